Background: an optimization exercise with open tools, aiming at small area. Do not read the settings as production practice.
Where RTL was checked, it was by simulation tests only, not by an equivalence proof against the original.
Order is by start time. A run may have started before the one above it ended, and the first run may already hold edits.
The series may have gaps, and a smaller design here may also do less where the tests do not look.
No functional check of the RTL was part of runs 15, 16, 19 to 21, 23, 24, 26 to 29 and 31.
Power figures rest on the tool's default switching activity, not on a simulated workload.

==> flow/design.v <==
`default_nettype none
package dd_pkg;
	typedef logic [1:0] chan_idx_t;
	typedef logic [12:0] fifo_usedw_t;
	typedef logic [24:0] ddr_count_t;
	typedef logic [15:0] xfer_bytes_t;
	typedef logic [31:0] fdma_addr_t;
	typedef logic [31:0] word_t;
	typedef enum logic [1:0] {
		IDLE,
		WAIT_ACK,
		WAIT_OVER
	} sched_state_e;
endpackage
`default_nettype wire
`default_nettype none
module dd_chan #(
	parameter dd_pkg::chan_idx_t CHAN = '0
) (
	input wire logic clk_i,
	input wire logic rst_rd_flag1,
	input wire logic rxd_ena_i,
	input dd_pkg::fifo_usedw_t fifo_usedw_i,
	input dd_pkg::ddr_count_t clr_usedw_i,
	output dd_pkg::ddr_count_t ddr_usedw_o,
	output logic ready_o,
	output dd_pkg::xfer_bytes_t xfer_bytes_o,
	output dd_pkg::fdma_addr_t xfer_addr_o,
	input wire logic commit_i,
	input dd_pkg::xfer_bytes_t commit_bytes_i
);
	dd_pkg::ddr_count_t ptr_q;
	dd_pkg::ddr_count_t usedw_q;
	dd_pkg::ddr_count_t ptr_sum;
	dd_pkg::ddr_count_t add_bytes;
	dd_pkg::xfer_bytes_t burst_bytes;
	logic full_burst;
	assign full_burst = (fifo_usedw_i >= 13'd1024);
	assign ready_o = full_burst || ((fifo_usedw_i != '0) && !rxd_ena_i);
	assign burst_bytes = full_burst ? 16'd4096 :
		dd_pkg::xfer_bytes_t'({fifo_usedw_i, 2'b00});
	assign xfer_bytes_o = burst_bytes;
	assign xfer_addr_o = dd_pkg::fdma_addr_t'(32'h3000_0000)
		+ dd_pkg::fdma_addr_t'(CHAN) * 32'h0200_0000
		+ dd_pkg::fdma_addr_t'(ptr_q);
	assign ptr_sum = ptr_q + dd_pkg::ddr_count_t'(commit_bytes_i);
	assign add_bytes = commit_i ? dd_pkg::ddr_count_t'(commit_bytes_i) : '0;
	always_ff @(posedge clk_i or negedge rst_rd_flag1) begin
		if (!rst_rd_flag1) begin
			ptr_q <= '0;
		end else if (commit_i) begin
			if (ptr_sum >= 25'h1f0_0000) begin
				ptr_q <= '0;
			end else begin
				ptr_q <= ptr_sum;
			end
		end
	end
	always_ff @(posedge clk_i or negedge rst_rd_flag1) begin
		if (!rst_rd_flag1) begin
			usedw_q <= '0;
		end else begin
			usedw_q <= usedw_q - clr_usedw_i + add_bytes;
		end
	end
	assign ddr_usedw_o = usedw_q;
endmodule
`default_nettype wire
`default_nettype none
module dd_sched (
	input wire logic clk_i,
	input wire logic rst_rd_flag1,
	input wire logic fdma_wbusy_i,
	output logic fdma_wareq_o,
	output dd_pkg::fdma_addr_t fdma_waddr_o,
	output logic [15:0] fdma_wsize_o,
	output dd_pkg::chan_idx_t grant_sel_o,
	input wire logic [4-1:0] ready_i,
	input wire logic [4*16-1:0] xfer_bytes_i,
	input wire logic [4*32-1:0] xfer_addr_i,
	output logic [4-1:0] commit_o,
	output dd_pkg::xfer_bytes_t commit_bytes_o
);
	dd_pkg::sched_state_e state_q;
	dd_pkg::chan_idx_t grant_sel_q;
	dd_pkg::chan_idx_t grant_idx;
	logic grant_any;
	dd_pkg::xfer_bytes_t size_q;
	dd_pkg::fdma_addr_t addr_q;
	logic busy_q;
	logic busy_rise;
	logic busy_fall;
	always_comb begin
		grant_any = 1'b0;
		grant_idx = '0;
		for (int i = 4 - 1; i >= 0; i--) begin
			if (ready_i[i]) begin
				grant_any = 1'b1;
				grant_idx = dd_pkg::chan_idx_t'(i);
			end
		end
	end
	always_ff @(posedge clk_i or negedge rst_rd_flag1) begin
		if (!rst_rd_flag1) begin
			busy_q <= 1'b0;
		end else begin
			busy_q <= fdma_wbusy_i;
		end
	end
	assign busy_rise = !busy_q && fdma_wbusy_i;
	assign busy_fall = busy_q && !fdma_wbusy_i;
	always_ff @(posedge clk_i or negedge rst_rd_flag1) begin
		if (!rst_rd_flag1) begin
			state_q <= dd_pkg::IDLE;
		end else begin
			case (state_q)
				dd_pkg::IDLE: if (grant_any && !fdma_wbusy_i) state_q <= dd_pkg::WAIT_ACK;
				dd_pkg::WAIT_ACK: if (busy_rise) state_q <= dd_pkg::WAIT_OVER;
				dd_pkg::WAIT_OVER: if (busy_fall) state_q <= dd_pkg::IDLE;
				default: state_q <= dd_pkg::IDLE;
			endcase
		end
	end
	always_ff @(posedge clk_i or negedge rst_rd_flag1) begin
		if (!rst_rd_flag1) begin
			grant_sel_q <= '0;
			size_q <= '0;
			addr_q <= 32'h3000_0000;
		end else if ((state_q == dd_pkg::IDLE) && grant_any && !fdma_wbusy_i) begin
			grant_sel_q <= grant_idx;
			size_q <= xfer_bytes_i[grant_idx*16 +: 16];
			addr_q <= xfer_addr_i[grant_idx*32 +: 32];
		end
	end
	always_ff @(posedge clk_i or negedge rst_rd_flag1) begin
		if (!rst_rd_flag1) begin
			fdma_wareq_o <= 1'b0;
		end else begin
			fdma_wareq_o <= (state_q == dd_pkg::WAIT_ACK) && !fdma_wbusy_i;
		end
	end
	always_comb begin
		commit_o = '0;
		commit_o[grant_sel_q] = (state_q == dd_pkg::WAIT_OVER) && busy_fall;
	end
	assign fdma_wsize_o = size_q >> 2;
	assign fdma_waddr_o = addr_q;
	assign grant_sel_o = grant_sel_q;
	assign commit_bytes_o = size_q;
endmodule
`default_nettype wire
`default_nettype none
module dd_data_mux (
	input dd_pkg::chan_idx_t grant_sel_i,
	input wire logic [4*32-1:0] fifo_rd_data_i,
	input wire logic fdma_wvalid_i,
	output dd_pkg::word_t fdma_wdata_o,
	output logic [4-1:0] fifo_rd_req_o
);
	assign fdma_wdata_o = fifo_rd_data_i[grant_sel_i*32 +: 32];
	always_comb begin
		fifo_rd_req_o = '0;
		fifo_rd_req_o[grant_sel_i] = fdma_wvalid_i;
	end
endmodule
`default_nettype wire
`default_nettype none
module dd_top (
	input wire logic clk_i,
	input wire logic rst_rd_flag1,
	input wire logic [4-1:0] rxd_ena_i,
	input wire logic [4*13-1:0] fifo_usedw_i,
	input wire logic [4*32-1:0] fifo_rd_data_i,
	output logic [4-1:0] fifo_rd_req_o,
	input wire logic [4*25-1:0] clr_usedw_i,
	output logic [4*25-1:0] ddr_usedw_o,
	output logic [31:0] fdma_waddr_o,
	output logic [15:0] fdma_wsize_o,
	output logic fdma_wareq_o,
	input wire logic fdma_wbusy_i,
	output logic [31:0] fdma_wdata_o,
	input wire logic fdma_wvalid_i
);
	dd_pkg::chan_idx_t grant_sel;
	logic [4-1:0] ready;
	logic [4*16-1:0] xfer_bytes;
	logic [4*32-1:0] xfer_addr;
	logic [4-1:0] commit;
	dd_pkg::xfer_bytes_t commit_bytes;
	for (genvar g = 0; g < 4; g++) begin : g_chan
		dd_chan #(
			.CHAN(dd_pkg::chan_idx_t'(g))
		) u_chan (
			.clk_i(clk_i),
			.rst_rd_flag1(rst_rd_flag1),
			.rxd_ena_i(rxd_ena_i[g]),
			.fifo_usedw_i(fifo_usedw_i[g*13 +: 13]),
			.clr_usedw_i(clr_usedw_i[g*25 +: 25]),
			.ddr_usedw_o(ddr_usedw_o[g*25 +: 25]),
			.ready_o(ready[g]),
			.xfer_bytes_o(xfer_bytes[g*16 +: 16]),
			.xfer_addr_o(xfer_addr[g*32 +: 32]),
			.commit_i(commit[g]),
			.commit_bytes_i(commit_bytes)
		);
	end
	dd_sched u_sched (
		.clk_i(clk_i),
		.rst_rd_flag1(rst_rd_flag1),
		.fdma_wbusy_i(fdma_wbusy_i),
		.fdma_wareq_o(fdma_wareq_o),
		.fdma_waddr_o(fdma_waddr_o),
		.fdma_wsize_o(fdma_wsize_o),
		.grant_sel_o(grant_sel),
		.ready_i(ready),
		.xfer_bytes_i(xfer_bytes),
		.xfer_addr_i(xfer_addr),
		.commit_o(commit),
		.commit_bytes_o(commit_bytes)
	);
	dd_data_mux u_data_mux (
		.grant_sel_i(grant_sel),
		.fifo_rd_data_i(fifo_rd_data_i),
		.fdma_wvalid_i(fdma_wvalid_i),
		.fdma_wdata_o(fdma_wdata_o),
		.fifo_rd_req_o(fifo_rd_req_o)
	);
endmodule
`default_nettype wire
==> flow/run.sh <==
#!/bin/bash
# synth_recipe.tcl (not shown) runs the flow's synth.tcl, then flattens the netlist and writes it again
# the make line also repeats each setting of config.mk as NAME=value (left out here)
make -C /OpenROAD-flow-scripts/flow DESIGN_CONFIG=/design/flow/config.mk WORK_HOME=/design/flow/orfs CLKGATE_MAP_FILE= SYNTH_SCRIPT=/design/flow/synth_recipe.tcl finish
==> flow/config.mk <==
export PLATFORM = sky130hd
export DESIGN_NAME = dd_top
export DESIGN_NICKNAME = dd_top
export VERILOG_FILES = /design/flow/design.v
export SDC_FILE = /design/flow/constraint.sdc
export NUM_CORES = 4
export LEC_CHECK = 0
export CAP_MARGIN = 20
export CORE_MARGIN = 2
export CORE_UTILIZATION = 40
export SLEW_MARGIN = 20
==> flow/constraint.sdc <==
create_clock -name core_clock -period 6.0 [get_ports {clk_i}]
set_input_delay 1.2000 -clock core_clock [delete_from_list [all_inputs] [get_ports {clk_i}]]
set_output_delay 1.2000 -clock core_clock [all_outputs]
set_load 0.01 [all_outputs]
==> qor.csv, run 1 <==
stage,metric,value,unit
outcome,run status,"complete, no violations",
timing,RSZ-0062 raised after global routing,false,
placement,instance area after placement,24720,µm²
routing,WL per Instance,21.02,µm
global_routing,"Remaining Overflow, GRT",0,
cells_and_area,share of post-route cells with drive strength above 1,5.229,%
critical_path,Critical Setup Path Class,primary input to flop,
placement,weighted congestion reported at the end of routability-driven placement,0.9744,
clock_network,clock tree buffer depth,3,
critical_path,endpoint of the lowest-slack register-to-register path,g_chan[0].u_chan.usedw_q[24]$_DFF_PN0_,
timing,Final Skew,49.55,ps
die,core box area,47750,µm²
die,number of placement rows,80,
clock_network,TritonCTS clock tree,built,
cells_and_area,"non-filler cells, final",3286,
die,Die ar.,50100,µm²
clock_network,total of cells resized after clock tree synthesis,0,
routing,detailed-router iteration count before antenna repair,5,
timing,transition at the pin with the smallest max-transition slack,1063,ps
placement,HPWL after detailed placement,55710,µm
synth,Synthesis Warnings,6,
pwr,Static Leakage,11.90,nW
critical_path,reg2reg setup slack,1260,ps
critical_path,largest driver fanout on the critical path,19,
placement,quantity of I/O buffers inserted on ports,462,
timing,number of endpoints with negative hold slack in the final report,0,
run,number of max-cap violations,0,
clock_network,post-CTS setup buffer count,0,
placement,placement-stage worst setup slack,162.7,ps
placement,number of cells after detailed placement,3215,
clock_network,number of CTS-inserted buffers,30,
critical_path,Worst Path Required,6500,ps
timing,final setup violation count,0,
global_routing,pin count of the biggest net entering global routing,98,
clock_network,Sink Count,234,
synth,Synth Instances,2172,
clock_network,deepest level of the CTS H-tree,1,
die,Chip Width,223.8,µm
critical_path,Crit. Startpoint,fdma_wbusy_i,
hold_path,hold crit path type,flop to flop,
critical_path,FF-to-FF Start,u_sched.grant_sel_q[0]$_DFFE_PN0P_,
synth,"Primary FF master, synth",sky130_fd_sc_hd__dfrtp_1,
clock_network,clock root buffer,sky130_fd_sc_hd__clkbuf_16,
clock_network,clock-pin slew of the registers on the worst-case setup and hold paths,60,ps
routing,iteration-0 DRC count of the detailed router,878,
cells_and_area,final standard cell area without fillers,25900,µm²
timing,f_max,188.2,MHz
synth,Async SR Flop Fraction,100.0,%
synth,average cell area after synthesis,8.900,µm²
global_routing,global-route wire length before repair,105100,µm
routing,"antenna viol nets, final",0,
routing,number of remaining DRC errors,0,
synth,count of unique library cells instantiated by Yosys,74,
synth,number of enable flip-flop cells after synthesis,0,
timing,Worst Slack Setup Final,687.4,ps
routing,via count,17630,
cells_and_area,Post-Route Utilization,54.25,%
timing,post-route fraction of the period consumed by the critical path,88.54,%
critical_path,worst-case reg-to-reg path depth,18,
timing,final total negative setup slack,0,ps
timing,post-route minimum period,5313,ps
critical_path,CP arrival,5810,ps
timing,slew margin rel.,29.11,%
synth,sequential fraction of the synthesis area,30.29,%
cells_and_area,Layout Nets,3172,
synth,combined area of all synthesized cells,19330,µm²
critical_path,kind of start point of the critical path,primary input,
critical_path,Critical Path Sink Type,flop,
die,number of top-level pins,473,
pwr,worst supply voltage drop on vdd,0.2893,mV
critical_path,crit path to,g_chan[3].u_chan.usedw_q[24]$_DFF_PN0_,
synth,post-synthesis sequential element count,234,
global_routing,initial antenna violation count,16,
die,die height,223.8,µm
pwr,power per unit of standard cell area,404.7,nW/µm²
global_routing,global-route total usage across every layer,27.39,%
global_routing,vias in the first global route,17697,
clock_network,"Clk Latency, worst-skew pair",610,ps
routing,final wirelength,69080,µm
hold_path,worst hold stages,2,
cells_and_area,post-synthesis to final-layout area growth,33.99,%
clock_network,"Hold-fix buffers, CTS",0,
timing,final count of pins violating max slew,0,
die,starting utilization of the core area,40.49,%
routing,Via-to-Cell Ratio,5.365,
[cells in the mapped netlist, types with 6 or more instances]
master,n,area [µm²]
sky130_fd_sc_hd__a22oi_1,13,97.59
sky130_fd_sc_hd__nor2b_1,29,181.4
sky130_fd_sc_hd__or3_1,11,68.82
sky130_fd_sc_hd__a21o_1,61,457.9
sky130_fd_sc_hd__and3_1,28,175.2
sky130_fd_sc_hd__nand3_1,50,250.2
sky130_fd_sc_hd__a211oi_1,21,157.7
sky130_fd_sc_hd__nor4_1,12,75.07
sky130_fd_sc_hd__o21ai_1,45,225.2
sky130_fd_sc_hd__a21oi_1,155,775.7
sky130_fd_sc_hd__xor2_1,44,385.4
sky130_fd_sc_hd__clkbuf_1,43,161.4
sky130_fd_sc_hd__nor2_1,153,574.3
sky130_fd_sc_hd__nand3b_1,6,45.04
sky130_fd_sc_hd__fa_1,60,1201
sky130_fd_sc_hd__nand4_1,8,50.05
sky130_fd_sc_hd__nor3_1,33,165.2
sky130_fd_sc_hd__o31ai_1,14,105.1
sky130_fd_sc_hd__inv_1,261,979.7
sky130_fd_sc_hd__o21ai_0,91,455.4
sky130_fd_sc_hd__o21a_1,16,120.1
sky130_fd_sc_hd__o21bai_1,14,105.1
sky130_fd_sc_hd__o41ai_1,6,52.55
sky130_fd_sc_hd__xnor2_1,99,867.1
sky130_fd_sc_hd__a31oi_1,24,150.1
sky130_fd_sc_hd__o22ai_1,9,56.30
sky130_fd_sc_hd__and2_1,15,93.84
sky130_fd_sc_hd__nand2b_1,36,225.2
sky130_fd_sc_hd__ha_1,190,2377
sky130_fd_sc_hd__buf_1,7,26.28
sky130_fd_sc_hd__buf_4,12,90.09
sky130_fd_sc_hd__mux2i_1,48,480.5
sky130_fd_sc_hd__mux4_2,32,720.7
sky130_fd_sc_hd__buf_2,8,40.04
sky130_fd_sc_hd__dfrtp_1,234,5856
sky130_fd_sc_hd__nand2_1,202,758.2
sky130_fd_sc_hd__o211ai_1,8,60.06
[routing by layer]
layer	share of wire, %	wire length, µm	vias to the layer above	GRT usage (%)
met2	52	35590	507	50.23
li1	-	-	8447	-
met4	4.5	3138	0	12.39
met3	4.6	3205	129	3.948
met5	0	0	-	0
met1	39	27140	8547	31.51
[through the flow]
stage          total power, W  hold WS (ps)
6_report              0.01048         497.5
5_1_grt               0.01133         512.6
4_1_cts               0.01057         500.1
3_5_place_dp         0.008495         487.1
3_3_place_gp         0.008376         476.5
2_1_floorplan        0.006272         458.9
[state kept, by name (all words and copies together), names as in the netlist]
| name | flops |
|---|---|
| g_chan.u_chan.ptr_q | 92 |
| u_sched.state_q | 2 |
| u_sched.grant_sel_q | 1 |
| u_sched.size_q | 13 |
| g_chan.u_chan.usedw_q | 100 |
| u_sched.addr_q | 24 |
| u_sched.busy_q | 1 |
| u_sched.fdma_wareq_o | 1 |
[kinds of logic (layout without fill, tap and decap cells)]
kind of cell / count (synthesis) / in the layout / synth area share (%)
XOR/XNOR: 143 / 143 / 6.479
adder cells (fa/ha/maj): 250 / 250 / 18.51
buffers and inverters: 331 / 809 / 6.712
multiplexers: 81 / 81 / 6.272
flip-flops: 234 / 234 / 30.29
other: 2 / 23 / 0.03885
AO/OA/AOI/OAI: 533 / 533 / 17.33
AND/OR/NAND/NOR: 598 / 598 / 14.37
[power breakdown]
group          switching, W  internal [W]  total, W  leakage, nW
clock network      0.000787       0.00123   0.00202        0.536
logic               0.00307       0.00290   0.00597         8.38
registers          0.000401       0.00209   0.00249         2.98
[worst max-delay path: stages]
cell and delay, ps:
sky130_fd_sc_hd__clkdlybuf4s50_1 480, sky130_fd_sc_hd__nor2b_1 210, sky130_fd_sc_hd__nor2b_1 200, sky130_fd_sc_hd__nand2_1 90, sky130_fd_sc_hd__nor3_2 180, sky130_fd_sc_hd__buf_12 200
sky130_fd_sc_hd__nand2_1 80, sky130_fd_sc_hd__fa_1 510, sky130_fd_sc_hd__inv_1 40, sky130_fd_sc_hd__ha_1 340, sky130_fd_sc_hd__and3_1 230, sky130_fd_sc_hd__a2111o_1 400
sky130_fd_sc_hd__a31o_1 210, sky130_fd_sc_hd__a21oi_1 270, sky130_fd_sc_hd__a211oi_1 160, sky130_fd_sc_hd__a2111oi_2 570, sky130_fd_sc_hd__o21ai_1 110, sky130_fd_sc_hd__a21oi_1 190
sky130_fd_sc_hd__xnor2_1 140
[cells in the final DEF, fill, tap and decap left out, types with 8 or more instances in the layout]
cell                              count
sky130_fd_sc_hd__ha_1               190
sky130_fd_sc_hd__diode_2             13
sky130_fd_sc_hd__o21a_1              16
sky130_fd_sc_hd__or3_1               11
sky130_fd_sc_hd__clkbuf_16           30
sky130_fd_sc_hd__mux2i_1             48
sky130_fd_sc_hd__xnor2_1             99
sky130_fd_sc_hd__nand3_1             50
sky130_fd_sc_hd__a22oi_1             13
sky130_fd_sc_hd__buf_4               25
sky130_fd_sc_hd__o211ai_1             8
sky130_fd_sc_hd__clkdlybuf4s50_1    461
sky130_fd_sc_hd__a21oi_1            155
sky130_fd_sc_hd__inv_1              261
sky130_fd_sc_hd__nand4_1              8
sky130_fd_sc_hd__o21bai_1            14
sky130_fd_sc_hd__a31oi_1             24
sky130_fd_sc_hd__a21o_1              61
sky130_fd_sc_hd__xor2_1              44
sky130_fd_sc_hd__and2_1              15
sky130_fd_sc_hd__clkinv_2             8
sky130_fd_sc_hd__nor2b_1             29
sky130_fd_sc_hd__and3_1              28
sky130_fd_sc_hd__fa_1                60
sky130_fd_sc_hd__o31ai_1             14
sky130_fd_sc_hd__o21ai_1             45
sky130_fd_sc_hd__nor2_1             153
sky130_fd_sc_hd__a211oi_1            21
sky130_fd_sc_hd__nor4_1              12
sky130_fd_sc_hd__nand2_1            202
sky130_fd_sc_hd__o21ai_0             91
sky130_fd_sc_hd__o22ai_1              9
sky130_fd_sc_hd__dfrtp_1            233
sky130_fd_sc_hd__nand2b_1            36
sky130_fd_sc_hd__conb_1              10
sky130_fd_sc_hd__nor3_1              29
sky130_fd_sc_hd__mux4_2              32
[cell type report]
type	instances	area, µm²
inverter	261	979.7
antenna	13	32.53
sequential	234	5857
tap	615	769.5
multi-input combinational	1615	12240
timing repair buffer	492	4916
clock inverter	21	297.8
clock buffer	35	809.5
fill	4446	21840
[worst min path at each step]
stage	start	slack (ps)	endpoint
2_1_floorplan	g_chan[1].u_chan.ptr_q[24]$_DFFE_PN0N_	460	g_chan[1].u_chan.ptr_q[24]$_DFFE_PN0N_
3_3_place_gp	u_sched.addr_q[5]$_DFFE_PN0P_	480	u_sched.addr_q[5]$_DFFE_PN0P_
6_report	u_sched.addr_q[5]$_DFFE_PN0P_	500	u_sched.addr_q[5]$_DFFE_PN0P_
3_5_place_dp	u_sched.addr_q[4]$_DFFE_PN0P_	490	u_sched.addr_q[4]$_DFFE_PN0P_
4_1_cts	u_sched.addr_q[4]$_DFFE_PN0P_	500	u_sched.addr_q[4]$_DFFE_PN0P_
5_1_grt	u_sched.addr_q[3]$_DFFE_PN0P_	510	u_sched.addr_q[3]$_DFFE_PN0P_
==> run 2, diff against run 1 <==
==> flow/design.v (replaced) <==
`default_nettype none
package dd_pkg;
	typedef logic [1:0] chan_idx_t;
	typedef logic [12:0] fifo_usedw_t;
	typedef logic [24:0] ddr_count_t;
	typedef logic [15:0] xfer_bytes_t;
	typedef logic [31:0] fdma_addr_t;
	typedef logic [31:0] word_t;
	typedef enum logic [1:0] {
		IDLE,
		WAIT_ACK,
		WAIT_OVER
	} sched_state_e;
endpackage
`default_nettype wire
`default_nettype none
module dd_top (
	input wire logic clk_i,
	input wire logic rst_rd_flag1,
	input wire logic [4-1:0] rxd_ena_i,
	input wire logic [4*13-1:0] fifo_usedw_i,
	input wire logic [4*32-1:0] fifo_rd_data_i,
	output logic [4-1:0] fifo_rd_req_o,
	input wire logic [4*25-1:0] clr_usedw_i,
	output logic [4*25-1:0] ddr_usedw_o,
	output logic [31:0] fdma_waddr_o,
	output logic [15:0] fdma_wsize_o,
	output logic fdma_wareq_o,
	input wire logic fdma_wbusy_i,
	output logic [31:0] fdma_wdata_o,
	input wire logic fdma_wvalid_i
);
	localparam logic [1:0] S_IDLE = 2'b00;
	localparam logic [1:0] S_WACK = 2'b01;
	localparam logic [1:0] S_WOVER = 2'b10;
	localparam logic [1:0] S_IDLEP = 2'b11;
	logic [1:0] st_q;
	logic busy_q;
	logic wareq_q;
	logic [1:0] gsel_q;
	logic [10:0] size_q;
	logic [22:0] ptr_q [4];
	logic [24:0] usedw_q [4];
	logic [4-1:0] ready;
	logic [10:0] words [4];
	always_comb begin
		for (int c = 0; c < 4; c++) begin
			ready[c] = (|fifo_usedw_i[c*13+10 +: 3])
				|| ((|fifo_usedw_i[c*13 +: 10]) && !rxd_ena_i[c]);
			words[c] = (|fifo_usedw_i[c*13+10 +: 3]) ? 11'd1024
				: {1'b0, fifo_usedw_i[c*13 +: 10]};
		end
	end
	logic [1:0] gidx;
	always_comb begin
		gidx = 2'd0;
		for (int i = 4 - 1; i >= 0; i--)
			if (ready[i]) gidx = 2'(i);
	end
	logic idle;
	logic grant;
	logic busy_rise;
	logic busy_fall;
	logic commit;
	assign idle = (st_q == S_IDLE) || (st_q == S_IDLEP);
	assign grant = idle && (|ready) && !fdma_wbusy_i;
	assign busy_rise = !busy_q && fdma_wbusy_i;
	assign busy_fall = busy_q && !fdma_wbusy_i;
	assign commit = (st_q == S_WOVER) && busy_fall;
	logic [22:0] cur_ptr;
	logic [22:0] ptr_sum;
	logic [22:0] ptr_next;
	assign cur_ptr = ptr_q[gsel_q];
	assign ptr_sum = cur_ptr + 23'(size_q);
	assign ptr_next = (&ptr_sum[22:18]) ? 23'd0 : ptr_sum;
	always_ff @(posedge clk_i or negedge rst_rd_flag1) begin
		if (!rst_rd_flag1) begin
			busy_q <= 1'b0;
		end else begin
			busy_q <= fdma_wbusy_i;
		end
	end
	always_ff @(posedge clk_i or negedge rst_rd_flag1) begin
		if (!rst_rd_flag1) begin
			st_q <= S_IDLE;
		end else begin
			case (st_q)
				S_WACK: if (busy_rise) st_q <= S_WOVER;
				S_WOVER: if (busy_fall) st_q <= S_IDLEP;
				default: if (grant) st_q <= S_WACK;
			endcase
		end
	end
	always_ff @(posedge clk_i or negedge rst_rd_flag1) begin
		if (!rst_rd_flag1) begin
			gsel_q <= '0;
			size_q <= '0;
		end else if (grant) begin
			gsel_q <= gidx;
			size_q <= words[gidx];
		end
	end
	always_ff @(posedge clk_i or negedge rst_rd_flag1) begin
		if (!rst_rd_flag1) begin
			wareq_q <= 1'b0;
		end else begin
			wareq_q <= (st_q == S_WACK) && !fdma_wbusy_i;
		end
	end
	for (genvar g = 0; g < 4; g++) begin : g_chan
		always_ff @(posedge clk_i or negedge rst_rd_flag1) begin
			if (!rst_rd_flag1) begin
				ptr_q[g] <= '0;
			end else if (grant && (st_q == S_IDLEP) && (gsel_q == 2'(g))) begin
				ptr_q[g] <= ptr_next;
			end
		end
		logic [24:0] add_bytes;
		assign add_bytes = (commit && (gsel_q == 2'(g))) ? {12'd0, size_q, 2'b00} : 25'd0;
		always_ff @(posedge clk_i or negedge rst_rd_flag1) begin
			if (!rst_rd_flag1) begin
				usedw_q[g] <= '0;
			end else begin
				usedw_q[g] <= usedw_q[g] - clr_usedw_i[g*25 +: 25] + add_bytes;
			end
		end
		assign ddr_usedw_o[g*25 +: 25] = usedw_q[g];
	end
	assign fdma_wareq_o = wareq_q;
	assign fdma_wsize_o = {5'd0, size_q};
	assign fdma_waddr_o = {5'b00110, gsel_q, cur_ptr, 2'b00};
	assign fdma_wdata_o = fifo_rd_data_i[gsel_q*32 +: 32];
	always_comb begin
		fifo_rd_req_o = '0;
		fifo_rd_req_o[gsel_q] = fdma_wvalid_i;
	end
endmodule
`default_nettype wire
==> run 2 against run 1 <==
  * Still clean on timing, DRC and antenna
  * Routed wire length decreased by 17%
  * Critical path depth decreased by 3
  * Setup slack improved by 300 ps
  * Core utilization increased by 1.5 points
  * Area after synthesis decreased by 17%
  * Clock-buffer cell count decreased by 1
  * Critical path type unchanged
  * Largest cell class unchanged
  * Largest power group unchanged
  * Highest routed layer is now met5
==> qor.csv, run 2 <==
stage,metric,value,unit
outcome,run status,"complete, no violations",
timing,f_max,199.4,MHz
timing,final count of pins violating max slew,0,
global_routing,"Remaining Overflow, GRT",0,
synth,count of unique library cells instantiated by Yosys,75,
global_routing,initial antenna violation count,20,
synth,average cell area after synthesis,9.412,µm²
timing,transition at the pin with the smallest max-transition slack,1033,ps
timing,slew margin rel.,31.12,%
timing,post-route minimum period,5014,ps
synth,area fraction of the dominant cell type after synthesis,32.42,%
critical_path,cell at the slowest stage of the critical path,sky130_fd_sc_hd__o41ai_1,
synth,number of enable flip-flop cells after synthesis,0,
critical_path,total number of cells along the worst setup path,16,
synth,Async SR Flop Fraction,100.0,%
run,number of max-cap violations,0,
synth,synthesized-area fraction occupied by adder cells,18.80,%
clock_network,post-CTS setup buffer count,0,
routing,"antenna viol nets, final",0,
die,core box area,39730,µm²
cells_and_area,share of post-route cells with drive strength above 1,5.263,%
cells_and_area,register with the most flip-flops,usedw_q,
critical_path,reg2reg setup slack,1280,ps
synth,combined area of all synthesized cells,16130,µm²
global_routing,global-route wire length before repair,86680,µm
critical_path,CP arrival,5470,ps
critical_path,endpoint of the lowest-slack register-to-register path,ptr_q[0][10]$_DFFE_PN0P_,
global_routing,vias in the first global route,14951,
timing,final setup violation count,0,
critical_path,crit-path max cell delay,570,ps
synth,"basic-gate share of the synthesized area counting and, or, nand and nor cells",11.40,%
die,die height,204.8,µm
critical_path,FF-to-FF Start,gsel_q[0]$_DFFE_PN0P_,
cells_and_area,most frequent cells in the layout,"459 x sky130_fd_sc_hd__clkdlybuf4s50_1, 252 x sky130_fd_sc_hd__inv_1, 208 x sky130_fd_sc_hd__dfrtp_1",
cells_and_area,Layout Nets,2669,
critical_path,Critical Setup Path Class,primary input to flop,
placement,quantity of I/O buffers inserted on ports,460,
die,number of placement rows,73,
critical_path,worst-case reg-to-reg path depth,14,
synth,sequential fraction of the synthesis area,32.42,%
clock_network,clock tree buffer depth,3,
clock_network,number of CTS-inserted buffers,26,
cells_and_area,largest registers,"usedw_q: 100 flops, ptr_q: 92 flops, size_q: 11 flops",
cells_and_area,post-synthesis to final-layout area growth,37.28,%
placement,HPWL after detailed placement,45310,µm
die,Chip Width,204.8,µm
critical_path,largest driver fanout on the critical path,10,
clock_network,deepest level of the CTS H-tree,1,
clock_network,total of cells resized after clock tree synthesis,0,
critical_path,Crit. Startpoint,fdma_wbusy_i,
clock_network,TritonCTS clock tree,built,
routing,via count,14459,
routing,iteration-0 DRC count of the detailed router,920,
die,starting utilization of the core area,40.60,%
routing,number of remaining DRC errors,0,
cells_and_area,most common library cell in the layout ignoring fill and taps,sky130_fd_sc_hd__clkdlybuf4s50_1,
timing,Final Skew,18.36,ps
synth,"Primary FF master, synth",sky130_fd_sc_hd__dfrtp_1,
synth,Area contributors post-synth,"sky130_fd_sc_hd__dfrtp_1 32%, sky130_fd_sc_hd__ha_1 13%, sky130_fd_sc_hd__fa_1 6.1%, sky130_fd_sc_hd__inv_1 5.9%, sky130_fd_sc_hd__mux4_2 4.5%",
routing,Via-to-Cell Ratio,5.300,
critical_path,sum of buffers and inverters on the critical path,3,
synth,share of the synthesized area in compound gates (AO/OA/AOI/OAI),18.03,%
timing,RSZ-0062 raised after global routing,false,
placement,number of cells after detailed placement,2665,
global_routing,pin count of the biggest net entering global routing,123,
critical_path,kind of start point of the critical path,primary input,
critical_path,cell breakdown of the critical path,clkdlybuf4s50_1 -> nor2_1 -> buf_4 -> and2_1 -> nand2_1 -> fa_1 -> inv_1 -> ha_1 -> o21ai_0 -> nand2_1 -> a2111o_1 -> o211ai_1 -> o31ai_1 -> o41ai_1 -> nand4b_1 -> o211ai_1,
die,number of top-level pins,473,
routing,final wirelength,57190,µm
synth,Synthesis Warnings,4,
hold_path,hold crit path type,flop to flop,
synth,post-synthesis sequential element count,209,
synth,Synth Instances,1714,
die,Die ar.,41950,µm²
synth,main combinational cell family by area after synthesis,adder cells,
timing,post-route fraction of the period consumed by the critical path,83.57,%
placement,weighted congestion reported at the end of routability-driven placement,0.9538,
clock_network,Sink Count,209,
critical_path,top cell family by delay on the critical path,compound AO/OA/AOI/OAI gates,
routing,WL per Instance,20.97,µm
cells_and_area,"non-filler cells, final",2728,
clock_network,clock-pin slew of the registers on the worst-case setup and hold paths,60,ps
routing,detailed-router iteration count before antenna repair,5,
cells_and_area,Post-Route Utilization,55.74,%
synth,most numerous cell in the Yosys netlist,sky130_fd_sc_hd__inv_1,
pwr,worst supply voltage drop on vdd,0.3033,mV
cells_and_area,flip-flop count of the largest register after layout,100,
critical_path,crit path to,usedw_q[3][23]$_DFF_PN0_,
pwr,power per unit of standard cell area,523.3,nW/µm²
pwr,Static Leakage,10.16,nW
clock_network,"Hold-fix buffers, CTS",0,
synth,xor/xnor share of the synthesized area,5.375,%
clock_network,clock root buffer,sky130_fd_sc_hd__clkbuf_16,
critical_path,Worst Path Required,6460,ps
synth,cell type contributing the most total cell area after synthesis,sky130_fd_sc_hd__dfrtp_1,
global_routing,global-route total usage across every layer,27.05,%
synth,top cells by instance count after synthesis,"252 x sky130_fd_sc_hd__inv_1, 209 x sky130_fd_sc_hd__dfrtp_1, 164 x sky130_fd_sc_hd__ha_1, 162 x sky130_fd_sc_hd__nand2_1, 101 x sky130_fd_sc_hd__a21oi_1",
synth,multiplexer share of the synthesized area,6.081,%
critical_path,Critical Path Sink Type,flop,
clock_network,"Clk Latency, worst-skew pair",560,ps
timing,number of endpoints with negative hold slack in the final report,0,
timing,final total negative setup slack,0,ps
run 2: worst min-delay path by stage:
stage	start	endpoint	cells after the start
5_1_grt	ptr_q[0][2]$_DFFE_PN0P_	ptr_q[0][2]$_DFFE_PN0P_	2
3_5_place_dp	ptr_q[2][22]$_DFFE_PN0P_	ptr_q[2][22]$_DFFE_PN0P_	2
6_report	ptr_q[0][17]$_DFFE_PN0P_	ptr_q[0][17]$_DFFE_PN0P_	2
2_1_floorplan	ptr_q[2][2]$_DFFE_PN0P_	ptr_q[2][2]$_DFFE_PN0P_	2
4_1_cts	ptr_q[2][22]$_DFFE_PN0P_	ptr_q[2][22]$_DFFE_PN0P_	2
3_3_place_gp	ptr_q[1][22]$_DFFE_PN0P_	ptr_q[1][22]$_DFFE_PN0P_	2
run 2: tightest hold or removal path, cell delays in order, from the launching register on:
cell                      delay [ps]
sky130_fd_sc_hd__dfrtp_1         340
sky130_fd_sc_hd__nand2_1          40
sky130_fd_sc_hd__o21ai_0          60
run 2: per-stage QoR:
step	hold slack (ps)	area [µm²]	total power, W	setup slack (ps)
6_report	475.7	22150	0.01159	985.5
5_1_grt	504.6	22140	0.01261	649.0
4_1_cts	483.3	22100	0.01167	1030
3_5_place_dp	469.5	21240	0.009964	458.3
3_3_place_gp	462.0	21240	0.009884	558.2
2_1_floorplan	448.8	16170	0.007269	404.7
run 2: cell families (layout without fill, tap and decap cells):
logic type	after synthesis	count (layout)
XOR/XNOR	99	99
buffers and inverters	311	772
other	2	30
flip-flops	209	209
AND/OR/NAND/NOR	390	390
adder cells (fa/ha/maj)	213	213
AO/OA/AOI/OAI	432	432
multiplexers	58	58
run 2: layout make-up:
type	count	area (µm²)
Sequential cell	209	5231
Multi-Input combinational cell	1204	9681
Timing Repair Buffer	475	4722
Fill cell	3596	17590
Clock buffer	34	720.7
Clock inverter	11	143.9
Antenna cell	18	45.04
Tap cell	525	656.9
Inverter	252	945.9
run 2: report_power, final:
group | internal [W] | switching, W
Combinational | 0.00356 | 0.00388
Clock | 0.000969 | 0.000642
Sequential | 0.00203 | 0.000517
run 2: per-layer routing:
layer	share of wire (%)	track usage, %	vias to the layer above
met1	39	31.34	6947
met2	49	46.91	505
met4	4.9	13.64	4
li1	-	-	6892
met5	0.044	0	-
met3	7.6	5.982	111
==> run 3, diff against run 2 <==
==> flow/flow/run.sh (new file) <==
#!/bin/bash
# Standard ORFS layout; the only change is the cell used for the port
# buffers (the smallest buffer instead of the resizer's default pick).
set -euo pipefail
bash standard.sh 'BUFFER_PORTS_ARGS=-buffer_cell sky130_fd_sc_hd__buf_1' finish > standard_make.log 2>&1
==> flow/standard.sh (new file) <==
#!/bin/bash
# synth_recipe.tcl (not shown) runs the flow's synth.tcl, then flattens the netlist and writes it again
# the make line also repeats each setting of config.mk as NAME=value (left out here)
make -C /OpenROAD-flow-scripts/flow DESIGN_CONFIG=/design/flow/config.mk WORK_HOME=/design/flow/orfs CLKGATE_MAP_FILE= SYNTH_SCRIPT=/design/flow/synth_recipe.tcl "${@:-finish}"
--- a/flow/config.mk
+++ b/flow/config.mk
@@ -9,3 +9,4 @@
 export CORE_MARGIN = 2
 export CORE_UTILIZATION = 40
+export CTS_BUF_LIST = sky130_fd_sc_hd__clkbuf_4
 export SLEW_MARGIN = 20
removed: flow/run.sh
==> run 3 against run 2 <==
  * Still clean
  * Register-to-register slack worse by 160 ps
  * Setup slack better by 130 ps
  * Sequential share of layout area is 3.5 points higher
  * Clock-buffer cell count is 64 higher
  * Core utilization is 7.3 points lower
  * Area after synthesis stayed put
  * Global-route usage is 0.17 points lower
  * Die area stayed put
  * Via count is 3.2% higher
  * Sequential power hardly changed
  * Critical path type is now flop to flop
  * Critical endpoint unchanged
==> qor.csv, run 3 <==
stage,metric,value,unit
clock_network,clock root buffer,sky130_fd_sc_hd__clkbuf_4,
synth,area fraction of the dominant cell type after synthesis,32.42,%
cells_and_area,share of post-route cells with drive strength above 1,7.853,%
die,Chip Width,204.8,µm
placement,HPWL after detailed placement,44150,µm
critical_path,CP arrival,5490,ps
run,number of max-cap violations,0,
clock_network,number of CTS-inserted buffers,68,
timing,transition at the pin with the smallest max-transition slack,908.1,ps
clock_network,total of cells resized after clock tree synthesis,0,
routing,via count,14917,
timing,Final Skew,73.58,ps
cells_and_area,Layout Nets,2709,
timing,number of endpoints with negative hold slack in the final report,0,
timing,final count of pins violating max slew,0,
critical_path,largest driver fanout on the critical path,10,
timing,final total negative setup slack,0,ps
pwr,power per unit of standard cell area,555.4,nW/µm²
global_routing,"Remaining Overflow, GRT",0,
routing,final wirelength,56470,µm
placement,quantity of I/O buffers inserted on ports,460,
pwr,Static Leakage,8.996,nW
cells_and_area,Post-Route Utilization,48.46,%
cells_and_area,flip-flop count of the largest register after layout,100,
clock_network,"Hold-fix buffers, CTS",0,
clock_network,post-CTS setup buffer count,0,
global_routing,vias in the first global route,14882,
clock_network,deepest level of the CTS H-tree,3,
synth,post-synthesis sequential element count,209,
synth,Synthesis Warnings,4,
timing,final setup violation count,0,
clock_network,"Clk Latency, worst-skew pair",760,ps
placement,number of cells after detailed placement,2663,
critical_path,Worst Path Required,6610,ps
die,starting utilization of the core area,40.60,%
global_routing,global-route wire length before repair,85010,µm
cells_and_area,largest registers,"usedw_q: 100 flops, ptr_q: 92 flops, size_q: 11 flops",
synth,"Primary FF master, synth",sky130_fd_sc_hd__dfrtp_1,
routing,Via-to-Cell Ratio,5.333,
routing,WL per Instance,20.19,µm
die,Die ar.,41950,µm²
timing,post-route minimum period,4882,ps
routing,detailed-router iteration count before antenna repair,9,
synth,count of unique library cells instantiated by Yosys,75,
die,number of placement rows,73,
synth,Area contributors post-synth,"sky130_fd_sc_hd__dfrtp_1 32%, sky130_fd_sc_hd__ha_1 13%, sky130_fd_sc_hd__fa_1 6.1%, sky130_fd_sc_hd__inv_1 5.9%, sky130_fd_sc_hd__mux4_2 4.5%",
critical_path,kind of start point of the critical path,flop,
synth,most numerous cell in the Yosys netlist,sky130_fd_sc_hd__inv_1,
placement,placement-stage worst setup slack,471.1,ps
routing,"antenna viol nets, final",0,
global_routing,initial antenna violation count,23,
clock_network,Sink Count,209,
cells_and_area,post-synthesis to final-layout area growth,19.35,%
timing,post-route fraction of the period consumed by the critical path,81.37,%
cells_and_area,"non-filler cells, final",2797,
clock_network,TritonCTS clock tree,built,
timing,slew margin rel.,39.46,%
synth,Async SR Flop Fraction,100.0,%
timing,RSZ-0062 raised after global routing,false,
cells_and_area,most frequent cells in the layout,"459 x sky130_fd_sc_hd__buf_1, 252 x sky130_fd_sc_hd__inv_1, 208 x sky130_fd_sc_hd__dfrtp_1",
synth,Synth Instances,1714,
critical_path,Critical Path Sink Type,flop,
critical_path,Critical Setup Path Class,flop to flop,
clock_network,clock-pin slew of the registers on the worst-case setup and hold paths,70,ps
cells_and_area,register with the most flip-flops,usedw_q,
hold_path,hold crit path type,primary input to asynchronous set/reset pin,
synth,sequential fraction of the synthesis area,32.42,%
synth,average cell area after synthesis,9.412,µm²
die,core box area,39730,µm²
global_routing,pin count of the biggest net entering global routing,69,
global_routing,global-route total usage across every layer,26.88,%
routing,iteration-0 DRC count of the detailed router,936,
synth,combined area of all synthesized cells,16130,µm²
synth,cell type contributing the most total cell area after synthesis,sky130_fd_sc_hd__dfrtp_1,
die,number of top-level pins,473,
cells_and_area,most common library cell in the layout ignoring fill and taps,sky130_fd_sc_hd__buf_1,
cells_and_area,number of inserted filler cells in the final layout,3970,
outcome,run status,"complete, no violations",
clock_network,clock tree buffer depth,3,
timing,f_max,204.8,MHz
timing,Worst Slack Setup Final,1118,ps
die,die height,204.8,µm
routing,number of remaining DRC errors,0,
placement,weighted congestion reported at the end of routability-driven placement,0.9900,
synth,number of enable flip-flop cells after synthesis,0,
pwr,worst supply voltage drop on vdd,0.2626,mV
synth,top cells by instance count after synthesis,"252 x sky130_fd_sc_hd__inv_1, 209 x sky130_fd_sc_hd__dfrtp_1, 164 x sky130_fd_sc_hd__ha_1, 162 x sky130_fd_sc_hd__nand2_1, 101 x sky130_fd_sc_hd__a21oi_1",
timing,worst hold slack after final layout,471.1,ps
run 3: metal layers:
metal | track usage [%] | up-vias | wire length (µm)
met5 | 0 | - | 29
met4 | 14.42 | 4 | 2379
met3 | 6.713 | 129 | 4244
met2 | 45.76 | 599 | 27800
met1 | 31.02 | 7154 | 22020
li1 | - | 7031 | -
run 3: power by group:
| group | switching [W] | internal, W |
|---|---|---|
| Combinational | 0.00386 | 0.00277 |
| Sequential | 0.000517 | 0.00203 |
| Clock | 0.000694 | 0.000833 |
run 3: worst paths after layout:
path,start,to,slack [ps],cells after the start
min in group core_clock,ptr_q[0][17]$_DFFE_PN0P_,ptr_q[0][17]$_DFFE_PN0P_,480,2
setup / recovery,st_q[0]$_DFFE_PN0P_,usedw_q[3][23]$_DFF_PN0_,1120,17
hold / removal,rst_rd_flag1,usedw_q[0][9]$_DFF_PN0_,470,1
setup reg to reg,st_q[0]$_DFFE_PN0P_,usedw_q[3][23]$_DFF_PN0_,1120,17
max in group asynchronous,rst_rd_flag1,gsel_q[0]$_DFFE_PN0P_,4130,2
hold reg to reg,ptr_q[0][17]$_DFFE_PN0P_,ptr_q[0][17]$_DFFE_PN0P_,480,2
run 3: kinds of logic after synthesis:
logic type | count (synthesis) | share of synthesized area [%]
adder cells (fa/ha/maj) | 213 | 18.80
buffers and inverters | 311 | 7.841
AND/OR/NAND/NOR | 390 | 11.40
other | 2 | 0.04655
AO/OA/AOI/OAI | 432 | 18.03
multiplexers | 58 | 6.081
flip-flops | 209 | 32.42
XOR/XNOR | 99 | 5.375
run 3: critical path: stages (launching register included):
cell and delay, ps:
sky130_fd_sc_hd__dfrtp_1 420, sky130_fd_sc_hd__inv_1 80, sky130_fd_sc_hd__ha_1 160, sky130_fd_sc_hd__nand2_1 70
sky130_fd_sc_hd__nor2_1 510, sky130_fd_sc_hd__and2_1 440, sky130_fd_sc_hd__nand2_1 130, sky130_fd_sc_hd__fa_1 510
sky130_fd_sc_hd__inv_1 40, sky130_fd_sc_hd__ha_1 310, sky130_fd_sc_hd__o21ai_0 310, sky130_fd_sc_hd__nand2_1 90
sky130_fd_sc_hd__a2111o_1 420, sky130_fd_sc_hd__o211ai_1 210, sky130_fd_sc_hd__o31ai_1 170, sky130_fd_sc_hd__o41ai_1 580
sky130_fd_sc_hd__nand4b_1 160, sky130_fd_sc_hd__o211ai_1 140
run 3: per-stage QoR:
stage / total power [W] / cell area, µm²
3_3_place_gp: 0.009039 / 18340
4_1_cts: 0.01078 / 19210
5_1_grt: 0.01171 / 19240
6_report: 0.01069 / 19250
3_5_place_dp: 0.009147 / 18340
2_1_floorplan: 0.007269 / 16170
run 3: cell type report:
cell class	count	area [µm²]	share of cell area, %
well taps	525	656.9	3.412
flip-flops and latches	209	5231	27.17
inverters	252	945.9	4.913
diodes	18	45.04	0.2339
multi-input cells	1204	9681	50.28
repair buffers	473	1828	9.494
clock inverters	18	130.1	0.6759
clock buffers	98	735.7	3.821
==> run 4, diff against run 3 <==
==> flow/flow/run.sh (replaced) <==
#!/bin/bash
# Standard ORFS layout with two changes: the port buffers use the smallest
# buffer cell, and clock tree synthesis uses larger sink clusters without
# dummy loads.
set -euo pipefail
bash standard.sh \
  'BUFFER_PORTS_ARGS=-buffer_cell sky130_fd_sc_hd__buf_1' \
  'CTS_ARGS=-sink_clustering_enable -repair_clock_nets -buf_list {sky130_fd_sc_hd__clkbuf_8 sky130_fd_sc_hd__clkbuf_16} -sink_clustering_size 30 -sink_clustering_max_diameter 60 -dont_use_dummy_load' \
  finish > standard_make.log 2>&1
--- a/flow/config.mk
+++ b/flow/config.mk
@@ -9,4 +9,3 @@
 export CORE_MARGIN = 2
 export CORE_UTILIZATION = 40
-export CTS_BUF_LIST = sky130_fd_sc_hd__clkbuf_4
 export SLEW_MARGIN = 20
==> run 4 against run 3 <==
  * Global-route usage decreased by 0.64 points
  * Area after synthesis is the same
  * Sequential power hardly changed
  * Still clean on timing, DRC and antenna
  * First-iteration DRC count is 1.4% lower
  * Largest cell class unchanged
==> qor.csv, run 4 <==
stage,metric,value,unit
outcome,run status,"complete, no violations",
placement,weighted congestion reported at the end of routability-driven placement,0.9900,
clock_network,total of cells resized after clock tree synthesis,0,
die,Die ar.,41950,µm²
global_routing,initial antenna violation count,23,
synth,Area contributors post-synth,"sky130_fd_sc_hd__dfrtp_1 32%, sky130_fd_sc_hd__ha_1 13%, sky130_fd_sc_hd__fa_1 6.1%, sky130_fd_sc_hd__inv_1 5.9%, sky130_fd_sc_hd__mux4_2 4.5%",
synth,share of the synthesized area in compound gates (AO/OA/AOI/OAI),18.03,%
routing,final wirelength,55790,µm
die,die height,204.8,µm
placement,placement-stage worst setup slack,471.1,ps
synth,Async SR Flop Fraction,100.0,%
timing,final count of pins violating max slew,0,
clock_network,clock-pin slew of the registers on the worst-case setup and hold paths,60,ps
synth,number of enable flip-flop cells after synthesis,0,
timing,final setup violation count,0,
cells_and_area,most common library cell in the layout ignoring fill and taps,sky130_fd_sc_hd__buf_1,
routing,iteration-0 DRC count of the detailed router,923,
cells_and_area,share of post-route cells with drive strength above 1,4.573,%
synth,"basic-gate share of the synthesized area counting and, or, nand and nor cells",11.40,%
synth,"Primary FF master, synth",sky130_fd_sc_hd__dfrtp_1,
clock_network,TritonCTS clock tree,built,
synth,top cells by instance count after synthesis,"252 x sky130_fd_sc_hd__inv_1, 209 x sky130_fd_sc_hd__dfrtp_1, 164 x sky130_fd_sc_hd__ha_1, 162 x sky130_fd_sc_hd__nand2_1, 101 x sky130_fd_sc_hd__a21oi_1",
synth,average cell area after synthesis,9.412,µm²
routing,via count,14523,
clock_network,Sink Count,209,
cells_and_area,final standard cell area without fillers,19060,µm²
cells_and_area,largest registers,"usedw_q: 100 flops, ptr_q: 92 flops, size_q: 11 flops",
timing,number of endpoints with negative hold slack in the final report,0,
clock_network,"Hold-fix buffers, CTS",0,
timing,worst hold slack after final layout,479.7,ps
cells_and_area,multi-input combinational cell area,9681,µm²
cells_and_area,flip-flop count of the largest register after layout,100,
pwr,power per unit of standard cell area,552.3,nW/µm²
global_routing,pin count of the biggest net entering global routing,69,
placement,instance area after placement,18340,µm²
clock_network,deepest level of the CTS H-tree,1,
synth,sequential fraction of the synthesis area,32.42,%
timing,post-route fraction of the period consumed by the critical path,82.56,%
timing,post-route minimum period,4954,ps
timing,Worst Slack Setup Final,1046,ps
synth,area fraction of the dominant cell type after synthesis,32.42,%
timing,RSZ-0062 raised after global routing,false,
cells_and_area,most frequent cells in the layout,"459 x sky130_fd_sc_hd__buf_1, 252 x sky130_fd_sc_hd__inv_1, 208 x sky130_fd_sc_hd__dfrtp_1",
synth,cell type contributing the most total cell area after synthesis,sky130_fd_sc_hd__dfrtp_1,
routing,Via-to-Cell Ratio,5.367,
critical_path,Critical Path Sink Type,flop,
timing,Final Skew,56.12,ps
synth,multiplexer share of the synthesized area,6.081,%
timing,slew margin rel.,38.71,%
cells_and_area,register with the most flip-flops,usedw_q,
pwr,Static Leakage,8.816,nW
routing,detailed-router iteration count before antenna repair,5,
clock_network,clock root buffer,sky130_fd_sc_hd__clkbuf_16,
timing,final total negative setup slack,0,ps
die,number of placement rows,73,
timing,transition at the pin with the smallest max-transition slack,919.4,ps
synth,post-synthesis sequential element count,209,
global_routing,global-route wire length before repair,83840,µm
synth,most numerous cell in the Yosys netlist,sky130_fd_sc_hd__inv_1,
critical_path,Critical Setup Path Class,primary input to flop,
critical_path,largest driver fanout on the critical path,10,
clock_network,post-CTS setup buffer count,0,
critical_path,CP arrival,5390,ps
critical_path,kind of start point of the critical path,primary input,
cells_and_area,number of inserted filler cells in the final layout,3944,
pwr,worst supply voltage drop on vdd,0.2853,mV
synth,count of unique library cells instantiated by Yosys,75,
die,number of top-level pins,473,
synth,main combinational cell family by area after synthesis,adder cells,
hold_path,endpoint of the worst hold path,ptr_q[3][17]$_DFFE_PN0P_,
routing,WL per Instance,20.62,µm
timing,f_max,201.9,MHz
routing,number of remaining DRC errors,0,
clock_network,"Clk Latency, worst-skew pair",570,ps
critical_path,reg2reg setup slack,1100,ps
hold_path,launch point of the worst hold path,ptr_q[3][17]$_DFFE_PN0P_,
clock_network,number of CTS-inserted buffers,27,
clock_network,clock tree buffer depth,3,
synth,Synth Instances,1714,
hold_path,hold crit path type,flop to flop,
critical_path,endpoint of the lowest-slack register-to-register path,usedw_q[3][23]$_DFF_PN0_,
critical_path,Worst Path Required,6440,ps
cells_and_area,post-synthesis to final-layout area growth,18.14,%
placement,quantity of I/O buffers inserted on ports,460,
synth,combined area of all synthesized cells,16130,µm²
run,number of max-cap violations,0,
global_routing,vias in the first global route,14468,
global_routing,"Remaining Overflow, GRT",0,
synth,Synthesis Warnings,4,
cells_and_area,register area,5231,µm²
synth,xor/xnor share of the synthesized area,5.375,%
synth,synthesized-area fraction occupied by adder cells,18.80,%
die,core box area,39730,µm²
global_routing,global-route total usage across every layer,26.24,%
critical_path,worst-case reg-to-reg path depth,17,
routing,"antenna viol nets, final",0,
hold_path,worst hold stages,2,
die,starting utilization of the core area,40.60,%
placement,HPWL after detailed placement,44150,µm
die,Chip Width,204.8,µm
critical_path,FF-to-FF Start,st_q[0]$_DFFE_PN0P_,
cells_and_area,Layout Nets,2668,
==> run 4: cell counts after synthesis <==
No cell type changed its count.
==> run 4: worst max path at each step <==
| stage | from | end | slack, ps | cells after the start |
|---|---|---|---|---|
| after floorplan | gsel_q[0]$_DFFE_PN0P_ | ptr_q[0][10]$_DFFE_PN0P_ | 400 | 20 |
| after global placement | fdma_wbusy_i | usedw_q[3][23]$_DFF_PN0_ | 660 | 15 |
| after detailed placement | fdma_wbusy_i | usedw_q[3][23]$_DFF_PN0_ | 470 | 15 |
| after CTS | fdma_wbusy_i | usedw_q[3][23]$_DFF_PN0_ | 1050 | 15 |
| after global routing | st_q[0]$_DFFE_PN0P_ | usedw_q[3][23]$_DFF_PN0_ | 690 | 17 |
| final | fdma_wbusy_i | usedw_q[3][23]$_DFF_PN0_ | 1050 | 15 |
==> run 4: metal layers <==
metal | vias to the layer above | wire length (µm) | track usage, % | part of all wire, %
met5 | - | 29 | 0 | 0.052
met4 | 4 | 2519 | 12.06 | 4.5
met3 | 121 | 4077 | 5.345 | 7.3
met2 | 527 | 27340 | 45.38 | 49
met1 | 7005 | 21820 | 31.26 | 39
li1 | 6866 | - | - | -
==> run 4: stage by stage <==
| stage | power [W] | std cells | utilization, % |
|---|---|---|---|
| after floorplan | 0.007269 | 1724 | - |
| after global placement | 0.009039 | 2663 | 46.17 |
| after detailed placement | 0.009147 | 2663 | 46.17 |
| after CTS | 0.01060 | 2690 | 47.87 |
| after global routing | 0.01150 | 2703 | 47.95 |
| final | 0.01053 | 2706 | 47.97 |
==> run 4: worst max-delay path: stages <==
cell and delay, ps:
sky130_fd_sc_hd__buf_1 130, sky130_fd_sc_hd__nor2_1 540, sky130_fd_sc_hd__and2_1 450, sky130_fd_sc_hd__nand2_1 130, sky130_fd_sc_hd__fa_1 510, sky130_fd_sc_hd__inv_1 40, sky130_fd_sc_hd__ha_1 310, sky130_fd_sc_hd__o21ai_0 320
sky130_fd_sc_hd__nand2_1 90, sky130_fd_sc_hd__a2111o_1 420, sky130_fd_sc_hd__o211ai_1 210, sky130_fd_sc_hd__o31ai_1 160, sky130_fd_sc_hd__o41ai_1 590, sky130_fd_sc_hd__nand4b_1 160, sky130_fd_sc_hd__o211ai_1 130
==> run 4: kinds of logic after synthesis <==
logic type,after synthesis
buffers and inverters,311
AOI/OAI and AO/OA,432
adders and majority gates,213
muxes,58
and+or+nand+nor,390
xor gates and xnor gates,99
DFF,209
other,2
==> run 4: power by group <==
group          leakage (nW)  switching [W]  total (W)  internal [W]
Combinational          5.88        0.00386    0.00663       0.00277
Sequential             2.61       0.000510    0.00254       0.00203
Clock                 0.333       0.000583    0.00136      0.000779
==> run 4: final cells by class <==
type,instances,area share [%]
well taps,525,3.447
clock buffers,27,3.545
diodes,16,0.2101
multi-input cells,1204,50.79
inverters,252,4.963
flip-flops and latches,209,27.45
repair buffers,473,9.592
==> run 5, diff against run 4 <==
==> flow/flow/run.sh (replaced) <==
#!/bin/bash
# Standard ORFS layout with two changes: the port buffers use the smallest
# buffer cell, and clock tree synthesis uses larger sink clusters without
# dummy loads.
set -euo pipefail
bash standard.sh \
  'BUFFER_PORTS_ARGS=-buffer_cell sky130_fd_sc_hd__buf_1' \
  'CTS_ARGS=-sink_clustering_enable -repair_clock_nets -buf_list sky130_fd_sc_hd__clkbuf_8 -sink_clustering_size 20 -sink_clustering_max_diameter 50 -dont_use_dummy_load' \
  finish > standard_make.log 2>&1
==> run 5 against run 4 <==
  * Still clean
  * Final cell count is 0.41% higher
  * Combinational power hardly changed
  * Fmax is 0.86% lower
  * Setup slack worse by 43 ps
  * Flip-flop and latch count stayed put
  * Area after synthesis stayed put
  * Core utilization is 0.44 points lower
  * Sequential power hardly changed
  * Critical path type unchanged
  * Critical endpoint unchanged
  * Largest cell class unchanged
==> qor.csv, run 5 <==
stage,metric,value,unit
outcome,run status,"complete, no violations",
cells_and_area,most common library cell in the layout ignoring fill and taps,sky130_fd_sc_hd__buf_1,
synth,Area contributors post-synth,"sky130_fd_sc_hd__dfrtp_1 32%, sky130_fd_sc_hd__ha_1 13%, sky130_fd_sc_hd__fa_1 6.1%, sky130_fd_sc_hd__inv_1 5.9%, sky130_fd_sc_hd__mux4_2 4.5%",
hold_path,launch point of the worst hold path,ptr_q[3][17]$_DFFE_PN0P_,
synth,combined area of all synthesized cells,16130,µm²
critical_path,sum of buffers and inverters on the critical path,2,
pwr,power per unit of standard cell area,542.8,nW/µm²
die,number of placement rows,73,
synth,count of unique library cells instantiated by Yosys,75,
global_routing,global-route wire length before repair,84000,µm
placement,HPWL after detailed placement,44150,µm
timing,RSZ-0062 raised after global routing,false,
critical_path,reg2reg setup slack,1090,ps
cells_and_area,register with the most flip-flops,usedw_q,
run,number of max-cap violations,0,
cells_and_area,most frequent cells in the layout,"459 x sky130_fd_sc_hd__buf_1, 252 x sky130_fd_sc_hd__inv_1, 208 x sky130_fd_sc_hd__dfrtp_1",
critical_path,Critical Path Sink Type,flop,
timing,number of endpoints with negative hold slack in the final report,0,
routing,detailed-router iteration count before antenna repair,5,
critical_path,CP arrival,5460,ps
global_routing,pin count of the biggest net entering global routing,69,
die,number of top-level pins,473,
global_routing,vias in the first global route,14537,
synth,Async SR Flop Fraction,100.0,%
routing,highest metal layer with signal wires,met5,
critical_path,Crit. Startpoint,fdma_wbusy_i,
global_routing,global-route total usage across every layer,26.54,%
timing,f_max,200.1,MHz
timing,post-route minimum period,4996,ps
clock_network,total of cells resized after clock tree synthesis,0,
synth,Synth Instances,1714,
timing,final total negative setup slack,0,ps
critical_path,kind of start point of the critical path,primary input,
clock_network,Sink Count,209,
cells_and_area,flip-flop count of the largest register after layout,100,
critical_path,top cell family by delay on the critical path,compound AO/OA/AOI/OAI gates,
synth,average cell area after synthesis,9.412,µm²
cells_and_area,number of inserted filler cells in the final layout,3961,
pwr,Static Leakage,8.742,nW
routing,"antenna viol nets, final",0,
routing,detailed route wirelength on metal3,4034,µm
die,core box area,39730,µm²
clock_network,clock root buffer,sky130_fd_sc_hd__clkbuf_8,
critical_path,Critical Setup Path Class,primary input to flop,
die,Die ar.,41950,µm²
routing,wire length on met2,27280,µm
critical_path,largest driver fanout on the critical path,10,
timing,post-route fraction of the period consumed by the critical path,83.27,%
routing,via count,14523,
synth,"Primary FF master, synth",sky130_fd_sc_hd__dfrtp_1,
clock_network,number of CTS-inserted buffers,36,
global_routing,initial antenna violation count,21,
synth,number of enable flip-flop cells after synthesis,0,
timing,Final Skew,81.58,ps
critical_path,crit path to,usedw_q[3][23]$_DFF_PN0_,
pwr,Total Power,0.01025,W
timing,final setup violation count,0,
routing,Via-to-Cell Ratio,5.345,
routing,Met1 Routed Length,21900,µm
clock_network,"Clk Latency, worst-skew pair",600,ps
hold_path,hold crit path type,flop to flop,
timing,transition at the pin with the smallest max-transition slack,920.7,ps
routing,final wirelength,55850,µm
synth,top cells by instance count after synthesis,"252 x sky130_fd_sc_hd__inv_1, 209 x sky130_fd_sc_hd__dfrtp_1, 164 x sky130_fd_sc_hd__ha_1, 162 x sky130_fd_sc_hd__nand2_1, 101 x sky130_fd_sc_hd__a21oi_1",
critical_path,endpoint of the lowest-slack register-to-register path,usedw_q[3][23]$_DFF_PN0_,
synth,sequential fraction of the synthesis area,32.42,%
cells_and_area,Layout Nets,2677,
die,starting utilization of the core area,40.60,%
global_routing,"Remaining Overflow, GRT",0,
synth,area fraction of the dominant cell type after synthesis,32.42,%
synth,post-synthesis sequential element count,209,
cells_and_area,Post-Route Utilization,47.53,%
critical_path,worst-case reg-to-reg path depth,17,
clock_network,"Hold-fix buffers, CTS",0,
critical_path,cell at the slowest stage of the critical path,sky130_fd_sc_hd__nor2_1,
timing,slew margin rel.,38.62,%
placement,number of cells after detailed placement,2663,
critical_path,crit-path max cell delay,590,ps
cells_and_area,largest registers,"usedw_q: 100 flops, ptr_q: 92 flops, size_q: 11 flops",
clock_network,clock tree buffer depth,3,
clock_network,TritonCTS clock tree,built,
cells_and_area,post-synthesis to final-layout area growth,17.06,%
die,Chip Width,204.8,µm
cells_and_area,share of post-route cells with drive strength above 1,4.968,%
synth,Synthesis Warnings,4,
synth,most numerous cell in the Yosys netlist,sky130_fd_sc_hd__inv_1,
routing,WL per Instance,20.55,µm
die,die height,204.8,µm
routing,number of remaining DRC errors,0,
clock_network,deepest level of the CTS H-tree,2,
cells_and_area,"non-filler cells, final",2717,
placement,quantity of I/O buffers inserted on ports,460,
critical_path,FF-to-FF Start,st_q[0]$_DFFE_PN0P_,
placement,weighted congestion reported at the end of routability-driven placement,0.9900,
pwr,worst supply voltage drop on vdd,0.2929,mV
synth,cell type contributing the most total cell area after synthesis,sky130_fd_sc_hd__dfrtp_1,
critical_path,Worst Path Required,6460,ps
routing,iteration-0 DRC count of the detailed router,990,
critical_path,cell breakdown of the critical path,buf_1 -> nor2_1 -> and2_1 -> nand2_1 -> fa_1 -> inv_1 -> ha_1 -> o21ai_0 -> nand2_1 -> a2111o_1 -> o211ai_1 -> o31ai_1 -> o41ai_1 -> nand4b_1 -> o211ai_1,
clock_network,clock-pin slew of the registers on the worst-case setup and hold paths,60,ps
timing,final count of pins violating max slew,0,
clock_network,post-CTS setup buffer count,0,
critical_path,total number of cells along the worst setup path,15,
[run 5: routing by layer]
layer | global-route usage, % | vias up
li1 | - | 6885
met1 | 31.41 | 6978
met2 | 45.33 | 548
met3 | 5.584 | 110
met4 | 13.69 | 2
met5 | 0 | -
[run 5: final cells by class]
cell class / count / area [µm²] / share of cell area, %
flip-flops and latches: 209 / 5231 / 27.70
multi-input cells: 1204 / 9681 / 51.27
well taps: 525 / 656.9 / 3.479
inverters: 252 / 945.9 / 5.009
repair buffers: 473 / 1828 / 9.681
clock buffers: 36 / 495.5 / 2.624
diodes: 18 / 45.04 / 0.2385
[run 5: worst reg2reg max path, cell delays in order, from the launching register on]
cell and delay (ps):
sky130_fd_sc_hd__dfrtp_1 420, sky130_fd_sc_hd__inv_1 80, sky130_fd_sc_hd__ha_1 160, sky130_fd_sc_hd__nand2_1 70
sky130_fd_sc_hd__nor2_1 550, sky130_fd_sc_hd__and2_1 460, sky130_fd_sc_hd__nand2_1 130, sky130_fd_sc_hd__fa_1 510
sky130_fd_sc_hd__inv_1 40, sky130_fd_sc_hd__ha_1 310, sky130_fd_sc_hd__o21ai_0 310, sky130_fd_sc_hd__nand2_1 90
sky130_fd_sc_hd__a2111o_1 420, sky130_fd_sc_hd__o211ai_1 220, sky130_fd_sc_hd__o31ai_1 170, sky130_fd_sc_hd__o41ai_1 590
sky130_fd_sc_hd__nand4b_1 160, sky130_fd_sc_hd__o211ai_1 140
[run 5: logic make-up (layout without fill, tap and decap cells)]
kind of cell / count (synthesis) / in the layout / synth area share [%]
adders and majority gates: 213 / 213 / 18.80
muxes: 58 / 58 / 6.081
DFF: 209 / 209 / 32.42
other: 2 / 30 / 0.04655
and+or+nand+nor: 390 / 390 / 11.40
xor gates and xnor gates: 99 / 99 / 5.375
AOI/OAI and AO/OA: 432 / 432 / 18.03
buffers and inverters: 311 / 761 / 7.841
[run 5: report_power, final]
| group | switching (W) | total [W] | internal (W) |
|---|---|---|---|
| Clock | 0.000560 | 0.00109 | 0.000529 |
| Sequential | 0.000516 | 0.00254 | 0.00203 |
| Combinational | 0.00385 | 0.00662 | 0.00277 |
| Total | 0.00493 | 0.0103 | 0.00532 |
[run 5: stage by stage]
stage | hold WS, ps | cell area (µm²) | setup slack [ps]
global route | 506.8 | 18870 | 742.0
finish | 479.8 | 18880 | 1004
CTS | 484.8 | 18840 | 1089
detailed placement | 473.8 | 18340 | 471.1
global placement | 462.8 | 18340 | 659.3
floorplan | 448.8 | 16170 | 404.7
[run 5: worst min-delay path by stage]
stage	cells after the start	end	slack, ps
4_1_cts	2	ptr_q[0][2]$_DFFE_PN0P_	480
5_1_grt	2	ptr_q[3][20]$_DFFE_PN0P_	510
3_3_place_gp	2	ptr_q[0][17]$_DFFE_PN0P_	460
2_1_floorplan	2	ptr_q[2][2]$_DFFE_PN0P_	450
6_report	2	ptr_q[3][17]$_DFFE_PN0P_	480
3_5_place_dp	2	ptr_q[2][22]$_DFFE_PN0P_	470
==> run 6, diff against run 5 <==
==> flow/flow/run.sh (replaced) <==
#!/bin/bash
# Standard ORFS layout with two changes: the port buffers use the smallest
# buffer cell, and clock tree synthesis uses larger sink clusters without
# dummy loads.
set -euo pipefail
bash standard.sh \
  'BUFFER_PORTS_ARGS=-buffer_cell sky130_fd_sc_hd__buf_1' \
  'CTS_ARGS=-sink_clustering_enable -repair_clock_nets -buf_list sky130_fd_sc_hd__clkbuf_8 -sink_clustering_size 28 -sink_clustering_max_diameter 45 -dont_use_dummy_load' \
  finish > standard_make.log 2>&1
==> run 6 against run 5 <==
  * Hold slack better by 2.2 ps
  * Flip-flop and latch count did not move
  * First-iteration DRC count fell by 10%
  * Sequential share of layout area shrank 0.068 points
  * Total power rose by 0.48%
  * Global-route usage is 0.062 points higher
  * Routed wire length is 0.27% higher
  * Still clean
  * Register-to-register slack about the same
==> qor.csv, run 6 <==
stage,metric,value,unit
timing,RSZ-0062 raised after global routing,false,
global_routing,global-route total usage across every layer,26.61,%
synth,combined area of all synthesized cells,16130,µm²
timing,worst hold slack after final layout,481.9,ps
synth,Async SR Flop Fraction,100.0,%
clock_network,deepest level of the CTS H-tree,2,
timing,final total negative setup slack,0,ps
synth,Synthesis Warnings,4,
synth,synthesized-area fraction occupied by adder cells,18.80,%
synth,post-synthesis sequential element count,209,
timing,slew margin rel.,39.83,%
clock_network,number of CTS-inserted buffers,39,
cells_and_area,Layout Nets,2680,
critical_path,kind of start point of the critical path,primary input,
die,die height,204.8,µm
routing,WL per Instance,20.57,µm
timing,post-route fraction of the period consumed by the critical path,82.67,%
routing,Via-to-Cell Ratio,5.364,
clock_network,clock root buffer,sky130_fd_sc_hd__clkbuf_8,
clock_network,clock-pin slew of the registers on the worst-case setup and hold paths,50,ps
synth,most numerous cell in the Yosys netlist,sky130_fd_sc_hd__inv_1,
pwr,Total Power,0.01030,W
synth,sequential fraction of the synthesis area,32.42,%
die,core box area,39730,µm²
die,starting utilization of the core area,40.60,%
synth,number of enable flip-flop cells after synthesis,0,
timing,Final Skew,92.00,ps
cells_and_area,largest registers,"usedw_q: 100 flops, ptr_q: 92 flops, size_q: 11 flops",
timing,transition at the pin with the smallest max-transition slack,902.6,ps
critical_path,CP arrival,5420,ps
die,number of top-level pins,473,
global_routing,vias in the first global route,14561,
cells_and_area,most frequent cells in the layout,"459 x sky130_fd_sc_hd__buf_1, 252 x sky130_fd_sc_hd__inv_1, 208 x sky130_fd_sc_hd__dfrtp_1",
global_routing,global-route wire length before repair,84190,µm
routing,iteration-0 DRC count of the detailed router,890,
clock_network,clock tree buffer depth,3,
cells_and_area,register with the most flip-flops,usedw_q,
synth,count of unique library cells instantiated by Yosys,75,
clock_network,Sink Count,209,
die,Chip Width,204.8,µm
critical_path,Critical Setup Path Class,primary input to flop,
routing,via count,14601,
synth,area fraction of the dominant cell type after synthesis,32.42,%
routing,detailed-router iteration count before antenna repair,6,
global_routing,pin count of the biggest net entering global routing,69,
clock_network,post-CTS setup buffer count,0,
routing,number of remaining DRC errors,0,
cells_and_area,post-synthesis to final-layout area growth,17.34,%
clock_network,TritonCTS clock tree,built,
synth,xor/xnor share of the synthesized area,5.375,%
clock_network,total of cells resized after clock tree synthesis,0,
synth,"basic-gate share of the synthesized area counting and, or, nand and nor cells",11.40,%
critical_path,largest driver fanout on the critical path,10,
synth,"Primary FF master, synth",sky130_fd_sc_hd__dfrtp_1,
synth,share of the synthesized area in compound gates (AO/OA/AOI/OAI),18.03,%
die,Die ar.,41950,µm²
synth,cell type contributing the most total cell area after synthesis,sky130_fd_sc_hd__dfrtp_1,
die,number of placement rows,73,
routing,final wirelength,56000,µm
timing,number of endpoints with negative hold slack in the final report,0,
critical_path,reg2reg setup slack,1080,ps
placement,weighted congestion reported at the end of routability-driven placement,0.9900,
run,number of max-cap violations,0,
synth,main combinational cell family by area after synthesis,adder cells,
routing,"antenna viol nets, final",0,
synth,Synth Instances,1714,
timing,final count of pins violating max slew,0,
clock_network,"Hold-fix buffers, CTS",0,
pwr,power per unit of standard cell area,544.1,nW/µm²
global_routing,initial antenna violation count,23,
pwr,worst supply voltage drop on vdd,0.2921,mV
pwr,Static Leakage,8.763,nW
timing,final setup violation count,0,
timing,post-route minimum period,4960,ps
critical_path,Worst Path Required,6460,ps
synth,top cells by instance count after synthesis,"252 x sky130_fd_sc_hd__inv_1, 209 x sky130_fd_sc_hd__dfrtp_1, 164 x sky130_fd_sc_hd__ha_1, 162 x sky130_fd_sc_hd__nand2_1, 101 x sky130_fd_sc_hd__a21oi_1",
outcome,run status,"complete, no violations",
placement,quantity of I/O buffers inserted on ports,460,
cells_and_area,share of post-route cells with drive strength above 1,5.099,%
hold_path,hold crit path type,flop to flop,
global_routing,"Remaining Overflow, GRT",0,
placement,HPWL after detailed placement,44150,µm
timing,f_max,201.6,MHz
synth,average cell area after synthesis,9.412,µm²
synth,multiplexer share of the synthesized area,6.081,%
cells_and_area,most common library cell in the layout ignoring fill and taps,sky130_fd_sc_hd__buf_1,
clock_network,"Clk Latency, worst-skew pair",610,ps
cells_and_area,number of inserted filler cells in the final layout,3960,
synth,Area contributors post-synth,"sky130_fd_sc_hd__dfrtp_1 32%, sky130_fd_sc_hd__ha_1 13%, sky130_fd_sc_hd__fa_1 6.1%, sky130_fd_sc_hd__inv_1 5.9%, sky130_fd_sc_hd__mux4_2 4.5%",
cells_and_area,flip-flop count of the largest register after layout,100,
critical_path,Critical Path Sink Type,flop,
## run 6: per-stage QoR
step | cells | setup slack (ps) | cell area (µm²) | utilization (%)
final | 2722 | 1040 | 18930 | 47.64
after global routing | 2714 | 721.4 | 18910 | 47.59
after CTS | 2702 | 1080 | 18880 | 47.52
after detailed placement | 2663 | 471.1 | 18340 | 46.17
after global placement | 2663 | 659.3 | 18340 | 46.17
after floorplan | 1724 | 404.7 | 16170 | -
## run 6: path summary, 6_finish.rpt
| kind | end | cells after the start | startpoint |
|---|---|---|---|
| max | usedw_q[3][23]$_DFF_PN0_ | 15 | fdma_wbusy_i |
| min | ptr_q[1][17]$_DFFE_PN0P_ | 2 | ptr_q[1][17]$_DFFE_PN0P_ |
| max reg2reg | usedw_q[3][23]$_DFF_PN0_ | 17 | st_q[0]$_DFFE_PN0P_ |
| min reg2reg | ptr_q[1][17]$_DFFE_PN0P_ | 2 | ptr_q[1][17]$_DFFE_PN0P_ |
| max in group asynchronous | gsel_q[0]$_DFFE_PN0P_ | 2 | rst_rd_flag1 |
| min in group asynchronous | usedw_q[0][20]$_DFF_PN0_ | 1 | rst_rd_flag1 |
## run 6: area by class of cell
cell class	count	area, µm²	share of cell area [%]
diodes	20	50.05	0.2644
clock buffers	39	536.8	2.836
inverters	252	945.9	4.997
multi-input cells	1204	9681	51.14
flip-flops and latches	209	5231	27.64
well taps	525	656.9	3.470
repair buffers	473	1828	9.657
## run 6: worst max-delay path, cell delays in order
cell and delay (ps):
sky130_fd_sc_hd__buf_1 130, sky130_fd_sc_hd__nor2_1 560, sky130_fd_sc_hd__and2_1 450, sky130_fd_sc_hd__nand2_1 130
sky130_fd_sc_hd__fa_1 510, sky130_fd_sc_hd__inv_1 40, sky130_fd_sc_hd__ha_1 310, sky130_fd_sc_hd__o21ai_0 310
sky130_fd_sc_hd__nand2_1 90, sky130_fd_sc_hd__a2111o_1 420, sky130_fd_sc_hd__o211ai_1 210, sky130_fd_sc_hd__o31ai_1 160
sky130_fd_sc_hd__o41ai_1 580, sky130_fd_sc_hd__nand4b_1 160, sky130_fd_sc_hd__o211ai_1 130
## run 6: kinds of logic (layout without fill, tap and decap cells)
family / after synthesis / count (layout)
muxes: 58 / 58
and+or+nand+nor: 390 / 390
xor gates and xnor gates: 99 / 99
DFF: 209 / 209
buffers and inverters: 311 / 764
AOI/OAI and AO/OA: 432 / 432
other: 2 / 32
adders and majority gates: 213 / 213
## run 6: report_power, final
part / internal (W) / leakage, nW / switching, W / total [W]
sequential: 0.00203 / 2.61 / 0.000512 / 0.00254
clock: 0.000569 / 0.281 / 0.000572 / 0.00114
combinational: 0.00277 / 5.88 / 0.00385 / 0.00662
total: 0.00536 / 8.76 / 0.00494 / 0.0103
## run 6: per-layer routing
layer  part of all wire [%]  vias up  track usage (%)
li1                       -     6895                -
met1                     39     7016            31.24
met2                     49      562            45.50
met3                    7.3      124            6.443
met4                    4.5        4            12.84
met5                  0.055        -                0
==> run 7, diff against run 6 <==
--- a/flow/design.v
+++ b/flow/design.v
@@ -13,4 +13,25 @@
 	} sched_state_e;
 endpackage
+`default_nettype wire
+`default_nettype none
+module dd_fa (
+	input wire logic a,
+	input wire logic b,
+	input wire logic ci,
+	output logic s,
+	output logic co
+);
+	assign s = a ^ b ^ ci;
+	assign co = (a & b) | (a & ci) | (b & ci);
+endmodule
+module dd_ha (
+	input wire logic a,
+	input wire logic b,
+	output logic s,
+	output logic co
+);
+	assign s = a ^ b;
+	assign co = a & b;
+endmodule
 `default_nettype wire
 `default_nettype none
@@ -38,9 +59,10 @@
 	logic busy_q;
 	logic wareq_q;
-	logic [1:0] gsel_q;
+	logic [3:0] gsel_q;
 	logic [10:0] size_q;
+	logic [3:0] pval_q;
 	logic [22:0] ptr_q [4];
 	logic [24:0] usedw_q [4];
-	logic [4-1:0] ready;
+	logic [3:0] ready;
 	logic [10:0] words [4];
 	always_comb begin
@@ -52,9 +74,14 @@
 		end
 	end
-	logic [1:0] gidx;
-	always_comb begin
-		gidx = 2'd0;
-		for (int i = 4 - 1; i >= 0; i--)
-			if (ready[i]) gidx = 2'(i);
+	logic [3:0] gnt;
+	assign gnt[0] = ready[0];
+	assign gnt[1] = ready[1] && !ready[0];
+	assign gnt[2] = ready[2] && !(|ready[1:0]);
+	assign gnt[3] = ready[3] && !(|ready[2:0]);
+	logic [10:0] gnt_words;
+	always_comb begin
+		gnt_words = '0;
+		for (int c = 0; c < 4; c++)
+			gnt_words = gnt_words | (gnt[c] ? words[c] : 11'd0);
 	end
 	logic idle;
@@ -62,14 +89,18 @@
 	logic busy_rise;
 	logic busy_fall;
-	logic commit;
+	logic over_fall;
 	assign idle = (st_q == S_IDLE) || (st_q == S_IDLEP);
 	assign grant = idle && (|ready) && !fdma_wbusy_i;
 	assign busy_rise = !busy_q && fdma_wbusy_i;
 	assign busy_fall = busy_q && !fdma_wbusy_i;
-	assign commit = (st_q == S_WOVER) && busy_fall;
+	assign over_fall = (st_q == S_WOVER) && busy_q && !fdma_wbusy_i;
 	logic [22:0] cur_ptr;
 	logic [22:0] ptr_sum;
 	logic [22:0] ptr_next;
-	assign cur_ptr = ptr_q[gsel_q];
+	always_comb begin
+		cur_ptr = '0;
+		for (int c = 0; c < 4; c++)
+			cur_ptr = cur_ptr | ((gsel_q[c] && pval_q[c]) ? ptr_q[c] : 23'd0);
+	end
 	assign ptr_sum = cur_ptr + 23'(size_q);
 	assign ptr_next = (&ptr_sum[22:18]) ? 23'd0 : ptr_sum;
@@ -94,9 +125,9 @@
 	always_ff @(posedge clk_i or negedge rst_rd_flag1) begin
 		if (!rst_rd_flag1) begin
-			gsel_q <= '0;
+			gsel_q <= 4'b0001;
 			size_q <= '0;
 		end else if (grant) begin
-			gsel_q <= gidx;
-			size_q <= words[gidx];
+			gsel_q <= gnt;
+			size_q <= gnt_words;
 		end
 	end
@@ -108,19 +139,125 @@
 		end
 	end
+	logic wback;
+	assign wback = grant && (st_q == S_IDLEP);
 	for (genvar g = 0; g < 4; g++) begin : g_chan
 		always_ff @(posedge clk_i or negedge rst_rd_flag1) begin
 			if (!rst_rd_flag1) begin
-				ptr_q[g] <= '0;
-			end else if (grant && (st_q == S_IDLEP) && (gsel_q == 2'(g))) begin
+				pval_q[g] <= 1'b0;
+			end else if (wback && gsel_q[g]) begin
+				pval_q[g] <= 1'b1;
+			end
+		end
+		always_ff @(posedge clk_i) begin
+			if (wback && gsel_q[g]) begin
 				ptr_q[g] <= ptr_next;
 			end
 		end
-		logic [24:0] add_bytes;
-		assign add_bytes = (commit && (gsel_q == 2'(g))) ? {12'd0, size_q, 2'b00} : 25'd0;
+		logic [24:0] u, clr, A, x;
+		assign u = usedw_q[g];
+		assign clr = clr_usedw_i[g*25 +: 25];
+		assign A = (over_fall && gsel_q[g]) ? {12'd0, size_q, 2'b00} : 25'd0;
+		logic [24:0] nclr, P, s0;
+		logic [25:0] K;
+		logic [25:0] rc;
+		assign nclr = ~clr;
+		assign K[2:0] = 3'b000;
+		assign P[1:0] = u[1:0];
+		for (genvar i = 2; i <= 12; i++) begin : g_csa
+			dd_fa u_fa (.a(u[i]), .b(nclr[i]), .ci(A[i]), .s(P[i]), .co(K[i+1]));
+		end
+		for (genvar i = 13; i <= 23; i++) begin : g_csh
+			dd_ha u_ha (.a(u[i]), .b(nclr[i]), .s(P[i]), .co(K[i+1]));
+		end
+		assign P[24] = u[24] ^ nclr[24];
+		assign K[25] = 1'b0;
+		assign s0[0] = ~(P[0] ^ nclr[0]);
+		assign rc[1] = P[0] | nclr[0];
+		dd_fa u_fa1 (.a(P[1]), .b(nclr[1]), .ci(rc[1]), .s(s0[1]), .co(rc[2]));
+		dd_ha u_ha2 (.a(P[2]), .b(rc[2]), .s(s0[2]), .co(rc[3]));
+		dd_fa u_fa3 (.a(P[3]), .b(K[3]), .ci(rc[3]), .s(s0[3]), .co(rc[4]));
+		dd_fa u_fa4 (.a(P[4]), .b(K[4]), .ci(rc[4]), .s(s0[4]), .co(rc[5]));
+		dd_ha u_ha5 (.a(P[5]), .b(K[5]), .s(s0[5]), .co(rc[6]));
+		dd_fa u_fa6 (.a(P[6]), .b(K[6]), .ci(rc[6]), .s(s0[6]), .co(rc[7]));
+		dd_fa u_fa7 (.a(P[7]), .b(K[7]), .ci(rc[7]), .s(s0[7]), .co(rc[8]));
+		dd_fa u_fa8 (.a(P[8]), .b(K[8]), .ci(rc[8]), .s(s0[8]), .co(rc[9]));
+		dd_ha u_ha9 (.a(P[9]), .b(K[9]), .s(s0[9]), .co(rc[10]));
+		dd_fa u_fa10 (.a(P[10]), .b(K[10]), .ci(rc[10]), .s(s0[10]), .co(rc[11]));
+		dd_fa u_fa11 (.a(P[11]), .b(K[11]), .ci(rc[11]), .s(s0[11]), .co(rc[12]));
+		dd_fa u_fa12 (.a(P[12]), .b(K[12]), .ci(rc[12]), .s(s0[12]), .co(rc[13]));
+		dd_ha u_ha13 (.a(P[13]), .b(K[13]), .s(s0[13]), .co(rc[14]));
+		dd_fa u_fa14 (.a(P[14]), .b(K[14]), .ci(rc[14]), .s(s0[14]), .co(rc[15]));
+		dd_fa u_fa15 (.a(P[15]), .b(K[15]), .ci(rc[15]), .s(s0[15]), .co(rc[16]));
+		dd_fa u_fa16 (.a(P[16]), .b(K[16]), .ci(rc[16]), .s(s0[16]), .co(rc[17]));
+		dd_ha u_ha17 (.a(P[17]), .b(K[17]), .s(s0[17]), .co(rc[18]));
+		dd_fa u_fa18 (.a(P[18]), .b(K[18]), .ci(rc[18]), .s(s0[18]), .co(rc[19]));
+		dd_fa u_fa19 (.a(P[19]), .b(K[19]), .ci(rc[19]), .s(s0[19]), .co(rc[20]));
+		dd_fa u_fa20 (.a(P[20]), .b(K[20]), .ci(rc[20]), .s(s0[20]), .co(rc[21]));
+		dd_ha u_ha21 (.a(P[21]), .b(K[21]), .s(s0[21]), .co(rc[22]));
+		dd_fa u_fa22 (.a(P[22]), .b(K[22]), .ci(rc[22]), .s(s0[22]), .co(rc[23]));
+		dd_fa u_fa23 (.a(P[23]), .b(K[23]), .ci(rc[23]), .s(s0[23]), .co(rc[24]));
+		dd_fa u_fa24 (.a(P[24]), .b(K[24]), .ci(rc[24]), .s(s0[24]), .co(rc[25]));
+		logic [6:0] cy;
+		always_comb begin
+			logic ao;
+			x[4:0] = s0[4:0];
+			cy[1] = rc[5];
+			ao = 1'b1;
+			x[5] = s0[5] ^ (cy[1] & ao);
+			ao = ao & s0[5];
+			x[6] = s0[6] ^ (cy[1] & ao);
+			ao = ao & s0[6];
+			x[7] = s0[7] ^ (cy[1] & ao);
+			ao = ao & s0[7];
+			x[8] = s0[8] ^ (cy[1] & ao);
+			ao = ao & s0[8];
+			cy[2] = rc[9] | (cy[1] & ao);
+			ao = 1'b1;
+			x[9] = s0[9] ^ (cy[2] & ao);
+			ao = ao & s0[9];
+			x[10] = s0[10] ^ (cy[2] & ao);
+			ao = ao & s0[10];
+			x[11] = s0[11] ^ (cy[2] & ao);
+			ao = ao & s0[11];
+			x[12] = s0[12] ^ (cy[2] & ao);
+			ao = ao & s0[12];
+			cy[3] = rc[13] | (cy[2] & ao);
+			ao = 1'b1;
+			x[13] = s0[13] ^ (cy[3] & ao);
+			ao = ao & s0[13];
+			x[14] = s0[14] ^ (cy[3] & ao);
+			ao = ao & s0[14];
+			x[15] = s0[15] ^ (cy[3] & ao);
+			ao = ao & s0[15];
+			x[16] = s0[16] ^ (cy[3] & ao);
+			ao = ao & s0[16];
+			cy[4] = rc[17] | (cy[3] & ao);
+			ao = 1'b1;
+			x[17] = s0[17] ^ (cy[4] & ao);
+			ao = ao & s0[17];
+			x[18] = s0[18] ^ (cy[4] & ao);
+			ao = ao & s0[18];
+			x[19] = s0[19] ^ (cy[4] & ao);
+			ao = ao & s0[19];
+			x[20] = s0[20] ^ (cy[4] & ao);
+			ao = ao & s0[20];
+			cy[5] = rc[21] | (cy[4] & ao);
+			ao = 1'b1;
+			x[21] = s0[21] ^ (cy[5] & ao);
+			ao = ao & s0[21];
+			x[22] = s0[22] ^ (cy[5] & ao);
+			ao = ao & s0[22];
+			x[23] = s0[23] ^ (cy[5] & ao);
+			ao = ao & s0[23];
+			x[24] = s0[24] ^ (cy[5] & ao);
+			ao = ao & s0[24];
+			cy[6] = rc[25] | (cy[5] & ao);
+		end
+		assign cy[0] = 1'b0;
 		always_ff @(posedge clk_i or negedge rst_rd_flag1) begin
 			if (!rst_rd_flag1) begin
 				usedw_q[g] <= '0;
 			end else begin
-				usedw_q[g] <= usedw_q[g] - clr_usedw_i[g*25 +: 25] + add_bytes;
+				usedw_q[g] <= x;
 			end
 		end
@@ -129,9 +266,10 @@
 	assign fdma_wareq_o = wareq_q;
 	assign fdma_wsize_o = {5'd0, size_q};
-	assign fdma_waddr_o = {5'b00110, gsel_q, cur_ptr, 2'b00};
-	assign fdma_wdata_o = fifo_rd_data_i[gsel_q*32 +: 32];
-	always_comb begin
-		fifo_rd_req_o = '0;
-		fifo_rd_req_o[gsel_q] = fdma_wvalid_i;
+	assign fdma_waddr_o = {5'b00110, gsel_q[3] | gsel_q[2], gsel_q[3] | gsel_q[1], cur_ptr, 2'b00};
+	always_comb begin
+		fdma_wdata_o = '0;
+		for (int c = 0; c < 4; c++)
+			fdma_wdata_o = fdma_wdata_o | (gsel_q[c] ? fifo_rd_data_i[c*32 +: 32] : 32'd0);
+		fifo_rd_req_o = gsel_q & {4{fdma_wvalid_i}};
 	end
 endmodule
==> flow/flow/run.sh (replaced) <==
#!/bin/bash
# Standard ORFS layout with two changes: the port buffers use the smallest
# buffer cell, and clock tree synthesis uses larger sink clusters without
# dummy loads.
set -euo pipefail
bash standard.sh \
  'BUFFER_PORTS_ARGS=-buffer_cell sky130_fd_sc_hd__buf_1' \
  'CTS_ARGS=-sink_clustering_enable -repair_clock_nets -buf_list {sky130_fd_sc_hd__clkbuf_4 sky130_fd_sc_hd__clkbuf_8} -sink_clustering_size 14 -sink_clustering_max_diameter 40 -dont_use_dummy_load' \
  finish > standard_make.log 2>&1
--- a/flow/config.mk
+++ b/flow/config.mk
@@ -10,2 +10,3 @@
 export CORE_UTILIZATION = 40
 export SLEW_MARGIN = 20
+export SYNTH_HIERARCHICAL = 1
==> run 7 against run 6 <==
  * Synthesized cell count decreased by 30%
  * Final cell count down 23%
  * Highest routed layer unchanged
  * Cell area decreased by 12%
  * Still clean
  * Via count shrank 24%
  * Hold slack better by 91 ps
  * Critical path type unchanged
==> qor.csv, run 7 <==
stage,metric,value,unit
cells_and_area,most common library cell in the layout ignoring fill and taps,sky130_fd_sc_hd__buf_1,
synth,Synthesis Warnings,14,
timing,transition at the pin with the smallest max-transition slack,1028,ps
critical_path,crit-path max cell delay,550,ps
synth,sequential fraction of the synthesis area,41.54,%
synth,number of enable flip-flop cells after synthesis,92,
cells_and_area,flip-flop count of the largest register after layout,100,
die,Chip Width,191.5,µm
routing,number of remaining DRC errors,0,
timing,final total negative setup slack,0,ps
clock_network,"Clk Latency, worst-skew pair",570,ps
global_routing,"Remaining Overflow, GRT",0,
critical_path,kind of start point of the critical path,primary input,
critical_path,cell at the slowest stage of the critical path,sky130_fd_sc_hd__fa_1,
routing,Via-to-Cell Ratio,5.242,
cells_and_area,Layout Nets,2165,
critical_path,Critical Setup Path Class,primary input to flop,
timing,number of endpoints with negative hold slack in the final report,0,
critical_path,endpoint of the lowest-slack register-to-register path,ptr_q[0][18]$_DFFE_PP_,
cells_and_area,largest registers,"usedw_q: 100 flops, ptr_q: 92 flops, size_q: 11 flops",
placement,instance area after placement,16170,µm²
hold_path,worst hold stages,2,
timing,post-route minimum period,4846,ps
timing,RSZ-0062 raised after global routing,false,
critical_path,worst-case reg-to-reg path depth,14,
critical_path,Critical Path Sink Type,flop,
die,number of placement rows,68,
die,number of top-level pins,473,
clock_network,clock tree buffer depth,3,
timing,post-route fraction of the period consumed by the critical path,80.77,%
cells_and_area,number of inserted filler cells in the final layout,3229,
critical_path,cell repeated most along the worst path,sky130_fd_sc_hd__fa_1,
cells_and_area,share of post-route cells with drive strength above 1,4.543,%
synth,top cells by instance count after synthesis,"122 x sky130_fd_sc_hd__dfrtp_1, 117 x sky130_fd_sc_hd__fa_1, 117 x sky130_fd_sc_hd__inv_1, 107 x sky130_fd_sc_hd__ha_1, 93 x sky130_fd_sc_hd__a22oi_1",
pwr,worst supply voltage drop on vdd,0.3347,mV
synth,most numerous cell in the Yosys netlist,sky130_fd_sc_hd__dfrtp_1,
timing,final setup violation count,0,
critical_path,Worst Path Required,6430,ps
pwr,power per unit of standard cell area,562.8,nW/µm²
clock_network,post-CTS setup buffer count,0,
timing,f_max,206.4,MHz
routing,WL per Instance,20.51,µm
hold_path,hold crit path type,flop to flop,
critical_path,CP arrival,5280,ps
cells_and_area,register with the most flip-flops,usedw_q,
critical_path,FF-to-FF Start,pval_q[3]$_DFFE_PN0P_,
critical_path,top cell family by delay on the critical path,adder cells,
clock_network,clock-pin slew of the registers on the worst-case setup and hold paths,60,ps
routing,iteration-0 DRC count of the detailed router,622,
critical_path,cell breakdown of the critical path,buf_1 -> and3b_1 -> buf_12 -> and3_1 -> fa_1 -> ha_1 -> fa_1 -> fa_1 -> fa_1 -> nand4_1 -> o21bai_1 -> a21oi_1 -> o21bai_1 -> nand4_1 -> xnor2_1,
routing,final wirelength,43250,µm
global_routing,global-route wire length before repair,64010,µm
cells_and_area,final standard cell area without fillers,16680,µm²
hold_path,endpoint of the worst hold path,st_q[1]$_DFFE_PN0P_,
synth,post-synthesis sequential element count,215,
timing,slew margin rel.,31.48,%
synth,Synth Instances,1198,
global_routing,vias in the first global route,11110,
synth,Async SR Flop Fraction,57.21,%
global_routing,initial antenna violation count,9,
placement,quantity of I/O buffers inserted on ports,460,
global_routing,global-route total usage across every layer,23.26,%
placement,number of cells after detailed placement,2069,
die,starting utilization of the core area,40.71,%
clock_network,number of CTS-inserted buffers,37,
die,Die ar.,36670,µm²
critical_path,largest driver fanout on the critical path,45,
outcome,run status,"complete, no violations",
clock_network,TritonCTS clock tree,built,
die,die height,191.5,µm
synth,count of unique library cells instantiated by Yosys,68,
cells_and_area,most frequent cells in the layout,"459 x sky130_fd_sc_hd__buf_1, 119 x sky130_fd_sc_hd__dfrtp_1, 117 x sky130_fd_sc_hd__inv_1, 117 x sky130_fd_sc_hd__fa_1, 107 x sky130_fd_sc_hd__ha_1",
synth,area fraction of the dominant cell type after synthesis,21.71,%
synth,Area contributors post-synth,"sky130_fd_sc_hd__dfrtp_1 22%, sky130_fd_sc_hd__edfxtp_1 20%, sky130_fd_sc_hd__fa_1 17%, sky130_fd_sc_hd__ha_1 9.5%, sky130_fd_sc_hd__a22oi_1 5.0%",
routing,via count,11056,
clock_network,Sink Count,215,
clock_network,clock root buffer,sky130_fd_sc_hd__clkbuf_8,
clock_network,"Hold-fix buffers, CTS",0,
cells_and_area,post-synthesis to final-layout area growth,18.64,%
synth,combined area of all synthesized cells,14060,µm²
global_routing,pin count of the biggest net entering global routing,56,
run,number of max-cap violations,0,
clock_network,deepest level of the CTS H-tree,2,
placement,HPWL after detailed placement,32960,µm
critical_path,reg2reg setup slack,1290,ps
clock_network,total of cells resized after clock tree synthesis,0,
synth,cell type contributing the most total cell area after synthesis,sky130_fd_sc_hd__dfrtp_1,
die,core box area,34540,µm²
pwr,Static Leakage,7.223,nW
routing,"antenna viol nets, final",0,
timing,final count of pins violating max slew,0,
cells_and_area,"non-filler cells, final",2109,
synth,"Primary FF master, synth",sky130_fd_sc_hd__dfrtp_1,
cells_and_area,Post-Route Utilization,48.30,%
placement,weighted congestion reported at the end of routability-driven placement,0.8589,
synth,average cell area after synthesis,11.74,µm²
hold_path,launch point of the worst hold path,st_q[1]$_DFFE_PN0P_,
timing,Final Skew,78.24,ps
routing,detailed-router iteration count before antenna repair,6,
critical_path,sum of buffers and inverters on the critical path,2,
## run 7: cell types whose count changed in the layout (fill, tap and decap cells not counted), sizes merged, moves of 40 or more
cell	previous run	this run
edfxtp	0	92
fa	49	117
inv	252	118
and3	13	53
dfrtp	209	122
a21oi	103	26
nand2	162	74
o21ai	107	9
a22oi	10	93
ha	164	107
## run 7: kinds of logic (layout without fill, tap and decap cells)
group	after synthesis	count (layout)	share of synthesized area [%]
simple gates	296	296	11.29
other cells	2	15	0.05340
fa+ha+maj	224	224	26.17
buf+inv	186	629	5.667
mux	3	3	0.2224
xor+xnor	81	81	5.044
flops	215	215	41.54
compound gates	191	191	10.01
## run 7: worst max-delay path by stage
stage | from | to | depth (start not counted)
floorplan | fdma_wbusy_i | usedw_q[0][22]$_DFF_PN0_ | 15
global placement | fdma_wbusy_i | usedw_q[0][22]$_DFF_PN0_ | 15
detailed placement | fdma_wbusy_i | usedw_q[0][24]$_DFF_PN0_ | 15
CTS | fdma_wbusy_i | usedw_q[0][24]$_DFF_PN0_ | 15
global route | fdma_wbusy_i | usedw_q[0][22]$_DFF_PN0_ | 15
finish | fdma_wbusy_i | usedw_q[0][24]$_DFF_PN0_ | 15
## run 7: metrics by stage
step / hold WS (ps) / setup WS [ps] / power (W)
global route: 594.2 / 940.8 / 0.01028
finish: 572.6 / 1154 / 0.009391
global placement: 526.0 / 829.9 / 0.008229
detailed placement: 552.7 / 629.6 / 0.008343
CTS: 569.2 / 1207 / 0.009498
floorplan: 500.1 / 1043 / 0.006652
## run 7: area by class of cell
type / instances / area (µm²) / area share (%)
multi-input cells: 807 / 7462 / 44.72
flip-flops and latches: 215 / 5846 / 35.04
repair buffers: 474 / 1848 / 11.08
well taps: 455 / 569.3 / 3.412
clock buffers: 37 / 509.2 / 3.052
inverters: 118 / 442.9 / 2.655
diodes: 3 / 7.507 / 0.04499
## run 7: worst register-to-register path: cells and delay by family, from the launching register on
kind	cells	cell delay, ps
buffers and inverters	2	460
adders and majority gates	2	530
DFF	1	560
AOI/OAI and AO/OA	7	1800
and+or+nand+nor	3	1090
## run 7: routing by layer
| layer | track usage [%] | share of wire, % |
|---|---|---|
| met4 | 7.456 | 2.5 |
| met2 | 38.61 | 49 |
| met1 | 30.28 | 41 |
| met3 | 5.104 | 7.5 |
| met5 | 0 | 0.18 |
## run 7: per-module statistics from Yosys (local to each module, per instance)
module  flops+latches  cell area (µm²)  times used  cells inside
dd_fa               0            20.02         116             1
dd_top            215            10890           1          1014
dd_ha               0            12.51          68             1
## run 7: report_power, final
part | total [W] | internal [W] | switching [W]
sequential | 0.00289 | 0.00238 | 0.000511
combinational | 0.00541 | 0.00222 | 0.00319
clock | 0.00109 | 0.000542 | 0.000546
==> run 8, diff against run 7 <==
==> flow/flow/run.sh (replaced) <==
#!/bin/bash
# Standard ORFS layout with two changes: the port buffers use the smallest
# buffer cell, and clock tree synthesis uses larger sink clusters without
# dummy loads.
set -euo pipefail
bash standard.sh \
  'BUFFER_PORTS_ARGS=-buffer_cell sky130_fd_sc_hd__buf_1' \
  'CTS_ARGS=-sink_clustering_enable -repair_clock_nets -buf_list sky130_fd_sc_hd__clkbuf_4 -sink_clustering_size 10 -sink_clustering_max_diameter 35 -dont_use_dummy_load' \
  finish > standard_make.log 2>&1
==> run 8 against run 7 <==
  * Total power down 2.3%
  * Still clean
  * Flip-flop and latch count unchanged
  * Critical endpoint unchanged
  * Area after synthesis unchanged
  * Highest routed layer unchanged
  * Setup slack better by 73 ps
==> qor.csv, run 8 <==
stage,metric,value,unit
outcome,run status,"complete, no violations",
placement,quantity of I/O buffers inserted on ports,460,
routing,via count,11127,
synth,area fraction of the dominant cell type after synthesis,21.71,%
cells_and_area,Layout Nets,2174,
clock_network,TritonCTS clock tree,built,
routing,WL per Instance,20.44,µm
timing,number of endpoints with negative hold slack in the final report,0,
synth,share of the synthesized area in compound gates (AO/OA/AOI/OAI),10.01,%
clock_network,clock-pin slew of the registers on the worst-case setup and hold paths,80,ps
die,Die ar.,36670,µm²
die,starting utilization of the core area,40.71,%
routing,Via-to-Cell Ratio,5.251,
cells_and_area,"non-filler cells, final",2119,
synth,post-synthesis sequential element count,215,
pwr,worst supply voltage drop on vdd,0.2775,mV
timing,post-route fraction of the period consumed by the critical path,79.54,%
hold_path,hold crit path type,flop to flop,
critical_path,Critical Path Sink Type,flop,
global_routing,vias in the first global route,11147,
clock_network,clock root buffer,sky130_fd_sc_hd__clkbuf_4,
routing,detailed-router iteration count before antenna repair,5,
synth,count of unique library cells instantiated by Yosys,68,
timing,RSZ-0062 raised after global routing,false,
timing,Final Skew,111.8,ps
synth,average cell area after synthesis,11.74,µm²
critical_path,largest driver fanout on the critical path,45,
routing,number of remaining DRC errors,0,
cells_and_area,most common library cell in the layout ignoring fill and taps,sky130_fd_sc_hd__buf_1,
critical_path,reg2reg setup slack,1270,ps
critical_path,FF-to-FF Start,st_q[0]$_DFFE_PN0P_,
cells_and_area,flip-flop count of the largest register after layout,100,
placement,weighted congestion reported at the end of routability-driven placement,0.8589,
timing,final total negative setup slack,0,ps
timing,f_max,209.5,MHz
clock_network,deepest level of the CTS H-tree,2,
routing,final wirelength,43310,µm
routing,"antenna viol nets, final",0,
routing,iteration-0 DRC count of the detailed router,657,
placement,HPWL after detailed placement,32960,µm
critical_path,worst-case reg-to-reg path depth,16,
critical_path,Worst Path Required,6510,ps
synth,Synth Instances,1198,
die,Chip Width,191.5,µm
pwr,power per unit of standard cell area,555.0,nW/µm²
cells_and_area,most frequent cells in the layout,"459 x sky130_fd_sc_hd__buf_1, 119 x sky130_fd_sc_hd__dfrtp_1, 117 x sky130_fd_sc_hd__inv_1, 117 x sky130_fd_sc_hd__fa_1, 107 x sky130_fd_sc_hd__ha_1",
critical_path,Crit. Startpoint,fdma_wbusy_i,
clock_network,"Clk Latency, worst-skew pair",680,ps
routing,detailed route wirelength on metal3,3318,µm
global_routing,"Remaining Overflow, GRT",0,
synth,synthesized-area fraction occupied by adder cells,26.17,%
timing,slew margin rel.,31.80,%
routing,highest metal layer with signal wires,met5,
die,core box area,34540,µm²
timing,final setup violation count,0,
critical_path,CP arrival,5280,ps
critical_path,crit path to,usedw_q[0][24]$_DFF_PN0_,
die,number of placement rows,68,
global_routing,global-route wire length before repair,63630,µm
placement,number of cells after detailed placement,2069,
synth,xor/xnor share of the synthesized area,5.044,%
synth,main combinational cell family by area after synthesis,adder cells,
cells_and_area,post-synthesis to final-layout area growth,17.49,%
global_routing,initial antenna violation count,8,
cells_and_area,register with the most flip-flops,usedw_q,
synth,sequential fraction of the synthesis area,41.54,%
clock_network,clock tree buffer depth,3,
pwr,Static Leakage,7.169,nW
run,number of max-cap violations,0,
global_routing,global-route total usage across every layer,23.17,%
synth,Synthesis Warnings,14,
synth,Async SR Flop Fraction,57.21,%
routing,Met1 Routed Length,17800,µm
timing,post-route minimum period,4773,ps
critical_path,Critical Setup Path Class,primary input to flop,
synth,most numerous cell in the Yosys netlist,sky130_fd_sc_hd__dfrtp_1,
die,number of top-level pins,473,
clock_network,Sink Count,215,
clock_network,total of cells resized after clock tree synthesis,0,
synth,top cells by instance count after synthesis,"122 x sky130_fd_sc_hd__dfrtp_1, 117 x sky130_fd_sc_hd__fa_1, 117 x sky130_fd_sc_hd__inv_1, 107 x sky130_fd_sc_hd__ha_1, 93 x sky130_fd_sc_hd__a22oi_1",
cells_and_area,largest registers,"usedw_q: 100 flops, ptr_q: 92 flops, size_q: 11 flops",
synth,Area contributors post-synth,"sky130_fd_sc_hd__dfrtp_1 22%, sky130_fd_sc_hd__edfxtp_1 20%, sky130_fd_sc_hd__fa_1 17%, sky130_fd_sc_hd__ha_1 9.5%, sky130_fd_sc_hd__a22oi_1 5.0%",
clock_network,post-CTS setup buffer count,0,
critical_path,kind of start point of the critical path,primary input,
die,die height,191.5,µm
routing,wire length on met2,20980,µm
timing,final count of pins violating max slew,0,
timing,transition at the pin with the smallest max-transition slack,1023,ps
global_routing,pin count of the biggest net entering global routing,56,
synth,number of enable flip-flop cells after synthesis,92,
synth,multiplexer share of the synthesized area,0.2224,%
critical_path,endpoint of the lowest-slack register-to-register path,usedw_q[0][24]$_DFF_PN0_,
synth,"basic-gate share of the synthesized area counting and, or, nand and nor cells",11.29,%
clock_network,number of CTS-inserted buffers,46,
cells_and_area,share of post-route cells with drive strength above 1,5.060,%
clock_network,"Hold-fix buffers, CTS",0,
synth,"Primary FF master, synth",sky130_fd_sc_hd__dfrtp_1,
synth,combined area of all synthesized cells,14060,µm²
synth,cell type contributing the most total cell area after synthesis,sky130_fd_sc_hd__dfrtp_1,
-- run 8: cell counts after synthesis --
No cell type changed its count.
-- run 8: per-layer routing --
layer,global-route usage (%),vias up
met5,0,-
met4,7.929,8
met3,5.067,92
met2,38.35,428
met1,30.06,5473
li1,-,5126
-- run 8: cells by family (layout without fill, tap and decap cells) --
kind of cell | Yosys count | after routing
AND/OR/NAND/NOR | 296 | 296
adder cells (fa/ha/maj) | 224 | 224
flip-flops | 215 | 215
AO/OA/AOI/OAI | 191 | 191
buffers and inverters | 186 | 638
XOR/XNOR | 81 | 81
multiplexers | 3 | 3
other | 2 | 16
-- run 8: power breakdown --
part	internal [W]	switching (W)	total, W	leakage [nW]
clock	0.000347	0.000514	0.000861	0.212
combinational	0.00222	0.00319	0.00541	4.69
sequential	0.00238	0.000519	0.00290	2.27
-- run 8: per-module statistics from Yosys, one instance, submodules excluded --
module / area, µm² / cells / times used / flops+latches
dd_ha: 12.51 / 1 / 68 / 0
dd_top: 10890 / 1014 / 1 / 215
dd_fa: 20.02 / 1 / 116 / 0
-- run 8: final cells by class --
cell class | instances | area (µm²)
repair buffers | 474 | 1848
flip-flops and latches | 215 | 5846
inverters | 118 | 442.9
well taps | 455 | 569.3
fillers | 3254 | 18020
diodes | 4 | 10.01
multi-input cells | 807 | 7462
clock buffers | 46 | 345.3
-- run 8: critical path, cell delays in order --
cell,delay (ps)
sky130_fd_sc_hd__buf_1,210
sky130_fd_sc_hd__and3b_1,240
sky130_fd_sc_hd__buf_12,180
sky130_fd_sc_hd__and3_1,210
sky130_fd_sc_hd__fa_1,430
sky130_fd_sc_hd__ha_1,220
sky130_fd_sc_hd__fa_1,370
sky130_fd_sc_hd__fa_1,390
sky130_fd_sc_hd__fa_1,540
sky130_fd_sc_hd__nand4_1,110
sky130_fd_sc_hd__o21bai_1,340
sky130_fd_sc_hd__a21oi_1,190
sky130_fd_sc_hd__o21bai_1,280
sky130_fd_sc_hd__nand4_1,170
sky130_fd_sc_hd__xnor2_1,150
-- run 8: through the flow --
step	total power (W)	hold slack [ps]	worst slack [ps]	util [%]	area, µm²
finish	0.009170	572.6	1227	47.83	16520
global route	0.01005	594.7	941.5	47.81	16520
CTS	0.009266	570.2	1271	47.81	16510
detailed placement	0.008343	552.7	629.6	46.81	16170
global placement	0.008229	526.0	829.9	46.81	16170
floorplan	0.006652	500.1	1043	-	14100
-- run 8: worst min-delay path by stage --
stage                              startpoint                   to  slack, ps  depth (start not counted)
after floorplan           st_q[1]$_DFFE_PN0P_  st_q[1]$_DFFE_PN0P_        500                          2
after global placement    st_q[1]$_DFFE_PN0P_  st_q[1]$_DFFE_PN0P_        530                          2
after detailed placement  st_q[1]$_DFFE_PN0P_  st_q[1]$_DFFE_PN0P_        550                          2
after CTS                 st_q[1]$_DFFE_PN0P_  st_q[1]$_DFFE_PN0P_        570                          2
after global routing      st_q[1]$_DFFE_PN0P_  st_q[1]$_DFFE_PN0P_        590                          2
final                     st_q[1]$_DFFE_PN0P_  st_q[1]$_DFFE_PN0P_        570                          2
==> run 9, diff against run 8 <==
==> flow/flow/run.sh (replaced) <==
#!/bin/bash
# Standard ORFS layout with two changes: the port buffers use the smallest
# buffer cell, and clock tree synthesis uses larger sink clusters without
# dummy loads.
set -euo pipefail
bash standard.sh \
  'BUFFER_PORTS_ARGS=-buffer_cell sky130_fd_sc_hd__buf_1' \
  'CTS_ARGS=-sink_clustering_enable -repair_clock_nets -buf_list sky130_fd_sc_hd__clkbuf_4 -sink_clustering_size 10 -sink_clustering_max_diameter 50 -dont_use_dummy_load' \
  finish > standard_make.log 2>&1
==> run 9 against run 8 <==
  * Setup slack lost 41 ps
  * Combinational power is essentially flat
  * Sequential share of layout area is 0.19 points higher
  * Critical path depth did not move
  * Fmax shrank 0.84%
  * Flip-flop and latch count unchanged
  * Die area did not move
  * Area after synthesis did not move
  * Clock power is 12% lower
  * Register-to-register slack worse by 50 ps
  * Critical path type unchanged
  * Highest routed layer unchanged
==> qor.csv, run 9 <==
stage,metric,value,unit
synth,count of unique library cells instantiated by Yosys,68,
clock_network,"Clk Latency, worst-skew pair",700,ps
global_routing,initial antenna violation count,9,
synth,number of enable flip-flop cells after synthesis,92,
routing,"antenna viol nets, final",0,
timing,RSZ-0062 raised after global routing,false,
pwr,register share of total power,31.9,%
routing,Via-to-Cell Ratio,5.234,
die,Chip Width,191.5,µm
global_routing,vias in the first global route,11032,
timing,final setup violation count,0,
synth,most numerous cell in the Yosys netlist,sky130_fd_sc_hd__dfrtp_1,
placement,quantity of I/O buffers inserted on ports,460,
routing,WL per Instance,20.45,µm
synth,"Primary FF master, synth",sky130_fd_sc_hd__dfrtp_1,
cells_and_area,most common library cell in the layout ignoring fill and taps,sky130_fd_sc_hd__buf_1,
clock_network,TritonCTS clock tree,built,
synth,Area contributors post-synth,"sky130_fd_sc_hd__dfrtp_1 22%, sky130_fd_sc_hd__edfxtp_1 20%, sky130_fd_sc_hd__fa_1 17%, sky130_fd_sc_hd__ha_1 9.5%, sky130_fd_sc_hd__a22oi_1 5.0%",
timing,number of endpoints with negative hold slack in the final report,0,
critical_path,Worst Path Required,6460,ps
clock_network,clock root buffer,sky130_fd_sc_hd__clkbuf_4,
cells_and_area,multi-input combinational cell area,7462,µm²
critical_path,Critical Setup Path Class,primary input to flop,
global_routing,global-route wire length before repair,63590,µm
synth,top cells by instance count after synthesis,"122 x sky130_fd_sc_hd__dfrtp_1, 117 x sky130_fd_sc_hd__fa_1, 117 x sky130_fd_sc_hd__inv_1, 107 x sky130_fd_sc_hd__ha_1, 93 x sky130_fd_sc_hd__a22oi_1",
die,core box area,34540,µm²
pwr,clock group share of total power,8.4,%
cells_and_area,share of post-route cells with drive strength above 1,4.369,%
critical_path,kind of start point of the critical path,primary input,
synth,area fraction of the dominant cell type after synthesis,21.71,%
synth,Synthesis Warnings,14,
critical_path,largest driver fanout on the critical path,45,
synth,Async SR Flop Fraction,57.21,%
synth,average cell area after synthesis,11.74,µm²
timing,slew margin rel.,30.19,%
timing,post-route fraction of the period consumed by the critical path,80.22,%
outcome,run status,"complete, no violations",
global_routing,global-route total usage across every layer,23.20,%
timing,final count of pins violating max slew,0,
clock_network,number of CTS-inserted buffers,34,
critical_path,Critical Path Sink Type,flop,
timing,transition at the pin with the smallest max-transition slack,1047,ps
pwr,net switching power of the design,0.004200,W
die,number of placement rows,68,
clock_network,clock tree buffer depth,3,
clock_network,Sink Count,215,
placement,HPWL after detailed placement,32960,µm
global_routing,pin count of the biggest net entering global routing,56,
clock_network,post-CTS setup buffer count,0,
synth,Synth Instances,1198,
cells_and_area,most frequent cells in the layout,"459 x sky130_fd_sc_hd__buf_1, 119 x sky130_fd_sc_hd__dfrtp_1, 117 x sky130_fd_sc_hd__inv_1, 117 x sky130_fd_sc_hd__fa_1, 107 x sky130_fd_sc_hd__ha_1",
synth,post-synthesis sequential element count,215,
die,starting utilization of the core area,40.71,%
timing,final total negative setup slack,0,ps
clock_network,"Hold-fix buffers, CTS",0,
routing,final wirelength,43090,µm
pwr,Internal Power,0.004858,W
cells_and_area,flip-flop count of the largest register after layout,100,
placement,weighted congestion reported at the end of routability-driven placement,0.8589,
pwr,worst supply voltage drop on vdd,0.2925,mV
cells_and_area,post-synthesis to final-layout area growth,16.85,%
synth,combined area of all synthesized cells,14060,µm²
pwr,Total Power,0.009059,W
pwr,Static Leakage,7.113,nW
pwr,Comb power frac,59.7,%
pwr,power per unit of standard cell area,551.3,nW/µm²
die,number of top-level pins,473,
cells_and_area,register with the most flip-flops,usedw_q,
cells_and_area,"non-filler cells, final",2107,
timing,post-route minimum period,4813,ps
clock_network,clock-pin slew of the registers on the worst-case setup and hold paths,80,ps
die,die height,191.5,µm
hold_path,hold crit path type,flop to flop,
cells_and_area,Layout Nets,2162,
cells_and_area,register area,5846,µm²
clock_network,deepest level of the CTS H-tree,2,
run,number of max-cap violations,0,
routing,iteration-0 DRC count of the detailed router,610,
timing,Final Skew,161.3,ps
placement,number of cells after detailed placement,2069,
routing,detailed-router iteration count before antenna repair,6,
routing,via count,11029,
pwr,switching part of the total,46.37,%
global_routing,"Remaining Overflow, GRT",0,
cells_and_area,number of inserted filler cells in the final layout,3259,
routing,number of remaining DRC errors,0,
synth,cell type contributing the most total cell area after synthesis,sky130_fd_sc_hd__dfrtp_1,
synth,sequential fraction of the synthesis area,41.54,%
cells_and_area,largest registers,"usedw_q: 100 flops, ptr_q: 92 flops, size_q: 11 flops",
clock_network,total of cells resized after clock tree synthesis,0,
timing,f_max,207.8,MHz
die,Die ar.,36670,µm²
critical_path,CP arrival,5270,ps
run 9: cell types whose count changed in the layout (fill, tap and decap cells not counted):
cell / delta
sky130_fd_sc_hd__clkbuf_4: -12
run 9: critical path, cell delays in order:
cell	delay, ps
sky130_fd_sc_hd__buf_1	200
sky130_fd_sc_hd__and3b_1	240
sky130_fd_sc_hd__buf_12	180
sky130_fd_sc_hd__and3_1	210
sky130_fd_sc_hd__fa_1	430
sky130_fd_sc_hd__ha_1	220
sky130_fd_sc_hd__fa_1	370
sky130_fd_sc_hd__fa_1	400
sky130_fd_sc_hd__fa_1	550
sky130_fd_sc_hd__nand4_1	110
sky130_fd_sc_hd__o21bai_1	340
sky130_fd_sc_hd__a21oi_1	190
sky130_fd_sc_hd__o21bai_1	280
sky130_fd_sc_hd__nand4_1	170
sky130_fd_sc_hd__xnor2_1	150
run 9: metrics by stage:
step                cell area [µm²]  hold WS, ps  setup slack, ps  util [%]
floorplan                     14100        500.1             1043         -
global placement              16170        526.0            829.9     46.81
detailed placement            16170        552.7            629.6     46.81
CTS                           16420        571.6             1195     47.54
global route                  16430        597.9            884.5     47.55
finish                        16430        572.8             1187     47.57
run 9: cells by family after synthesis:
kind of cell               share of synthesized area, %
AOI/OAI and AO/OA                                 10.01
xor gates and xnor gates                          5.044
adders and majority gates                         26.17
buffers and inverters                             5.667
DFF                                               41.54
muxes                                            0.2224
other                                           0.05340
and+or+nand+nor                                   11.29
run 9: power groups by stage:
stage / sequential (W) / combinational, W / clock (W)
floorplan: 0.00288 / 0.00378 / 0
global placement: 0.00293 / 0.00529 / 0
detailed placement: 0.00294 / 0.00540 / 0
CTS: 0.00291 / 0.00546 / 0.000798
global route: 0.00297 / 0.00612 / 0.000848
finish: 0.00289 / 0.00541 / 0.000759
run 9: cell type report:
class                   count  share of cell area (%)
diodes                      4                 0.06091
clock buffers              34                   1.553
inverters                 118                   2.695
multi-input cells         807                   45.41
flip-flops and latches    215                   35.57
well taps                 455                   3.464
repair buffers            474                   11.25
run 9: worst paths after layout:
check                               startpoint  cells past startpoint  slack [ps]                        to
max                               fdma_wbusy_i                     15        1190  usedw_q[0][24]$_DFF_PN0_
min                        st_q[1]$_DFFE_PN0P_                      2         570       st_q[1]$_DFFE_PN0P_
max reg2reg                st_q[0]$_DFFE_PN0P_                     16        1220  usedw_q[0][24]$_DFF_PN0_
min reg2reg                st_q[1]$_DFFE_PN0P_                      2         570       st_q[1]$_DFFE_PN0P_
max in group asynchronous         rst_rd_flag1                      2        4270   usedw_q[2][7]$_DFF_PN0_
min in group asynchronous         rst_rd_flag1                      1         660   usedw_q[2][0]$_DFF_PN0_
run 9: routing by layer:
metal	up-vias	part of all wire (%)	GRT usage, %
met2	439	48	38.27
met3	79	8.4	5.049
met4	10	2.5	7.515
li1	5094	-	-
met1	5407	41	30.40
met5	-	0.15	0
run 9: per-module statistics from Yosys, one instance, submodules excluded:
| module | copies in the design | area, µm² |
|---|---|---|
| dd_fa | 116 | 20.02 |
| dd_ha | 68 | 12.51 |
| dd_top | 1 | 10890 |
==> run 10, diff against run 9 <==
==> flow/flow/run.sh (replaced) <==
#!/bin/bash
# Standard ORFS layout with two changes: the port buffers use the smallest
# buffer cell, and clock tree synthesis uses larger sink clusters without
# dummy loads.
set -euo pipefail
bash standard.sh \
  'BUFFER_PORTS_ARGS=-buffer_cell sky130_fd_sc_hd__buf_1' \
  'CTS_ARGS=-sink_clustering_enable -repair_clock_nets -buf_list sky130_fd_sc_hd__clkbuf_2 -sink_clustering_size 6 -sink_clustering_max_diameter 30 -dont_use_dummy_load' \
  finish > standard_make.log 2>&1
==> run 10 against run 9 <==
  * Die area is the same
  * Clock-buffer cell count grew 23
  * Largest power group unchanged
  * Global-route usage grew 0.064 points
  * Critical path type is now flop to flop
  * Final cell count grew 1.1%
  * Critical path depth shrank 1
  * Combinational power is essentially flat
  * Setup slack gained 140 ps
  * Register-to-register slack gained 110 ps
  * Core utilization grew 0.087 points
  * Fmax grew 3.1%
  * Routed wire length grew 0.46%
==> qor.csv, run 10 <==
stage,metric,value,unit
outcome,run status,"complete, no violations",
die,number of placement rows,68,
critical_path,Worst Path Required,6660,ps
clock_network,clock-pin slew of the registers on the worst-case setup and hold paths,120,ps
clock_network,clock root buffer,sky130_fd_sc_hd__clkbuf_2,
pwr,power per unit of standard cell area,551.9,nW/µm²
global_routing,global-route wire length before repair,64140,µm
pwr,worst supply voltage drop on vdd,0.2786,mV
timing,f_max,214.1,MHz
critical_path,largest driver fanout on the critical path,22,
routing,"antenna viol nets, final",0,
global_routing,pin count of the biggest net entering global routing,56,
timing,post-route minimum period,4670,ps
die,Chip Width,191.5,µm
cells_and_area,flip-flop count of the largest register after layout,100,
pwr,Static Leakage,7.194,nW
cells_and_area,Layout Nets,2185,
global_routing,"Remaining Overflow, GRT",0,
global_routing,global-route total usage across every layer,23.26,%
synth,most numerous cell in the Yosys netlist,sky130_fd_sc_hd__dfrtp_1,
routing,WL per Instance,20.32,µm
cells_and_area,post-synthesis to final-layout area growth,17.06,%
timing,final count of pins violating max slew,0,
timing,number of endpoints with negative hold slack in the final report,0,
clock_network,Sink Count,215,
synth,Synth Instances,1198,
global_routing,"Most Used Layer, Global Route",met2,
synth,sequential fraction of the synthesis area,41.54,%
critical_path,Critical Setup Path Class,flop to flop,
synth,area fraction of the dominant cell type after synthesis,21.71,%
clock_network,clock tree buffer depth,3,
synth,average cell area after synthesis,11.74,µm²
timing,RSZ-0062 raised after global routing,false,
placement,HPWL after detailed placement,32960,µm
synth,top cells by instance count after synthesis,"122 x sky130_fd_sc_hd__dfrtp_1, 117 x sky130_fd_sc_hd__fa_1, 117 x sky130_fd_sc_hd__inv_1, 107 x sky130_fd_sc_hd__ha_1, 93 x sky130_fd_sc_hd__a22oi_1",
synth,"Primary FF master, synth",sky130_fd_sc_hd__dfrtp_1,
timing,post-route fraction of the period consumed by the critical path,77.83,%
cells_and_area,final standard cell area without fillers,16460,µm²
critical_path,kind of start point of the critical path,flop,
synth,number of enable flip-flop cells after synthesis,92,
timing,worst hold slack after final layout,389.5,ps
timing,transition at the pin with the smallest max-transition slack,1022,ps
clock_network,TritonCTS clock tree,built,
cells_and_area,"non-filler cells, final",2130,
global_routing,met1 capacity usage during global routing,30.32,%
timing,Final Skew,165.9,ps
placement,quantity of I/O buffers inserted on ports,460,
routing,iteration-0 DRC count of the detailed router,568,
routing,detailed-router iteration count before antenna repair,7,
synth,post-synthesis sequential element count,215,
synth,cell type contributing the most total cell area after synthesis,sky130_fd_sc_hd__dfrtp_1,
timing,Worst Slack Setup Final,1330,ps
global_routing,vias in the first global route,11227,
placement,number of cells after detailed placement,2069,
die,core box area,34540,µm²
die,starting utilization of the core area,40.71,%
run,number of max-cap violations,0,
global_routing,met2 GRT Util,38.54,%
die,Die ar.,36670,µm²
clock_network,"Clk Latency, worst-skew pair",910,ps
clock_network,"Hold-fix buffers, CTS",0,
hold_path,hold crit path type,primary input to asynchronous set/reset pin,
timing,final total negative setup slack,0,ps
critical_path,CP arrival,5330,ps
placement,placement-stage worst setup slack,629.6,ps
clock_network,total of cells resized after clock tree synthesis,0,
timing,final setup violation count,0,
global_routing,initial antenna violation count,9,
cells_and_area,most common library cell in the layout ignoring fill and taps,sky130_fd_sc_hd__buf_1,
synth,Area contributors post-synth,"sky130_fd_sc_hd__dfrtp_1 22%, sky130_fd_sc_hd__edfxtp_1 20%, sky130_fd_sc_hd__fa_1 17%, sky130_fd_sc_hd__ha_1 9.5%, sky130_fd_sc_hd__a22oi_1 5.0%",
synth,count of unique library cells instantiated by Yosys,68,
timing,slew margin rel.,31.90,%
critical_path,Critical Path Sink Type,flop,
synth,combined area of all synthesized cells,14060,µm²
cells_and_area,largest registers,"usedw_q: 100 flops, ptr_q: 92 flops, size_q: 11 flops",
routing,number of remaining DRC errors,0,
clock_network,number of CTS-inserted buffers,57,
placement,instance area after placement,16170,µm²
placement,weighted congestion reported at the end of routability-driven placement,0.8589,
cells_and_area,share of post-route cells with drive strength above 1,5.685,%
synth,Synthesis Warnings,14,
global_routing,met3 demand-to-capacity share in global routing,4.902,%
routing,via count,11178,
cells_and_area,most frequent cells in the layout,"459 x sky130_fd_sc_hd__buf_1, 119 x sky130_fd_sc_hd__dfrtp_1, 117 x sky130_fd_sc_hd__inv_1, 117 x sky130_fd_sc_hd__fa_1, 107 x sky130_fd_sc_hd__ha_1",
clock_network,post-CTS setup buffer count,0,
clock_network,deepest level of the CTS H-tree,2,
cells_and_area,register with the most flip-flops,usedw_q,
synth,Async SR Flop Fraction,57.21,%
die,number of top-level pins,473,
routing,final wirelength,43290,µm
die,die height,191.5,µm
routing,Via-to-Cell Ratio,5.248,
run 10: stage by stage:
| stage | util, % | power, W |
|---|---|---|
| finish | 47.66 | 0.009086 |
| floorplan | - | 0.006652 |
| detailed placement | 46.81 | 0.008343 |
| global placement | 46.81 | 0.008229 |
| global route | 47.64 | 0.009985 |
| CTS | 47.63 | 0.009196 |
run 10: worst max-delay path, stage by stage (launching register included):
cell and delay, ps:
sky130_fd_sc_hd__dfrtp_1 560, sky130_fd_sc_hd__and2_1 750, sky130_fd_sc_hd__a22oi_1 200, sky130_fd_sc_hd__nand2_1 160, sky130_fd_sc_hd__ha_1 250, sky130_fd_sc_hd__fa_1 260, sky130_fd_sc_hd__a211oi_1 90, sky130_fd_sc_hd__o21ai_0 400
sky130_fd_sc_hd__o221ai_1 250, sky130_fd_sc_hd__a31oi_2 290, sky130_fd_sc_hd__buf_4 220, sky130_fd_sc_hd__a211oi_1 90, sky130_fd_sc_hd__nor4b_2 190, sky130_fd_sc_hd__buf_4 240, sky130_fd_sc_hd__a211oi_1 470
run 10: cells by family after synthesis:
logic type	after synthesis	synth area share, %
AO/OA/AOI/OAI	191	10.01
adder cells (fa/ha/maj)	224	26.17
AND/OR/NAND/NOR	296	11.29
buffers and inverters	186	5.667
other	2	0.05340
multiplexers	3	0.2224
flip-flops	215	41.54
XOR/XNOR	81	5.044
run 10: area by class of cell:
cell class,count,area [µm²]
timing repair buffer,474,1848
fill,3261,18080
clock buffer,57,285.3
multi-input combinational,807,7462
antenna,4,10.01
inverter,118,442.9
sequential,215,5846
tap,455,569.3
run 10: path summary, 6_finish.rpt:
path                       slack, ps                       to             startpoint  cells past startpoint
max reg2reg                     1330   ptr_q[3][18]$_DFFE_PP_  pval_q[3]$_DFFE_PN0P_                     14
max                             1330   ptr_q[3][18]$_DFFE_PP_  pval_q[3]$_DFFE_PN0P_                     14
max in group asynchronous       4500    size_q[7]$_DFFE_PN0P_           rst_rd_flag1                      2
min                              390  usedw_q[2][0]$_DFF_PN0_           rst_rd_flag1                      1
min reg2reg                      570      st_q[1]$_DFFE_PN0P_    st_q[1]$_DFFE_PN0P_                      2
min in group core_clock          570      st_q[1]$_DFFE_PN0P_    st_q[1]$_DFFE_PN0P_                      2
run 10: report_power, final:
| part | switching [W] | internal, W | total [W] |
|---|---|---|---|
| clock | 0.000542 | 0.000246 | 0.000788 |
| combinational | 0.00319 | 0.00222 | 0.00541 |
| sequential | 0.000511 | 0.00237 | 0.00289 |
run 10: per-layer routing:
layer | part of all wire, % | vias to the layer above
li1 | - | 5149
met1 | 42 | 5537
met2 | 49 | 398
met3 | 6.8 | 84
met4 | 2.5 | 10
met5 | 0.17 | -
run 10: modules after synthesis (local to each module, per instance):
module  area [µm²]  cells inside
dd_fa        20.02             1
dd_top       10890          1014
dd_ha        12.51             1
==> run 11, diff against run 10 <==
==> flow/flow/run.sh (replaced) <==
#!/bin/bash
# Standard ORFS layout with two changes: the port buffers use the smallest
# buffer cell, and clock tree synthesis uses larger sink clusters without
# dummy loads.
set -euo pipefail
bash standard.sh \
  'BUFFER_PORTS_ARGS=-buffer_cell sky130_fd_sc_hd__buf_1' \
  'CTS_ARGS=-sink_clustering_enable -repair_clock_nets -buf_list sky130_fd_sc_hd__clkbuf_4 -sink_clustering_size 10 -sink_clustering_max_diameter 35 -dont_use_dummy_load' \
  finish > standard_make.log 2>&1
--- a/flow/config.mk
+++ b/flow/config.mk
@@ -8,5 +8,5 @@
 export CAP_MARGIN = 20
 export CORE_MARGIN = 2
-export CORE_UTILIZATION = 40
+export CORE_UTILIZATION = 60
 export SLEW_MARGIN = 20
 export SYNTH_HIERARCHICAL = 1
==> run 11 against run 10 <==
  * Still clean
  * Global-route usage is 12 points higher
  * Clock skew is 110 ps lower
  * Flip-flop and latch count stayed put
  * Final cell count is 6.3% lower
  * Combinational power is 2% higher
  * Critical path depth is 1 lower
  * Area after synthesis stayed put
  * Critical path type unchanged
  * Largest power group unchanged
  * Highest routed layer unchanged
==> qor.csv, run 11 <==
stage,metric,value,unit
outcome,run status,"complete, no violations",
synth,most numerous cell in the Yosys netlist,sky130_fd_sc_hd__dfrtp_1,
critical_path,Critical Path Sink Type,flop,
critical_path,cell repeated most along the worst path,sky130_fd_sc_hd__fa_1,
global_routing,vias in the first global route,11167,
critical_path,kind of start point of the critical path,flop,
synth,Async SR Flop Fraction,57.21,%
clock_network,Sink Count,215,
pwr,switching part of the total,46.67,%
synth,"Primary FF master, synth",sky130_fd_sc_hd__dfrtp_1,
timing,post-route fraction of the period consumed by the critical path,81.93,%
critical_path,largest driver fanout on the critical path,34,
synth,Synthesis Warnings,14,
routing,detailed-router iteration count before antenna repair,5,
critical_path,crit-path max cell delay,980,ps
synth,average cell area after synthesis,11.74,µm²
timing,final setup violation count,0,
routing,final wirelength,43450,µm
critical_path,cell breakdown of the critical path,buf_4 -> and3_1 -> fa_1 -> ha_1 -> fa_1 -> fa_1 -> fa_1 -> nand4_1 -> o21bai_1 -> a21oi_1 -> o21bai_1 -> ha_1 -> xor2_1,
pwr,power per unit of standard cell area,565.8,nW/µm²
routing,number of remaining DRC errors,0,
placement,quantity of I/O buffers inserted on ports,460,
routing,iteration-0 DRC count of the detailed router,1054,
synth,Synth Instances,1198,
timing,post-route minimum period,4916,ps
die,die height,157.1,µm
die,Chip Width,157.1,µm
clock_network,number of CTS-inserted buffers,41,
timing,transition at the pin with the smallest max-transition slack,1052,ps
timing,final total negative setup slack,0,ps
routing,WL per Instance,21.78,µm
timing,Final Skew,58.29,ps
clock_network,clock root buffer,sky130_fd_sc_hd__clkbuf_4,
clock_network,"Clk Latency, worst-skew pair",660,ps
clock_network,clock-pin slew of the registers on the worst-case setup and hold paths,90,ps
clock_network,total of cells resized after clock tree synthesis,0,
die,number of placement rows,56,
critical_path,cell at the slowest stage of the critical path,sky130_fd_sc_hd__dfstp_2,
critical_path,Worst Path Required,6560,ps
cells_and_area,register with the most flip-flops,usedw_q,
placement,HPWL after detailed placement,33510,µm
pwr,Total Power,0.009258,W
timing,final count of pins violating max slew,0,
clock_network,deepest level of the CTS H-tree,2,
global_routing,pin count of the biggest net entering global routing,56,
cells_and_area,Post-Route Utilization,70.35,%
global_routing,global-route wire length before repair,63370,µm
pwr,Comb power frac,59.9,%
synth,top cells by instance count after synthesis,"122 x sky130_fd_sc_hd__dfrtp_1, 117 x sky130_fd_sc_hd__fa_1, 117 x sky130_fd_sc_hd__inv_1, 107 x sky130_fd_sc_hd__ha_1, 93 x sky130_fd_sc_hd__a22oi_1",
global_routing,"Remaining Overflow, GRT",0,
pwr,register share of total power,31.3,%
synth,number of enable flip-flop cells after synthesis,92,
pwr,worst supply voltage drop on vdd,0.3844,mV
cells_and_area,Layout Nets,2172,
timing,f_max,203.4,MHz
pwr,net switching power of the design,0.004321,W
routing,via count,11371,
timing,number of endpoints with negative hold slack in the final report,0,
clock_network,clock tree buffer depth,3,
run,number of max-cap violations,0,
cells_and_area,most common library cell in the layout ignoring fill and taps,sky130_fd_sc_hd__buf_1,
routing,"antenna viol nets, final",0,
critical_path,CP arrival,5470,ps
die,number of top-level pins,473,
synth,sequential fraction of the synthesis area,41.54,%
cells_and_area,post-synthesis to final-layout area growth,16.36,%
cells_and_area,largest registers,"usedw_q: 100 flops, ptr_q: 92 flops, size_q: 11 flops",
placement,weighted congestion reported at the end of routability-driven placement,0.9122,
pwr,Static Leakage,7.160,nW
clock_network,post-CTS setup buffer count,0,
die,Die ar.,24680,µm²
timing,slew margin rel.,29.88,%
die,core box area,23260,µm²
pwr,clock group share of total power,8.9,%
synth,combined area of all synthesized cells,14060,µm²
cells_and_area,flip-flop count of the largest register after layout,100,
cells_and_area,most frequent cells in the layout,"459 x sky130_fd_sc_hd__buf_1, 119 x sky130_fd_sc_hd__dfrtp_1, 117 x sky130_fd_sc_hd__inv_1, 117 x sky130_fd_sc_hd__fa_1, 107 x sky130_fd_sc_hd__ha_1",
cells_and_area,share of post-route cells with drive strength above 1,4.946,%
timing,RSZ-0062 raised after global routing,false,
clock_network,"Hold-fix buffers, CTS",0,
pwr,Internal Power,0.004938,W
die,starting utilization of the core area,60.46,%
synth,cell type contributing the most total cell area after synthesis,sky130_fd_sc_hd__dfrtp_1,
hold_path,hold crit path type,flop to flop,
synth,area fraction of the dominant cell type after synthesis,21.71,%
routing,Via-to-Cell Ratio,5.700,
global_routing,global-route total usage across every layer,35.02,%
global_routing,initial antenna violation count,19,
synth,Area contributors post-synth,"sky130_fd_sc_hd__dfrtp_1 22%, sky130_fd_sc_hd__edfxtp_1 20%, sky130_fd_sc_hd__fa_1 17%, sky130_fd_sc_hd__ha_1 9.5%, sky130_fd_sc_hd__a22oi_1 5.0%",
synth,post-synthesis sequential element count,215,
clock_network,TritonCTS clock tree,built,
critical_path,Critical Setup Path Class,flop to flop,
synth,count of unique library cells instantiated by Yosys,68,
run 11: cell counts after synthesis:
No cell type changed its count.
run 11: cell type report:
cell class,instances,area [µm²]
multi-input combinational,807,7462
fill,1789,6898
sequential,215,5846
timing repair buffer,477,1862
inverter,118,442.9
tap,319,399.1
clock buffer,41,307.8
antenna,18,45.04
run 11: layer usage:
metal / vias up / global-route usage [%] / part of all wire (%)
met5: - / 3.520 / 0.085
met4: 6 / 13.94 / 3.2
met3: 98 / 20.04 / 16
met2: 636 / 49.81 / 43
met1: 5494 / 43.90 / 38
li1: 5137 / - / -
run 11: modules after synthesis (local to each module, per instance):
module  cell area, µm²  copies in the design  cells
dd_top           10890                     1   1014
dd_fa            20.02                   116      1
dd_ha            12.51                    68      1
run 11: final timing paths:
| kind | slack [ps] | to | from | cells after the start |
|---|---|---|---|---|
| worst min-delay path | 570 | st_q[1]$_DFFE_PN0P_ | st_q[1]$_DFFE_PN0P_ | 2 |
| worst min register to register | 570 | st_q[1]$_DFFE_PN0P_ | st_q[1]$_DFFE_PN0P_ | 2 |
| min in group asynchronous | 680 | usedw_q[3][9]$_DFF_PN0_ | rst_rd_flag1 | 1 |
| worst max register to register | 1080 | usedw_q[0][22]$_DFF_PN0_ | gsel_q[0]$_DFFE_PN1P_ | 13 |
| max in group asynchronous | 4300 | size_q[0]$_DFFE_PN0P_ | rst_rd_flag1 | 2 |
| worst max-delay path | 1080 | usedw_q[0][22]$_DFF_PN0_ | gsel_q[0]$_DFFE_PN1P_ | 13 |
run 11: per-stage QoR:
step / cells / hold WS [ps] / instance area [µm²] / worst slack (ps)
5_1_grt: 1987 / 596.3 / 16340 / 874.1
3_5_place_dp: 1935 / 550.4 / 16000 / 645.0
2_1_floorplan: 1208 / 500.1 / 14100 / 1043
3_3_place_gp: 1935 / 536.3 / 16000 / 773.4
6_report: 1995 / 568.2 / 16360 / 1084
4_1_cts: 1976 / 560.3 / 16310 / 1096
run 11: power groups by stage:
stage / Combinational (W) / Sequential (W) / Clock [W]
finish: 0.00554 / 0.00289 / 0.000821
global route: 0.00619 / 0.00295 / 0.000906
CTS: 0.00551 / 0.00289 / 0.000848
detailed placement: 0.00545 / 0.00292 / 0
global placement: 0.00528 / 0.00290 / 0
floorplan: 0.00378 / 0.00288 / 0
run 11: kinds of logic after synthesis:
group / share of synthesized area [%]
xor gates and xnor gates: 5.044
adders and majority gates: 26.17
buffers and inverters: 5.667
DFF: 41.54
other: 0.05340
AOI/OAI and AO/OA: 10.01
muxes: 0.2224
and+or+nand+nor: 11.29
run 11: critical path, delay by kind of cell, from the launching register on:
kind                     cells  cell delay [ps]
AO/OA/AOI/OAI                3              820
XOR/XNOR                     1              140
adder cells (fa/ha/maj)      6             2150
buffers and inverters        1              380
flip-flops                   1              980
AND/OR/NAND/NOR              2              310
==> run 12, diff against run 11 <==
==> flow/flow/run.sh (replaced) <==
#!/bin/bash
# Standard ORFS layout with two changes: the port buffers use the smallest
# buffer cell, and clock tree synthesis uses larger sink clusters without
# dummy loads.
set -euo pipefail
bash standard.sh \
  'BUFFER_PORTS_ARGS=-buffer_cell sky130_fd_sc_hd__buf_1' \
  'CTS_ARGS=-sink_clustering_enable -repair_clock_nets -buf_list sky130_fd_sc_hd__clkbuf_4 -sink_clustering_size 10 -sink_clustering_max_diameter 50 -dont_use_dummy_load' \
  finish > standard_make.log 2>&1
==> run 12 against run 11 <==
  * First-iteration DRC count up 6.9%
  * Largest cell class unchanged
  * Final cell count down 0.80%
  * Hold slack better by 9.4 ps
  * Non-clock buffer count down 1
  * Critical path depth unchanged
  * Still clean on timing, DRC and antenna
  * Area after synthesis unchanged
  * Global-route usage down 0.22 points
  * Critical endpoint unchanged
  * Sequential share of layout area up 0.23 points
  * Synthesized cell count unchanged
  * Core utilization down 0.45 points
==> qor.csv, run 12 <==
stage,metric,value,unit
outcome,run status,"complete, no violations",
run,number of max-cap violations,0,
cells_and_area,register with the most flip-flops,usedw_q,
routing,WL per Instance,21.95,µm
timing,final setup violation count,0,
pwr,Static Leakage,7.103,nW
global_routing,global-route total usage across every layer,34.79,%
clock_network,"Clk Latency, worst-skew pair",750,ps
synth,sequential fraction of the synthesis area,41.54,%
synth,top cells by instance count after synthesis,"122 x sky130_fd_sc_hd__dfrtp_1, 117 x sky130_fd_sc_hd__fa_1, 117 x sky130_fd_sc_hd__inv_1, 107 x sky130_fd_sc_hd__ha_1, 93 x sky130_fd_sc_hd__a22oi_1",
critical_path,crit-path max cell delay,980,ps
global_routing,initial antenna violation count,17,
critical_path,endpoint of the lowest-slack register-to-register path,usedw_q[0][22]$_DFF_PN0_,
cells_and_area,Layout Nets,2160,
global_routing,pin count of the biggest net entering global routing,56,
critical_path,cell at the slowest stage of the critical path,sky130_fd_sc_hd__dfstp_2,
routing,number of remaining DRC errors,0,
timing,number of endpoints with negative hold slack in the final report,0,
die,die height,157.1,µm
pwr,Internal Power,0.004843,W
cells_and_area,share of post-route cells with drive strength above 1,4.253,%
critical_path,cell repeated most along the worst path,sky130_fd_sc_hd__fa_1,
cells_and_area,flip-flop count of the largest register after layout,100,
routing,final wirelength,43430,µm
clock_network,clock-pin slew of the registers on the worst-case setup and hold paths,120,ps
synth,count of unique library cells instantiated by Yosys,68,
timing,f_max,200.0,MHz
clock_network,deepest level of the CTS H-tree,1,
global_routing,"Remaining Overflow, GRT",0,
synth,cell type contributing the most total cell area after synthesis,sky130_fd_sc_hd__dfrtp_1,
die,Chip Width,157.1,µm
synth,average cell area after synthesis,11.74,µm²
timing,final total negative setup slack,0,ps
synth,post-synthesis sequential element count,215,
cells_and_area,largest registers,"usedw_q: 100 flops, ptr_q: 92 flops, size_q: 11 flops",
synth,most numerous cell in the Yosys netlist,sky130_fd_sc_hd__dfrtp_1,
critical_path,Critical Setup Path Class,flop to flop,
pwr,register share of total power,31.7,%
synth,Synthesis Warnings,14,
pwr,worst supply voltage drop on vdd,0.3958,mV
pwr,clock group share of total power,7.8,%
synth,number of enable flip-flop cells after synthesis,92,
cells_and_area,most frequent cells in the layout,"459 x sky130_fd_sc_hd__buf_1, 119 x sky130_fd_sc_hd__dfrtp_1, 117 x sky130_fd_sc_hd__inv_1, 117 x sky130_fd_sc_hd__fa_1, 107 x sky130_fd_sc_hd__ha_1",
die,starting utilization of the core area,60.46,%
clock_network,number of CTS-inserted buffers,30,
cells_and_area,"non-filler cells, final",1979,
critical_path,Worst Path Required,6600,ps
timing,transition at the pin with the smallest max-transition slack,1129,ps
clock_network,"Hold-fix buffers, CTS",0,
critical_path,kind of start point of the critical path,flop,
synth,combined area of all synthesized cells,14060,µm²
routing,"antenna viol nets, final",0,
synth,Area contributors post-synth,"sky130_fd_sc_hd__dfrtp_1 22%, sky130_fd_sc_hd__edfxtp_1 20%, sky130_fd_sc_hd__fa_1 17%, sky130_fd_sc_hd__ha_1 9.5%, sky130_fd_sc_hd__a22oi_1 5.0%",
critical_path,largest driver fanout on the critical path,34,
clock_network,clock root buffer,sky130_fd_sc_hd__clkbuf_4,
routing,via count,11364,
die,number of top-level pins,473,
timing,post-route fraction of the period consumed by the critical path,83.33,%
timing,post-route minimum period,5000,ps
pwr,power per unit of standard cell area,561.5,nW/µm²
synth,"Primary FF master, synth",sky130_fd_sc_hd__dfrtp_1,
die,number of placement rows,56,
clock_network,post-CTS setup buffer count,0,
cells_and_area,post-synthesis to final-layout area growth,15.62,%
critical_path,CP arrival,5600,ps
routing,iteration-0 DRC count of the detailed router,1127,
timing,RSZ-0062 raised after global routing,false,
global_routing,global-route wire length before repair,63120,µm
cells_and_area,most common library cell in the layout ignoring fill and taps,sky130_fd_sc_hd__buf_1,
critical_path,FF-to-FF Start,gsel_q[0]$_DFFE_PN1P_,
timing,final count of pins violating max slew,0,
routing,detailed-router iteration count before antenna repair,9,
timing,slew margin rel.,24.76,%
placement,number of cells after detailed placement,1935,
critical_path,cell breakdown of the critical path,buf_4 -> and3_1 -> fa_1 -> ha_1 -> fa_1 -> fa_1 -> fa_1 -> nand4_1 -> o21bai_1 -> a21oi_1 -> o21bai_1 -> ha_1 -> xor2_1,
pwr,net switching power of the design,0.004287,W
hold_path,hold crit path type,primary input to asynchronous set/reset pin,
clock_network,clock tree buffer depth,3,
placement,HPWL after detailed placement,33510,µm
critical_path,Critical Path Sink Type,flop,
pwr,Total Power,0.009130,W
critical_path,worst-case reg-to-reg path depth,13,
die,core box area,23260,µm²
clock_network,Sink Count,215,
routing,Via-to-Cell Ratio,5.742,
synth,area fraction of the dominant cell type after synthesis,21.71,%
critical_path,reg2reg setup slack,1000,ps
synth,Synth Instances,1198,
clock_network,TritonCTS clock tree,built,
placement,weighted congestion reported at the end of routability-driven placement,0.9122,
die,Die ar.,24680,µm²
global_routing,vias in the first global route,11044,
pwr,Comb power frac,60.5,%
placement,quantity of I/O buffers inserted on ports,460,
clock_network,total of cells resized after clock tree synthesis,0,
timing,Final Skew,138.9,ps
pwr,switching part of the total,46.95,%
synth,Async SR Flop Fraction,57.21,%
-- run 12: cell counts after synthesis --
Identical to the previous run, type by type.
-- run 12: through the flow --
stage	utilization [%]	setup slack [ps]	hold WS [ps]	instance area [µm²]
after floorplan	-	1043	500.1	14100
after global placement	68.78	773.4	536.3	16000
after detailed placement	68.78	645.0	550.4	16000
after CTS	69.75	1029	567.6	16230
after global routing	69.80	818.5	604.5	16240
final	69.90	1000	577.6	16260
-- run 12: cells by family (layout without fill, tap and decap cells) --
| logic type | after synthesis | count (layout) | synth area share, % |
|---|---|---|---|
| AO/OA/AOI/OAI | 191 | 191 | 10.01 |
| buffers and inverters | 186 | 624 | 5.667 |
| adder cells (fa/ha/maj) | 224 | 224 | 26.17 |
| multiplexers | 3 | 3 | 0.2224 |
| AND/OR/NAND/NOR | 296 | 296 | 11.29 |
| flip-flops | 215 | 215 | 41.54 |
| other | 2 | 26 | 0.05340 |
| XOR/XNOR | 81 | 81 | 5.044 |
-- run 12: routing by layer --
layer / track usage [%] / up-vias / wire length, µm
met5: 0 / - / 46
met2: 49.67 / 612 / 18580
met3: 18.72 / 108 / 6649
met4: 12.99 / 8 / 1570
met1: 44.97 / 5532 / 16590
li1: - / 5104 / -
-- run 12: Yosys stat by module, one instance, submodules excluded --
module  cell area [µm²]  cells
dd_ha             12.51      1
dd_fa             20.02      1
dd_top            10890   1014
-- run 12: final cells by class --
class | count | area, µm²
multi-input combinational | 807 | 7462
fill | 1792 | 7002
sequential | 215 | 5846
timing repair buffer | 476 | 1851
inverter | 118 | 442.9
tap | 319 | 399.1
clock buffer | 30 | 225.2
antenna | 14 | 35.03
-- run 12: worst max-delay path by stage --
stage | startpoint | end | slack, ps | cells after the start
global route | gsel_q[0]$_DFFE_PN1P_ | usedw_q[0][22]$_DFF_PN0_ | 820 | 13
global placement | fdma_wbusy_i | usedw_q[0][22]$_DFF_PN0_ | 770 | 15
finish | gsel_q[0]$_DFFE_PN1P_ | usedw_q[0][22]$_DFF_PN0_ | 1000 | 13
CTS | gsel_q[0]$_DFFE_PN1P_ | usedw_q[0][22]$_DFF_PN0_ | 1030 | 13
floorplan | fdma_wbusy_i | usedw_q[0][22]$_DFF_PN0_ | 1040 | 15
detailed placement | fdma_wbusy_i | usedw_q[0][22]$_DFF_PN0_ | 640 | 15
-- run 12: power groups by stage --
stage	clock network (W)	logic [W]	registers (W)
CTS	0.000733	0.00550	0.00289
floorplan	0	0.00378	0.00288
global route	0.000789	0.00617	0.00295
global placement	0	0.00528	0.00290
detailed placement	0	0.00545	0.00292
finish	0.000709	0.00553	0.00289
-- run 12: worst max-delay path, delay by kind of cell (launching register included) --
family          cells  cell delay, ps
fa+ha+maj           6            2150
compound gates      3             830
buf+inv             1             390
xor+xnor            1             140
simple gates        2             310
flops               1             980
==> run 13, diff against run 12 <==
==> flow/flow/run.sh (replaced) <==
#!/bin/bash
# Standard ORFS layout with two changes: the port buffers use the smallest
# buffer cell, and clock tree synthesis uses larger sink clusters without
# dummy loads, and gates off the critical paths are downsized after
# global routing (ORFS's power recovery).
set -euo pipefail
bash standard.sh \
  'BUFFER_PORTS_ARGS=-buffer_cell sky130_fd_sc_hd__buf_1' \
  'CTS_ARGS=-sink_clustering_enable -repair_clock_nets -buf_list sky130_fd_sc_hd__clkbuf_4 -sink_clustering_size 10 -sink_clustering_max_diameter 50 -dont_use_dummy_load' \
  'RECOVER_POWER=100' \
  'REMOVE_ABC_BUFFERS=1' \
  finish > standard_make.log 2>&1
--- a/flow/config.mk
+++ b/flow/config.mk
@@ -8,5 +8,5 @@
 export CAP_MARGIN = 20
 export CORE_MARGIN = 2
-export CORE_UTILIZATION = 60
+export CORE_UTILIZATION = 40
 export SLEW_MARGIN = 20
 export SYNTH_HIERARCHICAL = 1
==> run 13 against run 12 <==
  * Now fails the layout checks on capacitance limit, slew limit
  * Cell area increased by 0.62%
  * Hold slack got worse by 13 ps
  * Clock power rose by 6.1%
  * Area after synthesis unchanged
  * Sequential share of layout area down 0.23 points
  * Flip-flop and latch count stayed put
  * Critical path depth rose by 2
  * Die area increased by 49%
  * Critical path type is now primary input to flop
  * Critical endpoint is now usedw_q[0][24]$_DFF_PN0_
==> qor.csv, run 13 <==
stage,metric,value,unit
routing,number of remaining DRC errors,0,
timing,final count of pins violating max slew,170,
synth,multiplexer share of the synthesized area,0.2224,%
global_routing,pin count of the biggest net entering global routing,56,
critical_path,Critical Path Sink Type,flop,
cells_and_area,flip-flop count of the largest register after layout,100,
cells_and_area,multi-input combinational cell area,7411,µm²
die,starting utilization of the core area,40.71,%
synth,post-synthesis sequential element count,215,
synth,combined area of all synthesized cells,14060,µm²
clock_network,TritonCTS clock tree,built,
routing,detailed-router iteration count before antenna repair,5,
cells_and_area,largest registers,"usedw_q: 100 flops, ptr_q: 92 flops, size_q: 11 flops",
hold_path,launch point of the worst hold path,st_q[1]$_DFFE_PN0P_,
placement,weighted congestion reported at the end of routability-driven placement,0.9102,
critical_path,FF-to-FF Start,st_q[0]$_DFFE_PN0P_,
cells_and_area,number of inserted filler cells in the final layout,3296,
clock_network,Sink Count,215,
clock_network,number of CTS-inserted buffers,34,
cells_and_area,share of post-route cells with drive strength above 1,3.396,%
clock_network,total of cells resized after clock tree synthesis,0,
placement,instance area after placement,16180,µm²
synth,Async SR Flop Fraction,57.21,%
critical_path,largest driver fanout on the critical path,36,
global_routing,global-route wire length before repair,63940,µm
critical_path,Worst Path Required,6440,ps
pwr,worst supply voltage drop on vdd,0.2177,mV
clock_network,deepest level of the CTS H-tree,2,
synth,synthesized-area fraction occupied by adder cells,26.17,%
cells_and_area,most common library cell in the layout ignoring fill and taps,sky130_fd_sc_hd__buf_1,
hold_path,hold crit path type,flop to flop,
clock_network,clock root buffer,sky130_fd_sc_hd__clkbuf_4,
timing,post-route minimum period,5270,ps
synth,"Primary FF master, synth",sky130_fd_sc_hd__dfrtp_1,
synth,count of unique library cells instantiated by Yosys,68,
routing,final wirelength,42930,µm
timing,final total negative setup slack,0,ps
cells_and_area,Layout Nets,2163,
synth,xor/xnor share of the synthesized area,5.044,%
critical_path,Crit. Startpoint,fdma_wbusy_i,
routing,WL per Instance,20.35,µm
pwr,Static Leakage,7.076,nW
synth,main combinational cell family by area after synthesis,adder cells,
synth,Synth Instances,1198,
placement,HPWL after detailed placement,33430,µm
global_routing,"Remaining Overflow, GRT",0,
pwr,power per unit of standard cell area,553.9,nW/µm²
clock_network,"Hold-fix buffers, CTS",0,
global_routing,initial antenna violation count,7,
synth,"basic-gate share of the synthesized area counting and, or, nand and nor cells",11.29,%
critical_path,cell repeated most along the worst path,sky130_fd_sc_hd__fa_1,
cells_and_area,register area,5844,µm²
global_routing,global-route total usage across every layer,23.13,%
placement,quantity of I/O buffers inserted on ports,460,
timing,transition at the pin with the smallest max-transition slack,2594,ps
synth,share of the synthesized area in compound gates (AO/OA/AOI/OAI),10.01,%
synth,Area contributors post-synth,"sky130_fd_sc_hd__dfrtp_1 22%, sky130_fd_sc_hd__edfxtp_1 20%, sky130_fd_sc_hd__fa_1 17%, sky130_fd_sc_hd__ha_1 9.5%, sky130_fd_sc_hd__a22oi_1 5.0%",
cells_and_area,most frequent cells in the layout,"454 x sky130_fd_sc_hd__buf_1, 120 x sky130_fd_sc_hd__dfrtp_1, 117 x sky130_fd_sc_hd__inv_1, 117 x sky130_fd_sc_hd__fa_1, 107 x sky130_fd_sc_hd__ha_1",
die,die height,191.5,µm
cells_and_area,Post-Route Utilization,47.36,%
critical_path,crit-path max cell delay,660,ps
cells_and_area,register with the most flip-flops,usedw_q,
routing,Via-to-Cell Ratio,5.249,
routing,iteration-0 DRC count of the detailed router,830,
cells_and_area,post-synthesis to final-layout area growth,16.33,%
synth,average cell area after synthesis,11.74,µm²
timing,RSZ-0062 raised after global routing,false,
timing,f_max,189.8,MHz
die,core box area,34540,µm²
timing,post-route fraction of the period consumed by the critical path,87.83,%
clock_network,clock-pin slew of the registers on the worst-case setup and hold paths,110,ps
timing,Final Skew,120.1,ps
clock_network,"Clk Latency, worst-skew pair",620,ps
timing,final setup violation count,0,
die,number of placement rows,68,
synth,most numerous cell in the Yosys netlist,sky130_fd_sc_hd__dfrtp_1,
synth,Synthesis Warnings,14,
synth,cell type contributing the most total cell area after synthesis,sky130_fd_sc_hd__dfrtp_1,
timing,number of endpoints with negative hold slack in the final report,0,
pwr,Total Power,0.009063,W
run,number of max-cap violations,4,
die,number of top-level pins,473,
synth,area fraction of the dominant cell type after synthesis,21.71,%
critical_path,Critical Setup Path Class,primary input to flop,
global_routing,vias in the first global route,11017,
synth,sequential fraction of the synthesis area,41.54,%
outcome,run status,"complete, but fails checks",
routing,via count,11071,
die,Die ar.,36670,µm²
synth,top cells by instance count after synthesis,"122 x sky130_fd_sc_hd__dfrtp_1, 117 x sky130_fd_sc_hd__fa_1, 117 x sky130_fd_sc_hd__inv_1, 107 x sky130_fd_sc_hd__ha_1, 93 x sky130_fd_sc_hd__a22oi_1",
critical_path,kind of start point of the critical path,primary input,
critical_path,CP arrival,5710,ps
critical_path,cell at the slowest stage of the critical path,sky130_fd_sc_hd__and3b_2,
routing,"antenna viol nets, final",0,
synth,number of enable flip-flop cells after synthesis,92,
clock_network,clock tree buffer depth,3,
timing,slew margin rel.,-72.93,%
clock_network,post-CTS setup buffer count,0,
outcome,Blocking Checks,"capacitance limit, slew limit",
cells_and_area,final standard cell area without fillers,16360,µm²
die,Chip Width,191.5,µm
critical_path,cell breakdown of the critical path,buf_1 -> and3b_2 -> clkbuf_1 -> and3_1 -> fa_1 -> ha_1 -> fa_1 -> fa_1 -> fa_1 -> a21oi_1 -> o21bai_1 -> a21oi_1 -> o21bai_1 -> nand4_1 -> xnor2_1,
-- run 13: cell counts after synthesis --
Identical to the previous run, type by type.
-- run 13: area by class of cell --
type | count | area share [%]
Sequential cell | 215 | 35.72
Multi-Input combinational cell | 807 | 45.30
Timing Repair Buffer | 475 | 11.16
Tap cell | 455 | 3.480
Clock buffer | 34 | 1.560
Inverter | 118 | 2.707
Antenna cell | 5 | 0.07648
-- run 13: worst max-delay path: cells and delay by family --
kind                       cells  cell delay [ps]
buffers and inverters          2              500
adders and majority gates      5             1970
AOI/OAI and AO/OA              4              830
and+or+nand+nor                3             1050
xor gates and xnor gates       1              140
-- run 13: layer usage --
layer  global-route usage (%)  vias up  routed length, µm
li1                         -     5107                  -
met1                    31.76     5437              18100
met2                    36.39      448              20410
met3                    4.461       77               3010
met4                    8.609        2               1388
met5                        0        -                 13
-- run 13: cell families after synthesis --
| kind of cell | count (synthesis) |
|---|---|
| flip-flops | 215 |
| AO/OA/AOI/OAI | 191 |
| AND/OR/NAND/NOR | 296 |
| XOR/XNOR | 81 |
| other | 2 |
| buffers and inverters | 186 |
| adder cells (fa/ha/maj) | 224 |
| multiplexers | 3 |
-- run 13: worst paths after layout --
check | to | slack, ps | cells past startpoint
hold / removal | st_q[1]$_DFFE_PN0P_ | 560 | 2
max in group asynchronous | usedw_q[1][5]$_DFF_PN0_ | 1220 | 2
hold reg to reg | st_q[1]$_DFFE_PN0P_ | 560 | 2
setup / recovery | usedw_q[0][24]$_DFF_PN0_ | 730 | 15
setup reg to reg | usedw_q[0][24]$_DFF_PN0_ | 780 | 16
min in group asynchronous | wareq_q$_DFF_PN0_ | 1370 | 1
-- run 13: modules after synthesis (local to each module, per instance) --
module  cells  flip-flops and latches
dd_fa       1                       0
dd_top   1014                     215
dd_ha       1                       0
-- run 13: power breakdown --
part / internal (W) / leakage (nW) / switching [W]
Clock: 0.000261 / 0.156 / 0.000491
Sequential: 0.00237 / 2.27 / 0.000477
Combinational: 0.00223 / 4.65 / 0.00323
-- run 13: stage by stage --
step | hold slack (ps) | worst slack, ps | std cells
floorplan | 500.1 | 918.9 | 1140
global placement | 540.5 | 442.2 | 2070
detailed placement | 540.7 | 319.0 | 2070
CTS | 566.3 | 904.5 | 2104
global route | 596.6 | 329.8 | 2108
finish | 564.7 | 730.1 | 2109
==> run 14, diff against run 13 <==
--- a/flow/flow/run.sh
+++ b/flow/flow/run.sh
@@ -9,4 +9,3 @@
   'CTS_ARGS=-sink_clustering_enable -repair_clock_nets -buf_list sky130_fd_sc_hd__clkbuf_4 -sink_clustering_size 10 -sink_clustering_max_diameter 50 -dont_use_dummy_load' \
   'RECOVER_POWER=100' \
-  'REMOVE_ABC_BUFFERS=1' \
   finish > standard_make.log 2>&1
==> run 14 against run 13 <==
  * Hold slack better by 10 ps
  * Critical path type is now flop to output pin
  * Largest cell class unchanged
  * Synthesized cell count stayed put
  * Still fails the layout checks on capacitance limit, slew limit
  * Clock skew is 43 ps higher
==> qor.csv, run 14 <==
stage,metric,value,unit
outcome,Blocking Checks,"capacitance limit, slew limit",
die,Die ar.,36670,µm²
routing,detailed-router iteration count before antenna repair,6,
timing,post-route fraction of the period consumed by the critical path,85.04,%
routing,"antenna viol nets, final",0,
die,number of top-level pins,473,
die,starting utilization of the core area,40.71,%
die,Chip Width,191.5,µm
timing,number of endpoints with negative hold slack in the final report,0,
global_routing,global-route total usage across every layer,23.20,%
timing,post-route minimum period,5103,ps
timing,final total negative setup slack,0,ps
synth,Synth Instances,1198,
pwr,worst supply voltage drop on vdd,0.2921,mV
cells_and_area,share of post-route cells with drive strength above 1,3.459,%
critical_path,cell at the slowest stage of the critical path,sky130_fd_sc_hd__clkbuf_1,
synth,count of unique library cells instantiated by Yosys,68,
timing,Final Skew,162.6,ps
cells_and_area,Layout Nets,2162,
placement,HPWL after detailed placement,32960,µm
synth,sequential fraction of the synthesis area,41.54,%
routing,number of remaining DRC errors,0,
hold_path,launch point of the worst hold path,st_q[1]$_DFFE_PN0P_,
cells_and_area,flip-flop count of the largest register after layout,100,
routing,via count,11040,
critical_path,Critical Path Sink Type,output pin,
clock_network,Sink Count,215,
synth,top cells by instance count after synthesis,"122 x sky130_fd_sc_hd__dfrtp_1, 117 x sky130_fd_sc_hd__fa_1, 117 x sky130_fd_sc_hd__inv_1, 107 x sky130_fd_sc_hd__ha_1, 93 x sky130_fd_sc_hd__a22oi_1",
critical_path,largest driver fanout on the critical path,40,
clock_network,clock-pin slew of the registers on the worst-case setup and hold paths,110,ps
routing,WL per Instance,20.48,µm
critical_path,reg2reg setup slack,950,ps
synth,Area contributors post-synth,"sky130_fd_sc_hd__dfrtp_1 22%, sky130_fd_sc_hd__edfxtp_1 20%, sky130_fd_sc_hd__fa_1 17%, sky130_fd_sc_hd__ha_1 9.5%, sky130_fd_sc_hd__a22oi_1 5.0%",
die,core box area,34540,µm²
clock_network,post-CTS setup buffer count,0,
global_routing,vias in the first global route,11032,
global_routing,"Remaining Overflow, GRT",0,
critical_path,Crit. Startpoint,gsel_q[0]$_DFFE_PN1P_,
critical_path,crit-path max cell delay,1650,ps
pwr,Static Leakage,7.081,nW
global_routing,global-route wire length before repair,63590,µm
synth,area fraction of the dominant cell type after synthesis,21.71,%
critical_path,Critical Setup Path Class,flop to output pin,
critical_path,kind of start point of the critical path,flop,
timing,slew margin rel.,-78.45,%
clock_network,deepest level of the CTS H-tree,2,
die,die height,191.5,µm
critical_path,CP arrival,3900,ps
synth,Synthesis Warnings,14,
cells_and_area,register with the most flip-flops,usedw_q,
cells_and_area,post-synthesis to final-layout area growth,16.31,%
placement,quantity of I/O buffers inserted on ports,460,
timing,f_max,196.0,MHz
clock_network,"Clk Latency, worst-skew pair",700,ps
clock_network,clock tree buffer depth,3,
routing,iteration-0 DRC count of the detailed router,592,
critical_path,FF-to-FF Start,gsel_q[0]$_DFFE_PN1P_,
timing,RSZ-0062 raised after global routing,false,
synth,Async SR Flop Fraction,57.21,%
timing,final count of pins violating max slew,218,
timing,final setup violation count,0,
clock_network,TritonCTS clock tree,built,
synth,number of enable flip-flop cells after synthesis,92,
global_routing,pin count of the biggest net entering global routing,56,
hold_path,hold crit path type,flop to flop,
clock_network,clock root buffer,sky130_fd_sc_hd__clkbuf_4,
clock_network,total of cells resized after clock tree synthesis,0,
synth,"Primary FF master, synth",sky130_fd_sc_hd__dfrtp_1,
pwr,Total Power,0.009054,W
synth,cell type contributing the most total cell area after synthesis,sky130_fd_sc_hd__dfrtp_1,
outcome,run status,"complete, but fails checks",
global_routing,initial antenna violation count,9,
placement,weighted congestion reported at the end of routability-driven placement,0.8589,
cells_and_area,largest registers,"usedw_q: 100 flops, ptr_q: 92 flops, size_q: 11 flops",
cells_and_area,most frequent cells in the layout,"458 x sky130_fd_sc_hd__buf_1, 119 x sky130_fd_sc_hd__dfrtp_1, 118 x sky130_fd_sc_hd__inv_1",
routing,Via-to-Cell Ratio,5.242,
clock_network,number of CTS-inserted buffers,34,
cells_and_area,most common library cell in the layout ignoring fill and taps,sky130_fd_sc_hd__buf_1,
cells_and_area,number of inserted filler cells in the final layout,3273,
die,number of placement rows,68,
pwr,power per unit of standard cell area,553.5,nW/µm²
synth,most numerous cell in the Yosys netlist,sky130_fd_sc_hd__dfrtp_1,
timing,transition at the pin with the smallest max-transition slack,2677,ps
critical_path,cell breakdown of the critical path,clkbuf_1 -> a22oi_1 -> nand2_1 -> buf_1,
synth,post-synthesis sequential element count,215,
synth,average cell area after synthesis,11.74,µm²
run,number of max-cap violations,6,
synth,combined area of all synthesized cells,14060,µm²
clock_network,"Hold-fix buffers, CTS",0,
routing,final wirelength,43130,µm
critical_path,Worst Path Required,4800,ps
-- run 14: cell counts after synthesis --
Identical to the previous run, type by type.
-- run 14: final timing paths --
check                                          end  cells after the start
max                               fdma_wdata_o[14]                      4
min                            st_q[1]$_DFFE_PN0P_                      2
max reg2reg                  ptr_q[3][2]$_DFFE_PP_                      9
min reg2reg                    st_q[1]$_DFFE_PN0P_                      2
max in group asynchronous  usedw_q[2][7]$_DFF_PN0_                      2
min in group asynchronous  usedw_q[2][0]$_DFF_PN0_                      1
-- run 14: metrics by stage --
| step | instances | util, % | instance area (µm²) | hold slack [ps] | setup slack (ps) |
|---|---|---|---|---|---|
| 2_1_floorplan | 1208 | - | 14100 | 500.1 | 1043 |
| 3_3_place_gp | 2069 | 46.81 | 16170 | 526.0 | 829.9 |
| 3_5_place_dp | 2069 | 46.81 | 16170 | 552.7 | 629.6 |
| 4_1_cts | 2103 | 47.54 | 16420 | 571.6 | 1195 |
| 5_1_grt | 2104 | 47.34 | 16350 | 597.9 | 524.0 |
| 6_report | 2106 | 47.35 | 16360 | 575.0 | 897.5 |
-- run 14: per-module statistics from Yosys, one instance, submodules excluded --
module / flops+latches / cells / cell area, µm²
dd_ha: 0 / 1 / 12.51
dd_top: 215 / 1014 / 10890
dd_fa: 0 / 1 / 20.02
-- run 14: worst max-delay path: cells and delay by family (launching register included) --
| kind | cells | cell delay [ps] |
|---|---|---|
| AND/OR/NAND/NOR | 1 | 160 |
| flip-flops | 1 | 770 |
| buffers and inverters | 2 | 1810 |
| AO/OA/AOI/OAI | 1 | 430 |
-- run 14: logic make-up after synthesis --
logic type      count (synthesis)  synth area share, %
compound gates                191                10.01
fa+ha+maj                     224                26.17
buf+inv                       186                5.667
flops                         215                41.54
xor+xnor                       81                5.044
mux                             3               0.2224
other cells                     2              0.05340
simple gates                  296                11.29
-- run 14: where the power goes --
group / switching (W) / leakage (nW) / internal (W)
combinational: 0.00319 / 4.66 / 0.00222
sequential: 0.000515 / 2.27 / 0.00238
clock: 0.000500 / 0.156 / 0.000261
-- run 14: area by class of cell --
type | count | area [µm²] | share of cell area (%)
timing repair buffer | 474 | 1822 | 11.14
antenna | 3 | 7.507 | 0.04590
inverter | 118 | 442.9 | 2.708
clock buffer | 34 | 255.2 | 1.560
multi-input combinational | 807 | 7415 | 45.33
tap | 455 | 569.3 | 3.480
sequential | 215 | 5846 | 35.74
-- run 14: metal layers --
| layer | routed length [µm] | up-vias | GRT usage [%] |
|---|---|---|---|
| li1 | - | 5091 | - |
| met1 | 17840 | 5422 | 30.40 |
| met2 | 20660 | 427 | 38.27 |
| met3 | 3267 | 90 | 5.049 |
| met4 | 1290 | 10 | 7.515 |
| met5 | 65 | - | 0 |
==> run 15, diff against run 14 <==
--- a/flow/design.v
+++ b/flow/design.v
@@ -57,7 +57,7 @@
 	localparam logic [1:0] S_IDLEP = 2'b11;
 	logic [1:0] st_q;
-	logic busy_q;
 	logic wareq_q;
-	logic [3:0] gsel_q;
+	logic [1:0] gsel_q;
+	logic [3:0] gsel;
 	logic [10:0] size_q;
 	logic [3:0] pval_q;
@@ -74,4 +74,5 @@
 		end
 	end
+	assign gsel = 4'b0001 << gsel_q;
 	logic [3:0] gnt;
 	assign gnt[0] = ready[0];
@@ -79,4 +80,6 @@
 	assign gnt[2] = ready[2] && !(|ready[1:0]);
 	assign gnt[3] = ready[3] && !(|ready[2:0]);
+	logic [1:0] gidx;
+	assign gidx = {gnt[3] | gnt[2], gnt[3] | gnt[1]};
 	logic [10:0] gnt_words;
 	always_comb begin
@@ -87,12 +90,8 @@
 	logic idle;
 	logic grant;
-	logic busy_rise;
-	logic busy_fall;
 	logic over_fall;
 	assign idle = (st_q == S_IDLE) || (st_q == S_IDLEP);
 	assign grant = idle && (|ready) && !fdma_wbusy_i;
-	assign busy_rise = !busy_q && fdma_wbusy_i;
-	assign busy_fall = busy_q && !fdma_wbusy_i;
-	assign over_fall = (st_q == S_WOVER) && busy_q && !fdma_wbusy_i;
+	assign over_fall = (st_q == S_WOVER) && !fdma_wbusy_i;
 	logic [22:0] cur_ptr;
 	logic [22:0] ptr_sum;
@@ -101,15 +100,8 @@
 		cur_ptr = '0;
 		for (int c = 0; c < 4; c++)
-			cur_ptr = cur_ptr | ((gsel_q[c] && pval_q[c]) ? ptr_q[c] : 23'd0);
+			cur_ptr = cur_ptr | ((gsel[c] && pval_q[c]) ? ptr_q[c] : 23'd0);
 	end
 	assign ptr_sum = cur_ptr + 23'(size_q);
 	assign ptr_next = (&ptr_sum[22:18]) ? 23'd0 : ptr_sum;
-	always_ff @(posedge clk_i or negedge rst_rd_flag1) begin
-		if (!rst_rd_flag1) begin
-			busy_q <= 1'b0;
-		end else begin
-			busy_q <= fdma_wbusy_i;
-		end
-	end
 	always_ff @(posedge clk_i or negedge rst_rd_flag1) begin
 		if (!rst_rd_flag1) begin
@@ -117,6 +109,6 @@
 		end else begin
 			case (st_q)
-				S_WACK: if (busy_rise) st_q <= S_WOVER;
-				S_WOVER: if (busy_fall) st_q <= S_IDLEP;
+				S_WACK: if (fdma_wbusy_i) st_q <= S_WOVER;
+				S_WOVER: if (!fdma_wbusy_i) st_q <= S_IDLEP;
 				default: if (grant) st_q <= S_WACK;
 			endcase
@@ -125,8 +117,8 @@
 	always_ff @(posedge clk_i or negedge rst_rd_flag1) begin
 		if (!rst_rd_flag1) begin
-			gsel_q <= 4'b0001;
+			gsel_q <= 2'd0;
 			size_q <= '0;
 		end else if (grant) begin
-			gsel_q <= gnt;
+			gsel_q <= gidx;
 			size_q <= gnt_words;
 		end
@@ -145,10 +137,10 @@
 			if (!rst_rd_flag1) begin
 				pval_q[g] <= 1'b0;
-			end else if (wback && gsel_q[g]) begin
+			end else if (wback && gsel[g]) begin
 				pval_q[g] <= 1'b1;
 			end
 		end
 		always_ff @(posedge clk_i) begin
-			if (wback && gsel_q[g]) begin
+			if (wback && gsel[g]) begin
 				ptr_q[g] <= ptr_next;
 			end
@@ -157,5 +149,5 @@
 		assign u = usedw_q[g];
 		assign clr = clr_usedw_i[g*25 +: 25];
-		assign A = (over_fall && gsel_q[g]) ? {12'd0, size_q, 2'b00} : 25'd0;
+		assign A = (over_fall && gsel[g]) ? {12'd0, size_q, 2'b00} : 25'd0;
 		logic [24:0] nclr, P, s0;
 		logic [25:0] K;
@@ -266,10 +258,10 @@
 	assign fdma_wareq_o = wareq_q;
 	assign fdma_wsize_o = {5'd0, size_q};
-	assign fdma_waddr_o = {5'b00110, gsel_q[3] | gsel_q[2], gsel_q[3] | gsel_q[1], cur_ptr, 2'b00};
+	assign fdma_waddr_o = {5'b00110, gsel_q, cur_ptr, 2'b00};
 	always_comb begin
 		fdma_wdata_o = '0;
 		for (int c = 0; c < 4; c++)
-			fdma_wdata_o = fdma_wdata_o | (gsel_q[c] ? fifo_rd_data_i[c*32 +: 32] : 32'd0);
-		fifo_rd_req_o = gsel_q & {4{fdma_wvalid_i}};
+			fdma_wdata_o = fdma_wdata_o | (gsel[c] ? fifo_rd_data_i[c*32 +: 32] : 32'd0);
+		fifo_rd_req_o = gsel & {4{fdma_wvalid_i}};
 	end
 endmodule
==> flow/flow/run.sh (replaced) <==
#!/bin/bash
# Standard ORFS layout with two changes: the port buffers use the smallest
# buffer cell, and clock tree synthesis uses larger sink clusters without
# dummy loads.
set -euo pipefail
bash standard.sh \
  'BUFFER_PORTS_ARGS=-buffer_cell sky130_fd_sc_hd__buf_1' \
  'CTS_ARGS=-sink_clustering_enable -repair_clock_nets -buf_list sky130_fd_sc_hd__clkbuf_4 -sink_clustering_size 10 -sink_clustering_max_diameter 50 -dont_use_dummy_load' \
  finish > standard_make.log 2>&1
==> run 15 against run 14 <==
  * Now clean on timing, DRC and antenna
  * Critical path depth increased by 12
  * Clock-buffer cell count down 4
  * Non-clock buffer count grew 6
  * Hold slack got worse by 70 ps
  * Synthesized cell count fell by 4.6%
  * Total power rose by 4.6%
  * Via count down 0.28%
  * Sequential power decreased by 2%
  * First-iteration DRC count rose by 26%
  * Routed wire length grew 3.2%
==> qor.csv, run 15 <==
stage,metric,value,unit
outcome,run status,"complete, no violations",
timing,post-route minimum period,5076,ps
timing,final setup violation count,0,
global_routing,global-route total usage across every layer,23.32,%
timing,final count of pins violating max slew,0,
clock_network,Sink Count,212,
clock_network,clock tree buffer depth,3,
cells_and_area,most common library cell in the layout ignoring fill and taps,sky130_fd_sc_hd__buf_1,
synth,Area contributors post-synth,"sky130_fd_sc_hd__dfrtp_1 21%, sky130_fd_sc_hd__edfxtp_1 19%, sky130_fd_sc_hd__fa_1 16%, sky130_fd_sc_hd__ha_1 9.3%, sky130_fd_sc_hd__mux4_2 5.0%",
routing,WL per Instance,21.47,µm
timing,transition at the pin with the smallest max-transition slack,895.9,ps
cells_and_area,post-synthesis to final-layout area growth,16.81,%
clock_network,post-CTS setup buffer count,0,
clock_network,number of CTS-inserted buffers,30,
pwr,Static Leakage,7.154,nW
clock_network,"Clk Latency, worst-skew pair",750,ps
die,Die ar.,37710,µm²
clock_network,TritonCTS clock tree,built,
synth,most numerous cell in the Yosys netlist,sky130_fd_sc_hd__inv_1,
pwr,Total Power,0.009467,W
critical_path,CP arrival,5620,ps
synth,top cells by instance count after synthesis,"140 x sky130_fd_sc_hd__inv_1, 120 x sky130_fd_sc_hd__dfrtp_1, 117 x sky130_fd_sc_hd__fa_1, 107 x sky130_fd_sc_hd__ha_1, 92 x sky130_fd_sc_hd__edfxtp_1",
critical_path,largest driver fanout on the critical path,21,
routing,"antenna viol nets, final",0,
synth,post-synthesis sequential element count,212,
synth,count of unique library cells instantiated by Yosys,71,
timing,slew margin rel.,40.13,%
placement,weighted congestion reported at the end of routability-driven placement,0.8933,
synth,Async SR Flop Fraction,56.60,%
timing,post-route fraction of the period consumed by the critical path,84.60,%
synth,Synthesis Warnings,14,
global_routing,initial antenna violation count,14,
cells_and_area,Layout Nets,2124,
critical_path,Worst Path Required,6550,ps
pwr,power per unit of standard cell area,560.2,nW/µm²
cells_and_area,register with the most flip-flops,usedw_q,
synth,"Primary FF master, synth",sky130_fd_sc_hd__dfrtp_1,
clock_network,deepest level of the CTS H-tree,1,
timing,final total negative setup slack,0,ps
die,number of placement rows,69,
die,starting utilization of the core area,40.68,%
global_routing,"Remaining Overflow, GRT",0,
synth,cell type contributing the most total cell area after synthesis,sky130_fd_sc_hd__dfrtp_1,
routing,final wirelength,44520,µm
timing,Final Skew,118.2,ps
clock_network,clock-pin slew of the registers on the worst-case setup and hold paths,120,ps
cells_and_area,share of post-route cells with drive strength above 1,7.764,%
routing,iteration-0 DRC count of the detailed router,745,
routing,via count,11009,
synth,sequential fraction of the synthesis area,39.85,%
synth,Synth Instances,1143,
die,Chip Width,194.2,µm
hold_path,hold crit path type,primary input to asynchronous set/reset pin,
global_routing,pin count of the biggest net entering global routing,46,
die,number of top-level pins,473,
routing,Via-to-Cell Ratio,5.308,
timing,f_max,197.0,MHz
cells_and_area,most frequent cells in the layout,"459 x sky130_fd_sc_hd__buf_1, 140 x sky130_fd_sc_hd__inv_1, 118 x sky130_fd_sc_hd__dfrtp_1",
critical_path,Critical Path Sink Type,flop,
synth,number of enable flip-flop cells after synthesis,92,
timing,RSZ-0062 raised after global routing,false,
run,number of max-cap violations,0,
synth,area fraction of the dominant cell type after synthesis,20.75,%
clock_network,"Hold-fix buffers, CTS",0,
clock_network,clock root buffer,sky130_fd_sc_hd__clkbuf_4,
clock_network,total of cells resized after clock tree synthesis,0,
global_routing,vias in the first global route,11531,
pwr,worst supply voltage drop on vdd,0.2459,mV
die,die height,194.2,µm
placement,HPWL after detailed placement,35710,µm
critical_path,Critical Setup Path Class,flop to flop,
die,core box area,35570,µm²
routing,number of remaining DRC errors,0,
routing,detailed-router iteration count before antenna repair,5,
synth,average cell area after synthesis,12.66,µm²
synth,combined area of all synthesized cells,14470,µm²
cells_and_area,largest registers,"usedw_q: 100 flops, ptr_q: 92 flops, size_q: 11 flops",
cells_and_area,flip-flop count of the largest register after layout,100,
timing,number of endpoints with negative hold slack in the final report,0,
placement,quantity of I/O buffers inserted on ports,460,
critical_path,kind of start point of the critical path,flop,
global_routing,global-route wire length before repair,67690,µm
-- run 15: changes by cell type in the layout (fill, tap and decap cells not counted), moves of 25 or more --
cell,delta
sky130_fd_sc_hd__and3_1,-42
sky130_fd_sc_hd__a22oi_1,-93
sky130_fd_sc_hd__mux4_2,+32
sky130_fd_sc_hd__nand3_1,-25
sky130_fd_sc_hd__nand2_1,-28
sky130_fd_sc_hd__and2_1,+38
-- run 15: stage by stage --
stage | hold slack, ps | cell area, µm² | cells | util [%] | worst slack (ps)
3_3_place_gp | 560.1 | 16660 | 2041 | 46.84 | 407.3
3_5_place_dp | 574.3 | 16670 | 2041 | 46.86 | 285.6
4_1_cts | 488.9 | 16890 | 2071 | 47.50 | 883.3
5_1_grt | 512.5 | 16900 | 2074 | 47.52 | 543.7
6_report | 505.4 | 16900 | 2074 | 47.52 | 924.0
2_1_floorplan | 505.0 | 14510 | 1153 | - | 932.9
-- run 15: power by group --
part | switching, W | leakage, nW | internal, W
Clock | 0.000482 | 0.138 | 0.000227
Sequential | 0.000491 | 2.23 | 0.00235
Combinational | 0.00340 | 4.78 | 0.00252
-- run 15: layer usage --
metal	global-route usage, %	wire length (µm)	vias to the layer above
li1	-	-	4951
met1	32.12	18880	5557
met2	36.92	20860	416
met3	5.688	3456	75
met4	6.397	1270	10
met5	0	60	-
-- run 15: per-module statistics from Yosys (local to each module, per instance) --
module  times used  area [µm²]
dd_fa          116       20.02
dd_top           1       11300
dd_ha           68       12.51
-- run 15: critical path: stages (launching register included) --
cell	delay (ps)
sky130_fd_sc_hd__dfrtp_2	580
sky130_fd_sc_hd__or2_2	460
sky130_fd_sc_hd__nor2_1	420
sky130_fd_sc_hd__and2_1	210
sky130_fd_sc_hd__fa_1	420
sky130_fd_sc_hd__ha_1	220
sky130_fd_sc_hd__fa_1	380
sky130_fd_sc_hd__fa_1	380
sky130_fd_sc_hd__fa_1	470
sky130_fd_sc_hd__a21oi_1	280
sky130_fd_sc_hd__o31ai_1	130
sky130_fd_sc_hd__buf_4	150
sky130_fd_sc_hd__a21o_1	180
sky130_fd_sc_hd__a21oi_1	260
sky130_fd_sc_hd__inv_1	70
sky130_fd_sc_hd__ha_1	190
sky130_fd_sc_hd__xor2_1	160
-- run 15: path summary, 6_finish.rpt --
check | startpoint | to | slack (ps) | depth (start not counted)
min in group core_clock | usedw_q[1][1]$_DFF_PN0_ | usedw_q[1][1]$_DFF_PN0_ | 600 | 1
hold reg to reg | usedw_q[1][1]$_DFF_PN0_ | usedw_q[1][1]$_DFF_PN0_ | 600 | 1
hold / removal | rst_rd_flag1 | usedw_q[3][8]$_DFF_PN0_ | 510 | 1
setup / recovery | gsel_q[1]$_DFFE_PN0P_ | usedw_q[0][22]$_DFF_PN0_ | 920 | 16
setup reg to reg | gsel_q[1]$_DFFE_PN0P_ | usedw_q[0][22]$_DFF_PN0_ | 920 | 16
max in group asynchronous | rst_rd_flag1 | usedw_q[2][1]$_DFF_PN0_ | 4380 | 2
-- run 15: final cells by class --
cell class              count  area, µm²
fillers                  3389      18670
multi-input cells         746       7910
flip-flops and latches    212       5768
repair buffers            480       1881
well taps                 461      576.8
inverters                 142      533.0
clock buffers              30      225.2
diodes                      3      7.507
-- run 15: cells by family after synthesis --
kind of cell | share of synthesized area [%]
AND/OR/NAND/NOR | 9.253
flip-flops | 39.85
XOR/XNOR | 4.964
AO/OA/AOI/OAI | 9.236
buffers and inverters | 6.070
other | 0.05190
multiplexers | 5.137
adder cells (fa/ha/maj) | 25.44
==> run 16, diff against run 15 <==
--- a/flow/design.v
+++ b/flow/design.v
@@ -58,6 +58,5 @@
 	logic [1:0] st_q;
 	logic wareq_q;
-	logic [1:0] gsel_q;
-	logic [3:0] gsel;
+	logic [3:0] gsel_q;
 	logic [10:0] size_q;
 	logic [3:0] pval_q;
@@ -74,5 +73,4 @@
 		end
 	end
-	assign gsel = 4'b0001 << gsel_q;
 	logic [3:0] gnt;
 	assign gnt[0] = ready[0];
@@ -80,6 +78,4 @@
 	assign gnt[2] = ready[2] && !(|ready[1:0]);
 	assign gnt[3] = ready[3] && !(|ready[2:0]);
-	logic [1:0] gidx;
-	assign gidx = {gnt[3] | gnt[2], gnt[3] | gnt[1]};
 	logic [10:0] gnt_words;
 	always_comb begin
@@ -100,5 +96,5 @@
 		cur_ptr = '0;
 		for (int c = 0; c < 4; c++)
-			cur_ptr = cur_ptr | ((gsel[c] && pval_q[c]) ? ptr_q[c] : 23'd0);
+			cur_ptr = cur_ptr | ((gsel_q[c] && pval_q[c]) ? ptr_q[c] : 23'd0);
 	end
 	assign ptr_sum = cur_ptr + 23'(size_q);
@@ -117,8 +113,8 @@
 	always_ff @(posedge clk_i or negedge rst_rd_flag1) begin
 		if (!rst_rd_flag1) begin
-			gsel_q <= 2'd0;
+			gsel_q <= 4'b0001;
 			size_q <= '0;
 		end else if (grant) begin
-			gsel_q <= gidx;
+			gsel_q <= gnt;
 			size_q <= gnt_words;
 		end
@@ -137,10 +133,10 @@
 			if (!rst_rd_flag1) begin
 				pval_q[g] <= 1'b0;
-			end else if (wback && gsel[g]) begin
+			end else if (wback && gsel_q[g]) begin
 				pval_q[g] <= 1'b1;
 			end
 		end
 		always_ff @(posedge clk_i) begin
-			if (wback && gsel[g]) begin
+			if (wback && gsel_q[g]) begin
 				ptr_q[g] <= ptr_next;
 			end
@@ -149,5 +145,5 @@
 		assign u = usedw_q[g];
 		assign clr = clr_usedw_i[g*25 +: 25];
-		assign A = (over_fall && gsel[g]) ? {12'd0, size_q, 2'b00} : 25'd0;
+		assign A = (over_fall && gsel_q[g]) ? {12'd0, size_q, 2'b00} : 25'd0;
 		logic [24:0] nclr, P, s0;
 		logic [25:0] K;
@@ -258,10 +254,10 @@
 	assign fdma_wareq_o = wareq_q;
 	assign fdma_wsize_o = {5'd0, size_q};
-	assign fdma_waddr_o = {5'b00110, gsel_q, cur_ptr, 2'b00};
+	assign fdma_waddr_o = {5'b00110, gsel_q[3] | gsel_q[2], gsel_q[3] | gsel_q[1], cur_ptr, 2'b00};
 	always_comb begin
 		fdma_wdata_o = '0;
 		for (int c = 0; c < 4; c++)
-			fdma_wdata_o = fdma_wdata_o | (gsel[c] ? fifo_rd_data_i[c*32 +: 32] : 32'd0);
-		fifo_rd_req_o = gsel & {4{fdma_wvalid_i}};
+			fdma_wdata_o = fdma_wdata_o | (gsel_q[c] ? fifo_rd_data_i[c*32 +: 32] : 32'd0);
+		fifo_rd_req_o = gsel_q & {4{fdma_wvalid_i}};
 	end
 endmodule
==> run 16 against run 15 <==
  * Area after synthesis increased by 0.43%
  * Hold slack got worse by 10 ps
  * Register-to-register slack barely moved
  * Die area grew 0.42%
  * Combinational power down 12%
  * Final cell count grew 3.4%
  * Total power decreased by 8.6%
  * First-iteration DRC count fell by 10%
  * Critical path depth increased by 1
  * Sequential share of layout area grew 0.57 points
  * Clock power up 0.7%
  * Cell area is 0.67% lower
==> qor.csv, run 16 <==
stage,metric,value,unit
cells_and_area,post-synthesis to final-layout area growth,15.52,%
clock_network,deepest level of the CTS H-tree,1,
cells_and_area,share of post-route cells with drive strength above 1,5.423,%
die,core box area,35660,µm²
critical_path,cell at the slowest stage of the critical path,sky130_fd_sc_hd__fa_1,
synth,"Primary FF master, synth",sky130_fd_sc_hd__dfrtp_1,
timing,Final Skew,184.5,ps
cells_and_area,most frequent cells in the layout,"459 x sky130_fd_sc_hd__buf_1, 126 x sky130_fd_sc_hd__inv_1, 118 x sky130_fd_sc_hd__dfrtp_1",
die,Die ar.,37870,µm²
synth,average cell area after synthesis,11.76,µm²
run,number of max-cap violations,0,
pwr,Static Leakage,7.288,nW
pwr,clock group share of total power,8.3,%
synth,sequential fraction of the synthesis area,40.03,%
clock_network,total of cells resized after clock tree synthesis,0,
timing,post-route fraction of the period consumed by the critical path,84.51,%
timing,slew margin rel.,45.79,%
outcome,run status,"complete, no violations",
clock_network,Sink Count,214,
cells_and_area,number of inserted filler cells in the final layout,3419,
cells_and_area,most common library cell in the layout ignoring fill and taps,sky130_fd_sc_hd__buf_1,
critical_path,largest driver fanout on the critical path,33,
cells_and_area,Layout Nets,2192,
die,Chip Width,194.6,µm
placement,HPWL after detailed placement,34240,µm
synth,most numerous cell in the Yosys netlist,sky130_fd_sc_hd__inv_1,
routing,iteration-0 DRC count of the detailed router,670,
clock_network,"Clk Latency, worst-skew pair",770,ps
critical_path,Worst Path Required,6510,ps
global_routing,pin count of the biggest net entering global routing,56,
routing,Via-to-Cell Ratio,5.329,
placement,placement-stage worst setup slack,520.2,ps
timing,transition at the pin with the smallest max-transition slack,813.1,ps
cells_and_area,flip-flop count of the largest register after layout,100,
clock_network,TritonCTS clock tree,built,
timing,post-route minimum period,5071,ps
timing,Worst Slack Setup Final,929.5,ps
pwr,power per unit of standard cell area,515.2,nW/µm²
critical_path,cell repeated most along the worst path,sky130_fd_sc_hd__fa_1,
critical_path,kind of start point of the critical path,flop,
routing,number of remaining DRC errors,0,
synth,Synthesis Warnings,14,
synth,post-synthesis sequential element count,214,
global_routing,global-route total usage across every layer,23.05,%
die,starting utilization of the core area,40.76,%
pwr,Internal Power,0.004613,W
critical_path,CP arrival,5580,ps
pwr,Comb power frac,60.0,%
routing,detailed-router iteration count before antenna repair,6,
synth,area fraction of the dominant cell type after synthesis,20.84,%
routing,WL per Instance,20.55,µm
placement,quantity of I/O buffers inserted on ports,460,
placement,instance area after placement,16550,µm²
critical_path,crit-path max cell delay,470,ps
die,die height,194.6,µm
cells_and_area,final standard cell area without fillers,16790,µm²
critical_path,sum of buffers and inverters on the critical path,3,
clock_network,post-CTS setup buffer count,0,
critical_path,Critical Path Sink Type,flop,
pwr,register share of total power,31.7,%
timing,final count of pins violating max slew,0,
synth,cell type contributing the most total cell area after synthesis,sky130_fd_sc_hd__dfrtp_1,
cells_and_area,register with the most flip-flops,usedw_q,
timing,f_max,197.2,MHz
hold_path,hold crit path type,primary input to asynchronous set/reset pin,
global_routing,initial antenna violation count,7,
pwr,worst supply voltage drop on vdd,0.2123,mV
clock_network,"Hold-fix buffers, CTS",0,
synth,Async SR Flop Fraction,57.01,%
timing,final setup violation count,0,
timing,final total negative setup slack,0,ps
routing,"antenna viol nets, final",0,
pwr,net switching power of the design,0.004036,W
synth,number of enable flip-flop cells after synthesis,92,
global_routing,"Remaining Overflow, GRT",0,
die,number of placement rows,69,
synth,combined area of all synthesized cells,14530,µm²
critical_path,cell breakdown of the critical path,inv_1 -> ha_1 -> nor2b_2 -> buf_4 -> and3_1 -> fa_1 -> ha_1 -> fa_1 -> fa_1 -> fa_1 -> a21oi_1 -> o31ai_1 -> a21o_1 -> a21oi_1 -> inv_1 -> ha_1 -> xor2_1,
clock_network,number of CTS-inserted buffers,30,
routing,via count,11426,
global_routing,global-route wire length before repair,67970,µm
synth,Area contributors post-synth,"sky130_fd_sc_hd__dfrtp_1 21%, sky130_fd_sc_hd__edfxtp_1 19%, sky130_fd_sc_hd__fa_1 16%, sky130_fd_sc_hd__ha_1 9.2%, sky130_fd_sc_hd__a22oi_1 5.2%",
critical_path,Critical Setup Path Class,flop to flop,
clock_network,clock tree buffer depth,3,
critical_path,top cell family by delay on the critical path,adder cells,
routing,final wirelength,44050,µm
clock_network,clock-pin slew of the registers on the worst-case setup and hold paths,100,ps
synth,top cells by instance count after synthesis,"126 x sky130_fd_sc_hd__inv_1, 121 x sky130_fd_sc_hd__dfrtp_1, 117 x sky130_fd_sc_hd__fa_1, 107 x sky130_fd_sc_hd__ha_1, 101 x sky130_fd_sc_hd__a22oi_1",
die,number of top-level pins,473,
pwr,switching part of the total,46.66,%
placement,weighted congestion reported at the end of routability-driven placement,0.9115,
cells_and_area,largest registers,"usedw_q: 100 flops, ptr_q: 92 flops, size_q: 11 flops",
timing,number of endpoints with negative hold slack in the final report,0,
global_routing,vias in the first global route,11739,
timing,RSZ-0062 raised after global routing,false,
synth,count of unique library cells instantiated by Yosys,78,
clock_network,clock root buffer,sky130_fd_sc_hd__clkbuf_4,
synth,Synth Instances,1236,
[run 16: metal layers]
metal | up-vias | part of all wire (%) | global-route usage, %
li1 | 5212 | - | -
met1 | 5702 | 42 | 31.04
met2 | 440 | 49 | 38.82
met3 | 68 | 6.7 | 3.783
met4 | 4 | 2.5 | 5.926
met5 | - | 0.061 | 0
[run 16: path summary, 6_finish.rpt]
kind	startpoint	end	slack, ps	cells past startpoint
max in group asynchronous	rst_rd_flag1	usedw_q[0][7]$_DFF_PN0_	4320	2
max	st_q[0]$_DFFE_PN0P_	usedw_q[1][22]$_DFF_PN0_	930	17
min reg2reg	st_q[1]$_DFFE_PN0P_	st_q[1]$_DFFE_PN0P_	580	2
min	rst_rd_flag1	st_q[0]$_DFFE_PN0P_	500	1
min in group core_clock	st_q[1]$_DFFE_PN0P_	st_q[1]$_DFFE_PN0P_	580	2
max reg2reg	st_q[0]$_DFFE_PN0P_	usedw_q[1][22]$_DFF_PN0_	930	17
[run 16: through the flow]
| step | utilization (%) | hold WS [ps] | instances | power [W] |
|---|---|---|---|---|
| global route | 47.05 | 516.3 | 2140 | 0.009476 |
| floorplan | - | 516.1 | 1246 | 0.006445 |
| global placement | 46.40 | 562.2 | 2109 | 0.007853 |
| detailed placement | 46.40 | 566.3 | 2109 | 0.007986 |
| CTS | 47.04 | 481.4 | 2139 | 0.008752 |
| finish | 47.08 | 495.3 | 2144 | 0.008650 |
[run 16: power by group through the flow]
stage | Clock (W) | Combinational, W | Sequential (W)
finish | 0.000714 | 0.00519 | 0.00274
CTS | 0.000745 | 0.00525 | 0.00276
global route | 0.000797 | 0.00585 | 0.00282
global placement | 0 | 0.00507 | 0.00279
floorplan | 0 | 0.00372 | 0.00272
detailed placement | 0 | 0.00519 | 0.00279
[run 16: logic make-up (layout without fill, tap and decap cells)]
logic type | count (synthesis) | in the layout | synth area share, %
XOR/XNOR | 84 | 84 | 5.192
AO/OA/AOI/OAI | 213 | 213 | 10.94
other | 2 | 17 | 0.05168
AND/OR/NAND/NOR | 298 | 298 | 12.04
adder cells (fa/ha/maj) | 224 | 224 | 25.33
flip-flops | 214 | 214 | 40.03
multiplexers | 1 | 1 | 0.06889
buffers and inverters | 200 | 632 | 6.346
[run 16: modules after synthesis, one instance, submodules excluded]
| module | flip-flops and latches | area, µm² | cells | times used |
|---|---|---|---|---|
| dd_ha | 0 | 12.51 | 1 | 68 |
| dd_fa | 0 | 20.02 | 1 | 116 |
| dd_top | 214 | 11360 | 1052 | 1 |
[run 16: layout make-up]
class | instances | area (µm²) | area share (%)
Multi-Input combinational cell | 832 | 7833 | 46.66
Timing Repair Buffer | 474 | 1836 | 10.93
Sequential cell | 214 | 5824 | 34.69
Tap cell | 461 | 576.8 | 3.436
Antenna cell | 5 | 12.51 | 0.07453
Clock buffer | 30 | 225.2 | 1.342
Inverter | 128 | 480.5 | 2.862
[run 16: worst register-to-register path, stage by stage, from the launching register on]
cell                      delay [ps]
sky130_fd_sc_hd__dfrtp_1         440
sky130_fd_sc_hd__inv_1           100
sky130_fd_sc_hd__ha_1            250
sky130_fd_sc_hd__nor2b_2         200
sky130_fd_sc_hd__buf_4           310
sky130_fd_sc_hd__and3_1          250
sky130_fd_sc_hd__fa_1            430
sky130_fd_sc_hd__ha_1            220
sky130_fd_sc_hd__fa_1            380
sky130_fd_sc_hd__fa_1            390
sky130_fd_sc_hd__fa_1            470
sky130_fd_sc_hd__a21oi_1         290
sky130_fd_sc_hd__o31ai_1         190
sky130_fd_sc_hd__a21o_1          210
sky130_fd_sc_hd__a21oi_1         250
sky130_fd_sc_hd__inv_1            80
sky130_fd_sc_hd__ha_1            200
sky130_fd_sc_hd__xor2_1          160
==> run 17, diff against run 16 <==
--- a/flow/design.v
+++ b/flow/design.v
@@ -57,4 +57,5 @@
 	localparam logic [1:0] S_IDLEP = 2'b11;
 	logic [1:0] st_q;
+	logic busy_q;
 	logic wareq_q;
 	logic [3:0] gsel_q;
@@ -86,8 +87,12 @@
 	logic idle;
 	logic grant;
+	logic busy_rise;
+	logic busy_fall;
 	logic over_fall;
 	assign idle = (st_q == S_IDLE) || (st_q == S_IDLEP);
 	assign grant = idle && (|ready) && !fdma_wbusy_i;
-	assign over_fall = (st_q == S_WOVER) && !fdma_wbusy_i;
+	assign busy_rise = !busy_q && fdma_wbusy_i;
+	assign busy_fall = busy_q && !fdma_wbusy_i;
+	assign over_fall = (st_q == S_WOVER) && busy_q && !fdma_wbusy_i;
 	logic [22:0] cur_ptr;
 	logic [22:0] ptr_sum;
@@ -102,9 +107,16 @@
 	always_ff @(posedge clk_i or negedge rst_rd_flag1) begin
 		if (!rst_rd_flag1) begin
+			busy_q <= 1'b0;
+		end else begin
+			busy_q <= fdma_wbusy_i;
+		end
+	end
+	always_ff @(posedge clk_i or negedge rst_rd_flag1) begin
+		if (!rst_rd_flag1) begin
 			st_q <= S_IDLE;
 		end else begin
 			case (st_q)
-				S_WACK: if (fdma_wbusy_i) st_q <= S_WOVER;
-				S_WOVER: if (!fdma_wbusy_i) st_q <= S_IDLEP;
+				S_WACK: if (busy_rise) st_q <= S_WOVER;
+				S_WOVER: if (busy_fall) st_q <= S_IDLEP;
 				default: if (grant) st_q <= S_WACK;
 			endcase
==> flow/flow/run.sh (replaced) <==
#!/bin/bash
# Standard ORFS layout with two changes: the port buffers use the smallest
# buffer cell, and clock tree synthesis uses larger sink clusters without
# dummy loads, and the buffers synthesis inserted are removed before
# placement (the resizer re-buffers where needed).
set -euo pipefail
bash standard.sh \
  'BUFFER_PORTS_ARGS=-buffer_cell sky130_fd_sc_hd__buf_1' \
  'CTS_ARGS=-sink_clustering_enable -repair_clock_nets -buf_list sky130_fd_sc_hd__clkbuf_4 -sink_clustering_size 10 -sink_clustering_max_diameter 50 -dont_use_dummy_load' \
  'REMOVE_ABC_BUFFERS=1' \
  finish > standard_make.log 2>&1
==> run 17 against run 16 <==
  * Still clean on timing, DRC and antenna
  * Core utilization increased by 0.52 points
  * First-iteration DRC count increased by 11%
  * Routed wire length decreased by 2.3%
  * Critical path depth decreased by 2
  * Clock power increased by 5.3%
  * Clock-buffer cell count increased by 4
  * Final cell count decreased by 1.6%
  * Clock skew decreased by 60 ps
  * Total power increased by 5.0%
  * Synthesized cell count decreased by 3.1%
  * Die area decreased by 3.2%
  * Cell area decreased by 2.0%
  * Critical path type is now primary input to flop
  * Largest cell class unchanged
==> qor.csv, run 17 <==
stage,metric,value,unit
global_routing,pin count of the biggest net entering global routing,56,
clock_network,TritonCTS clock tree,built,
pwr,worst supply voltage drop on vdd,0.2179,mV
synth,top cells by instance count after synthesis,"122 x sky130_fd_sc_hd__dfrtp_1, 117 x sky130_fd_sc_hd__fa_1, 117 x sky130_fd_sc_hd__inv_1, 107 x sky130_fd_sc_hd__ha_1, 93 x sky130_fd_sc_hd__a22oi_1",
cells_and_area,register with the most flip-flops,usedw_q,
global_routing,met1 capacity usage during global routing,31.76,%
timing,post-route fraction of the period consumed by the critical path,85.47,%
critical_path,cell repeated most along the worst path,sky130_fd_sc_hd__fa_1,
routing,iteration-0 DRC count of the detailed router,746,
synth,Synthesis Warnings,14,
synth,count of unique library cells instantiated by Yosys,68,
clock_network,number of CTS-inserted buffers,34,
global_routing,met2 GRT Util,36.39,%
placement,quantity of I/O buffers inserted on ports,460,
die,core box area,34540,µm²
pwr,power per unit of standard cell area,552.4,nW/µm²
cells_and_area,post-synthesis to final-layout area growth,16.93,%
pwr,Static Leakage,7.118,nW
critical_path,Critical Path Sink Type,flop,
synth,number of enable flip-flop cells after synthesis,92,
die,die height,191.5,µm
synth,multiplexer share of the synthesized area,0.2224,%
synth,area fraction of the dominant cell type after synthesis,21.71,%
timing,Final Skew,124.3,ps
clock_network,clock root buffer,sky130_fd_sc_hd__clkbuf_4,
clock_network,post-CTS setup buffer count,0,
routing,via count,11054,
clock_network,"Hold-fix buffers, CTS",0,
cells_and_area,share of post-route cells with drive strength above 1,4.488,%
die,Chip Width,191.5,µm
clock_network,clock-pin slew of the registers on the worst-case setup and hold paths,100,ps
routing,final wirelength,43010,µm
synth,Area contributors post-synth,"sky130_fd_sc_hd__dfrtp_1 22%, sky130_fd_sc_hd__edfxtp_1 20%, sky130_fd_sc_hd__fa_1 17%, sky130_fd_sc_hd__ha_1 9.5%, sky130_fd_sc_hd__a22oi_1 5.0%",
global_routing,global-route wire length before repair,63940,µm
cells_and_area,Layout Nets,2163,
synth,xor/xnor share of the synthesized area,5.044,%
routing,Via-to-Cell Ratio,5.241,
timing,transition at the pin with the smallest max-transition slack,1023,ps
global_routing,initial antenna violation count,7,
outcome,run status,"complete, no violations",
die,number of top-level pins,473,
timing,worst hold slack after final layout,562.8,ps
placement,HPWL after detailed placement,33430,µm
global_routing,met3 demand-to-capacity share in global routing,4.461,%
clock_network,"Clk Latency, worst-skew pair",640,ps
die,starting utilization of the core area,40.71,%
cells_and_area,flip-flop count of the largest register after layout,100,
cells_and_area,Post-Route Utilization,47.61,%
timing,post-route minimum period,5128,ps
die,number of placement rows,68,
synth,Synth Instances,1198,
timing,final total negative setup slack,0,ps
global_routing,global-route total usage across every layer,23.13,%
synth,share of the synthesized area in compound gates (AO/OA/AOI/OAI),10.01,%
routing,detailed-router iteration count before antenna repair,7,
global_routing,"Remaining Overflow, GRT",0,
run,number of max-cap violations,0,
synth,synthesized-area fraction occupied by adder cells,26.17,%
critical_path,Critical Setup Path Class,primary input to flop,
cells_and_area,most common library cell in the layout ignoring fill and taps,sky130_fd_sc_hd__buf_1,
clock_network,deepest level of the CTS H-tree,2,
synth,Async SR Flop Fraction,57.21,%
synth,sequential fraction of the synthesis area,41.54,%
critical_path,Worst Path Required,6440,ps
clock_network,total of cells resized after clock tree synthesis,0,
timing,number of endpoints with negative hold slack in the final report,0,
synth,combined area of all synthesized cells,14060,µm²
synth,post-synthesis sequential element count,215,
timing,final count of pins violating max slew,0,
synth,most numerous cell in the Yosys netlist,sky130_fd_sc_hd__dfrtp_1,
critical_path,cell at the slowest stage of the critical path,sky130_fd_sc_hd__and3b_2,
clock_network,clock tree buffer depth,3,
routing,"antenna viol nets, final",0,
routing,number of remaining DRC errors,0,
timing,RSZ-0062 raised after global routing,false,
clock_network,Sink Count,215,
critical_path,crit-path max cell delay,670,ps
critical_path,kind of start point of the critical path,primary input,
pwr,Total Power,0.009084,W
timing,final setup violation count,0,
synth,average cell area after synthesis,11.74,µm²
cells_and_area,most frequent cells in the layout,"459 x sky130_fd_sc_hd__buf_1, 119 x sky130_fd_sc_hd__dfrtp_1, 117 x sky130_fd_sc_hd__inv_1, 117 x sky130_fd_sc_hd__fa_1, 107 x sky130_fd_sc_hd__ha_1",
die,Die ar.,36670,µm²
synth,main combinational cell family by area after synthesis,adder cells,
critical_path,CP arrival,5570,ps
cells_and_area,largest registers,"usedw_q: 100 flops, ptr_q: 92 flops, size_q: 11 flops",
placement,number of cells after detailed placement,2070,
global_routing,vias in the first global route,11017,
critical_path,largest driver fanout on the critical path,36,
timing,slew margin rel.,31.78,%
placement,weighted congestion reported at the end of routability-driven placement,0.9102,
timing,f_max,195.0,MHz
routing,WL per Instance,20.40,µm
hold_path,hold crit path type,flop to flop,
global_routing,"Most Used Layer, Global Route",met2,
synth,"basic-gate share of the synthesized area counting and, or, nand and nor cells",11.29,%
synth,cell type contributing the most total cell area after synthesis,sky130_fd_sc_hd__dfrtp_1,
critical_path,cell breakdown of the critical path,buf_1 -> and3b_2 -> buf_4 -> and3_1 -> fa_1 -> ha_1 -> fa_1 -> fa_1 -> fa_1 -> a21oi_1 -> o21bai_1 -> a21oi_1 -> o21bai_1 -> nand4_1 -> xnor2_1,
synth,"Primary FF master, synth",sky130_fd_sc_hd__dfrtp_1,
cells_and_area,"non-filler cells, final",2109,
run 17: cell types whose count changed after synthesis, sizes merged, moves of 8 or more:
| cell | change |
|---|---|
| a22oi | -8 |
| a31oi | -23 |
| inv | -10 |
| nand2 | -13 |
| nand4 | +13 |
| nor2 | +9 |
| xnor2 | +9 |
| xor2 | -12 |
run 17: layout make-up:
cell class                      count  area (µm²)
Multi-Input combinational cell    807        7463
Fill cell                        3279       18100
Sequential cell                   215        5846
Tap cell                          455       569.3
Inverter                          118       442.9
Timing Repair Buffer              475        1856
Antenna cell                        5       12.51
Clock buffer                       34       255.2
run 17: logic make-up (layout without fill, tap and decap cells):
logic type / after synthesis / in the layout
flops: 215 / 215
other cells: 2 / 17
fa+ha+maj: 224 / 224
compound gates: 191 / 191
xor+xnor: 81 / 81
simple gates: 296 / 296
buf+inv: 186 / 627
mux: 3 / 3
run 17: layer usage:
metal / vias up / share of wire (%)
li1: 5103 / -
met1: 5396 / 42
met2: 470 / 47
met3: 83 / 7.3
met4: 2 / 3.4
met5: - / 0.030
run 17: Yosys stat by module, one instance, submodules excluded:
module,cells,area (µm²),flops+latches,times used
dd_fa,1,20.02,0,116
dd_top,1014,10890,215,1
dd_ha,1,12.51,0,68
run 17: path summary, 6_finish.rpt:
check,cells past startpoint,to,startpoint,slack [ps]
worst max-delay path,15,usedw_q[0][24]$_DFF_PN0_,fdma_wbusy_i,870
worst min-delay path,2,st_q[1]$_DFFE_PN0P_,st_q[1]$_DFFE_PN0P_,560
worst max register to register,16,usedw_q[0][24]$_DFF_PN0_,st_q[0]$_DFFE_PN0P_,910
worst min register to register,2,st_q[1]$_DFFE_PN0P_,st_q[1]$_DFFE_PN0P_,560
max in group asynchronous,2,usedw_q[1][5]$_DFF_PN0_,rst_rd_flag1,4190
min in group asynchronous,1,usedw_q[3][20]$_DFF_PN0_,rst_rd_flag1,610
run 17: where the power goes:
group / switching (W) / total (W) / internal (W)
clock: 0.000491 / 0.000752 / 0.000261
combinational: 0.00324 / 0.00548 / 0.00224
sequential: 0.000480 / 0.00285 / 0.00237
total: 0.00421 / 0.00908 / 0.00487
run 17: worst max-delay path, delay by kind of cell:
kind | cells | cell delay (ps)
adders and majority gates | 5 | 1970
and+or+nand+nor | 3 | 1010
AOI/OAI and AO/OA | 4 | 830
buffers and inverters | 2 | 400
xor gates and xnor gates | 1 | 140
run 17: metrics by stage:
stage               setup WS, ps  instance area [µm²]
floorplan                  918.9                13750
global placement           442.2                16180
detailed placement         319.0                16180
CTS                        904.5                16430
global route               539.1                16440
finish                     872.1                16440
==> run 18, diff against run 17 <==
==> flow/flow/run.sh (replaced) <==
#!/bin/bash
# Standard ORFS layout with two changes: the port buffers use the smallest
# buffer cell, and clock tree synthesis uses larger sink clusters without
# dummy loads.
set -euo pipefail
bash standard.sh \
  'BUFFER_PORTS_ARGS=-buffer_cell sky130_fd_sc_hd__buf_1' \
  'CTS_ARGS=-sink_clustering_enable -repair_clock_nets -buf_list {sky130_fd_sc_hd__clkbuf_2 sky130_fd_sc_hd__clkbuf_4} -sink_clustering_size 10 -sink_clustering_max_diameter 50 -dont_use_dummy_load' \
  finish > standard_make.log 2>&1
==> run 18 against run 17 <==
  * Register-to-register slack better by 310 ps
  * Combinational power is 1% lower
  * Clock-buffer cell count stayed put
  * Total power is 0.28% lower
  * Critical path depth stayed put
  * Non-clock buffer count is 1 lower
  * Setup slack better by 310 ps
  * Hold slack better by 10 ps
==> qor.csv, run 18 <==
stage,metric,value,unit
outcome,run status,"complete, no violations",
cells_and_area,register with the most flip-flops,usedw_q,
synth,number of enable flip-flop cells after synthesis,92,
synth,average cell area after synthesis,11.74,µm²
routing,WL per Instance,20.45,µm
routing,final wirelength,43090,µm
pwr,Total Power,0.009059,W
clock_network,"Clk Latency, worst-skew pair",700,ps
global_routing,global-route total usage across every layer,23.20,%
routing,iteration-0 DRC count of the detailed router,610,
hold_path,hold crit path type,flop to flop,
clock_network,clock-pin slew of the registers on the worst-case setup and hold paths,80,ps
clock_network,Sink Count,215,
synth,"Primary FF master, synth",sky130_fd_sc_hd__dfrtp_1,
die,number of placement rows,68,
synth,Synth Instances,1198,
die,die height,191.5,µm
global_routing,vias in the first global route,11032,
cells_and_area,most common library cell in the layout ignoring fill and taps,sky130_fd_sc_hd__buf_1,
cells_and_area,most frequent cells in the layout,"459 x sky130_fd_sc_hd__buf_1, 119 x sky130_fd_sc_hd__dfrtp_1, 117 x sky130_fd_sc_hd__inv_1, 117 x sky130_fd_sc_hd__fa_1, 107 x sky130_fd_sc_hd__ha_1",
timing,Final Skew,161.3,ps
timing,RSZ-0062 raised after global routing,false,
die,Chip Width,191.5,µm
clock_network,clock tree buffer depth,3,
clock_network,post-CTS setup buffer count,0,
die,Die ar.,36670,µm²
timing,final total negative setup slack,0,ps
cells_and_area,post-synthesis to final-layout area growth,16.85,%
timing,f_max,207.8,MHz
critical_path,Worst Path Required,6460,ps
placement,quantity of I/O buffers inserted on ports,460,
timing,number of endpoints with negative hold slack in the final report,0,
die,number of top-level pins,473,
critical_path,Critical Path Sink Type,flop,
pwr,worst supply voltage drop on vdd,0.2925,mV
clock_network,number of CTS-inserted buffers,34,
synth,area fraction of the dominant cell type after synthesis,21.71,%
pwr,Static Leakage,7.113,nW
synth,post-synthesis sequential element count,215,
cells_and_area,share of post-route cells with drive strength above 1,4.369,%
global_routing,"Remaining Overflow, GRT",0,
synth,combined area of all synthesized cells,14060,µm²
synth,top cells by instance count after synthesis,"122 x sky130_fd_sc_hd__dfrtp_1, 117 x sky130_fd_sc_hd__fa_1, 117 x sky130_fd_sc_hd__inv_1, 107 x sky130_fd_sc_hd__ha_1, 93 x sky130_fd_sc_hd__a22oi_1",
run,number of max-cap violations,0,
routing,number of remaining DRC errors,0,
timing,final setup violation count,0,
critical_path,CP arrival,5270,ps
clock_network,deepest level of the CTS H-tree,2,
critical_path,cell breakdown of the critical path,buf_1 -> and3b_1 -> buf_12 -> and3_1 -> fa_1 -> ha_1 -> fa_1 -> fa_1 -> fa_1 -> nand4_1 -> o21bai_1 -> a21oi_1 -> o21bai_1 -> nand4_1 -> xnor2_1,
clock_network,"Hold-fix buffers, CTS",0,
timing,transition at the pin with the smallest max-transition slack,1047,ps
global_routing,initial antenna violation count,9,
die,core box area,34540,µm²
clock_network,clock root buffer,sky130_fd_sc_hd__clkbuf_4,
timing,post-route fraction of the period consumed by the critical path,80.22,%
placement,weighted congestion reported at the end of routability-driven placement,0.8589,
synth,Async SR Flop Fraction,57.21,%
synth,sequential fraction of the synthesis area,41.54,%
cells_and_area,"non-filler cells, final",2107,
critical_path,cell repeated most along the worst path,sky130_fd_sc_hd__fa_1,
cells_and_area,largest registers,"usedw_q: 100 flops, ptr_q: 92 flops, size_q: 11 flops",
synth,cell type contributing the most total cell area after synthesis,sky130_fd_sc_hd__dfrtp_1,
clock_network,total of cells resized after clock tree synthesis,0,
critical_path,crit-path max cell delay,550,ps
timing,worst hold slack after final layout,572.8,ps
synth,count of unique library cells instantiated by Yosys,68,
pwr,power per unit of standard cell area,551.3,nW/µm²
synth,Area contributors post-synth,"sky130_fd_sc_hd__dfrtp_1 22%, sky130_fd_sc_hd__edfxtp_1 20%, sky130_fd_sc_hd__fa_1 17%, sky130_fd_sc_hd__ha_1 9.5%, sky130_fd_sc_hd__a22oi_1 5.0%",
critical_path,kind of start point of the critical path,primary input,
clock_network,TritonCTS clock tree,built,
timing,post-route minimum period,4813,ps
critical_path,largest driver fanout on the critical path,45,
routing,detailed-router iteration count before antenna repair,6,
die,starting utilization of the core area,40.71,%
placement,number of cells after detailed placement,2069,
routing,"antenna viol nets, final",0,
timing,slew margin rel.,30.19,%
critical_path,Critical Setup Path Class,primary input to flop,
routing,Via-to-Cell Ratio,5.234,
global_routing,global-route wire length before repair,63590,µm
cells_and_area,Layout Nets,2162,
synth,Synthesis Warnings,14,
cells_and_area,flip-flop count of the largest register after layout,100,
routing,via count,11029,
synth,most numerous cell in the Yosys netlist,sky130_fd_sc_hd__dfrtp_1,
global_routing,pin count of the biggest net entering global routing,56,
timing,final count of pins violating max slew,0,
critical_path,cell at the slowest stage of the critical path,sky130_fd_sc_hd__fa_1,
placement,HPWL after detailed placement,32960,µm
==> run 18: layer usage <==
| layer | part of all wire, % | up-vias | GRT usage, % |
|---|---|---|---|
| met3 | 8.4 | 79 | 5.049 |
| met2 | 48 | 439 | 38.27 |
| li1 | - | 5094 | - |
| met5 | 0.15 | - | 0 |
| met1 | 41 | 5407 | 30.40 |
| met4 | 2.5 | 10 | 7.515 |
==> run 18: Yosys stat by module (local to each module, per instance) <==
module  copies in the design  flops+latches  cells
dd_fa                    116              0      1
dd_top                     1            215   1014
dd_ha                     68              0      1
==> run 18: kinds of logic (layout without fill, tap and decap cells) <==
kind of cell	after synthesis	in the layout	share of synthesized area [%]
other	2	16	0.05340
XOR/XNOR	81	81	5.044
multiplexers	3	3	0.2224
AND/OR/NAND/NOR	296	296	11.29
flip-flops	215	215	41.54
buffers and inverters	186	626	5.667
adder cells (fa/ha/maj)	224	224	26.17
AO/OA/AOI/OAI	191	191	10.01
==> run 18: critical path, delay by kind of cell <==
kind,cells,cell delay (ps)
simple gates,4,730
xor+xnor,1,150
buf+inv,2,380
fa+ha+maj,5,1970
compound gates,3,810
==> run 18: final cells by class <==
| class | count | area [µm²] |
|---|---|---|
| fill | 3259 | 18110 |
| clock buffer | 34 | 255.2 |
| sequential | 215 | 5846 |
| multi-input combinational | 807 | 7462 |
| tap | 455 | 569.3 |
| timing repair buffer | 474 | 1848 |
| inverter | 118 | 442.9 |
| antenna | 4 | 10.01 |
==> run 18: path summary, 6_finish.rpt <==
kind                                startpoint                  endpoint  slack [ps]  cells after the start
setup / recovery                  fdma_wbusy_i  usedw_q[0][24]$_DFF_PN0_        1190                     15
hold / removal             st_q[1]$_DFFE_PN0P_       st_q[1]$_DFFE_PN0P_         570                      2
setup reg to reg           st_q[0]$_DFFE_PN0P_  usedw_q[0][24]$_DFF_PN0_        1220                     16
hold reg to reg            st_q[1]$_DFFE_PN0P_       st_q[1]$_DFFE_PN0P_         570                      2
max in group asynchronous         rst_rd_flag1   usedw_q[2][7]$_DFF_PN0_        4270                      2
min in group asynchronous         rst_rd_flag1   usedw_q[2][0]$_DFF_PN0_         660                      1
==> run 18: power by group <==
group | leakage, nW | total (W) | switching, W | internal, W
registers | 2.27 | 0.00289 | 0.000514 | 0.00237
clock network | 0.156 | 0.000759 | 0.000499 | 0.000261
logic | 4.69 | 0.00541 | 0.00319 | 0.00222
total | 7.11 | 0.00906 | 0.00420 | 0.00486
==> run 18: stage by stage <==
| step | utilization, % | area, µm² | setup slack (ps) |
|---|---|---|---|
| final | 47.57 | 16430 | 1187 |
| after global placement | 46.81 | 16170 | 829.9 |
| after CTS | 47.54 | 16420 | 1195 |
| after floorplan | - | 14100 | 1043 |
| after detailed placement | 46.81 | 16170 | 629.6 |
| after global routing | 47.55 | 16430 | 884.5 |
==> run 19, diff against run 18 <==
--- a/flow/design.v
+++ b/flow/design.v
@@ -178,9 +178,9 @@
 		dd_fa u_fa3 (.a(P[3]), .b(K[3]), .ci(rc[3]), .s(s0[3]), .co(rc[4]));
 		dd_fa u_fa4 (.a(P[4]), .b(K[4]), .ci(rc[4]), .s(s0[4]), .co(rc[5]));
-		dd_ha u_ha5 (.a(P[5]), .b(K[5]), .s(s0[5]), .co(rc[6]));
+		dd_fa u_fa5 (.a(P[5]), .b(K[5]), .ci(rc[5]), .s(s0[5]), .co(rc[6]));
 		dd_fa u_fa6 (.a(P[6]), .b(K[6]), .ci(rc[6]), .s(s0[6]), .co(rc[7]));
-		dd_fa u_fa7 (.a(P[7]), .b(K[7]), .ci(rc[7]), .s(s0[7]), .co(rc[8]));
+		dd_ha u_ha7 (.a(P[7]), .b(K[7]), .s(s0[7]), .co(rc[8]));
 		dd_fa u_fa8 (.a(P[8]), .b(K[8]), .ci(rc[8]), .s(s0[8]), .co(rc[9]));
-		dd_ha u_ha9 (.a(P[9]), .b(K[9]), .s(s0[9]), .co(rc[10]));
+		dd_fa u_fa9 (.a(P[9]), .b(K[9]), .ci(rc[9]), .s(s0[9]), .co(rc[10]));
 		dd_fa u_fa10 (.a(P[10]), .b(K[10]), .ci(rc[10]), .s(s0[10]), .co(rc[11]));
 		dd_fa u_fa11 (.a(P[11]), .b(K[11]), .ci(rc[11]), .s(s0[11]), .co(rc[12]));
@@ -190,67 +190,59 @@
 		dd_fa u_fa15 (.a(P[15]), .b(K[15]), .ci(rc[15]), .s(s0[15]), .co(rc[16]));
 		dd_fa u_fa16 (.a(P[16]), .b(K[16]), .ci(rc[16]), .s(s0[16]), .co(rc[17]));
-		dd_ha u_ha17 (.a(P[17]), .b(K[17]), .s(s0[17]), .co(rc[18]));
+		dd_fa u_fa17 (.a(P[17]), .b(K[17]), .ci(rc[17]), .s(s0[17]), .co(rc[18]));
 		dd_fa u_fa18 (.a(P[18]), .b(K[18]), .ci(rc[18]), .s(s0[18]), .co(rc[19]));
-		dd_fa u_fa19 (.a(P[19]), .b(K[19]), .ci(rc[19]), .s(s0[19]), .co(rc[20]));
+		dd_ha u_ha19 (.a(P[19]), .b(K[19]), .s(s0[19]), .co(rc[20]));
 		dd_fa u_fa20 (.a(P[20]), .b(K[20]), .ci(rc[20]), .s(s0[20]), .co(rc[21]));
-		dd_ha u_ha21 (.a(P[21]), .b(K[21]), .s(s0[21]), .co(rc[22]));
+		dd_fa u_fa21 (.a(P[21]), .b(K[21]), .ci(rc[21]), .s(s0[21]), .co(rc[22]));
 		dd_fa u_fa22 (.a(P[22]), .b(K[22]), .ci(rc[22]), .s(s0[22]), .co(rc[23]));
 		dd_fa u_fa23 (.a(P[23]), .b(K[23]), .ci(rc[23]), .s(s0[23]), .co(rc[24]));
 		dd_fa u_fa24 (.a(P[24]), .b(K[24]), .ci(rc[24]), .s(s0[24]), .co(rc[25]));
-		logic [6:0] cy;
+		logic [4:0] cy;
 		always_comb begin
 			logic ao;
-			x[4:0] = s0[4:0];
-			cy[1] = rc[5];
+			x[6:0] = s0[6:0];
+			cy[1] = rc[7];
 			ao = 1'b1;
-			x[5] = s0[5] ^ (cy[1] & ao);
-			ao = ao & s0[5];
-			x[6] = s0[6] ^ (cy[1] & ao);
-			ao = ao & s0[6];
 			x[7] = s0[7] ^ (cy[1] & ao);
 			ao = ao & s0[7];
 			x[8] = s0[8] ^ (cy[1] & ao);
 			ao = ao & s0[8];
-			cy[2] = rc[9] | (cy[1] & ao);
+			x[9] = s0[9] ^ (cy[1] & ao);
+			ao = ao & s0[9];
+			x[10] = s0[10] ^ (cy[1] & ao);
+			ao = ao & s0[10];
+			x[11] = s0[11] ^ (cy[1] & ao);
+			ao = ao & s0[11];
+			x[12] = s0[12] ^ (cy[1] & ao);
+			ao = ao & s0[12];
+			cy[2] = rc[13] | (cy[1] & ao);
 			ao = 1'b1;
-			x[9] = s0[9] ^ (cy[2] & ao);
-			ao = ao & s0[9];
-			x[10] = s0[10] ^ (cy[2] & ao);
-			ao = ao & s0[10];
-			x[11] = s0[11] ^ (cy[2] & ao);
-			ao = ao & s0[11];
-			x[12] = s0[12] ^ (cy[2] & ao);
-			ao = ao & s0[12];
-			cy[3] = rc[13] | (cy[2] & ao);
+			x[13] = s0[13] ^ (cy[2] & ao);
+			ao = ao & s0[13];
+			x[14] = s0[14] ^ (cy[2] & ao);
+			ao = ao & s0[14];
+			x[15] = s0[15] ^ (cy[2] & ao);
+			ao = ao & s0[15];
+			x[16] = s0[16] ^ (cy[2] & ao);
+			ao = ao & s0[16];
+			x[17] = s0[17] ^ (cy[2] & ao);
+			ao = ao & s0[17];
+			x[18] = s0[18] ^ (cy[2] & ao);
+			ao = ao & s0[18];
+			cy[3] = rc[19] | (cy[2] & ao);
 			ao = 1'b1;
-			x[13] = s0[13] ^ (cy[3] & ao);
-			ao = ao & s0[13];
-			x[14] = s0[14] ^ (cy[3] & ao);
-			ao = ao & s0[14];
-			x[15] = s0[15] ^ (cy[3] & ao);
-			ao = ao & s0[15];
-			x[16] = s0[16] ^ (cy[3] & ao);
-			ao = ao & s0[16];
-			cy[4] = rc[17] | (cy[3] & ao);
-			ao = 1'b1;
-			x[17] = s0[17] ^ (cy[4] & ao);
-			ao = ao & s0[17];
-			x[18] = s0[18] ^ (cy[4] & ao);
-			ao = ao & s0[18];
-			x[19] = s0[19] ^ (cy[4] & ao);
+			x[19] = s0[19] ^ (cy[3] & ao);
 			ao = ao & s0[19];
-			x[20] = s0[20] ^ (cy[4] & ao);
+			x[20] = s0[20] ^ (cy[3] & ao);
 			ao = ao & s0[20];
-			cy[5] = rc[21] | (cy[4] & ao);
-			ao = 1'b1;
-			x[21] = s0[21] ^ (cy[5] & ao);
+			x[21] = s0[21] ^ (cy[3] & ao);
 			ao = ao & s0[21];
-			x[22] = s0[22] ^ (cy[5] & ao);
+			x[22] = s0[22] ^ (cy[3] & ao);
 			ao = ao & s0[22];
-			x[23] = s0[23] ^ (cy[5] & ao);
+			x[23] = s0[23] ^ (cy[3] & ao);
 			ao = ao & s0[23];
-			x[24] = s0[24] ^ (cy[5] & ao);
+			x[24] = s0[24] ^ (cy[3] & ao);
 			ao = ao & s0[24];
-			cy[6] = rc[25] | (cy[5] & ao);
+			cy[4] = rc[25] | (cy[3] & ao);
 		end
 		assign cy[0] = 1'b0;
==> flow/flow/run.sh (replaced) <==
#!/bin/bash
# Standard ORFS layout with two changes: the port buffers use the smallest
# buffer cell, and clock tree synthesis uses larger sink clusters without
# dummy loads.
set -euo pipefail
bash standard.sh \
  'BUFFER_PORTS_ARGS=-buffer_cell sky130_fd_sc_hd__buf_1' \
  'CTS_ARGS=-sink_clustering_enable -repair_clock_nets -buf_list sky130_fd_sc_hd__clkbuf_4 -sink_clustering_size 10 -sink_clustering_max_diameter 50 -dont_use_dummy_load' \
  finish > standard_make.log 2>&1
==> run 19 against run 18 <==
  * Critical path type unchanged
  * Total power is 6.2% higher
  * Non-clock buffer count is 3 higher
  * Largest cell class unchanged
  * Critical endpoint unchanged
  * Area after synthesis hardly changed
  * Routed wire length is 3.7% higher
==> qor.csv, run 19 <==
stage,metric,value,unit
routing,wire length on met2,22710,µm
placement,weighted congestion reported at the end of routability-driven placement,0.8977,
cells_and_area,register area,5846,µm²
die,starting utilization of the core area,40.65,%
global_routing,vias in the first global route,11197,
synth,sequential fraction of the synthesis area,41.50,%
cells_and_area,multi-input combinational cell area,7427,µm²
critical_path,Critical Setup Path Class,primary input to flop,
synth,Area contributors post-synth,"sky130_fd_sc_hd__dfrtp_1 22%, sky130_fd_sc_hd__edfxtp_1 20%, sky130_fd_sc_hd__fa_1 18%, sky130_fd_sc_hd__ha_1 8.1%, sky130_fd_sc_hd__a22oi_1 5.0%",
routing,WL per Instance,21.32,µm
routing,via count,10990,
placement,instance area after placement,16140,µm²
die,Die ar.,36710,µm²
clock_network,Sink Count,215,
critical_path,worst-case reg-to-reg path depth,17,
timing,post-route minimum period,5193,ps
critical_path,reg2reg setup slack,820,ps
routing,detailed-router iteration count before antenna repair,5,
routing,number of remaining DRC errors,0,
pwr,switching part of the total,46.92,%
critical_path,Worst Path Required,6570,ps
global_routing,global-route wire length before repair,66760,µm
routing,"antenna viol nets, final",0,
critical_path,CP arrival,5760,ps
critical_path,endpoint of the lowest-slack register-to-register path,usedw_q[0][24]$_DFF_PN0_,
die,die height,191.6,µm
cells_and_area,largest registers,"usedw_q: 100 flops, ptr_q: 92 flops, size_q: 11 flops",
pwr,Internal Power,0.005108,W
timing,final setup violation count,0,
critical_path,FF-to-FF Start,st_q[0]$_DFFE_PN0P_,
timing,RSZ-0062 raised after global routing,false,
routing,final wirelength,44670,µm
pwr,Total Power,0.009622,W
placement,HPWL after detailed placement,35530,µm
clock_network,post-CTS setup buffer count,0,
critical_path,kind of start point of the critical path,primary input,
die,core box area,34630,µm²
timing,final count of pins violating max slew,0,
cells_and_area,most frequent cells in the layout,"459 x sky130_fd_sc_hd__buf_1, 125 x sky130_fd_sc_hd__fa_1, 119 x sky130_fd_sc_hd__dfrtp_1",
die,Chip Width,191.6,µm
clock_network,TritonCTS clock tree,built,
cells_and_area,most common library cell in the layout ignoring fill and taps,sky130_fd_sc_hd__buf_1,
timing,f_max,192.6,MHz
clock_network,number of CTS-inserted buffers,30,
global_routing,"Remaining Overflow, GRT",0,
global_routing,initial antenna violation count,9,
pwr,worst supply voltage drop on vdd,0.3421,mV
synth,count of unique library cells instantiated by Yosys,61,
synth,post-synthesis sequential element count,215,
cells_and_area,"non-filler cells, final",2095,
timing,Worst Slack Setup Final,806.6,ps
critical_path,largest driver fanout on the critical path,45,
cells_and_area,post-synthesis to final-layout area growth,16.40,%
cells_and_area,register with the most flip-flops,usedw_q,
pwr,Static Leakage,6.995,nW
clock_network,"Clk Latency, worst-skew pair",700,ps
timing,number of endpoints with negative hold slack in the final report,0,
synth,most numerous cell in the Yosys netlist,sky130_fd_sc_hd__fa_1,
cells_and_area,number of inserted filler cells in the final layout,3333,
clock_network,deepest level of the CTS H-tree,1,
synth,Synth Instances,1184,
synth,average cell area after synthesis,11.89,µm²
pwr,power per unit of standard cell area,587.2,nW/µm²
synth,top cells by instance count after synthesis,"125 x sky130_fd_sc_hd__fa_1, 122 x sky130_fd_sc_hd__dfrtp_1, 114 x sky130_fd_sc_hd__inv_1, 94 x sky130_fd_sc_hd__a22oi_1, 92 x sky130_fd_sc_hd__edfxtp_1",
cells_and_area,final standard cell area without fillers,16390,µm²
synth,"Primary FF master, synth",sky130_fd_sc_hd__dfrtp_1,
pwr,clock group share of total power,7.5,%
clock_network,clock tree buffer depth,3,
cells_and_area,share of post-route cells with drive strength above 1,5.515,%
placement,placement-stage worst setup slack,144.2,ps
routing,detailed route wirelength on metal3,3150,µm
critical_path,Critical Path Sink Type,flop,
die,number of placement rows,68,
clock_network,total of cells resized after clock tree synthesis,0,
timing,post-route fraction of the period consumed by the critical path,86.56,%
pwr,Comb power frac,61.2,%
placement,number of cells after detailed placement,2057,
routing,highest metal layer with signal wires,met5,
clock_network,clock root buffer,sky130_fd_sc_hd__clkbuf_4,
hold_path,endpoint of the worst hold path,usedw_q[1][1]$_DFF_PN0_,
cells_and_area,Layout Nets,2138,
outcome,run status,"complete, no violations",
clock_network,"Hold-fix buffers, CTS",0,
synth,cell type contributing the most total cell area after synthesis,sky130_fd_sc_hd__dfrtp_1,
global_routing,global-route total usage across every layer,24.33,%
die,number of top-level pins,473,
cells_and_area,flip-flop count of the largest register after layout,100,
pwr,net switching power of the design,0.004514,W
hold_path,worst hold stages,1,
routing,iteration-0 DRC count of the detailed router,632,
timing,Final Skew,59.85,ps
synth,number of enable flip-flop cells after synthesis,92,
routing,Via-to-Cell Ratio,5.246,
hold_path,launch point of the worst hold path,usedw_q[1][1]$_DFF_PN0_,
clock_network,clock-pin slew of the registers on the worst-case setup and hold paths,100,ps
routing,Met1 Routed Length,17510,µm
synth,combined area of all synthesized cells,14080,µm²
global_routing,pin count of the biggest net entering global routing,65,
placement,quantity of I/O buffers inserted on ports,460,
synth,area fraction of the dominant cell type after synthesis,21.69,%
synth,Async SR Flop Fraction,57.21,%
pwr,register share of total power,31.3,%
timing,final total negative setup slack,0,ps
synth,Synthesis Warnings,14,
hold_path,hold crit path type,flop to flop,
timing,transition at the pin with the smallest max-transition slack,991.6,ps
run,number of max-cap violations,0,
timing,slew margin rel.,33.89,%
[run 19: cell count changes in the layout (fill, tap and decap cells not counted), moves of 5 or more]
cell                       delta
sky130_fd_sc_hd__a31oi_1      +6
sky130_fd_sc_hd__a22o_1       -6
sky130_fd_sc_hd__ha_1        -16
sky130_fd_sc_hd__xor2_1      -10
sky130_fd_sc_hd__fa_1         +8
sky130_fd_sc_hd__nand2_1     +10
sky130_fd_sc_hd__xnor2_1     +13
sky130_fd_sc_hd__and4_1       -5
sky130_fd_sc_hd__nor2_1       -7
sky130_fd_sc_hd__a21oi_2     +10
sky130_fd_sc_hd__o21bai_1     -8
[run 19: kinds of logic after synthesis]
logic type	Yosys count	synth area share, %
AOI/OAI and AO/OA	188	10.15
xor gates and xnor gates	84	5.226
adders and majority gates	216	25.86
buffers and inverters	183	6.017
DFF	215	41.50
muxes	5	0.3733
other	2	0.05335
and+or+nand+nor	291	10.82
[run 19: metrics by stage]
step,utilization (%),hold slack [ps]
floorplan,-,545.1
global placement,46.61,562.9
detailed placement,46.61,564.7
CTS,47.26,591.9
global route,47.31,616.3
finish,47.32,584.1
[run 19: how the worst max path moves through the flow]
stage                                   start  cells past startpoint                       end
after global placement           fdma_wbusy_i                     16  usedw_q[0][24]$_DFF_PN0_
after CTS                 st_q[0]$_DFFE_PN0P_                     17  usedw_q[0][24]$_DFF_PN0_
after detailed placement         fdma_wbusy_i                     16  usedw_q[0][24]$_DFF_PN0_
after global routing      st_q[0]$_DFFE_PN0P_                     17  usedw_q[1][24]$_DFF_PN0_
final                            fdma_wbusy_i                     16  usedw_q[0][24]$_DFF_PN0_
after floorplan                  fdma_wbusy_i                     16  usedw_q[1][24]$_DFF_PN0_
[run 19: modules after synthesis (local to each module, per instance)]
module | cells inside | cell area (µm²) | copies in the design
dd_top | 1000 | 10840 | 1
dd_ha | 1 | 12.51 | 60
dd_fa | 1 | 20.02 | 124
[run 19: area by class of cell]
type                    instances  share of cell area (%)
flip-flops and latches        215                   35.68
repair buffers                477                   11.42
inverters                     114                   2.611
well taps                     455                   3.474
multi-input cells             796                   45.33
clock buffers                  30                   1.374
diodes                          8                  0.1222
[run 19: layer usage]
| layer | vias up | global-route usage (%) |
|---|---|---|
| met5 | - | 0 |
| met3 | 75 | 4.166 |
| met4 | 2 | 8.166 |
| met1 | 5410 | 30.43 |
| li1 | 5041 | - |
| met2 | 462 | 42.63 |
[run 19: power groups by stage]
stage                     registers (W)  clock network [W]  logic [W]
final                           0.00301           0.000721    0.00589
after global routing            0.00309           0.000807    0.00662
after CTS                       0.00303           0.000752    0.00592
after detailed placement        0.00305                  0    0.00588
after global placement          0.00305                  0    0.00574
after floorplan                 0.00298                  0    0.00420
[run 19: critical path, stage by stage]
cell                      delay [ps]
sky130_fd_sc_hd__buf_1           130
sky130_fd_sc_hd__and3b_1         280
sky130_fd_sc_hd__buf_12          210
sky130_fd_sc_hd__and3_1          200
sky130_fd_sc_hd__fa_1            410
sky130_fd_sc_hd__ha_1            220
sky130_fd_sc_hd__fa_1            380
sky130_fd_sc_hd__fa_1            400
sky130_fd_sc_hd__fa_1            400
sky130_fd_sc_hd__fa_1            400
sky130_fd_sc_hd__fa_1            530
sky130_fd_sc_hd__a31o_2          210
sky130_fd_sc_hd__a41o_1          220
sky130_fd_sc_hd__and3_1          250
sky130_fd_sc_hd__nand4_1         140
sky130_fd_sc_hd__xnor2_1         150
==> run 20, diff against run 19 <==
--- a/flow/design.v
+++ b/flow/design.v
@@ -179,29 +179,31 @@
 		dd_fa u_fa4 (.a(P[4]), .b(K[4]), .ci(rc[4]), .s(s0[4]), .co(rc[5]));
 		dd_fa u_fa5 (.a(P[5]), .b(K[5]), .ci(rc[5]), .s(s0[5]), .co(rc[6]));
-		dd_fa u_fa6 (.a(P[6]), .b(K[6]), .ci(rc[6]), .s(s0[6]), .co(rc[7]));
-		dd_ha u_ha7 (.a(P[7]), .b(K[7]), .s(s0[7]), .co(rc[8]));
+		dd_ha u_ha6 (.a(P[6]), .b(K[6]), .s(s0[6]), .co(rc[7]));
+		dd_fa u_fa7 (.a(P[7]), .b(K[7]), .ci(rc[7]), .s(s0[7]), .co(rc[8]));
 		dd_fa u_fa8 (.a(P[8]), .b(K[8]), .ci(rc[8]), .s(s0[8]), .co(rc[9]));
 		dd_fa u_fa9 (.a(P[9]), .b(K[9]), .ci(rc[9]), .s(s0[9]), .co(rc[10]));
 		dd_fa u_fa10 (.a(P[10]), .b(K[10]), .ci(rc[10]), .s(s0[10]), .co(rc[11]));
-		dd_fa u_fa11 (.a(P[11]), .b(K[11]), .ci(rc[11]), .s(s0[11]), .co(rc[12]));
+		dd_ha u_ha11 (.a(P[11]), .b(K[11]), .s(s0[11]), .co(rc[12]));
 		dd_fa u_fa12 (.a(P[12]), .b(K[12]), .ci(rc[12]), .s(s0[12]), .co(rc[13]));
-		dd_ha u_ha13 (.a(P[13]), .b(K[13]), .s(s0[13]), .co(rc[14]));
+		dd_fa u_fa13 (.a(P[13]), .b(K[13]), .ci(rc[13]), .s(s0[13]), .co(rc[14]));
 		dd_fa u_fa14 (.a(P[14]), .b(K[14]), .ci(rc[14]), .s(s0[14]), .co(rc[15]));
 		dd_fa u_fa15 (.a(P[15]), .b(K[15]), .ci(rc[15]), .s(s0[15]), .co(rc[16]));
-		dd_fa u_fa16 (.a(P[16]), .b(K[16]), .ci(rc[16]), .s(s0[16]), .co(rc[17]));
+		dd_ha u_ha16 (.a(P[16]), .b(K[16]), .s(s0[16]), .co(rc[17]));
 		dd_fa u_fa17 (.a(P[17]), .b(K[17]), .ci(rc[17]), .s(s0[17]), .co(rc[18]));
 		dd_fa u_fa18 (.a(P[18]), .b(K[18]), .ci(rc[18]), .s(s0[18]), .co(rc[19]));
-		dd_ha u_ha19 (.a(P[19]), .b(K[19]), .s(s0[19]), .co(rc[20]));
+		dd_fa u_fa19 (.a(P[19]), .b(K[19]), .ci(rc[19]), .s(s0[19]), .co(rc[20]));
 		dd_fa u_fa20 (.a(P[20]), .b(K[20]), .ci(rc[20]), .s(s0[20]), .co(rc[21]));
-		dd_fa u_fa21 (.a(P[21]), .b(K[21]), .ci(rc[21]), .s(s0[21]), .co(rc[22]));
+		dd_ha u_ha21 (.a(P[21]), .b(K[21]), .s(s0[21]), .co(rc[22]));
 		dd_fa u_fa22 (.a(P[22]), .b(K[22]), .ci(rc[22]), .s(s0[22]), .co(rc[23]));
 		dd_fa u_fa23 (.a(P[23]), .b(K[23]), .ci(rc[23]), .s(s0[23]), .co(rc[24]));
 		dd_fa u_fa24 (.a(P[24]), .b(K[24]), .ci(rc[24]), .s(s0[24]), .co(rc[25]));
-		logic [4:0] cy;
+		logic [5:0] cy;
 		always_comb begin
 			logic ao;
-			x[6:0] = s0[6:0];
-			cy[1] = rc[7];
-			ao = 1'b1;
+			x[5:0] = s0[5:0];
+			cy[1] = rc[6];
+			ao = 1'b1;
+			x[6] = s0[6] ^ (cy[1] & ao);
+			ao = ao & s0[6];
 			x[7] = s0[7] ^ (cy[1] & ao);
 			ao = ao & s0[7];
@@ -212,10 +214,10 @@
 			x[10] = s0[10] ^ (cy[1] & ao);
 			ao = ao & s0[10];
-			x[11] = s0[11] ^ (cy[1] & ao);
+			cy[2] = rc[11] | (cy[1] & ao);
+			ao = 1'b1;
+			x[11] = s0[11] ^ (cy[2] & ao);
 			ao = ao & s0[11];
-			x[12] = s0[12] ^ (cy[1] & ao);
+			x[12] = s0[12] ^ (cy[2] & ao);
 			ao = ao & s0[12];
-			cy[2] = rc[13] | (cy[1] & ao);
-			ao = 1'b1;
 			x[13] = s0[13] ^ (cy[2] & ao);
 			ao = ao & s0[13];
@@ -224,25 +226,27 @@
 			x[15] = s0[15] ^ (cy[2] & ao);
 			ao = ao & s0[15];
-			x[16] = s0[16] ^ (cy[2] & ao);
+			cy[3] = rc[16] | (cy[2] & ao);
+			ao = 1'b1;
+			x[16] = s0[16] ^ (cy[3] & ao);
 			ao = ao & s0[16];
-			x[17] = s0[17] ^ (cy[2] & ao);
+			x[17] = s0[17] ^ (cy[3] & ao);
 			ao = ao & s0[17];
-			x[18] = s0[18] ^ (cy[2] & ao);
+			x[18] = s0[18] ^ (cy[3] & ao);
 			ao = ao & s0[18];
-			cy[3] = rc[19] | (cy[2] & ao);
-			ao = 1'b1;
 			x[19] = s0[19] ^ (cy[3] & ao);
 			ao = ao & s0[19];
 			x[20] = s0[20] ^ (cy[3] & ao);
 			ao = ao & s0[20];
-			x[21] = s0[21] ^ (cy[3] & ao);
+			cy[4] = rc[21] | (cy[3] & ao);
+			ao = 1'b1;
+			x[21] = s0[21] ^ (cy[4] & ao);
 			ao = ao & s0[21];
-			x[22] = s0[22] ^ (cy[3] & ao);
+			x[22] = s0[22] ^ (cy[4] & ao);
 			ao = ao & s0[22];
-			x[23] = s0[23] ^ (cy[3] & ao);
+			x[23] = s0[23] ^ (cy[4] & ao);
 			ao = ao & s0[23];
-			x[24] = s0[24] ^ (cy[3] & ao);
+			x[24] = s0[24] ^ (cy[4] & ao);
 			ao = ao & s0[24];
-			cy[4] = rc[25] | (cy[3] & ao);
+			cy[5] = rc[25] | (cy[4] & ao);
 		end
 		assign cy[0] = 1'b0;
==> run 20 against run 19 <==
  * Non-clock buffer count is 6 higher
  * Clock power is 0.8% higher
  * Fmax down 3.2%
  * Critical path type is now flop to flop
  * Critical endpoint is now usedw_q[2][24]$_DFF_PN0_
==> qor.csv, run 20 <==
stage,metric,value,unit
global_routing,initial antenna violation count,12,
cells_and_area,flip-flop count of the largest register after layout,100,
cells_and_area,register with the most flip-flops,usedw_q,
synth,cell type contributing the most total cell area after synthesis,sky130_fd_sc_hd__dfrtp_1,
pwr,worst supply voltage drop on vdd,0.2587,mV
die,number of top-level pins,473,
global_routing,vias in the first global route,11253,
clock_network,clock-pin slew of the registers on the worst-case setup and hold paths,110,ps
timing,RSZ-0062 raised after global routing,false,
clock_network,clock root buffer,sky130_fd_sc_hd__clkbuf_4,
routing,via count,11199,
cells_and_area,number of inserted filler cells in the final layout,3306,
synth,Synth Instances,1214,
critical_path,cell breakdown of the critical path,inv_1 -> ha_1 -> and3b_1 -> buf_4 -> and3_1 -> fa_1 -> ha_1 -> fa_1 -> fa_1 -> fa_1 -> fa_1 -> a31oi_1 -> o31ai_1 -> nand4_1 -> a21oi_1 -> nand2_1 -> xnor2_1,
pwr,power per unit of standard cell area,574.7,nW/µm²
pwr,Static Leakage,7.136,nW
routing,Via-to-Cell Ratio,5.241,
critical_path,CP arrival,5970,ps
cells_and_area,Layout Nets,2184,
global_routing,met3 demand-to-capacity share in global routing,5.985,%
global_routing,global-route total usage across every layer,24.04,%
global_routing,"Most Used Layer, Global Route",met2,
clock_network,Sink Count,215,
global_routing,global-route wire length before repair,65830,µm
synth,Async SR Flop Fraction,57.21,%
timing,Final Skew,63.58,ps
clock_network,"Clk Latency, worst-skew pair",720,ps
cells_and_area,"non-filler cells, final",2137,
timing,transition at the pin with the smallest max-transition slack,1136,ps
cells_and_area,most frequent cells in the layout,"459 x sky130_fd_sc_hd__buf_1, 122 x sky130_fd_sc_hd__inv_1, 121 x sky130_fd_sc_hd__fa_1",
placement,instance area after placement,16230,µm²
synth,number of enable flip-flop cells after synthesis,92,
hold_path,hold crit path type,primary input to asynchronous set/reset pin,
routing,WL per Instance,20.86,µm
global_routing,"Remaining Overflow, GRT",0,
synth,Synthesis Warnings,14,
cells_and_area,share of post-route cells with drive strength above 1,4.540,%
synth,count of unique library cells instantiated by Yosys,58,
synth,"Primary FF master, synth",sky130_fd_sc_hd__dfrtp_1,
critical_path,crit-path max cell delay,530,ps
cells_and_area,most common library cell in the layout ignoring fill and taps,sky130_fd_sc_hd__buf_1,
timing,post-route minimum period,5367,ps
critical_path,cell at the slowest stage of the critical path,sky130_fd_sc_hd__fa_1,
clock_network,post-CTS setup buffer count,0,
run,number of max-cap violations,0,
critical_path,worst-case reg-to-reg path depth,17,
cells_and_area,Post-Route Utilization,47.72,%
synth,area fraction of the dominant cell type after synthesis,21.73,%
global_routing,met2 GRT Util,39.28,%
critical_path,Worst Path Required,6600,ps
synth,top cells by instance count after synthesis,"122 x sky130_fd_sc_hd__dfrtp_1, 122 x sky130_fd_sc_hd__inv_1, 121 x sky130_fd_sc_hd__fa_1, 99 x sky130_fd_sc_hd__ha_1",
cells_and_area,final standard cell area without fillers,16480,µm²
synth,Area contributors post-synth,"sky130_fd_sc_hd__dfrtp_1 22%, sky130_fd_sc_hd__edfxtp_1 20%, sky130_fd_sc_hd__fa_1 17%, sky130_fd_sc_hd__ha_1 8.8%, sky130_fd_sc_hd__a22oi_1 4.8%",
synth,average cell area after synthesis,11.58,µm²
placement,quantity of I/O buffers inserted on ports,460,
die,starting utilization of the core area,40.68,%
die,core box area,34540,µm²
global_routing,pin count of the biggest net entering global routing,63,
timing,final setup violation count,0,
synth,sequential fraction of the synthesis area,41.57,%
cells_and_area,multi-input combinational cell area,7443,µm²
timing,f_max,186.3,MHz
cells_and_area,post-synthesis to final-layout area growth,17.31,%
synth,post-synthesis sequential element count,215,
global_routing,met1 capacity usage during global routing,31.31,%
die,number of placement rows,68,
clock_network,TritonCTS clock tree,built,
critical_path,Critical Setup Path Class,flop to flop,
clock_network,deepest level of the CTS H-tree,1,
placement,HPWL after detailed placement,34940,µm
critical_path,largest driver fanout on the critical path,15,
placement,number of cells after detailed placement,2098,
synth,combined area of all synthesized cells,14050,µm²
critical_path,cell repeated most along the worst path,sky130_fd_sc_hd__fa_1,
routing,"antenna viol nets, final",0,
timing,number of endpoints with negative hold slack in the final report,0,
cells_and_area,register area,5846,µm²
outcome,run status,"complete, no violations",
clock_network,number of CTS-inserted buffers,31,
critical_path,Critical Path Sink Type,flop,
clock_network,clock tree buffer depth,3,
timing,post-route fraction of the period consumed by the critical path,89.44,%
cells_and_area,largest registers,"usedw_q: 100 flops, ptr_q: 92 flops, size_q: 11 flops",
routing,iteration-0 DRC count of the detailed router,817,
routing,final wirelength,44590,µm
timing,slew margin rel.,23.56,%
timing,final count of pins violating max slew,0,
routing,number of remaining DRC errors,0,
clock_network,total of cells resized after clock tree synthesis,0,
die,die height,191.4,µm
critical_path,kind of start point of the critical path,flop,
die,Die ar.,36650,µm²
die,Chip Width,191.4,µm
placement,weighted congestion reported at the end of routability-driven placement,0.8406,
routing,detailed-router iteration count before antenna repair,7,
clock_network,"Hold-fix buffers, CTS",0,
-- run 20: cell types whose count changed after synthesis, moves of 9 or more --
cell | previous run | this run
sky130_fd_sc_hd__nor2_1 | 34 | 53
sky130_fd_sc_hd__xnor2_1 | 51 | 41
sky130_fd_sc_hd__and3_1 | 57 | 48
sky130_fd_sc_hd__a21oi_1 | 23 | 13
sky130_fd_sc_hd__a21oi_2 | 10 | 1
sky130_fd_sc_hd__nand3_1 | 41 | 60
-- run 20: final timing paths --
check                                         from                       end  slack [ps]
max                            st_q[0]$_DFFE_PN0P_  usedw_q[2][24]$_DFF_PN0_         630
max in group asynchronous             rst_rd_flag1     gsel_q[1]$_DFFE_PN0P_        4440
min in group core_clock    usedw_q[2][1]$_DFF_PN0_   usedw_q[2][1]$_DFF_PN0_         580
max reg2reg                    st_q[0]$_DFFE_PN0P_  usedw_q[2][24]$_DFF_PN0_         630
min                                   rst_rd_flag1   usedw_q[1][4]$_DFF_PN0_         390
min reg2reg                usedw_q[2][1]$_DFF_PN0_   usedw_q[2][1]$_DFF_PN0_         580
-- run 20: modules after synthesis, one instance, submodules excluded --
module  cell area (µm²)  copies in the design  cells
dd_fa             20.02                   120      1
dd_top            10850                     1   1030
dd_ha             12.51                    64      1
-- run 20: power by group --
| part | switching (W) | total [W] | internal (W) | leakage (nW) |
|---|---|---|---|---|
| registers | 0.000555 | 0.00301 | 0.00245 | 2.26 |
| clock network | 0.000492 | 0.000727 | 0.000234 | 0.143 |
| logic | 0.00341 | 0.00574 | 0.00233 | 4.73 |
-- run 20: cells by family after synthesis --
logic type | count (synthesis) | share of synthesized area, %
adder cells (fa/ha/maj) | 220 | 26.05
flip-flops | 215 | 41.57
AND/OR/NAND/NOR | 335 | 12.02
buffers and inverters | 186 | 5.725
XOR/XNOR | 81 | 5.049
AO/OA/AOI/OAI | 170 | 9.153
other | 2 | 0.05344
multiplexers | 5 | 0.3740
-- run 20: critical path: cells and delay by family (launching register included) --
family                     cells  cell delay, ps
adders and majority gates      7            2550
and+or+nand+nor                4            1000
AOI/OAI and AO/OA              3             810
DFF                            1             420
buffers and inverters          2             390
xor gates and xnor gates       1             120
-- run 20: final cells by class --
class | instances | area share, %
antenna | 8 | 0.1214
multi-input combinational | 823 | 45.15
clock buffer | 31 | 1.412
timing repair buffer | 483 | 11.62
inverter | 122 | 2.778
tap | 455 | 3.454
sequential | 215 | 35.46
-- run 20: through the flow --
step / setup slack, ps / total power [W] / setup TNS (ps) / hold slack (ps)
after floorplan: 434.8 / 0.006969 / 0 / 545.1
after global placement: -28.87 / 0.008679 / -28.87 / 560.0
after detailed placement: -100.7 / 0.008798 / -350.3 / 556.0
after CTS: 635.2 / 0.009562 / 0 / 351.4
after global routing: 310.5 / 0.01040 / 0 / 361.2
final: 633.4 / 0.009473 / 0 / 394.1
-- run 20: per-layer routing --
metal | up-vias | wire (µm) | share of wire, %
li1 | 5140 | - | -
met1 | 5481 | 17690 | 40
met2 | 511 | 21570 | 48
met3 | 61 | 4220 | 9.5
met4 | 6 | 1074 | 2.4
met5 | - | 34 | 0.076
==> run 21, diff against run 20 <==
--- a/flow/design.v
+++ b/flow/design.v
@@ -179,74 +179,64 @@
 		dd_fa u_fa4 (.a(P[4]), .b(K[4]), .ci(rc[4]), .s(s0[4]), .co(rc[5]));
 		dd_fa u_fa5 (.a(P[5]), .b(K[5]), .ci(rc[5]), .s(s0[5]), .co(rc[6]));
-		dd_ha u_ha6 (.a(P[6]), .b(K[6]), .s(s0[6]), .co(rc[7]));
+		dd_fa u_fa6 (.a(P[6]), .b(K[6]), .ci(rc[6]), .s(s0[6]), .co(rc[7]));
 		dd_fa u_fa7 (.a(P[7]), .b(K[7]), .ci(rc[7]), .s(s0[7]), .co(rc[8]));
 		dd_fa u_fa8 (.a(P[8]), .b(K[8]), .ci(rc[8]), .s(s0[8]), .co(rc[9]));
-		dd_fa u_fa9 (.a(P[9]), .b(K[9]), .ci(rc[9]), .s(s0[9]), .co(rc[10]));
+		dd_ha u_ha9 (.a(P[9]), .b(K[9]), .s(s0[9]), .co(rc[10]));
 		dd_fa u_fa10 (.a(P[10]), .b(K[10]), .ci(rc[10]), .s(s0[10]), .co(rc[11]));
-		dd_ha u_ha11 (.a(P[11]), .b(K[11]), .s(s0[11]), .co(rc[12]));
+		dd_fa u_fa11 (.a(P[11]), .b(K[11]), .ci(rc[11]), .s(s0[11]), .co(rc[12]));
 		dd_fa u_fa12 (.a(P[12]), .b(K[12]), .ci(rc[12]), .s(s0[12]), .co(rc[13]));
 		dd_fa u_fa13 (.a(P[13]), .b(K[13]), .ci(rc[13]), .s(s0[13]), .co(rc[14]));
 		dd_fa u_fa14 (.a(P[14]), .b(K[14]), .ci(rc[14]), .s(s0[14]), .co(rc[15]));
 		dd_fa u_fa15 (.a(P[15]), .b(K[15]), .ci(rc[15]), .s(s0[15]), .co(rc[16]));
-		dd_ha u_ha16 (.a(P[16]), .b(K[16]), .s(s0[16]), .co(rc[17]));
-		dd_fa u_fa17 (.a(P[17]), .b(K[17]), .ci(rc[17]), .s(s0[17]), .co(rc[18]));
+		dd_fa u_fa16 (.a(P[16]), .b(K[16]), .ci(rc[16]), .s(s0[16]), .co(rc[17]));
+		dd_ha u_ha17 (.a(P[17]), .b(K[17]), .s(s0[17]), .co(rc[18]));
 		dd_fa u_fa18 (.a(P[18]), .b(K[18]), .ci(rc[18]), .s(s0[18]), .co(rc[19]));
 		dd_fa u_fa19 (.a(P[19]), .b(K[19]), .ci(rc[19]), .s(s0[19]), .co(rc[20]));
 		dd_fa u_fa20 (.a(P[20]), .b(K[20]), .ci(rc[20]), .s(s0[20]), .co(rc[21]));
-		dd_ha u_ha21 (.a(P[21]), .b(K[21]), .s(s0[21]), .co(rc[22]));
+		dd_fa u_fa21 (.a(P[21]), .b(K[21]), .ci(rc[21]), .s(s0[21]), .co(rc[22]));
 		dd_fa u_fa22 (.a(P[22]), .b(K[22]), .ci(rc[22]), .s(s0[22]), .co(rc[23]));
 		dd_fa u_fa23 (.a(P[23]), .b(K[23]), .ci(rc[23]), .s(s0[23]), .co(rc[24]));
 		dd_fa u_fa24 (.a(P[24]), .b(K[24]), .ci(rc[24]), .s(s0[24]), .co(rc[25]));
-		logic [5:0] cy;
+		logic [3:0] cy;
 		always_comb begin
 			logic ao;
-			x[5:0] = s0[5:0];
-			cy[1] = rc[6];
+			x[8:0] = s0[8:0];
+			cy[1] = rc[9];
 			ao = 1'b1;
-			x[6] = s0[6] ^ (cy[1] & ao);
-			ao = ao & s0[6];
-			x[7] = s0[7] ^ (cy[1] & ao);
-			ao = ao & s0[7];
-			x[8] = s0[8] ^ (cy[1] & ao);
-			ao = ao & s0[8];
 			x[9] = s0[9] ^ (cy[1] & ao);
 			ao = ao & s0[9];
 			x[10] = s0[10] ^ (cy[1] & ao);
 			ao = ao & s0[10];
-			cy[2] = rc[11] | (cy[1] & ao);
+			x[11] = s0[11] ^ (cy[1] & ao);
+			ao = ao & s0[11];
+			x[12] = s0[12] ^ (cy[1] & ao);
+			ao = ao & s0[12];
+			x[13] = s0[13] ^ (cy[1] & ao);
+			ao = ao & s0[13];
+			x[14] = s0[14] ^ (cy[1] & ao);
+			ao = ao & s0[14];
+			x[15] = s0[15] ^ (cy[1] & ao);
+			ao = ao & s0[15];
+			x[16] = s0[16] ^ (cy[1] & ao);
+			ao = ao & s0[16];
+			cy[2] = rc[17] | (cy[1] & ao);
 			ao = 1'b1;
-			x[11] = s0[11] ^ (cy[2] & ao);
-			ao = ao & s0[11];
-			x[12] = s0[12] ^ (cy[2] & ao);
-			ao = ao & s0[12];
-			x[13] = s0[13] ^ (cy[2] & ao);
-			ao = ao & s0[13];
-			x[14] = s0[14] ^ (cy[2] & ao);
-			ao = ao & s0[14];
-			x[15] = s0[15] ^ (cy[2] & ao);
-			ao = ao & s0[15];
-			cy[3] = rc[16] | (cy[2] & ao);
-			ao = 1'b1;
-			x[16] = s0[16] ^ (cy[3] & ao);
-			ao = ao & s0[16];
-			x[17] = s0[17] ^ (cy[3] & ao);
+			x[17] = s0[17] ^ (cy[2] & ao);
 			ao = ao & s0[17];
-			x[18] = s0[18] ^ (cy[3] & ao);
+			x[18] = s0[18] ^ (cy[2] & ao);
 			ao = ao & s0[18];
-			x[19] = s0[19] ^ (cy[3] & ao);
+			x[19] = s0[19] ^ (cy[2] & ao);
 			ao = ao & s0[19];
-			x[20] = s0[20] ^ (cy[3] & ao);
+			x[20] = s0[20] ^ (cy[2] & ao);
 			ao = ao & s0[20];
-			cy[4] = rc[21] | (cy[3] & ao);
-			ao = 1'b1;
-			x[21] = s0[21] ^ (cy[4] & ao);
+			x[21] = s0[21] ^ (cy[2] & ao);
 			ao = ao & s0[21];
-			x[22] = s0[22] ^ (cy[4] & ao);
+			x[22] = s0[22] ^ (cy[2] & ao);
 			ao = ao & s0[22];
-			x[23] = s0[23] ^ (cy[4] & ao);
+			x[23] = s0[23] ^ (cy[2] & ao);
 			ao = ao & s0[23];
-			x[24] = s0[24] ^ (cy[4] & ao);
+			x[24] = s0[24] ^ (cy[2] & ao);
 			ao = ao & s0[24];
-			cy[5] = rc[25] | (cy[4] & ao);
+			cy[3] = rc[25] | (cy[2] & ao);
 		end
 		assign cy[0] = 1'b0;
==> run 21 against run 20 <==
  * Synthesized cell count shrank 3.4%
  * Clock power shrank 6.5%
  * Total power grew 0.61%
  * Cell area grew 0.28%
  * Fmax shrank 3.3%
  * Sequential share of layout area shrank 0.099 points
  * Via count shrank 1.0%
  * Routed wire length grew 4.3%
  * Critical path type unchanged
==> qor.csv, run 21 <==
stage,metric,value,unit
global_routing,global-route total usage across every layer,25.52,%
critical_path,Critical Setup Path Class,flop to flop,
synth,most numerous cell in the Yosys netlist,sky130_fd_sc_hd__fa_1,
pwr,Static Leakage,7.009,nW
clock_network,Sink Count,215,
cells_and_area,flip-flop count of the largest register after layout,100,
routing,number of remaining DRC errors,0,
cells_and_area,register with the most flip-flops,usedw_q,
placement,weighted congestion reported at the end of routability-driven placement,0.9495,
synth,area fraction of the dominant cell type after synthesis,21.93,%
cells_and_area,most common library cell in the layout ignoring fill and taps,sky130_fd_sc_hd__buf_1,
timing,final count of pins violating max slew,0,
die,starting utilization of the core area,40.51,%
cells_and_area,number of inserted filler cells in the final layout,3266,
timing,number of endpoints with negative hold slack in the final report,0,
cells_and_area,final standard cell area without fillers,16530,µm²
critical_path,Worst Path Required,6620,ps
synth,combined area of all synthesized cells,13920,µm²
pwr,power per unit of standard cell area,576.6,nW/µm²
timing,Final Skew,109.5,ps
clock_network,deepest level of the CTS H-tree,1,
critical_path,Critical Path Sink Type,flop,
global_routing,vias in the first global route,11064,
clock_network,"Hold-fix buffers, CTS",0,
pwr,switching part of the total,46.51,%
clock_network,"Clk Latency, worst-skew pair",730,ps
die,number of placement rows,68,
cells_and_area,Layout Nets,2140,
critical_path,largest driver fanout on the critical path,42,
routing,final wirelength,46490,µm
routing,iteration-0 DRC count of the detailed router,841,
die,core box area,34370,µm²
routing,detailed-router iteration count before antenna repair,7,
global_routing,pin count of the biggest net entering global routing,52,
cells_and_area,most frequent cells in the layout,"459 x sky130_fd_sc_hd__buf_1, 119 x sky130_fd_sc_hd__dfrtp_1, 117 x sky130_fd_sc_hd__inv_1",
clock_network,TritonCTS clock tree,built,
placement,instance area after placement,16290,µm²
critical_path,Crit. Startpoint,st_q[0]$_DFFE_PN0P_,
timing,f_max,180.1,MHz
critical_path,kind of start point of the critical path,flop,
routing,"antenna viol nets, final",0,
timing,post-route fraction of the period consumed by the critical path,92.53,%
global_routing,initial antenna violation count,22,
synth,number of enable flip-flop cells after synthesis,92,
critical_path,CP arrival,6170,ps
clock_network,clock root buffer,sky130_fd_sc_hd__clkbuf_4,
clock_network,total of cells resized after clock tree synthesis,0,
die,number of top-level pins,473,
routing,WL per Instance,22.06,µm
synth,post-synthesis sequential element count,215,
die,Die ar.,36320,µm²
cells_and_area,post-synthesis to final-layout area growth,18.73,%
clock_network,post-CTS setup buffer count,0,
timing,RSZ-0062 raised after global routing,false,
timing,slew margin rel.,34.04,%
cells_and_area,Post-Route Utilization,48.09,%
pwr,Comb power frac,61.7,%
die,die height,190.6,µm
routing,via count,11086,
cells_and_area,share of post-route cells with drive strength above 1,7.509,%
synth,Async SR Flop Fraction,57.21,%
timing,post-route minimum period,5552,ps
run,number of max-cap violations,0,
cells_and_area,largest registers,"usedw_q: 100 flops, ptr_q: 92 flops, size_q: 11 flops",
die,Chip Width,190.6,µm
pwr,register share of total power,31.2,%
placement,HPWL after detailed placement,37510,µm
synth,cell type contributing the most total cell area after synthesis,sky130_fd_sc_hd__dfrtp_1,
synth,count of unique library cells instantiated by Yosys,61,
synth,Synthesis Warnings,14,
synth,sequential fraction of the synthesis area,41.96,%
pwr,net switching power of the design,0.004433,W
pwr,worst supply voltage drop on vdd,0.2499,mV
synth,Area contributors post-synth,"sky130_fd_sc_hd__dfrtp_1 22%, sky130_fd_sc_hd__edfxtp_1 20%, sky130_fd_sc_hd__fa_1 19%, sky130_fd_sc_hd__ha_1 7.5%, sky130_fd_sc_hd__a22oi_1 5.1%",
timing,worst hold slack after final layout,527.5,ps
clock_network,clock-pin slew of the registers on the worst-case setup and hold paths,120,ps
outcome,run status,"complete, no violations",
timing,transition at the pin with the smallest max-transition slack,981.3,ps
synth,average cell area after synthesis,11.87,µm²
hold_path,hold crit path type,primary input to asynchronous set/reset pin,
pwr,Internal Power,0.005098,W
clock_network,clock tree buffer depth,3,
routing,Via-to-Cell Ratio,5.259,
clock_network,number of CTS-inserted buffers,27,
global_routing,"Remaining Overflow, GRT",0,
timing,final setup violation count,0,
synth,top cells by instance count after synthesis,"129 x sky130_fd_sc_hd__fa_1, 122 x sky130_fd_sc_hd__dfrtp_1, 117 x sky130_fd_sc_hd__inv_1, 94 x sky130_fd_sc_hd__a22oi_1, 92 x sky130_fd_sc_hd__edfxtp_1",
global_routing,global-route wire length before repair,68210,µm
synth,"Primary FF master, synth",sky130_fd_sc_hd__dfrtp_1,
critical_path,FF-to-FF Start,st_q[0]$_DFFE_PN0P_,
placement,quantity of I/O buffers inserted on ports,460,
pwr,clock group share of total power,7.1,%
synth,Synth Instances,1173,
[run 21: cell types whose count changed after synthesis, sizes merged, moves of 8 or more]
| cell | previous run | this run |
|---|---|---|
| nand3 | 60 | 39 |
| a21oi | 14 | 32 |
| nor2 | 53 | 35 |
| ha | 99 | 83 |
| nand4 | 20 | 10 |
| and3 | 48 | 57 |
| fa | 121 | 129 |
[run 21: worst max-delay path, cell delays in order (launching register included)]
cell and delay (ps):
sky130_fd_sc_hd__dfrtp_1 420, sky130_fd_sc_hd__inv_1 100, sky130_fd_sc_hd__ha_1 190, sky130_fd_sc_hd__and3_1 210, sky130_fd_sc_hd__buf_12 200, sky130_fd_sc_hd__and3_1 210, sky130_fd_sc_hd__fa_1 420, sky130_fd_sc_hd__ha_1 230
sky130_fd_sc_hd__fa_2 340, sky130_fd_sc_hd__fa_2 350, sky130_fd_sc_hd__fa_2 350, sky130_fd_sc_hd__fa_2 360, sky130_fd_sc_hd__fa_2 350, sky130_fd_sc_hd__fa_2 350, sky130_fd_sc_hd__fa_1 560, sky130_fd_sc_hd__a41oi_2 160
sky130_fd_sc_hd__nor2_2 130, sky130_fd_sc_hd__and4_1 240, sky130_fd_sc_hd__nand3_1 110, sky130_fd_sc_hd__xnor2_1 140
[run 21: metrics by stage]
stage | power [W] | worst slack (ps) | TNS [ps] | instances
after detailed placement | 0.008893 | -210.4 | -4051 | 2066
after global routing | 0.01037 | 199.0 | 0 | 2108
after CTS | 0.009616 | 429.9 | 0 | 2093
final | 0.009531 | 448.3 | 0 | 2108
after floorplan | 0.006973 | 14.02 | 0 | 1183
after global placement | 0.008743 | -143.3 | -2004 | 2066
[run 21: worst paths after layout]
path	endpoint	slack [ps]	cells after the start
max	usedw_q[0][24]$_DFF_PN0_	450	19
min	usedw_q[2][16]$_DFF_PN0_	530	1
max reg2reg	usedw_q[0][24]$_DFF_PN0_	450	19
min reg2reg	usedw_q[0][1]$_DFF_PN0_	590	1
max in group asynchronous	usedw_q[3][2]$_DFF_PN0_	4370	2
min in group core_clock	usedw_q[0][1]$_DFF_PN0_	590	1
[run 21: power by group through the flow]
stage / Sequential, W / Clock (W) / Combinational [W]
floorplan: 0.00296 / 0 / 0.00402
global placement: 0.00300 / 0 / 0.00574
detailed placement: 0.00301 / 0 / 0.00588
CTS: 0.00298 / 0.000709 / 0.00593
global route: 0.00305 / 0.000764 / 0.00656
finish: 0.00297 / 0.000680 / 0.00588
[run 21: cell families (layout without fill, tap and decap cells)]
group / after synthesis / in the layout / synth area share, %
fa+ha+maj: 212 / 212 / 26.01
other cells: 2 / 27 / 0.05394
compound gates: 191 / 191 / 10.16
mux: 5 / 5 / 0.3774
buf+inv: 187 / 642 / 5.877
simple gates: 283 / 283 / 10.60
xor+xnor: 78 / 78 / 4.961
flops: 215 / 215 / 41.96
[run 21: layout make-up]
| class | instances | area, µm² | area share [%] |
|---|---|---|---|
| multi-input combinational | 781 | 7412 | 44.84 |
| tap | 455 | 569.3 | 3.444 |
| clock buffer | 27 | 202.7 | 1.226 |
| inverter | 118 | 442.9 | 2.679 |
| antenna | 15 | 37.54 | 0.2271 |
| sequential | 215 | 5846 | 35.36 |
| timing repair buffer | 497 | 2021 | 12.22 |
[run 21: modules after synthesis (local to each module, per instance)]
module  flip-flops and latches  area, µm²
dd_top                     215      10660
dd_fa                        0      20.02
dd_ha                        0      12.51
[run 21: metal layers]
| metal | track usage (%) | vias to the layer above | wire length [µm] |
|---|---|---|---|
| li1 | - | 5025 | - |
| met1 | 32.02 | 5486 | 18000 |
| met2 | 43.65 | 473 | 23360 |
| met3 | 3.865 | 102 | 3105 |
| met4 | 11.45 | 0 | 2025 |
| met5 | 0 | - | 0 |
==> run 22, diff against run 21 <==
--- a/flow/design.v
+++ b/flow/design.v
@@ -181,27 +181,29 @@
 		dd_fa u_fa6 (.a(P[6]), .b(K[6]), .ci(rc[6]), .s(s0[6]), .co(rc[7]));
 		dd_fa u_fa7 (.a(P[7]), .b(K[7]), .ci(rc[7]), .s(s0[7]), .co(rc[8]));
-		dd_fa u_fa8 (.a(P[8]), .b(K[8]), .ci(rc[8]), .s(s0[8]), .co(rc[9]));
-		dd_ha u_ha9 (.a(P[9]), .b(K[9]), .s(s0[9]), .co(rc[10]));
+		dd_ha u_ha8 (.a(P[8]), .b(K[8]), .s(s0[8]), .co(rc[9]));
+		dd_fa u_fa9 (.a(P[9]), .b(K[9]), .ci(rc[9]), .s(s0[9]), .co(rc[10]));
 		dd_fa u_fa10 (.a(P[10]), .b(K[10]), .ci(rc[10]), .s(s0[10]), .co(rc[11]));
 		dd_fa u_fa11 (.a(P[11]), .b(K[11]), .ci(rc[11]), .s(s0[11]), .co(rc[12]));
 		dd_fa u_fa12 (.a(P[12]), .b(K[12]), .ci(rc[12]), .s(s0[12]), .co(rc[13]));
 		dd_fa u_fa13 (.a(P[13]), .b(K[13]), .ci(rc[13]), .s(s0[13]), .co(rc[14]));
-		dd_fa u_fa14 (.a(P[14]), .b(K[14]), .ci(rc[14]), .s(s0[14]), .co(rc[15]));
+		dd_ha u_ha14 (.a(P[14]), .b(K[14]), .s(s0[14]), .co(rc[15]));
 		dd_fa u_fa15 (.a(P[15]), .b(K[15]), .ci(rc[15]), .s(s0[15]), .co(rc[16]));
 		dd_fa u_fa16 (.a(P[16]), .b(K[16]), .ci(rc[16]), .s(s0[16]), .co(rc[17]));
-		dd_ha u_ha17 (.a(P[17]), .b(K[17]), .s(s0[17]), .co(rc[18]));
+		dd_fa u_fa17 (.a(P[17]), .b(K[17]), .ci(rc[17]), .s(s0[17]), .co(rc[18]));
 		dd_fa u_fa18 (.a(P[18]), .b(K[18]), .ci(rc[18]), .s(s0[18]), .co(rc[19]));
 		dd_fa u_fa19 (.a(P[19]), .b(K[19]), .ci(rc[19]), .s(s0[19]), .co(rc[20]));
-		dd_fa u_fa20 (.a(P[20]), .b(K[20]), .ci(rc[20]), .s(s0[20]), .co(rc[21]));
+		dd_ha u_ha20 (.a(P[20]), .b(K[20]), .s(s0[20]), .co(rc[21]));
 		dd_fa u_fa21 (.a(P[21]), .b(K[21]), .ci(rc[21]), .s(s0[21]), .co(rc[22]));
 		dd_fa u_fa22 (.a(P[22]), .b(K[22]), .ci(rc[22]), .s(s0[22]), .co(rc[23]));
 		dd_fa u_fa23 (.a(P[23]), .b(K[23]), .ci(rc[23]), .s(s0[23]), .co(rc[24]));
 		dd_fa u_fa24 (.a(P[24]), .b(K[24]), .ci(rc[24]), .s(s0[24]), .co(rc[25]));
-		logic [3:0] cy;
+		logic [4:0] cy;
 		always_comb begin
 			logic ao;
-			x[8:0] = s0[8:0];
-			cy[1] = rc[9];
+			x[7:0] = s0[7:0];
+			cy[1] = rc[8];
 			ao = 1'b1;
+			x[8] = s0[8] ^ (cy[1] & ao);
+			ao = ao & s0[8];
 			x[9] = s0[9] ^ (cy[1] & ao);
 			ao = ao & s0[9];
@@ -214,12 +216,12 @@
 			x[13] = s0[13] ^ (cy[1] & ao);
 			ao = ao & s0[13];
-			x[14] = s0[14] ^ (cy[1] & ao);
+			cy[2] = rc[14] | (cy[1] & ao);
+			ao = 1'b1;
+			x[14] = s0[14] ^ (cy[2] & ao);
 			ao = ao & s0[14];
-			x[15] = s0[15] ^ (cy[1] & ao);
+			x[15] = s0[15] ^ (cy[2] & ao);
 			ao = ao & s0[15];
-			x[16] = s0[16] ^ (cy[1] & ao);
+			x[16] = s0[16] ^ (cy[2] & ao);
 			ao = ao & s0[16];
-			cy[2] = rc[17] | (cy[1] & ao);
-			ao = 1'b1;
 			x[17] = s0[17] ^ (cy[2] & ao);
 			ao = ao & s0[17];
@@ -228,15 +230,17 @@
 			x[19] = s0[19] ^ (cy[2] & ao);
 			ao = ao & s0[19];
-			x[20] = s0[20] ^ (cy[2] & ao);
+			cy[3] = rc[20] | (cy[2] & ao);
+			ao = 1'b1;
+			x[20] = s0[20] ^ (cy[3] & ao);
 			ao = ao & s0[20];
-			x[21] = s0[21] ^ (cy[2] & ao);
+			x[21] = s0[21] ^ (cy[3] & ao);
 			ao = ao & s0[21];
-			x[22] = s0[22] ^ (cy[2] & ao);
+			x[22] = s0[22] ^ (cy[3] & ao);
 			ao = ao & s0[22];
-			x[23] = s0[23] ^ (cy[2] & ao);
+			x[23] = s0[23] ^ (cy[3] & ao);
 			ao = ao & s0[23];
-			x[24] = s0[24] ^ (cy[2] & ao);
+			x[24] = s0[24] ^ (cy[3] & ao);
 			ao = ao & s0[24];
-			cy[3] = rc[25] | (cy[2] & ao);
+			cy[4] = rc[25] | (cy[3] & ao);
 		end
 		assign cy[0] = 1'b0;
==> run 22 against run 21 <==
  * Critical path depth unchanged
  * Cell area decreased by 1.0%
  * Fmax increased by 1.5%
  * First-iteration DRC count decreased by 22%
  * Non-clock buffer count decreased by 12
  * Clock-buffer cell count increased by 7
  * Total power decreased by 0.42%
  * Sequential share of layout area increased by 0.36 points
  * Flip-flop and latch count unchanged
  * Critical path type is now primary input to flop
  * Largest power group unchanged
  * Highest routed layer unchanged
==> qor.csv, run 22 <==
stage,metric,value,unit
outcome,run status,"complete, no violations",
critical_path,endpoint of the lowest-slack register-to-register path,usedw_q[0][24]$_DFF_PN0_,
synth,sequential fraction of the synthesis area,41.93,%
die,core box area,34460,µm²
critical_path,largest driver fanout on the critical path,9,
cells_and_area,flip-flop count of the largest register after layout,100,
clock_network,number of CTS-inserted buffers,34,
critical_path,FF-to-FF Start,st_q[0]$_DFFE_PN0P_,
synth,count of unique library cells instantiated by Yosys,59,
clock_network,deepest level of the CTS H-tree,2,
pwr,power per unit of standard cell area,580.0,nW/µm²
global_routing,vias in the first global route,11064,
placement,quantity of I/O buffers inserted on ports,460,
timing,Final Skew,82.03,ps
die,Die ar.,36340,µm²
clock_network,TritonCTS clock tree,built,
cells_and_area,Post-Route Utilization,47.49,%
run,number of max-cap violations,0,
timing,f_max,182.9,MHz
critical_path,CP arrival,5980,ps
clock_network,total of cells resized after clock tree synthesis,0,
global_routing,global-route total usage across every layer,24.45,%
critical_path,Critical Setup Path Class,primary input to flop,
clock_network,clock-pin slew of the registers on the worst-case setup and hold paths,90,ps
timing,worst hold slack after final layout,582.1,ps
timing,final setup violation count,0,
synth,area fraction of the dominant cell type after synthesis,21.91,%
die,number of top-level pins,473,
critical_path,reg2reg setup slack,600,ps
routing,detailed-router iteration count before antenna repair,8,
synth,Async SR Flop Fraction,57.21,%
routing,Via-to-Cell Ratio,5.234,
timing,post-route fraction of the period consumed by the critical path,91.14,%
routing,final wirelength,44750,µm
clock_network,"Clk Latency, worst-skew pair",640,ps
pwr,clock group share of total power,7.9,%
cells_and_area,largest registers,"usedw_q: 100 flops, ptr_q: 92 flops, size_q: 11 flops",
synth,number of enable flip-flop cells after synthesis,92,
pwr,switching part of the total,46.61,%
synth,Synthesis Warnings,14,
timing,final count of pins violating max slew,0,
timing,transition at the pin with the smallest max-transition slack,782.3,ps
clock_network,Sink Count,215,
synth,"Primary FF master, synth",sky130_fd_sc_hd__dfrtp_1,
cells_and_area,post-synthesis to final-layout area growth,17.44,%
cells_and_area,most common library cell in the layout ignoring fill and taps,sky130_fd_sc_hd__buf_1,
clock_network,clock root buffer,sky130_fd_sc_hd__clkbuf_4,
cells_and_area,most frequent cells in the layout,"459 x sky130_fd_sc_hd__buf_1, 125 x sky130_fd_sc_hd__fa_1, 119 x sky130_fd_sc_hd__dfrtp_1",
synth,Synth Instances,1176,
pwr,Static Leakage,7.052,nW
routing,"antenna viol nets, final",0,
routing,WL per Instance,21.36,µm
cells_and_area,final standard cell area without fillers,16360,µm²
routing,iteration-0 DRC count of the detailed router,654,
synth,Area contributors post-synth,"sky130_fd_sc_hd__dfrtp_1 22%, sky130_fd_sc_hd__edfxtp_1 20%, sky130_fd_sc_hd__fa_1 18%, sky130_fd_sc_hd__ha_1 8.2%, sky130_fd_sc_hd__a22oi_1 5.3%",
critical_path,worst-case reg-to-reg path depth,19,
critical_path,crit path to,usedw_q[0][24]$_DFF_PN0_,
clock_network,"Hold-fix buffers, CTS",0,
placement,instance area after placement,16100,µm²
pwr,Total Power,0.009491,W
clock_network,post-CTS setup buffer count,0,
critical_path,Worst Path Required,6510,ps
die,die height,190.6,µm
die,number of placement rows,68,
synth,average cell area after synthesis,11.85,µm²
routing,via count,10966,
timing,slew margin rel.,47.85,%
global_routing,global-route wire length before repair,66000,µm
global_routing,initial antenna violation count,4,
die,Chip Width,190.6,µm
global_routing,pin count of the biggest net entering global routing,56,
clock_network,clock tree buffer depth,3,
critical_path,Critical Path Sink Type,flop,
placement,HPWL after detailed placement,36130,µm
synth,post-synthesis sequential element count,215,
synth,top cells by instance count after synthesis,"125 x sky130_fd_sc_hd__fa_1, 122 x sky130_fd_sc_hd__dfrtp_1, 115 x sky130_fd_sc_hd__inv_1, 99 x sky130_fd_sc_hd__a22oi_1, 92 x sky130_fd_sc_hd__edfxtp_1",
pwr,worst supply voltage drop on vdd,0.2684,mV
pwr,register share of total power,31.7,%
hold_path,hold crit path type,flop to flop,
pwr,Internal Power,0.005067,W
routing,number of remaining DRC errors,0,
synth,most numerous cell in the Yosys netlist,sky130_fd_sc_hd__fa_1,
pwr,net switching power of the design,0.004423,W
timing,post-route minimum period,5468,ps
timing,RSZ-0062 raised after global routing,false,
cells_and_area,register with the most flip-flops,usedw_q,
timing,number of endpoints with negative hold slack in the final report,0,
placement,weighted congestion reported at the end of routability-driven placement,0.9754,
pwr,Comb power frac,60.4,%
global_routing,"Remaining Overflow, GRT",0,
synth,combined area of all synthesized cells,13930,µm²
cells_and_area,Layout Nets,2142,
synth,cell type contributing the most total cell area after synthesis,sky130_fd_sc_hd__dfrtp_1,
cells_and_area,share of post-route cells with drive strength above 1,5.562,%
critical_path,Crit. Startpoint,fdma_wbusy_i,
critical_path,kind of start point of the critical path,primary input,
die,starting utilization of the core area,40.44,%
-- run 22: changes by cell type after synthesis, sizes merged, moves of 4 or more --
cell    previous run  this run
nand2             85        79
a22oi             94       100
ha                83        91
a41oi              5         1
fa               129       125
buf               44        38
clkbuf            25        31
nor2b              0         7
a31o               0         7
o21ai              4        13
nand4             10        19
-- run 22: cells by family (layout without fill, tap and decap cells) --
family / after synthesis / in the layout / synth area share (%)
compound gates: 200 / 200 / 10.45
xor+xnor: 78 / 78 / 5.038
fa+ha+maj: 216 / 216 / 26.13
buf+inv: 184 / 634 / 5.846
flops: 215 / 215 / 41.93
mux: 2 / 2 / 0.1437
other cells: 2 / 16 / 0.05390
simple gates: 279 / 279 / 10.41
-- run 22: power by group through the flow --
| stage | sequential, W | clock, W | combinational (W) |
|---|---|---|---|
| CTS | 0.00302 | 0.000782 | 0.00578 |
| finish | 0.00301 | 0.000748 | 0.00573 |
| global placement | 0.00305 | 0 | 0.00562 |
| global route | 0.00309 | 0.000831 | 0.00643 |
| detailed placement | 0.00305 | 0 | 0.00574 |
| floorplan | 0.00297 | 0 | 0.00399 |
-- run 22: modules after synthesis (local to each module, per instance) --
module,flops+latches,cell area (µm²)
dd_top,215,10700
dd_fa,0,20.02
dd_ha,0,12.51
-- run 22: through the flow --
stage,setup slack [ps],setup TNS (ps),instances
3_3_place_gp,2.592,0,2057
2_1_floorplan,265.8,0,1186
5_1_grt,309.0,0,2093
4_1_cts,545.5,0,2091
3_5_place_dp,-64.75,-192.4,2057
6_report,531.5,0,2095
-- run 22: area by class of cell --
type | count | area [µm²]
antenna | 4 | 10.01
clock buffer | 34 | 255.2
fill | 3269 | 18090
inverter | 115 | 431.7
multi-input combinational | 787 | 7321
sequential | 215 | 5846
tap | 455 | 569.3
timing repair buffer | 485 | 1931
-- run 22: how the worst min path moves through the flow --
stage,cells past startpoint,from,slack (ps),to
detailed placement,1,usedw_q[2][1]$_DFF_PN0_,560,usedw_q[2][1]$_DFF_PN0_
floorplan,1,usedw_q[0][1]$_DFF_PN0_,550,usedw_q[0][1]$_DFF_PN0_
finish,1,usedw_q[3][1]$_DFF_PN0_,580,usedw_q[3][1]$_DFF_PN0_
global placement,1,usedw_q[1][1]$_DFF_PN0_,570,usedw_q[1][1]$_DFF_PN0_
CTS,1,usedw_q[1][1]$_DFF_PN0_,590,usedw_q[1][1]$_DFF_PN0_
global route,1,usedw_q[3][1]$_DFF_PN0_,610,usedw_q[3][1]$_DFF_PN0_
-- run 22: worst max-delay path: stages --
cell and delay [ps]:
sky130_fd_sc_hd__buf_1 90, sky130_fd_sc_hd__inv_1 80, sky130_fd_sc_hd__and3_1 390, sky130_fd_sc_hd__buf_4 210, sky130_fd_sc_hd__and3_1 180, sky130_fd_sc_hd__fa_1 420
sky130_fd_sc_hd__ha_1 220, sky130_fd_sc_hd__fa_1 380, sky130_fd_sc_hd__fa_1 380, sky130_fd_sc_hd__fa_1 390, sky130_fd_sc_hd__fa_1 390, sky130_fd_sc_hd__fa_1 420
sky130_fd_sc_hd__nand4_1 160, sky130_fd_sc_hd__nor2_1 100, sky130_fd_sc_hd__a31o_2 280, sky130_fd_sc_hd__a41o_1 250, sky130_fd_sc_hd__and3_1 220, sky130_fd_sc_hd__nand3_1 110
sky130_fd_sc_hd__xnor2_1 120
-- run 22: metal layers --
layer / track usage, % / share of wire [%] / vias to the layer above
met5: 0 / 0 / -
met4: 9.779 / 4.1 / 0
met3: 4.177 / 6.2 / 86
met2: 42.14 / 49 / 425
met1: 30.59 / 40 / 5437
li1: - / - / 5018
==> run 23, diff against run 22 <==
--- a/flow/design.v
+++ b/flow/design.v
@@ -159,17 +159,13 @@
 		assign A = (over_fall && gsel_q[g]) ? {12'd0, size_q, 2'b00} : 25'd0;
 		logic [24:0] nclr, P, s0;
-		logic [25:0] K;
+		logic [13:0] K;
 		logic [25:0] rc;
 		assign nclr = ~clr;
 		assign K[2:0] = 3'b000;
 		assign P[1:0] = u[1:0];
+		assign P[24:13] = u[24:13];
 		for (genvar i = 2; i <= 12; i++) begin : g_csa
 			dd_fa u_fa (.a(u[i]), .b(nclr[i]), .ci(A[i]), .s(P[i]), .co(K[i+1]));
 		end
-		for (genvar i = 13; i <= 23; i++) begin : g_csh
-			dd_ha u_ha (.a(u[i]), .b(nclr[i]), .s(P[i]), .co(K[i+1]));
-		end
-		assign P[24] = u[24] ^ nclr[24];
-		assign K[25] = 1'b0;
 		assign s0[0] = ~(P[0] ^ nclr[0]);
 		assign rc[1] = P[0] | nclr[0];
@@ -180,69 +176,72 @@
 		dd_fa u_fa5 (.a(P[5]), .b(K[5]), .ci(rc[5]), .s(s0[5]), .co(rc[6]));
 		dd_fa u_fa6 (.a(P[6]), .b(K[6]), .ci(rc[6]), .s(s0[6]), .co(rc[7]));
-		dd_fa u_fa7 (.a(P[7]), .b(K[7]), .ci(rc[7]), .s(s0[7]), .co(rc[8]));
-		dd_ha u_ha8 (.a(P[8]), .b(K[8]), .s(s0[8]), .co(rc[9]));
+		dd_ha u_ha7 (.a(P[7]), .b(K[7]), .s(s0[7]), .co(rc[8]));
+		dd_fa u_fa8 (.a(P[8]), .b(K[8]), .ci(rc[8]), .s(s0[8]), .co(rc[9]));
 		dd_fa u_fa9 (.a(P[9]), .b(K[9]), .ci(rc[9]), .s(s0[9]), .co(rc[10]));
 		dd_fa u_fa10 (.a(P[10]), .b(K[10]), .ci(rc[10]), .s(s0[10]), .co(rc[11]));
 		dd_fa u_fa11 (.a(P[11]), .b(K[11]), .ci(rc[11]), .s(s0[11]), .co(rc[12]));
 		dd_fa u_fa12 (.a(P[12]), .b(K[12]), .ci(rc[12]), .s(s0[12]), .co(rc[13]));
-		dd_fa u_fa13 (.a(P[13]), .b(K[13]), .ci(rc[13]), .s(s0[13]), .co(rc[14]));
-		dd_ha u_ha14 (.a(P[14]), .b(K[14]), .s(s0[14]), .co(rc[15]));
-		dd_fa u_fa15 (.a(P[15]), .b(K[15]), .ci(rc[15]), .s(s0[15]), .co(rc[16]));
-		dd_fa u_fa16 (.a(P[16]), .b(K[16]), .ci(rc[16]), .s(s0[16]), .co(rc[17]));
-		dd_fa u_fa17 (.a(P[17]), .b(K[17]), .ci(rc[17]), .s(s0[17]), .co(rc[18]));
-		dd_fa u_fa18 (.a(P[18]), .b(K[18]), .ci(rc[18]), .s(s0[18]), .co(rc[19]));
-		dd_fa u_fa19 (.a(P[19]), .b(K[19]), .ci(rc[19]), .s(s0[19]), .co(rc[20]));
-		dd_ha u_ha20 (.a(P[20]), .b(K[20]), .s(s0[20]), .co(rc[21]));
-		dd_fa u_fa21 (.a(P[21]), .b(K[21]), .ci(rc[21]), .s(s0[21]), .co(rc[22]));
-		dd_fa u_fa22 (.a(P[22]), .b(K[22]), .ci(rc[22]), .s(s0[22]), .co(rc[23]));
-		dd_fa u_fa23 (.a(P[23]), .b(K[23]), .ci(rc[23]), .s(s0[23]), .co(rc[24]));
-		dd_fa u_fa24 (.a(P[24]), .b(K[24]), .ci(rc[24]), .s(s0[24]), .co(rc[25]));
-		logic [4:0] cy;
+		dd_ha u_ha13 (.a(P[13]), .b(nclr[13]), .s(s0[13]), .co(rc[14]));
+		dd_fa u_fa14 (.a(P[14]), .b(nclr[14]), .ci(rc[14]), .s(s0[14]), .co(rc[15]));
+		dd_fa u_fa15 (.a(P[15]), .b(nclr[15]), .ci(rc[15]), .s(s0[15]), .co(rc[16]));
+		dd_fa u_fa16 (.a(P[16]), .b(nclr[16]), .ci(rc[16]), .s(s0[16]), .co(rc[17]));
+		dd_fa u_fa17 (.a(P[17]), .b(nclr[17]), .ci(rc[17]), .s(s0[17]), .co(rc[18]));
+		dd_fa u_fa18 (.a(P[18]), .b(nclr[18]), .ci(rc[18]), .s(s0[18]), .co(rc[19]));
+		dd_ha u_ha19 (.a(P[19]), .b(nclr[19]), .s(s0[19]), .co(rc[20]));
+		dd_fa u_fa20 (.a(P[20]), .b(nclr[20]), .ci(rc[20]), .s(s0[20]), .co(rc[21]));
+		dd_fa u_fa21 (.a(P[21]), .b(nclr[21]), .ci(rc[21]), .s(s0[21]), .co(rc[22]));
+		dd_fa u_fa22 (.a(P[22]), .b(nclr[22]), .ci(rc[22]), .s(s0[22]), .co(rc[23]));
+		dd_fa u_fa23 (.a(P[23]), .b(nclr[23]), .ci(rc[23]), .s(s0[23]), .co(rc[24]));
+		dd_fa u_fa24 (.a(P[24]), .b(nclr[24]), .ci(rc[24]), .s(s0[24]), .co(rc[25]));
 		always_comb begin
-			logic ao;
-			x[7:0] = s0[7:0];
-			cy[1] = rc[8];
+			logic ca, cb, t, ao;
+			x[6:0] = s0[6:0];
+			ca = rc[7];
 			ao = 1'b1;
-			x[8] = s0[8] ^ (cy[1] & ao);
+			x[7] = s0[7] ^ (ca & ao);
+			ao = ao & s0[7];
+			x[8] = s0[8] ^ (ca & ao);
 			ao = ao & s0[8];
-			x[9] = s0[9] ^ (cy[1] & ao);
+			x[9] = s0[9] ^ (ca & ao);
 			ao = ao & s0[9];
-			x[10] = s0[10] ^ (cy[1] & ao);
+			x[10] = s0[10] ^ (ca & ao);
 			ao = ao & s0[10];
-			x[11] = s0[11] ^ (cy[1] & ao);
+			x[11] = s0[11] ^ (ca & ao);
 			ao = ao & s0[11];
-			x[12] = s0[12] ^ (cy[1] & ao);
+			x[12] = s0[12] ^ (ca & ao);
 			ao = ao & s0[12];
-			x[13] = s0[13] ^ (cy[1] & ao);
-			ao = ao & s0[13];
-			cy[2] = rc[14] | (cy[1] & ao);
+			ca = rc[13] | (ca & ao);
+			cb = K[13];
+			x[13] = s0[13] ^ ca ^ cb;
+			t = (s0[13] & ca) | (s0[13] & cb) | (ca & cb);
 			ao = 1'b1;
-			x[14] = s0[14] ^ (cy[2] & ao);
+			x[14] = s0[14] ^ (t & ao);
 			ao = ao & s0[14];
-			x[15] = s0[15] ^ (cy[2] & ao);
+			x[15] = s0[15] ^ (t & ao);
 			ao = ao & s0[15];
-			x[16] = s0[16] ^ (cy[2] & ao);
+			x[16] = s0[16] ^ (t & ao);
 			ao = ao & s0[16];
-			x[17] = s0[17] ^ (cy[2] & ao);
+			x[17] = s0[17] ^ (t & ao);
 			ao = ao & s0[17];
-			x[18] = s0[18] ^ (cy[2] & ao);
+			x[18] = s0[18] ^ (t & ao);
 			ao = ao & s0[18];
-			x[19] = s0[19] ^ (cy[2] & ao);
-			ao = ao & s0[19];
-			cy[3] = rc[20] | (cy[2] & ao);
+			ca = rc[19];
+			cb = t & ao;
+			x[19] = s0[19] ^ ca ^ cb;
+			t = (s0[19] & ca) | (s0[19] & cb) | (ca & cb);
 			ao = 1'b1;
-			x[20] = s0[20] ^ (cy[3] & ao);
+			x[20] = s0[20] ^ (t & ao);
 			ao = ao & s0[20];
-			x[21] = s0[21] ^ (cy[3] & ao);
+			x[21] = s0[21] ^ (t & ao);
 			ao = ao & s0[21];
-			x[22] = s0[22] ^ (cy[3] & ao);
+			x[22] = s0[22] ^ (t & ao);
 			ao = ao & s0[22];
-			x[23] = s0[23] ^ (cy[3] & ao);
+			x[23] = s0[23] ^ (t & ao);
 			ao = ao & s0[23];
-			x[24] = s0[24] ^ (cy[3] & ao);
+			x[24] = s0[24] ^ (t & ao);
 			ao = ao & s0[24];
-			cy[4] = rc[25] | (cy[3] & ao);
-		end
-		assign cy[0] = 1'b0;
+			ca = rc[25];
+			cb = t & ao;
+		end
 		always_ff @(posedge clk_i or negedge rst_rd_flag1) begin
 			if (!rst_rd_flag1) begin
==> run 23 against run 22 <==
  * Hold slack lost 160 ps
  * Critical path type is now flop to flop
  * Die area shrank 0.84%
  * Critical path depth grew 3
  * Flip-flop and latch count is the same
  * Final cell count shrank 0.14%
  * Synthesized cell count grew 2.1%
  * Routed wire length shrank 8.8%
  * Core utilization shrank 0.22 points
  * Non-clock buffer count grew 19
  * Clock power grew 0.5%
==> qor.csv, run 23 <==
stage,metric,value,unit
timing,f_max,177.8,MHz
synth,count of unique library cells instantiated by Yosys,56,
synth,top cells by instance count after synthesis,"153 x sky130_fd_sc_hd__inv_1, 133 x sky130_fd_sc_hd__fa_1, 122 x sky130_fd_sc_hd__dfrtp_1, 92 x sky130_fd_sc_hd__edfxtp_1, 89 x sky130_fd_sc_hd__a22oi_1",
die,number of placement rows,68,
global_routing,met2 GRT Util,39.43,%
routing,WL per Instance,19.50,µm
cells_and_area,flip-flop count of the largest register after layout,100,
clock_network,"Clk Latency, worst-skew pair",660,ps
die,core box area,34290,µm²
routing,final wirelength,40800,µm
cells_and_area,Post-Route Utilization,47.27,%
synth,combined area of all synthesized cells,13810,µm²
timing,number of endpoints with negative hold slack in the final report,0,
routing,iteration-0 DRC count of the detailed router,635,
run,number of max-cap violations,0,
pwr,Static Leakage,6.858,nW
die,Die ar.,36040,µm²
clock_network,"Hold-fix buffers, CTS",0,
timing,Final Skew,119.9,ps
clock_network,TritonCTS clock tree,built,
synth,sequential fraction of the synthesis area,42.29,%
synth,Synth Instances,1201,
clock_network,clock-pin slew of the registers on the worst-case setup and hold paths,110,ps
pwr,power per unit of standard cell area,562.9,nW/µm²
global_routing,vias in the first global route,10657,
placement,weighted congestion reported at the end of routability-driven placement,0.8889,
routing,number of remaining DRC errors,0,
critical_path,kind of start point of the critical path,flop,
cells_and_area,Layout Nets,2106,
global_routing,"Remaining Overflow, GRT",0,
critical_path,Critical Setup Path Class,flop to flop,
global_routing,global-route total usage across every layer,22.70,%
cells_and_area,post-synthesis to final-layout area growth,17.33,%
critical_path,Critical Path Sink Type,flop,
clock_network,clock root buffer,sky130_fd_sc_hd__clkbuf_4,
cells_and_area,largest registers,"usedw_q: 100 flops, ptr_q: 92 flops, size_q: 11 flops",
global_routing,initial antenna violation count,1,
clock_network,Sink Count,215,
clock_network,total of cells resized after clock tree synthesis,0,
die,Chip Width,189.8,µm
routing,via count,10441,
placement,quantity of I/O buffers inserted on ports,460,
clock_network,clock tree buffer depth,3,
outcome,run status,"complete, no violations",
synth,Area contributors post-synth,"sky130_fd_sc_hd__dfrtp_1 22%, sky130_fd_sc_hd__edfxtp_1 20%, sky130_fd_sc_hd__fa_1 19%, sky130_fd_sc_hd__a22oi_1 4.8%, sky130_fd_sc_hd__ha_1 4.3%",
timing,RSZ-0062 raised after global routing,false,
synth,Async SR Flop Fraction,57.21,%
clock_network,post-CTS setup buffer count,0,
synth,number of enable flip-flop cells after synthesis,92,
die,die height,189.8,µm
global_routing,pin count of the biggest net entering global routing,74,
timing,final setup violation count,0,
timing,post-route minimum period,5625,ps
global_routing,met3 demand-to-capacity share in global routing,4.298,%
pwr,Total Power,0.009123,W
global_routing,"Most Used Layer, Global Route",met2,
cells_and_area,most frequent cells in the layout,"459 x sky130_fd_sc_hd__buf_1, 145 x sky130_fd_sc_hd__inv_1, 119 x sky130_fd_sc_hd__dfrtp_1",
synth,most numerous cell in the Yosys netlist,sky130_fd_sc_hd__inv_1,
clock_network,deepest level of the CTS H-tree,2,
routing,detailed-router iteration count before antenna repair,9,
timing,final count of pins violating max slew,0,
critical_path,Worst Path Required,6480,ps
critical_path,CP arrival,6100,ps
die,starting utilization of the core area,40.29,%
hold_path,hold crit path type,primary input to asynchronous set/reset pin,
synth,"Primary FF master, synth",sky130_fd_sc_hd__dfrtp_1,
routing,"antenna viol nets, final",0,
global_routing,met1 capacity usage during global routing,29.14,%
synth,Synthesis Warnings,10,
timing,post-route fraction of the period consumed by the critical path,93.76,%
synth,post-synthesis sequential element count,215,
pwr,worst supply voltage drop on vdd,0.2716,mV
global_routing,global-route wire length before repair,62040,µm
synth,cell type contributing the most total cell area after synthesis,sky130_fd_sc_hd__dfrtp_1,
cells_and_area,most common library cell in the layout ignoring fill and taps,sky130_fd_sc_hd__buf_1,
die,number of top-level pins,473,
clock_network,number of CTS-inserted buffers,34,
cells_and_area,share of post-route cells with drive strength above 1,8.619,%
placement,HPWL after detailed placement,32160,µm
critical_path,largest driver fanout on the critical path,19,
timing,transition at the pin with the smallest max-transition slack,1081,ps
routing,Via-to-Cell Ratio,4.991,
timing,slew margin rel.,27.35,%
synth,area fraction of the dominant cell type after synthesis,22.10,%
synth,average cell area after synthesis,11.50,µm²
cells_and_area,register with the most flip-flops,usedw_q,
[run 23: cell types whose count changed after synthesis, moves of 6 or more]
cell,previous run,this run
sky130_fd_sc_hd__nand3_1,41,56
sky130_fd_sc_hd__and4_1,6,0
sky130_fd_sc_hd__inv_1,115,153
sky130_fd_sc_hd__a22oi_1,99,89
sky130_fd_sc_hd__a31oi_1,13,19
sky130_fd_sc_hd__o21ai_0,12,3
sky130_fd_sc_hd__fa_1,125,133
sky130_fd_sc_hd__or2_2,7,1
sky130_fd_sc_hd__a31o_2,7,0
sky130_fd_sc_hd__ha_1,91,47
sky130_fd_sc_hd__buf_4,23,70
[run 23: report_power, final]
| group | internal, W | switching (W) |
|---|---|---|
| Combinational | 0.00222 | 0.00316 |
| Sequential | 0.00245 | 0.000537 |
| Clock | 0.000261 | 0.000490 |
| Total | 0.00494 | 0.00419 |
[run 23: layer usage]
| layer | share of wire, % | vias up |
|---|---|---|
| li1 | - | 4903 |
| met1 | 41 | 5103 |
| met2 | 50 | 375 |
| met3 | 6.5 | 60 |
| met4 | 2.3 | 0 |
| met5 | 0 | - |
[run 23: worst max-delay path: stages, from the launching register on]
cell and delay (ps):
sky130_fd_sc_hd__dfrtp_1 410, sky130_fd_sc_hd__inv_1 70, sky130_fd_sc_hd__ha_1 230, sky130_fd_sc_hd__and3b_1 200
sky130_fd_sc_hd__buf_12 160, sky130_fd_sc_hd__and3_4 180, sky130_fd_sc_hd__fa_1 440, sky130_fd_sc_hd__ha_2 200
sky130_fd_sc_hd__fa_2 340, sky130_fd_sc_hd__fa_2 340, sky130_fd_sc_hd__fa_2 350, sky130_fd_sc_hd__fa_2 350
sky130_fd_sc_hd__fa_1 550, sky130_fd_sc_hd__a31oi_1 120, sky130_fd_sc_hd__fa_2 340, sky130_fd_sc_hd__inv_2 60
sky130_fd_sc_hd__and3_4 190, sky130_fd_sc_hd__nand4_1 120, sky130_fd_sc_hd__fa_2 350, sky130_fd_sc_hd__inv_2 60
sky130_fd_sc_hd__and3_4 190, sky130_fd_sc_hd__nand3_1 90, sky130_fd_sc_hd__xnor2_1 130
[run 23: final timing paths]
kind / start / end / slack [ps] / cells after the start
min in group core_clock: usedw_q[2][1]$_DFF_PN0_ / usedw_q[2][1]$_DFF_PN0_ / 590 / 1
worst max register to register: st_q[0]$_DFFE_PN0P_ / usedw_q[0][24]$_DFF_PN0_ / 370 / 22
worst min-delay path: rst_rd_flag1 / usedw_q[0][23]$_DFF_PN0_ / 420 / 1
worst min register to register: usedw_q[2][1]$_DFF_PN0_ / usedw_q[2][1]$_DFF_PN0_ / 590 / 1
worst max-delay path: st_q[0]$_DFFE_PN0P_ / usedw_q[0][24]$_DFF_PN0_ / 370 / 22
max in group asynchronous: rst_rd_flag1 / usedw_q[1][0]$_DFF_PN0_ / 4700 / 2
[run 23: layout make-up]
cell class	instances	area [µm²]
Antenna cell	1	2.502
Clock buffer	34	255.2
Fill cell	3309	18080
Inverter	153	574.3
Multi-Input combinational cell	730	6867
Sequential cell	215	5846
Tap cell	455	569.3
Timing Repair Buffer	504	2093
[run 23: logic make-up (layout without fill, tap and decap cells)]
family / after synthesis / after routing / share of synthesized area, %
AO/OA/AOI/OAI: 173 / 173 / 9.004
XOR/XNOR: 71 / 71 / 4.502
adder cells (fa/ha/maj): 180 / 180 / 23.53
buffers and inverters: 266 / 691 / 9.284
flip-flops: 215 / 215 / 42.29
multiplexers: 5 / 5 / 0.3804
other: 2 / 13 / 0.05437
AND/OR/NAND/NOR: 289 / 289 / 10.95
[run 23: through the flow]
step	instances	hold slack, ps	setup TNS, ps	cell area (µm²)	setup WS (ps)
after CTS	2090	362.6	0	16180	343.3
after detailed placement	2056	564.2	-2905	15920	-249.4
final	2092	420.4	0	16210	374.6
after floorplan	1211	545.1	-237.0	14040	-53.36
after global placement	2056	565.4	-1693	15920	-193.7
after global routing	2092	361.0	0	16210	155.4
[run 23: per-module statistics from Yosys, one instance, submodules excluded]
| module | copies in the design | area, µm² | cells | flops+latches |
|---|---|---|---|---|
| dd_fa | 124 | 20.02 | 1 | 0 |
| dd_top | 1 | 11130 | 1061 | 215 |
| dd_ha | 16 | 12.51 | 1 | 0 |
==> run 24, diff against run 23 <==
--- a/flow/design.v
+++ b/flow/design.v
@@ -176,6 +176,6 @@
 		dd_fa u_fa5 (.a(P[5]), .b(K[5]), .ci(rc[5]), .s(s0[5]), .co(rc[6]));
 		dd_fa u_fa6 (.a(P[6]), .b(K[6]), .ci(rc[6]), .s(s0[6]), .co(rc[7]));
-		dd_ha u_ha7 (.a(P[7]), .b(K[7]), .s(s0[7]), .co(rc[8]));
-		dd_fa u_fa8 (.a(P[8]), .b(K[8]), .ci(rc[8]), .s(s0[8]), .co(rc[9]));
+		dd_fa u_fa7 (.a(P[7]), .b(K[7]), .ci(rc[7]), .s(s0[7]), .co(rc[8]));
+		dd_ha u_ha8 (.a(P[8]), .b(K[8]), .s(s0[8]), .co(rc[9]));
 		dd_fa u_fa9 (.a(P[9]), .b(K[9]), .ci(rc[9]), .s(s0[9]), .co(rc[10]));
 		dd_fa u_fa10 (.a(P[10]), .b(K[10]), .ci(rc[10]), .s(s0[10]), .co(rc[11]));
@@ -186,9 +186,9 @@
 		dd_fa u_fa15 (.a(P[15]), .b(nclr[15]), .ci(rc[15]), .s(s0[15]), .co(rc[16]));
 		dd_fa u_fa16 (.a(P[16]), .b(nclr[16]), .ci(rc[16]), .s(s0[16]), .co(rc[17]));
-		dd_fa u_fa17 (.a(P[17]), .b(nclr[17]), .ci(rc[17]), .s(s0[17]), .co(rc[18]));
+		dd_ha u_ha17 (.a(P[17]), .b(nclr[17]), .s(s0[17]), .co(rc[18]));
 		dd_fa u_fa18 (.a(P[18]), .b(nclr[18]), .ci(rc[18]), .s(s0[18]), .co(rc[19]));
-		dd_ha u_ha19 (.a(P[19]), .b(nclr[19]), .s(s0[19]), .co(rc[20]));
+		dd_fa u_fa19 (.a(P[19]), .b(nclr[19]), .ci(rc[19]), .s(s0[19]), .co(rc[20]));
 		dd_fa u_fa20 (.a(P[20]), .b(nclr[20]), .ci(rc[20]), .s(s0[20]), .co(rc[21]));
-		dd_fa u_fa21 (.a(P[21]), .b(nclr[21]), .ci(rc[21]), .s(s0[21]), .co(rc[22]));
+		dd_ha u_ha21 (.a(P[21]), .b(nclr[21]), .s(s0[21]), .co(rc[22]));
 		dd_fa u_fa22 (.a(P[22]), .b(nclr[22]), .ci(rc[22]), .s(s0[22]), .co(rc[23]));
 		dd_fa u_fa23 (.a(P[23]), .b(nclr[23]), .ci(rc[23]), .s(s0[23]), .co(rc[24]));
@@ -196,9 +196,7 @@
 		always_comb begin
 			logic ca, cb, t, ao;
-			x[6:0] = s0[6:0];
-			ca = rc[7];
-			ao = 1'b1;
-			x[7] = s0[7] ^ (ca & ao);
-			ao = ao & s0[7];
+			x[7:0] = s0[7:0];
+			ca = rc[8];
+			ao = 1'b1;
 			x[8] = s0[8] ^ (ca & ao);
 			ao = ao & s0[8];
@@ -222,17 +220,20 @@
 			x[16] = s0[16] ^ (t & ao);
 			ao = ao & s0[16];
-			x[17] = s0[17] ^ (t & ao);
-			ao = ao & s0[17];
+			ca = rc[17];
+			cb = t & ao;
+			x[17] = s0[17] ^ ca ^ cb;
+			t = (s0[17] & ca) | (s0[17] & cb) | (ca & cb);
+			ao = 1'b1;
 			x[18] = s0[18] ^ (t & ao);
 			ao = ao & s0[18];
-			ca = rc[19];
-			cb = t & ao;
-			x[19] = s0[19] ^ ca ^ cb;
-			t = (s0[19] & ca) | (s0[19] & cb) | (ca & cb);
-			ao = 1'b1;
+			x[19] = s0[19] ^ (t & ao);
+			ao = ao & s0[19];
 			x[20] = s0[20] ^ (t & ao);
 			ao = ao & s0[20];
-			x[21] = s0[21] ^ (t & ao);
-			ao = ao & s0[21];
+			ca = rc[21];
+			cb = t & ao;
+			x[21] = s0[21] ^ ca ^ cb;
+			t = (s0[21] & ca) | (s0[21] & cb) | (ca & cb);
+			ao = 1'b1;
 			x[22] = s0[22] ^ (t & ao);
 			ao = ao & s0[22];
==> run 24 against run 23 <==
  * Sequential power shrank 12%
  * Sequential share of layout area shrank 0.27 points
  * Clock-buffer cell count grew 2
  * Largest cell class unchanged
  * First-iteration DRC count shrank 2.2%
  * Die area grew 0.38%
  * Hold slack gained 150 ps
  * Clock skew shrank 0.97 ps
  * Still clean on timing, DRC and antenna
==> qor.csv, run 24 <==
stage,metric,value,unit
placement,weighted congestion reported at the end of routability-driven placement,0.9615,
clock_network,deepest level of the CTS H-tree,2,
synth,combined area of all synthesized cells,13870,µm²
clock_network,Sink Count,215,
cells_and_area,final standard cell area without fillers,16330,µm²
critical_path,Critical Setup Path Class,primary input to flop,
die,Die ar.,36170,µm²
cells_and_area,flip-flop count of the largest register after layout,100,
die,starting utilization of the core area,40.34,%
synth,top cells by instance count after synthesis,"135 x sky130_fd_sc_hd__inv_1, 133 x sky130_fd_sc_hd__fa_1, 122 x sky130_fd_sc_hd__dfrtp_1, 92 x sky130_fd_sc_hd__edfxtp_1, 88 x sky130_fd_sc_hd__a22oi_1",
timing,final total negative setup slack,0,ps
critical_path,Critical Path Sink Type,flop,
global_routing,global-route total usage across every layer,24.49,%
die,die height,190.2,µm
synth,cell type contributing the most total cell area after synthesis,sky130_fd_sc_hd__dfrtp_1,
timing,transition at the pin with the smallest max-transition slack,948.8,ps
global_routing,initial antenna violation count,13,
routing,iteration-0 DRC count of the detailed router,621,
cells_and_area,post-synthesis to final-layout area growth,17.75,%
run,number of max-cap violations,0,
synth,count of unique library cells instantiated by Yosys,69,
timing,number of endpoints with negative hold slack in the final report,0,
clock_network,clock root buffer,sky130_fd_sc_hd__clkbuf_4,
pwr,worst supply voltage drop on vdd,0.2587,mV
synth,number of enable flip-flop cells after synthesis,92,
clock_network,post-CTS setup buffer count,0,
cells_and_area,register with the most flip-flops,usedw_q,
synth,Synth Instances,1185,
routing,via count,10616,
cells_and_area,Post-Route Utilization,47.50,%
timing,Worst Slack Setup Final,191.3,ps
routing,final wirelength,44070,µm
critical_path,CP arrival,6390,ps
timing,post-route fraction of the period consumed by the critical path,96.81,%
placement,quantity of I/O buffers inserted on ports,460,
pwr,Static Leakage,6.918,nW
synth,average cell area after synthesis,11.70,µm²
global_routing,"Remaining Overflow, GRT",0,
global_routing,pin count of the biggest net entering global routing,63,
die,Chip Width,190.2,µm
critical_path,kind of start point of the critical path,primary input,
global_routing,global-route wire length before repair,65510,µm
global_routing,vias in the first global route,10816,
critical_path,reg2reg setup slack,310,ps
outcome,run status,"complete, no violations",
pwr,power per unit of standard cell area,476.1,nW/µm²
synth,most numerous cell in the Yosys netlist,sky130_fd_sc_hd__inv_1,
timing,slew margin rel.,36.75,%
routing,Via-to-Cell Ratio,5.099,
pwr,Total Power,0.007775,W
critical_path,largest driver fanout on the critical path,10,
timing,final setup violation count,0,
cells_and_area,share of post-route cells with drive strength above 1,11.07,%
clock_network,"Hold-fix buffers, CTS",0,
placement,HPWL after detailed placement,35170,µm
timing,f_max,172.2,MHz
critical_path,Worst Path Required,6580,ps
synth,"Primary FF master, synth",sky130_fd_sc_hd__dfrtp_1,
clock_network,number of CTS-inserted buffers,36,
timing,Final Skew,119.0,ps
synth,post-synthesis sequential element count,215,
clock_network,TritonCTS clock tree,built,
routing,WL per Instance,21.17,µm
cells_and_area,most common library cell in the layout ignoring fill and taps,sky130_fd_sc_hd__buf_1,
timing,RSZ-0062 raised after global routing,false,
synth,Async SR Flop Fraction,57.21,%
timing,post-route minimum period,5809,ps
routing,number of remaining DRC errors,0,
placement,placement-stage worst setup slack,-575.3,ps
clock_network,"Clk Latency, worst-skew pair",700,ps
synth,Synthesis Warnings,10,
die,core box area,34370,µm²
timing,final count of pins violating max slew,0,
hold_path,hold crit path type,flop to flop,
die,number of top-level pins,473,
synth,Area contributors post-synth,"sky130_fd_sc_hd__dfrtp_1 22%, sky130_fd_sc_hd__edfxtp_1 20%, sky130_fd_sc_hd__fa_1 19%, sky130_fd_sc_hd__ha_1 5.0%, sky130_fd_sc_hd__a22oi_1 4.8%",
synth,sequential fraction of the synthesis area,42.13,%
cells_and_area,Layout Nets,2095,
die,number of placement rows,68,
cells_and_area,most frequent cells in the layout,"459 x sky130_fd_sc_hd__buf_1, 131 x sky130_fd_sc_hd__inv_1, 119 x sky130_fd_sc_hd__dfrtp_1",
placement,instance area after placement,16020,µm²
routing,detailed-router iteration count before antenna repair,6,
hold_path,worst hold stages,1,
routing,"antenna viol nets, final",0,
clock_network,clock tree buffer depth,3,
cells_and_area,largest registers,"usedw_q: 100 flops, ptr_q: 92 flops, size_q: 11 flops",
critical_path,worst-case reg-to-reg path depth,23,
clock_network,clock-pin slew of the registers on the worst-case setup and hold paths,120,ps
synth,area fraction of the dominant cell type after synthesis,22.02,%
==> run 24: changes by cell type after synthesis, sizes merged, moves of 5 or more <==
cell / before / now
a211oi: 4 / 9
nand4: 22 / 17
o211ai: 0 / 7
inv: 153 / 135
a31oi: 19 / 6
ha: 47 / 55
xnor2: 38 / 27
nor2: 30 / 48
buf: 86 / 80
clkbuf: 27 / 32
a21oi: 26 / 9
nand3: 57 / 62
o21ai: 5 / 13
==> run 24: Yosys stat by module, one instance, submodules excluded <==
module / flip-flops and latches / area, µm² / cells inside / copies in the design
dd_fa: 0 / 20.02 / 1 / 120
dd_ha: 0 / 12.51 / 1 / 20
dd_top: 215 / 11210 / 1045 / 1
==> run 24: timing repair <==
action,4_1_cts,5_1_grt
setup endpoints to repair,0,2
hold endpoints to repair,0,0
resized for setup,0,1
==> run 24: logic make-up (layout without fill, tap and decap cells) <==
family | after synthesis | in the layout | synth area share [%]
buffers and inverters | 247 | 669 | 8.779
flip-flops | 215 | 215 | 42.13
XOR/XNOR | 57 | 57 | 3.600
multiplexers | 3 | 3 | 0.2166
adder cells (fa/ha/maj) | 188 | 188 | 24.16
other | 2 | 22 | 0.05416
AO/OA/AOI/OAI | 160 | 160 | 8.969
AND/OR/NAND/NOR | 313 | 313 | 12.09
==> run 24: power breakdown <==
group / switching, W / internal (W) / leakage (nW)
Clock: 0.000523 / 0.000276 / 0.166
Sequential: 0.000461 / 0.00217 / 2.29
Combinational: 0.00251 / 0.00183 / 4.46
==> run 24: critical path, stage by stage <==
cell,delay [ps]
sky130_fd_sc_hd__buf_1,260
sky130_fd_sc_hd__and3b_1,240
sky130_fd_sc_hd__buf_4,180
sky130_fd_sc_hd__and3_4,190
sky130_fd_sc_hd__fa_1,440
sky130_fd_sc_hd__ha_2,190
sky130_fd_sc_hd__fa_2,330
sky130_fd_sc_hd__fa_2,340
sky130_fd_sc_hd__fa_2,340
sky130_fd_sc_hd__fa_2,340
sky130_fd_sc_hd__fa_2,350
sky130_fd_sc_hd__and3_4,190
sky130_fd_sc_hd__a41o_1,210
sky130_fd_sc_hd__fa_2,390
sky130_fd_sc_hd__nand3_2,90
sky130_fd_sc_hd__nor2_2,40
sky130_fd_sc_hd__fa_2,360
sky130_fd_sc_hd__nand4_1,130
sky130_fd_sc_hd__fa_2,220
sky130_fd_sc_hd__inv_2,50
sky130_fd_sc_hd__ha_4,140
sky130_fd_sc_hd__xor2_1,140
==> run 24: cell type report <==
class	instances	area, µm²
Clock buffer	36	270.3
Inverter	135	506.7
Timing Repair Buffer	498	2044
Multi-Input combinational cell	733	7067
Fill cell	3306	18040
Sequential cell	215	5846
Tap cell	455	569.3
Antenna cell	10	25.02
==> run 24: worst paths after layout <==
path	end	start
setup / recovery	usedw_q[3][23]$_DFF_PN0_	fdma_wbusy_i
hold / removal	usedw_q[1][1]$_DFF_PN0_	usedw_q[1][1]$_DFF_PN0_
setup reg to reg	usedw_q[3][23]$_DFF_PN0_	st_q[0]$_DFFE_PN0P_
hold reg to reg	usedw_q[1][1]$_DFF_PN0_	usedw_q[1][1]$_DFF_PN0_
max in group asynchronous	usedw_q[3][11]$_DFF_PN0_	rst_rd_flag1
min in group asynchronous	usedw_q[3][24]$_DFF_PN0_	rst_rd_flag1
==> run 24: routing by layer <==
metal,vias to the layer above,wire length (µm),GRT usage (%)
li1,4871,-,-
met4,4,1357,9.004
met3,83,2420,4.538
met1,5318,17470,29.76
met2,340,22790,43.37
met5,-,27,0
==> run 24: stage by stage <==
step           hold WS (ps)  cells
2_1_floorplan         545.1   1195
3_3_place_gp          565.0   2036
3_5_place_dp          563.5   2036
4_1_cts               582.1   2072
5_1_grt               599.7   2081
6_report              574.4   2082
==> run 25, diff against run 24 <==
--- a/flow/design.v
+++ b/flow/design.v
@@ -186,9 +186,9 @@
 		dd_fa u_fa15 (.a(P[15]), .b(nclr[15]), .ci(rc[15]), .s(s0[15]), .co(rc[16]));
 		dd_fa u_fa16 (.a(P[16]), .b(nclr[16]), .ci(rc[16]), .s(s0[16]), .co(rc[17]));
-		dd_ha u_ha17 (.a(P[17]), .b(nclr[17]), .s(s0[17]), .co(rc[18]));
+		dd_fa u_fa17 (.a(P[17]), .b(nclr[17]), .ci(rc[17]), .s(s0[17]), .co(rc[18]));
 		dd_fa u_fa18 (.a(P[18]), .b(nclr[18]), .ci(rc[18]), .s(s0[18]), .co(rc[19]));
-		dd_fa u_fa19 (.a(P[19]), .b(nclr[19]), .ci(rc[19]), .s(s0[19]), .co(rc[20]));
+		dd_ha u_ha19 (.a(P[19]), .b(nclr[19]), .s(s0[19]), .co(rc[20]));
 		dd_fa u_fa20 (.a(P[20]), .b(nclr[20]), .ci(rc[20]), .s(s0[20]), .co(rc[21]));
-		dd_ha u_ha21 (.a(P[21]), .b(nclr[21]), .s(s0[21]), .co(rc[22]));
+		dd_fa u_fa21 (.a(P[21]), .b(nclr[21]), .ci(rc[21]), .s(s0[21]), .co(rc[22]));
 		dd_fa u_fa22 (.a(P[22]), .b(nclr[22]), .ci(rc[22]), .s(s0[22]), .co(rc[23]));
 		dd_fa u_fa23 (.a(P[23]), .b(nclr[23]), .ci(rc[23]), .s(s0[23]), .co(rc[24]));
@@ -220,20 +220,17 @@
 			x[16] = s0[16] ^ (t & ao);
 			ao = ao & s0[16];
-			ca = rc[17];
-			cb = t & ao;
-			x[17] = s0[17] ^ ca ^ cb;
-			t = (s0[17] & ca) | (s0[17] & cb) | (ca & cb);
-			ao = 1'b1;
+			x[17] = s0[17] ^ (t & ao);
+			ao = ao & s0[17];
 			x[18] = s0[18] ^ (t & ao);
 			ao = ao & s0[18];
-			x[19] = s0[19] ^ (t & ao);
-			ao = ao & s0[19];
+			ca = rc[19];
+			cb = t & ao;
+			x[19] = s0[19] ^ ca ^ cb;
+			t = (s0[19] & ca) | (s0[19] & cb) | (ca & cb);
+			ao = 1'b1;
 			x[20] = s0[20] ^ (t & ao);
 			ao = ao & s0[20];
-			ca = rc[21];
-			cb = t & ao;
-			x[21] = s0[21] ^ ca ^ cb;
-			t = (s0[21] & ca) | (s0[21] & cb) | (ca & cb);
-			ao = 1'b1;
+			x[21] = s0[21] ^ (t & ao);
+			ao = ao & s0[21];
 			x[22] = s0[22] ^ (t & ao);
 			ao = ao & s0[22];
==> run 25 against run 24 <==
  * Clock skew decreased by 48 ps
  * Area after synthesis is 0.88% lower
  * Hold slack better by 9.7 ps
  * Critical endpoint is now usedw_q[1][24]$_DFF_PN0_
  * Critical path depth stayed put
  * Setup slack improved by 210 ps
==> qor.csv, run 25 <==
stage,metric,value,unit
global_routing,"Most Used Layer, Global Route",met2,
cells_and_area,final standard cell area without fillers,15950,µm²
global_routing,"Remaining Overflow, GRT",0,
synth,Async SR Flop Fraction,57.21,%
synth,number of enable flip-flop cells after synthesis,92,
synth,top cells by instance count after synthesis,"133 x sky130_fd_sc_hd__fa_1, 128 x sky130_fd_sc_hd__inv_1, 122 x sky130_fd_sc_hd__dfrtp_1, 93 x sky130_fd_sc_hd__a22oi_1, 92 x sky130_fd_sc_hd__edfxtp_1",
synth,count of unique library cells instantiated by Yosys,58,
global_routing,pin count of the biggest net entering global routing,59,
timing,f_max,178.8,MHz
cells_and_area,flip-flop count of the largest register after layout,100,
timing,post-route minimum period,5594,ps
critical_path,crit-path max cell delay,430,ps
routing,"antenna viol nets, final",0,
routing,WL per Instance,20.28,µm
routing,via count,10509,
pwr,switching part of the total,45.78,%
clock_network,clock root buffer,sky130_fd_sc_hd__clkbuf_4,
global_routing,met3 demand-to-capacity share in global routing,3.207,%
die,number of top-level pins,473,
synth,combined area of all synthesized cells,13750,µm²
pwr,Static Leakage,6.786,nW
cells_and_area,largest registers,"usedw_q: 100 flops, ptr_q: 92 flops, size_q: 11 flops",
pwr,net switching power of the design,0.003819,W
global_routing,vias in the first global route,10733,
synth,average cell area after synthesis,11.65,µm²
critical_path,Critical Setup Path Class,flop to flop,
pwr,power per unit of standard cell area,523.0,nW/µm²
synth,"Primary FF master, synth",sky130_fd_sc_hd__dfrtp_1,
synth,Synth Instances,1180,
critical_path,cell breakdown of the critical path,inv_1 -> ha_1 -> and3_1 -> buf_12 -> and3_1 -> fa_1 -> ha_1 -> fa_1 -> fa_2 -> fa_2 -> fa_2 -> fa_2 -> and3_4 -> a41o_1 -> fa_1 -> and3_4 -> nand4_1 -> fa_1 -> inv_1 -> and3_1 -> nand3_1 -> xnor2_1,
critical_path,cell at the slowest stage of the critical path,sky130_fd_sc_hd__fa_1,
routing,detailed-router iteration count before antenna repair,8,
cells_and_area,register with the most flip-flops,usedw_q,
cells_and_area,Post-Route Utilization,47.33,%
routing,Via-to-Cell Ratio,5.121,
die,Die ar.,35860,µm²
placement,weighted congestion reported at the end of routability-driven placement,0.9003,
synth,sequential fraction of the synthesis area,42.50,%
timing,post-route fraction of the period consumed by the critical path,93.23,%
cells_and_area,share of post-route cells with drive strength above 1,6.746,%
pwr,Comb power frac,57.5,%
synth,most numerous cell in the Yosys netlist,sky130_fd_sc_hd__fa_1,
clock_network,deepest level of the CTS H-tree,1,
clock_network,number of CTS-inserted buffers,30,
cells_and_area,Layout Nets,2071,
global_routing,initial antenna violation count,3,
hold_path,hold crit path type,flop to flop,
critical_path,Worst Path Required,6600,ps
routing,number of remaining DRC errors,0,
die,number of placement rows,67,
pwr,Total Power,0.008342,W
cells_and_area,post-synthesis to final-layout area growth,16.03,%
clock_network,TritonCTS clock tree,built,
timing,final setup violation count,0,
pwr,clock group share of total power,8.5,%
timing,number of endpoints with negative hold slack in the final report,0,
global_routing,met2 GRT Util,42.00,%
timing,Final Skew,71.03,ps
cells_and_area,number of inserted filler cells in the final layout,3234,
timing,slew margin rel.,34.96,%
die,die height,189.4,µm
outcome,run status,"complete, no violations",
clock_network,total of cells resized after clock tree synthesis,0,
placement,quantity of I/O buffers inserted on ports,460,
global_routing,global-route total usage across every layer,23.01,%
pwr,worst supply voltage drop on vdd,0.2346,mV
clock_network,post-CTS setup buffer count,0,
cells_and_area,most frequent cells in the layout,"459 x sky130_fd_sc_hd__buf_1, 128 x sky130_fd_sc_hd__inv_1, 119 x sky130_fd_sc_hd__dfrtp_1",
global_routing,global-route wire length before repair,63020,µm
clock_network,Sink Count,215,
clock_network,clock-pin slew of the registers on the worst-case setup and hold paths,110,ps
critical_path,largest driver fanout on the critical path,30,
die,starting utilization of the core area,40.79,%
pwr,Internal Power,0.004523,W
routing,final wirelength,41610,µm
clock_network,"Hold-fix buffers, CTS",0,
cells_and_area,most common library cell in the layout ignoring fill and taps,sky130_fd_sc_hd__buf_1,
die,core box area,33700,µm²
timing,final count of pins violating max slew,0,
placement,instance area after placement,15710,µm²
synth,post-synthesis sequential element count,215,
critical_path,kind of start point of the critical path,flop,
pwr,register share of total power,34.0,%
synth,cell type contributing the most total cell area after synthesis,sky130_fd_sc_hd__dfrtp_1,
hold_path,worst hold stages,1,
clock_network,clock tree buffer depth,3,
critical_path,CP arrival,6200,ps
run,number of max-cap violations,0,
synth,Area contributors post-synth,"sky130_fd_sc_hd__dfrtp_1 22%, sky130_fd_sc_hd__edfxtp_1 20%, sky130_fd_sc_hd__fa_1 19%, sky130_fd_sc_hd__a22oi_1 5.1%, sky130_fd_sc_hd__ha_1 4.3%",
synth,area fraction of the dominant cell type after synthesis,22.21,%
routing,iteration-0 DRC count of the detailed router,543,
critical_path,Critical Path Sink Type,flop,
timing,RSZ-0062 raised after global routing,false,
placement,HPWL after detailed placement,33170,µm
timing,transition at the pin with the smallest max-transition slack,975.6,ps
die,Chip Width,189.4,µm
synth,Synthesis Warnings,10,
critical_path,worst-case reg-to-reg path depth,22,
global_routing,met1 capacity usage during global routing,28.17,%
clock_network,"Clk Latency, worst-skew pair",710,ps
## run 25: changes by cell type after synthesis, sizes merged, moves of 7 or more
cell    change
o21ai       -8
xnor2       +9
nand2       -9
o211ai      -7
a21oi       +9
inv         -7
ha          -8
## run 25: metrics by stage
step	worst slack, ps	hold slack [ps]	std cells	TNS [ps]
floorplan	20.78	545.1	1190	0
global placement	-199.5	567.3	2019	-3023
detailed placement	-271.0	560.4	2019	-4627
CTS	373.2	583.0	2049	0
global route	73.78	619.6	2051	0
finish	406.2	584.1	2052	0
## run 25: kinds of logic (layout without fill, tap and decap cells)
family          Yosys count  after routing  share of synthesized area [%]
compound gates          166            166                          9.230
xor+xnor                 67             67                          4.269
fa+ha+maj               180            180                          23.65
buf+inv                 238            649                          8.538
flops                   215            215                          42.50
mux                       3              3                         0.2276
other cells               2             15                        0.05464
simple gates            309            309                          11.53
## run 25: modules after synthesis (local to each module, per instance)
module / flip-flops and latches / copies in the design / cells inside / cell area (µm²)
dd_ha: 0 / 16 / 1 / 12.51
dd_top: 215 / 1 / 1040 / 11060
dd_fa: 0 / 124 / 1 / 20.02
## run 25: worst paths after layout
path	end	slack [ps]	from
max in group asynchronous	usedw_q[1][13]$_DFF_PN0_	4310	rst_rd_flag1
setup reg to reg	usedw_q[1][24]$_DFF_PN0_	410	st_q[0]$_DFFE_PN0P_
hold / removal	usedw_q[1][1]$_DFF_PN0_	580	usedw_q[1][1]$_DFF_PN0_
setup / recovery	usedw_q[1][24]$_DFF_PN0_	410	st_q[0]$_DFFE_PN0P_
min in group asynchronous	usedw_q[3][22]$_DFF_PN0_	620	rst_rd_flag1
hold reg to reg	usedw_q[1][1]$_DFF_PN0_	580	usedw_q[1][1]$_DFF_PN0_
## run 25: layer usage
metal | wire [µm] | share of wire (%) | vias up
met5 | 0 | 0 | -
met4 | 1196 | 2.9 | 0
met3 | 2257 | 5.4 | 64
met2 | 22030 | 53 | 386
met1 | 16130 | 39 | 5227
li1 | - | - | 4832
## run 25: critical path, delay by kind of cell (launching register included)
kind | cells | cell delay (ps)
DFF | 1 | 420
AOI/OAI and AO/OA | 1 | 260
adders and majority gates | 10 | 3240
and+or+nand+nor | 7 | 1190
buffers and inverters | 3 | 300
xor gates and xnor gates | 1 | 120
## run 25: power by group through the flow
stage               logic [W]  registers (W)  clock network [W]
global route          0.00542        0.00292           0.000800
floorplan             0.00354        0.00275                  0
global placement      0.00469        0.00288                  0
detailed placement    0.00483        0.00288                  0
CTS                   0.00485        0.00286           0.000749
finish                0.00480        0.00284           0.000708
## run 25: cell type report
cell class | instances | area (µm²) | share of cell area (%)
multi-input cells | 737 | 6854 | 42.97
flip-flops and latches | 215 | 5846 | 36.65
repair buffers | 491 | 1976 | 12.39
well taps | 448 | 560.5 | 3.515
inverters | 128 | 480.5 | 3.012
clock buffers | 30 | 225.2 | 1.412
diodes | 3 | 7.507 | 0.04707
==> run 26, diff against run 25 <==
--- a/flow/design.v
+++ b/flow/design.v
@@ -177,6 +177,6 @@
 		dd_fa u_fa6 (.a(P[6]), .b(K[6]), .ci(rc[6]), .s(s0[6]), .co(rc[7]));
 		dd_fa u_fa7 (.a(P[7]), .b(K[7]), .ci(rc[7]), .s(s0[7]), .co(rc[8]));
-		dd_ha u_ha8 (.a(P[8]), .b(K[8]), .s(s0[8]), .co(rc[9]));
-		dd_fa u_fa9 (.a(P[9]), .b(K[9]), .ci(rc[9]), .s(s0[9]), .co(rc[10]));
+		dd_fa u_fa8 (.a(P[8]), .b(K[8]), .ci(rc[8]), .s(s0[8]), .co(rc[9]));
+		dd_ha u_ha9 (.a(P[9]), .b(K[9]), .s(s0[9]), .co(rc[10]));
 		dd_fa u_fa10 (.a(P[10]), .b(K[10]), .ci(rc[10]), .s(s0[10]), .co(rc[11]));
 		dd_fa u_fa11 (.a(P[11]), .b(K[11]), .ci(rc[11]), .s(s0[11]), .co(rc[12]));
@@ -196,9 +196,7 @@
 		always_comb begin
 			logic ca, cb, t, ao;
-			x[7:0] = s0[7:0];
-			ca = rc[8];
+			x[8:0] = s0[8:0];
+			ca = rc[9];
 			ao = 1'b1;
-			x[8] = s0[8] ^ (ca & ao);
-			ao = ao & s0[8];
 			x[9] = s0[9] ^ (ca & ao);
 			ao = ao & s0[9];
==> run 26 against run 25 <==
  * Routed wire length grew 9.6%
  * Register-to-register slack got worse by 130 ps
  * Total power increased by 7.9%
  * Combinational power is 9.4% higher
  * Area after synthesis increased by 0.21%
  * Die area is 0.21% higher
  * Clock skew rose by 4.6 ps
  * Synthesized cell count did not move
  * Cell area increased by 0.42%
  * Critical path type is now primary input to flop
  * Largest power group unchanged
==> qor.csv, run 26 <==
stage,metric,value,unit
cells_and_area,Layout Nets,2064,
timing,Final Skew,75.62,ps
pwr,switching part of the total,46.49,%
timing,number of endpoints with negative hold slack in the final report,0,
critical_path,cell repeated most along the worst path,sky130_fd_sc_hd__fa_2,
placement,HPWL after detailed placement,36520,µm
synth,Synth Instances,1180,
clock_network,clock root buffer,sky130_fd_sc_hd__clkbuf_4,
synth,most numerous cell in the Yosys netlist,sky130_fd_sc_hd__inv_1,
cells_and_area,post-synthesis to final-layout area growth,16.27,%
synth,Async SR Flop Fraction,57.21,%
global_routing,vias in the first global route,10924,
cells_and_area,most frequent cells in the layout,"459 x sky130_fd_sc_hd__buf_1, 135 x sky130_fd_sc_hd__inv_1, 119 x sky130_fd_sc_hd__dfrtp_1",
timing,transition at the pin with the smallest max-transition slack,954.9,ps
routing,iteration-0 DRC count of the detailed router,650,
die,starting utilization of the core area,40.87,%
clock_network,clock-pin slew of the registers on the worst-case setup and hold paths,110,ps
critical_path,largest driver fanout on the critical path,19,
placement,placement-stage worst setup slack,-379.0,ps
routing,detailed-router iteration count before antenna repair,5,
cells_and_area,flip-flop count of the largest register after layout,100,
die,die height,189.6,µm
synth,sequential fraction of the synthesis area,42.41,%
synth,number of enable flip-flop cells after synthesis,92,
placement,instance area after placement,15720,µm²
critical_path,Critical Setup Path Class,primary input to flop,
timing,f_max,174.4,MHz
synth,combined area of all synthesized cells,13770,µm²
pwr,net switching power of the design,0.004185,W
critical_path,top cell family by delay on the critical path,adder cells,
die,Chip Width,189.6,µm
pwr,Comb power frac,58.3,%
clock_network,TritonCTS clock tree,built,
pwr,Internal Power,0.004817,W
die,core box area,33700,µm²
pwr,power per unit of standard cell area,562.1,nW/µm²
synth,"Primary FF master, synth",sky130_fd_sc_hd__dfrtp_1,
timing,Worst Slack Setup Final,265.9,ps
routing,number of remaining DRC errors,0,
cells_and_area,most common library cell in the layout ignoring fill and taps,sky130_fd_sc_hd__buf_1,
global_routing,global-route total usage across every layer,25.38,%
cells_and_area,"non-filler cells, final",2055,
synth,average cell area after synthesis,11.67,µm²
critical_path,CP arrival,6280,ps
clock_network,Sink Count,215,
global_routing,global-route wire length before repair,67500,µm
timing,post-route fraction of the period consumed by the critical path,95.57,%
timing,final setup violation count,0,
global_routing,initial antenna violation count,14,
critical_path,Critical Path Sink Type,flop,
run,number of max-cap violations,0,
die,number of placement rows,67,
synth,post-synthesis sequential element count,215,
critical_path,cell breakdown of the critical path,buf_1 -> and3b_1 -> buf_12 -> and3_4 -> fa_1 -> ha_2 -> fa_2 -> fa_2 -> fa_2 -> fa_2 -> fa_2 -> fa_2 -> and3_4 -> a31o_4 -> fa_2 -> and3_4 -> nand4_1 -> fa_1 -> inv_1 -> and3_1 -> nand3_1 -> xnor2_1,
routing,via count,10609,
clock_network,clock tree buffer depth,3,
routing,Via-to-Cell Ratio,5.163,
clock_network,post-CTS setup buffer count,0,
cells_and_area,register area,5846,µm²
pwr,Static Leakage,6.677,nW
global_routing,pin count of the biggest net entering global routing,52,
cells_and_area,largest registers,"usedw_q: 100 flops, ptr_q: 92 flops, size_q: 11 flops",
hold_path,hold crit path type,primary input to asynchronous set/reset pin,
synth,count of unique library cells instantiated by Yosys,62,
synth,Area contributors post-synth,"sky130_fd_sc_hd__dfrtp_1 22%, sky130_fd_sc_hd__edfxtp_1 20%, sky130_fd_sc_hd__fa_1 19%, sky130_fd_sc_hd__a22oi_1 5.4%, sky130_fd_sc_hd__ha_1 4.3%",
pwr,worst supply voltage drop on vdd,0.2477,mV
placement,quantity of I/O buffers inserted on ports,460,
global_routing,"Remaining Overflow, GRT",0,
cells_and_area,final standard cell area without fillers,16020,µm²
routing,WL per Instance,22.18,µm
clock_network,"Hold-fix buffers, CTS",0,
cells_and_area,number of inserted filler cells in the final layout,3280,
clock_network,number of CTS-inserted buffers,35,
outcome,run status,"complete, no violations",
timing,slew margin rel.,35.85,%
critical_path,sum of buffers and inverters on the critical path,3,
placement,weighted congestion reported at the end of routability-driven placement,0.9786,
synth,area fraction of the dominant cell type after synthesis,22.16,%
timing,post-route minimum period,5734,ps
critical_path,cell at the slowest stage of the critical path,sky130_fd_sc_hd__fa_1,
placement,number of cells after detailed placement,2007,
pwr,register share of total power,33.0,%
pwr,clock group share of total power,8.6,%
clock_network,deepest level of the CTS H-tree,2,
die,number of top-level pins,473,
clock_network,total of cells resized after clock tree synthesis,0,
timing,final count of pins violating max slew,0,
routing,final wirelength,45590,µm
clock_network,"Clk Latency, worst-skew pair",640,ps
die,Die ar.,35940,µm²
synth,top cells by instance count after synthesis,"135 x sky130_fd_sc_hd__inv_1, 133 x sky130_fd_sc_hd__fa_1, 122 x sky130_fd_sc_hd__dfrtp_1, 99 x sky130_fd_sc_hd__a22oi_1, 92 x sky130_fd_sc_hd__edfxtp_1",
cells_and_area,multi-input combinational cell area,6862,µm²
cells_and_area,share of post-route cells with drive strength above 1,8.281,%
synth,Synthesis Warnings,10,
critical_path,kind of start point of the critical path,primary input,
routing,"antenna viol nets, final",0,
timing,RSZ-0062 raised after global routing,false,
critical_path,crit-path max cell delay,420,ps
critical_path,Worst Path Required,6540,ps
cells_and_area,register with the most flip-flops,usedw_q,
synth,cell type contributing the most total cell area after synthesis,sky130_fd_sc_hd__dfrtp_1,
-- run 26: cell count changes in the layout (fill, tap and decap cells not counted), sizes merged, moves of 7 or more --
cell	before	now
xnor2	36	28
a31oi	6	19
nand3	58	44
nand2	69	79
nor2	51	36
diode	3	13
inv	128	135
-- run 26: area by class of cell --
type / instances / share of cell area (%)
Timing Repair Buffer: 487 / 12.15
Sequential cell: 215 / 36.50
Clock buffer: 35 / 1.641
Antenna cell: 13 / 0.2031
Inverter: 135 / 3.164
Multi-Input combinational cell: 722 / 42.84
Tap cell: 448 / 3.500
-- run 26: stage by stage --
step / total power (W) / hold slack (ps) / setup TNS [ps] / utilization (%)
after detailed placement: 0.008297 / 568.5 / -6758 / 46.65
after global routing: 0.009824 / 516.2 / 0 / 47.52
after CTS: 0.009100 / 487.5 / 0 / 47.43
after floorplan: 0.006772 / 545.1 / -1661 / -
after global placement: 0.008125 / 571.9 / -4832 / 46.65
final: 0.009002 / 529.8 / 0 / 47.52
-- run 26: path summary, 6_finish.rpt --
| kind | start | endpoint | slack, ps | cells after the start |
|---|---|---|---|---|
| worst min-delay path | rst_rd_flag1 | usedw_q[0][23]$_DFF_PN0_ | 530 | 1 |
| worst max-delay path | fdma_wbusy_i | usedw_q[0][24]$_DFF_PN0_ | 270 | 22 |
| worst min register to register | usedw_q[2][1]$_DFF_PN0_ | usedw_q[2][1]$_DFF_PN0_ | 590 | 1 |
| min in group core_clock | usedw_q[2][1]$_DFF_PN0_ | usedw_q[2][1]$_DFF_PN0_ | 590 | 1 |
| worst max register to register | st_q[0]$_DFFE_PN0P_ | usedw_q[0][24]$_DFF_PN0_ | 280 | 23 |
| max in group asynchronous | rst_rd_flag1 | size_q[4]$_DFFE_PN0P_ | 4260 | 2 |
-- run 26: kinds of logic (layout without fill, tap and decap cells) --
family | after synthesis | after routing | synth area share [%]
other cells | 2 | 25 | 0.05452
flops | 215 | 215 | 42.41
compound gates | 189 | 189 | 10.06
fa+ha+maj | 180 | 180 | 23.60
buf+inv | 253 | 657 | 9.147
xor+xnor | 59 | 59 | 3.752
mux | 5 | 5 | 0.3815
simple gates | 277 | 277 | 10.59
-- run 26: modules after synthesis, one instance, submodules excluded --
module,area [µm²],flip-flops and latches
dd_top,11090,215
dd_ha,12.51,0
dd_fa,20.02,0
-- run 26: power groups by stage --
stage                     sequential [W]  combinational [W]  clock [W]
after global routing             0.00306            0.00590   0.000864
after floorplan                  0.00289            0.00388          0
after detailed placement         0.00301            0.00529          0
after CTS                        0.00299            0.00530   0.000808
after global placement           0.00301            0.00511          0
final                            0.00297            0.00525   0.000776
-- run 26: layer usage --
metal	up-vias	global-route usage [%]	wire, µm
met4	0	11.36	1790
li1	4819	-	-
met2	389	44.84	23670
met1	5319	30.14	17620
met5	-	0	0
met3	82	4.778	2510
==> run 27, diff against run 26 <==
--- a/flow/design.v
+++ b/flow/design.v
@@ -57,5 +57,4 @@
 	localparam logic [1:0] S_IDLEP = 2'b11;
 	logic [1:0] st_q;
-	logic busy_q;
 	logic wareq_q;
 	logic [3:0] gsel_q;
@@ -87,12 +86,8 @@
 	logic idle;
 	logic grant;
-	logic busy_rise;
-	logic busy_fall;
 	logic over_fall;
 	assign idle = (st_q == S_IDLE) || (st_q == S_IDLEP);
 	assign grant = idle && (|ready) && !fdma_wbusy_i;
-	assign busy_rise = !busy_q && fdma_wbusy_i;
-	assign busy_fall = busy_q && !fdma_wbusy_i;
-	assign over_fall = (st_q == S_WOVER) && busy_q && !fdma_wbusy_i;
+	assign over_fall = (st_q == S_WOVER) && !fdma_wbusy_i;
 	logic [22:0] cur_ptr;
 	logic [22:0] ptr_sum;
@@ -105,11 +100,4 @@
 	assign ptr_sum = cur_ptr + 23'(size_q);
 	assign ptr_next = (&ptr_sum[22:18]) ? 23'd0 : ptr_sum;
-	always_ff @(posedge clk_i or negedge rst_rd_flag1) begin
-		if (!rst_rd_flag1) begin
-			busy_q <= 1'b0;
-		end else begin
-			busy_q <= fdma_wbusy_i;
-		end
-	end
 	always_ff @(posedge clk_i or negedge rst_rd_flag1) begin
 		if (!rst_rd_flag1) begin
@@ -117,6 +105,6 @@
 		end else begin
 			case (st_q)
-				S_WACK: if (busy_rise) st_q <= S_WOVER;
-				S_WOVER: if (busy_fall) st_q <= S_IDLEP;
+				S_WACK: if (fdma_wbusy_i) st_q <= S_WOVER;
+				S_WOVER: if (!fdma_wbusy_i) st_q <= S_IDLEP;
 				default: if (grant) st_q <= S_WACK;
 			endcase
@@ -177,6 +165,6 @@
 		dd_fa u_fa6 (.a(P[6]), .b(K[6]), .ci(rc[6]), .s(s0[6]), .co(rc[7]));
 		dd_fa u_fa7 (.a(P[7]), .b(K[7]), .ci(rc[7]), .s(s0[7]), .co(rc[8]));
-		dd_fa u_fa8 (.a(P[8]), .b(K[8]), .ci(rc[8]), .s(s0[8]), .co(rc[9]));
-		dd_ha u_ha9 (.a(P[9]), .b(K[9]), .s(s0[9]), .co(rc[10]));
+		dd_ha u_ha8 (.a(P[8]), .b(K[8]), .s(s0[8]), .co(rc[9]));
+		dd_fa u_fa9 (.a(P[9]), .b(K[9]), .ci(rc[9]), .s(s0[9]), .co(rc[10]));
 		dd_fa u_fa10 (.a(P[10]), .b(K[10]), .ci(rc[10]), .s(s0[10]), .co(rc[11]));
 		dd_fa u_fa11 (.a(P[11]), .b(K[11]), .ci(rc[11]), .s(s0[11]), .co(rc[12]));
@@ -196,7 +184,9 @@
 		always_comb begin
 			logic ca, cb, t, ao;
-			x[8:0] = s0[8:0];
-			ca = rc[9];
+			x[7:0] = s0[7:0];
+			ca = rc[8];
 			ao = 1'b1;
+			x[8] = s0[8] ^ (ca & ao);
+			ao = ao & s0[8];
 			x[9] = s0[9] ^ (ca & ao);
 			ao = ao & s0[9];
==> run 27 against run 26 <==
  * Clock power shrank 8.6%
  * Register-to-register slack lost 30 ps
  * Total power shrank 7.3%
  * Critical path depth is the same
  * Synthesized cell count grew 1.2%
  * Critical endpoint is now usedw_q[3][24]$_DFF_PN0_
==> qor.csv, run 27 <==
stage,metric,value,unit
synth,"Primary FF master, synth",sky130_fd_sc_hd__dfrtp_1,
cells_and_area,Layout Nets,2080,
pwr,Static Leakage,6.774,nW
critical_path,largest driver fanout on the critical path,7,
cells_and_area,most common library cell in the layout ignoring fill and taps,sky130_fd_sc_hd__buf_1,
hold_path,endpoint of the worst hold path,usedw_q[1][1]$_DFF_PN0_,
timing,slew margin rel.,40.40,%
timing,final total negative setup slack,0,ps
routing,detailed-router iteration count before antenna repair,6,
synth,combined area of all synthesized cells,13910,µm²
synth,area fraction of the dominant cell type after synthesis,21.77,%
critical_path,Crit. Startpoint,st_q[0]$_DFFE_PN0P_,
die,core box area,34370,µm²
clock_network,total of cells resized after clock tree synthesis,0,
timing,post-route minimum period,5755,ps
placement,weighted congestion reported at the end of routability-driven placement,0.8476,
synth,Synth Instances,1194,
routing,WL per Instance,20.10,µm
clock_network,number of CTS-inserted buffers,30,
die,Chip Width,190.5,µm
critical_path,reg2reg setup slack,250,ps
timing,post-route fraction of the period consumed by the critical path,95.91,%
placement,HPWL after detailed placement,33120,µm
global_routing,pin count of the biggest net entering global routing,60,
cells_and_area,largest registers,"usedw_q: 100 flops, ptr_q: 92 flops, size_q: 11 flops",
critical_path,Worst Path Required,6580,ps
hold_path,hold crit path type,flop to flop,
cells_and_area,most frequent cells in the layout,"459 x sky130_fd_sc_hd__buf_1, 132 x sky130_fd_sc_hd__inv_1, 130 x sky130_fd_sc_hd__fa_1",
timing,RSZ-0062 raised after global routing,false,
cells_and_area,register with the most flip-flops,usedw_q,
global_routing,"Remaining Overflow, GRT",0,
synth,Async SR Flop Fraction,57.01,%
die,number of placement rows,68,
synth,Area contributors post-synth,"sky130_fd_sc_hd__dfrtp_1 22%, sky130_fd_sc_hd__edfxtp_1 20%, sky130_fd_sc_hd__fa_1 19%, sky130_fd_sc_hd__a22oi_1 4.8%, sky130_fd_sc_hd__ha_1 4.2%",
run,number of max-cap violations,0,
pwr,power per unit of standard cell area,520.5,nW/µm²
routing,final wirelength,41620,µm
clock_network,Sink Count,214,
outcome,run status,"complete, no violations",
timing,transition at the pin with the smallest max-transition slack,894.0,ps
pwr,worst supply voltage drop on vdd,0.2951,mV
clock_network,clock-pin slew of the registers on the worst-case setup and hold paths,100,ps
critical_path,endpoint of the lowest-slack register-to-register path,usedw_q[3][24]$_DFF_PN0_,
critical_path,kind of start point of the critical path,flop,
routing,Via-to-Cell Ratio,5.112,
synth,post-synthesis sequential element count,214,
placement,quantity of I/O buffers inserted on ports,460,
synth,Synthesis Warnings,10,
die,die height,190.5,µm
synth,top cells by instance count after synthesis,"133 x sky130_fd_sc_hd__fa_1, 132 x sky130_fd_sc_hd__inv_1, 121 x sky130_fd_sc_hd__dfrtp_1, 92 x sky130_fd_sc_hd__edfxtp_1, 89 x sky130_fd_sc_hd__a22oi_1",
timing,f_max,173.8,MHz
critical_path,CP arrival,6330,ps
synth,count of unique library cells instantiated by Yosys,62,
hold_path,launch point of the worst hold path,usedw_q[1][1]$_DFF_PN0_,
critical_path,worst-case reg-to-reg path depth,22,
synth,number of enable flip-flop cells after synthesis,92,
timing,number of endpoints with negative hold slack in the final report,0,
clock_network,TritonCTS clock tree,built,
synth,average cell area after synthesis,11.65,µm²
global_routing,global-route wire length before repair,62330,µm
cells_and_area,post-synthesis to final-layout area growth,15.22,%
critical_path,Critical Path Sink Type,flop,
global_routing,initial antenna violation count,6,
routing,number of remaining DRC errors,0,
clock_network,clock tree buffer depth,3,
synth,most numerous cell in the Yosys netlist,sky130_fd_sc_hd__fa_1,
routing,"antenna viol nets, final",0,
clock_network,deepest level of the CTS H-tree,1,
clock_network,"Hold-fix buffers, CTS",0,
routing,iteration-0 DRC count of the detailed router,570,
timing,Worst Slack Setup Final,245.4,ps
clock_network,"Clk Latency, worst-skew pair",720,ps
cells_and_area,share of post-route cells with drive strength above 1,7.391,%
hold_path,worst hold stages,1,
critical_path,Critical Setup Path Class,flop to flop,
global_routing,global-route total usage across every layer,22.74,%
synth,sequential fraction of the synthesis area,41.82,%
timing,final setup violation count,0,
synth,cell type contributing the most total cell area after synthesis,sky130_fd_sc_hd__dfrtp_1,
clock_network,post-CTS setup buffer count,0,
clock_network,clock root buffer,sky130_fd_sc_hd__clkbuf_4,
critical_path,FF-to-FF Start,st_q[0]$_DFFE_PN0P_,
timing,final count of pins violating max slew,0,
placement,placement-stage worst setup slack,-215.2,ps
die,number of top-level pins,473,
timing,Final Skew,98.82,ps
cells_and_area,flip-flop count of the largest register after layout,100,
die,starting utilization of the core area,40.47,%
die,Die ar.,36280,µm²
global_routing,vias in the first global route,10828,
routing,via count,10581,
run 27: cell types whose count changed after synthesis, moves of 5 or more:
cell	before	now
sky130_fd_sc_hd__a21oi_1	22	8
sky130_fd_sc_hd__nand3_1	44	58
sky130_fd_sc_hd__nor2_2	2	15
sky130_fd_sc_hd__buf_2	12	1
sky130_fd_sc_hd__a22oi_1	99	89
sky130_fd_sc_hd__and3_1	58	63
sky130_fd_sc_hd__buf_4	70	75
sky130_fd_sc_hd__xnor2_1	28	33
run 27: per-stage QoR:
| step | hold WS, ps | cells | instance area, µm² | util (%) | power [W] |
|---|---|---|---|---|---|
| floorplan | 516.1 | 1204 | 14020 | - | 0.006337 |
| global placement | 560.3 | 2035 | 15790 | 45.93 | 0.007601 |
| detailed placement | 567.3 | 2035 | 15790 | 45.93 | 0.007730 |
| CTS | 599.4 | 2065 | 16010 | 46.59 | 0.008473 |
| global route | 626.4 | 2069 | 16020 | 46.62 | 0.009171 |
| finish | 588.8 | 2070 | 16030 | 46.63 | 0.008342 |
run 27: layout make-up:
cell class                      count  area [µm²]
Fill cell                        3289       18350
Multi-Input combinational cell    744        6947
Sequential cell                   214        5822
Timing Repair Buffer              490        1956
Tap cell                          455       569.3
Inverter                          132       495.5
Clock buffer                       30       225.2
Antenna cell                        5       12.51
run 27: how the worst max path moves through the flow:
stage                                    end  slack [ps]
floorplan           usedw_q[3][21]$_DFF_PN0_          40
global placement    usedw_q[2][24]$_DFF_PN0_        -150
detailed placement  usedw_q[0][24]$_DFF_PN0_        -220
CTS                 usedw_q[3][24]$_DFF_PN0_         240
global route        usedw_q[3][24]$_DFF_PN0_          20
finish              usedw_q[3][24]$_DFF_PN0_         250
run 27: report_power, final:
group | switching [W] | total, W | internal, W
registers | 0.000535 | 0.00282 | 0.00229
clock network | 0.000482 | 0.000709 | 0.000228
logic | 0.00279 | 0.00481 | 0.00202
run 27: cells by family (layout without fill, tap and decap cells):
group	after synthesis	in the layout	share of synthesized area, %
flops	214	214	41.82
fa+ha+maj	180	180	23.37
other cells	2	17	0.05399
simple gates	319	319	12.57
buf+inv	246	652	8.887
xor+xnor	64	64	4.030
compound gates	167	167	9.121
mux	2	2	0.1529
run 27: Yosys stat by module, one instance, submodules excluded:
module / cells / cell area [µm²] / copies in the design / flops+latches
dd_ha: 1 / 12.51 / 16 / 0
dd_top: 1054 / 11230 / 1 / 214
dd_fa: 1 / 20.02 / 124 / 0
run 27: worst max-delay path, stage by stage (launching register included):
cell and delay [ps]:
sky130_fd_sc_hd__dfrtp_2 460, sky130_fd_sc_hd__inv_1 70, sky130_fd_sc_hd__ha_1 240, sky130_fd_sc_hd__nor2b_4 210
sky130_fd_sc_hd__buf_4 160, sky130_fd_sc_hd__and3_1 180, sky130_fd_sc_hd__fa_1 420, sky130_fd_sc_hd__ha_1 220
sky130_fd_sc_hd__fa_1 380, sky130_fd_sc_hd__fa_1 380, sky130_fd_sc_hd__fa_1 390, sky130_fd_sc_hd__fa_1 390
sky130_fd_sc_hd__fa_2 360, sky130_fd_sc_hd__and3_4 190, sky130_fd_sc_hd__a41o_1 250, sky130_fd_sc_hd__fa_1 390
sky130_fd_sc_hd__and3_4 180, sky130_fd_sc_hd__nand4_1 110, sky130_fd_sc_hd__fa_1 180, sky130_fd_sc_hd__inv_1 50
sky130_fd_sc_hd__and3_1 180, sky130_fd_sc_hd__nand3_1 110, sky130_fd_sc_hd__xnor2_1 120
run 27: per-layer routing:
metal  track usage, %  wire length (µm)
met1            27.02             15910
met5                0                13
met2            40.94             21460
met4            8.766              1479
met3            3.957              2757
==> run 28, diff against run 27 <==
--- a/flow/design.v
+++ b/flow/design.v
@@ -57,4 +57,5 @@
 	localparam logic [1:0] S_IDLEP = 2'b11;
 	logic [1:0] st_q;
+	logic busy_q;
 	logic wareq_q;
 	logic [3:0] gsel_q;
@@ -86,8 +87,12 @@
 	logic idle;
 	logic grant;
+	logic busy_rise;
+	logic busy_fall;
 	logic over_fall;
 	assign idle = (st_q == S_IDLE) || (st_q == S_IDLEP);
 	assign grant = idle && (|ready) && !fdma_wbusy_i;
-	assign over_fall = (st_q == S_WOVER) && !fdma_wbusy_i;
+	assign busy_rise = !busy_q && fdma_wbusy_i;
+	assign busy_fall = busy_q && !fdma_wbusy_i;
+	assign over_fall = (st_q == S_WOVER) && busy_q && !fdma_wbusy_i;
 	logic [22:0] cur_ptr;
 	logic [22:0] ptr_sum;
@@ -102,9 +107,16 @@
 	always_ff @(posedge clk_i or negedge rst_rd_flag1) begin
 		if (!rst_rd_flag1) begin
+			busy_q <= 1'b0;
+		end else begin
+			busy_q <= fdma_wbusy_i;
+		end
+	end
+	always_ff @(posedge clk_i or negedge rst_rd_flag1) begin
+		if (!rst_rd_flag1) begin
 			st_q <= S_IDLE;
 		end else begin
 			case (st_q)
-				S_WACK: if (fdma_wbusy_i) st_q <= S_WOVER;
-				S_WOVER: if (!fdma_wbusy_i) st_q <= S_IDLEP;
+				S_WACK: if (busy_rise) st_q <= S_WOVER;
+				S_WOVER: if (busy_fall) st_q <= S_IDLEP;
 				default: if (grant) st_q <= S_WACK;
 			endcase
@@ -176,6 +188,6 @@
 		dd_fa u_fa17 (.a(P[17]), .b(nclr[17]), .ci(rc[17]), .s(s0[17]), .co(rc[18]));
 		dd_fa u_fa18 (.a(P[18]), .b(nclr[18]), .ci(rc[18]), .s(s0[18]), .co(rc[19]));
-		dd_ha u_ha19 (.a(P[19]), .b(nclr[19]), .s(s0[19]), .co(rc[20]));
-		dd_fa u_fa20 (.a(P[20]), .b(nclr[20]), .ci(rc[20]), .s(s0[20]), .co(rc[21]));
+		dd_fa u_fa19 (.a(P[19]), .b(nclr[19]), .ci(rc[19]), .s(s0[19]), .co(rc[20]));
+		dd_ha u_ha20 (.a(P[20]), .b(nclr[20]), .s(s0[20]), .co(rc[21]));
 		dd_fa u_fa21 (.a(P[21]), .b(nclr[21]), .ci(rc[21]), .s(s0[21]), .co(rc[22]));
 		dd_fa u_fa22 (.a(P[22]), .b(nclr[22]), .ci(rc[22]), .s(s0[22]), .co(rc[23]));
@@ -212,11 +224,11 @@
 			x[18] = s0[18] ^ (t & ao);
 			ao = ao & s0[18];
-			ca = rc[19];
+			x[19] = s0[19] ^ (t & ao);
+			ao = ao & s0[19];
+			ca = rc[20];
 			cb = t & ao;
-			x[19] = s0[19] ^ ca ^ cb;
-			t = (s0[19] & ca) | (s0[19] & cb) | (ca & cb);
+			x[20] = s0[20] ^ ca ^ cb;
+			t = (s0[20] & ca) | (s0[20] & cb) | (ca & cb);
 			ao = 1'b1;
-			x[20] = s0[20] ^ (t & ao);
-			ao = ao & s0[20];
 			x[21] = s0[21] ^ (t & ao);
 			ao = ao & s0[21];
==> run 28 against run 27 <==
  * Global-route usage up 2.3 points
  * Fmax rose by 0.53%
  * Final cell count grew 0.39%
  * Routed wire length rose by 8.7%
  * Sequential share of layout area hardly changed
  * Clock-buffer cell count unchanged
  * Core utilization rose by 1.2 points
  * Die area down 1.3%
  * Critical endpoint is now usedw_q[0][24]$_DFF_PN0_
==> qor.csv, run 28 <==
stage,metric,value,unit
outcome,run status,"complete, no violations",
run,number of max-cap violations,0,
synth,"Primary FF master, synth",sky130_fd_sc_hd__dfrtp_1,
clock_network,"Clk Latency, worst-skew pair",710,ps
routing,WL per Instance,21.77,µm
routing,detailed-router iteration count before antenna repair,5,
cells_and_area,post-synthesis to final-layout area growth,17.35,%
critical_path,largest driver fanout on the critical path,15,
global_routing,vias in the first global route,10890,
routing,"antenna viol nets, final",0,
clock_network,clock-pin slew of the registers on the worst-case setup and hold paths,110,ps
clock_network,TritonCTS clock tree,built,
critical_path,Worst Path Required,6560,ps
global_routing,pin count of the biggest net entering global routing,60,
critical_path,Critical Path Sink Type,flop,
cells_and_area,flip-flop count of the largest register after layout,100,
global_routing,global-route total usage across every layer,25.04,%
hold_path,endpoint of the worst hold path,st_q[0]$_DFFE_PN0P_,
placement,number of cells after detailed placement,2034,
pwr,worst supply voltage drop on vdd,0.2024,mV
routing,via count,10672,
synth,post-synthesis sequential element count,215,
clock_network,deepest level of the CTS H-tree,1,
cells_and_area,Layout Nets,2087,
synth,average cell area after synthesis,11.61,µm²
hold_path,launch point of the worst hold path,st_q[0]$_DFFE_PN0P_,
timing,Final Skew,77.82,ps
placement,weighted congestion reported at the end of routability-driven placement,0.9430,
cells_and_area,"non-filler cells, final",2078,
clock_network,Sink Count,215,
timing,worst hold slack after final layout,560.5,ps
critical_path,worst-case reg-to-reg path depth,22,
die,Chip Width,189.3,µm
clock_network,number of CTS-inserted buffers,30,
die,die height,189.3,µm
timing,transition at the pin with the smallest max-transition slack,908.1,ps
hold_path,hold crit path type,flop to flop,
synth,combined area of all synthesized cells,13730,µm²
clock_network,clock tree buffer depth,3,
critical_path,reg2reg setup slack,390,ps
routing,final wirelength,45230,µm
placement,HPWL after detailed placement,36470,µm
critical_path,CP arrival,6290,ps
critical_path,endpoint of the lowest-slack register-to-register path,usedw_q[0][24]$_DFF_PN0_,
global_routing,global-route wire length before repair,66660,µm
timing,number of endpoints with negative hold slack in the final report,0,
synth,area fraction of the dominant cell type after synthesis,22.24,%
die,starting utilization of the core area,40.74,%
routing,number of remaining DRC errors,0,
routing,iteration-0 DRC count of the detailed router,555,
synth,Synth Instances,1183,
clock_network,"Hold-fix buffers, CTS",0,
pwr,Total Power,0.008885,W
cells_and_area,register with the most flip-flops,usedw_q,
global_routing,initial antenna violation count,17,
critical_path,Critical Setup Path Class,primary input to flop,
synth,Synthesis Warnings,10,
synth,number of enable flip-flop cells after synthesis,92,
synth,sequential fraction of the synthesis area,42.55,%
pwr,power per unit of standard cell area,551.5,nW/µm²
clock_network,clock root buffer,sky130_fd_sc_hd__clkbuf_4,
die,Die ar.,35820,µm²
cells_and_area,final standard cell area without fillers,16110,µm²
timing,f_max,174.7,MHz
placement,quantity of I/O buffers inserted on ports,460,
cells_and_area,largest registers,"usedw_q: 100 flops, ptr_q: 92 flops, size_q: 11 flops",
hold_path,worst hold stages,2,
cells_and_area,share of post-route cells with drive strength above 1,8.472,%
synth,most numerous cell in the Yosys netlist,sky130_fd_sc_hd__fa_1,
placement,instance area after placement,15840,µm²
timing,post-route fraction of the period consumed by the critical path,95.40,%
timing,slew margin rel.,39.46,%
routing,Via-to-Cell Ratio,5.136,
cells_and_area,most frequent cells in the layout,"459 x sky130_fd_sc_hd__buf_1, 128 x sky130_fd_sc_hd__inv_1, 119 x sky130_fd_sc_hd__dfrtp_1",
synth,Area contributors post-synth,"sky130_fd_sc_hd__dfrtp_1 22%, sky130_fd_sc_hd__edfxtp_1 20%, sky130_fd_sc_hd__fa_1 19%, sky130_fd_sc_hd__a22oi_1 5.2%, sky130_fd_sc_hd__ha_1 4.3%",
pwr,Static Leakage,6.856,nW
synth,count of unique library cells instantiated by Yosys,52,
die,number of placement rows,67,
die,number of top-level pins,473,
synth,cell type contributing the most total cell area after synthesis,sky130_fd_sc_hd__dfrtp_1,
timing,final count of pins violating max slew,0,
critical_path,FF-to-FF Start,st_q[0]$_DFFE_PN0P_,
global_routing,"Remaining Overflow, GRT",0,
critical_path,kind of start point of the critical path,primary input,
synth,top cells by instance count after synthesis,"133 x sky130_fd_sc_hd__fa_1, 128 x sky130_fd_sc_hd__inv_1, 122 x sky130_fd_sc_hd__dfrtp_1, 96 x sky130_fd_sc_hd__a22oi_1, 92 x sky130_fd_sc_hd__edfxtp_1",
die,core box area,33700,µm²
synth,Async SR Flop Fraction,57.21,%
timing,final setup violation count,0,
timing,post-route minimum period,5724,ps
cells_and_area,most common library cell in the layout ignoring fill and taps,sky130_fd_sc_hd__buf_1,
[run 28: worst max-delay path, cell delays in order]
cell and delay (ps):
sky130_fd_sc_hd__buf_1 200, sky130_fd_sc_hd__inv_1 90, sky130_fd_sc_hd__and3_2 280, sky130_fd_sc_hd__buf_12 170, sky130_fd_sc_hd__buf_4 180, sky130_fd_sc_hd__and3_1 200
sky130_fd_sc_hd__fa_1 440, sky130_fd_sc_hd__ha_1 220, sky130_fd_sc_hd__fa_1 380, sky130_fd_sc_hd__fa_1 390, sky130_fd_sc_hd__fa_1 390, sky130_fd_sc_hd__fa_1 530
sky130_fd_sc_hd__a41o_1 210, sky130_fd_sc_hd__fa_2 210, sky130_fd_sc_hd__and3_4 190, sky130_fd_sc_hd__and3_4 190, sky130_fd_sc_hd__nand3_2 80, sky130_fd_sc_hd__fa_2 320
sky130_fd_sc_hd__inv_1 70, sky130_fd_sc_hd__and3_1 180, sky130_fd_sc_hd__nand2_1 70, sky130_fd_sc_hd__xnor2_1 120
[run 28: per-module statistics from Yosys, one instance, submodules excluded]
module  flops+latches  area [µm²]  cells  times used
dd_fa               0       20.02      1         124
dd_top            215       11050   1043           1
dd_ha               0       12.51      1          16
[run 28: final cells by class]
| type | instances | area (µm²) |
|---|---|---|
| multi-input cells | 738 | 6879 |
| fillers | 3202 | 17590 |
| flip-flops and latches | 215 | 5846 |
| clock buffers | 30 | 225.2 |
| well taps | 448 | 560.5 |
| repair buffers | 506 | 2088 |
| inverters | 128 | 480.5 |
| diodes | 13 | 32.53 |
[run 28: logic make-up after synthesis]
group	share of synthesized area [%]
mux	0.2278
other cells	0.05470
flops	42.55
fa+ha+maj	23.68
xor+xnor	4.274
simple gates	11.60
buf+inv	8.603
compound gates	9.013
[run 28: repair_timing]
item,4_1_cts,5_1_grt
endpoints found under the setup margin,0,2
gates resized for setup,0,1
setup buffers,0,1
[run 28: layer usage]
metal  up-vias  wire length [µm]  GRT usage (%)  share of wire, %
met3        81              2726          3.429               6.0
li1       4860                 -              -                 -
met2       440             23640          45.08                52
met4         2              1629          10.17               3.6
met1      5289             17220          30.24                38
met5         -                18              0             0.040
[run 28: worst max-delay path by stage]
stage,startpoint,to,slack [ps],depth (start not counted)
2_1_floorplan,fdma_wbusy_i,usedw_q[2][22]$_DFF_PN0_,-10,22
3_3_place_gp,fdma_wbusy_i,usedw_q[2][22]$_DFF_PN0_,-430,22
3_5_place_dp,fdma_wbusy_i,usedw_q[0][24]$_DFF_PN0_,-520,22
4_1_cts,st_q[0]$_DFFE_PN0P_,usedw_q[0][24]$_DFF_PN0_,230,22
5_1_grt,fdma_wbusy_i,usedw_q[0][24]$_DFF_PN0_,-0.07,22
6_report,fdma_wbusy_i,usedw_q[0][24]$_DFF_PN0_,280,22
[run 28: where the power goes]
group / internal [W] / switching (W) / total [W]
Combinational: 0.00218 / 0.00304 / 0.00522
Sequential: 0.00237 / 0.000575 / 0.00294
Clock: 0.000227 / 0.000496 / 0.000723
[run 28: stage by stage]
step	worst slack, ps	utilization (%)	setup TNS, ps
global route	-0.07061	47.79	-0.07061
detailed placement	-520.8	47.00	-8184
global placement	-431.4	47.00	-6878
finish	275.9	47.81	0
floorplan	-12.33	-	-24.67
CTS	232.5	47.67	0
==> run 29, diff against run 28 <==
--- a/flow/design.v
+++ b/flow/design.v
@@ -187,7 +187,7 @@
 		dd_fa u_fa16 (.a(P[16]), .b(nclr[16]), .ci(rc[16]), .s(s0[16]), .co(rc[17]));
 		dd_fa u_fa17 (.a(P[17]), .b(nclr[17]), .ci(rc[17]), .s(s0[17]), .co(rc[18]));
-		dd_fa u_fa18 (.a(P[18]), .b(nclr[18]), .ci(rc[18]), .s(s0[18]), .co(rc[19]));
+		dd_ha u_ha18 (.a(P[18]), .b(nclr[18]), .s(s0[18]), .co(rc[19]));
 		dd_fa u_fa19 (.a(P[19]), .b(nclr[19]), .ci(rc[19]), .s(s0[19]), .co(rc[20]));
-		dd_ha u_ha20 (.a(P[20]), .b(nclr[20]), .s(s0[20]), .co(rc[21]));
+		dd_fa u_fa20 (.a(P[20]), .b(nclr[20]), .ci(rc[20]), .s(s0[20]), .co(rc[21]));
 		dd_fa u_fa21 (.a(P[21]), .b(nclr[21]), .ci(rc[21]), .s(s0[21]), .co(rc[22]));
 		dd_fa u_fa22 (.a(P[22]), .b(nclr[22]), .ci(rc[22]), .s(s0[22]), .co(rc[23]));
@@ -222,13 +222,13 @@
 			x[17] = s0[17] ^ (t & ao);
 			ao = ao & s0[17];
-			x[18] = s0[18] ^ (t & ao);
-			ao = ao & s0[18];
+			ca = rc[18];
+			cb = t & ao;
+			x[18] = s0[18] ^ ca ^ cb;
+			t = (s0[18] & ca) | (s0[18] & cb) | (ca & cb);
+			ao = 1'b1;
 			x[19] = s0[19] ^ (t & ao);
 			ao = ao & s0[19];
-			ca = rc[20];
-			cb = t & ao;
-			x[20] = s0[20] ^ ca ^ cb;
-			t = (s0[20] & ca) | (s0[20] & cb) | (ca & cb);
-			ao = 1'b1;
+			x[20] = s0[20] ^ (t & ao);
+			ao = ao & s0[20];
 			x[21] = s0[21] ^ (t & ao);
 			ao = ao & s0[21];
==> run 29 against run 28 <==
  * Synthesized cell count is 0.42% lower
  * Critical path type is now flop to flop
  * Total power is 5.7% lower
  * Critical path depth is 1 lower
  * Sequential power is 5% lower
  * Critical endpoint is now usedw_q[1][24]$_DFF_PN0_
  * Clock-buffer cell count is 1 higher
  * Largest cell class unchanged
  * Sequential share of layout area is 0.068 points higher
  * Final cell count is 1.1% lower
==> qor.csv, run 29 <==
stage,metric,value,unit
outcome,run status,"complete, no violations",
synth,post-synthesis sequential element count,215,
cells_and_area,number of inserted filler cells in the final layout,3295,
timing,final setup violation count,0,
die,die height,190.3,µm
clock_network,post-CTS setup buffer count,0,
critical_path,Worst Path Required,6600,ps
cells_and_area,flip-flop count of the largest register after layout,100,
critical_path,largest driver fanout on the critical path,21,
timing,post-route minimum period,5582,ps
routing,"antenna viol nets, final",0,
clock_network,deepest level of the CTS H-tree,1,
timing,final count of pins violating max slew,0,
routing,via count,10518,
routing,iteration-0 DRC count of the detailed router,571,
synth,Area contributors post-synth,"sky130_fd_sc_hd__dfrtp_1 22%, sky130_fd_sc_hd__edfxtp_1 20%, sky130_fd_sc_hd__fa_1 19%, sky130_fd_sc_hd__a22oi_1 4.8%, sky130_fd_sc_hd__ha_1 4.2%",
clock_network,total of cells resized after clock tree synthesis,0,
cells_and_area,most frequent cells in the layout,"459 x sky130_fd_sc_hd__buf_1, 120 x sky130_fd_sc_hd__inv_1, 119 x sky130_fd_sc_hd__dfrtp_1",
critical_path,kind of start point of the critical path,flop,
routing,number of remaining DRC errors,0,
pwr,worst supply voltage drop on vdd,0.2256,mV
timing,Worst Slack Setup Final,417.9,ps
routing,WL per Instance,20.61,µm
timing,transition at the pin with the smallest max-transition slack,848.2,ps
global_routing,global-route total usage across every layer,23.05,%
pwr,Static Leakage,6.751,nW
synth,average cell area after synthesis,11.78,µm²
cells_and_area,share of post-route cells with drive strength above 1,8.548,%
cells_and_area,largest registers,"usedw_q: 100 flops, ptr_q: 92 flops, size_q: 11 flops",
placement,HPWL after detailed placement,34180,µm
synth,top cells by instance count after synthesis,"133 x sky130_fd_sc_hd__fa_1, 122 x sky130_fd_sc_hd__dfrtp_1, 120 x sky130_fd_sc_hd__inv_1, 92 x sky130_fd_sc_hd__edfxtp_1, 88 x sky130_fd_sc_hd__a22oi_1",
synth,Async SR Flop Fraction,57.21,%
routing,final wirelength,42370,µm
synth,Synthesis Warnings,10,
placement,quantity of I/O buffers inserted on ports,460,
clock_network,clock tree buffer depth,3,
synth,combined area of all synthesized cells,13880,µm²
synth,area fraction of the dominant cell type after synthesis,22.00,%
timing,RSZ-0062 raised after global routing,false,
die,number of placement rows,68,
cells_and_area,post-synthesis to final-layout area growth,15.88,%
placement,weighted congestion reported at the end of routability-driven placement,0.9353,
critical_path,Critical Setup Path Class,flop to flop,
routing,Via-to-Cell Ratio,5.116,
clock_network,"Clk Latency, worst-skew pair",700,ps
cells_and_area,most common library cell in the layout ignoring fill and taps,sky130_fd_sc_hd__buf_1,
placement,placement-stage worst setup slack,-248.6,ps
timing,f_max,179.1,MHz
critical_path,Critical Path Sink Type,flop,
die,number of top-level pins,473,
timing,slew margin rel.,42.98,%
routing,detailed-router iteration count before antenna repair,5,
clock_network,"Hold-fix buffers, CTS",0,
global_routing,"Remaining Overflow, GRT",0,
clock_network,Sink Count,215,
run,number of max-cap violations,0,
pwr,power per unit of standard cell area,521.2,nW/µm²
hold_path,hold crit path type,primary input to asynchronous set/reset pin,
synth,number of enable flip-flop cells after synthesis,92,
synth,most numerous cell in the Yosys netlist,sky130_fd_sc_hd__fa_1,
clock_network,clock root buffer,sky130_fd_sc_hd__clkbuf_4,
synth,count of unique library cells instantiated by Yosys,67,
global_routing,initial antenna violation count,10,
pwr,Total Power,0.008382,W
cells_and_area,Layout Nets,2061,
global_routing,global-route wire length before repair,62960,µm
die,Chip Width,190.3,µm
synth,sequential fraction of the synthesis area,42.09,%
timing,Final Skew,62.35,ps
die,starting utilization of the core area,40.38,%
critical_path,CP arrival,6180,ps
cells_and_area,register with the most flip-flops,usedw_q,
global_routing,vias in the first global route,10726,
die,core box area,34370,µm²
clock_network,TritonCTS clock tree,built,
timing,number of endpoints with negative hold slack in the final report,0,
synth,Synth Instances,1178,
synth,"Primary FF master, synth",sky130_fd_sc_hd__dfrtp_1,
synth,cell type contributing the most total cell area after synthesis,sky130_fd_sc_hd__dfrtp_1,
die,Die ar.,36200,µm²
clock_network,clock-pin slew of the registers on the worst-case setup and hold paths,110,ps
global_routing,pin count of the biggest net entering global routing,56,
timing,post-route fraction of the period consumed by the critical path,93.04,%
clock_network,number of CTS-inserted buffers,31,
run 29: cell count changes in the layout (fill, tap and decap cells not counted), moves of 6 or more:
| cell | previous run | this run |
|---|---|---|
| sky130_fd_sc_hd__a22oi_1 | 96 | 88 |
| sky130_fd_sc_hd__buf_4 | 45 | 22 |
| sky130_fd_sc_hd__inv_1 | 128 | 120 |
| sky130_fd_sc_hd__nor2_1 | 48 | 25 |
| sky130_fd_sc_hd__nor2_2 | 0 | 19 |
| sky130_fd_sc_hd__nor3_1 | 8 | 2 |
| sky130_fd_sc_hd__o21ai_0 | 11 | 4 |
| sky130_fd_sc_hd__o21ai_1 | 0 | 9 |
run 29: final cells by class:
class,count,area [µm²],area share [%]
Antenna cell,10,25.02,0.1556
Tap cell,455,569.3,3.540
Clock buffer,31,232.7,1.447
Inverter,121,454.2,2.824
Sequential cell,215,5846,36.35
Timing Repair Buffer,484,1936,12.04
Multi-Input combinational cell,740,7019,43.65
run 29: Yosys stat by module (local to each module, per instance):
module,area (µm²),copies in the design,flops+latches
dd_fa,20.02,124,0
dd_ha,12.51,16,0
dd_top,11200,1,215
run 29: cells by family (layout without fill, tap and decap cells):
logic type	after synthesis	count (layout)	synth area share [%]
AO/OA/AOI/OAI	176	176	9.827
XOR/XNOR	64	64	4.039
adder cells (fa/ha/maj)	180	180	23.42
buffers and inverters	233	636	8.366
flip-flops	215	215	42.09
multiplexers	2	2	0.1443
other	2	22	0.05411
AND/OR/NAND/NOR	306	306	12.05
run 29: worst max-delay path, cell delays in order, from the launching register on:
cell and delay (ps):
sky130_fd_sc_hd__dfrtp_1 420, sky130_fd_sc_hd__inv_1 80, sky130_fd_sc_hd__ha_1 220, sky130_fd_sc_hd__and3b_1 200, sky130_fd_sc_hd__buf_12 150, sky130_fd_sc_hd__and3_1 190
sky130_fd_sc_hd__fa_1 430, sky130_fd_sc_hd__ha_1 220, sky130_fd_sc_hd__fa_2 340, sky130_fd_sc_hd__fa_2 350, sky130_fd_sc_hd__fa_2 340, sky130_fd_sc_hd__fa_2 340
sky130_fd_sc_hd__fa_2 350, sky130_fd_sc_hd__and3_4 200, sky130_fd_sc_hd__a41o_1 280, sky130_fd_sc_hd__fa_2 370, sky130_fd_sc_hd__nand4_1 120, sky130_fd_sc_hd__nor2_1 70
sky130_fd_sc_hd__fa_1 380, sky130_fd_sc_hd__and3_4 210, sky130_fd_sc_hd__nand4_1 100, sky130_fd_sc_hd__xnor2_1 130
run 29: report_power, final:
group,leakage (nW),switching [W],internal (W),total (W)
clock,0.143,0.000483,0.000235,0.000718
sequential,2.28,0.000509,0.00229,0.00280
combinational,4.33,0.00289,0.00197,0.00486
run 29: worst paths after layout:
path / startpoint / slack, ps / cells past startpoint / end
hold / removal: rst_rd_flag1 / 590 / 1 / usedw_q[2][24]$_DFF_PN0_
setup reg to reg: st_q[0]$_DFFE_PN0P_ / 420 / 21 / usedw_q[1][24]$_DFF_PN0_
min in group core_clock: usedw_q[2][1]$_DFF_PN0_ / 590 / 1 / usedw_q[2][1]$_DFF_PN0_
setup / recovery: st_q[0]$_DFFE_PN0P_ / 420 / 21 / usedw_q[1][24]$_DFF_PN0_
hold reg to reg: usedw_q[2][1]$_DFF_PN0_ / 590 / 1 / usedw_q[2][1]$_DFF_PN0_
max in group asynchronous: rst_rd_flag1 / 4340 / 2 / usedw_q[1][5]$_DFF_PN0_
run 29: per-layer routing:
| metal | track usage (%) | up-vias | routed length [µm] |
|---|---|---|---|
| li1 | - | 4845 | - |
| met1 | 27.54 | 5245 | 16230 |
| met2 | 41.73 | 361 | 22440 |
| met3 | 3.349 | 67 | 2246 |
| met4 | 9.243 | 0 | 1455 |
| met5 | 0 | - | 0 |
run 29: per-stage QoR:
stage / setup TNS, ps / cell area, µm² / util, % / hold slack, ps / std cells
after floorplan: 0 / 14060 / - / 545.1 / 1188
after global placement: -2121 / 15820 / 46.02 / 566.9 / 2015
after detailed placement: -4378 / 15820 / 46.02 / 564.5 / 2015
after CTS: 0 / 16050 / 46.69 / 539.6 / 2046
after global routing: 0 / 16070 / 46.76 / 581.4 / 2052
final: 0 / 16080 / 46.79 / 588.6 / 2056
==> run 30, diff against run 29 <==
--- a/flow/design.v
+++ b/flow/design.v
@@ -103,6 +103,33 @@
 			cur_ptr = cur_ptr | ((gsel_q[c] && pval_q[c]) ? ptr_q[c] : 23'd0);
 	end
-	assign ptr_sum = cur_ptr + 23'(size_q);
-	assign ptr_next = (&ptr_sum[22:18]) ? 23'd0 : ptr_sum;
+	logic [11:0] pc;
+	logic [10:0] ps0;
+	logic pc_lo;
+	logic pao;
+	logic ptr_wrap;
+	dd_ha u_pha0 (.a(cur_ptr[0]), .b(size_q[0]), .s(ps0[0]), .co(pc[1]));
+	for (genvar i = 1; i <= 5; i++) begin : g_pfa_lo
+		dd_fa u_pfa (.a(cur_ptr[i]), .b(size_q[i]), .ci(pc[i]), .s(ps0[i]), .co(pc[i+1]));
+	end
+	dd_ha u_pha6 (.a(cur_ptr[6]), .b(size_q[6]), .s(ps0[6]), .co(pc[7]));
+	for (genvar i = 7; i <= 10; i++) begin : g_pfa_hi
+		dd_fa u_pfa (.a(cur_ptr[i]), .b(size_q[i]), .ci(pc[i]), .s(ps0[i]), .co(pc[i+1]));
+	end
+	always_comb begin
+		ptr_sum[5:0] = ps0[5:0];
+		pao = 1'b1;
+		for (int i = 6; i <= 10; i++) begin
+			ptr_sum[i] = ps0[i] ^ (pc[6] & pao);
+			pao = pao & ps0[i];
+		end
+		pc_lo = pc[11] | (pc[6] & pao);
+		pao = 1'b1;
+		for (int i = 11; i <= 22; i++) begin
+			ptr_sum[i] = cur_ptr[i] ^ (pc_lo & pao);
+			pao = pao & cur_ptr[i];
+		end
+	end
+	assign ptr_wrap = &ptr_sum[22:18];
+	assign ptr_next = ptr_sum;
 	always_ff @(posedge clk_i or negedge rst_rd_flag1) begin
 		if (!rst_rd_flag1) begin
@@ -146,5 +173,5 @@
 				pval_q[g] <= 1'b0;
 			end else if (wback && gsel_q[g]) begin
-				pval_q[g] <= 1'b1;
+				pval_q[g] <= !ptr_wrap;
 			end
 		end
@@ -187,6 +214,6 @@
 		dd_fa u_fa16 (.a(P[16]), .b(nclr[16]), .ci(rc[16]), .s(s0[16]), .co(rc[17]));
 		dd_fa u_fa17 (.a(P[17]), .b(nclr[17]), .ci(rc[17]), .s(s0[17]), .co(rc[18]));
-		dd_ha u_ha18 (.a(P[18]), .b(nclr[18]), .s(s0[18]), .co(rc[19]));
-		dd_fa u_fa19 (.a(P[19]), .b(nclr[19]), .ci(rc[19]), .s(s0[19]), .co(rc[20]));
+		dd_fa u_fa18 (.a(P[18]), .b(nclr[18]), .ci(rc[18]), .s(s0[18]), .co(rc[19]));
+		dd_ha u_ha19 (.a(P[19]), .b(nclr[19]), .s(s0[19]), .co(rc[20]));
 		dd_fa u_fa20 (.a(P[20]), .b(nclr[20]), .ci(rc[20]), .s(s0[20]), .co(rc[21]));
 		dd_fa u_fa21 (.a(P[21]), .b(nclr[21]), .ci(rc[21]), .s(s0[21]), .co(rc[22]));
@@ -222,11 +249,11 @@
 			x[17] = s0[17] ^ (t & ao);
 			ao = ao & s0[17];
-			ca = rc[18];
+			x[18] = s0[18] ^ (t & ao);
+			ao = ao & s0[18];
+			ca = rc[19];
 			cb = t & ao;
-			x[18] = s0[18] ^ ca ^ cb;
-			t = (s0[18] & ca) | (s0[18] & cb) | (ca & cb);
+			x[19] = s0[19] ^ ca ^ cb;
+			t = (s0[19] & ca) | (s0[19] & cb) | (ca & cb);
 			ao = 1'b1;
-			x[19] = s0[19] ^ (t & ao);
-			ao = ao & s0[19];
 			x[20] = s0[20] ^ (t & ao);
 			ao = ao & s0[20];
==> run 30 against run 29 <==
  * First-iteration DRC count rose by 33%
  * Sequential power rose by 4%
  * Final cell count fell by 1.8%
  * Core utilization rose by 0.50 points
  * Die area fell by 2.1%
  * Critical endpoint is now usedw_q[3][21]$_DFF_PN0_
  * Via count fell by 2.4%
  * Area after synthesis fell by 2.2%
  * Global-route usage rose by 0.62 points
  * Still clean on timing, DRC and antenna
  * Clock power rose by 2%
==> qor.csv, run 30 <==
stage,metric,value,unit
clock_network,clock tree buffer depth,3,
hold_path,hold crit path type,primary input to asynchronous set/reset pin,
clock_network,clock root buffer,sky130_fd_sc_hd__clkbuf_4,
placement,HPWL after detailed placement,33040,µm
synth,top cells by instance count after synthesis,"154 x sky130_fd_sc_hd__inv_1, 141 x sky130_fd_sc_hd__fa_1, 122 x sky130_fd_sc_hd__dfrtp_1, 94 x sky130_fd_sc_hd__a22oi_1, 92 x sky130_fd_sc_hd__edfxtp_1",
die,core box area,33450,µm²
critical_path,top cell family by delay on the critical path,adder cells,
critical_path,sum of buffers and inverters on the critical path,4,
pwr,register share of total power,35.9,%
pwr,net switching power of the design,0.003659,W
cells_and_area,number of inserted filler cells in the final layout,3182,
timing,Final Skew,56.73,ps
pwr,clock group share of total power,9.0,%
die,number of top-level pins,473,
pwr,power per unit of standard cell area,514.1,nW/µm²
timing,f_max,174.1,MHz
routing,detailed-router iteration count before antenna repair,5,
clock_network,Sink Count,215,
timing,slew margin rel.,45.04,%
cells_and_area,post-synthesis to final-layout area growth,16.48,%
synth,Synthesis Warnings,10,
global_routing,global-route wire length before repair,63480,µm
critical_path,cell breakdown of the critical path,inv_1 -> ha_1 -> and3b_2 -> buf_12 -> and3_1 -> fa_1 -> ha_1 -> fa_1 -> fa_1 -> fa_1 -> fa_1 -> fa_1 -> and3_1 -> a41oi_1 -> fa_1 -> inv_1 -> and3_2 -> nand4_1 -> fa_1 -> inv_1 -> ha_1 -> xor2_1,
critical_path,cell at the slowest stage of the critical path,sky130_fd_sc_hd__fa_1,
synth,Synth Instances,1138,
clock_network,clock-pin slew of the registers on the worst-case setup and hold paths,110,ps
routing,via count,10265,
synth,area fraction of the dominant cell type after synthesis,22.48,%
placement,placement-stage worst setup slack,-441.1,ps
timing,post-route fraction of the period consumed by the critical path,95.72,%
clock_network,deepest level of the CTS H-tree,1,
critical_path,FF-to-FF Start,st_q[0]$_DFFE_PN0P_,
routing,wire length on met2,18940,µm
die,number of placement rows,67,
cells_and_area,register with the most flip-flops,usedw_q,
global_routing,vias in the first global route,10492,
routing,detailed route wirelength on metal3,4302,µm
synth,number of enable flip-flop cells after synthesis,92,
pwr,Static Leakage,6.782,nW
pwr,Internal Power,0.004474,W
global_routing,global-route total usage across every layer,23.67,%
critical_path,cell repeated most along the worst path,sky130_fd_sc_hd__fa_1,
cells_and_area,largest registers,"usedw_q: 100 flops, ptr_q: 92 flops, size_q: 11 flops",
timing,transition at the pin with the smallest max-transition slack,817.6,ps
clock_network,"Clk Latency, worst-skew pair",720,ps
cells_and_area,flip-flop count of the largest register after layout,100,
synth,average cell area after synthesis,11.93,µm²
cells_and_area,register area,5846,µm²
synth,"Primary FF master, synth",sky130_fd_sc_hd__dfrtp_1,
placement,weighted congestion reported at the end of routability-driven placement,0.8767,
routing,number of remaining DRC errors,0,
routing,iteration-0 DRC count of the detailed router,762,
pwr,worst supply voltage drop on vdd,0.2637,mV
synth,combined area of all synthesized cells,13580,µm²
routing,"antenna viol nets, final",0,
routing,WL per Instance,20.93,µm
critical_path,reg2reg setup slack,260,ps
outcome,run status,"complete, no violations",
cells_and_area,most common library cell in the layout ignoring fill and taps,sky130_fd_sc_hd__buf_1,
routing,highest metal layer with signal wires,met5,
timing,final setup violation count,0,
synth,Area contributors post-synth,"sky130_fd_sc_hd__dfrtp_1 22%, sky130_fd_sc_hd__fa_1 21%, sky130_fd_sc_hd__edfxtp_1 20%, sky130_fd_sc_hd__a22oi_1 5.2%, sky130_fd_sc_hd__inv_1 4.3%",
critical_path,Worst Path Required,6550,ps
timing,final count of pins violating max slew,0,
critical_path,kind of start point of the critical path,flop,
run,number of max-cap violations,0,
cells_and_area,share of post-route cells with drive strength above 1,6.441,%
synth,Async SR Flop Fraction,57.21,%
timing,worst hold slack after final layout,468.6,ps
routing,final wirelength,42270,µm
critical_path,Critical Path Sink Type,flop,
critical_path,Critical Setup Path Class,flop to flop,
pwr,switching part of the total,44.99,%
critical_path,crit-path max cell delay,450,ps
synth,sequential fraction of the synthesis area,43.02,%
clock_network,TritonCTS clock tree,built,
placement,quantity of I/O buffers inserted on ports,460,
synth,most numerous cell in the Yosys netlist,sky130_fd_sc_hd__inv_1,
critical_path,CP arrival,6300,ps
routing,Met1 Routed Length,18350,µm
die,Die ar.,35440,µm²
synth,post-synthesis sequential element count,215,
timing,final total negative setup slack,0,ps
timing,number of endpoints with negative hold slack in the final report,0,
global_routing,initial antenna violation count,7,
timing,post-route minimum period,5743,ps
pwr,Comb power frac,55.2,%
cells_and_area,most frequent cells in the layout,"459 x sky130_fd_sc_hd__buf_1, 154 x sky130_fd_sc_hd__inv_1, 141 x sky130_fd_sc_hd__fa_1",
cells_and_area,multi-input combinational cell area,6525,µm²
critical_path,largest driver fanout on the critical path,14,
synth,count of unique library cells instantiated by Yosys,56,
die,Chip Width,188.3,µm
die,starting utilization of the core area,40.60,%
synth,cell type contributing the most total cell area after synthesis,sky130_fd_sc_hd__dfrtp_1,
global_routing,pin count of the biggest net entering global routing,60,
global_routing,"Remaining Overflow, GRT",0,
critical_path,Crit. Startpoint,st_q[0]$_DFFE_PN0P_,
routing,Via-to-Cell Ratio,5.084,
die,die height,188.3,µm
clock_network,number of CTS-inserted buffers,31,
timing,Worst Slack Setup Final,256.8,ps
cells_and_area,Layout Nets,2039,
## run 30: cell types whose count changed after synthesis, moves of 7 or more
cell,previous run,this run
sky130_fd_sc_hd__nand3_1,58,44
sky130_fd_sc_hd__fa_1,133,141
sky130_fd_sc_hd__o21ai_1,9,0
sky130_fd_sc_hd__a222oi_1,7,0
sky130_fd_sc_hd__inv_1,120,154
sky130_fd_sc_hd__nor2_1,25,14
sky130_fd_sc_hd__nor2_2,19,0
sky130_fd_sc_hd__ha_1,47,40
sky130_fd_sc_hd__a21o_1,9,0
## run 30: through the flow
| step | power (W) | cell area, µm² | util (%) | cells |
|---|---|---|---|---|
| 6_report | 0.008133 | 15820 | 47.29 | 2019 |
| 5_1_grt | 0.008910 | 15810 | 47.27 | 2017 |
| 4_1_cts | 0.008168 | 15730 | 47.02 | 2013 |
| 3_5_place_dp | 0.007410 | 15500 | 46.33 | 1982 |
| 3_3_place_gp | 0.007271 | 15500 | 46.33 | 1982 |
| 2_1_floorplan | 0.005958 | 13620 | - | 1148 |
## run 30: final timing paths
check	endpoint	depth (start not counted)
worst max-delay path	usedw_q[3][21]$_DFF_PN0_	22
worst min-delay path	wareq_q$_DFF_PN0_	1
worst max register to register	usedw_q[3][21]$_DFF_PN0_	22
worst min register to register	usedw_q[1][1]$_DFF_PN0_	1
max in group asynchronous	usedw_q[2][2]$_DFF_PN0_	2
min in group core_clock	usedw_q[1][1]$_DFF_PN0_	1
## run 30: logic make-up (layout without fill, tap and decap cells)
logic type	after synthesis	after routing	share of synthesized area [%]
compound gates	156	156	8.551
xor+xnor	61	61	3.934
fa+ha+maj	181	181	24.47
buf+inv	266	686	9.509
flops	215	215	43.02
mux	6	6	0.5897
other cells	2	15	0.05530
simple gates	251	251	9.868
## run 30: worst reg2reg max path: cells and delay by family, from the launching register on
family | cells | cell delay (ps)
xor gates and xnor gates | 1 | 150
and+or+nand+nor | 5 | 990
buffers and inverters | 4 | 350
DFF | 1 | 400
adders and majority gates | 11 | 3440
AOI/OAI and AO/OA | 1 | 280
## run 30: Yosys stat by module, one instance, submodules excluded
module / cell area [µm²] / cells inside / times used
dd_fa: 20.02 / 1 / 133
dd_top: 10690 / 987 / 1
dd_ha: 12.51 / 1 / 18
## run 30: power by group through the flow
stage	clock [W]	combinational, W	sequential, W
after floorplan	0	0.00319	0.00276
after detailed placement	0	0.00446	0.00295
after CTS	0.000759	0.00447	0.00294
final	0.000729	0.00449	0.00292
after global routing	0.000825	0.00508	0.00300
after global placement	0	0.00431	0.00296
## run 30: per-layer routing
layer	vias to the layer above	track usage [%]
li1	4635	-
met1	5110	33.91
met2	460	35.76
met3	54	7.711
met4	6	3.937
met5	-	0
## run 30: final cells by class
type | instances | area share (%)
antenna | 3 | 0.04746
clock buffer | 31 | 1.471
inverter | 154 | 3.654
multi-input combinational | 667 | 41.25
sequential | 215 | 36.96
tap | 448 | 3.544
timing repair buffer | 501 | 13.08
## run 30: what timing repair did
action,4_1_cts,5_1_grt
resized for setup,0,9
hold buffers,0,0
setup endpoints to repair,0,8
setup buffers,0,2
==> run 31, diff against run 30 <==
--- a/flow/design.v
+++ b/flow/design.v
@@ -57,5 +57,4 @@
 	localparam logic [1:0] S_IDLEP = 2'b11;
 	logic [1:0] st_q;
-	logic busy_q;
 	logic wareq_q;
 	logic [3:0] gsel_q;
@@ -87,12 +86,8 @@
 	logic idle;
 	logic grant;
-	logic busy_rise;
-	logic busy_fall;
 	logic over_fall;
 	assign idle = (st_q == S_IDLE) || (st_q == S_IDLEP);
 	assign grant = idle && (|ready) && !fdma_wbusy_i;
-	assign busy_rise = !busy_q && fdma_wbusy_i;
-	assign busy_fall = busy_q && !fdma_wbusy_i;
-	assign over_fall = (st_q == S_WOVER) && busy_q && !fdma_wbusy_i;
+	assign over_fall = (st_q == S_WOVER) && !fdma_wbusy_i;
 	logic [22:0] cur_ptr;
 	logic [22:0] ptr_sum;
@@ -134,16 +129,9 @@
 	always_ff @(posedge clk_i or negedge rst_rd_flag1) begin
 		if (!rst_rd_flag1) begin
-			busy_q <= 1'b0;
-		end else begin
-			busy_q <= fdma_wbusy_i;
-		end
-	end
-	always_ff @(posedge clk_i or negedge rst_rd_flag1) begin
-		if (!rst_rd_flag1) begin
 			st_q <= S_IDLE;
 		end else begin
 			case (st_q)
-				S_WACK: if (busy_rise) st_q <= S_WOVER;
-				S_WOVER: if (busy_fall) st_q <= S_IDLEP;
+				S_WACK: if (fdma_wbusy_i) st_q <= S_WOVER;
+				S_WOVER: if (!fdma_wbusy_i) st_q <= S_IDLEP;
 				default: if (grant) st_q <= S_WACK;
 			endcase
==> run 31 against run 30 <==
  * Clock-buffer cell count decreased by 1
  * Sequential share of layout area decreased by 0.20 points
  * Non-clock buffer count increased by 3
  * Core utilization decreased by 0.18 points
  * First-iteration DRC count decreased by 28%
  * Fmax increased by 1.4%
  * Combinational power increased by 9.1%
  * Routed wire length decreased by 2.8%
  * Flip-flop and latch count decreased by 1
  * Critical path type is now primary input to flop
  * Final cell count increased by 0.79%
  * Total power increased by 6.6%
  * Largest cell class unchanged
  * Critical endpoint is now usedw_q[3][24]$_DFF_PN0_
  * Setup slack improved by 77 ps
==> qor.csv, run 31 <==
stage,metric,value,unit
outcome,run status,"complete, no violations",
critical_path,Critical Path Sink Type,flop,
routing,"antenna viol nets, final",0,
critical_path,endpoint of the lowest-slack register-to-register path,usedw_q[3][24]$_DFF_PN0_,
global_routing,initial antenna violation count,4,
pwr,power per unit of standard cell area,547.5,nW/µm²
cells_and_area,final standard cell area without fillers,15840,µm²
placement,number of cells after detailed placement,1998,
critical_path,CP arrival,6280,ps
clock_network,post-CTS setup buffer count,0,
run,number of max-cap violations,0,
pwr,register share of total power,35.5,%
synth,average cell area after synthesis,11.81,µm²
global_routing,"Remaining Overflow, GRT",0,
cells_and_area,largest registers,"usedw_q: 100 flops, ptr_q: 92 flops, size_q: 11 flops",
critical_path,kind of start point of the critical path,primary input,
timing,final count of pins violating max slew,0,
synth,combined area of all synthesized cells,13670,µm²
synth,multiplexer share of the synthesized area,0.5217,%
routing,via count,10249,
synth,count of unique library cells instantiated by Yosys,61,
synth,share of the synthesized area in compound gates (AO/OA/AOI/OAI),8.430,%
critical_path,largest driver fanout on the critical path,11,
die,core box area,33620,µm²
pwr,net switching power of the design,0.003880,W
synth,"basic-gate share of the synthesized area counting and, or, nand and nor cells",10.67,%
critical_path,top cell family by delay on the critical path,adder cells,
cells_and_area,Layout Nets,2053,
critical_path,worst-case reg-to-reg path depth,22,
critical_path,cell breakdown of the critical path,buf_1 -> nor2b_4 -> buf_12 -> and3_1 -> fa_1 -> ha_1 -> fa_1 -> fa_1 -> fa_1 -> fa_1 -> fa_1 -> and3_1 -> a41oi_1 -> fa_1 -> inv_1 -> and3_1 -> nand4_1 -> fa_1 -> inv_1 -> and3_1 -> nand3_1 -> xnor2_1,
cells_and_area,most frequent cells in the layout,"459 x sky130_fd_sc_hd__buf_1, 145 x sky130_fd_sc_hd__inv_1, 141 x sky130_fd_sc_hd__fa_1",
clock_network,total of cells resized after clock tree synthesis,0,
cells_and_area,share of post-route cells with drive strength above 1,6.258,%
synth,top cells by instance count after synthesis,"145 x sky130_fd_sc_hd__inv_1, 141 x sky130_fd_sc_hd__fa_1, 121 x sky130_fd_sc_hd__dfrtp_1, 94 x sky130_fd_sc_hd__a22oi_1, 92 x sky130_fd_sc_hd__edfxtp_1",
routing,number of remaining DRC errors,0,
cells_and_area,post-synthesis to final-layout area growth,15.85,%
synth,Synthesis Warnings,10,
clock_network,"Clk Latency, worst-skew pair",690,ps
timing,f_max,176.5,MHz
clock_network,clock-pin slew of the registers on the worst-case setup and hold paths,120,ps
clock_network,Sink Count,214,
die,starting utilization of the core area,40.66,%
clock_network,clock tree buffer depth,3,
synth,main combinational cell family by area after synthesis,adder cells,
pwr,switching part of the total,44.75,%
clock_network,clock root buffer,sky130_fd_sc_hd__clkbuf_4,
timing,slew margin rel.,52.31,%
synth,xor/xnor share of the synthesized area,3.844,%
critical_path,Critical Setup Path Class,primary input to flop,
pwr,Internal Power,0.004791,W
cells_and_area,number of inserted filler cells in the final layout,3190,
global_routing,vias in the first global route,10573,
global_routing,global-route total usage across every layer,23.00,%
die,Die ar.,35670,µm²
placement,weighted congestion reported at the end of routability-driven placement,0.9067,
pwr,Static Leakage,6.807,nW
critical_path,cell repeated most along the worst path,sky130_fd_sc_hd__fa_1,
cells_and_area,most common library cell in the layout ignoring fill and taps,sky130_fd_sc_hd__buf_1,
timing,worst hold slack after final layout,307.7,ps
timing,final setup violation count,0,
cells_and_area,"non-filler cells, final",2035,
placement,HPWL after detailed placement,33040,µm
critical_path,sum of buffers and inverters on the critical path,4,
critical_path,Crit. Startpoint,fdma_wbusy_i,
die,die height,188.9,µm
synth,number of enable flip-flop cells after synthesis,92,
cells_and_area,Post-Route Utilization,47.11,%
routing,final wirelength,41100,µm
global_routing,pin count of the biggest net entering global routing,76,
timing,Worst Slack Setup Final,334.1,ps
timing,number of endpoints with negative hold slack in the final report,0,
die,Chip Width,188.9,µm
critical_path,Worst Path Required,6610,ps
timing,transition at the pin with the smallest max-transition slack,715.3,ps
critical_path,FF-to-FF Start,st_q[1]$_DFFE_PN0P_,
pwr,worst supply voltage drop on vdd,0.2837,mV
synth,sequential fraction of the synthesis area,42.55,%
synth,Synth Instances,1157,
cells_and_area,flip-flop count of the largest register after layout,100,
hold_path,hold crit path type,primary input to asynchronous set/reset pin,
synth,"Primary FF master, synth",sky130_fd_sc_hd__dfrtp_1,
timing,post-route minimum period,5666,ps
die,number of top-level pins,473,
placement,quantity of I/O buffers inserted on ports,460,
pwr,clock group share of total power,8.0,%
timing,RSZ-0062 raised after global routing,false,
critical_path,reg2reg setup slack,350,ps
critical_path,cell at the slowest stage of the critical path,sky130_fd_sc_hd__fa_1,
routing,iteration-0 DRC count of the detailed router,552,
clock_network,number of CTS-inserted buffers,30,
cells_and_area,register with the most flip-flops,usedw_q,
pwr,Comb power frac,56.5,%
synth,cell type contributing the most total cell area after synthesis,sky130_fd_sc_hd__dfrtp_1,
die,number of placement rows,67,
timing,Final Skew,70.41,ps
clock_network,deepest level of the CTS H-tree,1,
clock_network,TritonCTS clock tree,built,
clock_network,"Hold-fix buffers, CTS",0,
timing,post-route fraction of the period consumed by the critical path,94.43,%
synth,post-synthesis sequential element count,214,
synth,Area contributors post-synth,"sky130_fd_sc_hd__dfrtp_1 22%, sky130_fd_sc_hd__fa_1 21%, sky130_fd_sc_hd__edfxtp_1 20%, sky130_fd_sc_hd__a22oi_1 5.2%, sky130_fd_sc_hd__buf_4 4.3%",
synth,synthesized-area fraction occupied by adder cells,24.31,%
global_routing,global-route wire length before repair,61930,µm
routing,Via-to-Cell Ratio,5.036,
synth,area fraction of the dominant cell type after synthesis,22.15,%
synth,most numerous cell in the Yosys netlist,sky130_fd_sc_hd__inv_1,
placement,placement-stage worst setup slack,-509.2,ps
placement,instance area after placement,15570,µm²
routing,detailed-router iteration count before antenna repair,5,
routing,WL per Instance,20.19,µm
synth,Async SR Flop Fraction,57.01,%
critical_path,crit-path max cell delay,440,ps
run 31: cell types whose count changed after synthesis, sizes merged, moves of 4 or more:
cell / before / now
a21oi: 19 / 14
a221oi: 7 / 11
a22o: 6 / 1
and2: 13 / 9
and3: 56 / 66
clkbuf: 26 / 33
inv: 154 / 145
nand2: 71 / 79
nor2: 14 / 30
o21ai: 4 / 10
o311ai: 4 / 0
run 31: how the worst max path moves through the flow:
stage	endpoint	slack (ps)	cells after the start
after floorplan	usedw_q[3][21]$_DFF_PN0_	-30	21
after global placement	usedw_q[3][24]$_DFF_PN0_	-400	20
after detailed placement	usedw_q[3][24]$_DFF_PN0_	-510	20
after CTS	usedw_q[3][24]$_DFF_PN0_	200	21
after global routing	usedw_q[3][24]$_DFF_PN0_	110	23
final	usedw_q[3][24]$_DFF_PN0_	330	22
run 31: routing by layer:
layer	track usage [%]	routed length, µm
met3	6.525	3606
met1	31.50	17350
met4	6.100	1006
met2	36.11	19120
met5	0	13
run 31: per-stage QoR:
stage / TNS [ps] / power (W)
detailed placement: -7899 / 0.008043
global placement: -5971 / 0.007893
CTS: 0 / 0.008772
finish: 0 / 0.008671
floorplan: -290.3 / 0.006482
global route: 0 / 0.009501
run 31: power groups by stage:
| stage | registers [W] | logic, W | clock network (W) |
|---|---|---|---|
| finish | 0.00308 | 0.00490 | 0.000691 |
| CTS | 0.00310 | 0.00495 | 0.000727 |
| global placement | 0.00312 | 0.00477 | 0 |
| floorplan | 0.00297 | 0.00351 | 0 |
| detailed placement | 0.00311 | 0.00493 | 0 |
| global route | 0.00317 | 0.00555 | 0.000781 |
run 31: cell type report:
type | instances | area [µm²] | share of cell area [%]
diodes | 5 | 12.51 | 0.07901
clock buffers | 30 | 225.2 | 1.422
inverters | 145 | 544.3 | 3.437
multi-input cells | 689 | 6584 | 41.57
flip-flops and latches | 214 | 5821 | 36.75
well taps | 448 | 560.5 | 3.540
repair buffers | 504 | 2090 | 13.19
run 31: kinds of logic (layout without fill, tap and decap cells):
family / after synthesis / after routing
adder cells (fa/ha/maj): 181 / 181
flip-flops: 214 / 214
AND/OR/NAND/NOR: 276 / 276
AO/OA/AOI/OAI: 155 / 155
XOR/XNOR: 60 / 60
other: 2 / 17
buffers and inverters: 264 / 679
multiplexers: 5 / 5
run 31: modules after synthesis, one instance, submodules excluded:
module | cells | flops+latches | cell area (µm²)
dd_ha | 1 | 0 | 12.51
dd_top | 1006 | 214 | 10780
dd_fa | 1 | 0 | 20.02

[re-timing with driven ports]
Ports are ideal in the flow. The routed layouts listed here were re-timed in OpenROAD. Step 1 assumes that a clkbuf_16 drives the clock port and a buf_2 every other input. Step 2 also shifts input and output timing later by t, the mid clock arrival at the registers, as if the neighbouring blocks saw the same clock. Slacks: ideal ports / drivers / drivers and shift; pairs: ideal ports / drivers.
run	t, ns	setup slack, ns	worst hold slack (ns)	worst setup path at the end	worst slew at a driven data input, ns
run 1	0.640	0.687 / 0.684 / 0.044	0.498 / 0.498 / 0.498	input to register	0.17
run 2	0.599	0.986 / 0.981 / 0.381	0.476 / 0.476 / 0.476	input to register	0.18
run 3	0.772	1.118 / 1.118 / 0.444	0.471 / 0.446 / 0.484	input to register	0.17
run 4	0.591	1.046 / 1.043 / 0.452	0.480 / 0.480 / 0.480	input to register	0.18
run 5	0.605	1.004 / 0.998 / 0.393	0.480 / 0.480 / 0.480	input to register	0.18
run 6	0.618	1.040 / 1.034 / 0.416	0.482 / 0.482 / 0.482	input to register	0.18
run 7	0.571	1.154 / 1.125 / 0.554	0.573 / 0.573 / 0.573	input to register	0.13
run 8	0.679	1.227 / 1.199 / 0.519	0.573 / 0.573 / 0.573	input to register	0.14
run 9	0.664	1.187 / 1.164 / 0.500	0.573 / 0.573 / 0.573	input to register	0.14
run 10	0.873	1.330 / 1.330 / 0.583	0.390 / 0.375 / 0.573	input to register	0.14
run 11	0.675	1.084 / 1.084 / 0.532	0.568 / 0.568 / 0.568	input to register	0.16
run 12	0.730	1.000 / 1.000 / 0.563	0.578 / 0.555 / 0.579	input to register	0.15
run 13	0.619	0.730 / 0.727 / 0.108	0.565 / 0.565 / 0.565	input to register	0.09
run 14	0.662	0.897 / 0.855 / 0.521	0.575 / 0.575 / 0.575	input to register	0.15
run 15	0.724	0.924 / 0.924 / 0.321	0.505 / 0.487 / 0.600	input to register	0.11
run 16	0.734	0.930 / 0.930 / 0.482	0.495 / 0.475 / 0.581	input to register	0.12
run 17	0.626	0.872 / 0.869 / 0.243	0.563 / 0.563 / 0.563	input to register	0.10
run 18	0.664	1.187 / 1.164 / 0.500	0.573 / 0.573 / 0.573	input to register	0.14
run 19	0.719	0.807 / 0.804 / 0.085	0.584 / 0.584 / 0.584	input to register	0.12
run 20	0.740	0.633 / 0.633 / -0.055	0.394 / 0.368 / 0.576	input to register	0.16
run 21	0.726	0.448 / 0.448 / -0.181	0.528 / 0.502 / 0.586	input to register	0.17
run 22	0.635	0.532 / 0.514 / -0.121	0.582 / 0.582 / 0.582	input to register	0.10
run 23	0.653	0.375 / 0.375 / -0.257	0.420 / 0.392 / 0.591	input to register	0.10
run 24	0.681	0.191 / 0.216 / -0.466	0.574 / 0.574 / 0.574	input to register	0.13
run 25	0.723	0.406 / 0.406 / -0.314	0.584 / 0.584 / 0.584	input to register	0.09
run 26	0.659	0.266 / 0.259 / -0.400	0.530 / 0.506 / 0.594	input to register	0.13
run 27	0.713	0.245 / 0.245 / -0.284	0.589 / 0.589 / 0.589	input to register	0.15
run 28	0.718	0.276 / 0.291 / -0.427	0.560 / 0.560 / 0.560	input to register	0.20
run 29	0.707	0.418 / 0.418 / -0.267	0.589 / 0.567 / 0.590	input to register	0.12
run 30	0.734	0.257 / 0.257 / -0.380	0.469 / 0.447 / 0.588	input to register	0.12
run 31	0.709	0.334 / 0.348 / -0.344	0.308 / 0.281 / 0.588	input to register	0.12
With both steps, setup timing fails in 12 of these runs, where it was met with ideal ports. The setup slack of run 10, which loses most, moves by 0.000 ns with the drivers and by -0.747 ns with both steps.
